Background: an optimization exercise with open tools, aiming at small area, a short achievable clock period and few clock cycles per item. Do not read the settings as production practice. Function was checked by simulation only, so behaviour that the tests miss may differ from the original. Order is by start time. A run may have started before the one above it ended, and the first run may already hold edits. Not every run is shown, and edits may drop behaviour that the tests do not exercise. Power and IR drop assume default switching activity.

## flow/design.v

```verilog
package fhbt_pkg;
  localparam int CMD_W   = 2;
  localparam int BYTE_W  = 8;
  localparam int NV_W    = 32;
  localparam int FOUND_W = 32;
  localparam int SLOT_W  = 8;
  localparam int COUNT_W = 16;
  localparam int TE_W    = 9;
  localparam int HASH_W  = 32;
  localparam int TABLE_DEPTH_DEF     = 64;
  localparam int VALUE_WIDTH_DEF     = 32;
  localparam int MAX_NAME_LENGTH_DEF = 32;
  localparam logic [HASH_W-1:0]  FNV_BASIS  = 32'd2166136261;
  localparam logic [HASH_W-1:0]  FNV_FACTOR = 32'd16777619;
  localparam logic [COUNT_W-1:0] COUNT_MAX  = 16'hFFFF;
  localparam logic [TE_W-1:0]    TE_RESET   = 9'd256;
  typedef enum logic [CMD_W-1:0] {
    CMD_CREATE = 2'd0,
    CMD_ADD    = 2'd1,
    CMD_LOOKUP = 2'd2
  } fhbt_cmd_e;
  typedef enum logic [2:0] {
    ST_IDLE,
    ST_CLEAR,
    ST_DIV,
    ST_MEM,
    ST_RESP
  } fhbt_state_e;
  typedef struct packed {
    logic fold;        
    logic finish;      
    logic clr_start;   
    logic clr_step;    
    logic div_step;    
    logic mem_en;      
  } fhbt_ctrl_t;
  typedef struct packed {
    logic created;
    logic clr_last;
    logic div_last;
  } fhbt_sts_t;
endpackage
module fhbt_ctrl (
  input  logic                       clk_i,
  input  logic                       rst_ni,
  input  logic                       start_i,
  input  logic [fhbt_pkg::CMD_W-1:0] command_i,
  input  logic                       name_last_i,
  input  fhbt_pkg::fhbt_sts_t        sts_i,
  output fhbt_pkg::fhbt_ctrl_t       ctrl_o,
  output logic                       busy_o,
  output logic                       done_o
);
  fhbt_pkg::fhbt_state_e state_q;
  fhbt_pkg::fhbt_state_e state_d;
  logic        accept;
  logic        is_name_cmd;
  assign accept      = start_i && (state_q == fhbt_pkg::ST_IDLE);
  assign is_name_cmd = (command_i == fhbt_pkg::CMD_ADD) || (command_i == fhbt_pkg::CMD_LOOKUP);
  always_ff @(posedge clk_i or negedge rst_ni) begin
    if (!rst_ni) begin
      state_q <= fhbt_pkg::ST_IDLE;
    end else begin
      state_q <= state_d;
    end
  end
  always_comb begin
    state_d = state_q;
    unique case (state_q)
      fhbt_pkg::ST_IDLE: begin
        if (accept && (command_i == fhbt_pkg::CMD_CREATE)) begin
          state_d = fhbt_pkg::ST_CLEAR;
        end else if (accept && is_name_cmd && name_last_i) begin
          state_d = sts_i.created ? fhbt_pkg::ST_DIV : fhbt_pkg::ST_RESP;
        end
      end
      fhbt_pkg::ST_CLEAR: begin
        if (sts_i.clr_last) begin
          state_d = fhbt_pkg::ST_RESP;
        end
      end
      fhbt_pkg::ST_DIV: begin
        if (sts_i.div_last) begin
          state_d = fhbt_pkg::ST_MEM;
        end
      end
      fhbt_pkg::ST_MEM:  state_d = fhbt_pkg::ST_RESP;
      fhbt_pkg::ST_RESP: state_d = fhbt_pkg::ST_IDLE;
      default: state_d = fhbt_pkg::ST_IDLE;
    endcase
  end
  always_comb begin
    ctrl_o           = '0;
    ctrl_o.fold      = accept && is_name_cmd;
    ctrl_o.finish    = accept && is_name_cmd && name_last_i;
    ctrl_o.clr_start = accept && (command_i == fhbt_pkg::CMD_CREATE);
    ctrl_o.clr_step  = (state_q == fhbt_pkg::ST_CLEAR);
    ctrl_o.div_step  = (state_q == fhbt_pkg::ST_DIV);
    ctrl_o.mem_en    = (state_q == fhbt_pkg::ST_MEM);
    busy_o           = (state_q != fhbt_pkg::ST_IDLE);
    done_o           = (state_q == fhbt_pkg::ST_RESP);
  end
endmodule
module fhbt_datapath #(
  parameter int TABLE_DEPTH     = fhbt_pkg::TABLE_DEPTH_DEF,
  parameter int VALUE_WIDTH     = fhbt_pkg::VALUE_WIDTH_DEF,
  parameter int MAX_NAME_LENGTH = fhbt_pkg::MAX_NAME_LENGTH_DEF
) (
  input  logic                         clk_i,
  input  logic                         rst_ni,
  input  fhbt_pkg::fhbt_ctrl_t         ctrl_i,
  output fhbt_pkg::fhbt_sts_t          sts_o,
  input  logic [fhbt_pkg::CMD_W-1:0]   command_i,
  input  logic [fhbt_pkg::BYTE_W-1:0]  name_byte_i,
  input  logic [fhbt_pkg::NV_W-1:0]    new_value_i,
  input  logic                         te_we_i,
  input  logic [fhbt_pkg::TE_W-1:0]    te_i,
  output logic                         status_o,
  output logic [fhbt_pkg::FOUND_W-1:0] found_value_o,
  output logic [fhbt_pkg::SLOT_W-1:0]  slot_index_o,
  output logic [fhbt_pkg::COUNT_W-1:0] entry_count_o
);
  localparam int AW  = (TABLE_DEPTH > 1) ? $clog2(TABLE_DEPTH) : 1;
  localparam int DW  = $clog2(TABLE_DEPTH + 1);
  localparam int CW  = (DW > fhbt_pkg::TE_W) ? DW : fhbt_pkg::TE_W;
  localparam int BCW = $clog2(MAX_NAME_LENGTH + 1);
  localparam int SXW = AW + fhbt_pkg::SLOT_W;
  logic [fhbt_pkg::HASH_W-1:0]  hash_q;
  logic [BCW-1:0]     byte_cnt_q;
  logic               ended_q;
  logic               created_q;
  logic [fhbt_pkg::COUNT_W-1:0] count_q;
  logic [fhbt_pkg::TE_W-1:0]    te_q;
  logic [AW-1:0]      clr_addr_q;
  logic [4:0]         div_cnt_q;
  logic [fhbt_pkg::HASH_W-1:0]      dividend_q;
  logic [DW-1:0]          divisor_q;
  logic [DW-1:0]          rem_q;
  logic [fhbt_pkg::CMD_W-1:0]       op_q;
  logic                   status_q;
  logic [VALUE_WIDTH-1:0] value_q;
  logic [VALUE_WIDTH-1:0] rd_q;
  logic [VALUE_WIDTH-1:0] mem_q [TABLE_DEPTH];
  logic [fhbt_pkg::HASH_W-1:0] hash_mix;
  logic [fhbt_pkg::HASH_W-1:0] hash_mult;
  logic [fhbt_pkg::HASH_W-1:0] hash_next;
  logic              byte_takes;
  logic [CW-1:0]     te_ext;
  logic [DW-1:0]     divisor_sel;
  logic [DW:0]       trial;
  logic [DW:0]       divisor_ext;
  logic [AW-1:0]     slot;
  logic [SXW-1:0]    slot_ext;
  logic [63:0]       nv_ext;
  logic [63:0]       rd_ext;
  logic              slot_ok;
  assign byte_takes = !ended_q && (name_byte_i != '0) &&
                      (byte_cnt_q < BCW'(MAX_NAME_LENGTH));
  assign hash_mix   = hash_q ^ fhbt_pkg::HASH_W'(name_byte_i);
  assign hash_mult  = hash_mix * fhbt_pkg::FNV_FACTOR;
  assign hash_next  = byte_takes ? hash_mult : hash_q;
  assign te_ext = CW'(te_q);
  always_comb begin
    priority if (te_q == '0) begin
      divisor_sel = DW'(1);
    end else if (te_ext > CW'(TABLE_DEPTH)) begin
      divisor_sel = DW'(TABLE_DEPTH);
    end else begin
      divisor_sel = te_ext[DW-1:0];
    end
  end
  assign trial       = {rem_q, dividend_q[fhbt_pkg::HASH_W-1]};
  assign divisor_ext = {1'b0, divisor_q};
  assign slot        = rem_q[AW-1:0];
  assign nv_ext = 64'(new_value_i);
  always_ff @(posedge clk_i or negedge rst_ni) begin
    if (!rst_ni) begin
      hash_q     <= fhbt_pkg::FNV_BASIS;
      byte_cnt_q <= '0;
      ended_q    <= 1'b0;
      created_q  <= 1'b0;
      count_q    <= '0;
      te_q       <= fhbt_pkg::TE_RESET;
      clr_addr_q <= '0;
      div_cnt_q  <= '0;
    end else begin
      if (te_we_i) begin
        te_q <= te_i;
      end
      if (ctrl_i.clr_start || ctrl_i.finish) begin
        hash_q     <= fhbt_pkg::FNV_BASIS;
        byte_cnt_q <= '0;
        ended_q    <= 1'b0;
      end else if (ctrl_i.fold) begin
        hash_q <= hash_next;
        if (!ended_q && (name_byte_i == '0)) begin
          ended_q <= 1'b1;
        end
        if (byte_takes) begin
          byte_cnt_q <= byte_cnt_q + BCW'(1);
        end
      end
      if (ctrl_i.clr_start) begin
        created_q  <= 1'b1;
        count_q    <= '0;
        clr_addr_q <= '0;
      end else if (ctrl_i.clr_step) begin
        clr_addr_q <= clr_addr_q + AW'(1);
      end
      if (ctrl_i.finish) begin
        div_cnt_q <= '0;
      end else if (ctrl_i.div_step) begin
        div_cnt_q <= div_cnt_q + 5'd1;
      end
      if (ctrl_i.mem_en && (op_q == fhbt_pkg::CMD_ADD) && (count_q != fhbt_pkg::COUNT_MAX)) begin
        count_q <= count_q + fhbt_pkg::COUNT_W'(1);
      end
    end
  end
  always_ff @(posedge clk_i) begin
    if (ctrl_i.finish) begin
      dividend_q <= hash_next;
      divisor_q  <= divisor_sel;
      rem_q      <= '0;
      op_q       <= command_i;
      status_q   <= !created_q;
      value_q    <= nv_ext[VALUE_WIDTH-1:0];
    end else if (ctrl_i.clr_start) begin
      op_q     <= fhbt_pkg::CMD_CREATE;
      status_q <= 1'b0;
    end else if (ctrl_i.div_step) begin
      dividend_q <= {dividend_q[fhbt_pkg::HASH_W-2:0], 1'b0};
      if (trial >= divisor_ext) begin
        rem_q <= DW'(trial - divisor_ext);
      end else begin
        rem_q <= trial[DW-1:0];
      end
    end
  end
  always_ff @(posedge clk_i) begin
    if (ctrl_i.clr_step) begin
      mem_q[clr_addr_q] <= '0;
    end else if (ctrl_i.mem_en && (op_q == fhbt_pkg::CMD_ADD)) begin
      mem_q[slot] <= value_q;
    end
    if (ctrl_i.mem_en) begin
      rd_q <= mem_q[slot];
    end
  end
  assign sts_o.created  = created_q;
  assign sts_o.clr_last = (clr_addr_q == AW'(TABLE_DEPTH - 1));
  assign sts_o.div_last = (div_cnt_q == 5'd31);
  assign slot_ok       = (op_q != fhbt_pkg::CMD_CREATE) && !status_q;
  assign rd_ext        = 64'(rd_q);
  assign slot_ext      = SXW'(slot);
  assign status_o      = status_q;
  assign found_value_o = (slot_ok && (op_q == fhbt_pkg::CMD_LOOKUP)) ? rd_ext[fhbt_pkg::FOUND_W-1:0] : '0;
  assign slot_index_o  = slot_ok ? slot_ext[fhbt_pkg::SLOT_W-1:0] : '0;
  assign entry_count_o = count_q;
endmodule
module fnv1a_hashed_bucket_table_unit #(
  parameter int TABLE_DEPTH     = fhbt_pkg::TABLE_DEPTH_DEF,
  parameter int VALUE_WIDTH     = fhbt_pkg::VALUE_WIDTH_DEF,
  parameter int MAX_NAME_LENGTH = fhbt_pkg::MAX_NAME_LENGTH_DEF
) (
  input  logic                         clk_i,
  input  logic                         rst_ni,
  input  logic                         start_i,
  output logic                         busy_o,
  input  logic [fhbt_pkg::CMD_W-1:0]   command_i,
  input  logic [fhbt_pkg::BYTE_W-1:0]  name_byte_i,
  input  logic                         name_last_i,
  input  logic [fhbt_pkg::NV_W-1:0]    new_value_i,
  input  logic                         table_entries_we_i,
  input  logic [fhbt_pkg::TE_W-1:0]    table_entries_i,
  output logic                         done_o,
  output logic                         status_o,
  output logic [fhbt_pkg::FOUND_W-1:0] found_value_o,
  output logic [fhbt_pkg::SLOT_W-1:0]  slot_index_o,
  output logic [fhbt_pkg::COUNT_W-1:0] entry_count_o
);
  fhbt_pkg::fhbt_ctrl_t ctrl;
  fhbt_pkg::fhbt_sts_t  sts;
  fhbt_ctrl u_ctrl (
    .clk_i       (clk_i),
    .rst_ni      (rst_ni),
    .start_i     (start_i),
    .command_i   (command_i),
    .name_last_i (name_last_i),
    .sts_i       (sts),
    .ctrl_o      (ctrl),
    .busy_o      (busy_o),
    .done_o      (done_o)
  );
  fhbt_datapath #(
    .TABLE_DEPTH     (TABLE_DEPTH),
    .VALUE_WIDTH     (VALUE_WIDTH),
    .MAX_NAME_LENGTH (MAX_NAME_LENGTH)
  ) u_datapath (
    .clk_i         (clk_i),
    .rst_ni        (rst_ni),
    .ctrl_i        (ctrl),
    .sts_o         (sts),
    .command_i     (command_i),
    .name_byte_i   (name_byte_i),
    .new_value_i   (new_value_i),
    .te_we_i       (table_entries_we_i),
    .te_i          (table_entries_i),
    .status_o      (status_o),
    .found_value_o (found_value_o),
    .slot_index_o  (slot_index_o),
    .entry_count_o (entry_count_o)
  );
endmodule
```

## flow/run.sh

```bash
#!/bin/bash
# synth_recipe.tcl (not shown) runs the flow's synth.tcl, then flattens the netlist and writes it again
# the make line also repeats each setting of config.mk as NAME=value (left out here)
make -C /OpenROAD-flow-scripts/flow DESIGN_CONFIG=/design/flow/config.mk WORK_HOME=/design/flow/orfs CLKGATE_MAP_FILE= SYNTH_SCRIPT=/design/flow/synth_recipe.tcl finish
```

## flow/config.mk

```make
export PLATFORM = sky130hd
export DESIGN_NAME = fnv1a_hashed_bucket_table_unit
export DESIGN_NICKNAME = fnv1a_hashed_bucket_table_unit
export VERILOG_FILES = /design/flow/design.v
export SDC_FILE = /design/flow/constraint.sdc
export NUM_CORES = 4
export LEC_CHECK = 0
export CAP_MARGIN = 20
export CORE_MARGIN = 2
export CORE_UTILIZATION = 40
export PLACE_DENSITY = 0.6
export SLEW_MARGIN = 20
```

## flow/constraint.sdc

```tcl
create_clock -name core_clock -period 6.5 [get_ports {clk_i}]
set_input_delay 1.3000 -clock core_clock [delete_from_list [all_inputs] [get_ports {clk_i}]]
set_output_delay 1.3000 -clock core_clock [all_outputs]
set_load 0.01 [all_outputs]
```

==> results of run 1 <==
[flip-flops by register name (all words and copies together) (netlist names), 5 cells and up]
signal and cells:
u_datapath.count_q 16, u_datapath.value_q 32, u_datapath.byte_cnt_q 6, u_datapath.div_cnt_q 5, u_datapath.rem_q 7, u_datapath.rd_q 32, u_datapath.hash_q 32, u_datapath.divisor_q 7
u_datapath.dividend_q 32, u_datapath.mem_q 2048, u_datapath.te_q 9, u_datapath.clr_addr_q 6
[through the flow]
stage	setup TNS [ns]	setup WS, ns	utilization (%)	std cells
after floorplan	0	0.3141	-	4394
final	0	0.3923	46.28	7959
after global placement	-4.491	-0.3842	43.04	7550
after CTS	0	0.4739	46.27	7954
after global routing	0	0.06188	46.28	7956
after detailed placement	-5.023	-0.4038	43.08	7554
[worst max-delay path by stage]
| stage | start | to | slack, ns | depth (start not counted) |
|---|---|---|---|---|
| 2_1_floorplan | name_byte_i[3] | u_datapath.dividend_q[23] | 0.31 | 20 |
| 3_3_place_gp | name_byte_i[3] | u_datapath.dividend_q[23] | -0.38 | 21 |
| 3_5_place_dp | name_byte_i[3] | u_datapath.dividend_q[23] | -0.40 | 21 |
| 4_1_cts | name_byte_i[3] | u_datapath.dividend_q[23] | 0.47 | 21 |
| 5_1_grt | name_byte_i[3] | u_datapath.dividend_q[23] | 0.06 | 21 |
| 6_report | name_byte_i[2] | u_datapath.dividend_q[30] | 0.39 | 22 |
[area by class of cell]
class | count | area, um2
Multi-Input combinational cell | 1766 | 24160
Inverter | 179 | 673.1
Clock buffer | 264 | 5670
Clock inverter | 136 | 1638
Antenna cell | 5 | 12.51
Tap cell | 3026 | 3786
Timing Repair Buffer | 343 | 3311
Sequential cell | 2240 | 66840
Fill cell | 18850 | 123100
[logic make-up after synthesis]
kind of cell	after synthesis	share of synthesized area, %
AOI/OAI and AO/OA	225	1.471
xor gates and xnor gates	66	0.6286
adders and majority gates	272	4.313
buffers and inverters	388	1.668
DFF	2240	72.66
muxes	697	16.66
other	1	0.004078
and+or+nand+nor	504	2.597
[synthesized netlist by cell type (8+ instances only)]
cell	number
a21oi_1	68
edfxtp_1	2154
nor2_1	139
dfstp_2	15
a22o_1	10
buf_1	35
o21ai_0	71
mux4_2	665
xor2_1	30
a21o_1	10
nand2_1	143
inv_1	179
fa_1	75
mux2i_1	15
and3_1	18
buf_2	40
xnor2_1	36
dfrtp_1	64
clkbuf_1	126
a31oi_1	16
ha_1	197
nand2b_1	16
nor2b_1	8
mux2_2	17
nor3_1	28
nand3_1	38
and2_1	79
[worst max-delay path: cells and delay by family]
family / cells / cell delay, ns
muxes: 1 / 0.22
AOI/OAI and AO/OA: 5 / 0.86
xor gates and xnor gates: 2 / 0.36
and+or+nand+nor: 3 / 0.67
adders and majority gates: 7 / 2.46
buffers and inverters: 4 / 0.79
[routing by layer]
metal	global-route usage, %	routed length (um)	share of wire, %	up-vias
li1	-	-	-	18640
met1	29.25	101600	43	24790
met5	0	0	0	-
met2	31.98	112700	48	1649
met4	5.104	5559	2.4	0
met3	3.104	16110	6.8	328
==> run_results.csv, run 1 <==
group,metric,value,unit
clock_network,cts_tree,"built",
finish,nets,5075,
place,gp_congestion,0.8140,
floorplanning,initial_utilization,40.11,%
clock_network,clk_latency,0.87,ns
sta,fin_crit_sh,93.96,%
sta,max_freq,0.1637,GHz
synth,ys.flop_type,"edfxtp_1",
synth,synth_top_area_share,70.34,%
global_routing,grt_pass1_wl,339100,um
setup_path,cp.arrival,6.67,ns
floorplanning,io_pins,115,
sta,tightest_slew,1.073,ns
sta,hold_violations,0,
setup_path,startpoint_type,"primary input",
drt,avgViaCountPerCell,5.705,
sta,maxSlewViolCount,0,
clock_network,clk_path_buf_depth,3,
global_routing,grt_max_degree,128,
place,port_buffers,112,
clock_network,holdBufCountCts,0,
synth,netlist_top_cells_area,"edfxtp_1, mux4_2, ha_1, dfrtp_1, fa_1",
floorplanning,dieArea,233700,um2
sta,rsz0062_at_grt,"no",
floorplanning,die_h,483.5,um
status,status,"finished clean",
global_routing,antenna_found_initial,10,
drt,dr.pass1.iters,7,
setup_path,path_cells,"clkdlybuf4s50_1 > xor2_1 > buf_4 > xor2_1 > ha_1 > fa_1 > ha_1 > fa_1 > ha_1 > inv_1 > fa_1 > inv_1 > ha_1 > o211ai_1 > a21oi_1 > a21oi_1 > nor4b_1 > or3_1 > a31oi_1 > o21ai_1 > mux2i_1 > nand3_1",
setup_path,critPathKind,"primary input to flop",
clock_network,post_cts_buffers,0,
clock_network,cts_buffers,217,
sta,final-setup-viol-count,0,
sta,holdWs,0.3144,ns
synth,syn_area_per_cell,20.93,um2
finish,final_common_cell,"edfxtp_1",
setup_path,r2r-start,"u_datapath.hash_q[15]",
floorplanning,core-area,229200,um2
finish,layout_common_cells,"edfxtp_1, mux4_2, clkbuf_16, ha_1, buf_4",
finish,drive_gt1_share,27.33,%
drt,post_drt_wl_per_cell,29.65,um
clock_network,root_buffer,"clkbuf_16",
setup_path,required,7.06,ns
clock_network,h-tree-depth,4,
drt,routed_wirelength,236000,um
global_routing,grt.overflow.total,0,
global_routing,first_global_vias,45960,
synth,yosys_warnings,2,
synth,ys_types,62,
floorplanning,die_width,483.5,um
clock_network,clkSinkCount,2240,
synth,synth_area,91960,um2
finish,finish.instance_area,106100,um2
sta,finClkSkew,0.06424,ns
setup_path,reg2reg_to,"u_datapath.dividend_q[30]",
drt,antenna_left,0,
synth,synthCells,4393,
setup_path,ff2ff_setup_slack,0.69,ns
place,place_area,98750,um2
global_routing,grt_usage,20.13,%
place,dp_hpwl,138000,um
sta,period_needed,6.108,ns
finish,flow.area_growth_from_synthesis,15.37,%
setup_path,crit_top_cell,"ha_1",
setup_path,cp_slowest_cell,"clkdlybuf4s50_1",
synth,synth-seq-cells,2240,
setup_path,crit_path_max_fanout,3,
synth,ys_seq_area_share,72.66,%
job,drv_cap,0,
clock_network,cts_resized,0,
synth,async_flop_share,3.527,%
setup_path,end_kind,"flop",
setup_path,rr_worst_depth,21,
drt,vias,45410,
floorplanning,rows,176,
drt,drt_iter0_markers,4970,
sta,slew-limit-headroom,28.47,%
drt,drc,0,
synth,synth_edf_count,2154,
clock_network,clk_pin_slew_worst_paths,0.06,ns
setup_path,cp_slowest_stage_delay,0.54,ns
synth,synth_top_area_cell,"edfxtp_1",
min_path,min_path_type,"primary input to asynchronous set/reset pin",
Testbench counts, summed over its fixed seeds: cycles 55,646, items 1,288.
Power of run 1 is not shown: the default activity estimate is doubtful for this run.
==> run 2: changes to the inputs <==
==> flow/design.v (replaced) <==
package fhbt_pkg;
  localparam int CMD_W   = 2;
  localparam int BYTE_W  = 8;
  localparam int NV_W    = 32;
  localparam int FOUND_W = 32;
  localparam int SLOT_W  = 8;
  localparam int COUNT_W = 16;
  localparam int TE_W    = 9;
  localparam int HASH_W  = 32;
  localparam int TABLE_DEPTH_DEF     = 64;
  localparam int VALUE_WIDTH_DEF     = 32;
  localparam int MAX_NAME_LENGTH_DEF = 32;
  localparam logic [HASH_W-1:0]  FNV_BASIS  = 32'd2166136261;
  localparam logic [COUNT_W-1:0] COUNT_MAX  = 16'hFFFF;
  localparam logic [CMD_W-1:0] CMD_CREATE = 2'd0;
  localparam logic [CMD_W-1:0] CMD_ADD    = 2'd1;
  localparam logic [CMD_W-1:0] CMD_LOOKUP = 2'd2;
endpackage
module fhbt_ctrl (
  input  logic        clk_i,
  input  logic        rst_ni,
  input  logic        valid_i,      
  input  logic [1:0]  command_i,
  input  logic [7:0]  name_byte_i,
  input  logic        name_last_i,
  output logic        ent_valid_o,  
  output logic        ent_create_o,
  output logic        ent_add_o,
  output logic        ent_uncreated_o,
  output logic [31:0] ent_hash_o
);
  logic [31:0] hash_q;
  logic [5:0]  cnt_q;
  logic        ended_q;
  logic        created_q;
  logic        is_name, is_create, finish, takes;
  logic [31:0] x, hash_mult, hash_next;
  assign is_name   = valid_i && (command_i == fhbt_pkg::CMD_ADD || command_i == fhbt_pkg::CMD_LOOKUP);
  assign is_create = valid_i && (command_i == fhbt_pkg::CMD_CREATE);
  assign finish    = is_name && name_last_i;
  assign takes     = !ended_q && (name_byte_i != 8'd0) && !cnt_q[5];
  assign x         = hash_q ^ {24'd0, name_byte_i};
  assign hash_mult = x + (x << 1) + (x << 4) + (x << 7) + (x << 8) + (x << 24);
  assign hash_next = takes ? hash_mult : hash_q;
  always_ff @(posedge clk_i or negedge rst_ni) begin
    if (!rst_ni) begin
      hash_q      <= fhbt_pkg::FNV_BASIS;
      cnt_q       <= '0;
      ended_q     <= 1'b0;
      created_q   <= 1'b0;
      ent_valid_o <= 1'b0;
    end else begin
      ent_valid_o <= finish || is_create;
      if (is_create || finish) begin
        hash_q  <= fhbt_pkg::FNV_BASIS;
        cnt_q   <= '0;
        ended_q <= 1'b0;
      end else if (is_name) begin
        hash_q <= hash_next;
        if (name_byte_i == 8'd0) ended_q <= 1'b1;
        if (takes) cnt_q <= cnt_q + 6'd1;
      end
      if (is_create) created_q <= 1'b1;
    end
  end
  always_ff @(posedge clk_i) begin
    ent_create_o    <= is_create;
    ent_add_o       <= (command_i == fhbt_pkg::CMD_ADD);
    ent_uncreated_o <= !is_create && !created_q;
    ent_hash_o      <= hash_next;
  end
endmodule
module fhbt_residues (
  input  logic         clk_i,
  input  logic         rst_ni,
  input  logic         te_we_i,
  input  logic [8:0]   te_i,
  output logic [6:0]   div_o,
  output logic [7:0]   div3_o,
  output logic [191:0] res_o,
  output logic         busy_o
);
  logic [4:0] step_q;
  logic [5:0] res_q [32];
  logic [6:0] dbl;
  logic [7:0] dbl_diff;
  logic [5:0] res_new;
  assign dbl      = {res_q[31], 1'b0};
  assign dbl_diff = {1'b0, dbl} - {1'b0, div_o};
  assign res_new  = (step_q == 5'd0) ? ((div_o == 7'd1) ? 6'd0 : 6'd1)
                  : (dbl_diff[7] ? dbl[5:0] : dbl_diff[5:0]);
  always_ff @(posedge clk_i or negedge rst_ni) begin
    if (!rst_ni) begin
      div_o  <= 7'd64;
      step_q <= '0;
      busy_o <= 1'b1;
    end else if (te_we_i) begin
      if (te_i == 9'd0)      div_o <= 7'd1;
      else if (te_i > 9'd64) div_o <= 7'd64;
      else                   div_o <= te_i[6:0];
      step_q <= '0;
      busy_o <= 1'b1;
    end else if (busy_o) begin
      step_q <= step_q + 5'd1;
      if (step_q == 5'd31) busy_o <= 1'b0;
    end
  end
  always_ff @(posedge clk_i) begin
    div3_o <= {1'b0, div_o} + {div_o, 1'b0};
    if (busy_o && !te_we_i) begin
      for (int i = 0; i < 31; i++) res_q[i] <= res_q[i+1];
      res_q[31] <= res_new;
    end
  end
  for (genvar i = 0; i < 32; i++) begin : g_out
    assign res_o[6*i +: 6] = res_q[i];
  end
endmodule
module fhbt_datapath (
  input  logic         clk_i,
  input  logic         rst_ni,
  input  logic [6:0]   div_i,         
  input  logic [7:0]   div3_i,        
  input  logic [191:0] res_i,         
  input  logic         ent_valid_i,
  input  logic         ent_create_i,
  input  logic         ent_add_i,
  input  logic         ent_uncreated_i,
  input  logic [31:0]  ent_hash_i,
  input  logic [31:0]  ent_value_i,
  output logic         done_o,
  output logic         status_o,
  output logic [31:0]  found_value_o,
  output logic [7:0]   slot_index_o,
  output logic [15:0]  entry_count_o
);
  logic        e_valid, e_create, e_add, e_unc;
  logic [31:0] e_value;
  assign e_valid  = ent_valid_i;
  assign e_create = ent_create_i;
  assign e_add    = ent_add_i;
  assign e_unc    = ent_uncreated_i;
  assign e_value  = ent_value_i;
  logic        a_valid, a_create, a_add, a_unc;
  logic [31:0] a_value;
  logic        b_valid, b_create, b_add, b_unc;
  logic [31:0] b_value;
  logic        c_valid, c_create, c_add, c_unc;
  logic [31:0] c_value;
  logic        d_valid, d_create, d_add, d_unc;
  logic [31:0] d_value;
  logic [5:0] res [32];
  for (genvar i = 0; i < 32; i++) begin : g_res
    assign res[i] = res_i[6*i +: 6];
  end
  logic a0_s1, a0_c2;
  logic a0_s3, a0_c4;
  logic a0_s5, a0_c6;
  logic a0_s7, a0_c8;
  logic a0_s9, a0_c10;
  logic a0_s11, a0_c12;
  logic a0_s13, a0_c14;
  logic a0_s15, a0_c16;
  logic a0_s17, a0_c18;
  logic a0_s19, a0_c20;
  logic a0_s21, a0_c22;
  logic a0_s23, a0_c24;
  logic a0_s25, a0_c26;
  logic a0_s27, a0_c28;
  logic a0_s29, a0_c30;
  logic a0_s31, a0_c32;
  logic a0_s33, a0_c34;
  logic a0_s35, a0_c36;
  logic a0_s37, a0_c38;
  logic a0_s39, a0_c40;
  logic a0_s41, a0_c42;
  logic a0_s43, a0_c44;
  logic a0_s45, a0_c46;
  logic a0_s47, a0_c48;
  logic a0_s49, a0_c50;
  logic a0_s51, a0_c52;
  logic a0_s53, a0_c54;
  logic a0_s55, a0_c56;
  logic a0_s57, a0_c58;
  logic a0_s59, a0_c60;
  logic a0_s61, a0_c62;
  logic a0_s63, a0_c64;
  logic a0_s65, a0_c66;
  logic a0_s67, a0_c68;
  logic a0_s69, a0_c70;
  logic a0_s71, a0_c72;
  logic a0_s73, a0_c74;
  logic a0_s75, a0_c76;
  logic a0_s77, a0_c78;
  logic a0_s79, a0_c80;
  logic a0_s81, a0_c82;
  logic a0_s83, a0_c84;
  logic a0_s85, a0_c86;
  logic a0_s87, a0_c88;
  logic a0_s89, a0_c90;
  logic a0_s91, a0_c92;
  logic a0_s93, a0_c94;
  logic a0_s95, a0_c96;
  logic a0_s97, a0_c98;
  logic a0_s99, a0_c100;
  logic a0_s101, a0_c102;
  logic a0_s103, a0_c104;
  logic a0_s105, a0_c106;
  logic a0_s107, a0_c108;
  logic a0_s109, a0_c110;
  logic a0_s111, a0_c112;
  logic a0_s113, a0_c114;
  logic a0_s115, a0_c116;
  logic a0_s117, a0_c118;
  logic a0_s119, a0_c120;
  logic a1_s121, a1_c122;
  logic a1_s123, a1_c124;
  logic a1_s125, a1_c126;
  logic a1_s127, a1_c128;
  logic a1_s129, a1_c130;
  logic a1_s131, a1_c132;
  logic a1_s133, a1_c134;
  logic a1_s135, a1_c136;
  logic a1_s137, a1_c138;
  logic a1_s139, a1_c140;
  logic a1_s141, a1_c142;
  logic a1_s143, a1_c144;
  logic a1_s145, a1_c146;
  logic a1_s147, a1_c148;
  logic a1_s149, a1_c150;
  logic a1_s151, a1_c152;
  logic a1_s153, a1_c154;
  logic a1_s155, a1_c156;
  logic a1_s157, a1_c158;
  logic a1_s159, a1_c160;
  logic a1_s161, a1_c162;
  logic a1_s163, a1_c164;
  logic a1_s165, a1_c166;
  logic a1_s167, a1_c168;
  logic a1_s169, a1_c170;
  logic a1_s171, a1_c172;
  logic a1_s173, a1_c174;
  logic a1_s175, a1_c176;
  logic a1_s177, a1_c178;
  logic a1_s179, a1_c180;
  logic a1_s181, a1_c182;
  logic a1_s183, a1_c184;
  logic a1_s185, a1_c186;
  logic a1_s187, a1_c188;
  logic a1_s189, a1_c190;
  logic a1_s191, a1_c192;
  logic a1_s193, a1_c194;
  logic a1_s195, a1_c196;
  logic a1_s197, a1_c198;
  logic a1_s199, a1_c200;
  logic a1_s201, a1_c202;
  logic a1_s203, a1_c204;
  logic a2_s205, a2_c206;
  logic a2_s207, a2_c208;
  logic a2_s209, a2_c210;
  logic a2_s211, a2_c212;
  logic a2_s213, a2_c214;
  logic a2_s215, a2_c216;
  logic a2_s217, a2_c218;
  logic a2_s219, a2_c220;
  logic a2_s221, a2_c222;
  logic a2_s223, a2_c224;
  logic a2_s225, a2_c226;
  logic a2_s227, a2_c228;
  logic a2_s229, a2_c230;
  logic a2_s231, a2_c232;
  logic a2_s233, a2_c234;
  logic a2_s235, a2_c236;
  logic a2_s237, a2_c238;
  logic a2_s239, a2_c240;
  logic a2_s241, a2_c242;
  logic a2_s243, a2_c244;
  logic a2_s245, a2_c246;
  logic a2_s247, a2_c248;
  logic a2_s249, a2_c250;
  logic a2_s251, a2_c252;
  logic a2_s253, a2_c254;
  logic a2_s255, a2_c256;
  logic a2_s257, a2_c258;
  logic a2_s259, a2_c260;
  logic a2_s261, a2_c262;
  logic a3_s263, a3_c264;
  logic a3_s265, a3_c266;
  logic a3_s267, a3_c268;
  logic a3_s269, a3_c270;
  logic a3_s271, a3_c272;
  logic a3_s273, a3_c274;
  logic a3_s275, a3_c276;
  logic a3_s277, a3_c278;
  logic a3_s279, a3_c280;
  logic a3_s281, a3_c282;
  logic a3_s283, a3_c284;
  logic a3_s285, a3_c286;
  logic a3_s287, a3_c288;
  logic a3_s289, a3_c290;
  logic a3_s291, a3_c292;
  logic a3_s293, a3_c294;
  logic a3_s295, a3_c296;
  logic a4_s297, a4_c298;
  logic a4_s299, a4_c300;
  logic a4_s301, a4_c302;
  logic a4_s303, a4_c304;
  logic a4_s305, a4_c306;
  logic a4_s307, a4_c308;
  logic a4_s309, a4_c310;
  logic a4_s311, a4_c312;
  logic a4_s313, a4_c314;
  logic a4_s315, a4_c316;
  logic a4_s317, a4_c318;
  assign a0_s1 = (ent_hash_i[0] & res[0][0]) ^ (ent_hash_i[1] & res[1][0]) ^ (ent_hash_i[2] & res[2][0]);
  assign a0_c2 = ((ent_hash_i[0] & res[0][0]) & (ent_hash_i[1] & res[1][0])) | ((ent_hash_i[0] & res[0][0]) & (ent_hash_i[2] & res[2][0])) | ((ent_hash_i[1] & res[1][0]) & (ent_hash_i[2] & res[2][0]));
  assign a0_s3 = (ent_hash_i[3] & res[3][0]) ^ (ent_hash_i[4] & res[4][0]) ^ (ent_hash_i[5] & res[5][0]);
  assign a0_c4 = ((ent_hash_i[3] & res[3][0]) & (ent_hash_i[4] & res[4][0])) | ((ent_hash_i[3] & res[3][0]) & (ent_hash_i[5] & res[5][0])) | ((ent_hash_i[4] & res[4][0]) & (ent_hash_i[5] & res[5][0]));
  assign a0_s5 = (ent_hash_i[6] & res[6][0]) ^ (ent_hash_i[7] & res[7][0]) ^ (ent_hash_i[8] & res[8][0]);
  assign a0_c6 = ((ent_hash_i[6] & res[6][0]) & (ent_hash_i[7] & res[7][0])) | ((ent_hash_i[6] & res[6][0]) & (ent_hash_i[8] & res[8][0])) | ((ent_hash_i[7] & res[7][0]) & (ent_hash_i[8] & res[8][0]));
  assign a0_s7 = (ent_hash_i[9] & res[9][0]) ^ (ent_hash_i[10] & res[10][0]) ^ (ent_hash_i[11] & res[11][0]);
  assign a0_c8 = ((ent_hash_i[9] & res[9][0]) & (ent_hash_i[10] & res[10][0])) | ((ent_hash_i[9] & res[9][0]) & (ent_hash_i[11] & res[11][0])) | ((ent_hash_i[10] & res[10][0]) & (ent_hash_i[11] & res[11][0]));
  assign a0_s9 = (ent_hash_i[12] & res[12][0]) ^ (ent_hash_i[13] & res[13][0]) ^ (ent_hash_i[14] & res[14][0]);
  assign a0_c10 = ((ent_hash_i[12] & res[12][0]) & (ent_hash_i[13] & res[13][0])) | ((ent_hash_i[12] & res[12][0]) & (ent_hash_i[14] & res[14][0])) | ((ent_hash_i[13] & res[13][0]) & (ent_hash_i[14] & res[14][0]));
  assign a0_s11 = (ent_hash_i[15] & res[15][0]) ^ (ent_hash_i[16] & res[16][0]) ^ (ent_hash_i[17] & res[17][0]);
  assign a0_c12 = ((ent_hash_i[15] & res[15][0]) & (ent_hash_i[16] & res[16][0])) | ((ent_hash_i[15] & res[15][0]) & (ent_hash_i[17] & res[17][0])) | ((ent_hash_i[16] & res[16][0]) & (ent_hash_i[17] & res[17][0]));
  assign a0_s13 = (ent_hash_i[18] & res[18][0]) ^ (ent_hash_i[19] & res[19][0]) ^ (ent_hash_i[20] & res[20][0]);
  assign a0_c14 = ((ent_hash_i[18] & res[18][0]) & (ent_hash_i[19] & res[19][0])) | ((ent_hash_i[18] & res[18][0]) & (ent_hash_i[20] & res[20][0])) | ((ent_hash_i[19] & res[19][0]) & (ent_hash_i[20] & res[20][0]));
  assign a0_s15 = (ent_hash_i[21] & res[21][0]) ^ (ent_hash_i[22] & res[22][0]) ^ (ent_hash_i[23] & res[23][0]);
  assign a0_c16 = ((ent_hash_i[21] & res[21][0]) & (ent_hash_i[22] & res[22][0])) | ((ent_hash_i[21] & res[21][0]) & (ent_hash_i[23] & res[23][0])) | ((ent_hash_i[22] & res[22][0]) & (ent_hash_i[23] & res[23][0]));
  assign a0_s17 = (ent_hash_i[24] & res[24][0]) ^ (ent_hash_i[25] & res[25][0]) ^ (ent_hash_i[26] & res[26][0]);
  assign a0_c18 = ((ent_hash_i[24] & res[24][0]) & (ent_hash_i[25] & res[25][0])) | ((ent_hash_i[24] & res[24][0]) & (ent_hash_i[26] & res[26][0])) | ((ent_hash_i[25] & res[25][0]) & (ent_hash_i[26] & res[26][0]));
  assign a0_s19 = (ent_hash_i[27] & res[27][0]) ^ (ent_hash_i[28] & res[28][0]) ^ (ent_hash_i[29] & res[29][0]);
  assign a0_c20 = ((ent_hash_i[27] & res[27][0]) & (ent_hash_i[28] & res[28][0])) | ((ent_hash_i[27] & res[27][0]) & (ent_hash_i[29] & res[29][0])) | ((ent_hash_i[28] & res[28][0]) & (ent_hash_i[29] & res[29][0]));
  assign a0_s21 = (ent_hash_i[0] & res[0][1]) ^ (ent_hash_i[1] & res[1][1]) ^ (ent_hash_i[2] & res[2][1]);
  assign a0_c22 = ((ent_hash_i[0] & res[0][1]) & (ent_hash_i[1] & res[1][1])) | ((ent_hash_i[0] & res[0][1]) & (ent_hash_i[2] & res[2][1])) | ((ent_hash_i[1] & res[1][1]) & (ent_hash_i[2] & res[2][1]));
  assign a0_s23 = (ent_hash_i[3] & res[3][1]) ^ (ent_hash_i[4] & res[4][1]) ^ (ent_hash_i[5] & res[5][1]);
  assign a0_c24 = ((ent_hash_i[3] & res[3][1]) & (ent_hash_i[4] & res[4][1])) | ((ent_hash_i[3] & res[3][1]) & (ent_hash_i[5] & res[5][1])) | ((ent_hash_i[4] & res[4][1]) & (ent_hash_i[5] & res[5][1]));
  assign a0_s25 = (ent_hash_i[6] & res[6][1]) ^ (ent_hash_i[7] & res[7][1]) ^ (ent_hash_i[8] & res[8][1]);
  assign a0_c26 = ((ent_hash_i[6] & res[6][1]) & (ent_hash_i[7] & res[7][1])) | ((ent_hash_i[6] & res[6][1]) & (ent_hash_i[8] & res[8][1])) | ((ent_hash_i[7] & res[7][1]) & (ent_hash_i[8] & res[8][1]));
  assign a0_s27 = (ent_hash_i[9] & res[9][1]) ^ (ent_hash_i[10] & res[10][1]) ^ (ent_hash_i[11] & res[11][1]);
  assign a0_c28 = ((ent_hash_i[9] & res[9][1]) & (ent_hash_i[10] & res[10][1])) | ((ent_hash_i[9] & res[9][1]) & (ent_hash_i[11] & res[11][1])) | ((ent_hash_i[10] & res[10][1]) & (ent_hash_i[11] & res[11][1]));
  assign a0_s29 = (ent_hash_i[12] & res[12][1]) ^ (ent_hash_i[13] & res[13][1]) ^ (ent_hash_i[14] & res[14][1]);
  assign a0_c30 = ((ent_hash_i[12] & res[12][1]) & (ent_hash_i[13] & res[13][1])) | ((ent_hash_i[12] & res[12][1]) & (ent_hash_i[14] & res[14][1])) | ((ent_hash_i[13] & res[13][1]) & (ent_hash_i[14] & res[14][1]));
  assign a0_s31 = (ent_hash_i[15] & res[15][1]) ^ (ent_hash_i[16] & res[16][1]) ^ (ent_hash_i[17] & res[17][1]);
  assign a0_c32 = ((ent_hash_i[15] & res[15][1]) & (ent_hash_i[16] & res[16][1])) | ((ent_hash_i[15] & res[15][1]) & (ent_hash_i[17] & res[17][1])) | ((ent_hash_i[16] & res[16][1]) & (ent_hash_i[17] & res[17][1]));
  assign a0_s33 = (ent_hash_i[18] & res[18][1]) ^ (ent_hash_i[19] & res[19][1]) ^ (ent_hash_i[20] & res[20][1]);
  assign a0_c34 = ((ent_hash_i[18] & res[18][1]) & (ent_hash_i[19] & res[19][1])) | ((ent_hash_i[18] & res[18][1]) & (ent_hash_i[20] & res[20][1])) | ((ent_hash_i[19] & res[19][1]) & (ent_hash_i[20] & res[20][1]));
  assign a0_s35 = (ent_hash_i[21] & res[21][1]) ^ (ent_hash_i[22] & res[22][1]) ^ (ent_hash_i[23] & res[23][1]);
  assign a0_c36 = ((ent_hash_i[21] & res[21][1]) & (ent_hash_i[22] & res[22][1])) | ((ent_hash_i[21] & res[21][1]) & (ent_hash_i[23] & res[23][1])) | ((ent_hash_i[22] & res[22][1]) & (ent_hash_i[23] & res[23][1]));
  assign a0_s37 = (ent_hash_i[24] & res[24][1]) ^ (ent_hash_i[25] & res[25][1]) ^ (ent_hash_i[26] & res[26][1]);
  assign a0_c38 = ((ent_hash_i[24] & res[24][1]) & (ent_hash_i[25] & res[25][1])) | ((ent_hash_i[24] & res[24][1]) & (ent_hash_i[26] & res[26][1])) | ((ent_hash_i[25] & res[25][1]) & (ent_hash_i[26] & res[26][1]));
  assign a0_s39 = (ent_hash_i[27] & res[27][1]) ^ (ent_hash_i[28] & res[28][1]) ^ (ent_hash_i[29] & res[29][1]);
  assign a0_c40 = ((ent_hash_i[27] & res[27][1]) & (ent_hash_i[28] & res[28][1])) | ((ent_hash_i[27] & res[27][1]) & (ent_hash_i[29] & res[29][1])) | ((ent_hash_i[28] & res[28][1]) & (ent_hash_i[29] & res[29][1]));
  assign a0_s41 = (ent_hash_i[0] & res[0][2]) ^ (ent_hash_i[1] & res[1][2]) ^ (ent_hash_i[2] & res[2][2]);
  assign a0_c42 = ((ent_hash_i[0] & res[0][2]) & (ent_hash_i[1] & res[1][2])) | ((ent_hash_i[0] & res[0][2]) & (ent_hash_i[2] & res[2][2])) | ((ent_hash_i[1] & res[1][2]) & (ent_hash_i[2] & res[2][2]));
  assign a0_s43 = (ent_hash_i[3] & res[3][2]) ^ (ent_hash_i[4] & res[4][2]) ^ (ent_hash_i[5] & res[5][2]);
  assign a0_c44 = ((ent_hash_i[3] & res[3][2]) & (ent_hash_i[4] & res[4][2])) | ((ent_hash_i[3] & res[3][2]) & (ent_hash_i[5] & res[5][2])) | ((ent_hash_i[4] & res[4][2]) & (ent_hash_i[5] & res[5][2]));
  assign a0_s45 = (ent_hash_i[6] & res[6][2]) ^ (ent_hash_i[7] & res[7][2]) ^ (ent_hash_i[8] & res[8][2]);
  assign a0_c46 = ((ent_hash_i[6] & res[6][2]) & (ent_hash_i[7] & res[7][2])) | ((ent_hash_i[6] & res[6][2]) & (ent_hash_i[8] & res[8][2])) | ((ent_hash_i[7] & res[7][2]) & (ent_hash_i[8] & res[8][2]));
  assign a0_s47 = (ent_hash_i[9] & res[9][2]) ^ (ent_hash_i[10] & res[10][2]) ^ (ent_hash_i[11] & res[11][2]);
  assign a0_c48 = ((ent_hash_i[9] & res[9][2]) & (ent_hash_i[10] & res[10][2])) | ((ent_hash_i[9] & res[9][2]) & (ent_hash_i[11] & res[11][2])) | ((ent_hash_i[10] & res[10][2]) & (ent_hash_i[11] & res[11][2]));
  assign a0_s49 = (ent_hash_i[12] & res[12][2]) ^ (ent_hash_i[13] & res[13][2]) ^ (ent_hash_i[14] & res[14][2]);
  assign a0_c50 = ((ent_hash_i[12] & res[12][2]) & (ent_hash_i[13] & res[13][2])) | ((ent_hash_i[12] & res[12][2]) & (ent_hash_i[14] & res[14][2])) | ((ent_hash_i[13] & res[13][2]) & (ent_hash_i[14] & res[14][2]));
  assign a0_s51 = (ent_hash_i[15] & res[15][2]) ^ (ent_hash_i[16] & res[16][2]) ^ (ent_hash_i[17] & res[17][2]);
  assign a0_c52 = ((ent_hash_i[15] & res[15][2]) & (ent_hash_i[16] & res[16][2])) | ((ent_hash_i[15] & res[15][2]) & (ent_hash_i[17] & res[17][2])) | ((ent_hash_i[16] & res[16][2]) & (ent_hash_i[17] & res[17][2]));
  assign a0_s53 = (ent_hash_i[18] & res[18][2]) ^ (ent_hash_i[19] & res[19][2]) ^ (ent_hash_i[20] & res[20][2]);
  assign a0_c54 = ((ent_hash_i[18] & res[18][2]) & (ent_hash_i[19] & res[19][2])) | ((ent_hash_i[18] & res[18][2]) & (ent_hash_i[20] & res[20][2])) | ((ent_hash_i[19] & res[19][2]) & (ent_hash_i[20] & res[20][2]));
  assign a0_s55 = (ent_hash_i[21] & res[21][2]) ^ (ent_hash_i[22] & res[22][2]) ^ (ent_hash_i[23] & res[23][2]);
  assign a0_c56 = ((ent_hash_i[21] & res[21][2]) & (ent_hash_i[22] & res[22][2])) | ((ent_hash_i[21] & res[21][2]) & (ent_hash_i[23] & res[23][2])) | ((ent_hash_i[22] & res[22][2]) & (ent_hash_i[23] & res[23][2]));
  assign a0_s57 = (ent_hash_i[24] & res[24][2]) ^ (ent_hash_i[25] & res[25][2]) ^ (ent_hash_i[26] & res[26][2]);
  assign a0_c58 = ((ent_hash_i[24] & res[24][2]) & (ent_hash_i[25] & res[25][2])) | ((ent_hash_i[24] & res[24][2]) & (ent_hash_i[26] & res[26][2])) | ((ent_hash_i[25] & res[25][2]) & (ent_hash_i[26] & res[26][2]));
  assign a0_s59 = (ent_hash_i[27] & res[27][2]) ^ (ent_hash_i[28] & res[28][2]) ^ (ent_hash_i[29] & res[29][2]);
  assign a0_c60 = ((ent_hash_i[27] & res[27][2]) & (ent_hash_i[28] & res[28][2])) | ((ent_hash_i[27] & res[27][2]) & (ent_hash_i[29] & res[29][2])) | ((ent_hash_i[28] & res[28][2]) & (ent_hash_i[29] & res[29][2]));
  assign a0_s61 = (ent_hash_i[0] & res[0][3]) ^ (ent_hash_i[1] & res[1][3]) ^ (ent_hash_i[2] & res[2][3]);
  assign a0_c62 = ((ent_hash_i[0] & res[0][3]) & (ent_hash_i[1] & res[1][3])) | ((ent_hash_i[0] & res[0][3]) & (ent_hash_i[2] & res[2][3])) | ((ent_hash_i[1] & res[1][3]) & (ent_hash_i[2] & res[2][3]));
  assign a0_s63 = (ent_hash_i[3] & res[3][3]) ^ (ent_hash_i[4] & res[4][3]) ^ (ent_hash_i[5] & res[5][3]);
  assign a0_c64 = ((ent_hash_i[3] & res[3][3]) & (ent_hash_i[4] & res[4][3])) | ((ent_hash_i[3] & res[3][3]) & (ent_hash_i[5] & res[5][3])) | ((ent_hash_i[4] & res[4][3]) & (ent_hash_i[5] & res[5][3]));
  assign a0_s65 = (ent_hash_i[6] & res[6][3]) ^ (ent_hash_i[7] & res[7][3]) ^ (ent_hash_i[8] & res[8][3]);
  assign a0_c66 = ((ent_hash_i[6] & res[6][3]) & (ent_hash_i[7] & res[7][3])) | ((ent_hash_i[6] & res[6][3]) & (ent_hash_i[8] & res[8][3])) | ((ent_hash_i[7] & res[7][3]) & (ent_hash_i[8] & res[8][3]));
  assign a0_s67 = (ent_hash_i[9] & res[9][3]) ^ (ent_hash_i[10] & res[10][3]) ^ (ent_hash_i[11] & res[11][3]);
  assign a0_c68 = ((ent_hash_i[9] & res[9][3]) & (ent_hash_i[10] & res[10][3])) | ((ent_hash_i[9] & res[9][3]) & (ent_hash_i[11] & res[11][3])) | ((ent_hash_i[10] & res[10][3]) & (ent_hash_i[11] & res[11][3]));
  assign a0_s69 = (ent_hash_i[12] & res[12][3]) ^ (ent_hash_i[13] & res[13][3]) ^ (ent_hash_i[14] & res[14][3]);
  assign a0_c70 = ((ent_hash_i[12] & res[12][3]) & (ent_hash_i[13] & res[13][3])) | ((ent_hash_i[12] & res[12][3]) & (ent_hash_i[14] & res[14][3])) | ((ent_hash_i[13] & res[13][3]) & (ent_hash_i[14] & res[14][3]));
  assign a0_s71 = (ent_hash_i[15] & res[15][3]) ^ (ent_hash_i[16] & res[16][3]) ^ (ent_hash_i[17] & res[17][3]);
  assign a0_c72 = ((ent_hash_i[15] & res[15][3]) & (ent_hash_i[16] & res[16][3])) | ((ent_hash_i[15] & res[15][3]) & (ent_hash_i[17] & res[17][3])) | ((ent_hash_i[16] & res[16][3]) & (ent_hash_i[17] & res[17][3]));
  assign a0_s73 = (ent_hash_i[18] & res[18][3]) ^ (ent_hash_i[19] & res[19][3]) ^ (ent_hash_i[20] & res[20][3]);
  assign a0_c74 = ((ent_hash_i[18] & res[18][3]) & (ent_hash_i[19] & res[19][3])) | ((ent_hash_i[18] & res[18][3]) & (ent_hash_i[20] & res[20][3])) | ((ent_hash_i[19] & res[19][3]) & (ent_hash_i[20] & res[20][3]));
  assign a0_s75 = (ent_hash_i[21] & res[21][3]) ^ (ent_hash_i[22] & res[22][3]) ^ (ent_hash_i[23] & res[23][3]);
  assign a0_c76 = ((ent_hash_i[21] & res[21][3]) & (ent_hash_i[22] & res[22][3])) | ((ent_hash_i[21] & res[21][3]) & (ent_hash_i[23] & res[23][3])) | ((ent_hash_i[22] & res[22][3]) & (ent_hash_i[23] & res[23][3]));
  assign a0_s77 = (ent_hash_i[24] & res[24][3]) ^ (ent_hash_i[25] & res[25][3]) ^ (ent_hash_i[26] & res[26][3]);
  assign a0_c78 = ((ent_hash_i[24] & res[24][3]) & (ent_hash_i[25] & res[25][3])) | ((ent_hash_i[24] & res[24][3]) & (ent_hash_i[26] & res[26][3])) | ((ent_hash_i[25] & res[25][3]) & (ent_hash_i[26] & res[26][3]));
  assign a0_s79 = (ent_hash_i[27] & res[27][3]) ^ (ent_hash_i[28] & res[28][3]) ^ (ent_hash_i[29] & res[29][3]);
  assign a0_c80 = ((ent_hash_i[27] & res[27][3]) & (ent_hash_i[28] & res[28][3])) | ((ent_hash_i[27] & res[27][3]) & (ent_hash_i[29] & res[29][3])) | ((ent_hash_i[28] & res[28][3]) & (ent_hash_i[29] & res[29][3]));
  assign a0_s81 = (ent_hash_i[0] & res[0][4]) ^ (ent_hash_i[1] & res[1][4]) ^ (ent_hash_i[2] & res[2][4]);
  assign a0_c82 = ((ent_hash_i[0] & res[0][4]) & (ent_hash_i[1] & res[1][4])) | ((ent_hash_i[0] & res[0][4]) & (ent_hash_i[2] & res[2][4])) | ((ent_hash_i[1] & res[1][4]) & (ent_hash_i[2] & res[2][4]));
  assign a0_s83 = (ent_hash_i[3] & res[3][4]) ^ (ent_hash_i[4] & res[4][4]) ^ (ent_hash_i[5] & res[5][4]);
  assign a0_c84 = ((ent_hash_i[3] & res[3][4]) & (ent_hash_i[4] & res[4][4])) | ((ent_hash_i[3] & res[3][4]) & (ent_hash_i[5] & res[5][4])) | ((ent_hash_i[4] & res[4][4]) & (ent_hash_i[5] & res[5][4]));
  assign a0_s85 = (ent_hash_i[6] & res[6][4]) ^ (ent_hash_i[7] & res[7][4]) ^ (ent_hash_i[8] & res[8][4]);
  assign a0_c86 = ((ent_hash_i[6] & res[6][4]) & (ent_hash_i[7] & res[7][4])) | ((ent_hash_i[6] & res[6][4]) & (ent_hash_i[8] & res[8][4])) | ((ent_hash_i[7] & res[7][4]) & (ent_hash_i[8] & res[8][4]));
  assign a0_s87 = (ent_hash_i[9] & res[9][4]) ^ (ent_hash_i[10] & res[10][4]) ^ (ent_hash_i[11] & res[11][4]);
  assign a0_c88 = ((ent_hash_i[9] & res[9][4]) & (ent_hash_i[10] & res[10][4])) | ((ent_hash_i[9] & res[9][4]) & (ent_hash_i[11] & res[11][4])) | ((ent_hash_i[10] & res[10][4]) & (ent_hash_i[11] & res[11][4]));
  assign a0_s89 = (ent_hash_i[12] & res[12][4]) ^ (ent_hash_i[13] & res[13][4]) ^ (ent_hash_i[14] & res[14][4]);
  assign a0_c90 = ((ent_hash_i[12] & res[12][4]) & (ent_hash_i[13] & res[13][4])) | ((ent_hash_i[12] & res[12][4]) & (ent_hash_i[14] & res[14][4])) | ((ent_hash_i[13] & res[13][4]) & (ent_hash_i[14] & res[14][4]));
  assign a0_s91 = (ent_hash_i[15] & res[15][4]) ^ (ent_hash_i[16] & res[16][4]) ^ (ent_hash_i[17] & res[17][4]);
  assign a0_c92 = ((ent_hash_i[15] & res[15][4]) & (ent_hash_i[16] & res[16][4])) | ((ent_hash_i[15] & res[15][4]) & (ent_hash_i[17] & res[17][4])) | ((ent_hash_i[16] & res[16][4]) & (ent_hash_i[17] & res[17][4]));
  assign a0_s93 = (ent_hash_i[18] & res[18][4]) ^ (ent_hash_i[19] & res[19][4]) ^ (ent_hash_i[20] & res[20][4]);
  assign a0_c94 = ((ent_hash_i[18] & res[18][4]) & (ent_hash_i[19] & res[19][4])) | ((ent_hash_i[18] & res[18][4]) & (ent_hash_i[20] & res[20][4])) | ((ent_hash_i[19] & res[19][4]) & (ent_hash_i[20] & res[20][4]));
  assign a0_s95 = (ent_hash_i[21] & res[21][4]) ^ (ent_hash_i[22] & res[22][4]) ^ (ent_hash_i[23] & res[23][4]);
  assign a0_c96 = ((ent_hash_i[21] & res[21][4]) & (ent_hash_i[22] & res[22][4])) | ((ent_hash_i[21] & res[21][4]) & (ent_hash_i[23] & res[23][4])) | ((ent_hash_i[22] & res[22][4]) & (ent_hash_i[23] & res[23][4]));
  assign a0_s97 = (ent_hash_i[24] & res[24][4]) ^ (ent_hash_i[25] & res[25][4]) ^ (ent_hash_i[26] & res[26][4]);
  assign a0_c98 = ((ent_hash_i[24] & res[24][4]) & (ent_hash_i[25] & res[25][4])) | ((ent_hash_i[24] & res[24][4]) & (ent_hash_i[26] & res[26][4])) | ((ent_hash_i[25] & res[25][4]) & (ent_hash_i[26] & res[26][4]));
  assign a0_s99 = (ent_hash_i[27] & res[27][4]) ^ (ent_hash_i[28] & res[28][4]) ^ (ent_hash_i[29] & res[29][4]);
  assign a0_c100 = ((ent_hash_i[27] & res[27][4]) & (ent_hash_i[28] & res[28][4])) | ((ent_hash_i[27] & res[27][4]) & (ent_hash_i[29] & res[29][4])) | ((ent_hash_i[28] & res[28][4]) & (ent_hash_i[29] & res[29][4]));
  assign a0_s101 = (ent_hash_i[0] & res[0][5]) ^ (ent_hash_i[1] & res[1][5]) ^ (ent_hash_i[2] & res[2][5]);
  assign a0_c102 = ((ent_hash_i[0] & res[0][5]) & (ent_hash_i[1] & res[1][5])) | ((ent_hash_i[0] & res[0][5]) & (ent_hash_i[2] & res[2][5])) | ((ent_hash_i[1] & res[1][5]) & (ent_hash_i[2] & res[2][5]));
  assign a0_s103 = (ent_hash_i[3] & res[3][5]) ^ (ent_hash_i[4] & res[4][5]) ^ (ent_hash_i[5] & res[5][5]);
  assign a0_c104 = ((ent_hash_i[3] & res[3][5]) & (ent_hash_i[4] & res[4][5])) | ((ent_hash_i[3] & res[3][5]) & (ent_hash_i[5] & res[5][5])) | ((ent_hash_i[4] & res[4][5]) & (ent_hash_i[5] & res[5][5]));
  assign a0_s105 = (ent_hash_i[6] & res[6][5]) ^ (ent_hash_i[7] & res[7][5]) ^ (ent_hash_i[8] & res[8][5]);
  assign a0_c106 = ((ent_hash_i[6] & res[6][5]) & (ent_hash_i[7] & res[7][5])) | ((ent_hash_i[6] & res[6][5]) & (ent_hash_i[8] & res[8][5])) | ((ent_hash_i[7] & res[7][5]) & (ent_hash_i[8] & res[8][5]));
  assign a0_s107 = (ent_hash_i[9] & res[9][5]) ^ (ent_hash_i[10] & res[10][5]) ^ (ent_hash_i[11] & res[11][5]);
  assign a0_c108 = ((ent_hash_i[9] & res[9][5]) & (ent_hash_i[10] & res[10][5])) | ((ent_hash_i[9] & res[9][5]) & (ent_hash_i[11] & res[11][5])) | ((ent_hash_i[10] & res[10][5]) & (ent_hash_i[11] & res[11][5]));
  assign a0_s109 = (ent_hash_i[12] & res[12][5]) ^ (ent_hash_i[13] & res[13][5]) ^ (ent_hash_i[14] & res[14][5]);
  assign a0_c110 = ((ent_hash_i[12] & res[12][5]) & (ent_hash_i[13] & res[13][5])) | ((ent_hash_i[12] & res[12][5]) & (ent_hash_i[14] & res[14][5])) | ((ent_hash_i[13] & res[13][5]) & (ent_hash_i[14] & res[14][5]));
  assign a0_s111 = (ent_hash_i[15] & res[15][5]) ^ (ent_hash_i[16] & res[16][5]) ^ (ent_hash_i[17] & res[17][5]);
  assign a0_c112 = ((ent_hash_i[15] & res[15][5]) & (ent_hash_i[16] & res[16][5])) | ((ent_hash_i[15] & res[15][5]) & (ent_hash_i[17] & res[17][5])) | ((ent_hash_i[16] & res[16][5]) & (ent_hash_i[17] & res[17][5]));
  assign a0_s113 = (ent_hash_i[18] & res[18][5]) ^ (ent_hash_i[19] & res[19][5]) ^ (ent_hash_i[20] & res[20][5]);
  assign a0_c114 = ((ent_hash_i[18] & res[18][5]) & (ent_hash_i[19] & res[19][5])) | ((ent_hash_i[18] & res[18][5]) & (ent_hash_i[20] & res[20][5])) | ((ent_hash_i[19] & res[19][5]) & (ent_hash_i[20] & res[20][5]));
  assign a0_s115 = (ent_hash_i[21] & res[21][5]) ^ (ent_hash_i[22] & res[22][5]) ^ (ent_hash_i[23] & res[23][5]);
  assign a0_c116 = ((ent_hash_i[21] & res[21][5]) & (ent_hash_i[22] & res[22][5])) | ((ent_hash_i[21] & res[21][5]) & (ent_hash_i[23] & res[23][5])) | ((ent_hash_i[22] & res[22][5]) & (ent_hash_i[23] & res[23][5]));
  assign a0_s117 = (ent_hash_i[24] & res[24][5]) ^ (ent_hash_i[25] & res[25][5]) ^ (ent_hash_i[26] & res[26][5]);
  assign a0_c118 = ((ent_hash_i[24] & res[24][5]) & (ent_hash_i[25] & res[25][5])) | ((ent_hash_i[24] & res[24][5]) & (ent_hash_i[26] & res[26][5])) | ((ent_hash_i[25] & res[25][5]) & (ent_hash_i[26] & res[26][5]));
  assign a0_s119 = (ent_hash_i[27] & res[27][5]) ^ (ent_hash_i[28] & res[28][5]) ^ (ent_hash_i[29] & res[29][5]);
  assign a0_c120 = ((ent_hash_i[27] & res[27][5]) & (ent_hash_i[28] & res[28][5])) | ((ent_hash_i[27] & res[27][5]) & (ent_hash_i[29] & res[29][5])) | ((ent_hash_i[28] & res[28][5]) & (ent_hash_i[29] & res[29][5]));
  assign a1_s121 = a0_s1 ^ a0_s3 ^ a0_s5;
  assign a1_c122 = (a0_s1 & a0_s3) | (a0_s1 & a0_s5) | (a0_s3 & a0_s5);
  assign a1_s123 = a0_s7 ^ a0_s9 ^ a0_s11;
  assign a1_c124 = (a0_s7 & a0_s9) | (a0_s7 & a0_s11) | (a0_s9 & a0_s11);
  assign a1_s125 = a0_s13 ^ a0_s15 ^ a0_s17;
  assign a1_c126 = (a0_s13 & a0_s15) | (a0_s13 & a0_s17) | (a0_s15 & a0_s17);
  assign a1_s127 = a0_s19 ^ (ent_hash_i[30] & res[30][0]) ^ (ent_hash_i[31] & res[31][0]);
  assign a1_c128 = (a0_s19 & (ent_hash_i[30] & res[30][0])) | (a0_s19 & (ent_hash_i[31] & res[31][0])) | ((ent_hash_i[30] & res[30][0]) & (ent_hash_i[31] & res[31][0]));
  assign a1_s129 = a0_c2 ^ a0_c4 ^ a0_c6;
  assign a1_c130 = (a0_c2 & a0_c4) | (a0_c2 & a0_c6) | (a0_c4 & a0_c6);
  assign a1_s131 = a0_c8 ^ a0_c10 ^ a0_c12;
  assign a1_c132 = (a0_c8 & a0_c10) | (a0_c8 & a0_c12) | (a0_c10 & a0_c12);
  assign a1_s133 = a0_c14 ^ a0_c16 ^ a0_c18;
  assign a1_c134 = (a0_c14 & a0_c16) | (a0_c14 & a0_c18) | (a0_c16 & a0_c18);
  assign a1_s135 = a0_c20 ^ a0_s21 ^ a0_s23;
  assign a1_c136 = (a0_c20 & a0_s21) | (a0_c20 & a0_s23) | (a0_s21 & a0_s23);
  assign a1_s137 = a0_s25 ^ a0_s27 ^ a0_s29;
  assign a1_c138 = (a0_s25 & a0_s27) | (a0_s25 & a0_s29) | (a0_s27 & a0_s29);
  assign a1_s139 = a0_s31 ^ a0_s33 ^ a0_s35;
  assign a1_c140 = (a0_s31 & a0_s33) | (a0_s31 & a0_s35) | (a0_s33 & a0_s35);
  assign a1_s141 = a0_s37 ^ a0_s39 ^ (ent_hash_i[30] & res[30][1]);
  assign a1_c142 = (a0_s37 & a0_s39) | (a0_s37 & (ent_hash_i[30] & res[30][1])) | (a0_s39 & (ent_hash_i[30] & res[30][1]));
  assign a1_s143 = a0_c22 ^ a0_c24 ^ a0_c26;
  assign a1_c144 = (a0_c22 & a0_c24) | (a0_c22 & a0_c26) | (a0_c24 & a0_c26);
  assign a1_s145 = a0_c28 ^ a0_c30 ^ a0_c32;
  assign a1_c146 = (a0_c28 & a0_c30) | (a0_c28 & a0_c32) | (a0_c30 & a0_c32);
  assign a1_s147 = a0_c34 ^ a0_c36 ^ a0_c38;
  assign a1_c148 = (a0_c34 & a0_c36) | (a0_c34 & a0_c38) | (a0_c36 & a0_c38);
  assign a1_s149 = a0_c40 ^ a0_s41 ^ a0_s43;
  assign a1_c150 = (a0_c40 & a0_s41) | (a0_c40 & a0_s43) | (a0_s41 & a0_s43);
  assign a1_s151 = a0_s45 ^ a0_s47 ^ a0_s49;
  assign a1_c152 = (a0_s45 & a0_s47) | (a0_s45 & a0_s49) | (a0_s47 & a0_s49);
  assign a1_s153 = a0_s51 ^ a0_s53 ^ a0_s55;
  assign a1_c154 = (a0_s51 & a0_s53) | (a0_s51 & a0_s55) | (a0_s53 & a0_s55);
  assign a1_s155 = a0_s57 ^ a0_s59 ^ (ent_hash_i[30] & res[30][2]);
  assign a1_c156 = (a0_s57 & a0_s59) | (a0_s57 & (ent_hash_i[30] & res[30][2])) | (a0_s59 & (ent_hash_i[30] & res[30][2]));
  assign a1_s157 = a0_c42 ^ a0_c44 ^ a0_c46;
  assign a1_c158 = (a0_c42 & a0_c44) | (a0_c42 & a0_c46) | (a0_c44 & a0_c46);
  assign a1_s159 = a0_c48 ^ a0_c50 ^ a0_c52;
  assign a1_c160 = (a0_c48 & a0_c50) | (a0_c48 & a0_c52) | (a0_c50 & a0_c52);
  assign a1_s161 = a0_c54 ^ a0_c56 ^ a0_c58;
  assign a1_c162 = (a0_c54 & a0_c56) | (a0_c54 & a0_c58) | (a0_c56 & a0_c58);
  assign a1_s163 = a0_c60 ^ a0_s61 ^ a0_s63;
  assign a1_c164 = (a0_c60 & a0_s61) | (a0_c60 & a0_s63) | (a0_s61 & a0_s63);
  assign a1_s165 = a0_s65 ^ a0_s67 ^ a0_s69;
  assign a1_c166 = (a0_s65 & a0_s67) | (a0_s65 & a0_s69) | (a0_s67 & a0_s69);
  assign a1_s167 = a0_s71 ^ a0_s73 ^ a0_s75;
  assign a1_c168 = (a0_s71 & a0_s73) | (a0_s71 & a0_s75) | (a0_s73 & a0_s75);
  assign a1_s169 = a0_s77 ^ a0_s79 ^ (ent_hash_i[30] & res[30][3]);
  assign a1_c170 = (a0_s77 & a0_s79) | (a0_s77 & (ent_hash_i[30] & res[30][3])) | (a0_s79 & (ent_hash_i[30] & res[30][3]));
  assign a1_s171 = a0_c62 ^ a0_c64 ^ a0_c66;
  assign a1_c172 = (a0_c62 & a0_c64) | (a0_c62 & a0_c66) | (a0_c64 & a0_c66);
  assign a1_s173 = a0_c68 ^ a0_c70 ^ a0_c72;
  assign a1_c174 = (a0_c68 & a0_c70) | (a0_c68 & a0_c72) | (a0_c70 & a0_c72);
  assign a1_s175 = a0_c74 ^ a0_c76 ^ a0_c78;
  assign a1_c176 = (a0_c74 & a0_c76) | (a0_c74 & a0_c78) | (a0_c76 & a0_c78);
  assign a1_s177 = a0_c80 ^ a0_s81 ^ a0_s83;
  assign a1_c178 = (a0_c80 & a0_s81) | (a0_c80 & a0_s83) | (a0_s81 & a0_s83);
  assign a1_s179 = a0_s85 ^ a0_s87 ^ a0_s89;
  assign a1_c180 = (a0_s85 & a0_s87) | (a0_s85 & a0_s89) | (a0_s87 & a0_s89);
  assign a1_s181 = a0_s91 ^ a0_s93 ^ a0_s95;
  assign a1_c182 = (a0_s91 & a0_s93) | (a0_s91 & a0_s95) | (a0_s93 & a0_s95);
  assign a1_s183 = a0_s97 ^ a0_s99 ^ (ent_hash_i[30] & res[30][4]);
  assign a1_c184 = (a0_s97 & a0_s99) | (a0_s97 & (ent_hash_i[30] & res[30][4])) | (a0_s99 & (ent_hash_i[30] & res[30][4]));
  assign a1_s185 = a0_c82 ^ a0_c84 ^ a0_c86;
  assign a1_c186 = (a0_c82 & a0_c84) | (a0_c82 & a0_c86) | (a0_c84 & a0_c86);
  assign a1_s187 = a0_c88 ^ a0_c90 ^ a0_c92;
  assign a1_c188 = (a0_c88 & a0_c90) | (a0_c88 & a0_c92) | (a0_c90 & a0_c92);
  assign a1_s189 = a0_c94 ^ a0_c96 ^ a0_c98;
  assign a1_c190 = (a0_c94 & a0_c96) | (a0_c94 & a0_c98) | (a0_c96 & a0_c98);
  assign a1_s191 = a0_c100 ^ a0_s101 ^ a0_s103;
  assign a1_c192 = (a0_c100 & a0_s101) | (a0_c100 & a0_s103) | (a0_s101 & a0_s103);
  assign a1_s193 = a0_s105 ^ a0_s107 ^ a0_s109;
  assign a1_c194 = (a0_s105 & a0_s107) | (a0_s105 & a0_s109) | (a0_s107 & a0_s109);
  assign a1_s195 = a0_s111 ^ a0_s113 ^ a0_s115;
  assign a1_c196 = (a0_s111 & a0_s113) | (a0_s111 & a0_s115) | (a0_s113 & a0_s115);
  assign a1_s197 = a0_s117 ^ a0_s119 ^ (ent_hash_i[30] & res[30][5]);
  assign a1_c198 = (a0_s117 & a0_s119) | (a0_s117 & (ent_hash_i[30] & res[30][5])) | (a0_s119 & (ent_hash_i[30] & res[30][5]));
  assign a1_s199 = a0_c102 ^ a0_c104 ^ a0_c106;
  assign a1_c200 = (a0_c102 & a0_c104) | (a0_c102 & a0_c106) | (a0_c104 & a0_c106);
  assign a1_s201 = a0_c108 ^ a0_c110 ^ a0_c112;
  assign a1_c202 = (a0_c108 & a0_c110) | (a0_c108 & a0_c112) | (a0_c110 & a0_c112);
  assign a1_s203 = a0_c114 ^ a0_c116 ^ a0_c118;
  assign a1_c204 = (a0_c114 & a0_c116) | (a0_c114 & a0_c118) | (a0_c116 & a0_c118);
  assign a2_s205 = a1_s121 ^ a1_s123 ^ a1_s125;
  assign a2_c206 = (a1_s121 & a1_s123) | (a1_s121 & a1_s125) | (a1_s123 & a1_s125);
  assign a2_s207 = a1_c122 ^ a1_c124 ^ a1_c126;
  assign a2_c208 = (a1_c122 & a1_c124) | (a1_c122 & a1_c126) | (a1_c124 & a1_c126);
  assign a2_s209 = a1_c128 ^ a1_s129 ^ a1_s131;
  assign a2_c210 = (a1_c128 & a1_s129) | (a1_c128 & a1_s131) | (a1_s129 & a1_s131);
  assign a2_s211 = a1_s133 ^ a1_s135 ^ a1_s137;
  assign a2_c212 = (a1_s133 & a1_s135) | (a1_s133 & a1_s137) | (a1_s135 & a1_s137);
  assign a2_s213 = a1_s139 ^ a1_s141 ^ (ent_hash_i[31] & res[31][1]);
  assign a2_c214 = (a1_s139 & a1_s141) | (a1_s139 & (ent_hash_i[31] & res[31][1])) | (a1_s141 & (ent_hash_i[31] & res[31][1]));
  assign a2_s215 = a1_c130 ^ a1_c132 ^ a1_c134;
  assign a2_c216 = (a1_c130 & a1_c132) | (a1_c130 & a1_c134) | (a1_c132 & a1_c134);
  assign a2_s217 = a1_c136 ^ a1_c138 ^ a1_c140;
  assign a2_c218 = (a1_c136 & a1_c138) | (a1_c136 & a1_c140) | (a1_c138 & a1_c140);
  assign a2_s219 = a1_c142 ^ a1_s143 ^ a1_s145;
  assign a2_c220 = (a1_c142 & a1_s143) | (a1_c142 & a1_s145) | (a1_s143 & a1_s145);
  assign a2_s221 = a1_s147 ^ a1_s149 ^ a1_s151;
  assign a2_c222 = (a1_s147 & a1_s149) | (a1_s147 & a1_s151) | (a1_s149 & a1_s151);
  assign a2_s223 = a1_s153 ^ a1_s155 ^ (ent_hash_i[31] & res[31][2]);
  assign a2_c224 = (a1_s153 & a1_s155) | (a1_s153 & (ent_hash_i[31] & res[31][2])) | (a1_s155 & (ent_hash_i[31] & res[31][2]));
  assign a2_s225 = a1_c144 ^ a1_c146 ^ a1_c148;
  assign a2_c226 = (a1_c144 & a1_c146) | (a1_c144 & a1_c148) | (a1_c146 & a1_c148);
  assign a2_s227 = a1_c150 ^ a1_c152 ^ a1_c154;
  assign a2_c228 = (a1_c150 & a1_c152) | (a1_c150 & a1_c154) | (a1_c152 & a1_c154);
  assign a2_s229 = a1_c156 ^ a1_s157 ^ a1_s159;
  assign a2_c230 = (a1_c156 & a1_s157) | (a1_c156 & a1_s159) | (a1_s157 & a1_s159);
  assign a2_s231 = a1_s161 ^ a1_s163 ^ a1_s165;
  assign a2_c232 = (a1_s161 & a1_s163) | (a1_s161 & a1_s165) | (a1_s163 & a1_s165);
  assign a2_s233 = a1_s167 ^ a1_s169 ^ (ent_hash_i[31] & res[31][3]);
  assign a2_c234 = (a1_s167 & a1_s169) | (a1_s167 & (ent_hash_i[31] & res[31][3])) | (a1_s169 & (ent_hash_i[31] & res[31][3]));
  assign a2_s235 = a1_c158 ^ a1_c160 ^ a1_c162;
  assign a2_c236 = (a1_c158 & a1_c160) | (a1_c158 & a1_c162) | (a1_c160 & a1_c162);
  assign a2_s237 = a1_c164 ^ a1_c166 ^ a1_c168;
  assign a2_c238 = (a1_c164 & a1_c166) | (a1_c164 & a1_c168) | (a1_c166 & a1_c168);
  assign a2_s239 = a1_c170 ^ a1_s171 ^ a1_s173;
  assign a2_c240 = (a1_c170 & a1_s171) | (a1_c170 & a1_s173) | (a1_s171 & a1_s173);
  assign a2_s241 = a1_s175 ^ a1_s177 ^ a1_s179;
  assign a2_c242 = (a1_s175 & a1_s177) | (a1_s175 & a1_s179) | (a1_s177 & a1_s179);
  assign a2_s243 = a1_s181 ^ a1_s183 ^ (ent_hash_i[31] & res[31][4]);
  assign a2_c244 = (a1_s181 & a1_s183) | (a1_s181 & (ent_hash_i[31] & res[31][4])) | (a1_s183 & (ent_hash_i[31] & res[31][4]));
  assign a2_s245 = a1_c172 ^ a1_c174 ^ a1_c176;
  assign a2_c246 = (a1_c172 & a1_c174) | (a1_c172 & a1_c176) | (a1_c174 & a1_c176);
  assign a2_s247 = a1_c178 ^ a1_c180 ^ a1_c182;
  assign a2_c248 = (a1_c178 & a1_c180) | (a1_c178 & a1_c182) | (a1_c180 & a1_c182);
  assign a2_s249 = a1_c184 ^ a1_s185 ^ a1_s187;
  assign a2_c250 = (a1_c184 & a1_s185) | (a1_c184 & a1_s187) | (a1_s185 & a1_s187);
  assign a2_s251 = a1_s189 ^ a1_s191 ^ a1_s193;
  assign a2_c252 = (a1_s189 & a1_s191) | (a1_s189 & a1_s193) | (a1_s191 & a1_s193);
  assign a2_s253 = a1_s195 ^ a1_s197 ^ (ent_hash_i[31] & res[31][5]);
  assign a2_c254 = (a1_s195 & a1_s197) | (a1_s195 & (ent_hash_i[31] & res[31][5])) | (a1_s197 & (ent_hash_i[31] & res[31][5]));
  assign a2_s255 = a1_c186 ^ a1_c188 ^ a1_c190;
  assign a2_c256 = (a1_c186 & a1_c188) | (a1_c186 & a1_c190) | (a1_c188 & a1_c190);
  assign a2_s257 = a1_c192 ^ a1_c194 ^ a1_c196;
  assign a2_c258 = (a1_c192 & a1_c194) | (a1_c192 & a1_c196) | (a1_c194 & a1_c196);
  assign a2_s259 = a1_c198 ^ a1_s199 ^ a1_s201;
  assign a2_c260 = (a1_c198 & a1_s199) | (a1_c198 & a1_s201) | (a1_s199 & a1_s201);
  assign a2_s261 = a1_c200 ^ a1_c202 ^ a1_c204;
  assign a2_c262 = (a1_c200 & a1_c202) | (a1_c200 & a1_c204) | (a1_c202 & a1_c204);
  assign a3_s263 = a2_c206 ^ a2_s207 ^ a2_s209;
  assign a3_c264 = (a2_c206 & a2_s207) | (a2_c206 & a2_s209) | (a2_s207 & a2_s209);
  assign a3_s265 = a2_c208 ^ a2_c210 ^ a2_c212;
  assign a3_c266 = (a2_c208 & a2_c210) | (a2_c208 & a2_c212) | (a2_c210 & a2_c212);
  assign a3_s267 = a2_c214 ^ a2_s215 ^ a2_s217;
  assign a3_c268 = (a2_c214 & a2_s215) | (a2_c214 & a2_s217) | (a2_s215 & a2_s217);
  assign a3_s269 = a2_s219 ^ a2_s221 ^ a2_s223;
  assign a3_c270 = (a2_s219 & a2_s221) | (a2_s219 & a2_s223) | (a2_s221 & a2_s223);
  assign a3_s271 = a2_c216 ^ a2_c218 ^ a2_c220;
  assign a3_c272 = (a2_c216 & a2_c218) | (a2_c216 & a2_c220) | (a2_c218 & a2_c220);
  assign a3_s273 = a2_c222 ^ a2_c224 ^ a2_s225;
  assign a3_c274 = (a2_c222 & a2_c224) | (a2_c222 & a2_s225) | (a2_c224 & a2_s225);
  assign a3_s275 = a2_s227 ^ a2_s229 ^ a2_s231;
  assign a3_c276 = (a2_s227 & a2_s229) | (a2_s227 & a2_s231) | (a2_s229 & a2_s231);
  assign a3_s277 = a2_c226 ^ a2_c228 ^ a2_c230;
  assign a3_c278 = (a2_c226 & a2_c228) | (a2_c226 & a2_c230) | (a2_c228 & a2_c230);
  assign a3_s279 = a2_c232 ^ a2_c234 ^ a2_s235;
  assign a3_c280 = (a2_c232 & a2_c234) | (a2_c232 & a2_s235) | (a2_c234 & a2_s235);
  assign a3_s281 = a2_s237 ^ a2_s239 ^ a2_s241;
  assign a3_c282 = (a2_s237 & a2_s239) | (a2_s237 & a2_s241) | (a2_s239 & a2_s241);
  assign a3_s283 = a2_c236 ^ a2_c238 ^ a2_c240;
  assign a3_c284 = (a2_c236 & a2_c238) | (a2_c236 & a2_c240) | (a2_c238 & a2_c240);
  assign a3_s285 = a2_c242 ^ a2_c244 ^ a2_s245;
  assign a3_c286 = (a2_c242 & a2_c244) | (a2_c242 & a2_s245) | (a2_c244 & a2_s245);
  assign a3_s287 = a2_s247 ^ a2_s249 ^ a2_s251;
  assign a3_c288 = (a2_s247 & a2_s249) | (a2_s247 & a2_s251) | (a2_s249 & a2_s251);
  assign a3_s289 = a2_c246 ^ a2_c248 ^ a2_c250;
  assign a3_c290 = (a2_c246 & a2_c248) | (a2_c246 & a2_c250) | (a2_c248 & a2_c250);
  assign a3_s291 = a2_c252 ^ a2_c254 ^ a2_s255;
  assign a3_c292 = (a2_c252 & a2_c254) | (a2_c252 & a2_s255) | (a2_c254 & a2_s255);
  assign a3_s293 = a2_s257 ^ a2_s259 ^ a1_s203;
  assign a3_c294 = (a2_s257 & a2_s259) | (a2_s257 & a1_s203) | (a2_s259 & a1_s203);
  assign a3_s295 = a2_c256 ^ a2_c258 ^ a2_c260;
  assign a3_c296 = (a2_c256 & a2_c258) | (a2_c256 & a2_c260) | (a2_c258 & a2_c260);
  assign a4_s297 = a3_s263 ^ a2_s211 ^ a2_s213;
  assign a4_c298 = (a3_s263 & a2_s211) | (a3_s263 & a2_s213) | (a2_s211 & a2_s213);
  assign a4_s299 = a3_c264 ^ a3_s265 ^ a3_s267;
  assign a4_c300 = (a3_c264 & a3_s265) | (a3_c264 & a3_s267) | (a3_s265 & a3_s267);
  assign a4_s301 = a3_c266 ^ a3_c268 ^ a3_c270;
  assign a4_c302 = (a3_c266 & a3_c268) | (a3_c266 & a3_c270) | (a3_c268 & a3_c270);
  assign a4_s303 = a3_s271 ^ a3_s273 ^ a3_s275;
  assign a4_c304 = (a3_s271 & a3_s273) | (a3_s271 & a3_s275) | (a3_s273 & a3_s275);
  assign a4_s305 = a3_c272 ^ a3_c274 ^ a3_c276;
  assign a4_c306 = (a3_c272 & a3_c274) | (a3_c272 & a3_c276) | (a3_c274 & a3_c276);
  assign a4_s307 = a3_s277 ^ a3_s279 ^ a3_s281;
  assign a4_c308 = (a3_s277 & a3_s279) | (a3_s277 & a3_s281) | (a3_s279 & a3_s281);
  assign a4_s309 = a3_c278 ^ a3_c280 ^ a3_c282;
  assign a4_c310 = (a3_c278 & a3_c280) | (a3_c278 & a3_c282) | (a3_c280 & a3_c282);
  assign a4_s311 = a3_s283 ^ a3_s285 ^ a3_s287;
  assign a4_c312 = (a3_s283 & a3_s285) | (a3_s283 & a3_s287) | (a3_s285 & a3_s287);
  assign a4_s313 = a3_c284 ^ a3_c286 ^ a3_c288;
  assign a4_c314 = (a3_c284 & a3_c286) | (a3_c284 & a3_c288) | (a3_c286 & a3_c288);
  assign a4_s315 = a3_s289 ^ a3_s291 ^ a3_s293;
  assign a4_c316 = (a3_s289 & a3_s291) | (a3_s289 & a3_s293) | (a3_s291 & a3_s293);
  assign a4_s317 = a3_c290 ^ a3_c292 ^ a3_c294;
  assign a4_c318 = (a3_c290 & a3_c292) | (a3_c290 & a3_c294) | (a3_c292 & a3_c294);
  logic [32:0] a_dots;   
  always_ff @(posedge clk_i) begin
    a_dots[0] <= a2_s205;
    a_dots[1] <= a1_s127;
    a_dots[2] <= a4_s297;
    a_dots[3] <= a4_c298;
    a_dots[4] <= a4_s299;
    a_dots[5] <= a3_s269;
    a_dots[6] <= a4_c300;
    a_dots[7] <= a4_s301;
    a_dots[8] <= a4_s303;
    a_dots[9] <= a2_s233;
    a_dots[10] <= a4_c302;
    a_dots[11] <= a4_c304;
    a_dots[12] <= a4_s305;
    a_dots[13] <= a4_s307;
    a_dots[14] <= a2_s243;
    a_dots[15] <= a4_c306;
    a_dots[16] <= a4_c308;
    a_dots[17] <= a4_s309;
    a_dots[18] <= a4_s311;
    a_dots[19] <= a2_s253;
    a_dots[20] <= a4_c310;
    a_dots[21] <= a4_c312;
    a_dots[22] <= a4_s313;
    a_dots[23] <= a4_s315;
    a_dots[24] <= a0_c120;
    a_dots[25] <= a4_c314;
    a_dots[26] <= a4_c316;
    a_dots[27] <= a4_s317;
    a_dots[28] <= a3_s295;
    a_dots[29] <= a2_s261;
    a_dots[30] <= a4_c318;
    a_dots[31] <= a3_c296;
    a_dots[32] <= a2_c262;
  end
  always_ff @(posedge clk_i or negedge rst_ni) begin
    if (!rst_ni) a_valid <= 1'b0;
    else         a_valid <= e_valid;
  end
  always_ff @(posedge clk_i) begin
    a_create <= e_create;
    a_add    <= e_add;
    a_unc    <= e_unc;
    a_value  <= e_value;
  end
  logic b0_s319, b0_c320;
  logic b0_s321, b0_c322;
  logic b0_s323, b0_c324;
  logic b0_s325, b0_c326;
  logic b0_s327, b0_c328;
  logic b0_s329, b0_c330;
  logic b0_s331, b0_c332;
  logic b1_s333, b1_c334;
  logic b1_s335, b1_c336;
  logic b1_s337, b1_c338;
  logic b1_s339, b1_c340;
  logic b1_s341, b1_c342;
  logic b2_s343, b2_c344;
  logic b2_s345, b2_c346;
  logic b2_s347, b2_c348;
  logic b2_s349, b2_c350;
  logic b2_s351, b2_c352;
  assign b0_s319 = a_dots[3] ^ a_dots[4] ^ a_dots[5];
  assign b0_c320 = (a_dots[3] & a_dots[4]) | (a_dots[3] & a_dots[5]) | (a_dots[4] & a_dots[5]);
  assign b0_s321 = a_dots[6] ^ a_dots[7] ^ a_dots[8];
  assign b0_c322 = (a_dots[6] & a_dots[7]) | (a_dots[6] & a_dots[8]) | (a_dots[7] & a_dots[8]);
  assign b0_s323 = a_dots[10] ^ a_dots[11] ^ a_dots[12];
  assign b0_c324 = (a_dots[10] & a_dots[11]) | (a_dots[10] & a_dots[12]) | (a_dots[11] & a_dots[12]);
  assign b0_s325 = a_dots[15] ^ a_dots[16] ^ a_dots[17];
  assign b0_c326 = (a_dots[15] & a_dots[16]) | (a_dots[15] & a_dots[17]) | (a_dots[16] & a_dots[17]);
  assign b0_s327 = a_dots[20] ^ a_dots[21] ^ a_dots[22];
  assign b0_c328 = (a_dots[20] & a_dots[21]) | (a_dots[20] & a_dots[22]) | (a_dots[21] & a_dots[22]);
  assign b0_s329 = a_dots[25] ^ a_dots[26] ^ a_dots[27];
  assign b0_c330 = (a_dots[25] & a_dots[26]) | (a_dots[25] & a_dots[27]) | (a_dots[26] & a_dots[27]);
  assign b0_s331 = a_dots[30] ^ a_dots[31] ^ a_dots[32];
  assign b0_c332 = (a_dots[30] & a_dots[31]) | (a_dots[30] & a_dots[32]) | (a_dots[31] & a_dots[32]);
  assign b1_s333 = b0_c320 ^ b0_s321 ^ a_dots[9];
  assign b1_c334 = (b0_c320 & b0_s321) | (b0_c320 & a_dots[9]) | (b0_s321 & a_dots[9]);
  assign b1_s335 = b0_c322 ^ b0_s323 ^ a_dots[13];
  assign b1_c336 = (b0_c322 & b0_s323) | (b0_c322 & a_dots[13]) | (b0_s323 & a_dots[13]);
  assign b1_s337 = b0_c324 ^ b0_s325 ^ a_dots[18];
  assign b1_c338 = (b0_c324 & b0_s325) | (b0_c324 & a_dots[18]) | (b0_s325 & a_dots[18]);
  assign b1_s339 = b0_c326 ^ b0_s327 ^ a_dots[23];
  assign b1_c340 = (b0_c326 & b0_s327) | (b0_c326 & a_dots[23]) | (b0_s327 & a_dots[23]);
  assign b1_s341 = b0_c328 ^ b0_s329 ^ a_dots[28];
  assign b1_c342 = (b0_c328 & b0_s329) | (b0_c328 & a_dots[28]) | (b0_s329 & a_dots[28]);
  assign b2_s343 = b1_c334 ^ b1_s335 ^ a_dots[14];
  assign b2_c344 = (b1_c334 & b1_s335) | (b1_c334 & a_dots[14]) | (b1_s335 & a_dots[14]);
  assign b2_s345 = b1_c336 ^ b1_s337 ^ a_dots[19];
  assign b2_c346 = (b1_c336 & b1_s337) | (b1_c336 & a_dots[19]) | (b1_s337 & a_dots[19]);
  assign b2_s347 = b1_c338 ^ b1_s339 ^ a_dots[24];
  assign b2_c348 = (b1_c338 & b1_s339) | (b1_c338 & a_dots[24]) | (b1_s339 & a_dots[24]);
  assign b2_s349 = b1_c340 ^ b1_s341 ^ a_dots[29];
  assign b2_c350 = (b1_c340 & b1_s341) | (b1_c340 & a_dots[29]) | (b1_s341 & a_dots[29]);
  assign b2_s351 = b1_c342 ^ b0_c330 ^ b0_s331;
  assign b2_c352 = (b1_c342 & b0_c330) | (b1_c342 & b0_s331) | (b0_c330 & b0_s331);
  logic [10:0] b_x, b_y, b_sum_d;
  assign b_x = {1'b0, b2_c352, b2_c350, b2_c348, b2_c346, b2_c344, b2_s343, b1_s333, b0_s319, a_dots[2], a_dots[0]};
  assign b_y = {1'b0, b0_c332, b2_s351, b2_s349, b2_s347, b2_s345, 1'b0, 1'b0, 1'b0, 1'b0, a_dots[1]};
  assign b_sum_d = b_x + b_y;
  logic [10:0] b_sum;   
  always_ff @(posedge clk_i) b_sum <= b_sum_d;
  always_ff @(posedge clk_i or negedge rst_ni) begin
    if (!rst_ni) b_valid <= 1'b0;
    else         b_valid <= a_valid;
  end
  always_ff @(posedge clk_i) begin
    b_create <= a_create;
    b_add    <= a_add;
    b_unc    <= a_unc;
    b_value  <= a_value;
  end
  logic [11:0] c_m8, c_m16, c_m24, c_d8, c_d16, c_d24;
  logic [8:0]  c_next, c_rem;   
  assign c_m8  = {2'b00, div_i, 3'b000};
  assign c_m16 = {1'b0, div_i, 4'b0000};
  assign c_m24 = {1'b0, div3_i, 3'b000};
  assign c_d8  = {1'b0, b_sum} - c_m8;
  assign c_d16 = {1'b0, b_sum} - c_m16;
  assign c_d24 = {1'b0, b_sum} - c_m24;
  always_comb begin
    if (!c_d24[11])      c_next = c_d24[8:0];
    else if (!c_d16[11]) c_next = c_d16[8:0];
    else if (!c_d8[11])  c_next = c_d8[8:0];
    else                 c_next = b_sum[8:0];
  end
  always_ff @(posedge clk_i) c_rem <= c_next;
  always_ff @(posedge clk_i or negedge rst_ni) begin
    if (!rst_ni) c_valid <= 1'b0;
    else         c_valid <= b_valid;
  end
  always_ff @(posedge clk_i) begin
    c_create <= b_create;
    c_add    <= b_add;
    c_unc    <= b_unc;
    c_value  <= b_value;
  end
  logic [9:0]  d_m2, d_m4, d_m6, d_d2, d_d4, d_d6;
  logic [6:0]  d_r2;   
  logic [7:0]  d_d1;
  logic [5:0]  d_next;
  assign d_m2 = {2'b00, div_i, 1'b0};
  assign d_m4 = {1'b0, div_i, 2'b00};
  assign d_m6 = {1'b0, div3_i, 1'b0};
  assign d_d2 = {1'b0, c_rem} - d_m2;
  assign d_d4 = {1'b0, c_rem} - d_m4;
  assign d_d6 = {1'b0, c_rem} - d_m6;
  always_comb begin
    if (!d_d6[9])      d_r2 = d_d6[6:0];
    else if (!d_d4[9]) d_r2 = d_d4[6:0];
    else if (!d_d2[9]) d_r2 = d_d2[6:0];
    else               d_r2 = c_rem[6:0];
  end
  assign d_d1 = {1'b0, d_r2} - {1'b0, div_i};
  assign d_next = d_d1[7] ? d_r2[5:0] : d_d1[5:0];
  always_ff @(posedge clk_i or negedge rst_ni) begin
    if (!rst_ni) d_valid <= 1'b0;
    else         d_valid <= c_valid;
  end
  always_ff @(posedge clk_i) begin
    d_create <= c_create;
    d_add    <= c_add;
    d_unc    <= c_unc;
    d_value  <= c_value;
  end
  logic [5:0] slot;
  always_ff @(posedge clk_i) slot <= d_next;
  logic        t_create, t_write, t_lookup;
  logic [63:0] sel;
  logic [31:0] mem_q [64];
  logic [31:0] wdata;
  logic [31:0] rdata;
  logic [15:0] count_q;
  assign t_create = d_valid && d_create;
  assign t_write  = d_valid && !d_create && !d_unc && d_add;
  assign t_lookup = !d_create && !d_unc && !d_add;
  assign wdata    = t_create ? 32'd0 : d_value;
  for (genvar g = 0; g < 64; g++) begin : g_word
    assign sel[g] = (slot == 6'(g));
    always_ff @(posedge clk_i) begin
      if (t_create || (t_write && sel[g])) mem_q[g] <= wdata;
    end
  end
  always_comb begin
    rdata = '0;
    for (int g = 0; g < 64; g++) rdata |= mem_q[g] & {32{sel[g]}};
  end
  always_ff @(posedge clk_i or negedge rst_ni) begin
    if (!rst_ni) begin
      done_o  <= 1'b0;
      count_q <= '0;
    end else begin
      done_o <= d_valid;
      if (t_create) begin
        count_q <= '0;
      end else if (t_write && count_q != fhbt_pkg::COUNT_MAX) begin
        count_q <= count_q + 16'd1;
      end
    end
  end
  always_ff @(posedge clk_i) begin
    status_o      <= !d_create && d_unc;
    found_value_o <= t_lookup ? rdata : 32'd0;
    slot_index_o  <= (d_create || d_unc) ? 8'd0 : {2'b00, slot};
  end
  assign entry_count_o = count_q;
endmodule
module fnv1a_hashed_bucket_table_unit #(
  parameter int TABLE_DEPTH     = fhbt_pkg::TABLE_DEPTH_DEF,
  parameter int VALUE_WIDTH     = fhbt_pkg::VALUE_WIDTH_DEF,
  parameter int MAX_NAME_LENGTH = fhbt_pkg::MAX_NAME_LENGTH_DEF
) (
  input  logic                         clk_i,
  input  logic                         rst_ni,
  input  logic                         start_i,
  output logic                         busy_o,
  input  logic [fhbt_pkg::CMD_W-1:0]   command_i,
  input  logic [fhbt_pkg::BYTE_W-1:0]  name_byte_i,
  input  logic                         name_last_i,
  input  logic [fhbt_pkg::NV_W-1:0]    new_value_i,
  input  logic                         table_entries_we_i,
  input  logic [fhbt_pkg::TE_W-1:0]    table_entries_i,
  output logic                         done_o,
  output logic                         status_o,
  output logic [fhbt_pkg::FOUND_W-1:0] found_value_o,
  output logic [fhbt_pkg::SLOT_W-1:0]  slot_index_o,
  output logic [fhbt_pkg::COUNT_W-1:0] entry_count_o
);
  logic        in_valid_q;
  logic [1:0]  in_cmd_q;
  logic [7:0]  in_byte_q;
  logic        in_last_q;
  logic [31:0] in_value_q;
  logic [31:0] ent_value_q;
  logic [6:0]   div;
  logic [7:0]   div3;
  logic [191:0] res;
  logic        ent_valid, ent_create, ent_add, ent_unc;
  logic        done_q;
  logic [31:0] ent_hash;
  assign done_o = done_q && rst_ni;
  always_ff @(posedge clk_i or negedge rst_ni) begin
    if (!rst_ni) begin
      in_valid_q <= 1'b0;
    end else begin
      in_valid_q <= start_i && !busy_o;
    end
  end
  always_ff @(posedge clk_i) begin
    in_cmd_q    <= command_i;
    in_byte_q   <= name_byte_i;
    in_last_q   <= name_last_i;
    in_value_q  <= new_value_i;
    ent_value_q <= in_value_q;
  end
  fhbt_residues u_residues (
    .clk_i   (clk_i),
    .rst_ni  (rst_ni),
    .te_we_i (table_entries_we_i),
    .te_i    (table_entries_i),
    .div_o   (div),
    .div3_o  (div3),
    .res_o   (res),
    .busy_o  (busy_o)
  );
  fhbt_ctrl u_ctrl (
    .clk_i           (clk_i),
    .rst_ni          (rst_ni),
    .valid_i         (in_valid_q),
    .command_i       (in_cmd_q),
    .name_byte_i     (in_byte_q),
    .name_last_i     (in_last_q),
    .ent_valid_o     (ent_valid),
    .ent_create_o    (ent_create),
    .ent_add_o       (ent_add),
    .ent_uncreated_o (ent_unc),
    .ent_hash_o      (ent_hash)
  );
  fhbt_datapath u_datapath (
    .clk_i           (clk_i),
    .rst_ni          (rst_ni),
    .div_i           (div),
    .div3_i          (div3),
    .res_i           (res),
    .ent_valid_i     (ent_valid),
    .ent_create_i    (ent_create),
    .ent_add_i       (ent_add),
    .ent_uncreated_i (ent_unc),
    .ent_hash_i      (ent_hash),
    .ent_value_i     (ent_value_q),
    .done_o          (done_q),
    .status_o        (status_o),
    .found_value_o   (found_value_o),
    .slot_index_o    (slot_index_o),
    .entry_count_o   (entry_count_o)
  );
endmodule
--- a/flow/config.mk
+++ b/flow/config.mk
@@ -5,8 +5,10 @@
 export SDC_FILE = /design/flow/constraint.sdc
 export NUM_CORES = 4
 export LEC_CHECK = 0
+export ABC_CLOCK_PERIOD_IN_PS = 3000
 export CAP_MARGIN = 20
 export CORE_MARGIN = 2
 export CORE_UTILIZATION = 40
 export PLACE_DENSITY = 0.6
+export SETUP_SLACK_MARGIN = 3.2
 export SLEW_MARGIN = 20
==> run 2 against run 1 <==
Die area up 11%. Final cell count rose by 30%. Count of clock-buffer cells in the layout up 120. Global-route usage up 9.6 points. Core utilization increased by 1.9 points. Sequential cell count grew 432. Worst setup slack improved by 1.5 ns. Synthesized area increased by 11%. Critical path type is now flop to flop.
==> run_results.csv, run 2 <==
group,metric,value,unit
drt,antenna_left,0,
clock_network,clk_pin_slew_worst_paths,0.06,ns
finish,nets,7175,
sta,fin_crit_sh,71.41,%
floorplanning,die_h,509.0,um
clock_network,cts_tree,"built",
min_path,min_path_type,"primary input to asynchronous set/reset pin",
setup_path,path_cells,"xor2_4 > inv_4 > fa_2 > fa_1 > inv_1 > fa_1 > ha_4 > a211o_1 > a31o_1 > a311oi_4 > o21bai_4 > a21bo_1 > a31o_1 > a21oi_2 > xor2_1 > o21ai_1",
clock_network,clk_latency,0.98,ns
floorplanning,core-area,253900,um2
synth,synth_edf_count,2240,
global_routing,antenna_found_initial,28,
finish,final_common_cell,"edfxtp_1",
drt,routed_wirelength,393400,um
global_routing,grt.overflow.total,0,
clock_network,holdBufCountCts,0,
place,dp_hpwl,218400,um
synth,netlist_top_cells_count,"edfxtp_1, a22oi_1, dfxtp_1",
place,port_buffers,112,
floorplanning,initial_utilization,40.18,%
power,total_power,61190,uW
sta,period_needed,4.641,ns
setup_path,rr_worst_depth,16,
clock_network,clkSinkCount,2672,
synth,synth_area,102000,um2
power,leakagePower,0.04228,uW
place,gp_congestion,0.8954,
job,drv_cap,0,
synth,async_flop_share,2.844,%
setup_path,required,7.23,ns
setup_path,r2r-start,"u_ctrl.hash_q[2]",
drt,post_drt_wl_per_cell,38.10,um
sta,rsz0062_at_grt,"yes",
drt,drt_iter0_markers,12890,
global_routing,first_global_vias,61660,
sta,maxSlewViolCount,0,
floorplanning,io_pins,115,
global_routing,grt_pass1_wl,523300,um
global_routing,grt_usage,29.74,%
finish,layout_common_cells,"edfxtp_1, a22oi_1, buf_4, dfxtp_1, inv_1",
drt,avgViaCountPerCell,6.333,
finish,largest_reg_flops,2048,
synth,ys_types,71,
clock_network,cts_buffers,295,
setup_path,end_kind,"flop",
status,status,"finished clean",
synth,ys.flop_type,"edfxtp_1",
setup_path,cp_slowest_stage_delay,0.57,ns
synth,syn_area_per_cell,16.81,um2
setup_path,cp.arrival,5.37,ns
drt,drc,0,
drt,dr.pass1.iters,7,
global_routing,grt_max_degree,132,
sta,setup_tns,0,ns
setup_path,cp_slowest_cell,"dfstp_2",
power,ir_drop,0.0005890,V
finish,top_register,"u_datapath.mem_q",
finish,reg_top3,"u_datapath.mem_q: 2048 flops, u_residues.res_q: 192 flops, u_datapath.a_dots: 33 flops",
floorplanning,die_width,509.0,um
clock_network,root_buffer,"clkbuf_16",
setup_path,crit_path_max_fanout,5,
setup_path,startpoint_type,"flop",
setup_path,critPathKind,"flop to flop",
synth,synth_top_area_share,65.93,%
synth,yosysMostFrequentCell,"edfxtp_1",
setup_path,reg2reg_to,"u_ctrl.hash_q[26]",
sta,slew-limit-headroom,15.29,%
clock_network,h-tree-depth,5,
synth,synth-seq-cells,2672,
synth,ys_seq_area_share,74.80,%
power,power_density,500.0,nW/um2
synth,netlist_top_cells_area,"edfxtp_1, dfxtp_1, fa_1, a22oi_1, a22o_1",
clock_network,clk_path_buf_depth,4,
floorplanning,rows,185,
floorplanning,dieArea,259100,um2
drt,vias,65390,
sta,max_freq,0.2155,GHz
sta,final-setup-viol-count,0,
synth,synthCells,6069,
finish,drive_gt1_share,20.06,%
sta,tightest_slew,1.271,ns
sta,hold_violations,0,
synth,yosys_warnings,7,
sta,finClkSkew,0.09244,ns
finish,flow.area_growth_from_synthesis,19.94,%
setup_path,ff2ff_setup_slack,1.86,ns
synth,synth_top_area_cell,"edfxtp_1",
==> run 2: worst max-delay path by stage <==
stage / start / endpoint / slack, ns / cells after the start
global placement: u_ctrl.hash_q[6] / u_ctrl.hash_q[26] / 1.61 / 16
finish: u_ctrl.hash_q[2] / u_ctrl.hash_q[26] / 1.86 / 16
global route: u_ctrl.hash_q[3] / u_ctrl.hash_q[26] / 1.69 / 16
CTS: u_ctrl.hash_q[2] / u_ctrl.hash_q[26] / 1.93 / 16
floorplan: table_entries_we_i / u_residues.res_q[0][0] / 1.96 / 1
detailed placement: u_ctrl.hash_q[1] / u_ctrl.hash_q[26] / 1.64 / 16
==> run 2: per-layer routing <==
| metal | track usage, % | up-vias | share of wire (%) |
|---|---|---|---|
| li1 | - | 24950 | - |
| met3 | 8.498 | 1466 | 15 |
| met1 | 38.13 | 33020 | 34 |
| met2 | 44.79 | 5942 | 44 |
| met4 | 18.01 | 14 | 7.4 |
| met5 | 0 | - | 0.027 |
==> run 2: area by class of cell <==
type                            count  area [um2]
Antenna cell                       37       92.59
Multi-Input combinational cell   2809       25710
Sequential cell                  2672       76370
Clock buffer                      384        8066
Tap cell                         3366        4212
Clock inverter                    120        1114
Fill cell                       21030      131600
Inverter                          355        1360
Timing Repair Buffer              583        5448
==> run 2: repair_timing <==
item                                    4_1_cts  5_1_grt
endpoints found under the setup margin     2046      668
gates resized for setup                     252      168
cloned                                        4        0
setup buffers                               181       78
pin swaps                                   130      103
==> run 2: cells by family after synthesis <==
kind of cell | Yosys count | share of synthesized area (%)
AO/OA/AOI/OAI | 1311 | 10.01
XOR/XNOR | 102 | 0.8756
adder cells (fa/ha/maj) | 403 | 6.899
buffers and inverters | 593 | 2.375
flip-flops | 2672 | 74.80
multiplexers | 28 | 0.2857
other | 1 | 0.003676
AND/OR/NAND/NOR | 959 | 4.757
==> run 2: stage by stage <==
stage | hold WS, ns | setup WS (ns) | util (%) | instance area (um2) | instances
floorplan | 0.3096 | 1.956 | - | 102400 | 6070
finish | 0.1955 | 1.859 | 48.19 | 122400 | 10330
detailed placement | 0.3121 | 1.641 | 42.98 | 109100 | 9517
global route | 0.1760 | 1.687 | 48.18 | 122300 | 10310
global placement | 0.3112 | 1.611 | 42.94 | 109000 | 9513
CTS | 0.1546 | 1.926 | 47.62 | 120900 | 10210
==> run 2: critical path, delay by kind of cell, from the launching register on <==
family	cells	cell delay [ns]
compound gates	8	1.73
flops	1	0.57
buf+inv	2	0.12
fa+ha+maj	4	1.67
xor+xnor	2	0.41
==> run 2: report_power, final <==
| part | internal (uW) | switching [uW] | leakage [uW] |
|---|---|---|---|
| Clock | 9470 | 6800 | 0.00449 |
| Combinational | 10800 | 13800 | 0.0135 |
| Sequential | 19500 | 743 | 0.0243 |
Testbench counts for the RTL of run 2, summed over its fixed seeds: cycles 11,662, items 1,288.
==> run 3: changes to the inputs <==
==> flow/design.v (replaced) <==
package fhbt_pkg;
  localparam int CMD_W   = 2;
  localparam int BYTE_W  = 8;
  localparam int NV_W    = 32;
  localparam int FOUND_W = 32;
  localparam int SLOT_W  = 8;
  localparam int COUNT_W = 16;
  localparam int TE_W    = 9;
  localparam int HASH_W  = 32;
  localparam int TABLE_DEPTH_DEF     = 64;
  localparam int VALUE_WIDTH_DEF     = 32;
  localparam int MAX_NAME_LENGTH_DEF = 32;
  localparam logic [HASH_W-1:0]  FNV_BASIS  = 32'd2166136261;
  localparam logic [COUNT_W-1:0] COUNT_MAX  = 16'hFFFF;
  localparam logic [CMD_W-1:0] CMD_CREATE = 2'd0;
  localparam logic [CMD_W-1:0] CMD_ADD    = 2'd1;
  localparam logic [CMD_W-1:0] CMD_LOOKUP = 2'd2;
endpackage
module fhbt_ctrl (
  input  logic        clk_i,
  input  logic        rst_ni,
  input  logic        valid_i,      
  input  logic [1:0]  command_i,
  input  logic [7:0]  name_byte_i,
  input  logic        name_last_i,
  output logic        ent_valid_o,  
  output logic        ent_create_o,
  output logic        ent_add_o,
  output logic        ent_uncreated_o,
  output logic [23:0] ent_s_o,      
  output logic [23:0] ent_c_o,      
  output logic        ent_e_o,
  output logic [7:0]  ent_lo_o
);
  localparam logic [23:0] BASIS_HI = 24'h811C9D;
  localparam logic [7:0]  BASIS_LO = 8'hC5;
  logic [23:0] s_q, c_q;
  logic [7:0]  lo_q;
  logic [5:0]  cnt_q;
  logic        ended_q;
  logic        created_q;
  logic        is_name, is_create, finish, takes;
  logic        e_q;
  logic [7:0]  y, lo_f;
  logic [8:0]  lo_sum;
  logic        e_f;
  logic [23:0] s_f, c_f, s_n, c_n;
  logic [7:0]  lo_n;
  logic        e_n;
  assign is_name   = valid_i && (command_i == fhbt_pkg::CMD_ADD || command_i == fhbt_pkg::CMD_LOOKUP);
  assign is_create = valid_i && (command_i == fhbt_pkg::CMD_CREATE);
  assign finish    = is_name && name_last_i;
  assign takes     = !ended_q && (name_byte_i != 8'd0) && !cnt_q[5];
  assign y    = lo_q ^ name_byte_i;
  logic f1, f2;
  logic f3, f4;
  logic f5, f6;
  logic f7, f8;
  logic f9, f10;
  logic f11, f12;
  logic f13, f14;
  logic f15, f16;
  logic f17, f18;
  logic f19, f20;
  logic f21, f22;
  logic f23, f24;
  logic f25, f26;
  logic f27, f28;
  logic f29, f30;
  logic f31, f32;
  logic f33, f34;
  logic f35, f36;
  logic f37, f38;
  logic f39, f40;
  logic f41, f42;
  logic f43, f44;
  logic f45, f46;
  logic f47, f48;
  logic f49, f50;
  logic f51, f52;
  logic f53, f54;
  logic f55, f56;
  logic f57, f58;
  logic f59, f60;
  logic f61, f62;
  logic f63, f64;
  logic f65, f66;
  logic f67, f68;
  logic f69, f70;
  logic f71, f72;
  logic f73, f74;
  logic f75, f76;
  logic f77, f78;
  logic f79, f80;
  logic f81, f82;
  logic f83, f84;
  logic f85, f86;
  logic f87, f88;
  logic f89, f90;
  logic f91, f92;
  logic f93, f94;
  logic f95, f96;
  logic f97, f98;
  logic f99, f100;
  logic f101, f102;
  logic f103, f104;
  logic f105, f106;
  logic f107, f108;
  logic f109, f110;
  logic f111, f112;
  logic f113, f114;
  logic f115, f116;
  logic f117, f118;
  logic f119, f120;
  logic f121, f122;
  logic f123, f124;
  logic f125, f126;
  logic f127, f128;
  logic f129, f130;
  logic f131, f132;
  logic f133, f134;
  logic f135, f136;
  logic f137, f138;
  logic f139, f140;
  logic f141, f142;
  logic f143, f144;
  logic f145, f146;
  logic f147, f148;
  logic f149, f150;
  logic f151, f152;
  logic f153, f154;
  logic f155, f156;
  logic f157, f158;
  logic f159, f160;
  logic f161, f162;
  logic f163, f164;
  logic f165, f166;
  logic f167, f168;
  logic f169, f170;
  logic f171, f172;
  logic f173, f174;
  logic f175, f176;
  logic f177, f178;
  logic f179, f180;
  logic f181, f182;
  logic f183, f184;
  logic f185, f186;
  logic f187, f188;
  logic f189, f190;
  logic f191, f192;
  logic f193, f194;
  logic f195, f196;
  logic f197, f198;
  logic f199, f200;
  logic f201, f202;
  logic f203, f204;
  logic f205, f206;
  logic f207, f208;
  logic f209, f210;
  logic f211, f212;
  logic f213, f214;
  logic f215, f216;
  logic f217, f218;
  logic f219, f220;
  logic f221, f222;
  logic f223, f224;
  logic f225, f226;
  logic f227, f228;
  logic f229, f230;
  logic f231, f232;
  logic f233, f234;
  logic f235, f236;
  logic f237, f238;
  logic f239, f240;
  logic f241, f242;
  logic f243, f244;
  logic f245, f246;
  logic f247, f248;
  logic f249, f250;
  logic f251, f252;
  logic f253, f254;
  logic f255, f256;
  logic f257, f258;
  logic f259, f260;
  logic f261, f262;
  logic f263, f264;
  logic f265, f266;
  logic f267, f268;
  logic f269, f270;
  logic f271, f272;
  logic f273, f274;
  logic f275, f276;
  logic f277, f278;
  logic f279, f280;
  logic f281, f282;
  logic f283, f284;
  logic f285, f286;
  logic f287, f288;
  logic f289, f290;
  logic f291, f292;
  logic f293, f294;
  logic f295, f296;
  logic f297, f298;
  logic f299, f300;
  logic f301, f302;
  logic f303, f304;
  logic f305, f306;
  logic f307, f308;
  logic f309, f310;
  logic f311, f312;
  logic f313, f314;
  logic f315, f316;
  logic f317, f318;
  logic f319, f320;
  logic f321, f322;
  logic f323, f324;
  logic f325, f326;
  logic f327, f328;
  logic f329, f330;
  logic f331, f332;
  logic f333, f334;
  logic f335, f336;
  logic f337, f338;
  logic f339, f340;
  logic f341, f342;
  logic f343, f344;
  logic f345, f346;
  logic f347, f348;
  logic f349, f350;
  logic f351, f352;
  logic f353, f354;
  logic f355, f356;
  logic f357, f358;
  logic f359, f360;
  logic f361, f362;
  logic f363, f364;
  logic f365, f366;
  logic f367, f368;
  logic f369, f370;
  assign f1 = c_q[0] ^ e_q ^ s_q[0];
  assign f2 = (c_q[0] & e_q) | (c_q[0] & s_q[0]) | (e_q & s_q[0]);
  assign f3 = c_q[0] ^ c_q[1] ^ e_q;
  assign f4 = (c_q[0] & c_q[1]) | (c_q[0] & e_q) | (c_q[1] & e_q);
  assign f5 = c_q[1] ^ c_q[2] ^ s_q[1];
  assign f6 = (c_q[1] & c_q[2]) | (c_q[1] & s_q[1]) | (c_q[2] & s_q[1]);
  assign f7 = c_q[2] ^ c_q[3] ^ s_q[2];
  assign f8 = (c_q[2] & c_q[3]) | (c_q[2] & s_q[2]) | (c_q[3] & s_q[2]);
  assign f9 = c_q[0] ^ c_q[3] ^ c_q[4];
  assign f10 = (c_q[0] & c_q[3]) | (c_q[0] & c_q[4]) | (c_q[3] & c_q[4]);
  assign f11 = e_q ^ s_q[0] ^ s_q[3];
  assign f12 = (e_q & s_q[0]) | (e_q & s_q[3]) | (s_q[0] & s_q[3]);
  assign f13 = c_q[1] ^ c_q[4] ^ c_q[5];
  assign f14 = (c_q[1] & c_q[4]) | (c_q[1] & c_q[5]) | (c_q[4] & c_q[5]);
  assign f15 = s_q[1] ^ s_q[4] ^ s_q[5];
  assign f16 = (s_q[1] & s_q[4]) | (s_q[1] & s_q[5]) | (s_q[4] & s_q[5]);
  assign f17 = c_q[2] ^ c_q[5] ^ c_q[6];
  assign f18 = (c_q[2] & c_q[5]) | (c_q[2] & c_q[6]) | (c_q[5] & c_q[6]);
  assign f19 = s_q[2] ^ s_q[5] ^ s_q[6];
  assign f20 = (s_q[2] & s_q[5]) | (s_q[2] & s_q[6]) | (s_q[5] & s_q[6]);
  assign f21 = c_q[0] ^ c_q[3] ^ c_q[6];
  assign f22 = (c_q[0] & c_q[3]) | (c_q[0] & c_q[6]) | (c_q[3] & c_q[6]);
  assign f23 = c_q[7] ^ e_q ^ s_q[0];
  assign f24 = (c_q[7] & e_q) | (c_q[7] & s_q[0]) | (e_q & s_q[0]);
  assign f25 = s_q[3] ^ s_q[6] ^ s_q[7];
  assign f26 = (s_q[3] & s_q[6]) | (s_q[3] & s_q[7]) | (s_q[6] & s_q[7]);
  assign f27 = c_q[0] ^ c_q[1] ^ c_q[4];
  assign f28 = (c_q[0] & c_q[1]) | (c_q[0] & c_q[4]) | (c_q[1] & c_q[4]);
  assign f29 = c_q[7] ^ c_q[8] ^ e_q;
  assign f30 = (c_q[7] & c_q[8]) | (c_q[7] & e_q) | (c_q[8] & e_q);
  assign f31 = s_q[0] ^ s_q[1] ^ s_q[4];
  assign f32 = (s_q[0] & s_q[1]) | (s_q[0] & s_q[4]) | (s_q[1] & s_q[4]);
  assign f33 = c_q[1] ^ c_q[2] ^ c_q[5];
  assign f34 = (c_q[1] & c_q[2]) | (c_q[1] & c_q[5]) | (c_q[2] & c_q[5]);
  assign f35 = c_q[8] ^ c_q[9] ^ s_q[1];
  assign f36 = (c_q[8] & c_q[9]) | (c_q[8] & s_q[1]) | (c_q[9] & s_q[1]);
  assign f37 = s_q[2] ^ s_q[5] ^ s_q[8];
  assign f38 = (s_q[2] & s_q[5]) | (s_q[2] & s_q[8]) | (s_q[5] & s_q[8]);
  assign f39 = c_q[10] ^ c_q[2] ^ c_q[3];
  assign f40 = (c_q[10] & c_q[2]) | (c_q[10] & c_q[3]) | (c_q[2] & c_q[3]);
  assign f41 = c_q[6] ^ c_q[9] ^ s_q[10];
  assign f42 = (c_q[6] & c_q[9]) | (c_q[6] & s_q[10]) | (c_q[9] & s_q[10]);
  assign f43 = s_q[2] ^ s_q[3] ^ s_q[6];
  assign f44 = (s_q[2] & s_q[3]) | (s_q[2] & s_q[6]) | (s_q[3] & s_q[6]);
  assign f45 = c_q[10] ^ c_q[11] ^ c_q[3];
  assign f46 = (c_q[10] & c_q[11]) | (c_q[10] & c_q[3]) | (c_q[11] & c_q[3]);
  assign f47 = c_q[4] ^ c_q[7] ^ s_q[10];
  assign f48 = (c_q[4] & c_q[7]) | (c_q[4] & s_q[10]) | (c_q[7] & s_q[10]);
  assign f49 = s_q[11] ^ s_q[3] ^ s_q[4];
  assign f50 = (s_q[11] & s_q[3]) | (s_q[11] & s_q[4]) | (s_q[3] & s_q[4]);
  assign f51 = c_q[11] ^ c_q[12] ^ c_q[4];
  assign f52 = (c_q[11] & c_q[12]) | (c_q[11] & c_q[4]) | (c_q[12] & c_q[4]);
  assign f53 = c_q[5] ^ c_q[8] ^ s_q[11];
  assign f54 = (c_q[5] & c_q[8]) | (c_q[5] & s_q[11]) | (c_q[8] & s_q[11]);
  assign f55 = s_q[12] ^ s_q[4] ^ s_q[5];
  assign f56 = (s_q[12] & s_q[4]) | (s_q[12] & s_q[5]) | (s_q[4] & s_q[5]);
  assign f57 = c_q[12] ^ c_q[13] ^ c_q[5];
  assign f58 = (c_q[12] & c_q[13]) | (c_q[12] & c_q[5]) | (c_q[13] & c_q[5]);
  assign f59 = c_q[6] ^ c_q[9] ^ s_q[12];
  assign f60 = (c_q[6] & c_q[9]) | (c_q[6] & s_q[12]) | (c_q[9] & s_q[12]);
  assign f61 = s_q[13] ^ s_q[5] ^ s_q[6];
  assign f62 = (s_q[13] & s_q[5]) | (s_q[13] & s_q[6]) | (s_q[5] & s_q[6]);
  assign f63 = c_q[10] ^ c_q[13] ^ c_q[14];
  assign f64 = (c_q[10] & c_q[13]) | (c_q[10] & c_q[14]) | (c_q[13] & c_q[14]);
  assign f65 = c_q[6] ^ c_q[7] ^ s_q[10];
  assign f66 = (c_q[6] & c_q[7]) | (c_q[6] & s_q[10]) | (c_q[7] & s_q[10]);
  assign f67 = s_q[13] ^ s_q[14] ^ s_q[6];
  assign f68 = (s_q[13] & s_q[14]) | (s_q[13] & s_q[6]) | (s_q[14] & s_q[6]);
  assign f69 = c_q[11] ^ c_q[14] ^ c_q[15];
  assign f70 = (c_q[11] & c_q[14]) | (c_q[11] & c_q[15]) | (c_q[14] & c_q[15]);
  assign f71 = c_q[7] ^ c_q[8] ^ s_q[11];
  assign f72 = (c_q[7] & c_q[8]) | (c_q[7] & s_q[11]) | (c_q[8] & s_q[11]);
  assign f73 = s_q[14] ^ s_q[15] ^ s_q[7];
  assign f74 = (s_q[14] & s_q[15]) | (s_q[14] & s_q[7]) | (s_q[15] & s_q[7]);
  assign f75 = c_q[12] ^ c_q[15] ^ c_q[16];
  assign f76 = (c_q[12] & c_q[15]) | (c_q[12] & c_q[16]) | (c_q[15] & c_q[16]);
  assign f77 = c_q[8] ^ c_q[9] ^ s_q[12];
  assign f78 = (c_q[8] & c_q[9]) | (c_q[8] & s_q[12]) | (c_q[9] & s_q[12]);
  assign f79 = s_q[15] ^ s_q[16] ^ s_q[8];
  assign f80 = (s_q[15] & s_q[16]) | (s_q[15] & s_q[8]) | (s_q[16] & s_q[8]);
  assign f81 = c_q[10] ^ c_q[13] ^ c_q[16];
  assign f82 = (c_q[10] & c_q[13]) | (c_q[10] & c_q[16]) | (c_q[13] & c_q[16]);
  assign f83 = c_q[17] ^ c_q[9] ^ s_q[10];
  assign f84 = (c_q[17] & c_q[9]) | (c_q[17] & s_q[10]) | (c_q[9] & s_q[10]);
  assign f85 = s_q[13] ^ s_q[16] ^ s_q[17];
  assign f86 = (s_q[13] & s_q[16]) | (s_q[13] & s_q[17]) | (s_q[16] & s_q[17]);
  assign f87 = c_q[10] ^ c_q[11] ^ c_q[14];
  assign f88 = (c_q[10] & c_q[11]) | (c_q[10] & c_q[14]) | (c_q[11] & c_q[14]);
  assign f89 = c_q[17] ^ c_q[18] ^ s_q[10];
  assign f90 = (c_q[17] & c_q[18]) | (c_q[17] & s_q[10]) | (c_q[18] & s_q[10]);
  assign f91 = s_q[11] ^ s_q[14] ^ s_q[17];
  assign f92 = (s_q[11] & s_q[14]) | (s_q[11] & s_q[17]) | (s_q[14] & s_q[17]);
  assign f93 = c_q[11] ^ c_q[12] ^ c_q[15];
  assign f94 = (c_q[11] & c_q[12]) | (c_q[11] & c_q[15]) | (c_q[12] & c_q[15]);
  assign f95 = c_q[18] ^ c_q[19] ^ s_q[11];
  assign f96 = (c_q[18] & c_q[19]) | (c_q[18] & s_q[11]) | (c_q[19] & s_q[11]);
  assign f97 = s_q[12] ^ s_q[15] ^ s_q[18];
  assign f98 = (s_q[12] & s_q[15]) | (s_q[12] & s_q[18]) | (s_q[15] & s_q[18]);
  assign f99 = c_q[12] ^ c_q[13] ^ c_q[16];
  assign f100 = (c_q[12] & c_q[13]) | (c_q[12] & c_q[16]) | (c_q[13] & c_q[16]);
  assign f101 = c_q[19] ^ c_q[20] ^ s_q[12];
  assign f102 = (c_q[19] & c_q[20]) | (c_q[19] & s_q[12]) | (c_q[20] & s_q[12]);
  assign f103 = s_q[13] ^ s_q[16] ^ s_q[19];
  assign f104 = (s_q[13] & s_q[16]) | (s_q[13] & s_q[19]) | (s_q[16] & s_q[19]);
  assign f105 = c_q[13] ^ c_q[14] ^ c_q[17];
  assign f106 = (c_q[13] & c_q[14]) | (c_q[13] & c_q[17]) | (c_q[14] & c_q[17]);
  assign f107 = c_q[20] ^ c_q[21] ^ s_q[13];
  assign f108 = (c_q[20] & c_q[21]) | (c_q[20] & s_q[13]) | (c_q[21] & s_q[13]);
  assign f109 = s_q[14] ^ s_q[17] ^ s_q[20];
  assign f110 = (s_q[14] & s_q[17]) | (s_q[14] & s_q[20]) | (s_q[17] & s_q[20]);
  assign f111 = c_q[14] ^ c_q[15] ^ c_q[18];
  assign f112 = (c_q[14] & c_q[15]) | (c_q[14] & c_q[18]) | (c_q[15] & c_q[18]);
  assign f113 = c_q[21] ^ c_q[22] ^ s_q[14];
  assign f114 = (c_q[21] & c_q[22]) | (c_q[21] & s_q[14]) | (c_q[22] & s_q[14]);
  assign f115 = s_q[15] ^ s_q[18] ^ s_q[21];
  assign f116 = (s_q[15] & s_q[18]) | (s_q[15] & s_q[21]) | (s_q[18] & s_q[21]);
  assign f117 = c_q[15] ^ c_q[16] ^ c_q[19];
  assign f118 = (c_q[15] & c_q[16]) | (c_q[15] & c_q[19]) | (c_q[16] & c_q[19]);
  assign f119 = c_q[22] ^ c_q[23] ^ s_q[15];
  assign f120 = (c_q[22] & c_q[23]) | (c_q[22] & s_q[15]) | (c_q[23] & s_q[15]);
  assign f121 = s_q[16] ^ s_q[19] ^ s_q[22];
  assign f122 = (s_q[16] & s_q[19]) | (s_q[16] & s_q[22]) | (s_q[19] & s_q[22]);
  assign f123 = y[0] ^ y[3] ^ y[4];
  assign f124 = (y[0] & y[3]) | (y[0] & y[4]) | (y[3] & y[4]);
  assign f125 = y[1] ^ y[4] ^ y[5];
  assign f126 = (y[1] & y[4]) | (y[1] & y[5]) | (y[4] & y[5]);
  assign f127 = y[2] ^ y[5] ^ y[6];
  assign f128 = (y[2] & y[5]) | (y[2] & y[6]) | (y[5] & y[6]);
  assign f129 = y[0] ^ y[3] ^ y[6];
  assign f130 = (y[0] & y[3]) | (y[0] & y[6]) | (y[3] & y[6]);
  assign f131 = f1 ^ y[0] ^ y[1];
  assign f132 = (f1 & y[0]) | (f1 & y[1]) | (y[0] & y[1]);
  assign f133 = s_q[0] ^ s_q[1] ^ f2;
  assign f134 = (s_q[0] & s_q[1]) | (s_q[0] & f2) | (s_q[1] & f2);
  assign f135 = f3 ^ y[1] ^ y[2];
  assign f136 = (f3 & y[1]) | (f3 & y[2]) | (y[1] & y[2]);
  assign f137 = s_q[2] ^ f4 ^ f5;
  assign f138 = (s_q[2] & f4) | (s_q[2] & f5) | (f4 & f5);
  assign f139 = y[2] ^ y[3] ^ y[6];
  assign f140 = (y[2] & y[3]) | (y[2] & y[6]) | (y[3] & y[6]);
  assign f141 = s_q[3] ^ f6 ^ f7;
  assign f142 = (s_q[3] & f6) | (s_q[3] & f7) | (f6 & f7);
  assign f143 = y[3] ^ y[4] ^ y[7];
  assign f144 = (y[3] & y[4]) | (y[3] & y[7]) | (y[4] & y[7]);
  assign f145 = s_q[4] ^ f11 ^ f8;
  assign f146 = (s_q[4] & f11) | (s_q[4] & f8) | (f11 & f8);
  assign f147 = f9 ^ y[4] ^ y[5];
  assign f148 = (f9 & y[4]) | (f9 & y[5]) | (y[4] & y[5]);
  assign f149 = f10 ^ f12 ^ f13;
  assign f150 = (f10 & f12) | (f10 & f13) | (f12 & f13);
  assign f151 = f15 ^ y[5] ^ y[6];
  assign f152 = (f15 & y[5]) | (f15 & y[6]) | (y[5] & y[6]);
  assign f153 = f14 ^ f16 ^ f17;
  assign f154 = (f14 & f16) | (f14 & f17) | (f16 & f17);
  assign f155 = f19 ^ y[6] ^ y[7];
  assign f156 = (f19 & y[6]) | (f19 & y[7]) | (y[6] & y[7]);
  assign f157 = f18 ^ f20 ^ f21;
  assign f158 = (f18 & f20) | (f18 & f21) | (f20 & f21);
  assign f159 = f23 ^ f25 ^ y[7];
  assign f160 = (f23 & f25) | (f23 & y[7]) | (f25 & y[7]);
  assign f161 = s_q[7] ^ s_q[8] ^ f22;
  assign f162 = (s_q[7] & s_q[8]) | (s_q[7] & f22) | (s_q[8] & f22);
  assign f163 = f24 ^ f26 ^ f27;
  assign f164 = (f24 & f26) | (f24 & f27) | (f26 & f27);
  assign f165 = s_q[9] ^ f28 ^ f30;
  assign f166 = (s_q[9] & f28) | (s_q[9] & f30) | (f28 & f30);
  assign f167 = f32 ^ f33 ^ f35;
  assign f168 = (f32 & f33) | (f32 & f35) | (f33 & f35);
  assign f169 = s_q[9] ^ f34 ^ f36;
  assign f170 = (s_q[9] & f34) | (s_q[9] & f36) | (f34 & f36);
  assign f171 = f38 ^ f39 ^ f41;
  assign f172 = (f38 & f39) | (f38 & f41) | (f39 & f41);
  assign f173 = s_q[7] ^ f40 ^ f42;
  assign f174 = (s_q[7] & f40) | (s_q[7] & f42) | (f40 & f42);
  assign f175 = f44 ^ f45 ^ f47;
  assign f176 = (f44 & f45) | (f44 & f47) | (f45 & f47);
  assign f177 = s_q[8] ^ f46 ^ f48;
  assign f178 = (s_q[8] & f46) | (s_q[8] & f48) | (f46 & f48);
  assign f179 = f50 ^ f51 ^ f53;
  assign f180 = (f50 & f51) | (f50 & f53) | (f51 & f53);
  assign f181 = s_q[9] ^ f52 ^ f54;
  assign f182 = (s_q[9] & f52) | (s_q[9] & f54) | (f52 & f54);
  assign f183 = f56 ^ f57 ^ f59;
  assign f184 = (f56 & f57) | (f56 & f59) | (f57 & f59);
  assign f185 = s_q[7] ^ f58 ^ f60;
  assign f186 = (s_q[7] & f58) | (s_q[7] & f60) | (f58 & f60);
  assign f187 = f62 ^ f63 ^ f65;
  assign f188 = (f62 & f63) | (f62 & f65) | (f63 & f65);
  assign f189 = s_q[8] ^ f64 ^ f66;
  assign f190 = (s_q[8] & f64) | (s_q[8] & f66) | (f64 & f66);
  assign f191 = f68 ^ f69 ^ f71;
  assign f192 = (f68 & f69) | (f68 & f71) | (f69 & f71);
  assign f193 = s_q[9] ^ f70 ^ f72;
  assign f194 = (s_q[9] & f70) | (s_q[9] & f72) | (f70 & f72);
  assign f195 = f74 ^ f75 ^ f77;
  assign f196 = (f74 & f75) | (f74 & f77) | (f75 & f77);
  assign f197 = s_q[9] ^ f76 ^ f78;
  assign f198 = (s_q[9] & f76) | (s_q[9] & f78) | (f76 & f78);
  assign f199 = f80 ^ f81 ^ f83;
  assign f200 = (f80 & f81) | (f80 & f83) | (f81 & f83);
  assign f201 = s_q[18] ^ f82 ^ f84;
  assign f202 = (s_q[18] & f82) | (s_q[18] & f84) | (f82 & f84);
  assign f203 = f86 ^ f87 ^ f89;
  assign f204 = (f86 & f87) | (f86 & f89) | (f87 & f89);
  assign f205 = s_q[19] ^ f88 ^ f90;
  assign f206 = (s_q[19] & f88) | (s_q[19] & f90) | (f88 & f90);
  assign f207 = f92 ^ f93 ^ f95;
  assign f208 = (f92 & f93) | (f92 & f95) | (f93 & f95);
  assign f209 = s_q[20] ^ f101 ^ f103;
  assign f210 = (s_q[20] & f101) | (s_q[20] & f103) | (f101 & f103);
  assign f211 = f94 ^ f96 ^ f98;
  assign f212 = (f94 & f96) | (f94 & f98) | (f96 & f98);
  assign f213 = s_q[21] ^ f100 ^ f102;
  assign f214 = (s_q[21] & f100) | (s_q[21] & f102) | (f100 & f102);
  assign f215 = f104 ^ f105 ^ f107;
  assign f216 = (f104 & f105) | (f104 & f107) | (f105 & f107);
  assign f217 = s_q[22] ^ f106 ^ f108;
  assign f218 = (s_q[22] & f106) | (s_q[22] & f108) | (f106 & f108);
  assign f219 = f110 ^ f111 ^ f113;
  assign f220 = (f110 & f111) | (f110 & f113) | (f111 & f113);
  assign f221 = s_q[23] ^ f112 ^ f114;
  assign f222 = (s_q[23] & f112) | (s_q[23] & f114) | (f112 & f114);
  assign f223 = f116 ^ f117 ^ f119;
  assign f224 = (f116 & f117) | (f116 & f119) | (f117 & f119);
  assign f225 = y[7] ^ f128 ^ f129;
  assign f226 = (y[7] & f128) | (y[7] & f129) | (f128 & f129);
  assign f227 = y[4] ^ y[7] ^ f130;
  assign f228 = (y[4] & y[7]) | (y[4] & f130) | (y[7] & f130);
  assign f229 = y[5] ^ f132 ^ f133;
  assign f230 = (y[5] & f132) | (y[5] & f133) | (f132 & f133);
  assign f231 = f134 ^ f136 ^ f137;
  assign f232 = (f134 & f136) | (f134 & f137) | (f136 & f137);
  assign f233 = f138 ^ f140 ^ f141;
  assign f234 = (f138 & f140) | (f138 & f141) | (f140 & f141);
  assign f235 = f142 ^ f144 ^ f145;
  assign f236 = (f142 & f144) | (f142 & f145) | (f144 & f145);
  assign f237 = f146 ^ f148 ^ f149;
  assign f238 = (f146 & f148) | (f146 & f149) | (f148 & f149);
  assign f239 = f150 ^ f152 ^ f153;
  assign f240 = (f150 & f152) | (f150 & f153) | (f152 & f153);
  assign f241 = f154 ^ f156 ^ f157;
  assign f242 = (f154 & f156) | (f154 & f157) | (f156 & f157);
  assign f243 = f29 ^ f31 ^ f158;
  assign f244 = (f29 & f31) | (f29 & f158) | (f31 & f158);
  assign f245 = f160 ^ f161 ^ f163;
  assign f246 = (f160 & f161) | (f160 & f163) | (f161 & f163);
  assign f247 = f37 ^ f162 ^ f164;
  assign f248 = (f37 & f162) | (f37 & f164) | (f162 & f164);
  assign f249 = f43 ^ f166 ^ f168;
  assign f250 = (f43 & f166) | (f43 & f168) | (f166 & f168);
  assign f251 = f49 ^ f170 ^ f172;
  assign f252 = (f49 & f170) | (f49 & f172) | (f170 & f172);
  assign f253 = f55 ^ f174 ^ f176;
  assign f254 = (f55 & f174) | (f55 & f176) | (f174 & f176);
  assign f255 = f61 ^ f178 ^ f180;
  assign f256 = (f61 & f178) | (f61 & f180) | (f178 & f180);
  assign f257 = f67 ^ f182 ^ f184;
  assign f258 = (f67 & f182) | (f67 & f184) | (f182 & f184);
  assign f259 = f73 ^ f186 ^ f188;
  assign f260 = (f73 & f186) | (f73 & f188) | (f186 & f188);
  assign f261 = f79 ^ y[0] ^ f190;
  assign f262 = (f79 & y[0]) | (f79 & f190) | (y[0] & f190);
  assign f263 = f192 ^ f193 ^ f195;
  assign f264 = (f192 & f193) | (f192 & f195) | (f193 & f195);
  assign f265 = f85 ^ y[1] ^ f194;
  assign f266 = (f85 & y[1]) | (f85 & f194) | (y[1] & f194);
  assign f267 = f196 ^ f197 ^ f199;
  assign f268 = (f196 & f197) | (f196 & f199) | (f197 & f199);
  assign f269 = f91 ^ y[2] ^ f198;
  assign f270 = (f91 & y[2]) | (f91 & f198) | (y[2] & f198);
  assign f271 = f200 ^ f201 ^ f203;
  assign f272 = (f200 & f201) | (f200 & f203) | (f201 & f203);
  assign f273 = f97 ^ y[3] ^ f202;
  assign f274 = (f97 & y[3]) | (f97 & f202) | (y[3] & f202);
  assign f275 = f204 ^ f205 ^ f207;
  assign f276 = (f204 & f205) | (f204 & f207) | (f205 & f207);
  assign f277 = f99 ^ y[4] ^ f206;
  assign f278 = (f99 & y[4]) | (f99 & f206) | (y[4] & f206);
  assign f279 = f208 ^ f209 ^ f211;
  assign f280 = (f208 & f209) | (f208 & f211) | (f209 & f211);
  assign f281 = f109 ^ y[5] ^ f210;
  assign f282 = (f109 & y[5]) | (f109 & f210) | (y[5] & f210);
  assign f283 = f212 ^ f213 ^ f215;
  assign f284 = (f212 & f213) | (f212 & f215) | (f213 & f215);
  assign f285 = f115 ^ y[6] ^ f214;
  assign f286 = (f115 & y[6]) | (f115 & f214) | (y[6] & f214);
  assign f287 = f216 ^ f217 ^ f219;
  assign f288 = (f216 & f217) | (f216 & f219) | (f217 & f219);
  assign f289 = f121 ^ y[7] ^ f218;
  assign f290 = (f121 & y[7]) | (f121 & f218) | (y[7] & f218);
  assign f291 = f220 ^ f221 ^ f223;
  assign f292 = (f220 & f221) | (f220 & f223) | (f221 & f223);
  assign f293 = f131 ^ f226 ^ f227;
  assign f294 = (f131 & f226) | (f131 & f227) | (f226 & f227);
  assign f295 = f135 ^ f228 ^ f229;
  assign f296 = (f135 & f228) | (f135 & f229) | (f228 & f229);
  assign f297 = f139 ^ f230 ^ f231;
  assign f298 = (f139 & f230) | (f139 & f231) | (f230 & f231);
  assign f299 = f143 ^ f232 ^ f233;
  assign f300 = (f143 & f232) | (f143 & f233) | (f232 & f233);
  assign f301 = f147 ^ f234 ^ f235;
  assign f302 = (f147 & f234) | (f147 & f235) | (f234 & f235);
  assign f303 = f151 ^ f236 ^ f237;
  assign f304 = (f151 & f236) | (f151 & f237) | (f236 & f237);
  assign f305 = f155 ^ f238 ^ f239;
  assign f306 = (f155 & f238) | (f155 & f239) | (f238 & f239);
  assign f307 = f159 ^ f240 ^ f241;
  assign f308 = (f159 & f240) | (f159 & f241) | (f240 & f241);
  assign f309 = f242 ^ f243 ^ f245;
  assign f310 = (f242 & f243) | (f242 & f245) | (f243 & f245);
  assign f311 = f165 ^ f167 ^ f244;
  assign f312 = (f165 & f167) | (f165 & f244) | (f167 & f244);
  assign f313 = f169 ^ f171 ^ f248;
  assign f314 = (f169 & f171) | (f169 & f248) | (f171 & f248);
  assign f315 = f173 ^ f175 ^ f250;
  assign f316 = (f173 & f175) | (f173 & f250) | (f175 & f250);
  assign f317 = f177 ^ f179 ^ f252;
  assign f318 = (f177 & f179) | (f177 & f252) | (f179 & f252);
  assign f319 = f181 ^ f183 ^ f254;
  assign f320 = (f181 & f183) | (f181 & f254) | (f183 & f254);
  assign f321 = f185 ^ f187 ^ f256;
  assign f322 = (f185 & f187) | (f185 & f256) | (f187 & f256);
  assign f323 = f189 ^ f191 ^ f258;
  assign f324 = (f189 & f191) | (f189 & f258) | (f191 & f258);
  assign f325 = f260 ^ f261 ^ f263;
  assign f326 = (f260 & f261) | (f260 & f263) | (f261 & f263);
  assign f327 = f262 ^ f264 ^ f265;
  assign f328 = (f262 & f264) | (f262 & f265) | (f264 & f265);
  assign f329 = f266 ^ f268 ^ f269;
  assign f330 = (f266 & f268) | (f266 & f269) | (f268 & f269);
  assign f331 = f270 ^ f272 ^ f273;
  assign f332 = (f270 & f272) | (f270 & f273) | (f272 & f273);
  assign f333 = f274 ^ f276 ^ f277;
  assign f334 = (f274 & f276) | (f274 & f277) | (f276 & f277);
  assign f335 = f278 ^ f280 ^ f281;
  assign f336 = (f278 & f280) | (f278 & f281) | (f280 & f281);
  assign f337 = f282 ^ f284 ^ f285;
  assign f338 = (f282 & f284) | (f282 & f285) | (f284 & f285);
  assign f339 = f286 ^ f288 ^ f289;
  assign f340 = (f286 & f288) | (f286 & f289) | (f288 & f289);
  assign f341 = f246 ^ f247 ^ f310;
  assign f342 = (f246 & f247) | (f246 & f310) | (f247 & f310);
  assign f343 = f249 ^ f312 ^ f313;
  assign f344 = (f249 & f312) | (f249 & f313) | (f312 & f313);
  assign f345 = f251 ^ f314 ^ f315;
  assign f346 = (f251 & f314) | (f251 & f315) | (f314 & f315);
  assign f347 = f253 ^ f316 ^ f317;
  assign f348 = (f253 & f316) | (f253 & f317) | (f316 & f317);
  assign f349 = f255 ^ f318 ^ f319;
  assign f350 = (f255 & f318) | (f255 & f319) | (f318 & f319);
  assign f351 = f257 ^ f320 ^ f321;
  assign f352 = (f257 & f320) | (f257 & f321) | (f320 & f321);
  assign f353 = f259 ^ f322 ^ f323;
  assign f354 = (f259 & f322) | (f259 & f323) | (f322 & f323);
  assign f355 = f324 ^ f325;
  assign f356 = f324 & f325;
  assign f357 = f267 ^ f326 ^ f327;
  assign f358 = (f267 & f326) | (f267 & f327) | (f326 & f327);
  assign f359 = f271 ^ f328 ^ f329;
  assign f360 = (f271 & f328) | (f271 & f329) | (f328 & f329);
  assign f361 = f275 ^ f330 ^ f331;
  assign f362 = (f275 & f330) | (f275 & f331) | (f330 & f331);
  assign f363 = f279 ^ f332 ^ f333;
  assign f364 = (f279 & f332) | (f279 & f333) | (f332 & f333);
  assign f365 = f283 ^ f334 ^ f335;
  assign f366 = (f283 & f334) | (f283 & f335) | (f334 & f335);
  assign f367 = f287 ^ f336 ^ f337;
  assign f368 = (f287 & f336) | (f287 & f337) | (f336 & f337);
  assign f369 = f291 ^ f338 ^ f339;
  assign f370 = (f291 & f338) | (f291 & f339) | (f338 & f339);
  assign s_f = {f368, f366, f364, f362, f360, f358, f356, f354, f352, f350, f348, f346, f344, f342, f311, f308, f306, f304, f302, f300, f298, f296, f294, f293};
  assign c_f = {f369, f367, f365, f363, f361, f359, f357, f355, f353, f351, f349, f347, f345, f343, f341, f309, f307, f305, f303, f301, f299, f297, f295, 1'b0};
  assign lo_sum = {1'b0, f225, f126, f124, f123, y[2], y[1], y[0], y[0]} + {1'b0, 1'b0, f127, f125, 1'b0, y[3], y[2], y[1], 1'b0};
  assign lo_f   = lo_sum[7:0];
  assign e_f    = lo_sum[8];
  assign s_n  = takes ? s_f  : s_q;
  assign c_n  = takes ? c_f  : c_q;
  assign lo_n = takes ? lo_f : lo_q;
  assign e_n  = takes ? e_f  : e_q;
  always_ff @(posedge clk_i or negedge rst_ni) begin
    if (!rst_ni) begin
      s_q         <= BASIS_HI;
      c_q         <= '0;
      lo_q        <= BASIS_LO;
      e_q         <= 1'b0;
      cnt_q       <= '0;
      ended_q     <= 1'b0;
      created_q   <= 1'b0;
      ent_valid_o <= 1'b0;
    end else begin
      ent_valid_o <= finish || is_create;
      if (is_create || finish) begin
        s_q     <= BASIS_HI;
        c_q     <= '0;
        lo_q    <= BASIS_LO;
        e_q     <= 1'b0;
        cnt_q   <= '0;
        ended_q <= 1'b0;
      end else if (is_name) begin
        s_q  <= s_n;
        c_q  <= c_n;
        lo_q <= lo_n;
        e_q  <= e_n;
        if (name_byte_i == 8'd0) ended_q <= 1'b1;
        if (takes) cnt_q <= cnt_q + 6'd1;
      end
      if (is_create) created_q <= 1'b1;
    end
  end
  always_ff @(posedge clk_i) begin
    ent_create_o    <= is_create;
    ent_add_o       <= (command_i == fhbt_pkg::CMD_ADD);
    ent_uncreated_o <= !is_create && !created_q;
    ent_s_o         <= s_n;
    ent_c_o         <= c_n;
    ent_lo_o        <= lo_n;
    ent_e_o         <= e_n;
  end
endmodule
module fhbt_residues (
  input  logic         clk_i,
  input  logic         rst_ni,
  input  logic         te_we_i,
  input  logic [8:0]   te_i,
  output logic [6:0]   div_o,
  output logic [7:0]   div3_o,
  output logic [191:0] res_o,
  output logic         busy_o        
);
  logic       busy_q;
  logic [4:0] step_q;
  logic [5:0] res_q [32];
  logic [6:0] dbl;
  logic [7:0] dbl_diff;
  logic [5:0] res_new;
  assign dbl      = {res_q[31], 1'b0};
  assign dbl_diff = {1'b0, dbl} - {1'b0, div_o};
  assign res_new  = (step_q == 5'd0) ? ((div_o == 7'd1) ? 6'd0 : 6'd1)
                  : (dbl_diff[7] ? dbl[5:0] : dbl_diff[5:0]);
  always_ff @(posedge clk_i or negedge rst_ni) begin
    if (!rst_ni) begin
      div_o  <= 7'd64;
      step_q <= '0;
      busy_q <= 1'b1;
      busy_o <= 1'b1;
    end else if (te_we_i) begin
      if (te_i == 9'd0)      div_o <= 7'd1;
      else if (te_i > 9'd64) div_o <= 7'd64;
      else                   div_o <= te_i[6:0];
      step_q <= '0;
      busy_q <= 1'b1;
      busy_o <= 1'b1;
    end else if (busy_q) begin
      step_q <= step_q + 5'd1;
      if (step_q == 5'd31) begin
        busy_q <= 1'b0;
        busy_o <= 1'b0;
      end
    end
  end
  always_ff @(posedge clk_i) begin
    div3_o <= {1'b0, div_o} + {div_o, 1'b0};
    if (busy_q) begin
      for (int i = 0; i < 31; i++) res_q[i] <= res_q[i+1];
      res_q[31] <= res_new;
    end
  end
  for (genvar i = 0; i < 32; i++) begin : g_out
    assign res_o[6*i +: 6] = res_q[i];
  end
endmodule
module fhbt_datapath (
  input  logic         clk_i,
  input  logic         rst_ni,
  input  logic [6:0]   div_i,         
  input  logic [7:0]   div3_i,        
  input  logic [191:0] res_i,         
  input  logic         ent_valid_i,
  input  logic         ent_create_i,
  input  logic         ent_add_i,
  input  logic         ent_uncreated_i,
  input  logic [23:0]  ent_s_i,
  input  logic [23:0]  ent_c_i,
  input  logic         ent_e_i,
  input  logic [7:0]   ent_lo_i,
  input  logic [31:0]  ent_value_i,
  output logic         done_o,        
  output logic         status_o,
  output logic [31:0]  found_value_o,
  output logic [7:0]   slot_index_o,
  output logic [15:0]  entry_count_o
);
  logic        n_valid, n_create, n_add, n_unc;
  logic [31:0] n_value;
  assign n_valid  = ent_valid_i;
  assign n_create = ent_create_i;
  assign n_add    = ent_add_i;
  assign n_unc    = ent_uncreated_i;
  assign n_value  = ent_value_i;
  logic        z_valid, z_create, z_add, z_unc;
  logic [31:0] z_value;
  logic        a_valid, a_create, a_add, a_unc;
  logic [31:0] a_value;
  logic        b_valid, b_create, b_add, b_unc;
  logic [31:0] b_value;
  logic        c_valid, c_create, c_add, c_unc;
  logic [31:0] c_value;
  logic        d_valid, d_create, d_add, d_unc;
  logic [31:0] d_value;
  logic        e_valid, e_create, e_add, e_unc;
  logic [31:0] e_value;
  logic [31:0] z_hash;
  always_ff @(posedge clk_i) z_hash <= {ent_s_i + ent_c_i + 24'(ent_e_i), ent_lo_i};
  always_ff @(posedge clk_i or negedge rst_ni) begin
    if (!rst_ni) z_valid <= 1'b0;
    else         z_valid <= n_valid;
  end
  always_ff @(posedge clk_i) begin
    z_create <= n_create;
    z_add    <= n_add;
    z_unc    <= n_unc;
    z_value  <= n_value;
  end
  logic [5:0] res [32];
  for (genvar i = 0; i < 32; i++) begin : g_res
    assign res[i] = res_i[6*i +: 6];
  end
  logic r1, r2;
  logic r3, r4;
  logic r5, r6;
  logic r7, r8;
  logic r9, r10;
  logic r11, r12;
  logic r13, r14;
  logic r15, r16;
  logic r17, r18;
  logic r19, r20;
  logic r21, r22;
  logic r23, r24;
  logic r25, r26;
  logic r27, r28;
  logic r29, r30;
  logic r31, r32;
  logic r33, r34;
  logic r35, r36;
  logic r37, r38;
  logic r39, r40;
  logic r41, r42;
  logic r43, r44;
  logic r45, r46;
  logic r47, r48;
  logic r49, r50;
  logic r51, r52;
  logic r53, r54;
  logic r55, r56;
  logic r57, r58;
  logic r59, r60;
  logic r61, r62;
  logic r63, r64;
  logic r65, r66;
  logic r67, r68;
  logic r69, r70;
  logic r71, r72;
  logic r73, r74;
  logic r75, r76;
  logic r77, r78;
  logic r79, r80;
  logic r81, r82;
  logic r83, r84;
  logic r85, r86;
  logic r87, r88;
  logic r89, r90;
  logic r91, r92;
  logic r93, r94;
  logic r95, r96;
  logic r97, r98;
  logic r99, r100;
  logic r101, r102;
  logic r103, r104;
  logic r105, r106;
  logic r107, r108;
  logic r109, r110;
  logic r111, r112;
  logic r113, r114;
  logic r115, r116;
  logic r117, r118;
  logic r119, r120;
  logic r121, r122;
  logic r123, r124;
  logic r125, r126;
  logic r127, r128;
  logic r129, r130;
  logic r131, r132;
  logic r133, r134;
  logic r135, r136;
  logic r137, r138;
  logic r139, r140;
  logic r141, r142;
  logic r143, r144;
  logic r145, r146;
  logic r147, r148;
  logic r149, r150;
  logic r151, r152;
  logic r153, r154;
  logic r155, r156;
  logic r157, r158;
  logic r159, r160;
  logic r161, r162;
  logic r163, r164;
  logic r165, r166;
  logic r167, r168;
  logic r169, r170;
  logic r171, r172;
  logic r173, r174;
  logic r175, r176;
  logic r177, r178;
  logic r179, r180;
  logic r181, r182;
  logic r183, r184;
  logic r185, r186;
  logic r187, r188;
  logic r189, r190;
  logic r191, r192;
  logic r193, r194;
  logic r195, r196;
  logic r197, r198;
  logic r199, r200;
  logic r201, r202;
  logic r203, r204;
  logic r205, r206;
  logic r207, r208;
  logic r209, r210;
  logic r211, r212;
  logic r213, r214;
  logic r215, r216;
  logic r217, r218;
  logic r219, r220;
  logic r221, r222;
  logic r223, r224;
  logic r225, r226;
  logic r227, r228;
  logic r229, r230;
  logic r231, r232;
  logic r233, r234;
  logic r235, r236;
  logic r237, r238;
  logic r239, r240;
  logic r241, r242;
  logic r243, r244;
  logic r245, r246;
  logic r247, r248;
  logic r249, r250;
  logic r251, r252;
  logic r253, r254;
  logic r255, r256;
  logic r257, r258;
  logic r259, r260;
  logic r261, r262;
  logic r263, r264;
  logic r265, r266;
  logic r267, r268;
  logic r269, r270;
  logic r271, r272;
  logic r273, r274;
  logic r275, r276;
  logic r277, r278;
  logic r279, r280;
  logic r281, r282;
  logic r283, r284;
  logic r285, r286;
  logic r287, r288;
  logic r289, r290;
  logic r291, r292;
  logic r293, r294;
  logic r295, r296;
  logic r297, r298;
  logic r299, r300;
  logic r301, r302;
  logic r303, r304;
  logic r305, r306;
  logic r307, r308;
  logic r309, r310;
  logic r311, r312;
  logic r313, r314;
  logic r315, r316;
  logic r317, r318;
  logic r319, r320;
  logic r321, r322;
  assign r1 = (z_hash[0] & res[0][0]) ^ (z_hash[10] & res[10][0]) ^ (z_hash[11] & res[11][0]);
  assign r2 = ((z_hash[0] & res[0][0]) & (z_hash[10] & res[10][0])) | ((z_hash[0] & res[0][0]) & (z_hash[11] & res[11][0])) | ((z_hash[10] & res[10][0]) & (z_hash[11] & res[11][0]));
  assign r3 = (z_hash[12] & res[12][0]) ^ (z_hash[13] & res[13][0]) ^ (z_hash[14] & res[14][0]);
  assign r4 = ((z_hash[12] & res[12][0]) & (z_hash[13] & res[13][0])) | ((z_hash[12] & res[12][0]) & (z_hash[14] & res[14][0])) | ((z_hash[13] & res[13][0]) & (z_hash[14] & res[14][0]));
  assign r5 = (z_hash[15] & res[15][0]) ^ (z_hash[16] & res[16][0]) ^ (z_hash[17] & res[17][0]);
  assign r6 = ((z_hash[15] & res[15][0]) & (z_hash[16] & res[16][0])) | ((z_hash[15] & res[15][0]) & (z_hash[17] & res[17][0])) | ((z_hash[16] & res[16][0]) & (z_hash[17] & res[17][0]));
  assign r7 = (z_hash[18] & res[18][0]) ^ (z_hash[19] & res[19][0]) ^ (z_hash[1] & res[1][0]);
  assign r8 = ((z_hash[18] & res[18][0]) & (z_hash[19] & res[19][0])) | ((z_hash[18] & res[18][0]) & (z_hash[1] & res[1][0])) | ((z_hash[19] & res[19][0]) & (z_hash[1] & res[1][0]));
  assign r9 = (z_hash[20] & res[20][0]) ^ (z_hash[21] & res[21][0]) ^ (z_hash[22] & res[22][0]);
  assign r10 = ((z_hash[20] & res[20][0]) & (z_hash[21] & res[21][0])) | ((z_hash[20] & res[20][0]) & (z_hash[22] & res[22][0])) | ((z_hash[21] & res[21][0]) & (z_hash[22] & res[22][0]));
  assign r11 = (z_hash[23] & res[23][0]) ^ (z_hash[24] & res[24][0]) ^ (z_hash[25] & res[25][0]);
  assign r12 = ((z_hash[23] & res[23][0]) & (z_hash[24] & res[24][0])) | ((z_hash[23] & res[23][0]) & (z_hash[25] & res[25][0])) | ((z_hash[24] & res[24][0]) & (z_hash[25] & res[25][0]));
  assign r13 = (z_hash[26] & res[26][0]) ^ (z_hash[27] & res[27][0]) ^ (z_hash[28] & res[28][0]);
  assign r14 = ((z_hash[26] & res[26][0]) & (z_hash[27] & res[27][0])) | ((z_hash[26] & res[26][0]) & (z_hash[28] & res[28][0])) | ((z_hash[27] & res[27][0]) & (z_hash[28] & res[28][0]));
  assign r15 = (z_hash[29] & res[29][0]) ^ (z_hash[2] & res[2][0]) ^ (z_hash[30] & res[30][0]);
  assign r16 = ((z_hash[29] & res[29][0]) & (z_hash[2] & res[2][0])) | ((z_hash[29] & res[29][0]) & (z_hash[30] & res[30][0])) | ((z_hash[2] & res[2][0]) & (z_hash[30] & res[30][0]));
  assign r17 = (z_hash[31] & res[31][0]) ^ (z_hash[3] & res[3][0]) ^ (z_hash[4] & res[4][0]);
  assign r18 = ((z_hash[31] & res[31][0]) & (z_hash[3] & res[3][0])) | ((z_hash[31] & res[31][0]) & (z_hash[4] & res[4][0])) | ((z_hash[3] & res[3][0]) & (z_hash[4] & res[4][0]));
  assign r19 = (z_hash[5] & res[5][0]) ^ (z_hash[6] & res[6][0]) ^ (z_hash[7] & res[7][0]);
  assign r20 = ((z_hash[5] & res[5][0]) & (z_hash[6] & res[6][0])) | ((z_hash[5] & res[5][0]) & (z_hash[7] & res[7][0])) | ((z_hash[6] & res[6][0]) & (z_hash[7] & res[7][0]));
  assign r21 = (z_hash[0] & res[0][1]) ^ (z_hash[10] & res[10][1]) ^ (z_hash[11] & res[11][1]);
  assign r22 = ((z_hash[0] & res[0][1]) & (z_hash[10] & res[10][1])) | ((z_hash[0] & res[0][1]) & (z_hash[11] & res[11][1])) | ((z_hash[10] & res[10][1]) & (z_hash[11] & res[11][1]));
  assign r23 = (z_hash[12] & res[12][1]) ^ (z_hash[13] & res[13][1]) ^ (z_hash[14] & res[14][1]);
  assign r24 = ((z_hash[12] & res[12][1]) & (z_hash[13] & res[13][1])) | ((z_hash[12] & res[12][1]) & (z_hash[14] & res[14][1])) | ((z_hash[13] & res[13][1]) & (z_hash[14] & res[14][1]));
  assign r25 = (z_hash[15] & res[15][1]) ^ (z_hash[16] & res[16][1]) ^ (z_hash[17] & res[17][1]);
  assign r26 = ((z_hash[15] & res[15][1]) & (z_hash[16] & res[16][1])) | ((z_hash[15] & res[15][1]) & (z_hash[17] & res[17][1])) | ((z_hash[16] & res[16][1]) & (z_hash[17] & res[17][1]));
  assign r27 = (z_hash[18] & res[18][1]) ^ (z_hash[19] & res[19][1]) ^ (z_hash[1] & res[1][1]);
  assign r28 = ((z_hash[18] & res[18][1]) & (z_hash[19] & res[19][1])) | ((z_hash[18] & res[18][1]) & (z_hash[1] & res[1][1])) | ((z_hash[19] & res[19][1]) & (z_hash[1] & res[1][1]));
  assign r29 = (z_hash[20] & res[20][1]) ^ (z_hash[21] & res[21][1]) ^ (z_hash[22] & res[22][1]);
  assign r30 = ((z_hash[20] & res[20][1]) & (z_hash[21] & res[21][1])) | ((z_hash[20] & res[20][1]) & (z_hash[22] & res[22][1])) | ((z_hash[21] & res[21][1]) & (z_hash[22] & res[22][1]));
  assign r31 = (z_hash[23] & res[23][1]) ^ (z_hash[24] & res[24][1]) ^ (z_hash[25] & res[25][1]);
  assign r32 = ((z_hash[23] & res[23][1]) & (z_hash[24] & res[24][1])) | ((z_hash[23] & res[23][1]) & (z_hash[25] & res[25][1])) | ((z_hash[24] & res[24][1]) & (z_hash[25] & res[25][1]));
  assign r33 = (z_hash[26] & res[26][1]) ^ (z_hash[27] & res[27][1]) ^ (z_hash[28] & res[28][1]);
  assign r34 = ((z_hash[26] & res[26][1]) & (z_hash[27] & res[27][1])) | ((z_hash[26] & res[26][1]) & (z_hash[28] & res[28][1])) | ((z_hash[27] & res[27][1]) & (z_hash[28] & res[28][1]));
  assign r35 = (z_hash[29] & res[29][1]) ^ (z_hash[2] & res[2][1]) ^ (z_hash[30] & res[30][1]);
  assign r36 = ((z_hash[29] & res[29][1]) & (z_hash[2] & res[2][1])) | ((z_hash[29] & res[29][1]) & (z_hash[30] & res[30][1])) | ((z_hash[2] & res[2][1]) & (z_hash[30] & res[30][1]));
  assign r37 = (z_hash[31] & res[31][1]) ^ (z_hash[3] & res[3][1]) ^ (z_hash[4] & res[4][1]);
  assign r38 = ((z_hash[31] & res[31][1]) & (z_hash[3] & res[3][1])) | ((z_hash[31] & res[31][1]) & (z_hash[4] & res[4][1])) | ((z_hash[3] & res[3][1]) & (z_hash[4] & res[4][1]));
  assign r39 = (z_hash[5] & res[5][1]) ^ (z_hash[6] & res[6][1]) ^ (z_hash[7] & res[7][1]);
  assign r40 = ((z_hash[5] & res[5][1]) & (z_hash[6] & res[6][1])) | ((z_hash[5] & res[5][1]) & (z_hash[7] & res[7][1])) | ((z_hash[6] & res[6][1]) & (z_hash[7] & res[7][1]));
  assign r41 = (z_hash[0] & res[0][2]) ^ (z_hash[10] & res[10][2]) ^ (z_hash[11] & res[11][2]);
  assign r42 = ((z_hash[0] & res[0][2]) & (z_hash[10] & res[10][2])) | ((z_hash[0] & res[0][2]) & (z_hash[11] & res[11][2])) | ((z_hash[10] & res[10][2]) & (z_hash[11] & res[11][2]));
  assign r43 = (z_hash[12] & res[12][2]) ^ (z_hash[13] & res[13][2]) ^ (z_hash[14] & res[14][2]);
  assign r44 = ((z_hash[12] & res[12][2]) & (z_hash[13] & res[13][2])) | ((z_hash[12] & res[12][2]) & (z_hash[14] & res[14][2])) | ((z_hash[13] & res[13][2]) & (z_hash[14] & res[14][2]));
  assign r45 = (z_hash[15] & res[15][2]) ^ (z_hash[16] & res[16][2]) ^ (z_hash[17] & res[17][2]);
  assign r46 = ((z_hash[15] & res[15][2]) & (z_hash[16] & res[16][2])) | ((z_hash[15] & res[15][2]) & (z_hash[17] & res[17][2])) | ((z_hash[16] & res[16][2]) & (z_hash[17] & res[17][2]));
  assign r47 = (z_hash[18] & res[18][2]) ^ (z_hash[19] & res[19][2]) ^ (z_hash[1] & res[1][2]);
  assign r48 = ((z_hash[18] & res[18][2]) & (z_hash[19] & res[19][2])) | ((z_hash[18] & res[18][2]) & (z_hash[1] & res[1][2])) | ((z_hash[19] & res[19][2]) & (z_hash[1] & res[1][2]));
  assign r49 = (z_hash[20] & res[20][2]) ^ (z_hash[21] & res[21][2]) ^ (z_hash[22] & res[22][2]);
  assign r50 = ((z_hash[20] & res[20][2]) & (z_hash[21] & res[21][2])) | ((z_hash[20] & res[20][2]) & (z_hash[22] & res[22][2])) | ((z_hash[21] & res[21][2]) & (z_hash[22] & res[22][2]));
  assign r51 = (z_hash[23] & res[23][2]) ^ (z_hash[24] & res[24][2]) ^ (z_hash[25] & res[25][2]);
  assign r52 = ((z_hash[23] & res[23][2]) & (z_hash[24] & res[24][2])) | ((z_hash[23] & res[23][2]) & (z_hash[25] & res[25][2])) | ((z_hash[24] & res[24][2]) & (z_hash[25] & res[25][2]));
  assign r53 = (z_hash[26] & res[26][2]) ^ (z_hash[27] & res[27][2]) ^ (z_hash[28] & res[28][2]);
  assign r54 = ((z_hash[26] & res[26][2]) & (z_hash[27] & res[27][2])) | ((z_hash[26] & res[26][2]) & (z_hash[28] & res[28][2])) | ((z_hash[27] & res[27][2]) & (z_hash[28] & res[28][2]));
  assign r55 = (z_hash[29] & res[29][2]) ^ (z_hash[2] & res[2][2]) ^ (z_hash[30] & res[30][2]);
  assign r56 = ((z_hash[29] & res[29][2]) & (z_hash[2] & res[2][2])) | ((z_hash[29] & res[29][2]) & (z_hash[30] & res[30][2])) | ((z_hash[2] & res[2][2]) & (z_hash[30] & res[30][2]));
  assign r57 = (z_hash[31] & res[31][2]) ^ (z_hash[3] & res[3][2]) ^ (z_hash[4] & res[4][2]);
  assign r58 = ((z_hash[31] & res[31][2]) & (z_hash[3] & res[3][2])) | ((z_hash[31] & res[31][2]) & (z_hash[4] & res[4][2])) | ((z_hash[3] & res[3][2]) & (z_hash[4] & res[4][2]));
  assign r59 = (z_hash[5] & res[5][2]) ^ (z_hash[6] & res[6][2]) ^ (z_hash[7] & res[7][2]);
  assign r60 = ((z_hash[5] & res[5][2]) & (z_hash[6] & res[6][2])) | ((z_hash[5] & res[5][2]) & (z_hash[7] & res[7][2])) | ((z_hash[6] & res[6][2]) & (z_hash[7] & res[7][2]));
  assign r61 = (z_hash[0] & res[0][3]) ^ (z_hash[10] & res[10][3]) ^ (z_hash[11] & res[11][3]);
  assign r62 = ((z_hash[0] & res[0][3]) & (z_hash[10] & res[10][3])) | ((z_hash[0] & res[0][3]) & (z_hash[11] & res[11][3])) | ((z_hash[10] & res[10][3]) & (z_hash[11] & res[11][3]));
  assign r63 = (z_hash[12] & res[12][3]) ^ (z_hash[13] & res[13][3]) ^ (z_hash[14] & res[14][3]);
  assign r64 = ((z_hash[12] & res[12][3]) & (z_hash[13] & res[13][3])) | ((z_hash[12] & res[12][3]) & (z_hash[14] & res[14][3])) | ((z_hash[13] & res[13][3]) & (z_hash[14] & res[14][3]));
  assign r65 = (z_hash[15] & res[15][3]) ^ (z_hash[16] & res[16][3]) ^ (z_hash[17] & res[17][3]);
  assign r66 = ((z_hash[15] & res[15][3]) & (z_hash[16] & res[16][3])) | ((z_hash[15] & res[15][3]) & (z_hash[17] & res[17][3])) | ((z_hash[16] & res[16][3]) & (z_hash[17] & res[17][3]));
  assign r67 = (z_hash[18] & res[18][3]) ^ (z_hash[19] & res[19][3]) ^ (z_hash[1] & res[1][3]);
  assign r68 = ((z_hash[18] & res[18][3]) & (z_hash[19] & res[19][3])) | ((z_hash[18] & res[18][3]) & (z_hash[1] & res[1][3])) | ((z_hash[19] & res[19][3]) & (z_hash[1] & res[1][3]));
  assign r69 = (z_hash[20] & res[20][3]) ^ (z_hash[21] & res[21][3]) ^ (z_hash[22] & res[22][3]);
  assign r70 = ((z_hash[20] & res[20][3]) & (z_hash[21] & res[21][3])) | ((z_hash[20] & res[20][3]) & (z_hash[22] & res[22][3])) | ((z_hash[21] & res[21][3]) & (z_hash[22] & res[22][3]));
  assign r71 = (z_hash[23] & res[23][3]) ^ (z_hash[24] & res[24][3]) ^ (z_hash[25] & res[25][3]);
  assign r72 = ((z_hash[23] & res[23][3]) & (z_hash[24] & res[24][3])) | ((z_hash[23] & res[23][3]) & (z_hash[25] & res[25][3])) | ((z_hash[24] & res[24][3]) & (z_hash[25] & res[25][3]));
  assign r73 = (z_hash[26] & res[26][3]) ^ (z_hash[27] & res[27][3]) ^ (z_hash[28] & res[28][3]);
  assign r74 = ((z_hash[26] & res[26][3]) & (z_hash[27] & res[27][3])) | ((z_hash[26] & res[26][3]) & (z_hash[28] & res[28][3])) | ((z_hash[27] & res[27][3]) & (z_hash[28] & res[28][3]));
  assign r75 = (z_hash[29] & res[29][3]) ^ (z_hash[2] & res[2][3]) ^ (z_hash[30] & res[30][3]);
  assign r76 = ((z_hash[29] & res[29][3]) & (z_hash[2] & res[2][3])) | ((z_hash[29] & res[29][3]) & (z_hash[30] & res[30][3])) | ((z_hash[2] & res[2][3]) & (z_hash[30] & res[30][3]));
  assign r77 = (z_hash[31] & res[31][3]) ^ (z_hash[3] & res[3][3]) ^ (z_hash[4] & res[4][3]);
  assign r78 = ((z_hash[31] & res[31][3]) & (z_hash[3] & res[3][3])) | ((z_hash[31] & res[31][3]) & (z_hash[4] & res[4][3])) | ((z_hash[3] & res[3][3]) & (z_hash[4] & res[4][3]));
  assign r79 = (z_hash[5] & res[5][3]) ^ (z_hash[6] & res[6][3]) ^ (z_hash[7] & res[7][3]);
  assign r80 = ((z_hash[5] & res[5][3]) & (z_hash[6] & res[6][3])) | ((z_hash[5] & res[5][3]) & (z_hash[7] & res[7][3])) | ((z_hash[6] & res[6][3]) & (z_hash[7] & res[7][3]));
  assign r81 = (z_hash[0] & res[0][4]) ^ (z_hash[10] & res[10][4]) ^ (z_hash[11] & res[11][4]);
  assign r82 = ((z_hash[0] & res[0][4]) & (z_hash[10] & res[10][4])) | ((z_hash[0] & res[0][4]) & (z_hash[11] & res[11][4])) | ((z_hash[10] & res[10][4]) & (z_hash[11] & res[11][4]));
  assign r83 = (z_hash[12] & res[12][4]) ^ (z_hash[13] & res[13][4]) ^ (z_hash[14] & res[14][4]);
  assign r84 = ((z_hash[12] & res[12][4]) & (z_hash[13] & res[13][4])) | ((z_hash[12] & res[12][4]) & (z_hash[14] & res[14][4])) | ((z_hash[13] & res[13][4]) & (z_hash[14] & res[14][4]));
  assign r85 = (z_hash[15] & res[15][4]) ^ (z_hash[16] & res[16][4]) ^ (z_hash[17] & res[17][4]);
  assign r86 = ((z_hash[15] & res[15][4]) & (z_hash[16] & res[16][4])) | ((z_hash[15] & res[15][4]) & (z_hash[17] & res[17][4])) | ((z_hash[16] & res[16][4]) & (z_hash[17] & res[17][4]));
  assign r87 = (z_hash[18] & res[18][4]) ^ (z_hash[19] & res[19][4]) ^ (z_hash[1] & res[1][4]);
  assign r88 = ((z_hash[18] & res[18][4]) & (z_hash[19] & res[19][4])) | ((z_hash[18] & res[18][4]) & (z_hash[1] & res[1][4])) | ((z_hash[19] & res[19][4]) & (z_hash[1] & res[1][4]));
  assign r89 = (z_hash[20] & res[20][4]) ^ (z_hash[21] & res[21][4]) ^ (z_hash[22] & res[22][4]);
  assign r90 = ((z_hash[20] & res[20][4]) & (z_hash[21] & res[21][4])) | ((z_hash[20] & res[20][4]) & (z_hash[22] & res[22][4])) | ((z_hash[21] & res[21][4]) & (z_hash[22] & res[22][4]));
  assign r91 = (z_hash[23] & res[23][4]) ^ (z_hash[24] & res[24][4]) ^ (z_hash[25] & res[25][4]);
  assign r92 = ((z_hash[23] & res[23][4]) & (z_hash[24] & res[24][4])) | ((z_hash[23] & res[23][4]) & (z_hash[25] & res[25][4])) | ((z_hash[24] & res[24][4]) & (z_hash[25] & res[25][4]));
  assign r93 = (z_hash[26] & res[26][4]) ^ (z_hash[27] & res[27][4]) ^ (z_hash[28] & res[28][4]);
  assign r94 = ((z_hash[26] & res[26][4]) & (z_hash[27] & res[27][4])) | ((z_hash[26] & res[26][4]) & (z_hash[28] & res[28][4])) | ((z_hash[27] & res[27][4]) & (z_hash[28] & res[28][4]));
  assign r95 = (z_hash[29] & res[29][4]) ^ (z_hash[2] & res[2][4]) ^ (z_hash[30] & res[30][4]);
  assign r96 = ((z_hash[29] & res[29][4]) & (z_hash[2] & res[2][4])) | ((z_hash[29] & res[29][4]) & (z_hash[30] & res[30][4])) | ((z_hash[2] & res[2][4]) & (z_hash[30] & res[30][4]));
  assign r97 = (z_hash[31] & res[31][4]) ^ (z_hash[3] & res[3][4]) ^ (z_hash[4] & res[4][4]);
  assign r98 = ((z_hash[31] & res[31][4]) & (z_hash[3] & res[3][4])) | ((z_hash[31] & res[31][4]) & (z_hash[4] & res[4][4])) | ((z_hash[3] & res[3][4]) & (z_hash[4] & res[4][4]));
  assign r99 = (z_hash[5] & res[5][4]) ^ (z_hash[6] & res[6][4]) ^ (z_hash[7] & res[7][4]);
  assign r100 = ((z_hash[5] & res[5][4]) & (z_hash[6] & res[6][4])) | ((z_hash[5] & res[5][4]) & (z_hash[7] & res[7][4])) | ((z_hash[6] & res[6][4]) & (z_hash[7] & res[7][4]));
  assign r101 = (z_hash[0] & res[0][5]) ^ (z_hash[10] & res[10][5]) ^ (z_hash[11] & res[11][5]);
  assign r102 = ((z_hash[0] & res[0][5]) & (z_hash[10] & res[10][5])) | ((z_hash[0] & res[0][5]) & (z_hash[11] & res[11][5])) | ((z_hash[10] & res[10][5]) & (z_hash[11] & res[11][5]));
  assign r103 = (z_hash[12] & res[12][5]) ^ (z_hash[13] & res[13][5]) ^ (z_hash[14] & res[14][5]);
  assign r104 = ((z_hash[12] & res[12][5]) & (z_hash[13] & res[13][5])) | ((z_hash[12] & res[12][5]) & (z_hash[14] & res[14][5])) | ((z_hash[13] & res[13][5]) & (z_hash[14] & res[14][5]));
  assign r105 = (z_hash[15] & res[15][5]) ^ (z_hash[16] & res[16][5]) ^ (z_hash[17] & res[17][5]);
  assign r106 = ((z_hash[15] & res[15][5]) & (z_hash[16] & res[16][5])) | ((z_hash[15] & res[15][5]) & (z_hash[17] & res[17][5])) | ((z_hash[16] & res[16][5]) & (z_hash[17] & res[17][5]));
  assign r107 = (z_hash[18] & res[18][5]) ^ (z_hash[19] & res[19][5]) ^ (z_hash[1] & res[1][5]);
  assign r108 = ((z_hash[18] & res[18][5]) & (z_hash[19] & res[19][5])) | ((z_hash[18] & res[18][5]) & (z_hash[1] & res[1][5])) | ((z_hash[19] & res[19][5]) & (z_hash[1] & res[1][5]));
  assign r109 = (z_hash[20] & res[20][5]) ^ (z_hash[21] & res[21][5]) ^ (z_hash[22] & res[22][5]);
  assign r110 = ((z_hash[20] & res[20][5]) & (z_hash[21] & res[21][5])) | ((z_hash[20] & res[20][5]) & (z_hash[22] & res[22][5])) | ((z_hash[21] & res[21][5]) & (z_hash[22] & res[22][5]));
  assign r111 = (z_hash[23] & res[23][5]) ^ (z_hash[24] & res[24][5]) ^ (z_hash[25] & res[25][5]);
  assign r112 = ((z_hash[23] & res[23][5]) & (z_hash[24] & res[24][5])) | ((z_hash[23] & res[23][5]) & (z_hash[25] & res[25][5])) | ((z_hash[24] & res[24][5]) & (z_hash[25] & res[25][5]));
  assign r113 = (z_hash[26] & res[26][5]) ^ (z_hash[27] & res[27][5]) ^ (z_hash[28] & res[28][5]);
  assign r114 = ((z_hash[26] & res[26][5]) & (z_hash[27] & res[27][5])) | ((z_hash[26] & res[26][5]) & (z_hash[28] & res[28][5])) | ((z_hash[27] & res[27][5]) & (z_hash[28] & res[28][5]));
  assign r115 = (z_hash[29] & res[29][5]) ^ (z_hash[2] & res[2][5]) ^ (z_hash[30] & res[30][5]);
  assign r116 = ((z_hash[29] & res[29][5]) & (z_hash[2] & res[2][5])) | ((z_hash[29] & res[29][5]) & (z_hash[30] & res[30][5])) | ((z_hash[2] & res[2][5]) & (z_hash[30] & res[30][5]));
  assign r117 = (z_hash[31] & res[31][5]) ^ (z_hash[3] & res[3][5]) ^ (z_hash[4] & res[4][5]);
  assign r118 = ((z_hash[31] & res[31][5]) & (z_hash[3] & res[3][5])) | ((z_hash[31] & res[31][5]) & (z_hash[4] & res[4][5])) | ((z_hash[3] & res[3][5]) & (z_hash[4] & res[4][5]));
  assign r119 = (z_hash[5] & res[5][5]) ^ (z_hash[6] & res[6][5]) ^ (z_hash[7] & res[7][5]);
  assign r120 = ((z_hash[5] & res[5][5]) & (z_hash[6] & res[6][5])) | ((z_hash[5] & res[5][5]) & (z_hash[7] & res[7][5])) | ((z_hash[6] & res[6][5]) & (z_hash[7] & res[7][5]));
  assign r121 = (z_hash[8] & res[8][0]) ^ (z_hash[9] & res[9][0]) ^ r1;
  assign r122 = ((z_hash[8] & res[8][0]) & (z_hash[9] & res[9][0])) | ((z_hash[8] & res[8][0]) & r1) | ((z_hash[9] & res[9][0]) & r1);
  assign r123 = r11 ^ r13 ^ r15;
  assign r124 = (r11 & r13) | (r11 & r15) | (r13 & r15);
  assign r125 = r17 ^ r19 ^ r3;
  assign r126 = (r17 & r19) | (r17 & r3) | (r19 & r3);
  assign r127 = r5 ^ r7 ^ r9;
  assign r128 = (r5 & r7) | (r5 & r9) | (r7 & r9);
  assign r129 = (z_hash[8] & res[8][1]) ^ (z_hash[9] & res[9][1]) ^ r10;
  assign r130 = ((z_hash[8] & res[8][1]) & (z_hash[9] & res[9][1])) | ((z_hash[8] & res[8][1]) & r10) | ((z_hash[9] & res[9][1]) & r10);
  assign r131 = r12 ^ r14 ^ r16;
  assign r132 = (r12 & r14) | (r12 & r16) | (r14 & r16);
  assign r133 = r18 ^ r2 ^ r20;
  assign r134 = (r18 & r2) | (r18 & r20) | (r2 & r20);
  assign r135 = r21 ^ r23 ^ r25;
  assign r136 = (r21 & r23) | (r21 & r25) | (r23 & r25);
  assign r137 = r27 ^ r29 ^ r31;
  assign r138 = (r27 & r29) | (r27 & r31) | (r29 & r31);
  assign r139 = r33 ^ r35 ^ r37;
  assign r140 = (r33 & r35) | (r33 & r37) | (r35 & r37);
  assign r141 = r39 ^ r4 ^ r6;
  assign r142 = (r39 & r4) | (r39 & r6) | (r4 & r6);
  assign r143 = (z_hash[8] & res[8][2]) ^ (z_hash[9] & res[9][2]) ^ r22;
  assign r144 = ((z_hash[8] & res[8][2]) & (z_hash[9] & res[9][2])) | ((z_hash[8] & res[8][2]) & r22) | ((z_hash[9] & res[9][2]) & r22);
  assign r145 = r24 ^ r26 ^ r28;
  assign r146 = (r24 & r26) | (r24 & r28) | (r26 & r28);
  assign r147 = r30 ^ r32 ^ r34;
  assign r148 = (r30 & r32) | (r30 & r34) | (r32 & r34);
  assign r149 = r36 ^ r38 ^ r40;
  assign r150 = (r36 & r38) | (r36 & r40) | (r38 & r40);
  assign r151 = r41 ^ r43 ^ r45;
  assign r152 = (r41 & r43) | (r41 & r45) | (r43 & r45);
  assign r153 = r47 ^ r49 ^ r51;
  assign r154 = (r47 & r49) | (r47 & r51) | (r49 & r51);
  assign r155 = r53 ^ r55 ^ r57;
  assign r156 = (r53 & r55) | (r53 & r57) | (r55 & r57);
  assign r157 = (z_hash[8] & res[8][3]) ^ (z_hash[9] & res[9][3]) ^ r42;
  assign r158 = ((z_hash[8] & res[8][3]) & (z_hash[9] & res[9][3])) | ((z_hash[8] & res[8][3]) & r42) | ((z_hash[9] & res[9][3]) & r42);
  assign r159 = r44 ^ r46 ^ r48;
  assign r160 = (r44 & r46) | (r44 & r48) | (r46 & r48);
  assign r161 = r50 ^ r52 ^ r54;
  assign r162 = (r50 & r52) | (r50 & r54) | (r52 & r54);
  assign r163 = r56 ^ r58 ^ r60;
  assign r164 = (r56 & r58) | (r56 & r60) | (r58 & r60);
  assign r165 = r61 ^ r63 ^ r65;
  assign r166 = (r61 & r63) | (r61 & r65) | (r63 & r65);
  assign r167 = r67 ^ r69 ^ r71;
  assign r168 = (r67 & r69) | (r67 & r71) | (r69 & r71);
  assign r169 = r73 ^ r75 ^ r77;
  assign r170 = (r73 & r75) | (r73 & r77) | (r75 & r77);
  assign r171 = (z_hash[8] & res[8][4]) ^ (z_hash[9] & res[9][4]) ^ r62;
  assign r172 = ((z_hash[8] & res[8][4]) & (z_hash[9] & res[9][4])) | ((z_hash[8] & res[8][4]) & r62) | ((z_hash[9] & res[9][4]) & r62);
  assign r173 = r64 ^ r66 ^ r68;
  assign r174 = (r64 & r66) | (r64 & r68) | (r66 & r68);
  assign r175 = r70 ^ r72 ^ r74;
  assign r176 = (r70 & r72) | (r70 & r74) | (r72 & r74);
  assign r177 = r76 ^ r78 ^ r80;
  assign r178 = (r76 & r78) | (r76 & r80) | (r78 & r80);
  assign r179 = r81 ^ r83 ^ r85;
  assign r180 = (r81 & r83) | (r81 & r85) | (r83 & r85);
  assign r181 = r87 ^ r89 ^ r91;
  assign r182 = (r87 & r89) | (r87 & r91) | (r89 & r91);
  assign r183 = r93 ^ r95 ^ r97;
  assign r184 = (r93 & r95) | (r93 & r97) | (r95 & r97);
  assign r185 = (z_hash[8] & res[8][5]) ^ (z_hash[9] & res[9][5]) ^ r100;
  assign r186 = ((z_hash[8] & res[8][5]) & (z_hash[9] & res[9][5])) | ((z_hash[8] & res[8][5]) & r100) | ((z_hash[9] & res[9][5]) & r100);
  assign r187 = r101 ^ r103 ^ r105;
  assign r188 = (r101 & r103) | (r101 & r105) | (r103 & r105);
  assign r189 = r107 ^ r109 ^ r111;
  assign r190 = (r107 & r109) | (r107 & r111) | (r109 & r111);
  assign r191 = r113 ^ r115 ^ r117;
  assign r192 = (r113 & r115) | (r113 & r117) | (r115 & r117);
  assign r193 = r119 ^ r82 ^ r84;
  assign r194 = (r119 & r82) | (r119 & r84) | (r82 & r84);
  assign r195 = r86 ^ r88 ^ r90;
  assign r196 = (r86 & r88) | (r86 & r90) | (r88 & r90);
  assign r197 = r92 ^ r94 ^ r96;
  assign r198 = (r92 & r94) | (r92 & r96) | (r94 & r96);
  assign r199 = r102 ^ r104 ^ r106;
  assign r200 = (r102 & r104) | (r102 & r106) | (r104 & r106);
  assign r201 = r108 ^ r110 ^ r112;
  assign r202 = (r108 & r110) | (r108 & r112) | (r110 & r112);
  assign r203 = r114 ^ r116 ^ r118;
  assign r204 = (r114 & r116) | (r114 & r118) | (r116 & r118);
  assign r205 = r121 ^ r123 ^ r125;
  assign r206 = (r121 & r123) | (r121 & r125) | (r123 & r125);
  assign r207 = r8 ^ r122 ^ r124;
  assign r208 = (r8 & r122) | (r8 & r124) | (r122 & r124);
  assign r209 = r126 ^ r128 ^ r129;
  assign r210 = (r126 & r128) | (r126 & r129) | (r128 & r129);
  assign r211 = r131 ^ r133 ^ r135;
  assign r212 = (r131 & r133) | (r131 & r135) | (r133 & r135);
  assign r213 = r137 ^ r139 ^ r141;
  assign r214 = (r137 & r139) | (r137 & r141) | (r139 & r141);
  assign r215 = r59 ^ r130 ^ r132;
  assign r216 = (r59 & r130) | (r59 & r132) | (r130 & r132);
  assign r217 = r134 ^ r136 ^ r138;
  assign r218 = (r134 & r136) | (r134 & r138) | (r136 & r138);
  assign r219 = r140 ^ r142 ^ r143;
  assign r220 = (r140 & r142) | (r140 & r143) | (r142 & r143);
  assign r221 = r145 ^ r147 ^ r149;
  assign r222 = (r145 & r147) | (r145 & r149) | (r147 & r149);
  assign r223 = r151 ^ r153 ^ r155;
  assign r224 = (r151 & r153) | (r151 & r155) | (r153 & r155);
  assign r225 = r79 ^ r144 ^ r146;
  assign r226 = (r79 & r144) | (r79 & r146) | (r144 & r146);
  assign r227 = r148 ^ r150 ^ r152;
  assign r228 = (r148 & r150) | (r148 & r152) | (r150 & r152);
  assign r229 = r154 ^ r156 ^ r157;
  assign r230 = (r154 & r156) | (r154 & r157) | (r156 & r157);
  assign r231 = r159 ^ r161 ^ r163;
  assign r232 = (r159 & r161) | (r159 & r163) | (r161 & r163);
  assign r233 = r165 ^ r167 ^ r169;
  assign r234 = (r165 & r167) | (r165 & r169) | (r167 & r169);
  assign r235 = r99 ^ r158 ^ r160;
  assign r236 = (r99 & r158) | (r99 & r160) | (r158 & r160);
  assign r237 = r162 ^ r164 ^ r166;
  assign r238 = (r162 & r164) | (r162 & r166) | (r164 & r166);
  assign r239 = r168 ^ r170 ^ r171;
  assign r240 = (r168 & r170) | (r168 & r171) | (r170 & r171);
  assign r241 = r173 ^ r175 ^ r177;
  assign r242 = (r173 & r175) | (r173 & r177) | (r175 & r177);
  assign r243 = r179 ^ r181 ^ r183;
  assign r244 = (r179 & r181) | (r179 & r183) | (r181 & r183);
  assign r245 = r98 ^ r172 ^ r174;
  assign r246 = (r98 & r172) | (r98 & r174) | (r172 & r174);
  assign r247 = r176 ^ r178 ^ r180;
  assign r248 = (r176 & r178) | (r176 & r180) | (r178 & r180);
  assign r249 = r182 ^ r184 ^ r185;
  assign r250 = (r182 & r184) | (r182 & r185) | (r184 & r185);
  assign r251 = r187 ^ r189 ^ r191;
  assign r252 = (r187 & r189) | (r187 & r191) | (r189 & r191);
  assign r253 = r193 ^ r195 ^ r197;
  assign r254 = (r193 & r195) | (r193 & r197) | (r195 & r197);
  assign r255 = r120 ^ r186 ^ r188;
  assign r256 = (r120 & r186) | (r120 & r188) | (r186 & r188);
  assign r257 = r190 ^ r192 ^ r194;
  assign r258 = (r190 & r192) | (r190 & r194) | (r192 & r194);
  assign r259 = r196 ^ r198 ^ r199;
  assign r260 = (r196 & r198) | (r196 & r199) | (r198 & r199);
  assign r261 = r200 ^ r202 ^ r204;
  assign r262 = (r200 & r202) | (r200 & r204) | (r202 & r204);
  assign r263 = r206 ^ r207 ^ r209;
  assign r264 = (r206 & r207) | (r206 & r209) | (r207 & r209);
  assign r265 = r211 ^ r213;
  assign r266 = r211 & r213;
  assign r267 = r208 ^ r210 ^ r212;
  assign r268 = (r208 & r210) | (r208 & r212) | (r210 & r212);
  assign r269 = r214 ^ r215 ^ r217;
  assign r270 = (r214 & r215) | (r214 & r217) | (r215 & r217);
  assign r271 = r219 ^ r221 ^ r223;
  assign r272 = (r219 & r221) | (r219 & r223) | (r221 & r223);
  assign r273 = r216 ^ r218 ^ r220;
  assign r274 = (r216 & r218) | (r216 & r220) | (r218 & r220);
  assign r275 = r222 ^ r224 ^ r225;
  assign r276 = (r222 & r224) | (r222 & r225) | (r224 & r225);
  assign r277 = r227 ^ r229 ^ r231;
  assign r278 = (r227 & r229) | (r227 & r231) | (r229 & r231);
  assign r279 = r226 ^ r228 ^ r230;
  assign r280 = (r226 & r228) | (r226 & r230) | (r228 & r230);
  assign r281 = r232 ^ r234 ^ r235;
  assign r282 = (r232 & r234) | (r232 & r235) | (r234 & r235);
  assign r283 = r237 ^ r239 ^ r241;
  assign r284 = (r237 & r239) | (r237 & r241) | (r239 & r241);
  assign r285 = r236 ^ r238 ^ r240;
  assign r286 = (r236 & r238) | (r236 & r240) | (r238 & r240);
  assign r287 = r242 ^ r244 ^ r245;
  assign r288 = (r242 & r244) | (r242 & r245) | (r244 & r245);
  assign r289 = r247 ^ r249 ^ r251;
  assign r290 = (r247 & r249) | (r247 & r251) | (r249 & r251);
  assign r291 = r201 ^ r203 ^ r246;
  assign r292 = (r201 & r203) | (r201 & r246) | (r203 & r246);
  assign r293 = r248 ^ r250 ^ r252;
  assign r294 = (r248 & r250) | (r248 & r252) | (r250 & r252);
  assign r295 = r254 ^ r255 ^ r257;
  assign r296 = (r254 & r255) | (r254 & r257) | (r255 & r257);
  assign r297 = r256 ^ r258 ^ r260;
  assign r298 = (r256 & r258) | (r256 & r260) | (r258 & r260);
  assign r299 = r264 ^ r266 ^ r267;
  assign r300 = (r264 & r266) | (r264 & r267) | (r266 & r267);
  assign r301 = r269 ^ r271;
  assign r302 = r269 & r271;
  assign r303 = r233 ^ r268 ^ r270;
  assign r304 = (r233 & r268) | (r233 & r270) | (r268 & r270);
  assign r305 = r272 ^ r273 ^ r275;
  assign r306 = (r272 & r273) | (r272 & r275) | (r273 & r275);
  assign r307 = r243 ^ r274 ^ r276;
  assign r308 = (r243 & r274) | (r243 & r276) | (r274 & r276);
  assign r309 = r278 ^ r279 ^ r281;
  assign r310 = (r278 & r279) | (r278 & r281) | (r279 & r281);
  assign r311 = r253 ^ r280 ^ r282;
  assign r312 = (r253 & r280) | (r253 & r282) | (r280 & r282);
  assign r313 = r284 ^ r285 ^ r287;
  assign r314 = (r284 & r285) | (r284 & r287) | (r285 & r287);
  assign r315 = r259 ^ r286 ^ r288;
  assign r316 = (r259 & r286) | (r259 & r288) | (r286 & r288);
  assign r317 = r290 ^ r291 ^ r293;
  assign r318 = (r290 & r291) | (r290 & r293) | (r291 & r293);
  assign r319 = r261 ^ r292 ^ r294;
  assign r320 = (r261 & r292) | (r261 & r294) | (r292 & r294);
  assign r321 = r262 ^ r298;
  assign r322 = r262 & r298;
  logic [33:0] a_dots;
  always_ff @(posedge clk_i) begin
    a_dots[0] <= r127;
    a_dots[1] <= r205;
    a_dots[2] <= r263;
    a_dots[3] <= r265;
    a_dots[4] <= r299;
    a_dots[5] <= r301;
    a_dots[6] <= r277;
    a_dots[7] <= r300;
    a_dots[8] <= r302;
    a_dots[9] <= r303;
    a_dots[10] <= r305;
    a_dots[11] <= r283;
    a_dots[12] <= r304;
    a_dots[13] <= r306;
    a_dots[14] <= r307;
    a_dots[15] <= r309;
    a_dots[16] <= r289;
    a_dots[17] <= r308;
    a_dots[18] <= r310;
    a_dots[19] <= r311;
    a_dots[20] <= r313;
    a_dots[21] <= r295;
    a_dots[22] <= r312;
    a_dots[23] <= r314;
    a_dots[24] <= r315;
    a_dots[25] <= r317;
    a_dots[26] <= r296;
    a_dots[27] <= r297;
    a_dots[28] <= r316;
    a_dots[29] <= r318;
    a_dots[30] <= r319;
    a_dots[31] <= r320;
    a_dots[32] <= r321;
    a_dots[33] <= r322;
  end
  always_ff @(posedge clk_i or negedge rst_ni) begin
    if (!rst_ni) a_valid <= 1'b0;
    else         a_valid <= z_valid;
  end
  always_ff @(posedge clk_i) begin
    a_create <= z_create;
    a_add    <= z_add;
    a_unc    <= z_unc;
    a_value  <= z_value;
  end
  logic q1, q2;
  logic q3, q4;
  logic q5, q6;
  logic q7, q8;
  logic q9, q10;
  logic q11, q12;
  logic q13, q14;
  logic q15, q16;
  logic q17, q18;
  logic q19, q20;
  logic q21, q22;
  logic q23, q24;
  logic q25, q26;
  logic q27, q28;
  logic q29, q30;
  logic q31, q32;
  logic q33, q34;
  logic q35, q36;
  logic q37, q38;
  assign q1 = a_dots[10] ^ a_dots[6] ^ a_dots[7];
  assign q2 = (a_dots[10] & a_dots[6]) | (a_dots[10] & a_dots[7]) | (a_dots[6] & a_dots[7]);
  assign q3 = a_dots[8] ^ a_dots[9];
  assign q4 = a_dots[8] & a_dots[9];
  assign q5 = a_dots[11] ^ a_dots[12] ^ a_dots[13];
  assign q6 = (a_dots[11] & a_dots[12]) | (a_dots[11] & a_dots[13]) | (a_dots[12] & a_dots[13]);
  assign q7 = a_dots[16] ^ a_dots[17] ^ a_dots[18];
  assign q8 = (a_dots[16] & a_dots[17]) | (a_dots[16] & a_dots[18]) | (a_dots[17] & a_dots[18]);
  assign q9 = a_dots[21] ^ a_dots[22] ^ a_dots[23];
  assign q10 = (a_dots[21] & a_dots[22]) | (a_dots[21] & a_dots[23]) | (a_dots[22] & a_dots[23]);
  assign q11 = a_dots[26] ^ a_dots[27] ^ a_dots[28];
  assign q12 = (a_dots[26] & a_dots[27]) | (a_dots[26] & a_dots[28]) | (a_dots[27] & a_dots[28]);
  assign q13 = a_dots[31] ^ a_dots[32];
  assign q14 = a_dots[31] & a_dots[32];
  assign q15 = a_dots[14] ^ a_dots[15] ^ q2;
  assign q16 = (a_dots[14] & a_dots[15]) | (a_dots[14] & q2) | (a_dots[15] & q2);
  assign q17 = q4 ^ q5;
  assign q18 = q4 & q5;
  assign q19 = a_dots[19] ^ a_dots[20] ^ q6;
  assign q20 = (a_dots[19] & a_dots[20]) | (a_dots[19] & q6) | (a_dots[20] & q6);
  assign q21 = a_dots[24] ^ a_dots[25] ^ q8;
  assign q22 = (a_dots[24] & a_dots[25]) | (a_dots[24] & q8) | (a_dots[25] & q8);
  assign q23 = a_dots[29] ^ a_dots[30] ^ q10;
  assign q24 = (a_dots[29] & a_dots[30]) | (a_dots[29] & q10) | (a_dots[30] & q10);
  assign q25 = q12 ^ q13;
  assign q26 = q12 & q13;
  assign q27 = a_dots[33] ^ q14;
  assign q28 = a_dots[33] & q14;
  assign q29 = q7 ^ q16 ^ q18;
  assign q30 = (q7 & q16) | (q7 & q18) | (q16 & q18);
  assign q31 = q9 ^ q20 ^ q21;
  assign q32 = (q9 & q20) | (q9 & q21) | (q20 & q21);
  assign q33 = q11 ^ q22 ^ q23;
  assign q34 = (q11 & q22) | (q11 & q23) | (q22 & q23);
  assign q35 = q24 ^ q25;
  assign q36 = q24 & q25;
  assign q37 = q26 ^ q27;
  assign q38 = q26 & q27;
  logic [10:0] b_x, b_y, b_sum;
  assign b_x = {q28, q36, q34, q32, q30, q19, q15, q1, a_dots[4], a_dots[2], a_dots[0]};
  assign b_y = {q38, q37, q35, q33, q31, q29, q17, q3, a_dots[5], a_dots[3], a_dots[1]};
  always_ff @(posedge clk_i) b_sum <= b_x + b_y;
  always_ff @(posedge clk_i or negedge rst_ni) begin
    if (!rst_ni) b_valid <= 1'b0;
    else         b_valid <= a_valid;
  end
  always_ff @(posedge clk_i) begin
    b_create <= a_create;
    b_add    <= a_add;
    b_unc    <= a_unc;
    b_value  <= a_value;
  end
  logic [11:0] c_d8, c_d16, c_d24;
  logic [8:0]  c_next, c_rem;   
  assign c_d8  = {1'b0, b_sum} - {2'b00, div_i, 3'b000};
  assign c_d16 = {1'b0, b_sum} - {1'b0, div_i, 4'b0000};
  assign c_d24 = {1'b0, b_sum} - {1'b0, div3_i, 3'b000};
  always_comb begin
    if (!c_d24[11])      c_next = c_d24[8:0];
    else if (!c_d16[11]) c_next = c_d16[8:0];
    else if (!c_d8[11])  c_next = c_d8[8:0];
    else                 c_next = b_sum[8:0];
  end
  always_ff @(posedge clk_i) c_rem <= c_next;
  always_ff @(posedge clk_i or negedge rst_ni) begin
    if (!rst_ni) c_valid <= 1'b0;
    else         c_valid <= b_valid;
  end
  always_ff @(posedge clk_i) begin
    c_create <= b_create;
    c_add    <= b_add;
    c_unc    <= b_unc;
    c_value  <= b_value;
  end
  logic [9:0]  d_d2, d_d4, d_d6;
  logic [6:0]  d_r2;   
  logic [7:0]  d_d1;
  logic [5:0]  d_next;
  assign d_d2 = {1'b0, c_rem} - {2'b00, div_i, 1'b0};
  assign d_d4 = {1'b0, c_rem} - {1'b0, div_i, 2'b00};
  assign d_d6 = {1'b0, c_rem} - {1'b0, div3_i, 1'b0};
  always_comb begin
    if (!d_d6[9])      d_r2 = d_d6[6:0];
    else if (!d_d4[9]) d_r2 = d_d4[6:0];
    else if (!d_d2[9]) d_r2 = d_d2[6:0];
    else               d_r2 = c_rem[6:0];
  end
  logic [6:0] d_rem;
  always_ff @(posedge clk_i) d_rem <= d_r2;
  always_ff @(posedge clk_i or negedge rst_ni) begin
    if (!rst_ni) d_valid <= 1'b0;
    else         d_valid <= c_valid;
  end
  always_ff @(posedge clk_i) begin
    d_create <= c_create;
    d_add    <= c_add;
    d_unc    <= c_unc;
    d_value  <= c_value;
  end
  assign d_d1   = {1'b0, d_rem} - {1'b0, div_i};
  assign d_next = d_d1[7] ? d_rem[5:0] : d_d1[5:0];
  always_ff @(posedge clk_i or negedge rst_ni) begin
    if (!rst_ni) e_valid <= 1'b0;
    else         e_valid <= d_valid;
  end
  always_ff @(posedge clk_i) begin
    e_create <= d_create;
    e_add    <= d_add;
    e_unc    <= d_unc;
    e_value  <= d_value;
  end
  logic [5:0] slot;
  always_ff @(posedge clk_i) slot <= d_next;
  logic        t_create, t_write, t_lookup;
  logic [63:0] sel;
  logic [31:0] mem_q [64];
  logic [31:0] wdata;
  logic [31:0] rdata;
  logic [15:0] count_q;
  assign t_create = e_valid && e_create;
  assign t_write  = e_valid && !e_create && !e_unc && e_add;
  assign t_lookup = !e_create && !e_unc && !e_add;
  assign wdata    = t_create ? 32'd0 : e_value;
  for (genvar g = 0; g < 64; g++) begin : g_word
    assign sel[g] = (slot == 6'(g));
    always_ff @(posedge clk_i) begin
      if (t_create || (t_write && sel[g])) mem_q[g] <= wdata;
    end
  end
  always_comb begin
    rdata = '0;
    for (int g = 0; g < 64; g++) rdata |= mem_q[g] & {32{sel[g]}};
  end
  always_ff @(posedge clk_i or negedge rst_ni) begin
    if (!rst_ni) begin
      done_o  <= 1'b0;
      count_q <= '0;
    end else begin
      done_o <= e_valid;
      if (t_create) begin
        count_q <= '0;
      end else if (t_write && count_q != fhbt_pkg::COUNT_MAX) begin
        count_q <= count_q + 16'd1;
      end
    end
  end
  always_ff @(posedge clk_i) begin
    status_o      <= !e_create && e_unc;
    found_value_o <= t_lookup ? rdata : 32'd0;
    slot_index_o  <= (e_create || e_unc) ? 8'd0 : {2'b00, slot};
  end
  assign entry_count_o = count_q;
endmodule
module fnv1a_hashed_bucket_table_unit #(
  parameter int TABLE_DEPTH     = fhbt_pkg::TABLE_DEPTH_DEF,
  parameter int VALUE_WIDTH     = fhbt_pkg::VALUE_WIDTH_DEF,
  parameter int MAX_NAME_LENGTH = fhbt_pkg::MAX_NAME_LENGTH_DEF
) (
  input  logic                         clk_i,
  input  logic                         rst_ni,
  input  logic                         start_i,
  output logic                         busy_o,
  input  logic [fhbt_pkg::CMD_W-1:0]   command_i,
  input  logic [fhbt_pkg::BYTE_W-1:0]  name_byte_i,
  input  logic                         name_last_i,
  input  logic [fhbt_pkg::NV_W-1:0]    new_value_i,
  input  logic                         table_entries_we_i,
  input  logic [fhbt_pkg::TE_W-1:0]    table_entries_i,
  output logic                         done_o,
  output logic                         status_o,
  output logic [fhbt_pkg::FOUND_W-1:0] found_value_o,
  output logic [fhbt_pkg::SLOT_W-1:0]  slot_index_o,
  output logic [fhbt_pkg::COUNT_W-1:0] entry_count_o
);
  logic        in_valid_q;
  logic [1:0]  in_cmd_q;
  logic [7:0]  in_byte_q;
  logic        in_last_q;
  logic [31:0] in_value_q;
  logic [31:0] ent_value_q;
  logic [6:0]   div;
  logic [7:0]   div3;
  logic [191:0] res;
  logic        ent_valid, ent_create, ent_add, ent_unc;
  logic [23:0] ent_s, ent_c;
  logic [7:0]  ent_lo;
  logic        ent_e;
  logic        done_q;
  assign done_o = done_q && rst_ni;
  always_ff @(posedge clk_i or negedge rst_ni) begin
    if (!rst_ni) begin
      in_valid_q <= 1'b0;
    end else begin
      in_valid_q <= start_i && !busy_o;
    end
  end
  always_ff @(posedge clk_i) begin
    in_cmd_q    <= command_i;
    in_byte_q   <= name_byte_i;
    in_last_q   <= name_last_i;
    in_value_q  <= new_value_i;
    ent_value_q <= in_value_q;
  end
  fhbt_residues u_residues (
    .clk_i   (clk_i),
    .rst_ni  (rst_ni),
    .te_we_i (table_entries_we_i),
    .te_i    (table_entries_i),
    .div_o   (div),
    .div3_o  (div3),
    .res_o   (res),
    .busy_o  (busy_o)
  );
  fhbt_ctrl u_ctrl (
    .clk_i           (clk_i),
    .rst_ni          (rst_ni),
    .valid_i         (in_valid_q),
    .command_i       (in_cmd_q),
    .name_byte_i     (in_byte_q),
    .name_last_i     (in_last_q),
    .ent_valid_o     (ent_valid),
    .ent_create_o    (ent_create),
    .ent_add_o       (ent_add),
    .ent_uncreated_o (ent_unc),
    .ent_s_o         (ent_s),
    .ent_c_o         (ent_c),
    .ent_e_o         (ent_e),
    .ent_lo_o        (ent_lo)
  );
  fhbt_datapath u_datapath (
    .clk_i           (clk_i),
    .rst_ni          (rst_ni),
    .div_i           (div),
    .div3_i          (div3),
    .res_i           (res),
    .ent_valid_i     (ent_valid),
    .ent_create_i    (ent_create),
    .ent_add_i       (ent_add),
    .ent_uncreated_i (ent_unc),
    .ent_s_i         (ent_s),
    .ent_c_i         (ent_c),
    .ent_e_i         (ent_e),
    .ent_lo_i        (ent_lo),
    .ent_value_i     (ent_value_q),
    .done_o          (done_q),
    .status_o        (status_o),
    .found_value_o   (found_value_o),
    .slot_index_o    (slot_index_o),
    .entry_count_o   (entry_count_o)
  );
endmodule
--- a/flow/config.mk
+++ b/flow/config.mk
@@ -10,5 +10,5 @@
 export CORE_MARGIN = 2
 export CORE_UTILIZATION = 40
 export PLACE_DENSITY = 0.6
-export SETUP_SLACK_MARGIN = 3.2
+export SETUP_SLACK_MARGIN = 3.0
 export SLEW_MARGIN = 20
==> run 3 against run 2 <==
Still clean on timing, DRC and antenna. Final cell count increased by 8.4%. Synthesized area grew 6.8%. Combinational power is 47% lower. Sequential cell count is 163 higher. Worst setup slack improved by 0.95 ns. Highest routed layer unchanged.
==> run_results.csv, run 3 <==
group,metric,value,unit
place,place_area,116900,um2
finish,top_register,"u_datapath.mem_q",
floorplanning,dieArea,276600,um2
drt,drc,0,
synth,netlist_top_cells_area,"edfxtp_1, dfxtp_1, a22oi_1, fa_1, nand2_1",
power,p_seq_share,41.9,%
clock_network,clkSinkCount,2835,
finish,nFillCells,22920,
status,status,"finished clean",
sta,maxSlewViolCount,0,
job,drv_cap,0,
sta,hold_violations,0,
setup_path,ff2ff_setup_slack,2.81,ns
synth,syn_area_per_cell,15.91,um2
global_routing,grt_max_degree,194,
synth,synth_top_area_share,61.72,%
floorplanning,die_width,526.0,um
drt,avgViaCountPerCell,6.213,
finish,final_common_cell,"edfxtp_1",
finish,nets,7921,
global_routing,antenna_found_initial,26,
setup_path,r2r-start,"u_datapath.slot[5]",
drt,post_drt_wl_per_cell,36.24,um
sta,setup_tns,0,ns
synth,netlist_top_cells_count,"edfxtp_1, a22oi_1, nand2_1",
setup_path,cp_slowest_stage_delay,0.73,ns
power,leakagePower,0.04639,uW
finish,finish.instance_area,128400,um2
power,total_power,52190,uW
min_path,holdPathEnd,"u_datapath.z_value[19]",
power,p_sw_share,31.59,%
power,power_density,406.4,nW/um2
setup_path,path_cells,"nand2b_4 > clkbuf_8 > nor2_4 > a22oi_1 > nand4_1 > nor3_1 > nand2_1 > o21a_1",
finish,largest_reg_flops,2048,
clock_network,clk_latency,0.92,ns
drt,routed_wirelength,405800,um
setup_path,crit_family,"simple AND/OR/NAND/NOR gates",
clock_network,cts_buffers,299,
setup_path,cp.arrival,4.50,ns
setup_path,cp.buffers_inverters,1,
synth,synth-seq-cells,2835,
floorplanning,initial_utilization,40.21,%
finish,multi_input_area,27970,um2
setup_path,reg2reg_to,"u_datapath.found_value_o[7]",
synth,ys_seq_area_share,73.15,%
drt,drt_iter0_markers,13330,
floorplanning,io_pins,115,
synth,yosysMostFrequentCell,"edfxtp_1",
floorplanning,rows,191,
finish,drive_gt1_share,15.08,%
floorplanning,core-area,271000,um2
finish,instances_no_fill,11200,
synth,ys_types,75,
sta,max_freq,0.2710,GHz
sta,rsz0062_at_grt,"yes",
sta,fin_crit_sh,56.76,%
synth,async_flop_share,3.668,%
clock_network,holdBufCountCts,0,
power,netSwitchingPower,16490,uW
synth,synth_area,109000,um2
floorplanning,die_h,526.0,um
sta,tightest_slew,1.262,ns
global_routing,grt.overflow.total,0,
power,power_frac_clock,33.0,%
min_path,min_path_type,"flop to flop",
global_routing,grt_pass1_wl,547400,um
drt,dr.pass1.iters,8,
synth,synthCells,6851,
synth,ys.flop_type,"edfxtp_1",
global_routing,first_global_vias,65880,
min_path,hold_depth,0,
place,dp_cells,10510,
drt,vias,69570,
finish,reg_top3,"u_datapath.mem_q: 2048 flops, u_residues.res_q: 192 flops, u_datapath.a_dots: 34 flops",
sta,period_needed,3.689,ns
sta,slew-limit-headroom,15.78,%
setup_path,required,7.31,ns
setup_path,startpoint_type,"flop",
power,p_int,35700,uW
place,gp_congestion,0.9021,
clock_network,clk_path_buf_depth,4,
min_path,holdCritStartpoint,"ent_value_q[19]",
setup_path,crit_path_max_fanout,32,
setup_path,end_kind,"flop",
setup_path,cp_slowest_cell,"nor3_1",
power,ir_drop,0.0003116,V
synth,synth_edf_count,2240,
finish,flow.area_growth_from_synthesis,17.83,%
clock_network,clk_pin_slew_worst_paths,0.06,ns
place,dp_hpwl,232900,um
setup_path,rr_worst_depth,8,
setup_path,critPathKind,"flop to flop",
finish,layout_common_cells,"edfxtp_1, a22oi_1, nand2_1, dfxtp_1, inv_1",
clock_network,h-tree-depth,5,
sta,final-setup-viol-count,0,
clock_network,root_buffer,"clkbuf_16",
drt,antenna_left,0,
global_routing,grt_usage,28.67,%
finish,ff_latch_area,79760,um2
sta,finClkSkew,0.1202,ns
clock_network,cts_tree,"built",
place,port_buffers,112,
synth,yosys_warnings,7,
power,power_frac_comb,25.1,%
synth,synth_top_area_cell,"edfxtp_1",
-- run 3: metal layers --
metal	global-route usage, %	vias up	wire length (um)
met5	0	-	177
met4	13.96	18	24450
met3	10.18	1313	65590
met2	41.40	6381	170900
met1	38.34	35030	144700
li1	-	26830	-
-- run 3: through the flow --
| stage | hold WS (ns) | util [%] | setup slack (ns) |
|---|---|---|---|
| after floorplan | 0.3096 | - | 2.411 |
| after global placement | 0.3097 | 43.06 | 2.078 |
| after detailed placement | 0.3121 | 43.14 | 2.308 |
| after CTS | 0.2720 | 47.13 | 2.857 |
| after global routing | 0.2726 | 47.37 | 2.852 |
| final | 0.2715 | 47.38 | 2.811 |
-- run 3: cell families (layout without fill, tap and decap cells) --
family | Yosys count | in the layout | share of synthesized area, %
flip-flops | 2835 | 2835 | 73.15
AO/OA/AOI/OAI | 1399 | 1399 | 9.389
AND/OR/NAND/NOR | 1276 | 1278 | 5.670
buffers and inverters | 730 | 1488 | 2.714
adder cells (fa/ha/maj) | 480 | 480 | 7.984
XOR/XNOR | 101 | 101 | 0.8117
multiplexers | 29 | 29 | 0.2790
other | 1 | 17 | 0.003441
-- run 3: worst max path at each step --
stage,endpoint,slack [ns],start,depth (start not counted)
5_1_grt,u_ctrl.c_q[15],2.85,u_ctrl.s_q[4],11
2_1_floorplan,u_datapath.mem_q[48][0],2.41,u_datapath.slot[1],4
4_1_cts,u_ctrl.c_q[15],2.86,u_ctrl.s_q[4],11
6_report,u_datapath.found_value_o[7],2.81,u_datapath.slot[5],8
3_3_place_gp,u_datapath.mem_q[21][9],2.08,u_datapath.e_create,5
3_5_place_dp,u_datapath.mem_q[61][7],2.31,u_datapath.e_create,5
-- run 3: layout make-up --
type / count / share of cell area [%]
clock buffer: 389 / 6.419
multi-input combinational: 3289 / 21.78
sequential: 2835 / 62.12
timing repair buffer: 506 / 3.656
clock inverter: 139 / 1.182
tap: 3570 / 3.479
antenna: 15 / 0.02923
inverter: 454 / 1.336
-- run 3: power groups by stage --
stage | clock (uW) | combinational, uW | sequential (uW)
finish | 17200 | 13100 | 21900
CTS | 17300 | 12600 | 21800
floorplan | 0 | 7550 | 21600
global route | 18000 | 14500 | 22000
global placement | 0 | 12200 | 22200
detailed placement | 0 | 12300 | 22200
-- run 3: what timing repair did --
| action | 4_1_cts | 5_1_grt |
|---|---|---|
| pin swaps | 34 | 31 |
| setup endpoints to repair | 707 | 95 |
| setup buffers | 90 | 45 |
| cloned | 3 | 1 |
| gates resized for setup | 54 | 74 |
Testbench counts for the RTL of run 3, summed over its fixed seeds: cycles 11,678, items 1,288.
==> run 4: changes to the inputs <==
--- a/flow/config.mk
+++ b/flow/config.mk
@@ -8,7 +8,9 @@
 export ABC_CLOCK_PERIOD_IN_PS = 3000
 export CAP_MARGIN = 20
 export CORE_MARGIN = 2
-export CORE_UTILIZATION = 40
+export CORE_UTILIZATION = 45
+export CTS_BUF_LIST = sky130_fd_sc_hd__clkbuf_8
+export CTS_CLUSTER_SIZE = 20
 export PLACE_DENSITY = 0.6
-export SETUP_SLACK_MARGIN = 3.0
+export SETUP_SLACK_MARGIN = 3.3
 export SLEW_MARGIN = 20
==> run 4 against run 3 <==
Synthesized cell count stayed put. Highest routed layer unchanged. Via count is 0.33% higher. Core utilization is 5.6 points higher. Die area is 11% lower. Count of clock-buffer cells in the layout is 123 higher. Final area is 0.65% lower. Largest power group unchanged. Sequential cell count stayed put. Routed wire length is 0.21% higher. Maximum frequency is 4.8% higher. Critical endpoint is now u_ctrl.c_q[17]. Hold slack worse by 0.18 ns. Critical path type unchanged. Non-clock buffer count is 44 higher. Clock skew is 0.015 ns higher.
==> run_results.csv, run 4 <==
group,metric,value,unit
floorplanning,io_pins,115,
finish,largest_reg_flops,2048,
sta,max_freq,0.2841,GHz
synth,netlist_top_cells_count,"edfxtp_1, a22oi_1, nand2_1",
drt,antenna_left,0,
setup_path,cp_slowest_stage_delay,0.56,ns
power,netSwitchingPower,16590,uW
place,place_area,116400,um2
place,port_buffers,112,
sta,finClkSkew,0.1352,ns
clock_network,clk_pin_slew_worst_paths,0.06,ns
place,gp_congestion,0.8876,
setup_path,crit_path_max_fanout,3,
global_routing,grtUsageMet2,47.14,%
power,power_density,394.8,nW/um2
clock_network,root_buffer,"clkbuf_8",
synth,synth_top_area_cell,"edfxtp_1",
global_routing,grt_usage,32.54,%
place,dp_hpwl,222800,um
global_routing,gr-max-usage-layer,"met2",
power,p_int,33780,uW
synth,yosys_warnings,7,
sta,setup_tns,0,ns
drt,dr.pass1.iters,6,
global_routing,grt_max_degree,188,
setup_path,critPathKind,"flop to flop",
global_routing,first_global_vias,66410,
finish,layout_common_cells,"edfxtp_1, a22oi_1, nand2_1, inv_1, clkbuf_8",
drt,avgViaCountPerCell,6.255,
finish,flow.area_growth_from_synthesis,17.06,%
clock_network,clk_path_buf_depth,4,
setup_path,end_kind,"flop",
sta,final-setup-viol-count,0,
synth,syn_area_per_cell,15.91,um2
synth,yosysMostFrequentCell,"edfxtp_1",
sta,fin_crit_sh,54.15,%
synth,ys_seq_area_share,73.15,%
global_routing,grtUsageMet1,43.47,%
setup_path,crit_family,"adder cells",
global_routing,antenna_found_initial,20,
drt,vias,69800,
global_routing,use_met3,10.70,%
setup_path,cp.arrival,4.48,ns
clock_network,h-tree-depth,5,
clock_network,cts_buffers,456,
floorplanning,rows,180,
setup_path,startpoint_type,"flop",
synth,synth_edf_count,2240,
floorplanning,dieArea,246100,um2
finish,nFillCells,19450,
sta,rsz0062_at_grt,"yes",
clock_network,cts_tree,"built",
global_routing,grt_pass1_wl,544500,um
power,total_power,50370,uW
power,leakagePower,0.04711,uW
sta,slew-limit-headroom,13.44,%
finish,top_register,"u_datapath.mem_q",
drt,routed_wirelength,406600,um
drt,post_drt_wl_per_cell,36.44,um
synth,ys.flop_type,"edfxtp_1",
setup_path,cp_slowest_cell,"fa_2",
synth,async_flop_share,3.668,%
synth,synth-seq-cells,2835,
finish,reg_top3,"u_datapath.mem_q: 2048 flops, u_residues.res_q: 192 flops, u_datapath.a_dots: 34 flops",
sta,period_needed,3.520,ns
power,p_sw_share,32.93,%
status,status,"finished clean",
power,p_seq_share,43.4,%
finish,final_common_cell,"edfxtp_1",
job,drv_cap,0,
sta,tightest_slew,1.297,ns
floorplanning,initial_utilization,45.27,%
floorplanning,die_width,496.1,um
finish,drive_gt1_share,19.88,%
synth,synthCells,6851,
setup_path,required,7.46,ns
synth,synth_top_area_share,61.72,%
synth,netlist_top_cells_area,"edfxtp_1, dfxtp_1, a22oi_1, fa_1, nand2_1",
synth,ys_types,75,
power,power_frac_clock,29.1,%
sta,maxSlewViolCount,0,
setup_path,path_cells,"buf_12 > fa_2 > inv_2 > fa_2 > inv_2 > fa_2 > fa_2 > fa_1 > nand2_1 > nand2_2 > a22o_1",
setup_path,cp.buffers_inverters,3,
finish,nets,8123,
floorplanning,die_h,496.1,um
drt,drc,0,
sta,hold_violations,0,
min_path,min_path_type,"primary input to asynchronous set/reset pin",
floorplanning,core-area,240800,um2
power,power_frac_comb,27.4,%
setup_path,crit_top_cell,"fa_2",
finish,finish.instance_area,127600,um2
clock_network,clk_latency,1.18,ns
drt,drt_iter0_markers,12770,
clock_network,clkSinkCount,2835,
synth,synth_area,109000,um2
global_routing,grt.overflow.total,0,
power,ir_drop,0.0004699,V
==> run 4: worst paths after layout <==
path / start / endpoint / slack (ns) / depth (start not counted)
setup / recovery: u_ctrl.c_q[12] / u_ctrl.c_q[17] / 2.98 / 11
hold / removal: rst_ni / u_residues.step_q[2] / 0.1 / 1
setup reg to reg: u_ctrl.c_q[12] / u_ctrl.c_q[17] / 2.98 / 11
hold reg to reg: u_datapath.b_value[31] / u_datapath.c_value[31] / 0.27 / 0
max in group asynchronous: rst_ni / u_datapath.done_o / 5.02 / 2
min in group core_clock: u_datapath.b_value[31] / u_datapath.c_value[31] / 0.27 / 0
==> run 4: metal layers <==
layer  up-vias  wire length [um]
met2      6212            172300
met3      1387             60940
li1      27290                 -
met5         -               214
met1     34890            146100
met4        15             27130
==> run 4: what timing repair did <==
action,in CTS,in global routing
pin swaps,97,74
resized for setup,369,139
gates cloned,4,0
hold buffers,3,0
setup buffers,135,60
hold endpoints to repair,8,0
endpoints found under the setup margin,1925,458
==> run 4: per-stage QoR <==
stage | std cells | utilization (%) | hold slack [ns] | setup slack, ns
final | 11160 | 52.99 | 0.09519 | 2.980
after global placement | 10100 | 48.25 | 0.3098 | 2.306
after floorplan | 6852 | - | 0.3096 | 2.411
after detailed placement | 10110 | 48.33 | 0.3121 | 2.336
after CTS | 11090 | 52.62 | 0.002686 | 3.028
after global routing | 11150 | 52.98 | 0.05143 | 2.915
==> run 4: layout make-up <==
| class | count | area [um2] | area share, % |
|---|---|---|---|
| sequential | 2835 | 79870 | 62.60 |
| multi-input combinational | 3290 | 28460 | 22.31 |
| clock buffer | 512 | 7047 | 5.524 |
| timing repair buffer | 550 | 4915 | 3.852 |
| tap | 3185 | 3985 | 3.124 |
| inverter | 454 | 1708 | 1.339 |
| clock inverter | 320 | 1560 | 1.223 |
| antenna | 13 | 32.53 | 0.02550 |
==> run 4: worst reg2reg max path: cells and delay by family (launching register included) <==
family                   cells  cell delay (ns)
adder cells (fa/ha/maj)      5             2.37
AO/OA/AOI/OAI                1             0.19
buffers and inverters        3             0.23
flip-flops                   1             0.45
AND/OR/NAND/NOR              2             0.17
==> run 4: logic make-up after synthesis <==
logic type / count (synthesis) / share of synthesized area [%]
compound gates: 1399 / 9.389
simple gates: 1276 / 5.670
fa+ha+maj: 480 / 7.984
mux: 29 / 0.2790
xor+xnor: 101 / 0.8117
other cells: 1 / 0.003441
flops: 2835 / 73.15
buf+inv: 730 / 2.714
==> run 4: power by group through the flow <==
stage | sequential [uW] | clock (uW) | combinational [uW]
floorplan | 21600 | 0 | 7570
global placement | 22200 | 0 | 11800
detailed placement | 22200 | 0 | 12000
CTS | 21800 | 14800 | 13100
global route | 22000 | 15500 | 15100
finish | 21900 | 14700 | 13800
==> run 5: changes to the inputs <==
--- a/flow/design.v
+++ b/flow/design.v
@@ -34,8 +34,9 @@
 );
   localparam logic [23:0] BASIS_HI = 24'h811C9D;
   localparam logic [7:0]  BASIS_LO = 8'hC5;
-  logic [23:0] s_q, c_q;
-  logic [7:0]  lo_q;
+  logic [23:0] sx_q, s_q, c_q;
+  logic [7:0]  lox_q, lo_q;
+  logic        go, hold;
   logic [5:0]  cnt_q;
   logic        ended_q;
   logic        created_q;
@@ -51,6 +52,8 @@
   assign is_create = valid_i && (command_i == fhbt_pkg::CMD_CREATE);
   assign finish    = is_name && name_last_i;
   assign takes     = !ended_q && (name_byte_i != 8'd0) && !cnt_q[5];
+  assign s_q  = sx_q ^ BASIS_HI;
+  assign lo_q = lox_q ^ BASIS_LO;
   assign y    = lo_q ^ name_byte_i;
   logic f1, f2;
   logic f3, f4;
@@ -616,12 +619,23 @@
   assign c_n  = takes ? c_f  : c_q;
   assign lo_n = takes ? lo_f : lo_q;
   assign e_n  = takes ? e_f  : e_q;
+  assign go   = is_name && takes && !finish;
+  assign hold = !is_create && !finish && !(is_name && takes);
+  always_ff @(posedge clk_i or negedge rst_ni) begin
+    if (!rst_ni) begin
+      sx_q  <= '0;
+      c_q   <= '0;
+      lox_q <= '0;
+      e_q   <= 1'b0;
+    end else begin
+      sx_q  <= (sx_q & {24{hold}}) | ((s_f ^ BASIS_HI) & {24{go}});
+      c_q   <= (c_q & {24{hold}}) | (c_f & {24{go}});
+      lox_q <= (lox_q & {8{hold}}) | ((lo_f ^ BASIS_LO) & {8{go}});
+      e_q   <= (e_q & hold) | (e_f & go);
+    end
+  end
   always_ff @(posedge clk_i or negedge rst_ni) begin
     if (!rst_ni) begin
-      s_q         <= BASIS_HI;
-      c_q         <= '0;
-      lo_q        <= BASIS_LO;
-      e_q         <= 1'b0;
       cnt_q       <= '0;
       ended_q     <= 1'b0;
       created_q   <= 1'b0;
@@ -629,17 +643,9 @@
     end else begin
       ent_valid_o <= finish || is_create;
       if (is_create || finish) begin
-        s_q     <= BASIS_HI;
-        c_q     <= '0;
-        lo_q    <= BASIS_LO;
-        e_q     <= 1'b0;
         cnt_q   <= '0;
         ended_q <= 1'b0;
       end else if (is_name) begin
-        s_q  <= s_n;
-        c_q  <= c_n;
-        lo_q <= lo_n;
-        e_q  <= e_n;
         if (name_byte_i == 8'd0) ended_q <= 1'b1;
         if (takes) cnt_q <= cnt_q + 6'd1;
       end
@@ -1424,10 +1430,13 @@
     e_unc    <= d_unc;
     e_value  <= d_value;
   end
-  logic [5:0] slot;
-  always_ff @(posedge clk_i) slot <= d_next;
-  logic        t_create, t_write, t_lookup;
+  logic [5:0]  slot;
   logic [63:0] sel;
+  always_ff @(posedge clk_i) begin
+    slot <= d_next;
+    for (int g = 0; g < 64; g++) sel[g] <= (d_next == 6'(g));
+  end
+  logic        t_create, t_write, t_lookup;
   logic [31:0] mem_q [64];
   logic [31:0] wdata;
   logic [31:0] rdata;
@@ -1437,7 +1446,6 @@
   assign t_lookup = !e_create && !e_unc && !e_add;
   assign wdata    = t_create ? 32'd0 : e_value;
   for (genvar g = 0; g < 64; g++) begin : g_word
-    assign sel[g] = (slot == 6'(g));
     always_ff @(posedge clk_i) begin
       if (t_create || (t_write && sel[g])) mem_q[g] <= wdata;
     end
==> flow/config.mk (replaced) <==
export PLATFORM = sky130hd
export DESIGN_NAME = fnv1a_hashed_bucket_table_unit
export DESIGN_NICKNAME = fnv1a_hashed_bucket_table_unit
export VERILOG_FILES = /design/flow/design.v
export SDC_FILE = /design/flow/constraint.sdc
export NUM_CORES = 4
export LEC_CHECK = 0
export ABC_AREA = 1
export ABC_CLOCK_PERIOD_IN_PS = 3000
export CAP_MARGIN = 20
export CORE_MARGIN = 2
export CORE_UTILIZATION = 40
export CTS_BUF_LIST = sky130_fd_sc_hd__clkbuf_16
export CTS_CLUSTER_DIAMETER = 100
export CTS_CLUSTER_SIZE = 22
export PLACE_DENSITY = 0.6
export SETUP_SLACK_MARGIN = 3.1
export SLEW_MARGIN = 20
==> run 5 against run 4 <==
Sequential power rose by 6%. Total power is 13% higher. Core utilization down 8.5 points. Maximum frequency decreased by 0.38%. Sequential cell count rose by 64. Critical path type unchanged.
==> run_results.csv, run 5 <==
group,metric,value,unit
clock_network,clkSinkCount,2899,
sta,final-setup-viol-count,0,
sta,finClkSkew,0.1041,ns
power,leakagePower,0.04848,uW
synth,synth_top_area_cell,"edfxtp_1",
sta,fin_crit_sh,54.36,%
floorplanning,rows,195,
job,drv_cap,0,
power,power_frac_comb,40.2,%
finish,largest_reg_flops,2048,
drt,antenna_left,0,
setup_path,end_kind,"flop",
global_routing,grt.overflow.total,0,
sta,layout_setup_ws,2.967,ns
drt,post_drt_wl_per_cell,30.70,um
sta,maxSlewViolCount,0,
status,status,"finished clean",
synth,netlist_top_cells_count,"nand2_1, edfxtp_1, inv_1",
place,dp_hpwl,226700,um
sta,rsz0062_at_grt,"yes",
finish,flow.area_growth_from_synthesis,10.67,%
sta,period_needed,3.533,ns
drt,dr.pass1.iters,7,
finish,final_common_cell,"nand2_1",
place,place_ws,2.077,ns
clock_network,clk_pin_slew_worst_paths,0.09,ns
drt,routed_wirelength,396300,um
clock_network,clk_path_buf_depth,4,
power,power_frac_clock,18.9,%
synth,synth-seq-cells,2899,
power,p_int,33890,uW
synth,ys.flop_type,"edfxtp_1",
finish,reg_top3,"u_datapath.mem_q: 2048 flops, u_residues.res_q: 192 flops, u_datapath.sel: 64 flops",
global_routing,grt_usage,27.13,%
sta,tightest_slew,1.317,ns
finish,drive_gt1_share,8.194,%
power,netSwitchingPower,23030,uW
clock_network,cts_buffers,158,
sta,slew-limit-headroom,12.19,%
global_routing,grt_pass1_wl,542200,um
sta,max_freq,0.2830,GHz
synth,synth_top_area_share,59.34,%
floorplanning,io_pins,115,
synth,netlist_top_cells_area,"edfxtp_1, dfxtp_1, nand2_1, fa_1, inv_1",
synth,yosys_warnings,7,
clock_network,root_buffer,"clkbuf_16",
global_routing,first_global_vias,68050,
synth,syn_area_per_cell,12.85,um2
synth,async_flop_share,3.587,%
global_routing,antenna_found_initial,15,
synth,ys_seq_area_share,71.45,%
drt,drc,0,
setup_path,startpoint_type,"flop",
setup_path,crit_path_max_fanout,18,
finish,top_register,"u_datapath.mem_q",
clock_network,h-tree-depth,4,
synth,synthCells,8824,
finish,layout_common_cells,"nand2_1, edfxtp_1, inv_1, dfxtp_1, nor2_1",
power,p_sw_share,40.46,%
drt,drt_iter0_markers,11910,
synth,ys_types,55,
setup_path,required,6.99,ns
floorplanning,core-area,282000,um2
drt,vias,72950,
finish,nFillCells,25300,
floorplanning,dieArea,287600,um2
floorplanning,die_h,536.3,um
sta,hold_violations,0,
power,total_power,56930,uW
sta,setup_tns,0,ns
power,ir_drop,0.0003530,V
floorplanning,die_width,536.3,um
synth,synth_area,113300,um2
place,port_buffers,112,
floorplanning,initial_utilization,40.19,%
drt,avgViaCountPerCell,5.652,
min_path,min_path_type,"primary input to asynchronous set/reset pin",
setup_path,cp.arrival,4.02,ns
synth,yosysMostFrequentCell,"nand2_1",
power,power_density,453.8,nW/um2
synth,synth_edf_count,2240,
clock_network,clk_latency,0.93,ns
clock_network,holdBufCountCts,0,
place,gp_congestion,0.8864,
finish,nets,9569,
power,p_seq_share,40.9,%
global_routing,grt_max_degree,84,
clock_network,cts_tree,"built",
setup_path,critPathKind,"flop to flop",
## run 5: cell types whose count changed in the layout (fill, tap and decap cells not counted), sizes merged, moves of 65 or more
cell,before,now
a221oi,1,208
a22oi,1024,0
and2,188,0
buf,445,248
clkbuf,512,162
clkinv,128,7
inv,632,937
nand2,609,2839
nand3,21,111
nand4,97,233
nor2,160,377
o21ai,104,169
## run 5: metal layers
metal	part of all wire, %	GRT usage, %
met3	14	6.176
met2	44	41.36
met5	0.011	0
met4	5.4	11.63
met1	37	37.33
## run 5: worst paths after layout
kind | cells past startpoint | from | end | slack [ns]
worst max-delay path | 4 | u_datapath.sel[62] | u_datapath.mem_q[62][10] | 2.97
worst min-delay path | 1 | rst_ni | u_ctrl.sx_q[12] | 0.26
worst max register to register | 4 | u_datapath.sel[62] | u_datapath.mem_q[62][10] | 2.97
worst min register to register | 0 | u_datapath.d_value[20] | u_datapath.e_value[20] | 0.31
max in group asynchronous | 2 | rst_ni | u_residues.div_o[1] | 5.34
min in group core_clock | 0 | u_datapath.d_value[20] | u_datapath.e_value[20] | 0.31
## run 5: repair_timing
item                                    4_1_cts  5_1_grt
gates resized for setup                      34      119
setup buffers                                 9       48
endpoints found under the setup margin      481      300
pin swaps                                     0       42
cloned                                        2        0
## run 5: critical path, cell delays in order (launching register included)
cell and delay [ns]:
dfxtp_2 0.97, buf_4 0.62, nand2_1 0.13, nand2_2 0.71, buf_4 0.62
## run 5: area by class of cell
class	instances	area, um2	area share (%)
diodes	11	27.53	0.02194
clock buffers	162	4054	3.232
clock inverters	118	611.8	0.4877
inverters	833	3167	2.525
multi-input cells	4780	28570	22.77
flip-flops and latches	2899	81130	64.67
well taps	3743	4683	3.733
repair buffers	361	3206	2.555
## run 5: power groups by stage
stage	clock network (uW)	logic (uW)	registers (uW)
final	10700	22900	23300
after CTS	10800	22200	23200
after global placement	0	21900	23600
after floorplan	0	13800	22500
after detailed placement	0	22000	23600
after global routing	11400	25300	23300
## run 5: stage by stage
step | hold slack [ns] | util (%) | instances | area, um2
after floorplan | 0.3096 | - | 8825 | 113400
final | 0.2573 | 44.48 | 12910 | 125400
after detailed placement | 0.3121 | 42.49 | 12550 | 119900
after global placement | 0.3100 | 42.49 | 12550 | 119900
after CTS | 0.2215 | 44.22 | 12850 | 124700
after global routing | 0.2345 | 44.47 | 12900 | 125400
## run 5: kinds of logic after synthesis
family | after synthesis | synth area share [%]
AO/OA/AOI/OAI | 564 | 3.423
XOR/XNOR | 79 | 0.6104
adder cells (fa/ha/maj) | 480 | 7.676
buffers and inverters | 1146 | 3.835
flip-flops | 2899 | 71.45
other | 1 | 0.003308
AND/OR/NAND/NOR | 3655 | 13.01
Testbench counts for the RTL of run 5, summed over its fixed seeds: cycles 11,678, items 1,288.
==> run 6: changes to the inputs <==
--- a/flow/config.mk
+++ b/flow/config.mk
@@ -5,7 +5,6 @@
 export SDC_FILE = /design/flow/constraint.sdc
 export NUM_CORES = 4
 export LEC_CHECK = 0
-export ABC_AREA = 1
 export ABC_CLOCK_PERIOD_IN_PS = 3000
 export CAP_MARGIN = 20
 export CORE_MARGIN = 2
==> run 6 against run 5 <==
Clock skew down 0.052 ns. Final cell count down 18%. Clock power about the same. Final area down 2.9%. First-iteration DRC count up 0.34%. Non-clock buffer count up 16. Combinational power down 16%. Highest routed layer unchanged.
==> run_results.csv, run 6 <==
group,metric,value,unit
synth,synth_top_area_cell,"edfxtp_1",
floorplanning,initial_utilization,40.17,%
status,status,"finished clean",
synth,syn_area_per_cell,16.60,um2
clock_network,clk_latency,0.86,ns
finish,utilization,44.59,%
global_routing,use_met3,7.304,%
synth,synthCells,6610,
setup_path,cp.arrival,4.18,ns
floorplanning,rows,192,
synth,ys_seq_area_share,73.81,%
min_path,min_path_type,"primary input to asynchronous set/reset pin",
synth,synth-simple-area-share,4.891,%
sta,setup_tns,0,ns
synth,netlist_top_cells_count,"edfxtp_1, dfxtp_1, a22oi_1, inv_1, fa_1",
synth,synth_compound_area_share,9.561,%
floorplanning,die_h,527.7,um
place,port_buffers,112,
setup_path,required,7.13,ns
global_routing,first_global_vias,63920,
clock_network,clkSinkCount,2899,
drt,drt_iter0_markers,11950,
finish,drive_gt1_share,11.54,%
power,ir_drop,0.0003887,V
setup_path,startpoint_type,"flop",
place,gp_congestion,0.9020,
synth,synth_top_area_share,61.31,%
synth,ys.flop_type,"edfxtp_1",
clock_network,root_buffer,"clkbuf_16",
sta,tightest_slew,1.244,ns
finish,layout_common_cells,"edfxtp_1, inv_1, dfxtp_1, a22oi_1, a22o_1",
sta,maxSlewViolCount,0,
sta,period_needed,3.555,ns
clock_network,h-tree-depth,4,
finish,largest_reg_flops,2048,
global_routing,grtUsageMet1,36.52,%
setup_path,end_kind,"flop",
finish,reg_top3,"u_datapath.mem_q: 2048 flops, u_residues.res_q: 192 flops, u_datapath.sel: 64 flops",
sta,slew-limit-headroom,16.74,%
floorplanning,dieArea,278500,um2
sta,max_freq,0.2813,GHz
global_routing,grt.overflow.total,0,
synth,yosysMostFrequentCell,"edfxtp_1",
sta,fin_crit_sh,54.69,%
drt,routed_wirelength,394400,um
synth,yosys_warnings,7,
synth,synth-seq-cells,2899,
drt,avgViaCountPerCell,6.299,
global_routing,gr-max-usage-layer,"met2",
floorplanning,core-area,273100,um2
synth,ys_types,70,
floorplanning,io_pins,115,
floorplanning,die_width,527.7,um
place,dp_hpwl,234500,um
sta,hold_violations,0,
setup_path,crit_path_max_fanout,20,
drt,post_drt_wl_per_cell,37.30,um
synth,synth_edf_count,2240,
synth,synthXorXnorAreaFrac,0.8142,%
global_routing,grt_pass1_wl,531200,um
finish,instances_no_fill,10570,
clock_network,cts_tree,"built",
power,total_power,52420,uW
drt,dr.pass1.iters,8,
job,drv_cap,0,
finish,multi_input_area,26580,um2
global_routing,antenna_found_initial,20,
global_routing,grtUsageMet2,41.96,%
drt,drc,0,
synth,synth_comb_area_leader,"compound AO/OA/AOI/OAI gates",
power,leakagePower,0.04241,uW
synth,synth_adder_area_share,7.930,%
sta,holdWs,0.2640,ns
finish,nets,7407,
synth,netlist_top_cells_area,"edfxtp_1, dfxtp_1, fa_1, a22oi_1, a22o_1",
drt,antenna_left,0,
finish,final_common_cell,"edfxtp_1",
power,power_density,430.5,nW/um2
synth,synthMuxAreaShare,0.4333,%
sta,rsz0062_at_grt,"yes",
sta,finClkSkew,0.05191,ns
clock_network,clk_path_buf_depth,3,
global_routing,grt_usage,27.75,%
synth,async_flop_share,3.587,%
drt,vias,66600,
clock_network,clk_pin_slew_worst_paths,0.09,ns
clock_network,cts_buffers,153,
finish,ff_latch_area,81130,um2
global_routing,grt_max_degree,88,
synth,synth_area,109700,um2
finish,flow.area_growth_from_synthesis,10.99,%
sta,final-setup-viol-count,0,
finish,top_register,"u_datapath.mem_q",
place,dp_cells,10240,
setup_path,critPathKind,"flop to flop",
finish,nFillCells,23510,
==> run 6: cell count changes in the layout (fill, tap and decap cells not counted), sizes merged, moves of 40 or more <==
cell | before | now
xnor2 | 22 | 62
a22o | 36 | 327
nand2 | 2839 | 312
a221oi | 208 | 287
and2 | 0 | 192
a22oi | 0 | 455
o21ai | 169 | 102
nand4 | 233 | 168
nand3 | 111 | 45
inv | 937 | 542
nor2 | 377 | 84
==> run 6: layout make-up <==
cell class | count | share of cell area (%)
diodes | 9 | 0.01849
well taps | 3589 | 3.687
clock inverters | 102 | 0.5055
flip-flops and latches | 2899 | 66.62
inverters | 457 | 1.437
multi-input cells | 2983 | 21.83
repair buffers | 377 | 2.696
clock buffers | 156 | 3.206
==> run 6: path summary, 6_finish.rpt <==
check                                 startpoint                           to  slack, ns  depth (start not counted)
setup / recovery              u_datapath.sel[32]  u_datapath.found_value_o[9]       2.95                          5
hold / removal                            rst_ni       u_datapath.count_q[12]       0.26                          1
setup reg to reg              u_datapath.sel[32]  u_datapath.found_value_o[9]       2.95                          5
hold reg to reg            u_datapath.a_value[4]        u_datapath.b_value[4]       0.30                          0
max in group asynchronous                 rst_ni          u_residues.div_o[1]       4.95                          2
min in group core_clock    u_datapath.a_value[4]        u_datapath.b_value[4]       0.30                          0
==> run 6: cell families (layout without fill, tap and decap cells) <==
kind of cell	count (synthesis)	in the layout
other cells	1	11
flops	2899	2899
xor+xnor	102	102
mux	45	45
buf+inv	731	1092
compound gates	1350	1350
simple gates	1002	1004
fa+ha+maj	480	480
==> run 6: metal layers <==
metal	up-vias	share of wire, %	routed length [um]
met5	-	0.018	70
met4	12	6.9	27050
met3	1205	14	55000
met2	5646	44	173300
met1	34070	35	139000
li1	25660	-	-
==> run 6: critical path, stage by stage, from the launching register on <==
cell	delay (ns)
dfxtp_2	1.01
buf_4	0.66
a22oi_1	0.16
nand4_1	0.34
nor3_1	0.14
a21oi_1	0.97
==> run 6: what timing repair did <==
action,in CTS,in global routing
pin swaps,7,40
hold buffers,0,0
hold endpoints to repair,0,0
setup endpoints to repair,1351,725
gates cloned,1,2
gates resized for setup,87,112
setup buffers,17,45
==> run 6: where the power goes <==
part	internal [uW]	total, uW	switching [uW]
logic	7100	19200	12100
clock network	4440	10500	6030
registers	21400	22800	1400
total	32900	52400	19500
==> run 6: through the flow <==
step	cell area, um2	setup WS (ns)
after global routing	121800	2.970
after global placement	116100	2.069
after detailed placement	116200	2.023
after floorplan	109700	3.140
after CTS	121200	2.839
final	121800	2.945
==> run 7: changes to the inputs <==
--- a/flow/design.v
+++ b/flow/design.v
@@ -728,7 +728,8 @@
   input  logic [23:0]  ent_c_i,
   input  logic         ent_e_i,
   input  logic [7:0]   ent_lo_i,
-  input  logic [31:0]  ent_value_i,
+  input  logic [31:0]  add_value_i,   
+  output logic         add_done_o,    
   output logic         done_o,        
   output logic         status_o,
   output logic [31:0]  found_value_o,
@@ -736,24 +737,16 @@
   output logic [15:0]  entry_count_o
 );
   logic        n_valid, n_create, n_add, n_unc;
-  logic [31:0] n_value;
   assign n_valid  = ent_valid_i;
   assign n_create = ent_create_i;
   assign n_add    = ent_add_i;
   assign n_unc    = ent_uncreated_i;
-  assign n_value  = ent_value_i;
   logic        z_valid, z_create, z_add, z_unc;
-  logic [31:0] z_value;
   logic        a_valid, a_create, a_add, a_unc;
-  logic [31:0] a_value;
   logic        b_valid, b_create, b_add, b_unc;
-  logic [31:0] b_value;
   logic        c_valid, c_create, c_add, c_unc;
-  logic [31:0] c_value;
   logic        d_valid, d_create, d_add, d_unc;
-  logic [31:0] d_value;
   logic        e_valid, e_create, e_add, e_unc;
-  logic [31:0] e_value;
   logic [31:0] z_hash;
   always_ff @(posedge clk_i) z_hash <= {ent_s_i + ent_c_i + 24'(ent_e_i), ent_lo_i};
   always_ff @(posedge clk_i or negedge rst_ni) begin
@@ -764,7 +757,6 @@
     z_create <= n_create;
     z_add    <= n_add;
     z_unc    <= n_unc;
-    z_value  <= n_value;
   end
   logic [5:0] res [32];
   for (genvar i = 0; i < 32; i++) begin : g_res
@@ -1298,7 +1290,6 @@
     a_create <= z_create;
     a_add    <= z_add;
     a_unc    <= z_unc;
-    a_value  <= z_value;
   end
   logic q1, q2;
   logic q3, q4;
@@ -1369,7 +1360,6 @@
     b_create <= a_create;
     b_add    <= a_add;
     b_unc    <= a_unc;
-    b_value  <= a_value;
   end
   logic [11:0] c_d8, c_d16, c_d24;
   logic [8:0]  c_next, c_rem;   
@@ -1391,7 +1381,6 @@
     c_create <= b_create;
     c_add    <= b_add;
     c_unc    <= b_unc;
-    c_value  <= b_value;
   end
   logic [9:0]  d_d2, d_d4, d_d6;
   logic [6:0]  d_r2;   
@@ -1416,7 +1405,6 @@
     d_create <= c_create;
     d_add    <= c_add;
     d_unc    <= c_unc;
-    d_value  <= c_value;
   end
   assign d_d1   = {1'b0, d_rem} - {1'b0, div_i};
   assign d_next = d_d1[7] ? d_rem[5:0] : d_d1[5:0];
@@ -1428,13 +1416,15 @@
     e_create <= d_create;
     e_add    <= d_add;
     e_unc    <= d_unc;
-    e_value  <= d_value;
   end
   logic [5:0]  slot;
   logic [63:0] sel;
+  logic        t_we, t_clr;   
   always_ff @(posedge clk_i) begin
     slot <= d_next;
-    for (int g = 0; g < 64; g++) sel[g] <= (d_next == 6'(g));
+    for (int g = 0; g < 64; g++) sel[g] <= (d_next == 6'(g)) || d_create;
+    t_we  <= d_valid && (d_create || (d_add && !d_unc));
+    t_clr <= d_valid && d_create;
   end
   logic        t_create, t_write, t_lookup;
   logic [31:0] mem_q [64];
@@ -1444,10 +1434,11 @@
   assign t_create = e_valid && e_create;
   assign t_write  = e_valid && !e_create && !e_unc && e_add;
   assign t_lookup = !e_create && !e_unc && !e_add;
-  assign wdata    = t_create ? 32'd0 : e_value;
+  assign wdata    = t_clr ? 32'd0 : add_value_i;
+  assign add_done_o = e_valid && !e_create && e_add;
   for (genvar g = 0; g < 64; g++) begin : g_word
     always_ff @(posedge clk_i) begin
-      if (t_create || (t_write && sel[g])) mem_q[g] <= wdata;
+      if (t_we && sel[g]) mem_q[g] <= wdata;
     end
   end
   always_comb begin
@@ -1499,8 +1490,13 @@
   logic [1:0]  in_cmd_q;
   logic [7:0]  in_byte_q;
   logic        in_last_q;
-  logic [31:0] in_value_q;
-  logic [31:0] ent_value_q;
+  localparam int VQ = 3;
+  logic [31:0] vq_q [VQ];
+  logic [1:0]  wr_q, rd_q, cnt_q;
+  logic [1:0]  cnt_next;
+  logic        full_q;
+  logic        add_in, add_done;
+  logic        res_busy;
   logic [6:0]   div;
   logic [7:0]   div3;
   logic [191:0] res;
@@ -1510,6 +1506,27 @@
   logic        ent_e;
   logic        done_q;
   assign done_o = done_q && rst_ni;
+  assign busy_o = res_busy || full_q;
+  assign add_in   = start_i && !busy_o && name_last_i && (command_i == fhbt_pkg::CMD_ADD);
+  assign cnt_next = cnt_q + 2'(add_in) - 2'(add_done);
+  always_ff @(posedge clk_i or negedge rst_ni) begin
+    if (!rst_ni) begin
+      wr_q   <= '0;
+      rd_q   <= '0;
+      cnt_q  <= '0;
+      full_q <= 1'b0;
+    end else begin
+      if (add_in)   wr_q <= (wr_q == 2'(VQ - 1)) ? 2'd0 : wr_q + 2'd1;
+      if (add_done) rd_q <= (rd_q == 2'(VQ - 1)) ? 2'd0 : rd_q + 2'd1;
+      cnt_q  <= cnt_next;
+      full_q <= (cnt_next == 2'(VQ));
+    end
+  end
+  always_ff @(posedge clk_i) begin
+    for (int i = 0; i < VQ; i++) begin
+      if (add_in && wr_q == 2'(i)) vq_q[i] <= new_value_i;
+    end
+  end
   always_ff @(posedge clk_i or negedge rst_ni) begin
     if (!rst_ni) begin
       in_valid_q <= 1'b0;
@@ -1521,8 +1538,6 @@
     in_cmd_q    <= command_i;
     in_byte_q   <= name_byte_i;
     in_last_q   <= name_last_i;
-    in_value_q  <= new_value_i;
-    ent_value_q <= in_value_q;
   end
   fhbt_residues u_residues (
     .clk_i   (clk_i),
@@ -1532,7 +1547,7 @@
     .div_o   (div),
     .div3_o  (div3),
     .res_o   (res),
-    .busy_o  (busy_o)
+    .busy_o  (res_busy)
   );
   fhbt_ctrl u_ctrl (
     .clk_i           (clk_i),
@@ -1564,7 +1579,8 @@
     .ent_c_i         (ent_c),
     .ent_e_i         (ent_e),
     .ent_lo_i        (ent_lo),
-    .ent_value_i     (ent_value_q),
+    .add_value_i     (vq_q[rd_q]),
+    .add_done_o      (add_done),
     .done_o          (done_q),
     .status_o        (status_o),
     .found_value_o   (found_value_o),
==> run 7 against run 6 <==
Global-route usage up 0.94 points. Via count up 2.0%. Largest cell class unchanged. Critical endpoint is now u_datapath.mem_q[19][27]. Critical path depth down 2. Critical path type unchanged. First-iteration DRC count up 9.8%. Routed wire length up 2.7%. Hold slack better by 0.026 ns.
==> run_results.csv, run 7 <==
group,metric,value,unit
setup_path,path_cells,"buf_4 > and2_2 > buf_4",
sta,slew-limit-headroom,5.310,%
finish,final_common_cell,"edfxtp_1",
floorplanning,die_h,525.0,um
finish,layout_common_cells,"edfxtp_1, inv_1, a22oi_1, a22o_1, fa_1",
clock_network,clkSinkCount,2748,
global_routing,grt_usage,28.69,%
drt,antenna_left,0,
setup_path,cp.buffers_inverters,2,
setup_path,end_kind,"flop",
clock_network,h-tree-depth,4,
place,dp_hpwl,234700,um
power,leakagePower,0.04155,uW
sta,tightest_slew,1.420,ns
clock_network,cts_tree,"built",
global_routing,grt_pass1_wl,542100,um
sta,maxSlewViolCount,0,
clock_network,clk_pin_slew_worst_paths,0.09,ns
sta,final-setup-viol-count,0,
floorplanning,io_pins,115,
drt,routed_wirelength,405100,um
setup_path,critPathKind,"flop to flop",
finish,top_register,"u_datapath.mem_q",
synth,ys.flop_type,"edfxtp_1",
setup_path,rr_worst_depth,3,
sta,rsz0062_at_grt,"yes",
synth,netlist_top_cells_area,"edfxtp_1, fa_1, dfxtp_1, a22o_1, a22oi_1",
sta,finClkSkew,0.05517,ns
clock_network,holdBufCountCts,0,
drt,drt_iter0_markers,13120,
finish,nFillCells,23300,
synth,yosysMostFrequentCell,"edfxtp_1",
power,power_density,419.2,nW/um2
power,total_power,50570,uW
sta,max_freq,0.2803,GHz
synth,ys_types,71,
floorplanning,die_width,525.0,um
synth,synth_top_area_cell,"edfxtp_1",
setup_path,ff2ff_setup_slack,2.93,ns
min_path,min_path_type,"primary input to asynchronous set/reset pin",
place,place_area,115400,um2
synth,ys_seq_area_share,72.73,%
global_routing,antenna_found_initial,38,
sta,period_needed,3.568,ns
finish,nets,7341,
power,ir_drop,0.0003956,V
status,status,"finished clean",
synth,synth-seq-cells,2748,
setup_path,cp_slowest_cell,"and2_2",
place,port_buffers,112,
drt,vias,67910,
finish,reg_top3,"u_datapath.mem_q: 2048 flops, u_residues.res_q: 192 flops, vq_q: 96 flops",
synth,synth_area,108600,um2
synth,synth_edf_count,2336,
setup_path,reg2reg_to,"u_datapath.mem_q[19][27]",
synth,syn_area_per_cell,16.61,um2
floorplanning,initial_utilization,40.17,%
setup_path,crit_family,"buffers and inverters",
global_routing,grt.overflow.total,0,
clock_network,clk_latency,0.89,ns
setup_path,crit_top_cell,"buf_4",
finish,finish.instance_area,120600,um2
global_routing,grt_max_degree,187,
setup_path,cp_slowest_stage_delay,1.11,ns
sta,fin_crit_sh,54.89,%
synth,yosys_warnings,9,
setup_path,startpoint_type,"flop",
drt,drc,0,
synth,netlist_top_cells_count,"edfxtp_1, inv_1, a22oi_1",
drt,avgViaCountPerCell,6.479,
global_routing,first_global_vias,63900,
setup_path,crit_path_max_fanout,22,
place,gp_congestion,0.8917,
clock_network,clk_path_buf_depth,3,
setup_path,cp.arrival,4.08,ns
synth,synth_top_area_share,64.62,%
floorplanning,dieArea,275600,um2
finish,drive_gt1_share,11.07,%
clock_network,cts_buffers,151,
setup_path,r2r-start,"u_datapath.sel[19]",
floorplanning,rows,191,
drt,dr.pass1.iters,8,
job,drv_cap,0,
sta,hold_violations,0,
sta,setup_tns,0,ns
clock_network,root_buffer,"clkbuf_16",
floorplanning,core-area,270300,um2
finish,largest_reg_flops,2048,
synth,async_flop_share,4.039,%
drt,post_drt_wl_per_cell,38.65,um
finish,flow.area_growth_from_synthesis,11.11,%
synth,synthCells,6536,
setup_path,required,7.01,ns
==> run 7: cell types whose count changed after synthesis, moves of 25 or more <==
cell	delta
dfxtp_1	-254
nand2_1	-173
edfxtp_1	+96
nor2_1	+69
o21bai_1	+55
a22oi_1	-39
nand3_1	+36
a22o_1	+35
a211oi_1	+34
a221oi_1	+34
nor4_2	-34
nand4_1	-32
and2_1	+31
nor4_1	-25
==> run 7: logic make-up after synthesis <==
| group | share of synthesized area (%) |
|---|---|
| AOI/OAI and AO/OA | 10.66 |
| xor gates and xnor gates | 0.8068 |
| adders and majority gates | 8.084 |
| buffers and inverters | 2.623 |
| DFF | 72.73 |
| muxes | 0.6869 |
| other | 0.003454 |
| and+or+nand+nor | 4.410 |
==> run 7: worst reg2reg max path, stage by stage, from the launching register on <==
cell and delay, ns:
dfxtp_2 0.82, buf_4 0.72, and2_2 1.14, buf_4 0.51
==> run 7: metrics by stage <==
stage	utilization [%]	hold WS, ns	setup WS (ns)	instances
2_1_floorplan	-	0.3096	1.950	6537
3_3_place_gp	42.69	0.3099	2.469	10170
3_5_place_dp	42.71	0.3120	2.475	10170
4_1_cts	44.47	0.2626	2.943	10440
5_1_grt	44.61	0.2667	2.983	10470
6_report	44.63	0.2900	2.932	10480
==> run 7: where the power goes <==
part	internal, uW	total [uW]	leakage [uW]	switching, uW
registers	20600	21900	0.0255	1360
clock network	4380	10300	0.00242	5950
logic	7140	18300	0.0136	11200
==> run 7: timing repair <==
action                     in CTS  in global routing
gates resized for setup        40                 73
pin swaps                      12                 16
setup endpoints to repair     106                265
setup buffers                  20                 24
cloned                          1                  1
==> run 7: metal layers <==
layer | up-vias | global-route usage, % | wire length, um
li1 | 25660 | - | -
met3 | 1376 | 8.089 | 60080
met5 | - | 0.05195 | 100
met4 | 18 | 16.35 | 28290
met1 | 34780 | 38.24 | 144300
met2 | 6080 | 42.11 | 172300
==> run 7: how the worst max path moves through the flow <==
| stage | start | end | cells past startpoint |
|---|---|---|---|
| 3_5_place_dp | rst_ni | done_o | 3 |
| 2_1_floorplan | rd_q[0] | u_datapath.mem_q[0][28] | 5 |
| 4_1_cts | rst_ni | done_o | 3 |
| 6_report | u_datapath.sel[19] | u_datapath.mem_q[19][27] | 3 |
| 3_3_place_gp | rst_ni | done_o | 3 |
| 5_1_grt | u_ctrl.c_q[13] | u_ctrl.ent_c_o[23] | 12 |
==> run 7: layout make-up <==
| cell class | instances | area [um2] | share of cell area (%) |
|---|---|---|---|
| Antenna cell | 19 | 47.55 | 0.03942 |
| Clock buffer | 152 | 3804 | 3.153 |
| Clock inverter | 95 | 660.6 | 0.5477 |
| Inverter | 466 | 1765 | 1.464 |
| Multi-Input combinational cell | 3051 | 27490 | 22.79 |
| Sequential cell | 2748 | 79090 | 65.57 |
| Tap cell | 3570 | 4467 | 3.703 |
| Timing Repair Buffer | 381 | 3296 | 2.732 |
Testbench counts for the RTL of run 7, summed over its fixed seeds: cycles 11,722, items 1,288.
==> run 8: changes to the inputs <==
--- a/flow/design.v
+++ b/flow/design.v
@@ -728,8 +728,7 @@
   input  logic [23:0]  ent_c_i,
   input  logic         ent_e_i,
   input  logic [7:0]   ent_lo_i,
-  input  logic [31:0]  add_value_i,   
-  output logic         add_done_o,    
+  input  logic [31:0]  ent_value_i,
   output logic         done_o,        
   output logic         status_o,
   output logic [31:0]  found_value_o,
@@ -737,16 +736,24 @@
   output logic [15:0]  entry_count_o
 );
   logic        n_valid, n_create, n_add, n_unc;
+  logic [31:0] n_value;
   assign n_valid  = ent_valid_i;
   assign n_create = ent_create_i;
   assign n_add    = ent_add_i;
   assign n_unc    = ent_uncreated_i;
+  assign n_value  = ent_value_i;
   logic        z_valid, z_create, z_add, z_unc;
+  logic [31:0] z_value;
   logic        a_valid, a_create, a_add, a_unc;
+  logic [31:0] a_value;
   logic        b_valid, b_create, b_add, b_unc;
+  logic [31:0] b_value;
   logic        c_valid, c_create, c_add, c_unc;
+  logic [31:0] c_value;
   logic        d_valid, d_create, d_add, d_unc;
+  logic [31:0] d_value;
   logic        e_valid, e_create, e_add, e_unc;
+  logic [31:0] e_value;
   logic [31:0] z_hash;
   always_ff @(posedge clk_i) z_hash <= {ent_s_i + ent_c_i + 24'(ent_e_i), ent_lo_i};
   always_ff @(posedge clk_i or negedge rst_ni) begin
@@ -757,6 +764,7 @@
     z_create <= n_create;
     z_add    <= n_add;
     z_unc    <= n_unc;
+    z_value  <= n_value;
   end
   logic [5:0] res [32];
   for (genvar i = 0; i < 32; i++) begin : g_res
@@ -1290,6 +1298,7 @@
     a_create <= z_create;
     a_add    <= z_add;
     a_unc    <= z_unc;
+    a_value  <= z_value;
   end
   logic q1, q2;
   logic q3, q4;
@@ -1360,6 +1369,7 @@
     b_create <= a_create;
     b_add    <= a_add;
     b_unc    <= a_unc;
+    b_value  <= a_value;
   end
   logic [11:0] c_d8, c_d16, c_d24;
   logic [8:0]  c_next, c_rem;   
@@ -1381,6 +1391,7 @@
     c_create <= b_create;
     c_add    <= b_add;
     c_unc    <= b_unc;
+    c_value  <= b_value;
   end
   logic [9:0]  d_d2, d_d4, d_d6;
   logic [6:0]  d_r2;   
@@ -1405,6 +1416,7 @@
     d_create <= c_create;
     d_add    <= c_add;
     d_unc    <= c_unc;
+    d_value  <= c_value;
   end
   assign d_d1   = {1'b0, d_rem} - {1'b0, div_i};
   assign d_next = d_d1[7] ? d_rem[5:0] : d_d1[5:0];
@@ -1416,6 +1428,7 @@
     e_create <= d_create;
     e_add    <= d_add;
     e_unc    <= d_unc;
+    e_value  <= d_value;
   end
   logic [5:0]  slot;
   logic [63:0] sel;
@@ -1434,8 +1447,7 @@
   assign t_create = e_valid && e_create;
   assign t_write  = e_valid && !e_create && !e_unc && e_add;
   assign t_lookup = !e_create && !e_unc && !e_add;
-  assign wdata    = t_clr ? 32'd0 : add_value_i;
-  assign add_done_o = e_valid && !e_create && e_add;
+  assign wdata    = t_clr ? 32'd0 : e_value;
   for (genvar g = 0; g < 64; g++) begin : g_word
     always_ff @(posedge clk_i) begin
       if (t_we && sel[g]) mem_q[g] <= wdata;
@@ -1490,13 +1502,8 @@
   logic [1:0]  in_cmd_q;
   logic [7:0]  in_byte_q;
   logic        in_last_q;
-  localparam int VQ = 3;
-  logic [31:0] vq_q [VQ];
-  logic [1:0]  wr_q, rd_q, cnt_q;
-  logic [1:0]  cnt_next;
-  logic        full_q;
-  logic        add_in, add_done;
-  logic        res_busy;
+  logic [31:0] in_value_q;
+  logic [31:0] ent_value_q;
   logic [6:0]   div;
   logic [7:0]   div3;
   logic [191:0] res;
@@ -1506,27 +1513,6 @@
   logic        ent_e;
   logic        done_q;
   assign done_o = done_q && rst_ni;
-  assign busy_o = res_busy || full_q;
-  assign add_in   = start_i && !busy_o && name_last_i && (command_i == fhbt_pkg::CMD_ADD);
-  assign cnt_next = cnt_q + 2'(add_in) - 2'(add_done);
-  always_ff @(posedge clk_i or negedge rst_ni) begin
-    if (!rst_ni) begin
-      wr_q   <= '0;
-      rd_q   <= '0;
-      cnt_q  <= '0;
-      full_q <= 1'b0;
-    end else begin
-      if (add_in)   wr_q <= (wr_q == 2'(VQ - 1)) ? 2'd0 : wr_q + 2'd1;
-      if (add_done) rd_q <= (rd_q == 2'(VQ - 1)) ? 2'd0 : rd_q + 2'd1;
-      cnt_q  <= cnt_next;
-      full_q <= (cnt_next == 2'(VQ));
-    end
-  end
-  always_ff @(posedge clk_i) begin
-    for (int i = 0; i < VQ; i++) begin
-      if (add_in && wr_q == 2'(i)) vq_q[i] <= new_value_i;
-    end
-  end
   always_ff @(posedge clk_i or negedge rst_ni) begin
     if (!rst_ni) begin
       in_valid_q <= 1'b0;
@@ -1538,6 +1524,8 @@
     in_cmd_q    <= command_i;
     in_byte_q   <= name_byte_i;
     in_last_q   <= name_last_i;
+    in_value_q  <= new_value_i;
+    ent_value_q <= in_value_q;
   end
   fhbt_residues u_residues (
     .clk_i   (clk_i),
@@ -1547,7 +1535,7 @@
     .div_o   (div),
     .div3_o  (div3),
     .res_o   (res),
-    .busy_o  (res_busy)
+    .busy_o  (busy_o)
   );
   fhbt_ctrl u_ctrl (
     .clk_i           (clk_i),
@@ -1579,8 +1567,7 @@
     .ent_c_i         (ent_c),
     .ent_e_i         (ent_e),
     .ent_lo_i        (ent_lo),
-    .add_value_i     (vq_q[rd_q]),
-    .add_done_o      (add_done),
+    .ent_value_i     (ent_value_q),
     .done_o          (done_q),
     .status_o        (status_o),
     .found_value_o   (found_value_o),
==> run 8 against run 7 <==
Synthesized cell count grew 0.73%. First-iteration DRC count is 3.6% lower. Synthesized area is 1.2% higher. Global-route usage decreased by 0.95 points. Core utilization rose by 0.14 points. Final area grew 1.5%. Sequential cell count increased by 153. Largest power group unchanged. Still clean.
==> run_results.csv, run 8 <==
group,metric,value,unit
synth,async_flop_share,3.585,%
floorplanning,die_width,528.2,um
synth,yosys_warnings,7,
floorplanning,initial_utilization,40.20,%
setup_path,crit_family,"buffers and inverters",
synth,synth_top_area_cell,"edfxtp_1",
global_routing,first_global_vias,63230,
synth,synth-seq-cells,2901,
floorplanning,rows,192,
sta,fin_crit_sh,56.46,%
sta,setup_tns,0,ns
clock_network,root_buffer,"clkbuf_16",
finish,top_register,"u_datapath.mem_q",
job,drv_cap,0,
floorplanning,core-area,273400,um2
finish,utilization,44.77,%
drt,antenna_left,0,
drt,routed_wirelength,393300,um
power,power_density,417.4,nW/um2
clock_network,cts_tree,"built",
place,place_area,116500,um2
setup_path,crit_top_cell,"buf_4",
clock_network,h-tree-depth,4,
place,dp_hpwl,226800,um
global_routing,grt.overflow.total,0,
finish,reg_top3,"u_datapath.mem_q: 2048 flops, u_residues.res_q: 192 flops, u_datapath.sel: 64 flops",
sta,hold_violations,0,
floorplanning,dieArea,279000,um2
setup_path,required,6.98,ns
drt,vias,66820,
sta,rsz0062_at_grt,"yes",
setup_path,cp.arrival,4.15,ns
clock_network,clk_latency,0.90,ns
synth,ys_types,70,
sta,slew-limit-headroom,14.43,%
synth,syn_area_per_cell,16.69,um2
finish,nets,7391,
sta,holdWs,0.2660,ns
synth,ys_seq_area_share,73.72,%
place,port_buffers,112,
synth,yosysMostFrequentCell,"edfxtp_1",
power,leakagePower,0.04307,uW
sta,finClkSkew,0.08327,ns
synth,synthCells,6584,
setup_path,critPathKind,"flop to flop",
status,status,"finished clean",
global_routing,grt_max_degree,123,
finish,final_common_cell,"edfxtp_1",
power,ir_drop,0.0003350,V
clock_network,clk_pin_slew_worst_paths,0.09,ns
sta,tightest_slew,1.284,ns
setup_path,end_kind,"flop",
floorplanning,die_h,528.2,um
synth,synth_top_area_share,61.20,%
setup_path,cp_slowest_stage_delay,1.17,ns
min_path,min_path_type,"primary input to asynchronous set/reset pin",
setup_path,startpoint_type,"flop",
finish,largest_reg_flops,2048,
setup_path,cp_slowest_cell,"dfxtp_2",
drt,post_drt_wl_per_cell,37.16,um
floorplanning,io_pins,115,
synth,netlist_top_cells_count,"edfxtp_1, dfxtp_1, inv_1",
sta,max_freq,0.2725,GHz
setup_path,path_cells,"buf_4 > and2_2 > buf_4",
drt,dr.pass1.iters,8,
finish,drive_gt1_share,11.13,%
clock_network,clkSinkCount,2901,
synth,synth_area,109900,um2
synth,ys.flop_type,"edfxtp_1",
finish,finish.instance_area,122400,um2
finish,flow.area_growth_from_synthesis,11.35,%
place,gp_congestion,0.8750,
finish,layout_common_cells,"edfxtp_1, inv_1, dfxtp_1, a22oi_1, fa_1",
clock_network,cts_buffers,155,
synth,netlist_top_cells_area,"edfxtp_1, dfxtp_1, fa_1, a22oi_1, a22o_1",
global_routing,grt_usage,27.73,%
drt,drc,0,
setup_path,cp.buffers_inverters,2,
sta,period_needed,3.670,ns
setup_path,crit_path_max_fanout,22,
drt,avgViaCountPerCell,6.314,
global_routing,grt_pass1_wl,531000,um
clock_network,clk_path_buf_depth,3,
synth,synth_edf_count,2240,
sta,maxSlewViolCount,0,
drt,drt_iter0_markers,12650,
sta,final-setup-viol-count,0,
global_routing,antenna_found_initial,22,
-- run 8: area by class of cell --
class	count	area, um2
Sequential cell	2901	81180
Multi-Input combinational cell	2957	26600
Inverter	461	1752
Clock buffer	155	3879
Tap cell	3589	4491
Clock inverter	128	874.6
Antenna cell	13	32.53
Fill cell	23460	151000
Timing Repair Buffer	379	3573
-- run 8: path summary, 6_finish.rpt --
kind / slack, ns / depth (start not counted) / end / start
hold reg to reg: 0.28 / 0 / u_datapath.c_value[3] / u_datapath.b_value[3]
max in group asynchronous: 5.00 / 2 / u_residues.div_o[1] / rst_ni
hold / removal: 0.27 / 1 / u_ctrl.cnt_q[1] / rst_ni
setup / recovery: 2.83 / 3 / u_datapath.mem_q[15][8] / u_datapath.sel[15]
min in group core_clock: 0.28 / 0 / u_datapath.c_value[3] / u_datapath.b_value[3]
setup reg to reg: 2.83 / 3 / u_datapath.mem_q[15][8] / u_datapath.sel[15]
-- run 8: power breakdown --
group | switching (uW) | total [uW] | leakage, uW | internal (uW)
Sequential | 1530 | 22900 | 0.0267 | 21400
Clock | 6210 | 10700 | 0.00266 | 4500
Combinational | 10700 | 17500 | 0.0137 | 6750
Total | 18500 | 51100 | 0.0431 | 32600
-- run 8: cell families (layout without fill, tap and decap cells) --
family,count (synthesis),after routing,synth area share [%]
other,1,15,0.003412
xor gates and xnor gates,86,86,0.6853
DFF,2901,2901,73.72
buffers and inverters,729,1123,2.564
adders and majority gates,480,480,7.917
AOI/OAI and AO/OA,1465,1466,10.47
and+or+nand+nor,890,890,4.320
muxes,32,33,0.3165
-- run 8: per-layer routing --
metal	routed length, um	global-route usage [%]
met1	140300	37.34
met2	170900	41.42
met3	58180	7.596
met4	23880	13.66
met5	75	0
-- run 8: what timing repair did --
action / CTS / global route
setup buffers: 13 / 34
hold buffers: 0 / 0
pin swaps: 10 / 23
resized for setup: 45 / 83
cloned: 4 / 0
setup endpoints to repair: 119 / 148
-- run 8: worst reg2reg max path, cell delays in order (launching register included) --
cell and delay (ns):
dfxtp_2 1.17, buf_4 0.65, and2_2 0.64, buf_4 0.78
-- run 8: metrics by stage --
stage,worst slack (ns),instances,total power (uW)
after floorplan,3.140,6585,33350
after global placement,2.382,10210,39760
after detailed placement,2.281,10220,39950
after CTS,3.097,10520,50620
after global routing,2.995,10580,53760
final,2.830,10580,51080
Testbench counts for the RTL of run 8, summed over its fixed seeds: cycles 11,678, items 1,288.
==> run 9: changes to the inputs <==
--- a/flow/design.v
+++ b/flow/design.v
@@ -728,7 +728,8 @@
   input  logic [23:0]  ent_c_i,
   input  logic         ent_e_i,
   input  logic [7:0]   ent_lo_i,
-  input  logic [31:0]  ent_value_i,
+  input  logic [31:0]  add_value_i,   
+  output logic         add_done_o,    
   output logic         done_o,        
   output logic         status_o,
   output logic [31:0]  found_value_o,
@@ -736,24 +737,16 @@
   output logic [15:0]  entry_count_o
 );
   logic        n_valid, n_create, n_add, n_unc;
-  logic [31:0] n_value;
   assign n_valid  = ent_valid_i;
   assign n_create = ent_create_i;
   assign n_add    = ent_add_i;
   assign n_unc    = ent_uncreated_i;
-  assign n_value  = ent_value_i;
   logic        z_valid, z_create, z_add, z_unc;
-  logic [31:0] z_value;
   logic        a_valid, a_create, a_add, a_unc;
-  logic [31:0] a_value;
   logic        b_valid, b_create, b_add, b_unc;
-  logic [31:0] b_value;
   logic        c_valid, c_create, c_add, c_unc;
-  logic [31:0] c_value;
   logic        d_valid, d_create, d_add, d_unc;
-  logic [31:0] d_value;
   logic        e_valid, e_create, e_add, e_unc;
-  logic [31:0] e_value;
   logic [31:0] z_hash;
   always_ff @(posedge clk_i) z_hash <= {ent_s_i + ent_c_i + 24'(ent_e_i), ent_lo_i};
   always_ff @(posedge clk_i or negedge rst_ni) begin
@@ -764,7 +757,6 @@
     z_create <= n_create;
     z_add    <= n_add;
     z_unc    <= n_unc;
-    z_value  <= n_value;
   end
   logic [5:0] res [32];
   for (genvar i = 0; i < 32; i++) begin : g_res
@@ -1298,7 +1290,6 @@
     a_create <= z_create;
     a_add    <= z_add;
     a_unc    <= z_unc;
-    a_value  <= z_value;
   end
   logic q1, q2;
   logic q3, q4;
@@ -1369,7 +1360,6 @@
     b_create <= a_create;
     b_add    <= a_add;
     b_unc    <= a_unc;
-    b_value  <= a_value;
   end
   logic [11:0] c_d8, c_d16, c_d24;
   logic [8:0]  c_next, c_rem;   
@@ -1391,7 +1381,6 @@
     c_create <= b_create;
     c_add    <= b_add;
     c_unc    <= b_unc;
-    c_value  <= b_value;
   end
   logic [9:0]  d_d2, d_d4, d_d6;
   logic [6:0]  d_r2;   
@@ -1416,7 +1405,6 @@
     d_create <= c_create;
     d_add    <= c_add;
     d_unc    <= c_unc;
-    d_value  <= c_value;
   end
   assign d_d1   = {1'b0, d_rem} - {1'b0, div_i};
   assign d_next = d_d1[7] ? d_rem[5:0] : d_d1[5:0];
@@ -1428,15 +1416,17 @@
     e_create <= d_create;
     e_add    <= d_add;
     e_unc    <= d_unc;
-    e_value  <= d_value;
   end
   logic [5:0]  slot;
   logic [63:0] sel;
-  logic        t_we, t_clr;   
+  logic [63:0] wen;
+  logic        t_clr;   
   always_ff @(posedge clk_i) begin
     slot <= d_next;
-    for (int g = 0; g < 64; g++) sel[g] <= (d_next == 6'(g)) || d_create;
-    t_we  <= d_valid && (d_create || (d_add && !d_unc));
+    for (int g = 0; g < 64; g++) begin
+      sel[g] <= (d_next == 6'(g));
+      wen[g] <= d_valid && (d_create || (d_add && !d_unc && d_next == 6'(g)));
+    end
     t_clr <= d_valid && d_create;
   end
   logic        t_create, t_write, t_lookup;
@@ -1447,10 +1437,11 @@
   assign t_create = e_valid && e_create;
   assign t_write  = e_valid && !e_create && !e_unc && e_add;
   assign t_lookup = !e_create && !e_unc && !e_add;
-  assign wdata    = t_clr ? 32'd0 : e_value;
+  assign wdata    = t_clr ? 32'd0 : add_value_i;
+  assign add_done_o = e_valid && !e_create && e_add;
   for (genvar g = 0; g < 64; g++) begin : g_word
     always_ff @(posedge clk_i) begin
-      if (t_we && sel[g]) mem_q[g] <= wdata;
+      if (wen[g]) mem_q[g] <= wdata;
     end
   end
   always_comb begin
@@ -1502,8 +1493,13 @@
   logic [1:0]  in_cmd_q;
   logic [7:0]  in_byte_q;
   logic        in_last_q;
-  logic [31:0] in_value_q;
-  logic [31:0] ent_value_q;
+  localparam int VQ = 3;
+  logic [31:0] vq_q [VQ];
+  logic [1:0]  wr_q, rd_q, cnt_q;
+  logic [1:0]  cnt_next;
+  logic        full_q;
+  logic        add_in, add_done;
+  logic        res_busy;
   logic [6:0]   div;
   logic [7:0]   div3;
   logic [191:0] res;
@@ -1513,6 +1509,27 @@
   logic        ent_e;
   logic        done_q;
   assign done_o = done_q && rst_ni;
+  assign busy_o = res_busy || full_q;
+  assign add_in   = start_i && !busy_o && name_last_i && (command_i == fhbt_pkg::CMD_ADD);
+  assign cnt_next = cnt_q + 2'(add_in) - 2'(add_done);
+  always_ff @(posedge clk_i or negedge rst_ni) begin
+    if (!rst_ni) begin
+      wr_q   <= '0;
+      rd_q   <= '0;
+      cnt_q  <= '0;
+      full_q <= 1'b0;
+    end else begin
+      if (add_in)   wr_q <= (wr_q == 2'(VQ - 1)) ? 2'd0 : wr_q + 2'd1;
+      if (add_done) rd_q <= (rd_q == 2'(VQ - 1)) ? 2'd0 : rd_q + 2'd1;
+      cnt_q  <= cnt_next;
+      full_q <= (cnt_next == 2'(VQ));
+    end
+  end
+  always_ff @(posedge clk_i) begin
+    for (int i = 0; i < VQ; i++) begin
+      if (add_in && wr_q == 2'(i)) vq_q[i] <= new_value_i;
+    end
+  end
   always_ff @(posedge clk_i or negedge rst_ni) begin
     if (!rst_ni) begin
       in_valid_q <= 1'b0;
@@ -1524,8 +1541,6 @@
     in_cmd_q    <= command_i;
     in_byte_q   <= name_byte_i;
     in_last_q   <= name_last_i;
-    in_value_q  <= new_value_i;
-    ent_value_q <= in_value_q;
   end
   fhbt_residues u_residues (
     .clk_i   (clk_i),
@@ -1535,7 +1550,7 @@
     .div_o   (div),
     .div3_o  (div3),
     .res_o   (res),
-    .busy_o  (busy_o)
+    .busy_o  (res_busy)
   );
   fhbt_ctrl u_ctrl (
     .clk_i           (clk_i),
@@ -1567,7 +1582,8 @@
     .ent_c_i         (ent_c),
     .ent_e_i         (ent_e),
     .ent_lo_i        (ent_lo),
-    .ent_value_i     (ent_value_q),
+    .add_value_i     (vq_q[rd_q]),
+    .add_done_o      (add_done),
     .done_o          (done_q),
     .status_o        (status_o),
     .found_value_o   (found_value_o),
--- a/flow/config.mk
+++ b/flow/config.mk
@@ -13,5 +13,5 @@
 export CTS_CLUSTER_DIAMETER = 100
 export CTS_CLUSTER_SIZE = 22
 export PLACE_DENSITY = 0.6
-export SETUP_SLACK_MARGIN = 3.1
+export SETUP_SLACK_MARGIN = 3.3
 export SLEW_MARGIN = 20
==> run 9 against run 8 <==
Die area down 0.54%. Critical path depth up 5. Global-route usage up 0.64 points. Critical endpoint is now u_ctrl.c_q[17]. Register-to-register slack better by 0.32 ns. Final area down 0.11%. Still clean. Maximum frequency up 9.7%. Sequential cell count down 90. Sequential power down 3%. Highest routed layer unchanged.
==> run_results.csv, run 9 <==
group,metric,value,unit
status,status,"finished clean",
synth,synth_edf_count,2336,
clock_network,root_buffer,"clkbuf_16",
synth,synth_area,109300,um2
sta,slew-limit-headroom,11.51,%
clock_network,clk_pin_slew_worst_paths,0.10,ns
floorplanning,io_pins,115,
finish,utilization,45.07,%
global_routing,grt.overflow.total,0,
setup_path,crit_path_max_fanout,4,
setup_path,critPathKind,"flop to flop",
setup_path,cp_slowest_stage_delay,0.57,ns
sta,finClkSkew,0.07032,ns
drt,dr.pass1.iters,6,
sta,setup_tns,0,ns
global_routing,grt_max_degree,107,
drt,post_drt_wl_per_cell,37.98,um
clock_network,clk_path_buf_depth,3,
synth,yosysMostFrequentCell,"edfxtp_1",
floorplanning,die_h,526.8,um
synth,netlist_top_cells_count,"edfxtp_1, inv_1, a22oi_1",
finish,drive_gt1_share,13.92,%
clock_network,h-tree-depth,4,
place,port_buffers,112,
setup_path,crit_top_cell,"fa_2",
synth,synth_top_area_cell,"edfxtp_1",
setup_path,startpoint_type,"flop",
finish,ff_latch_area,80470,um2
sta,hold_violations,0,
job,drv_cap,0,
setup_path,r2r-start,"u_ctrl.c_q[12]",
global_routing,antenna_found_initial,22,
setup_path,worstSetupStartpoint,"u_ctrl.c_q[12]",
clock_network,cts_buffers,148,
clock_network,clkSinkCount,2811,
global_routing,grt_usage,28.38,%
setup_path,crit_family,"adder cells",
floorplanning,die_width,526.8,um
synth,netlist_top_cells_area,"edfxtp_1, dfxtp_1, fa_1, a22oi_1, a22o_1",
setup_path,ff2ff_setup_slack,3.15,ns
place,dp_hpwl,216300,um
drt,antenna_left,0,
finish,nFillCells,23180,
power,leakagePower,0.04195,uW
sta,final-setup-viol-count,0,
synth,synthCells,6584,
finish,flow.area_growth_from_synthesis,11.84,%
setup_path,reg2reg_to,"u_ctrl.c_q[17]",
drt,drt_iter0_markers,12140,
sta,tightest_slew,1.327,ns
floorplanning,rows,191,
clock_network,holdBufCountCts,0,
finish,final_common_cell,"edfxtp_1",
synth,async_flop_share,3.949,%
setup_path,end_kind,"flop",
setup_path,path_cells,"fa_2 > inv_2 > fa_2 > inv_2 > fa_2 > fa_2 > fa_2 > a22o_1",
power,power_density,412.1,nW/um2
drt,avgViaCountPerCell,6.413,
synth,ys.flop_type,"edfxtp_1",
sta,maxSlewViolCount,0,
place,dp_cells,10220,
setup_path,cp_slowest_cell,"fa_2",
setup_path,required,7.25,ns
min_path,min_path_type,"primary input to asynchronous set/reset pin",
synth,ys_types,70,
setup_path,cp.buffers_inverters,2,
drt,routed_wirelength,402700,um
synth,ys_seq_area_share,73.38,%
synth,synth_top_area_share,64.17,%
power,ir_drop,0.0003879,V
sta,max_freq,0.2989,GHz
floorplanning,initial_utilization,40.30,%
finish,multi_input_area,27390,um2
sta,layout_setup_ws,3.154,ns
finish,layout_common_cells,"edfxtp_1, inv_1, a22oi_1, a22o_1, a221oi_1",
clock_network,cts_tree,"built",
finish,nets,7449,
floorplanning,core-area,271200,um2
place,place_ws,2.509,ns
sta,holdWs,0.2174,ns
floorplanning,dieArea,277500,um2
synth,syn_area_per_cell,16.60,um2
synth,synth-seq-cells,2811,
finish,instances_no_fill,10600,
sta,period_needed,3.346,ns
global_routing,first_global_vias,63910,
sta,fin_crit_sh,51.48,%
synth,yosys_warnings,9,
setup_path,cp.arrival,4.10,ns
drt,vias,68000,
finish,reg_top3,"u_datapath.mem_q: 2048 flops, u_residues.res_q: 192 flops, vq_q: 96 flops",
drt,drc,0,
place,gp_congestion,0.8555,
setup_path,rr_worst_depth,8,
sta,rsz0062_at_grt,"yes",
clock_network,clk_latency,0.88,ns
finish,largest_reg_flops,2048,
global_routing,grt_pass1_wl,538800,um
finish,top_register,"u_datapath.mem_q",
run 9: stage by stage:
step	power (uW)	area, um2
final	50390	122300
after CTS	49410	121500
after global placement	38540	116100
after global routing	52910	122200
after floorplan	32520	109700
after detailed placement	38750	116200
run 9: worst max path at each step:
stage / end / depth (start not counted)
detailed placement: vq_q[1][22] / 6
CTS: u_ctrl.c_q[23] / 11
global placement: vq_q[1][11] / 6
finish: u_ctrl.c_q[17] / 8
floorplan: vq_q[1][0] / 4
global route: u_ctrl.c_q[23] / 11
run 9: worst register-to-register path: stages (launching register included):
cell     delay (ns)
dfrtp_2        0.49
fa_2           0.57
inv_2          0.04
fa_2           0.54
inv_2          0.04
fa_2           0.34
fa_2           0.55
fa_2           0.44
a22o_1         0.22
run 9: where the power goes:
part	switching, uW	total (uW)	internal (uW)
combinational	10700	17900	7120
clock	5910	10300	4360
sequential	1360	22300	20900
total	18000	50400	32400
run 9: area by class of cell:
cell class / count / share of cell area, %
flip-flops and latches: 2811 / 65.82
multi-input cells: 3041 / 22.40
well taps: 3570 / 3.654
clock buffers: 153 / 3.132
repair buffers: 432 / 2.970
inverters: 473 / 1.472
clock inverters: 110 / 0.5199
diodes: 14 / 0.02866
run 9: cells by family (layout without fill, tap and decap cells):
family	Yosys count	in the layout	synth area share, %
compound gates	1519	1519	10.63
xor+xnor	97	97	0.7772
fa+ha+maj	486	486	8.028
buf+inv	733	1168	2.569
flops	2811	2811	73.38
mux	38	38	0.3628
other cells	1	16	0.003431
simple gates	899	899	4.243
run 9: per-layer routing:
layer	part of all wire, %	vias to the layer above	GRT usage (%)
met4	6.6	10	14.37
met2	43	5844	43.06
li1	-	25930	-
met3	15	1276	7.858
met5	0.018	-	0
met1	35	34940	37.39
run 9: what timing repair did:
action | 4_1_cts | 5_1_grt
pin swaps | 45 | 67
endpoints found under the setup margin | 377 | 242
endpoints found under the hold margin | 0 | 0
resized for setup | 166 | 149
setup buffers | 62 | 46
Testbench counts for the RTL of run 9, summed over its fixed seeds: cycles 11,722, items 1,288.
==> run 10: changes to the inputs <==
--- a/flow/config.mk
+++ b/flow/config.mk
@@ -13,5 +13,5 @@
 export CTS_CLUSTER_DIAMETER = 100
 export CTS_CLUSTER_SIZE = 22
 export PLACE_DENSITY = 0.6
-export SETUP_SLACK_MARGIN = 3.3
+export SETUP_SLACK_MARGIN = 3.1
 export SLEW_MARGIN = 20
==> run 10 against run 9 <==
Count of clock-buffer cells in the layout increased by 12. Register-to-register slack got worse by 0.10 ns. Clock skew increased by 0.033 ns. Sequential cell count unchanged. Hold slack improved by 0.078 ns. Synthesized cell count unchanged. Sequential share of layout area increased by 0.45 points. Largest power group unchanged. First-iteration DRC count increased by 11%. Critical endpoint is now done_o. Critical path depth decreased by 5. Die area unchanged. Maximum frequency decreased by 5.7%. Synthesized area unchanged.
==> run_results.csv, run 10 <==
group,metric,value,unit
drt,drt_iter0_markers,13420,
synth,synth-seq-cells,2811,
floorplanning,io_pins,115,
global_routing,grt_usage,28.82,%
min_path,min_path_type,"primary input to asynchronous set/reset pin",
place,port_buffers,112,
global_routing,antenna_found_initial,22,
floorplanning,die_h,526.8,um
floorplanning,die_width,526.8,um
setup_path,startpoint_type,"primary input",
setup_path,rr_worst_depth,12,
sta,finClkSkew,0.1029,ns
setup_path,critPathKind,"primary input to output pin",
power,leakagePower,0.04175,uW
finish,finish.instance_area,121400,um2
setup_path,crit_path_max_fanout,32,
drt,vias,68450,
clock_network,clkSinkCount,2811,
setup_path,r2r-start,"u_ctrl.c_q[12]",
clock_network,cts_buffers,157,
synth,ys.flop_type,"edfxtp_1",
global_routing,first_global_vias,63490,
drt,post_drt_wl_per_cell,38.78,um
floorplanning,rows,191,
sta,hold_violations,0,
sta,slew-limit-headroom,11.67,%
clock_network,h-tree-depth,4,
floorplanning,initial_utilization,40.30,%
clock_network,root_buffer,"clkbuf_16",
clock_network,clk_path_buf_depth,4,
synth,ys_seq_area_share,73.38,%
finish,top_register,"u_datapath.mem_q",
global_routing,grt.overflow.total,0,
finish,final_common_cell,"edfxtp_1",
synth,async_flop_share,3.949,%
power,ir_drop,0.0003152,V
synth,synth_top_area_share,64.17,%
global_routing,grt_pass1_wl,546200,um
place,dp_hpwl,222700,um
drt,drc,0,
setup_path,ff2ff_setup_slack,3.05,ns
finish,largest_reg_flops,2048,
sta,tightest_slew,1.325,ns
clock_network,clk_latency,0.91,ns
drt,dr.pass1.iters,6,
global_routing,grt_max_degree,85,
floorplanning,core-area,271200,um2
synth,ys_types,70,
drt,avgViaCountPerCell,6.483,
clock_network,holdBufCountCts,0,
synth,netlist_top_cells_count,"edfxtp_1, inv_1, a22oi_1",
setup_path,reg2reg_to,"u_ctrl.c_q[23]",
drt,antenna_left,0,
setup_path,cp.arrival,2.25,ns
synth,synth_edf_count,2336,
setup_path,required,5.20,ns
clock_network,cts_tree,"built",
finish,nets,7398,
status,status,"finished clean",
sta,setup_tns,0,ns
drt,routed_wirelength,409500,um
finish,drive_gt1_share,10.64,%
setup_path,end_kind,"output pin",
sta,rsz0062_at_grt,"yes",
synth,synth_area,109300,um2
synth,synthCells,6584,
place,gp_congestion,0.8631,
finish,layout_common_cells,"edfxtp_1, inv_1, a22oi_1, a22o_1, fa_1",
job,drv_cap,0,
clock_network,clk_pin_slew_worst_paths,0.09,ns
finish,reg_top3,"u_datapath.mem_q: 2048 flops, u_residues.res_q: 192 flops, vq_q: 96 flops",
floorplanning,dieArea,277500,um2
sta,maxSlewViolCount,0,
sta,final-setup-viol-count,0,
synth,synth_top_area_cell,"edfxtp_1",
power,power_density,409.5,nW/um2
finish,flow.area_growth_from_synthesis,11.09,%
sta,max_freq,0.2817,GHz
synth,yosys_warnings,9,
synth,syn_area_per_cell,16.60,um2
synth,netlist_top_cells_area,"edfxtp_1, dfxtp_1, fa_1, a22oi_1, a22o_1",
synth,yosysMostFrequentCell,"edfxtp_1",
sta,fin_crit_sh,54.60,%
place,place_area,116100,um2
sta,period_needed,3.549,ns
[run 10: cell type report]
| class | instances | area, um2 |
|---|---|---|
| clock buffer | 165 | 4129 |
| multi-input combinational | 3041 | 26900 |
| sequential | 2811 | 80480 |
| inverter | 473 | 1800 |
| clock inverter | 109 | 489.2 |
| timing repair buffer | 372 | 3129 |
| tap | 3570 | 4467 |
| fill | 23280 | 149800 |
| antenna | 18 | 45.04 |
[run 10: where the power goes]
group | internal [uW] | switching, uW | leakage [uW]
clock network | 4650 | 5900 | 0.00262
registers | 20900 | 1470 | 0.0261
logic | 6520 | 10300 | 0.0131
total | 32000 | 17700 | 0.0418
[run 10: worst max-delay path, cell delays in order]
cell and delay, ns:
buf_12 0.19, and2_1 0.17, clkdlybuf4s50_1 0.54
[run 10: metal layers]
metal,share of wire [%],track usage (%),vias to the layer above
met3,16,8.734,1278
met5,0.031,0,-
met4,6.2,14.45,14
li1,-,-,25860
met2,43,42.63,6068
met1,35,38.51,35240
[run 10: kinds of logic (layout without fill, tap and decap cells)]
kind of cell	after synthesis	count (layout)	synth area share (%)
flip-flops	2811	2811	73.38
AND/OR/NAND/NOR	899	899	4.243
adder cells (fa/ha/maj)	486	486	8.028
other	1	20	0.003431
AO/OA/AOI/OAI	1519	1519	10.63
XOR/XNOR	97	97	0.7772
buffers and inverters	733	1119	2.569
multiplexers	38	38	0.3628
[run 10: worst max-delay path by stage]
stage,from,to
after floorplan,rd_q[0],u_datapath.mem_q[0][28]
after global placement,rst_ni,done_o
after detailed placement,rst_ni,done_o
after CTS,rst_ni,done_o
after global routing,rst_ni,done_o
final,rst_ni,done_o
[run 10: repair_timing]
action	in CTS	in global routing
setup buffers	18	32
gates cloned	0	0
pin swaps	7	29
endpoints found under the hold margin	0	0
gates resized for setup	38	80
setup endpoints to repair	171	152
[run 10: stage by stage]
stage	cells	total power [uW]	util, %	setup WS [ns]	hold WS (ns)
final	10560	49720	44.77	2.951	0.2950
after global routing	10540	52290	44.75	2.886	0.2913
after CTS	10510	49180	44.60	2.843	0.3165
after floorplan	6585	32480	-	1.942	0.3096
after global placement	10220	38570	42.81	2.645	0.3096
after detailed placement	10220	38810	42.81	2.635	0.3121
==> run 11: changes to the inputs <==
--- a/flow/config.mk
+++ b/flow/config.mk
@@ -13,5 +13,5 @@
 export CTS_CLUSTER_DIAMETER = 100
 export CTS_CLUSTER_SIZE = 22
 export PLACE_DENSITY = 0.6
-export SETUP_SLACK_MARGIN = 3.1
+export SETUP_SLACK_MARGIN = 3.5
 export SLEW_MARGIN = 20
==> run 11 against run 10 <==
Final cell count rose by 0.80%. Hold slack improved by 0.036 ns. Worst setup slack improved by 0.20 ns. Sequential share of layout area fell by 0.79 points. Combinational power rose by about 10%. Register-to-register slack improved by 0.099 ns. Total power rose by 2.9%.
==> run_results.csv, run 11 <==
group,metric,value,unit
sta,hold_violations,0,
place,dp_hpwl,223800,um
synth,syn_area_per_cell,16.60,um2
setup_path,critPathKind,"flop to flop",
sta,fin_crit_sh,51.56,%
clock_network,clk_path_buf_depth,3,
floorplanning,die_width,526.8,um
finish,top_register,"u_datapath.mem_q",
power,power_density,416.3,nW/um2
setup_path,required,7.29,ns
synth,synth_area,109300,um2
drt,drt_iter0_markers,12660,
synth,yosys_warnings,9,
synth,synth_top_area_cell,"edfxtp_1",
job,drv_cap,0,
status,status,"finished clean",
synth,synth_compound_area_share,10.63,%
global_routing,grt_usage,29.10,%
sta,rsz0062_at_grt,"yes",
clock_network,cts_buffers,150,
global_routing,antenna_found_initial,18,
finish,final_common_cell,"edfxtp_1",
drt,dr.pass1.iters,6,
floorplanning,io_pins,115,
synth,synthCells,6584,
sta,finClkSkew,0.07334,ns
floorplanning,dieArea,277500,um2
setup_path,cp.arrival,4.15,ns
setup_path,startpoint_type,"flop",
power,ir_drop,0.0003463,V
finish,reg_top3,"u_datapath.mem_q: 2048 flops, u_residues.res_q: 192 flops, vq_q: 96 flops",
sta,setup_tns,0,ns
global_routing,first_global_vias,63810,
setup_path,rr_worst_depth,11,
sta,slew-limit-headroom,9.686,%
synth,ys_seq_area_share,73.38,%
power,p_sw_share,36.07,%
synth,yosysMostFrequentCell,"edfxtp_1",
setup_path,reg2reg_to,"u_ctrl.ent_c_o[13]",
global_routing,grt_max_degree,195,
sta,max_freq,0.2984,GHz
drt,avgViaCountPerCell,6.478,
synth,netlist_top_cells_count,"edfxtp_1, inv_1, a22oi_1",
floorplanning,core-area,271200,um2
synth,synthXorXnorAreaFrac,0.7772,%
power,power_frac_comb,36.2,%
setup_path,end_kind,"flop",
min_path,holdCritStartpoint,"u_ctrl.ent_lo_o[4]",
sta,final-setup-viol-count,0,
finish,drive_gt1_share,15.94,%
setup_path,ff2ff_setup_slack,3.15,ns
power,leakagePower,0.04246,uW
synth,synth-simple-area-share,4.243,%
clock_network,clk_latency,0.89,ns
global_routing,grt.overflow.total,0,
sta,tightest_slew,1.355,ns
synth,synth_adder_area_share,8.028,%
clock_network,clkSinkCount,2811,
synth,synthMuxAreaShare,0.3628,%
clock_network,cts_tree,"built",
power,p_int,32720,uW
place,dp_cells,10220,
synth,ys.flop_type,"edfxtp_1",
synth,ys_types,70,
floorplanning,rows,191,
clock_network,h-tree-depth,4,
drt,vias,68950,
synth,synth_comb_area_leader,"compound AO/OA/AOI/OAI gates",
synth,netlist_top_cells_area,"edfxtp_1, dfxtp_1, fa_1, a22oi_1, a22o_1",
drt,antenna_left,0,
drt,drc,0,
synth,synth_top_area_share,64.17,%
floorplanning,die_h,526.8,um
finish,flow.area_growth_from_synthesis,12.46,%
place,gp_congestion,0.8765,
synth,synth-seq-cells,2811,
finish,nets,7482,
clock_network,clk_pin_slew_worst_paths,0.09,ns
floorplanning,initial_utilization,40.30,%
global_routing,grt_pass1_wl,549600,um
drt,post_drt_wl_per_cell,38.75,um
min_path,min_path_type,"flop to flop",
synth,synth_edf_count,2336,
power,power_frac_clock,20.2,%
clock_network,root_buffer,"clkbuf_16",
drt,routed_wirelength,412400,um
finish,instances_no_fill,10640,
finish,largest_reg_flops,2048,
place,port_buffers,112,
sta,period_needed,3.351,ns
setup_path,crit_path_max_fanout,5,
setup_path,r2r-start,"u_ctrl.c_q[11]",
min_path,holdPathEnd,"u_datapath.z_hash[4]",
synth,async_flop_share,3.949,%
sta,holdWs,0.3314,ns
power,netSwitchingPower,18460,uW
min_path,hold_depth,0,
finish,layout_common_cells,"edfxtp_1, inv_1, a22oi_1, a22o_1, a221oi_1",
power,p_seq_share,43.6,%
sta,maxSlewViolCount,0,
-- run 11: cell counts after synthesis --
No cell type changed its count.
-- run 11: logic make-up after synthesis --
group,Yosys count
AND/OR/NAND/NOR,899
buffers and inverters,733
multiplexers,38
flip-flops,2811
XOR/XNOR,97
AO/OA/AOI/OAI,1519
adder cells (fa/ha/maj),486
other,1
-- run 11: metrics by stage --
| stage | setup WS [ns] | area, um2 | utilization (%) | total power [uW] |
|---|---|---|---|---|
| 2_1_floorplan | 3.116 | 109800 | - | 32820 |
| 3_3_place_gp | 2.783 | 116300 | 42.87 | 39080 |
| 3_5_place_dp | 2.774 | 116300 | 42.88 | 39330 |
| 4_1_cts | 3.155 | 122100 | 45.03 | 50400 |
| 5_1_grt | 3.055 | 122900 | 45.31 | 53850 |
| 6_report | 3.149 | 122900 | 45.32 | 51180 |
-- run 11: routing by layer --
metal  vias up  GRT usage, %  wire (um)
met1     35580         38.23     145100
li1      26030             -          -
met4        23         15.47      26950
met3      1285         8.715      60890
met5         -        0.1385        297
met2      6026         43.46     179200
-- run 11: worst max-delay path, stage by stage, from the launching register on --
cell,delay (ns)
dfrtp_2,0.49
buf_12,0.16
buf_6,0.11
fa_2,0.52
inv_2,0.04
fa_2,0.35
fa_2,0.35
fa_2,0.54
inv_2,0.04
fa_2,0.53
nand2_1,0.05
nand2_1,0.11
-- run 11: layout make-up --
class                   count  area, um2
multi-input cells        3041      27610
clock inverters           116      704.4
well taps                3570       4467
clock buffers             152       3804
diodes                     17      42.54
repair buffers            463       3994
flip-flops and latches   2811      80500
fillers                 23060     148300
inverters                 473       1814
-- run 11: worst max-delay path by stage --
stage	start	to	slack (ns)
after floorplan	rd_q[0]	u_datapath.mem_q[0][1]	3.12
after global placement	u_residues.div_o[1]	u_datapath.wen[15]	2.78
after detailed placement	u_residues.div_o[1]	u_datapath.wen[15]	2.77
after CTS	u_ctrl.c_q[13]	u_ctrl.c_q[23]	3.16
after global routing	u_ctrl.c_q[13]	u_ctrl.ent_c_o[23]	3.05
final	u_ctrl.c_q[11]	u_ctrl.ent_c_o[13]	3.15
-- run 11: power groups by stage --
stage	Sequential (uW)	Clock, uW	Combinational, uW
4_1_cts	22200	10400	17800
3_5_place_dp	22600	0	16700
6_report	22300	10300	18500
5_1_grt	22300	11000	20500
2_1_floorplan	21800	0	11100
3_3_place_gp	22600	0	16500
-- run 11: repair_timing --
item                                     CTS  global route
gates cloned                               1             0
setup buffers                             85            50
endpoints found under the setup margin  1473          1112
pin swaps                                 66            57
gates resized for setup                  328           133
hold buffers                               0             0
==> run 12: changes to the inputs <==
--- a/flow/config.mk
+++ b/flow/config.mk
@@ -11,7 +11,7 @@
 export CORE_UTILIZATION = 40
 export CTS_BUF_LIST = sky130_fd_sc_hd__clkbuf_16
 export CTS_CLUSTER_DIAMETER = 100
-export CTS_CLUSTER_SIZE = 22
+export CTS_CLUSTER_SIZE = 26
 export PLACE_DENSITY = 0.6
-export SETUP_SLACK_MARGIN = 3.5
+export SETUP_SLACK_MARGIN = 3.3
 export SLEW_MARGIN = 20
==> run 12 against run 11 <==
Via count is 1.7% lower. Worst setup slack worse by 0.022 ns. Register-to-register slack worse by 0.02 ns. Final area is 1.3% lower. Non-clock buffer count is 32 lower. Maximum frequency is 0.65% lower. Global-route usage is 0.82 points lower. Synthesized area stayed put. Clock skew is 0.015 ns higher. Critical endpoint is now u_datapath.found_value_o[6]. Still clean on timing, DRC and antenna. Count of clock-buffer cells in the layout is 32 lower. Clock power is 11% lower.
==> run_results.csv, run 12 <==
group,metric,value,unit
status,status,"finished clean",
drt,dr.pass1.iters,8,
floorplanning,io_pins,115,
clock_network,clk_path_buf_depth,3,
floorplanning,dieArea,277500,um2
clock_network,cts_buffers,120,
sta,fin_crit_sh,51.89,%
place,place_ws,2.509,ns
synth,netlist_top_cells_count,"edfxtp_1, inv_1, a22oi_1",
place,dp_hpwl,216300,um
job,drv_cap,0,
drt,antenna_left,0,
sta,slew-limit-headroom,10.60,%
power,ir_drop,0.0003635,V
global_routing,first_global_vias,63480,
synth,synthCells,6584,
clock_network,clkSinkCount,2811,
sta,rsz0062_at_grt,"yes",
finish,drive_gt1_share,13.38,%
clock_network,clk_latency,0.89,ns
synth,ys_seq_area_share,73.38,%
place,port_buffers,112,
sta,finClkSkew,0.08835,ns
sta,max_freq,0.2965,GHz
setup_path,end_kind,"flop",
setup_path,cp_slowest_cell,"dfxtp_2",
setup_path,required,7.15,ns
drt,drt_iter0_markers,12440,
clock_network,cts_tree,"built",
global_routing,grt_max_degree,107,
clock_network,h-tree-depth,3,
sta,holdWs,0.2885,ns
drt,post_drt_wl_per_cell,38.01,um
clock_network,root_buffer,"clkbuf_16",
setup_path,cp.arrival,4.02,ns
setup_path,startpoint_type,"flop",
global_routing,antenna_found_initial,24,
drt,vias,67740,
synth,synth_top_area_cell,"edfxtp_1",
synth,yosysMostFrequentCell,"edfxtp_1",
floorplanning,die_width,526.8,um
sta,setup_tns,0,ns
setup_path,cp.depth,5,
sta,tightest_slew,1.341,ns
sta,period_needed,3.373,ns
setup_path,crit_family,"compound AO/OA/AOI/OAI gates",
setup_path,path_cells,"buf_4 > a22oi_1 > nand4_1 > nor3_1 > a21oi_1",
synth,ys.flop_type,"edfxtp_1",
synth,synth_edf_count,2336,
clock_network,clk_pin_slew_worst_paths,0.11,ns
floorplanning,core-area,271200,um2
sta,layout_setup_ws,3.127,ns
synth,ys_types,70,
global_routing,grt.overflow.total,0,
sta,hold_violations,0,
finish,top_register,"u_datapath.mem_q",
sta,maxSlewViolCount,0,
finish,nets,7420,
setup_path,ff2ff_setup_slack,3.13,ns
finish,layout_common_cells,"edfxtp_1, inv_1, a22oi_1, a22o_1, a221oi_1",
floorplanning,rows,191,
power,leakagePower,0.04154,uW
drt,routed_wirelength,401800,um
drt,drc,0,
setup_path,cp.buffers_inverters,1,
drt,avgViaCountPerCell,6.409,
setup_path,rr_worst_depth,5,
synth,synth_top_area_share,64.17,%
synth,yosys_warnings,9,
power,power_density,404.3,nW/um2
setup_path,critPathKind,"flop to flop",
synth,synth_area,109300,um2
finish,reg_top3,"u_datapath.mem_q: 2048 flops, u_residues.res_q: 192 flops, vq_q: 96 flops",
synth,netlist_top_cells_area,"edfxtp_1, dfxtp_1, fa_1, a22oi_1, a22o_1",
finish,flow.area_growth_from_synthesis,11.05,%
global_routing,grt_pass1_wl,537700,um
synth,synth-seq-cells,2811,
floorplanning,die_h,526.8,um
synth,syn_area_per_cell,16.60,um2
setup_path,cp_slowest_stage_delay,1.10,ns
clock_network,holdBufCountCts,0,
synth,async_flop_share,3.949,%
sta,final-setup-viol-count,0,
setup_path,crit_path_max_fanout,17,
min_path,min_path_type,"primary input to asynchronous set/reset pin",
global_routing,grt_usage,28.28,%
finish,largest_reg_flops,2048,
place,gp_congestion,0.8555,
finish,final_common_cell,"edfxtp_1",
floorplanning,initial_utilization,40.30,%
==> run 12: cell counts after synthesis <==
No cell type changed its count.
==> run 12: worst paths after layout <==
check	from	to
hold / removal	rst_ni	u_datapath.count_q[12]
max in group asynchronous	rst_ni	u_ctrl.c_q[14]
setup / recovery	u_datapath.sel[40]	u_datapath.found_value_o[6]
setup reg to reg	u_datapath.sel[40]	u_datapath.found_value_o[6]
hold reg to reg	u_datapath.c_unc	u_datapath.d_unc
min in group core_clock	u_datapath.c_unc	u_datapath.d_unc
==> run 12: layer usage <==
layer | global-route usage [%] | routed length, um
met4 | 14.12 | 25070
met2 | 43.03 | 176300
met3 | 7.699 | 58120
met5 | 0 | 104
met1 | 37.34 | 142100
==> run 12: cell type report <==
type,count,area [um2]
Fill cell,23310,149900
Sequential cell,2811,80460
Multi-Input combinational cell,3041,27360
Tap cell,3570,4467
Timing Repair Buffer,431,3660
Clock buffer,120,3003
Inverter,473,1797
Clock inverter,107,593.1
Antenna cell,16,40.04
==> run 12: logic make-up after synthesis <==
group                    after synthesis  share of synthesized area [%]
AND/OR/NAND/NOR                      899                          4.243
buffers and inverters                733                          2.569
adder cells (fa/ha/maj)              486                          8.028
multiplexers                          38                         0.3628
XOR/XNOR                              97                         0.7772
flip-flops                          2811                          73.38
other                                  1                       0.003431
AO/OA/AOI/OAI                       1519                          10.63
==> run 12: metrics by stage <==
step / instances / area (um2) / util, % / power [uW]
finish: 10570 / 121400 / 44.75 / 49070
global route: 10560 / 121400 / 44.75 / 51560
CTS: 10510 / 120600 / 44.48 / 48270
detailed placement: 10220 / 116200 / 42.82 / 38750
global placement: 10220 / 116100 / 42.82 / 38540
floorplan: 6585 / 109700 / - / 32520
==> run 12: power by group <==
group	switching, uW	internal, uW	total [uW]
combinational	10700	7060	17700
sequential	1350	20900	22200
clock	5640	3480	9120
total	17600	31400	49100
==> run 12: worst register-to-register path, cell delays in order (launching register included) <==
cell,delay [ns]
dfxtp_2,1.10
buf_4,0.65
a22oi_1,0.16
nand4_1,0.18
nor3_1,0.08
a21oi_1,1.01
==> run 12: timing repair <==
action,4_1_cts,5_1_grt
pin swaps,42,51
gates resized for setup,180,128
endpoints found under the setup margin,363,238
gates cloned,0,0
setup buffers,63,44

-- re-timing with driven ports --
No port has a modelled driver above. Below, the same layouts with a new extraction and two added sets of constraints. Step 1, drivers: a clkbuf_16 drives clk_i and a buf_2 each remaining input, both assumed. Step 2, shift: input delay + t, output delay - t, t = (earliest + latest rising clock arrival at the registers) / 2. This alone moves slack from input paths to output paths. Three values: ideal ports, drivers, drivers and shift; two values: the first two.
run	t, ns	setup WS [ns]	hold WS [ns]	worst setup path at the end	worst slew at a driven data input, ns
run 1	0.938	0.392 / 0.456 / -0.482	0.314 / 0.252 / 0.482	input to register	0.07
run 2	1.006	1.859 / 1.859 / 1.859	0.195 / 0.166 / 0.252	register to register	0.07
run 3	0.949	2.811 / 2.811 / 2.811	0.271 / 0.271 / 0.271	register to register	0.22
run 4	1.190	2.980 / 2.980 / 2.799	0.095 / 0.187 / 0.268	input to register	0.19
run 5	0.965	2.967 / 2.967 / 2.967	0.257 / 0.306 / 0.306	register to register	0.24
run 6	0.932	2.945 / 2.945 / 2.805	0.264 / 0.299 / 0.299	input to register	0.15
run 7	0.954	2.932 / 2.932 / 2.909	0.290 / 0.328 / 0.328	input to register	0.23
run 8	0.948	2.830 / 2.830 / 2.771	0.266 / 0.281 / 0.281	input to register	0.19
run 9	0.932	3.154 / 3.154 / 3.025	0.217 / 0.195 / 0.289	input to register	0.06
run 10	0.944	2.951 / 2.887 / 2.691	0.295 / 0.264 / 0.326	input to register	0.06
run 11	0.942	3.149 / 3.149 / 2.956	0.331 / 0.331 / 0.331	input to register	0.15
run 12	0.916	3.127 / 3.127 / 3.012	0.289 / 0.268 / 0.332	input to register	0.06
Met with ideal ports but missed after step 2: setup timing in run 1. The setup slack of run 1, which loses most, moves by +0.064 ns with the drivers and by -0.874 ns with both steps.
